This is an optimization exercise on Yosys and OpenROAD, whose aim is small area, a short achievable clock period and few clock cycles per item, not a production implementation. Where RTL was checked, it was by simulation tests only, not by an equivalence proof against the original. Order is by start time. A run may have started before the one above it ended, and the first run may already hold edits. The series may have gaps, and a smaller design here may also do less where the tests do not look. Only the layout flow was run in run 2; the RTL was not checked for function there.

### config.mk
export PLATFORM = sky130hd
export DESIGN_NAME = magnetometer_heading_core
export DESIGN_NICKNAME = magnetometer_heading_core
export VERILOG_FILES = /design/flow/design.v
export SDC_FILE = /design/flow/constraint.sdc
export NUM_CORES = 4
export LEC_CHECK = 0
export CAP_MARGIN = 20
export CORE_MARGIN = 2
export CORE_UTILIZATION = 40
export SLEW_MARGIN = 20
### constraint.sdc
create_clock -name core_clock -period 13.0 [get_ports {i_clk}]
set_input_delay 2.6000 -clock core_clock [delete_from_list [all_inputs] [get_ports {i_clk}]]
set_output_delay 2.6000 -clock core_clock [all_outputs]
set_load 0.01 [all_outputs]
### design.v
`timescale 1ns / 1ps
package mhdg_pkg;
    localparam int IN_W        = 16;    
    localparam int GAIN_W      = 24;    
    localparam int GAIN_FRAC   = 16;
    localparam int BEARING_W   = 9;
    localparam int CFG_IDX_W   = 3;
    localparam int CFG_DATA_W  = 24;
    localparam int S_TDATA_W   = 32;
    localparam int M_TDATA_W   = 24;
    localparam int PRESCALE_SH = 8;     
    localparam int Z_W         = 26;    
    localparam int Z_FRAC      = 16;
    localparam int ATAN_IDX_W  = 5;
    localparam int CORDIC_STEPS_DEF = 16;
    localparam int SAMPLE_WIDTH_DEF = 16;
    localparam logic signed [Z_W-1:0]      Z_PLUS_90  = Z_W'(90 * 65536);
    localparam logic signed [Z_W-1:0]      Z_MINUS_90 = -Z_PLUS_90;
    localparam logic signed [BEARING_W-1:0] BEARING_MAX = 9'sd180;
    localparam logic signed [BEARING_W-1:0] BEARING_MIN = -9'sd180;
    localparam logic signed [BEARING_W:0]   WRAP_180    = 10'sd180;
    localparam logic signed [BEARING_W:0]   WRAP_360    = 10'sd360;
    typedef enum logic [CFG_IDX_W-1:0] {
        REG_BIAS_X       = 3'd0,
        REG_BIAS_Y       = 3'd1,
        REG_SCALE_X      = 3'd2,
        REG_SCALE_Y      = 3'd3,
        REG_AXES_SWAPPED = 3'd4
    } t_cfg_reg;
    localparam logic OP_MEASURE  = 1'b0;
    localparam logic OP_SET_ZERO = 1'b1;
    typedef struct packed {
        logic start;
    } t_cordic_ctl;
    typedef struct packed {
        logic busy;
        logic done;
    } t_cordic_sts;
    function automatic logic [Z_W-1:0] atan_deg(input logic [ATAN_IDX_W-1:0] idx);
        logic [Z_W-1:0] v;
        case (idx)
            5'd0:    v = Z_W'(2949120);
            5'd1:    v = Z_W'(1740967);
            5'd2:    v = Z_W'(919879);
            5'd3:    v = Z_W'(466945);
            5'd4:    v = Z_W'(234379);
            5'd5:    v = Z_W'(117304);
            5'd6:    v = Z_W'(58666);
            5'd7:    v = Z_W'(29335);
            5'd8:    v = Z_W'(14668);
            5'd9:    v = Z_W'(7334);
            5'd10:   v = Z_W'(3667);
            5'd11:   v = Z_W'(1833);
            5'd12:   v = Z_W'(917);
            5'd13:   v = Z_W'(458);
            5'd14:   v = Z_W'(229);
            5'd15:   v = Z_W'(115);
            5'd16:   v = Z_W'(57);
            5'd17:   v = Z_W'(29);
            5'd18:   v = Z_W'(14);
            5'd19:   v = Z_W'(7);
            5'd20:   v = Z_W'(4);
            5'd21:   v = Z_W'(2);
            5'd22:   v = Z_W'(1);
            default: v = '0;
        endcase
        atan_deg = v;
    endfunction
endpackage
`timescale 1ns / 1ps
`timescale 1ns / 1ps
`timescale 1ns / 1ps
module mhdg_wrap (
    input  logic signed [mhdg_pkg::BEARING_W-1:0] i_real,
    input  logic signed [mhdg_pkg::BEARING_W-1:0] i_offset,
    output logic signed [mhdg_pkg::BEARING_W-1:0] o_rel
);
    localparam int DW = mhdg_pkg::BEARING_W + 1;
    logic signed [DW-1:0] w_diff;
    logic signed [DW-1:0] w_neg;
    logic signed [DW-1:0] w_mod;
    logic signed [DW-1:0] w_rel;
    assign w_diff = {i_real[DW-2], i_real} - {i_offset[DW-2], i_offset};
    assign w_neg  = -w_diff;
    always_comb begin
        w_mod = '0;
        w_rel = w_diff;
        if (w_diff < -mhdg_pkg::WRAP_180) begin
            w_mod = (w_neg == mhdg_pkg::WRAP_360) ? '0 : w_neg - mhdg_pkg::WRAP_180;
            w_rel = mhdg_pkg::WRAP_180 - w_mod;
        end else if (w_diff > mhdg_pkg::WRAP_180) begin
            w_mod = (w_diff == mhdg_pkg::WRAP_360) ? '0 : w_diff - mhdg_pkg::WRAP_180;
            w_rel = w_mod - mhdg_pkg::WRAP_180;
        end
    end
    assign o_rel = w_rel[DW-2:0];
endmodule
`timescale 1ns / 1ps
module magnetometer_heading_core #(
    parameter int CORDIC_STEPS = mhdg_pkg::CORDIC_STEPS_DEF,
    parameter int SAMPLE_WIDTH = mhdg_pkg::SAMPLE_WIDTH_DEF
) (
    input  logic                                i_clk,
    input  logic                                i_rst_n,
    input  logic                                i_s_tvalid,
    output logic                                o_s_tready,
    input  logic [mhdg_pkg::S_TDATA_W-1:0]      i_s_tdata,    
    input  logic                                i_s_tuser,    
    output logic                                o_m_tvalid,
    input  logic                                i_m_tready,
    output logic [mhdg_pkg::M_TDATA_W-1:0]      o_m_tdata,    
    input  logic                                i_cfg_we,
    input  logic [mhdg_pkg::CFG_IDX_W-1:0]      i_cfg_idx,
    input  logic [mhdg_pkg::CFG_DATA_W-1:0]     i_cfg_data
);
    logic [15:0] r_bias_x, r_bias_y;
    logic [23:0] r_gain_x, r_gain_y;
    logic        r_swap;
    logic        r_adv;
    logic        r0_v, r0_op;
    logic [15:0] r0_raw_x, r0_raw_y;
    logic [8:0]  w_deg;
    logic        w_op;
    logic        w_push;
    always_ff @(posedge i_clk) begin
        if (!i_rst_n) begin
            r_bias_x <= '0;
            r_bias_y <= '0;
            r_gain_x <= '0;
            r_gain_y <= '0;
            r_swap   <= 1'b0;
        end else if (i_cfg_we) begin
            case (i_cfg_idx)
                3'd0: r_bias_x <= i_cfg_data[15:0];
                3'd1: r_bias_y <= i_cfg_data[15:0];
                3'd2: r_gain_x <= i_cfg_data;
                3'd3: r_gain_y <= i_cfg_data;
                3'd4: r_swap   <= i_cfg_data[0];
                default: ;
            endcase
        end
    end
    assign o_s_tready = r_adv;
    always_ff @(posedge i_clk) begin
        if (r_adv) begin
            r0_raw_x <= i_s_tdata[15:0];
            r0_raw_y <= i_s_tdata[31:16];
            r0_op    <= i_s_tuser;
        end
    end
    always_ff @(posedge i_clk) begin
        if (!i_rst_n)   r0_v <= 1'b0;
        else if (r_adv) r0_v <= i_s_tvalid;
    end
    logic [0:0] w0_nx;
    logic [15:0] w0_ax;
    logic [0:0] w0_ny;
    logic [15:0] w0_ay;
    logic [23:0] w1_qx;
    logic [23:0] w1_qy;
    logic [15:0] w2_x0;
    logic [15:0] w2_t0;
    logic [0:0] w2_sg;
    logic [0:0] w2_qp;
    logic [0:0] w2_qn;
    logic [0:0] w2_zero;
    logic [24:0] w3_x_1;
    logic [24:0] w3_y_1;
    logic [25:0] w3_zs_1;
    logic [0:0] w4_d_1;
    logic [25:0] w4_zs_2;
    logic [24:0] w4_y_2;
    logic [24:0] w4_x_2;
    logic [0:0] w5_d_2;
    logic [25:0] w5_zs_3;
    logic [23:0] w5_y_3;
    logic [24:0] w5_x_3;
    logic [0:0] w6_d_3;
    logic [25:0] w6_zs_4;
    logic [21:0] w6_y_4;
    logic [24:0] w6_x_4;
    logic [0:0] w7_d_4;
    logic [25:0] w7_zs_5;
    logic [21:0] w7_y_5;
    logic [24:0] w7_x_5;
    logic [0:0] w8_d_5;
    logic [25:0] w8_zs_6;
    logic [20:0] w8_y_6;
    logic [24:0] w8_x_6;
    logic [0:0] w9_d_6;
    logic [25:0] w9_zs_7;
    logic [19:0] w9_y_7;
    logic [24:0] w9_x_7;
    logic [0:0] w10_d_7;
    logic [25:0] w10_zs_8;
    logic [18:0] w10_y_8;
    logic [24:0] w10_x_8;
    logic [0:0] w11_d_8;
    logic [25:0] w11_zs_9;
    logic [17:0] w11_y_9;
    logic [24:0] w11_x_9;
    logic [0:0] w12_d_9;
    logic [25:0] w12_zs_10;
    logic [16:0] w12_y_10;
    logic [24:0] w12_x_10;
    logic [0:0] w13_d_10;
    logic [25:0] w13_zs_11;
    logic [15:0] w13_y_11;
    logic [24:0] w13_x_11;
    logic [0:0] w14_d_11;
    logic [25:0] w14_zs_12;
    logic [14:0] w14_y_12;
    logic [24:0] w14_x_12;
    logic [0:0] w15_d_12;
    logic [25:0] w15_zs_13;
    logic [13:0] w15_y_13;
    logic [24:0] w15_x_13;
    logic [0:0] w16_d_13;
    logic [25:0] w16_zs_14;
    logic [12:0] w16_y_14;
    logic [24:0] w16_x_14;
    logic [0:0] w17_d_14;
    logic [25:0] w17_zs_15;
    logic [11:0] w17_y_15;
    logic [0:0] w18_d_15;
    logic [25:0] w18_zf;
    logic [8:0] w19_deg;
    logic [0:0] r1_op;
    logic [0:0] r1_nx;
    logic [15:0] r1_ax;
    logic [0:0] r1_ny;
    logic [15:0] r1_ay;
    logic [0:0] r2_op;
    logic [0:0] r2_nx;
    logic [0:0] r2_ny;
    logic [23:0] r2_qx;
    logic [23:0] r2_qy;
    logic [0:0] r3_op;
    logic [0:0] r3_zero;
    logic [25:0] r3_zs_2;
    logic [17:0] r3_y_2;
    logic [17:0] r3_x_2;
    logic [0:0] r4_op;
    logic [0:0] r4_zero;
    logic [25:0] r4_zs_4;
    logic [19:0] r4_y_4;
    logic [22:0] r4_x_4;
    logic [0:0] r5_op;
    logic [0:0] r5_zero;
    logic [25:0] r5_zs_6;
    logic [20:0] r5_y_6;
    logic [24:0] r5_x_6;
    logic [0:0] r6_op;
    logic [0:0] r6_zero;
    logic [25:0] r6_zs_8;
    logic [18:0] r6_y_8;
    logic [24:0] r6_x_8;
    logic [0:0] r7_op;
    logic [0:0] r7_zero;
    logic [25:0] r7_zs_10;
    logic [16:0] r7_y_10;
    logic [24:0] r7_x_10;
    logic [0:0] r8_op;
    logic [0:0] r8_zero;
    logic [25:0] r8_zs_12;
    logic [14:0] r8_y_12;
    logic [24:0] r8_x_12;
    logic [0:0] r9_op;
    logic [0:0] r9_zero;
    logic [25:0] r9_zs_14;
    logic [12:0] r9_y_14;
    logic [24:0] r9_x_14;
    logic [0:0] r10_op;
    logic [0:0] r10_zero;
    logic [25:0] r10_zf;
    logic r1_v;
    logic r2_v;
    logic r3_v;
    logic r4_v;
    logic r5_v;
    logic r6_v;
    logic r7_v;
    logic r8_v;
    logic r9_v;
    logic r10_v;
    wire [16:0] w0_dpx = {r0_raw_x[15], r0_raw_x} - {r_bias_x[15], r_bias_x};
    wire [16:0] w0_dnx = {r_bias_x[15], r_bias_x} - {r0_raw_x[15], r0_raw_x};
    assign w0_nx = w0_dpx[16];
    assign w0_ax = w0_dpx[16] ? w0_dnx[15:0] : w0_dpx[15:0];
    wire [16:0] w0_dpy = {r0_raw_y[15], r0_raw_y} - {r_bias_y[15], r_bias_y};
    wire [16:0] w0_dny = {r_bias_y[15], r_bias_y} - {r0_raw_y[15], r0_raw_y};
    assign w0_ny = w0_dpy[16];
    assign w0_ay = w0_dpy[16] ? w0_dny[15:0] : w0_dpy[15:0];
    wire [39:0] w1_px = r1_ax * r_gain_x;
    assign w1_qx = w1_px[39:16];
    wire [39:0] w1_py = r1_ay * r_gain_y;
    assign w1_qy = w1_py[39:16];
    wire w2_bigx = (r2_qx[23:15] != 9'd0) && !(r2_nx && r2_qx == 24'd32768);
    wire [15:0] w2_mx = w2_bigx ? (r2_nx ? 16'd32768 : 16'd32767) : r2_qx[15:0];
    wire w2_sx = r2_nx && (r2_qx != 24'd0);
    wire w2_bigy = (r2_qy[23:15] != 9'd0) && !(r2_ny && r2_qy == 24'd32768);
    wire [15:0] w2_my = w2_bigy ? (r2_ny ? 16'd32768 : 16'd32767) : r2_qy[15:0];
    wire w2_sy = r2_ny && (r2_qy != 24'd0);
    wire w2_vsx = r_swap ? w2_sy : w2_sx;
    wire w2_vsy = r_swap ? w2_sx : w2_sy;
    wire [15:0] w2_vmx = r_swap ? w2_my : w2_mx;
    wire [15:0] w2_vmy = r_swap ? w2_mx : w2_my;
    assign w2_x0 = w2_vsx ? w2_vmy : w2_vmx;
    assign w2_t0 = w2_vsx ? w2_vmx : w2_vmy;
    assign w2_sg = w2_vsy;
    assign w2_qp = w2_vsx && !w2_vsy;
    assign w2_qn = w2_vsx && w2_vsy;
    assign w2_zero = (w2_vmx == 16'd0) && (w2_vmy == 16'd0);
    assign w3_zs_1 = (w2_qp ? 26'd66461288 : w2_qn ? 26'd54664808 : 26'd60563048) + (!w2_sg ? 26'd5898240 : 26'd0);
    wire [16:0] w3_sm = {1'b0, w2_x0} + {1'b0, w2_t0};
    wire [16:0] w3_df = w2_sg ? ({1'b0, w2_x0} - {1'b0, w2_t0}) : ({1'b0, w2_t0} - {1'b0, w2_x0});
    assign w3_x_1 = {w3_sm, 8'd0};
    assign w3_y_1 = {w3_df, 8'd0};
    assign w3_d_0 = !w2_sg;
    assign w4_d_1 = !w3_y_1[24];
    assign w4_zs_2 = w3_zs_1 + (w4_d_1 ? 26'd3481934 : 26'd0);
    wire [24:0] w4_xs = {{1{1'b0}}, w3_x_1[24:1]};
    wire [24:0] w4_yl = w3_y_1[24:0];
    wire [25:0] w4_ya = {w4_yl, 1'b1} + {w4_xs ^ {25{w4_d_1}}, w4_d_1};
    assign w4_y_2 = w4_ya[25:1];
    wire [24:0] w4_ys = {{1{w3_y_1[24]}}, w3_y_1[24:1]};
    wire [25:0] w4_xa = {w3_x_1, 1'b1} + {w4_ys ^ {25{!w4_d_1}}, !w4_d_1};
    assign w4_x_2 = w4_xa[25:1];
    wire [24:0] s3_y_2 = {r3_y_2, 7'd0};
    wire [24:0] s3_x_2 = {r3_x_2, 7'd0};
    assign w5_d_2 = !s3_y_2[24];
    assign w5_zs_3 = r3_zs_2 + (w5_d_2 ? 26'd1839758 : 26'd0);
    wire [23:0] w5_xs = {{1{1'b0}}, s3_x_2[24:2]};
    wire [23:0] w5_yl = s3_y_2[23:0];
    wire [24:0] w5_ya = {w5_yl, 1'b1} + {w5_xs ^ {24{w5_d_2}}, w5_d_2};
    assign w5_y_3 = w5_ya[24:1];
    wire [24:0] w5_ys = {{2{s3_y_2[24]}}, s3_y_2[24:2]};
    wire [25:0] w5_xa = {s3_x_2, 1'b1} + {w5_ys ^ {25{!w5_d_2}}, !w5_d_2};
    assign w5_x_3 = w5_xa[25:1];
    assign w6_d_3 = !w5_y_3[23];
    assign w6_zs_4 = w5_zs_3 + (w6_d_3 ? 26'd933890 : 26'd0);
    wire [21:0] w6_xs = w5_x_3[24:3];
    wire [21:0] w6_yl = w5_y_3[21:0];
    wire [22:0] w6_ya = {w6_yl, 1'b1} + {w6_xs ^ {22{w6_d_3}}, w6_d_3};
    assign w6_y_4 = w6_ya[22:1];
    wire [24:0] w6_ys = {{4{w5_y_3[23]}}, w5_y_3[23:3]};
    wire [25:0] w6_xa = {w5_x_3, 1'b1} + {w6_ys ^ {25{!w6_d_3}}, !w6_d_3};
    assign w6_x_4 = w6_xa[25:1];
    wire [21:0] s4_y_4 = {r4_y_4, 2'd0};
    wire [24:0] s4_x_4 = {r4_x_4, 2'd0};
    assign w7_d_4 = !s4_y_4[21];
    assign w7_zs_5 = r4_zs_4 + (w7_d_4 ? 26'd468758 : 26'd0);
    wire [21:0] w7_xs = {{1{1'b0}}, s4_x_4[24:4]};
    wire [21:0] w7_yl = s4_y_4[21:0];
    wire [22:0] w7_ya = {w7_yl, 1'b1} + {w7_xs ^ {22{w7_d_4}}, w7_d_4};
    assign w7_y_5 = w7_ya[22:1];
    wire [24:0] w7_ys = {{7{s4_y_4[21]}}, s4_y_4[21:4]};
    wire [25:0] w7_xa = {s4_x_4, 1'b1} + {w7_ys ^ {25{!w7_d_4}}, !w7_d_4};
    assign w7_x_5 = w7_xa[25:1];
    assign w8_d_5 = !w7_y_5[21];
    assign w8_zs_6 = w7_zs_5 + (w8_d_5 ? 26'd234608 : 26'd0);
    wire [20:0] w8_xs = {{1{1'b0}}, w7_x_5[24:5]};
    wire [20:0] w8_yl = w7_y_5[20:0];
    wire [21:0] w8_ya = {w8_yl, 1'b1} + {w8_xs ^ {21{w8_d_5}}, w8_d_5};
    assign w8_y_6 = w8_ya[21:1];
    wire [24:0] w8_ys = {{8{w7_y_5[21]}}, w7_y_5[21:5]};
    wire [25:0] w8_xa = {w7_x_5, 1'b1} + {w8_ys ^ {25{!w8_d_5}}, !w8_d_5};
    assign w8_x_6 = w8_xa[25:1];
    assign w9_d_6 = !r5_y_6[20];
    assign w9_zs_7 = r5_zs_6 + (w9_d_6 ? 26'd117332 : 26'd0);
    wire [19:0] w9_xs = {{1{1'b0}}, r5_x_6[24:6]};
    wire [19:0] w9_yl = r5_y_6[19:0];
    wire [20:0] w9_ya = {w9_yl, 1'b1} + {w9_xs ^ {20{w9_d_6}}, w9_d_6};
    assign w9_y_7 = w9_ya[20:1];
    wire [24:0] w9_ys = {{10{r5_y_6[20]}}, r5_y_6[20:6]};
    wire [25:0] w9_xa = {r5_x_6, 1'b1} + {w9_ys ^ {25{!w9_d_6}}, !w9_d_6};
    assign w9_x_7 = w9_xa[25:1];
    assign w10_d_7 = !w9_y_7[19];
    assign w10_zs_8 = w9_zs_7 + (w10_d_7 ? 26'd58670 : 26'd0);
    wire [18:0] w10_xs = {{1{1'b0}}, w9_x_7[24:7]};
    wire [18:0] w10_yl = w9_y_7[18:0];
    wire [19:0] w10_ya = {w10_yl, 1'b1} + {w10_xs ^ {19{w10_d_7}}, w10_d_7};
    assign w10_y_8 = w10_ya[19:1];
    wire [24:0] w10_ys = {{12{w9_y_7[19]}}, w9_y_7[19:7]};
    wire [25:0] w10_xa = {w9_x_7, 1'b1} + {w10_ys ^ {25{!w10_d_7}}, !w10_d_7};
    assign w10_x_8 = w10_xa[25:1];
    assign w11_d_8 = !r6_y_8[18];
    assign w11_zs_9 = r6_zs_8 + (w11_d_8 ? 26'd29336 : 26'd0);
    wire [17:0] w11_xs = {{1{1'b0}}, r6_x_8[24:8]};
    wire [17:0] w11_yl = r6_y_8[17:0];
    wire [18:0] w11_ya = {w11_yl, 1'b1} + {w11_xs ^ {18{w11_d_8}}, w11_d_8};
    assign w11_y_9 = w11_ya[18:1];
    wire [24:0] w11_ys = {{14{r6_y_8[18]}}, r6_y_8[18:8]};
    wire [25:0] w11_xa = {r6_x_8, 1'b1} + {w11_ys ^ {25{!w11_d_8}}, !w11_d_8};
    assign w11_x_9 = w11_xa[25:1];
    assign w12_d_9 = !w11_y_9[17];
    assign w12_zs_10 = w11_zs_9 + (w12_d_9 ? 26'd14668 : 26'd0);
    wire [16:0] w12_xs = {{1{1'b0}}, w11_x_9[24:9]};
    wire [16:0] w12_yl = w11_y_9[16:0];
    wire [17:0] w12_ya = {w12_yl, 1'b1} + {w12_xs ^ {17{w12_d_9}}, w12_d_9};
    assign w12_y_10 = w12_ya[17:1];
    wire [24:0] w12_ys = {{16{w11_y_9[17]}}, w11_y_9[17:9]};
    wire [25:0] w12_xa = {w11_x_9, 1'b1} + {w12_ys ^ {25{!w12_d_9}}, !w12_d_9};
    assign w12_x_10 = w12_xa[25:1];
    assign w13_d_10 = !r7_y_10[16];
    assign w13_zs_11 = r7_zs_10 + (w13_d_10 ? 26'd7334 : 26'd0);
    wire [15:0] w13_xs = {{1{1'b0}}, r7_x_10[24:10]};
    wire [15:0] w13_yl = r7_y_10[15:0];
    wire [16:0] w13_ya = {w13_yl, 1'b1} + {w13_xs ^ {16{w13_d_10}}, w13_d_10};
    assign w13_y_11 = w13_ya[16:1];
    wire [24:0] w13_ys = {{18{r7_y_10[16]}}, r7_y_10[16:10]};
    wire [25:0] w13_xa = {r7_x_10, 1'b1} + {w13_ys ^ {25{!w13_d_10}}, !w13_d_10};
    assign w13_x_11 = w13_xa[25:1];
    assign w14_d_11 = !w13_y_11[15];
    assign w14_zs_12 = w13_zs_11 + (w14_d_11 ? 26'd3666 : 26'd0);
    wire [14:0] w14_xs = {{1{1'b0}}, w13_x_11[24:11]};
    wire [14:0] w14_yl = w13_y_11[14:0];
    wire [15:0] w14_ya = {w14_yl, 1'b1} + {w14_xs ^ {15{w14_d_11}}, w14_d_11};
    assign w14_y_12 = w14_ya[15:1];
    wire [24:0] w14_ys = {{20{w13_y_11[15]}}, w13_y_11[15:11]};
    wire [25:0] w14_xa = {w13_x_11, 1'b1} + {w14_ys ^ {25{!w14_d_11}}, !w14_d_11};
    assign w14_x_12 = w14_xa[25:1];
    assign w15_d_12 = !r8_y_12[14];
    assign w15_zs_13 = r8_zs_12 + (w15_d_12 ? 26'd1834 : 26'd0);
    wire [13:0] w15_xs = {{1{1'b0}}, r8_x_12[24:12]};
    wire [13:0] w15_yl = r8_y_12[13:0];
    wire [14:0] w15_ya = {w15_yl, 1'b1} + {w15_xs ^ {14{w15_d_12}}, w15_d_12};
    assign w15_y_13 = w15_ya[14:1];
    wire [24:0] w15_ys = {{22{r8_y_12[14]}}, r8_y_12[14:12]};
    wire [25:0] w15_xa = {r8_x_12, 1'b1} + {w15_ys ^ {25{!w15_d_12}}, !w15_d_12};
    assign w15_x_13 = w15_xa[25:1];
    assign w16_d_13 = !w15_y_13[13];
    assign w16_zs_14 = w15_zs_13 + (w16_d_13 ? 26'd916 : 26'd0);
    wire [12:0] w16_xs = {{1{1'b0}}, w15_x_13[24:13]};
    wire [12:0] w16_yl = w15_y_13[12:0];
    wire [13:0] w16_ya = {w16_yl, 1'b1} + {w16_xs ^ {13{w16_d_13}}, w16_d_13};
    assign w16_y_14 = w16_ya[13:1];
    wire [24:0] w16_ys = {{24{w15_y_13[13]}}, w15_y_13[13:13]};
    wire [25:0] w16_xa = {w15_x_13, 1'b1} + {w16_ys ^ {25{!w16_d_13}}, !w16_d_13};
    assign w16_x_14 = w16_xa[25:1];
    assign w17_d_14 = !r9_y_14[12];
    assign w17_zs_15 = r9_zs_14 + (w17_d_14 ? 26'd458 : 26'd0);
    wire [11:0] w17_xs = {{1{1'b0}}, r9_x_14[24:14]};
    wire [11:0] w17_yl = r9_y_14[11:0];
    wire [12:0] w17_ya = {w17_yl, 1'b1} + {w17_xs ^ {12{w17_d_14}}, w17_d_14};
    assign w17_y_15 = w17_ya[12:1];
    assign w18_d_15 = !w17_y_15[11];
    assign w18_zf = w17_zs_15 + (w18_d_15 ? 26'd230 : 26'd0);
    wire signed [9:0] w19_dr = r10_zf[25:16] + {9'd0, r10_zf[25] && (r10_zf[15:0] != 16'd0)};
    assign w19_deg = r10_zero ? 9'sd0 : (w19_dr > 10'sd180) ? 9'sd180 : (w19_dr < -10'sd180) ? -9'sd180 : w19_dr[8:0];
    always_ff @(posedge i_clk) begin
        if (r_adv) begin
            r1_op <= r0_op;
            r1_nx <= w0_nx;
            r1_ax <= w0_ax;
            r1_ny <= w0_ny;
            r1_ay <= w0_ay;
            r2_op <= r1_op;
            r2_nx <= r1_nx;
            r2_ny <= r1_ny;
            r2_qx <= w1_qx;
            r2_qy <= w1_qy;
            r3_op <= r2_op;
            r3_zero <= w2_zero;
            r3_zs_2 <= w4_zs_2;
            r3_y_2 <= w4_y_2[24:7];
            r3_x_2 <= w4_x_2[24:7];
            r4_op <= r3_op;
            r4_zero <= r3_zero;
            r4_zs_4 <= w6_zs_4;
            r4_y_4 <= w6_y_4[21:2];
            r4_x_4 <= w6_x_4[24:2];
            r5_op <= r4_op;
            r5_zero <= r4_zero;
            r5_zs_6 <= w8_zs_6;
            r5_y_6 <= w8_y_6;
            r5_x_6 <= w8_x_6;
            r6_op <= r5_op;
            r6_zero <= r5_zero;
            r6_zs_8 <= w10_zs_8;
            r6_y_8 <= w10_y_8;
            r6_x_8 <= w10_x_8;
            r7_op <= r6_op;
            r7_zero <= r6_zero;
            r7_zs_10 <= w12_zs_10;
            r7_y_10 <= w12_y_10;
            r7_x_10 <= w12_x_10;
            r8_op <= r7_op;
            r8_zero <= r7_zero;
            r8_zs_12 <= w14_zs_12;
            r8_y_12 <= w14_y_12;
            r8_x_12 <= w14_x_12;
            r9_op <= r8_op;
            r9_zero <= r8_zero;
            r9_zs_14 <= w16_zs_14;
            r9_y_14 <= w16_y_14;
            r9_x_14 <= w16_x_14;
            r10_op <= r9_op;
            r10_zero <= r9_zero;
            r10_zf <= w18_zf;
        end
    end
    always_ff @(posedge i_clk) begin
        if (!i_rst_n) begin
            r1_v <= 1'b0;
            r2_v <= 1'b0;
            r3_v <= 1'b0;
            r4_v <= 1'b0;
            r5_v <= 1'b0;
            r6_v <= 1'b0;
            r7_v <= 1'b0;
            r8_v <= 1'b0;
            r9_v <= 1'b0;
            r10_v <= 1'b0;
        end else if (r_adv) begin
            r1_v <= r0_v;
            r2_v <= r1_v;
            r3_v <= r2_v;
            r4_v <= r3_v;
            r5_v <= r4_v;
            r6_v <= r5_v;
            r7_v <= r6_v;
            r8_v <= r7_v;
            r9_v <= r8_v;
            r10_v <= r9_v;
        end
    end
    assign w_deg  = w19_deg;
    assign w_op   = r10_op;
    assign w_push = r_adv && r10_v;
    logic [8:0] r_zero_offset;
    logic [8:0] w_offset;
    logic [8:0] w_rel;
    assign w_offset = w_op ? w_deg : r_zero_offset;
    mhdg_wrap u_wrap (
        .i_real   (w_deg),
        .i_offset (w_offset),
        .o_rel    (w_rel)
    );
    always_ff @(posedge i_clk) begin
        if (!i_rst_n)    r_zero_offset <= '0;
        else if (w_push) r_zero_offset <= w_offset;
    end
    logic        r_o_v, r_k_v;
    logic [17:0] r_o_d, r_k_d;
    logic        w_take;
    assign w_take = r_o_v && i_m_tready;
    always_ff @(posedge i_clk) begin
        if (!i_rst_n) begin
            r_o_v <= 1'b0;
            r_k_v <= 1'b0;
            r_adv <= 1'b1;
        end else begin
            if (r_k_v) begin
                if (w_take) begin
                    r_k_v <= 1'b0;
                    r_adv <= 1'b1;
                end
            end else if (w_push && r_o_v && !w_take) begin
                r_k_v <= 1'b1;
                r_adv <= 1'b0;
            end
            if (w_push || r_k_v) r_o_v <= 1'b1;
            else if (w_take)     r_o_v <= 1'b0;
        end
    end
    always_ff @(posedge i_clk) begin
        if (r_k_v) begin
            if (w_take) r_o_d <= r_k_d;
        end else if (!r_o_v || w_take) begin
            r_o_d <= {w_rel, w_deg};
        end
        if (!r_k_v) r_k_d <= {w_rel, w_deg};
    end
    assign o_m_tvalid = r_o_v;
    assign o_m_tdata  = {6'd0, r_o_d};
endmodule
### run.sh
#!/bin/bash
# synth_recipe.tcl (not shown) runs the flow's synth.tcl, then flattens the netlist and writes it again
# the make line also repeats each setting of config.mk as NAME=value (left out here)
make -C /OpenROAD-flow-scripts/flow DESIGN_CONFIG=/design/flow/config.mk WORK_HOME=/design/flow/orfs CLKGATE_MAP_FILE= SYNTH_SCRIPT=/design/flow/synth_recipe.tcl finish
==> results of run 1 <==
==> metrics by stage <==
step	instances	hold WS [ns]
after floorplan	8723	0.400
after global placement	11200	0.404
after detailed placement	11200	0.407
after CTS	11400	0.417
after global routing	11400	0.424
final	11400	0.418
==> logic make-up (layout without fill, tap and decap cells) <==
logic type	after synthesis	in the layout	share of synthesized area, %
AND/OR/NAND/NOR	2455	2455	14.0
AO/OA/AOI/OAI	1572	1572	12.5
adder cells (fa/ha/maj)	1505	1505	29.0
buffers and inverters	1262	1271	5.85
XOR/XNOR	1098	1098	11.8
flip-flops	735	735	25.7
multiplexers	90	90	1.15
other	1	7	0.00458
==> cell type report <==
type | count | share of cell area [%]
flip-flops and latches | 735 | 23.8
repair buffers | 138 | 1.41
diodes | 1 | 0.00283
clock inverters | 59 | 0.739
multi-input cells | 6726 | 63.5
clock buffers | 104 | 2.67
well taps | 2672 | 3.78
inverters | 970 | 4.13
==> how the worst min path moves through the flow <==
stage	to	slack, ns	depth (start not counted)
2_1_floorplan	r10_op	0.40	0
3_3_place_gp	r2_op	0.40	0
3_5_place_dp	r9_op	0.41	0
4_1_cts	r5_op	0.42	0
5_1_grt	r9_op	0.42	0
6_report	r5_op	0.42	0
==> sequential cells by signal, indices dropped and copies added, names as in the netlist, 23 cells and up <==
signal,flops
r10_zf,25
r9_zs_14,25
r6_x_8,25
r2_qy,24
r7_zs_10,25
r7_x_10,25
r_gain_y,24
r8_x_12,25
r8_zs_12,25
r5_x_6,25
r4_zs_4,25
r2_qx,24
r4_x_4,23
r5_zs_6,25
r6_zs_8,25
r_gain_x,24
==> placed cells by master, fill, tap and decap left out, types with 69 or more instances in the layout <==
| cell | synthesis | layout |
|---|---|---|
| dfxtp_1 | 104 | 103 |
| edfxtp_1 | 631 | 631 |
| o21bai_1 | 77 | 77 |
| nand3_1 | 130 | 130 |
| nand2_1 | 1105 | 1105 |
| mux2i_1 | 69 | 69 |
| fa_1 | 650 | 650 |
| clkbuf_16 | 0 | 92 |
| a21oi_1 | 502 | 501 |
| xor2_1 | 330 | 328 |
| clkdlybuf4s50_1 | 0 | 84 |
| nor3_1 | 114 | 114 |
| nand2b_1 | 71 | 71 |
| inv_1 | 965 | 964 |
| and2_1 | 254 | 254 |
| ha_1 | 855 | 855 |
| a21o_1 | 235 | 235 |
| nor2b_1 | 95 | 95 |
| o21ai_0 | 248 | 247 |
| nor2_1 | 406 | 406 |
| xnor2_1 | 766 | 766 |
| o21a_1 | 98 | 98 |
==> metal layers <==
metal	share of wire (%)	track usage, %	vias up	wire (um)
met5	0	0	-	0
met4	3.1	6.32	0	6130
met3	3.6	1.89	274	7070
met2	50	33.3	1103	97400
met1	44	23.9	29300	85700
li1	-	-	29200	-
==> impl_metrics.json, run 1 <==
{
  "status": "complete, no violations",
  "port_buffers": 84,
  "r2r-start": "r1_ax[6]",
  "yosysMostFrequentCell": "nand2_1",
  "r2r_slack_ns": 4.16,
  "avgViaCountPerCell": 5.26,
  "die_w_um": 456,
  "syn_to_final_growth_pct": 7.99,
  "io_pins": 91,
  "setup_slack_ns": 4.16,
  "ys.flop_type": "edfxtp_1",
  "cts_hold_buf": 0,
  "grt-ovfl-total": 0,
  "setup_viol": 0,
  "timing.final.max_slew_violations": 0,
  "yosys-top-cells-area": "edfxtp_1 (23%), fa_1 (16%), ha_1 (13%)",
  "r2r_cells": 25,
  "wire_per_inst_um": 17.2,
  "ys_top_cells_by_count": "nand2_1 (1,105), inv_1 (965), ha_1 (855)",
  "critPathLaunch": "r1_ax[6]",
  "drt-pass1-iter-count": 6,
  "seqCellArea_um2": 21000,
  "crit_fanout": 24,
  "ys_warn_count": 3,
  "cp-start-kind": "flip-flop",
  "post_cts_buffers": 0,
  "gp_congestion": 0.909,
  "grt_pass1_vias": 61600,
  "clk_pin_slew_worst_paths_ns": 0.06,
  "drc_errors": 0,
  "fin_skew_ns": 0.0328,
  "syn_inst": 8718,
  "num_rows": 165,
  "grt_pass1_wl_um": 322000,
  "synth_edf_count": 631,
  "ys_ff_latch": 735,
  "cts_buffer_depth": 3,
  "grt_max_degree": 82,
  "worstPathArrival_ns": 9.29,
  "synth.distinct_cells": 109,
  "dpl_cell_area_um2": 85300,
  "synth-async-reset-ratio_pct": 0,
  "cts_resized": 0,
  "cp-end-kind": "flip-flop",
  "cp-endpoint": "r2_qx[23]",
  "track_usage_pct": 18.8,
  "fill_cells": 19400,
  "crit_type": "flip-flop to flip-flop",
  "dp_hpwl_um": 158000,
  "synth_top_cell_area_share_pct": 23.2,
  "worst_path_largest_cell_delay_ns": 0.98,
  "wl_um": 196000,
  "hold_viol": 0,
  "initial_core_util_pct": 40.4,
  "cp_common_cell": "fa_1",
  "cp.depth": 25,
  "critPathRequiredTime_ns": 13.45,
  "fin_crit_ns": 8.84,
  "synth_area_leader_cell": "edfxtp_1",
  "slew_headroom_pct": 21.1,
  "die_y_um": 456,
  "pre_cts_ws_ns": 4.20,
  "nets": 10200,
  "finalInstanceArea_um2": 88300,
  "hold_path_startpoint": "r4_op",
  "slowest_stage": "edfxtp_1",
  "core-area_um2": 203000,
  "antenna_found_initial": 1,
  "fin_crit_sh_pct": 68.0,
  "cts.sink_count": 735,
  "fp.dieArea_um2": 208000,
  "synth.yosys.seq_area_share_pct": 25.7,
  "drv_cap": 0,
  "numCtsBuffers": 88,
  "utilization_pct": 43.6,
  "path_buf_inv": 5,
  "dr_total_vias": 59900,
  "holdCritPathClass": "flip-flop to flip-flop",
  "clk_latency_ns": 0.73,
  "ant_nets": 0,
  "r2r-end": "r2_qx[23]",
  "multi_input_comb_area_um2": 56100,
  "tns_ns": 0,
  "final_layout_size_suffix_gt1_share_pct": 3.56,
  "path_delay_family": "compound AO/OA/AOI/OAI gates",
  "syn_area_um2": 81800,
  "fmax_mhz": 113,
  "drt_iter0_drc": 3675,
  "synth.avg_cell_area_um2": 9.38,
  "worst_pin_slew_ns": 1.17,
  "cts_tree": "built",
  "root_buffer": "clkbuf_16",
  "rsz0062_at_grt": "false",
  "h-tree-depth": 3
}
Testbench counts, summed over its fixed seeds: cycles 3,648, items 3,072.
Power of run 1 is not shown: default switching activity piles up to over one toggle a cycle in this logic, so the estimate is an artifact.
## Run 2: large edit since run 1, in outline
design.v: 577 -> 2531 lines; modules unchanged: 0
  mhdg_wrap: edited, 25 -> 19 lines
  magnetometer_heading_core: edited, 479 -> 2439 lines, shown in part
==> module mhdg_wrap as of run 2 <==
module mhdg_wrap (
    input  logic signed [mhdg_pkg::BEARING_W-1:0] i_real,
    input  logic signed [mhdg_pkg::BEARING_W-1:0] i_offset,
    input  logic                                  i_set_zero,
    output logic signed [mhdg_pkg::BEARING_W-1:0] o_rel
);
    logic signed [10:0] w_diff, w_up, w_dn;
    assign w_diff = 11'(i_real) - 11'(i_offset);
    assign w_up   = 11'(i_real) - 11'(i_offset) + 11'sd360;
    assign w_dn   = 11'(i_real) - 11'(i_offset) - 11'sd360;
    always_comb begin
        if (i_set_zero)                 o_rel = '0;
        else if (w_diff == -11'sd360)   o_rel = 9'sd180;
        else if (w_diff == 11'sd360)    o_rel = -9'sd180;
        else if (w_diff < -11'sd180)    o_rel = w_up[8:0];
        else if (w_diff > 11'sd180)     o_rel = w_dn[8:0];
        else                            o_rel = w_diff[8:0];
    end
endmodule
==> module magnetometer_heading_core, changes in run 2, first 57 of 2643 lines <==
@@ -24,22 +24,33 @@
     logic [8:0]  w_deg;
     logic        w_op;
     logic        w_push;
+    logic        r_cfg_we;
+    logic [2:0]  r_cfg_idx;
+    logic [23:0] r_cfg_data;
+    always_ff @(posedge i_clk) begin
+        r_cfg_idx  <= i_cfg_idx;
+        r_cfg_data <= i_cfg_data;
+    end
     always_ff @(posedge i_clk) begin
         if (!i_rst_n) begin
+            r_cfg_we <= 1'b0;
             r_bias_x <= '0;
             r_bias_y <= '0;
             r_gain_x <= '0;
             r_gain_y <= '0;
             r_swap   <= 1'b0;
-        end else if (i_cfg_we) begin
-            case (i_cfg_idx)
-                3'd0: r_bias_x <= i_cfg_data[15:0];
-                3'd1: r_bias_y <= i_cfg_data[15:0];
-                3'd2: r_gain_x <= i_cfg_data;
-                3'd3: r_gain_y <= i_cfg_data;
-                3'd4: r_swap   <= i_cfg_data[0];
-                default: ;
-            endcase
+        end else begin
+            r_cfg_we <= i_cfg_we;
+            if (r_cfg_we) begin
+                case (r_cfg_idx)
+                    3'd0: r_bias_x <= r_cfg_data[15:0];
+                    3'd1: r_bias_y <= r_cfg_data[15:0];
+                    3'd2: r_gain_x <= r_cfg_data;
+                    3'd3: r_gain_y <= r_cfg_data;
+                    3'd4: r_swap   <= r_cfg_data[0];
+                    default: ;
+                endcase
+            end
         end
     end
     assign o_s_tready = r_adv;
@@ -58,75 +69,70 @@
     logic [15:0] w0_ax;
     logic [0:0] w0_ny;
     logic [15:0] w0_ay;
-    logic [23:0] w1_qx;
-    logic [23:0] w1_qy;
-    logic [15:0] w2_x0;
-    logic [15:0] w2_t0;
-    logic [0:0] w2_sg;
-    logic [0:0] w2_qp;
-    logic [0:0] w2_qn;
-    logic [0:0] w2_zero;
-    logic [24:0] w3_x_1;
-    logic [24:0] w3_y_1;
==> run 2 against run 1 <==
Still clean. Fmax rose by 73%. Synthesized area rose by 22%. Register-to-register slack improved by 4.1 ns. Routed wire length rose by 23%. Clock skew rose by 0.046 ns. Via count rose by 14%. Clock-buffer cell count rose by 106. Sequential share of layout area rose by 11 points. Synthesized cell count rose by 11%. Worst hold slack got worse by 0.034 ns. Worst setup slack improved by 3.7 ns. Critical path type is now flip-flop to output port. Critical endpoint is now o_s_tready.
==> impl_metrics.json, run 2 <==
{
  "status": "complete, no violations",
  "drv_cap": 0,
  "critPathLaunch": "r_adv",
  "ys_top_cells_by_count": "inv_1 (1,174), edfxtp_1 (1,143), nand2_1 (903)",
  "drt_iter0_drc": 4488,
  "h-tree-depth": 4,
  "drt-pass1-iter-count": 6,
  "rsz0062_at_grt": "false",
  "final_layout_size_suffix_gt1_share_pct": 4.35,
  "cts_hold_buf": 0,
  "holdCritPathClass": "flip-flop to flip-flop",
  "fin_crit_ns": 5.11,
  "die_y_um": 504,
  "nets": 11100,
  "path_delay_family": "buffers and inverters",
  "path_buf_inv": 1,
  "worst_path_largest_cell_delay_ns": 0.95,
  "cts.sink_count": 1342,
  "path_cells": "clkdlybuf4s50_1",
  "ys_ff_latch": 1342,
  "cts_tree": "built",
  "ant_nets": 0,
  "crit_fanout": 38,
  "fmax_mhz": 196,
  "cts_resized": 0,
  "hold_viol": 0,
  "yosysMostFrequentCell": "inv_1",
  "setup_viol": 0,
  "ys.flop_type": "edfxtp_1",
  "synth_top_cell_area_share_pct": 34.4,
  "wire_per_inst_um": 18.4,
  "cp-endpoint": "o_s_tready",
  "die_w_um": 504,
  "r2r_cells": 10,
  "wl_um": 241000,
  "yosys-top-cells-area": "edfxtp_1 (34%), fa_1 (13%), ha_1 (9.3%)",
  "r2r_slack_ns": 8.23,
  "syn_to_final_growth_pct": 9.83,
  "synth-async-reset-ratio_pct": 0,
  "layout_common_cells": "inv_1 (1,174), edfxtp_1 (1,143), nand2_1 (903)",
  "slew_headroom_pct": 22.5,
  "worstPathArrival_ns": 2.51,
  "initial_core_util_pct": 40.2,
  "root_buffer": "clkbuf_16",
  "drc_errors": 0,
  "synth.yosys.seq_area_share_pct": 38.4,
  "crit_type": "flip-flop to output port",
  "worst_pin_slew_ns": 1.16,
  "syn_area_um2": 99900,
  "tns_ns": 0,
  "io_pins": 91,
  "dp_hpwl_um": 178000,
  "fin_crit_sh_pct": 39.3,
  "numCtsBuffers": 159,
  "gp_congestion": 0.885,
  "core-area_um2": 248000,
  "clk_pin_slew_worst_paths_ns": 0.06,
  "synth.distinct_cells": 103,
  "cp-end-kind": "output port",
  "grt_pass1_wl_um": 383000,
  "dr_total_vias": 68500,
  "timing.final.max_slew_violations": 0,
  "synth.avg_cell_area_um2": 10.3,
  "slowest_stage": "clkdlybuf4s50_1",
  "cts_buffer_depth": 3,
  "critPathRequiredTime_ns": 10.40,
  "port_buffers": 84,
  "r2r-start": "r1_ay[1]",
  "final_common_cell": "inv_1",
  "syn_inst": 9685,
  "avgViaCountPerCell": 5.22,
  "clk_latency_ns": 0.85,
  "grt_pass1_vias": 69900,
  "synth_edf_count": 1143,
  "r2r-end": "r2_rby[21]",
  "grt-ovfl-total": 0,
  "cp-start-kind": "flip-flop",
  "fin_skew_ns": 0.0790,
  "synth_area_leader_cell": "edfxtp_1",
  "track_usage_pct": 19.0,
  "fill_cells": 23300,
  "num_rows": 183,
  "ys_warn_count": 2,
  "cp.depth": 1,
  "post_cts_buffers": 0,
  "grt_max_degree": 175,
  "fp.dieArea_um2": 254000,
  "antenna_found_initial": 9
}
## run 2: cell types whose count changed after synthesis, moves of 124 or more
cell and delta:
edfxtp_1 +512, xnor2_1 -297, and2_1 +258, inv_1 +209
nand2_1 -202, nor2_1 +124
## run 2: how the worst min path moves through the flow
stage | startpoint | cells past startpoint | slack [ns] | to
2_1_floorplan | w20_zlut0[21] | 0 | 0.39 | r20_zb[21]
3_3_place_gp | r20_zero | 0 | 0.40 | r21_zero
3_5_place_dp | r13_d_4 | 0 | 0.40 | r14_d_4
4_1_cts | r9_op | 0 | 0.38 | r10_op
5_1_grt | r9_op | 0 | 0.41 | r10_op
6_report | r9_op | 0 | 0.38 | r10_op
## run 2: metrics by stage
step / util, % / instance area [um^2] / hold slack (ns) / setup WS [ns] / std cells
floorplan: - / 99900 / 0.386 / 2.04 / 9690
CTS: 44.1 / 110000 / 0.381 / 7.76 / 13100
detailed placement: 41.9 / 104000 / 0.405 / 8.27 / 12800
global route: 44.1 / 110000 / 0.407 / 7.68 / 13100
global placement: 41.9 / 104000 / 0.400 / 8.33 / 12800
finish: 44.2 / 110000 / 0.384 / 7.89 / 13100
## run 2: routing by layer
metal	part of all wire, %	GRT usage, %	wire length [um]
met4	2.9	5.76	6870
met3	4.5	2.69	10900
met2	50	33.3	120000
met5	0.0054	0	13
met1	43	24.2	103000
## run 2: cells by family after synthesis
group,after synthesis,share of synthesized area (%)
AND/OR/NAND/NOR,2760,13.4
AO/OA/AOI/OAI,1684,11.2
buffers and inverters,1509,5.72
adder cells (fa/ha/maj),1403,22.5
flip-flops,1342,38.4
XOR/XNOR,862,7.56
multiplexers,124,1.29
other,1,0.00375
## run 2: cell type report
class | count | area [um^2] | area share, %
Clock inverter | 85 | 1130 | 1.03
Sequential cell | 1342 | 38300 | 34.9
Timing Repair Buffer | 148 | 1370 | 1.25
Tap cell | 3330 | 4170 | 3.80
Inverter | 1177 | 4420 | 4.03
Multi-Input combinational cell | 6839 | 55900 | 51.0
Antenna cell | 2 | 5.00 | 0.00456
Clock buffer | 210 | 4360 | 3.97
Power of run 2 is not shown: the default activity estimate is doubtful for this run.
==> run 3, diff against run 2 <==
--- a/design.v
+++ b/design.v
@@ -110,7 +110,7 @@
     logic [15:0] r_bias_x, r_bias_y;
     logic [23:0] r_gain_x, r_gain_y;
     logic        r_swap;
-    logic        r_adv;
+    logic        r_adv, r_rdy;
     logic        r0_v, r0_op;
     logic [15:0] r0_raw_x, r0_raw_y;
     logic [8:0]  w_deg;
@@ -145,7 +145,7 @@
             end
         end
     end
-    assign o_s_tready = r_adv;
+    assign o_s_tready = r_rdy;
     always_ff @(posedge i_clk) begin
         if (r_adv) begin
             r0_raw_x <= i_s_tdata[15:0];
@@ -155,7 +155,7 @@
     end
     always_ff @(posedge i_clk) begin
         if (!i_rst_n)   r0_v <= 1'b0;
-        else if (r_adv) r0_v <= i_s_tvalid;
+        else if (r_adv) r0_v <= i_s_tvalid && r_rdy;
     end
     logic [0:0] w0_nx;
     logic [15:0] w0_ax;
@@ -165,6 +165,8 @@
     logic [39:0] w1_rbx;
     logic [39:0] w1_ray;
     logic [39:0] w1_rby;
+    logic [39:0] w1_rcx;
+    logic [39:0] w1_rcy;
     logic [15:0] w2_mx;
     logic [0:0] w2_sx;
     logic [15:0] w2_my;
@@ -237,6 +239,8 @@
     logic [39:0] r2_rbx;
     logic [39:0] r2_ray;
     logic [39:0] r2_rby;
+    logic [39:0] r2_rcx;
+    logic [39:0] r2_rcy;
     logic [0:0] r3_op;
     logic [15:0] r3_mx;
     logic [0:0] r3_sx;
@@ -1070,80 +1074,9 @@
     wire w1_tx570 = ((w1_tx500) & (w1_tx502)) | ((w1_tx500) & (w1_tx503)) | ((w1_tx502) & (w1_tx503));
     wire w1_tx571 = (w1_tx504) ^ (r1_ax[13] & r_gain_x[23]) ^ (r1_ax[14] & r_gain_x[22]);
     wire w1_tx572 = ((w1_tx504) & (r1_ax[13] & r_gain_x[23])) | ((w1_tx504) & (r1_ax[14] & r_gain_x[22])) | ((r1_ax[13] & r_gain_x[23]) & (r1_ax[14] & r_gain_x[22]));
-    wire w1_tx573 = (r1_ax[0] & r_gain_x[2]) ^ (r1_ax[1] & r_gain_x[1]);
-    wire w1_tx574 = (r1_ax[0] & r_gain_x[2]) & (r1_ax[1] & r_gain_x[1]);
-    wire w1_tx575 = (w1_tx505) ^ (r1_ax[2] & r_gain_x[1]) ^ (r1_ax[3] & r_gain_x[0]);
-    wire w1_tx576 = ((w1_tx505) & (r1_ax[2] & r_gain_x[1])) | ((w1_tx505) & (r1_ax[3] & r_gain_x[0])) | ((r1_ax[2] & r_gain_x[1]) & (r1_ax[3] & r_gain_x[0]));
-    wire w1_tx577 = (w1_tx506) ^ (w1_tx507) ^ (r1_ax[4] & r_gain_x[0]);
-    wire w1_tx578 = ((w1_tx506) & (w1_tx507)) | ((w1_tx506) & (r1_ax[4] & r_gain_x[0])) | ((w1_tx507) & (r1_ax[4] & r_gain_x[0]));
-    wire w1_tx579 = (w1_tx508) ^ (w1_tx509) ^ (r1_ax[5] & r_gain_x[0]);
-    wire w1_tx580 = ((w1_tx508) & (w1_tx509)) | ((w1_tx508) & (r1_ax[5] & r_gain_x[0])) | ((w1_tx509) & (r1_ax[5] & r_gain_x[0]));
-    wire w1_tx581 = (w1_tx510) ^ (w1_tx511) ^ (w1_tx389);
-    wire w1_tx582 = ((w1_tx510) & (w1_tx511)) | ((w1_tx510) & (w1_tx389)) | ((w1_tx511) & (w1_tx389));
-    wire w1_tx583 = (w1_tx512) ^ (w1_tx513) ^ (w1_tx393);
-    wire w1_tx584 = ((w1_tx512) & (w1_tx513)) | ((w1_tx512) & (w1_tx393)) | ((w1_tx513) & (w1_tx393));
-    wire w1_tx585 = (w1_tx514) ^ (w1_tx515) ^ (w1_tx397);
-    wire w1_tx586 = ((w1_tx514) & (w1_tx515)) | ((w1_tx514) & (w1_tx397)) | ((w1_tx515) & (w1_tx397));
-    wire w1_tx587 = (w1_tx516) ^ (w1_tx517) ^ (w1_tx401);
-    wire w1_tx588 = ((w1_tx516) & (w1_tx517)) | ((w1_tx516) & (w1_tx401)) | ((w1_tx517) & (w1_tx401));
-    wire w1_tx589 = (w1_tx518) ^ (w1_tx519) ^ (w1_tx405);
-    wire w1_tx590 = ((w1_tx518) & (w1_tx519)) | ((w1_tx518) & (w1_tx405)) | ((w1_tx519) & (w1_tx405));
-    wire w1_tx591 = (w1_tx520) ^ (w1_tx521) ^ (w1_tx409);
-    wire w1_tx592 = ((w1_tx520) & (w1_tx521)) | ((w1_tx520) & (w1_tx409)) | ((w1_tx521) & (w1_tx409));
-    wire w1_tx593 = (w1_tx522) ^ (w1_tx523) ^ (w1_tx413);
-    wire w1_tx594 = ((w1_tx522) & (w1_tx523)) | ((w1_tx522) & (w1_tx413)) | ((w1_tx523) & (w1_tx413));
-    wire w1_tx595 = (w1_tx524) ^ (w1_tx525) ^ (w1_tx417);
-    wire w1_tx596 = ((w1_tx524) & (w1_tx525)) | ((w1_tx524) & (w1_tx417)) | ((w1_tx525) & (w1_tx417));
-    wire w1_tx597 = (w1_tx526) ^ (w1_tx527) ^ (w1_tx421);
-    wire w1_tx598 = ((w1_tx526) & (w1_tx527)) | ((w1_tx526) & (w1_tx421)) | ((w1_tx527) & (w1_tx421));
-    wire w1_tx599 = (w1_tx528) ^ (w1_tx529) ^ (w1_tx425);
-    wire w1_tx600 = ((w1_tx528) & (w1_tx529)) | ((w1_tx528) & (w1_tx425)) | ((w1_tx529) & (w1_tx425));
-    wire w1_tx601 = (w1_tx530) ^ (w1_tx531) ^ (w1_tx429);
-    wire w1_tx602 = ((w1_tx530) & (w1_tx531)) | ((w1_tx530) & (w1_tx429)) | ((w1_tx531) & (w1_tx429));
-    wire w1_tx603 = (w1_tx532) ^ (w1_tx533) ^ (w1_tx433);
-    wire w1_tx604 = ((w1_tx532) & (w1_tx533)) | ((w1_tx532) & (w1_tx433)) | ((w1_tx533) & (w1_tx433));
-    wire w1_tx605 = (w1_tx534) ^ (w1_tx535) ^ (w1_tx437);
-    wire w1_tx606 = ((w1_tx534) & (w1_tx535)) | ((w1_tx534) & (w1_tx437)) | ((w1_tx535) & (w1_tx437));
-    wire w1_tx607 = (w1_tx536) ^ (w1_tx537) ^ (w1_tx441);
-    wire w1_tx608 = ((w1_tx536) & (w1_tx537)) | ((w1_tx536) & (w1_tx441)) | ((w1_tx537) & (w1_tx441));
-    wire w1_tx609 = (w1_tx538) ^ (w1_tx539) ^ (w1_tx445);
-    wire w1_tx610 = ((w1_tx538) & (w1_tx539)) | ((w1_tx538) & (w1_tx445)) | ((w1_tx539) & (w1_tx445));
-    wire w1_tx611 = (w1_tx540) ^ (w1_tx541) ^ (w1_tx449);
-    wire w1_tx612 = ((w1_tx540) & (w1_tx541)) | ((w1_tx540) & (w1_tx449)) | ((w1_tx541) & (w1_tx449));
-    wire w1_tx613 = (w1_tx542) ^ (w1_tx543) ^ (w1_tx453);
-    wire w1_tx614 = ((w1_tx542) & (w1_tx543)) | ((w1_tx542) & (w1_tx453)) | ((w1_tx543) & (w1_tx453));
-    wire w1_tx615 = (w1_tx544) ^ (w1_tx545) ^ (w1_tx457);
-    wire w1_tx616 = ((w1_tx544) & (w1_tx545)) | ((w1_tx544) & (w1_tx457)) | ((w1_tx545) & (w1_tx457));
-    wire w1_tx617 = (w1_tx546) ^ (w1_tx547) ^ (w1_tx461);
-    wire w1_tx618 = ((w1_tx546) & (w1_tx547)) | ((w1_tx546) & (w1_tx461)) | ((w1_tx547) & (w1_tx461));
-    wire w1_tx619 = (w1_tx548) ^ (w1_tx549) ^ (w1_tx465);
-    wire w1_tx620 = ((w1_tx548) & (w1_tx549)) | ((w1_tx548) & (w1_tx465)) | ((w1_tx549) & (w1_tx465));
-    wire w1_tx621 = (w1_tx550) ^ (w1_tx551) ^ (w1_tx469);
-    wire w1_tx622 = ((w1_tx550) & (w1_tx551)) | ((w1_tx550) & (w1_tx469)) | ((w1_tx551) & (w1_tx469));
-    wire w1_tx623 = (w1_tx552) ^ (w1_tx553) ^ (w1_tx473);
-    wire w1_tx624 = ((w1_tx552) & (w1_tx553)) | ((w1_tx552) & (w1_tx473)) | ((w1_tx553) & (w1_tx473));
-    wire w1_tx625 = (w1_tx554) ^ (w1_tx555) ^ (w1_tx477);
-    wire w1_tx626 = ((w1_tx554) & (w1_tx555)) | ((w1_tx554) & (w1_tx477)) | ((w1_tx555) & (w1_tx477));
-    wire w1_tx627 = (w1_tx556) ^ (w1_tx557) ^ (w1_tx481);
-    wire w1_tx628 = ((w1_tx556) & (w1_tx557)) | ((w1_tx556) & (w1_tx481)) | ((w1_tx557) & (w1_tx481));
-    wire w1_tx629 = (w1_tx558) ^ (w1_tx559) ^ (w1_tx485);
-    wire w1_tx630 = ((w1_tx558) & (w1_tx559)) | ((w1_tx558) & (w1_tx485)) | ((w1_tx559) & (w1_tx485));
-    wire w1_tx631 = (w1_tx560) ^ (w1_tx561) ^ (w1_tx489);
-    wire w1_tx632 = ((w1_tx560) & (w1_tx561)) | ((w1_tx560) & (w1_tx489)) | ((w1_tx561) & (w1_tx489));
-    wire w1_tx633 = (w1_tx562) ^ (w1_tx563) ^ (w1_tx493);
-    wire w1_tx634 = ((w1_tx562) & (w1_tx563)) | ((w1_tx562) & (w1_tx493)) | ((w1_tx563) & (w1_tx493));
-    wire w1_tx635 = (w1_tx564) ^ (w1_tx565) ^ (w1_tx497);
-    wire w1_tx636 = ((w1_tx564) & (w1_tx565)) | ((w1_tx564) & (w1_tx497)) | ((w1_tx565) & (w1_tx497));
-    wire w1_tx637 = (w1_tx566) ^ (w1_tx567) ^ (w1_tx501);
-    wire w1_tx638 = ((w1_tx566) & (w1_tx567)) | ((w1_tx566) & (w1_tx501)) | ((w1_tx567) & (w1_tx501));
-    wire w1_tx639 = (w1_tx568) ^ (w1_tx569) ^ (r1_ax[15] & r_gain_x[20]);
-    wire w1_tx640 = ((w1_tx568) & (w1_tx569)) | ((w1_tx568) & (r1_ax[15] & r_gain_x[20])) | ((w1_tx569) & (r1_ax[15] & r_gain_x[20]));
-    wire w1_tx641 = (w1_tx570) ^ (w1_tx571) ^ (r1_ax[15] & r_gain_x[21]);
-    wire w1_tx642 = ((w1_tx570) & (w1_tx571)) | ((w1_tx570) & (r1_ax[15] & r_gain_x[21])) | ((w1_tx571) & (r1_ax[15] & r_gain_x[21]));
-    wire w1_tx643 = (w1_tx572) ^ (r1_ax[14] & r_gain_x[23]) ^ (r1_ax[15] & r_gain_x[22]);
-    wire w1_tx644 = ((w1_tx572) & (r1_ax[14] & r_gain_x[23])) | ((w1_tx572) & (r1_ax[15] & r_gain_x[22])) | ((r1_ax[14] & r_gain_x[23]) & (r1_ax[15] & r_gain_x[22]));
-    assign w1_rax = {1'b0, w1_tx644, w1_tx642, w1_tx640, w1_tx638, w1_tx636, w1_tx634, w1_tx632, w1_tx630, w1_tx628, w1_tx626, w1_tx624, w1_tx622, w1_tx620, w1_tx618, w1_tx616, w1_tx614, w1_tx612, w1_tx610, w1_tx608, w1_tx606, w1_tx604, w1_tx602, w1_tx600, w1_tx598, w1_tx596, w1_tx594, w1_tx592, w1_tx590, w1_tx588, w1_tx586, w1_tx584, w1_tx582, w1_tx580, w1_tx578, w1_tx576, w1_tx574, w1_tx573, r1_ax[0] & r_gain_x[1], r1_ax[0] & r_gain_x[0]};
-    assign w1_rbx = {1'b0, r1_ax[15] & r_gain_x[23], w1_tx643, w1_tx641, w1_tx639, w1_tx637, w1_tx635, w1_tx633, w1_tx631, w1_tx629, w1_tx627, w1_tx625, w1_tx623, w1_tx621, w1_tx619, w1_tx617, w1_tx615, w1_tx613, w1_tx611, w1_tx609, w1_tx607, w1_tx605, w1_tx603, w1_tx601, w1_tx599, w1_tx597, w1_tx595, w1_tx593, w1_tx591, w1_tx589, w1_tx587, w1_tx585, w1_tx583, w1_tx581, w1_tx579, w1_tx577, w1_tx575, r1_ax[2] & r_gain_x[0], r1_ax[1] & r_gain_x[0], 1'b0};
+    assign w1_rcx = {1'b0, 1'b0, r1_ax[15] & r_gain_x[22], r1_ax[15] & r_gain_x[21], r1_ax[15] & r_gain_x[20], w1_tx501, w1_tx497, w1_tx493, w1_tx489, w1_tx485, w1_tx481, w1_tx477, w1_tx473, w1_tx469, w1_tx465, w1_tx461, w1_tx457, w1_tx453, w1_tx449, w1_tx445, w1_tx441, w1_tx437, w1_tx433, w1_tx429, w1_tx425, w1_tx421, w1_tx417, w1_tx413, w1_tx409, w1_tx405, w1_tx401, w1_tx397, w1_tx393, w1_tx389, r1_ax[5] & r_gain_x[0], r1_ax[4] & r_gain_x[0], r1_ax[3] & r_gain_x[0], r1_ax[2] & r_gain_x[0], 1'b0, 1'b0};
+    assign w1_rax = {1'b0, r1_ax[15] & r_gain_x[23], w1_tx572, w1_tx570, w1_tx568, w1_tx566, w1_tx564, w1_tx562, w1_tx560, w1_tx558, w1_tx556, w1_tx554, w1_tx552, w1_tx550, w1_tx548, w1_tx546, w1_tx544, w1_tx542, w1_tx540, w1_tx538, w1_tx536, w1_tx534, w1_tx532, w1_tx530, w1_tx528, w1_tx526, w1_tx524, w1_tx522, w1_tx520, w1_tx518, w1_tx516, w1_tx514, w1_tx512, w1_tx510, w1_tx508, w1_tx506, w1_tx505, r1_ax[0] & r_gain_x[2], r1_ax[0] & r_gain_x[1], r1_ax[0] & r_gain_x[0]};
+    assign w1_rbx = {1'b0, 1'b0, r1_ax[14] & r_gain_x[23], w1_tx571, w1_tx569, w1_tx567, w1_tx565, w1_tx563, w1_tx561, w1_tx559, w1_tx557, w1_tx555, w1_tx553, w1_tx551, w1_tx549, w1_tx547, w1_tx545, w1_tx543, w1_tx541, w1_tx539, w1_tx537, w1_tx535, w1_tx533, w1_tx531, w1_tx529, w1_tx527, w1_tx525, w1_tx523, w1_tx521, w1_tx519, w1_tx517, w1_tx515, w1_tx513, w1_tx511, w1_tx509, w1_tx507, r1_ax[2] & r_gain_x[1], r1_ax[1] & r_gain_x[1], r1_ax[1] & r_gain_x[0], 1'b0};
     wire w1_ty1 = (r1_ay[0] & r_gain_y[13]) ^ (r1_ay[1] & r_gain_y[12]);
     wire w1_ty2 = (r1_ay[0] & r_gain_y[13]) & (r1_ay[1] & r_gain_y[12]);
     wire w1_ty3 = (r1_ay[0] & r_gain_y[14]) ^ (r1_ay[1] & r_gain_y[13]) ^ (r1_ay[2] & r_gain_y[12]);
@@ -1716,86 +1649,19 @@
     wire w1_ty570 = ((w1_ty500) & (w1_ty502)) | ((w1_ty500) & (w1_ty503)) | ((w1_ty502) & (w1_ty503));
     wire w1_ty571 = (w1_ty504) ^ (r1_ay[13] & r_gain_y[23]) ^ (r1_ay[14] & r_gain_y[22]);
     wire w1_ty572 = ((w1_ty504) & (r1_ay[13] & r_gain_y[23])) | ((w1_ty504) & (r1_ay[14] & r_gain_y[22])) | ((r1_ay[13] & r_gain_y[23]) & (r1_ay[14] & r_gain_y[22]));
-    wire w1_ty573 = (r1_ay[0] & r_gain_y[2]) ^ (r1_ay[1] & r_gain_y[1]);
-    wire w1_ty574 = (r1_ay[0] & r_gain_y[2]) & (r1_ay[1] & r_gain_y[1]);
-    wire w1_ty575 = (w1_ty505) ^ (r1_ay[2] & r_gain_y[1]) ^ (r1_ay[3] & r_gain_y[0]);
-    wire w1_ty576 = ((w1_ty505) & (r1_ay[2] & r_gain_y[1])) | ((w1_ty505) & (r1_ay[3] & r_gain_y[0])) | ((r1_ay[2] & r_gain_y[1]) & (r1_ay[3] & r_gain_y[0]));
-    wire w1_ty577 = (w1_ty506) ^ (w1_ty507) ^ (r1_ay[4] & r_gain_y[0]);
-    wire w1_ty578 = ((w1_ty506) & (w1_ty507)) | ((w1_ty506) & (r1_ay[4] & r_gain_y[0])) | ((w1_ty507) & (r1_ay[4] & r_gain_y[0]));
-    wire w1_ty579 = (w1_ty508) ^ (w1_ty509) ^ (r1_ay[5] & r_gain_y[0]);
-    wire w1_ty580 = ((w1_ty508) & (w1_ty509)) | ((w1_ty508) & (r1_ay[5] & r_gain_y[0])) | ((w1_ty509) & (r1_ay[5] & r_gain_y[0]));
-    wire w1_ty581 = (w1_ty510) ^ (w1_ty511) ^ (w1_ty389);
-    wire w1_ty582 = ((w1_ty510) & (w1_ty511)) | ((w1_ty510) & (w1_ty389)) | ((w1_ty511) & (w1_ty389));
-    wire w1_ty583 = (w1_ty512) ^ (w1_ty513) ^ (w1_ty393);
-    wire w1_ty584 = ((w1_ty512) & (w1_ty513)) | ((w1_ty512) & (w1_ty393)) | ((w1_ty513) & (w1_ty393));
-    wire w1_ty585 = (w1_ty514) ^ (w1_ty515) ^ (w1_ty397);
-    wire w1_ty586 = ((w1_ty514) & (w1_ty515)) | ((w1_ty514) & (w1_ty397)) | ((w1_ty515) & (w1_ty397));
-    wire w1_ty587 = (w1_ty516) ^ (w1_ty517) ^ (w1_ty401);
-    wire w1_ty588 = ((w1_ty516) & (w1_ty517)) | ((w1_ty516) & (w1_ty401)) | ((w1_ty517) & (w1_ty401));
-    wire w1_ty589 = (w1_ty518) ^ (w1_ty519) ^ (w1_ty405);
-    wire w1_ty590 = ((w1_ty518) & (w1_ty519)) | ((w1_ty518) & (w1_ty405)) | ((w1_ty519) & (w1_ty405));
-    wire w1_ty591 = (w1_ty520) ^ (w1_ty521) ^ (w1_ty409);
-    wire w1_ty592 = ((w1_ty520) & (w1_ty521)) | ((w1_ty520) & (w1_ty409)) | ((w1_ty521) & (w1_ty409));
-    wire w1_ty593 = (w1_ty522) ^ (w1_ty523) ^ (w1_ty413);
-    wire w1_ty594 = ((w1_ty522) & (w1_ty523)) | ((w1_ty522) & (w1_ty413)) | ((w1_ty523) & (w1_ty413));
-    wire w1_ty595 = (w1_ty524) ^ (w1_ty525) ^ (w1_ty417);
-    wire w1_ty596 = ((w1_ty524) & (w1_ty525)) | ((w1_ty524) & (w1_ty417)) | ((w1_ty525) & (w1_ty417));
-    wire w1_ty597 = (w1_ty526) ^ (w1_ty527) ^ (w1_ty421);
-    wire w1_ty598 = ((w1_ty526) & (w1_ty527)) | ((w1_ty526) & (w1_ty421)) | ((w1_ty527) & (w1_ty421));
-    wire w1_ty599 = (w1_ty528) ^ (w1_ty529) ^ (w1_ty425);
-    wire w1_ty600 = ((w1_ty528) & (w1_ty529)) | ((w1_ty528) & (w1_ty425)) | ((w1_ty529) & (w1_ty425));
-    wire w1_ty601 = (w1_ty530) ^ (w1_ty531) ^ (w1_ty429);
-    wire w1_ty602 = ((w1_ty530) & (w1_ty531)) | ((w1_ty530) & (w1_ty429)) | ((w1_ty531) & (w1_ty429));
-    wire w1_ty603 = (w1_ty532) ^ (w1_ty533) ^ (w1_ty433);
-    wire w1_ty604 = ((w1_ty532) & (w1_ty533)) | ((w1_ty532) & (w1_ty433)) | ((w1_ty533) & (w1_ty433));
-    wire w1_ty605 = (w1_ty534) ^ (w1_ty535) ^ (w1_ty437);
-    wire w1_ty606 = ((w1_ty534) & (w1_ty535)) | ((w1_ty534) & (w1_ty437)) | ((w1_ty535) & (w1_ty437));
-    wire w1_ty607 = (w1_ty536) ^ (w1_ty537) ^ (w1_ty441);
-    wire w1_ty608 = ((w1_ty536) & (w1_ty537)) | ((w1_ty536) & (w1_ty441)) | ((w1_ty537) & (w1_ty441));
-    wire w1_ty609 = (w1_ty538) ^ (w1_ty539) ^ (w1_ty445);
-    wire w1_ty610 = ((w1_ty538) & (w1_ty539)) | ((w1_ty538) & (w1_ty445)) | ((w1_ty539) & (w1_ty445));
-    wire w1_ty611 = (w1_ty540) ^ (w1_ty541) ^ (w1_ty449);
-    wire w1_ty612 = ((w1_ty540) & (w1_ty541)) | ((w1_ty540) & (w1_ty449)) | ((w1_ty541) & (w1_ty449));
-    wire w1_ty613 = (w1_ty542) ^ (w1_ty543) ^ (w1_ty453);
-    wire w1_ty614 = ((w1_ty542) & (w1_ty543)) | ((w1_ty542) & (w1_ty453)) | ((w1_ty543) & (w1_ty453));
-    wire w1_ty615 = (w1_ty544) ^ (w1_ty545) ^ (w1_ty457);
-    wire w1_ty616 = ((w1_ty544) & (w1_ty545)) | ((w1_ty544) & (w1_ty457)) | ((w1_ty545) & (w1_ty457));
-    wire w1_ty617 = (w1_ty546) ^ (w1_ty547) ^ (w1_ty461);
-    wire w1_ty618 = ((w1_ty546) & (w1_ty547)) | ((w1_ty546) & (w1_ty461)) | ((w1_ty547) & (w1_ty461));
-    wire w1_ty619 = (w1_ty548) ^ (w1_ty549) ^ (w1_ty465);
-    wire w1_ty620 = ((w1_ty548) & (w1_ty549)) | ((w1_ty548) & (w1_ty465)) | ((w1_ty549) & (w1_ty465));
-    wire w1_ty621 = (w1_ty550) ^ (w1_ty551) ^ (w1_ty469);
-    wire w1_ty622 = ((w1_ty550) & (w1_ty551)) | ((w1_ty550) & (w1_ty469)) | ((w1_ty551) & (w1_ty469));
-    wire w1_ty623 = (w1_ty552) ^ (w1_ty553) ^ (w1_ty473);
-    wire w1_ty624 = ((w1_ty552) & (w1_ty553)) | ((w1_ty552) & (w1_ty473)) | ((w1_ty553) & (w1_ty473));
-    wire w1_ty625 = (w1_ty554) ^ (w1_ty555) ^ (w1_ty477);
-    wire w1_ty626 = ((w1_ty554) & (w1_ty555)) | ((w1_ty554) & (w1_ty477)) | ((w1_ty555) & (w1_ty477));
-    wire w1_ty627 = (w1_ty556) ^ (w1_ty557) ^ (w1_ty481);
-    wire w1_ty628 = ((w1_ty556) & (w1_ty557)) | ((w1_ty556) & (w1_ty481)) | ((w1_ty557) & (w1_ty481));
-    wire w1_ty629 = (w1_ty558) ^ (w1_ty559) ^ (w1_ty485);
-    wire w1_ty630 = ((w1_ty558) & (w1_ty559)) | ((w1_ty558) & (w1_ty485)) | ((w1_ty559) & (w1_ty485));
-    wire w1_ty631 = (w1_ty560) ^ (w1_ty561) ^ (w1_ty489);
-    wire w1_ty632 = ((w1_ty560) & (w1_ty561)) | ((w1_ty560) & (w1_ty489)) | ((w1_ty561) & (w1_ty489));
-    wire w1_ty633 = (w1_ty562) ^ (w1_ty563) ^ (w1_ty493);
-    wire w1_ty634 = ((w1_ty562) & (w1_ty563)) | ((w1_ty562) & (w1_ty493)) | ((w1_ty563) & (w1_ty493));
-    wire w1_ty635 = (w1_ty564) ^ (w1_ty565) ^ (w1_ty497);
-    wire w1_ty636 = ((w1_ty564) & (w1_ty565)) | ((w1_ty564) & (w1_ty497)) | ((w1_ty565) & (w1_ty497));
-    wire w1_ty637 = (w1_ty566) ^ (w1_ty567) ^ (w1_ty501);
-    wire w1_ty638 = ((w1_ty566) & (w1_ty567)) | ((w1_ty566) & (w1_ty501)) | ((w1_ty567) & (w1_ty501));
-    wire w1_ty639 = (w1_ty568) ^ (w1_ty569) ^ (r1_ay[15] & r_gain_y[20]);
-    wire w1_ty640 = ((w1_ty568) & (w1_ty569)) | ((w1_ty568) & (r1_ay[15] & r_gain_y[20])) | ((w1_ty569) & (r1_ay[15] & r_gain_y[20]));
-    wire w1_ty641 = (w1_ty570) ^ (w1_ty571) ^ (r1_ay[15] & r_gain_y[21]);
-    wire w1_ty642 = ((w1_ty570) & (w1_ty571)) | ((w1_ty570) & (r1_ay[15] & r_gain_y[21])) | ((w1_ty571) & (r1_ay[15] & r_gain_y[21]));
-    wire w1_ty643 = (w1_ty572) ^ (r1_ay[14] & r_gain_y[23]) ^ (r1_ay[15] & r_gain_y[22]);
-    wire w1_ty644 = ((w1_ty572) & (r1_ay[14] & r_gain_y[23])) | ((w1_ty572) & (r1_ay[15] & r_gain_y[22])) | ((r1_ay[14] & r_gain_y[23]) & (r1_ay[15] & r_gain_y[22]));
-    assign w1_ray = {1'b0, w1_ty644, w1_ty642, w1_ty640, w1_ty638, w1_ty636, w1_ty634, w1_ty632, w1_ty630, w1_ty628, w1_ty626, w1_ty624, w1_ty622, w1_ty620, w1_ty618, w1_ty616, w1_ty614, w1_ty612, w1_ty610, w1_ty608, w1_ty606, w1_ty604, w1_ty602, w1_ty600, w1_ty598, w1_ty596, w1_ty594, w1_ty592, w1_ty590, w1_ty588, w1_ty586, w1_ty584, w1_ty582, w1_ty580, w1_ty578, w1_ty576, w1_ty574, w1_ty573, r1_ay[0] & r_gain_y[1], r1_ay[0] & r_gain_y[0]};
-    assign w1_rby = {1'b0, r1_ay[15] & r_gain_y[23], w1_ty643, w1_ty641, w1_ty639, w1_ty637, w1_ty635, w1_ty633, w1_ty631, w1_ty629, w1_ty627, w1_ty625, w1_ty623, w1_ty621, w1_ty619, w1_ty617, w1_ty615, w1_ty613, w1_ty611, w1_ty609, w1_ty607, w1_ty605, w1_ty603, w1_ty601, w1_ty599, w1_ty597, w1_ty595, w1_ty593, w1_ty591, w1_ty589, w1_ty587, w1_ty585, w1_ty583, w1_ty581, w1_ty579, w1_ty577, w1_ty575, r1_ay[2] & r_gain_y[0], r1_ay[1] & r_gain_y[0], 1'b0};
-    wire [39:0] w2_px = r2_rax + r2_rbx;
+    assign w1_rcy = {1'b0, 1'b0, r1_ay[15] & r_gain_y[22], r1_ay[15] & r_gain_y[21], r1_ay[15] & r_gain_y[20], w1_ty501, w1_ty497, w1_ty493, w1_ty489, w1_ty485, w1_ty481, w1_ty477, w1_ty473, w1_ty469, w1_ty465, w1_ty461, w1_ty457, w1_ty453, w1_ty449, w1_ty445, w1_ty441, w1_ty437, w1_ty433, w1_ty429, w1_ty425, w1_ty421, w1_ty417, w1_ty413, w1_ty409, w1_ty405, w1_ty401, w1_ty397, w1_ty393, w1_ty389, r1_ay[5] & r_gain_y[0], r1_ay[4] & r_gain_y[0], r1_ay[3] & r_gain_y[0], r1_ay[2] & r_gain_y[0], 1'b0, 1'b0};
+    assign w1_ray = {1'b0, r1_ay[15] & r_gain_y[23], w1_ty572, w1_ty570, w1_ty568, w1_ty566, w1_ty564, w1_ty562, w1_ty560, w1_ty558, w1_ty556, w1_ty554, w1_ty552, w1_ty550, w1_ty548, w1_ty546, w1_ty544, w1_ty542, w1_ty540, w1_ty538, w1_ty536, w1_ty534, w1_ty532, w1_ty530, w1_ty528, w1_ty526, w1_ty524, w1_ty522, w1_ty520, w1_ty518, w1_ty516, w1_ty514, w1_ty512, w1_ty510, w1_ty508, w1_ty506, w1_ty505, r1_ay[0] & r_gain_y[2], r1_ay[0] & r_gain_y[1], r1_ay[0] & r_gain_y[0]};
+    assign w1_rby = {1'b0, 1'b0, r1_ay[14] & r_gain_y[23], w1_ty571, w1_ty569, w1_ty567, w1_ty565, w1_ty563, w1_ty561, w1_ty559, w1_ty557, w1_ty555, w1_ty553, w1_ty551, w1_ty549, w1_ty547, w1_ty545, w1_ty543, w1_ty541, w1_ty539, w1_ty537, w1_ty535, w1_ty533, w1_ty531, w1_ty529, w1_ty527, w1_ty525, w1_ty523, w1_ty521, w1_ty519, w1_ty517, w1_ty515, w1_ty513, w1_ty511, w1_ty509, w1_ty507, r1_ay[2] & r_gain_y[1], r1_ay[1] & r_gain_y[1], r1_ay[1] & r_gain_y[0], 1'b0};
+    wire [39:0] w2_csx = r2_rax ^ r2_rbx ^ r2_rcx;
+    wire [39:0] w2_ccx = {((r2_rax & r2_rbx) | (r2_rax & r2_rcx) | (r2_rbx & r2_rcx)), 1'b0};
+    wire [39:0] w2_px = w2_csx + w2_ccx;
     wire [23:0] w2_qx = w2_px[39:16];
     wire w2_bigx = (w2_qx[23:15] != 9'd0) && !(r2_nx && w2_qx == 24'd32768);
     assign w2_mx = w2_bigx ? (r2_nx ? 16'd32768 : 16'd32767) : w2_qx[15:0];
     assign w2_sx = r2_nx && (w2_qx != 24'd0);
-    wire [39:0] w2_py = r2_ray + r2_rby;
+    wire [39:0] w2_csy = r2_ray ^ r2_rby ^ r2_rcy;
+    wire [39:0] w2_ccy = {((r2_ray & r2_rby) | (r2_ray & r2_rcy) | (r2_rby & r2_rcy)), 1'b0};
+    wire [39:0] w2_py = w2_csy + w2_ccy;
     wire [23:0] w2_qy = w2_py[39:16];
     wire w2_bigy = (w2_qy[23:15] != 9'd0) && !(r2_ny && w2_qy == 24'd32768);
     assign w2_my = w2_bigy ? (r2_ny ? 16'd32768 : 16'd32767) : w2_qy[15:0];
@@ -2196,6 +2062,8 @@
             r2_rbx <= w1_rbx;
             r2_ray <= w1_ray;
             r2_rby <= w1_rby;
+            r2_rcx <= w1_rcx;
+            r2_rcy <= w1_rcy;
             r3_op <= r2_op;
             r3_mx <= w2_mx;
             r3_sx <= w2_sx;
@@ -2499,21 +2367,18 @@
     logic [17:0] r_o_d, r_k_d;
     logic        w_take;
     assign w_take = r_o_v && i_m_tready;
+    logic        w_kv_next;
+    assign w_kv_next = r_k_v ? !w_take : (w_push && r_o_v && !w_take);
     always_ff @(posedge i_clk) begin
         if (!i_rst_n) begin
             r_o_v <= 1'b0;
             r_k_v <= 1'b0;
             r_adv <= 1'b1;
+            r_rdy <= 1'b0;
         end else begin
-            if (r_k_v) begin
-                if (w_take) begin
-                    r_k_v <= 1'b0;
-                    r_adv <= 1'b1;
-                end
-            end else if (w_push && r_o_v && !w_take) begin
-                r_k_v <= 1'b1;
-                r_adv <= 1'b0;
-            end
+            r_k_v <= w_kv_next;
+            r_adv <= !w_kv_next;
+            r_rdy <= !w_kv_next;
             if (w_push || r_k_v) r_o_v <= 1'b1;
             else if (w_take)     r_o_v <= 1'b0;
         end
--- a/config.mk
+++ b/config.mk
@@ -5,6 +5,7 @@
 export SDC_FILE = /design/flow/constraint.sdc
 export NUM_CORES = 4
 export LEC_CHECK = 0
+export ABC_AREA = 1
 export CAP_MARGIN = 20
 export CORE_MARGIN = 2
 export CORE_UTILIZATION = 40
==> run 3 against run 2 <==
Core utilization about the same. Worst hold slack worse by 0.046 ns. First-iteration DRC count up 24%. Cell count up 19%. Still clean on timing, DRC and antenna. Critical path depth unchanged.
==> impl_metrics.json, run 3 <==
{
  "synth-compound-area-share_pct": 8.64,
  "final_layout_size_suffix_gt1_share_pct": 3.85,
  "synth.distinct_cells": 72,
  "cts_tree": "built",
  "syn_area_um2": 106000,
  "h-tree-depth": 4,
  "status": "complete, no violations",
  "clk_pin_slew_worst_paths_ns": 0.06,
  "io_pins": 91,
  "ant_nets": 0,
  "antenna_found_initial": 6,
  "grt-ovfl-total": 0,
  "synthAdderAreaFrac_pct": 21.2,
  "tns_ns": 0,
  "avgViaCountPerCell": 4.90,
  "synth_top_cell_area_share_pct": 34.4,
  "numCtsBuffers": 170,
  "post_cts_buffers": 0,
  "cts_buffer_depth": 4,
  "ys.flop_type": "edfxtp_1",
  "port_buffers": 84,
  "synth_xor_area_share_pct": 7.14,
  "fp.dieArea_um2": 269000,
  "cts.sink_count": 1413,
  "cts_hold_buf": 0,
  "path_buf_inv": 1,
  "wire_per_inst_um": 16.9,
  "critPathRequiredTime_ns": 10.40,
  "path_cells": "clkdlybuf4s50_1",
  "holdWs_ns": 0.338,
  "drt_iter0_drc": 5553,
  "worst_pin_slew_ns": 1.11,
  "ys_warn_count": 2,
  "ys_top_cells_by_count": "nand2_1 (2,581), inv_1 (2,226), edfxtp_1 (1,213)",
  "r2r-end": "r2_rby[20]",
  "r2r-start": "r1_ay[0]",
  "path_delay_family": "buffers and inverters",
  "grt_pass1_wl_um": 412000,
  "grt_max_degree": 178,
  "fmax_mhz": 224,
  "hold_viol": 0,
  "synthMuxAreaShare_pct": 0.0756,
  "synth-simple-area-share_pct": 15.5,
  "cts_resized": 0,
  "cp-endpoint": "o_m_tdata[6]",
  "fin_crit_sh_pct": 34.4,
  "synth.yosys.seq_area_share_pct": 38.2,
  "synth_area_leader_cell": "edfxtp_1",
  "core-area_um2": 263000,
  "slew_headroom_pct": 26.2,
  "fill_cells": 25800,
  "top_regs": "r2_rax: 38 flops, r2_ray: 38 flops",
  "synth.avg_cell_area_um2": 8.87,
  "wl_um": 263000,
  "worstPathArrival_ns": 1.87,
  "holdCritPathClass": "flip-flop to flip-flop",
  "nets": 13400,
  "die_y_um": 519,
  "gp_congestion": 0.893,
  "utilization_pct": 44.1,
  "dr_total_vias": 76400,
  "cp-start-kind": "flip-flop",
  "num_rows": 188,
  "setup_slack_ns": 8.53,
  "drc_errors": 0,
  "drv_cap": 0,
  "track_usage_pct": 19.1,
  "die_w_um": 519,
  "rsz0062_at_grt": "false",
  "timing.final.max_slew_violations": 0,
  "grt_pass1_vias": 74700,
  "synth_edf_count": 1213,
  "drt-pass1-iter-count": 6,
  "setup_viol": 0,
  "r2r_slack_ns": 8.95,
  "yosysMostFrequentCell": "nand2_1",
  "crit_type": "flip-flop to output port",
  "yosys-top-cells-area": "edfxtp_1 (34%), fa_1 (13%), nand2_1 (9.1%)",
  "syn_inst": 11900,
  "syn_to_final_growth_pct": 9.50,
  "ys_ff_latch": 1413,
  "synth_comb_area_leader": "adder cells",
  "dp_hpwl_um": 197000,
  "final_common_cell": "nand2_1",
  "layout_common_cells": "nand2_1 (2,581), inv_1 (2,226), edfxtp_1 (1,213)",
  "pre_cts_ws_ns": 8.66,
  "synth-async-reset-ratio_pct": 0,
  "cp-end-kind": "output port",
  "clk_latency_ns": 0.87,
  "initial_core_util_pct": 40.3,
  "fin_skew_ns": 0.0918,
  "r2r_cells": 7,
  "fin_crit_ns": 4.47,
  "critPathLaunch": "r_o_d[6]",
  "root_buffer": "clkbuf_16",
  "crit_fanout": 1,
  "slowest_stage": "clkdlybuf4s50_1",
  "worst_path_largest_cell_delay_ns": 0.68,
  "cp.depth": 1
}
## run 3: cell count changes after synthesis, moves of 161 or more
cell / delta
and2_1: -509
xnor2_1: -336
xor2_1: +334
nand2_1: +1678
nor2_1: +161
nand3_1: +188
inv_1: +1052
o21ai_0: +314
a21oi_1: +239
## run 3: how the worst min path moves through the flow
stage / from / to / cells past startpoint
6_report: r17_qn / r18_qn / 0
5_1_grt: r10_d_2 / r11_d_2 / 0
3_5_place_dp: w20_zlut0[23] / r20_zb[23] / 0
2_1_floorplan: w20_zlut0[21] / r20_zb[21] / 0
4_1_cts: r17_qn / r18_qn / 0
3_3_place_gp: w20_zlut0[21] / r20_zb[21] / 0
## run 3: area by class of cell
class | instances | area, um^2 | share of cell area [%]
Antenna cell | 5 | 12.5 | 0.0108
Sequential cell | 1413 | 40400 | 34.8
Timing Repair Buffer | 168 | 1590 | 1.37
Inverter | 2257 | 8470 | 7.30
Multi-Input combinational cell | 7934 | 55700 | 48.0
Tap cell | 3515 | 4400 | 3.79
Clock inverter | 103 | 931 | 0.802
Clock buffer | 196 | 4490 | 3.87
## run 3: per-layer routing
| layer | GRT usage, % | routed length, um | up-vias |
|---|---|---|---|
| met1 | 25.1 | 115000 | 36200 |
| li1 | - | - | 38100 |
| met3 | 2.35 | 12000 | 426 |
| met5 | 0 | 13 | - |
| met4 | 6.54 | 9010 | 2 |
| met2 | 32.6 | 127000 | 1659 |
## run 3: kinds of logic (layout without fill, tap and decap cells)
| family | Yosys count | after routing |
|---|---|---|
| muxes | 8 | 8 |
| other | 1 | 11 |
| adders and majority gates | 1400 | 1400 |
| DFF | 1413 | 1413 |
| xor gates and xnor gates | 862 | 862 |
| AOI/OAI and AO/OA | 1667 | 1667 |
| and+or+nand+nor | 3991 | 3991 |
| buffers and inverters | 2603 | 2724 |
## run 3: metrics by stage
step	cells	instance area (um^2)
floorplan	12000	106000
global placement	15300	111000
detailed placement	15300	111000
CTS	15600	116000
global route	15600	116000
finish	15600	116000
Testbench counts for the RTL of run 3, summed over its fixed seeds: cycles 4,224, items 3,072.
Power of run 3 is not shown: the default activity estimate is doubtful for this run.
## Run 4: large edit since run 3, in outline
design.v: 2396 -> 1938 lines; modules unchanged: 1
  magnetometer_heading_core: edited, 2304 -> 1846 lines, shown in part
==> module magnetometer_heading_core, changes in run 4, first 69 of 3363 lines <==
@@ -66,9 +66,13 @@
         else if (r_adv) r0_v <= i_s_tvalid && r_rdy;
     end
     logic [0:0] w0_nx;
-    logic [15:0] w0_ax;
     logic [0:0] w0_ny;
-    logic [15:0] w0_ay;
+    logic [8:0] w0_box;
+    logic [8:0] w0_btx;
+    logic [8:0] w0_bnx;
+    logic [8:0] w0_boy;
+    logic [8:0] w0_bty;
+    logic [8:0] w0_bny;
     logic [39:0] w1_rax;
     logic [39:0] w1_rbx;
     logic [39:0] w1_ray;
@@ -79,67 +83,68 @@
     logic [0:0] w2_sx;
     logic [15:0] w2_my;
     logic [0:0] w2_sy;
-    logic [15:0] w3_x0;
-    logic [15:0] w3_t0;
-    logic [0:0] w3_sg;
+    logic [24:0] w3_x_1;
+    logic [24:0] w3_y_1;
+    logic [0:0] w3_d_0;
     logic [0:0] w3_qp;
     logic [0:0] w3_qn;
     logic [0:0] w3_zero;
-    logic [24:0] w4_x_1;
-    logic [24:0] w4_y_1;
-    logic [0:0] w4_d_0;
-    logic [0:0] w5_d_1;
-    logic [24:0] w5_y_2;
-    logic [24:0] w5_x_2;
-    logic [0:0] w6_d_2;
-    logic [23:0] w6_y_3;
-    logic [24:0] w6_x_3;
-    logic [0:0] w7_d_3;
-    logic [21:0] w7_y_4;
-    logic [24:0] w7_x_4;
-    logic [0:0] w8_d_4;
-    logic [21:0] w8_y_5;
-    logic [24:0] w8_x_5;
-    logic [0:0] w9_d_5;
-    logic [20:0] w9_y_6;
-    logic [24:0] w9_x_6;
-    logic [0:0] w10_d_6;
-    logic [19:0] w10_y_7;
-    logic [24:0] w10_x_7;
-    logic [0:0] w11_d_7;
-    logic [18:0] w11_y_8;
-    logic [24:0] w11_x_8;
-    logic [0:0] w12_d_8;
-    logic [17:0] w12_y_9;
-    logic [24:0] w12_x_9;
-    logic [0:0] w13_d_9;
-    logic [16:0] w13_y_10;
-    logic [24:0] w13_x_10;
-    logic [0:0] w14_d_10;
-    logic [15:0] w14_y_11;
-    logic [24:0] w14_x_11;
-    logic [0:0] w15_d_11;
-    logic [14:0] w15_y_12;
-    logic [24:0] w15_x_12;
-    logic [0:0] w16_d_12;
-    logic [13:0] w16_y_13;
-    logic [24:0] w16_x_13;
-    logic [0:0] w17_d_13;
removed: run.sh
==> flow/run.sh (new file) <==
#!/bin/bash
# The standard layout, except that the port buffers buffer_ports inserts are
# sky130_fd_sc_hd__buf_4 cells rather than the library's default choice.
set -euo pipefail
bash standard.sh 'BUFFER_PORTS_ARGS=-buffer_cell sky130_fd_sc_hd__buf_4' finish > standard_sh.log 2>&1
==> standard.sh (new file) <==
#!/bin/bash
# synth_recipe.tcl (not shown) runs the flow's synth.tcl, then flattens the netlist and writes it again
# the make line also repeats each setting of config.mk as NAME=value (left out here)
make -C /OpenROAD-flow-scripts/flow DESIGN_CONFIG=/design/flow/config.mk WORK_HOME=/design/flow/orfs CLKGATE_MAP_FILE= SYNTH_SCRIPT=/design/flow/synth_recipe.tcl "${@:-finish}"
==> run 4 against run 3 <==
Still clean. Global-route usage is 1.6 points higher. Clock skew is 0.033 ns lower. Cell count is 6.8% lower. Worst hold slack better by 0.062 ns.
==> impl_metrics.json, run 4 <==
{
  "status": "complete, no violations",
  "dp_hpwl_um": 209000,
  "synth.distinct_cells": 66,
  "h-tree-depth": 4,
  "slew_headroom_pct": 25.8,
  "cp-start-kind": "flip-flop",
  "port_buffers": 84,
  "synth.avg_cell_area_um2": 9.10,
  "holdWs_ns": 0.400,
  "die_y_um": 506,
  "drv_cap": 0,
  "tns_ns": 0,
  "ys_warn_count": 2,
  "drc_errors": 0,
  "gp_congestion": 0.947,
  "dpl_cell_area_um2": 105000,
  "drt-pass1-iter-count": 8,
  "hold_viol": 0,
  "cts_resized": 0,
  "path_cells": "buf_4 > buf_4 > buf_4 > buf_4",
  "syn_to_final_growth_pct": 9.46,
  "finalInstanceArea_um2": 110000,
  "worst_path_largest_cell_delay_ns": 0.90,
  "cts.sink_count": 1397,
  "final_layout_size_suffix_gt1_share_pct": 4.42,
  "clk_latency_ns": 0.84,
  "cts_hold_buf": 0,
  "drt_iter0_drc": 6259,
  "top_regs": "r2_rax: 40 flops, r2_ray: 40 flops",
  "cts_buffer_depth": 3,
  "numCtsBuffers": 161,
  "synth_edf_count": 1198,
  "fmax_mhz": 221,
  "die_w_um": 506,
  "cts_tree": "built",
  "ant_nets": 0,
  "synth_top_cell_area_share_pct": 35.7,
  "setup_viol": 0,
  "core-area_um2": 251000,
  "fp.dieArea_um2": 256000,
  "root_buffer": "clkbuf_16",
  "syn_area_um2": 101000,
  "grt_max_degree": 89,
  "io_pins": 91,
  "cp-end-kind": "flip-flop",
  "worstPathArrival_ns": 4.93,
  "ys.flop_type": "edfxtp_1",
  "rsz0062_at_grt": "false",
  "synth-async-reset-ratio_pct": 0,
  "crit_type": "flip-flop to flip-flop",
  "critPathRequiredTime_ns": 13.41,
  "final_common_cell": "nand2_1",
  "yosys-top-cells-area": "edfxtp_1 (36%), xor2_1 (10%), ha_1 (9.7%)",
  "fin_skew_ns": 0.0587,
  "ys_top_cells_by_count": "nand2_1 (1,871), inv_1 (1,422), edfxtp_1 (1,198)",
  "fin_crit_ns": 4.53,
  "worst_pin_slew_ns": 1.11,
  "initial_core_util_pct": 40.1,
  "cp_common_cell": "buf_4",
  "synth_area_leader_cell": "edfxtp_1",
  "num_rows": 184,
  "antenna_found_initial": 5,
  "holdCritPathClass": "flip-flop to flip-flop",
  "grt_pass1_wl_um": 425000,
  "yosysMostFrequentCell": "nand2_1",
  "fin_crit_sh_pct": 34.8,
  "grt-ovfl-total": 0,
  "track_usage_pct": 20.8,
  "hold-path-cell-count": 0,
  "clk_pin_slew_worst_paths_ns": 0.06,
  "ys_ff_latch": 1397,
  "nets": 12200,
  "r2r_cells": 4,
  "crit_fanout": 81,
  "wire_per_inst_um": 18.7,
  "synth.yosys.seq_area_share_pct": 39.7,
  "wl_um": 271000,
  "layout_common_cells": "nand2_1 (1,871), inv_1 (1,419), edfxtp_1 (1,198)",
  "dr_total_vias": 76400,
  "post_cts_buffers": 0,
  "timing.final.max_slew_violations": 0,
  "avgViaCountPerCell": 5.26,
  "slowest_stage": "buf_4",
  "grt_pass1_vias": 76300,
  "syn_inst": 11100
}
## run 4: changes by cell type in the layout (fill, tap and decap cells not counted), sizes merged, moves of 56 or more
cell / delta
fa: -302
buf: +56
o22ai: +364
xor2: +415
nand2: -720
inv: -816
a21oi: +70
clkdlybuf4s50: -83
## run 4: cell type report
class	instances	area, um^2
timing repair buffer	141	1060
sequential	1397	40000
fill	24000	141000
clock inverter	96	1120
clock buffer	203	4470
multi-input combinational	7843	53700
antenna	3	7.51
tap	3348	4190
inverter	1497	5620
## run 4: cell families (layout without fill, tap and decap cells)
kind of cell / after synthesis / after routing / synth area share, %
and+or+nand+nor: 3332 / 3332 / 13.8
other: 1 / 9 / 0.00373
adders and majority gates: 1143 / 1143 / 16.9
xor gates and xnor gates: 1282 / 1282 / 11.2
buffers and inverters: 1825 / 1937 / 6.92
DFF: 1397 / 1397 / 39.7
AOI/OAI and AO/OA: 2075 / 2075 / 11.5
muxes: 5 / 5 / 0.0497
## run 4: path summary, 6_finish.rpt
check                              startpoint          to  slack [ns]
worst min-delay path            w19_zlut0[21]  r19_zb[21]        0.40
worst min register to register  w19_zlut0[21]  r19_zb[21]        0.40
worst max-delay path                    r_adv   r2_rby[2]        8.47
worst max register to register          r_adv   r2_rby[2]        8.47
## run 4: routing by layer
layer  vias up  global-route usage (%)  routed length [um]
li1      37100                       -                   -
met1     36400                    26.3              115000
met2      2286                    35.9              132000
met3       586                    2.84               14500
met4         0                    7.76               10100
met5         -                       0                   0
## run 4: critical path: cells and delay by family, from the launching register on
kind / cells / cell delay (ns)
buffers and inverters: 4 / 3.18
flip-flops: 1 / 0.68
## run 4: through the flow
stage / setup slack, ns / instances / utilization, %
floorplan: 1.88 / 11100 / -
global placement: 8.59 / 14200 / 41.7
detailed placement: 8.46 / 14200 / 41.7
CTS: 8.41 / 14500 / 43.9
global route: 8.10 / 14500 / 43.9
finish: 8.47 / 14500 / 43.9
Testbench counts for the RTL of run 4, summed over its fixed seeds: cycles 4,176, items 3,072.
Power of run 4 is not shown: default switching activity piles up to over one toggle a cycle in this logic, so the estimate is an artifact.
==> run 5, diff against run 4 <==
==> run.sh (new file) <==
#!/bin/bash
# synth_recipe.tcl (not shown) runs the flow's synth.tcl, then flattens the netlist and writes it again
# the make line also repeats each setting of config.mk as NAME=value (left out here)
make -C /OpenROAD-flow-scripts/flow DESIGN_CONFIG=/design/flow/config.mk WORK_HOME=/design/flow/orfs CLKGATE_MAP_FILE= SYNTH_SCRIPT=/design/flow/synth_recipe.tcl finish
removed: flow/run.sh
removed: standard.sh
==> run 5 against run 4 <==
Die area is the same. Critical path type unchanged. Routed wire length grew 0.51%. Synthesized area is the same. Design area grew 0.30%.
==> impl_metrics.json, run 5 <==
{
  "hold_end": "r16_d_10",
  "io_pins": 91,
  "grt_max_degree": 169,
  "fin_crit_sh_pct": 36.1,
  "final_common_cell": "nand2_1",
  "core-area_um2": 251000,
  "timing.final.max_slew_violations": 0,
  "fmax_mhz": 213,
  "num_rows": 184,
  "ys_warn_count": 2,
  "drt-pass1-iter-count": 9,
  "syn_area_um2": 101000,
  "port_buffers": 84,
  "cp-start-kind": "flip-flop",
  "drc_errors": 0,
  "clk_latency_ns": 0.85,
  "synth-async-reset-ratio_pct": 0,
  "track_usage_pct": 20.9,
  "numCtsBuffers": 164,
  "synth.distinct_cells": 66,
  "synth_edf_count": 1198,
  "gp_congestion": 0.921,
  "fin_skew_ns": 0.0723,
  "post_cts_buffers": 0,
  "h-tree-depth": 4,
  "ys.flop_type": "edfxtp_1",
  "final_layout_size_suffix_gt1_share_pct": 3.58,
  "worst_pin_slew_ns": 1.08,
  "critPathRequiredTime_ns": 13.44,
  "ys_ff_latch": 1397,
  "antenna_found_initial": 7,
  "syn_inst": 11100,
  "ant_nets": 0,
  "synth_area_leader_cell": "edfxtp_1",
  "ys_top_cells_by_count": "nand2_1 (1,871), inv_1 (1,422), edfxtp_1 (1,198)",
  "cts.sink_count": 1397,
  "fin_crit_ns": 4.69,
  "synth_top_cell_area_share_pct": 35.7,
  "setup_viol": 0,
  "yosysMostFrequentCell": "nand2_1",
  "r2r-end": "r0_raw_y[12]",
  "tns_ns": 0,
  "dp_hpwl_um": 211000,
  "grt_pass1_wl_um": 426000,
  "cts_hold_buf": 0,
  "syn_to_final_growth_pct": 9.79,
  "cts_resized": 0,
  "slew_headroom_pct": 28.2,
  "die_y_um": 506,
  "r2r-start": "r_adv",
  "drv_cap": 0,
  "crit_type": "flip-flop to flip-flop",
  "drt_iter0_drc": 5850,
  "synth.avg_cell_area_um2": 9.10,
  "holdCritPathClass": "flip-flop to flip-flop",
  "yosys-top-cells-area": "edfxtp_1 (36%), xor2_1 (10%), ha_1 (9.7%)",
  "wire_per_inst_um": 18.8,
  "status": "complete, no violations",
  "synth.yosys.seq_area_share_pct": 39.7,
  "wl_um": 272000,
  "rsz0062_at_grt": "false",
  "hold_viol": 0,
  "cp-end-kind": "flip-flop",
  "r2r_slack_ns": 8.31,
  "layout_common_cells": "nand2_1 (1,871), inv_1 (1,421), edfxtp_1 (1,198)",
  "cts_buffer_depth": 3,
  "hold-path-cell-count": 0,
  "grt-ovfl-total": 0,
  "avgViaCountPerCell": 5.22,
  "grt_pass1_vias": 75800,
  "clk_pin_slew_worst_paths_ns": 0.06,
  "root_buffer": "clkbuf_16",
  "r2r_cells": 4,
  "die_w_um": 506,
  "crit_fanout": 168,
  "hold_path_startpoint": "r15_d_10",
  "fp.dieArea_um2": 256000,
  "nets": 12200,
  "dr_total_vias": 75800,
  "initial_core_util_pct": 40.1,
  "top_regs": "r2_rax: 40 flops, r2_ray: 40 flops",
  "cts_tree": "built",
  "critPathLaunch": "r_adv",
  "worstPathArrival_ns": 5.13
}
run 5: cell counts after synthesis:
No cell type changed its count.
run 5: how the worst max path moves through the flow:
stage | depth (start not counted) | slack [ns] | end
2_1_floorplan | 11 | 1.88 | w19_zlut0[21]
3_3_place_gp | 4 | 8.39 | r2_rby[4]
3_5_place_dp | 4 | 8.23 | r1_boy[5]
4_1_cts | 4 | 8.22 | r1_boy[5]
5_1_grt | 4 | 7.86 | r1_boy[5]
6_report | 4 | 8.31 | r0_raw_y[12]
run 5: stage by stage:
stage / area (um^2) / hold slack, ns / setup WS [ns] / std cells / utilization, %
detailed placement: 105000 / 0.389 / 8.23 / 14200 / 41.8
floorplan: 101000 / 0.386 / 1.88 / 11100 / -
global route: 110000 / 0.408 / 7.86 / 14500 / 44.1
CTS: 110000 / 0.385 / 8.22 / 14500 / 44.1
global placement: 105000 / 0.394 / 8.39 / 14200 / 41.8
finish: 110000 / 0.393 / 8.31 / 14500 / 44.1
run 5: routing by layer:
| layer | vias up | share of wire, % | global-route usage (%) |
|---|---|---|---|
| li1 | 37100 | - | - |
| met1 | 36200 | 43 | 26.8 |
| met2 | 1977 | 48 | 35.9 |
| met3 | 461 | 4.8 | 2.59 |
| met4 | 2 | 3.6 | 7.57 |
| met5 | - | 0.0022 | 0 |
run 5: logic make-up after synthesis:
family                     count (synthesis)  share of synthesized area (%)
other                                      1                        0.00373
DFF                                     1397                           39.7
AOI/OAI and AO/OA                       2075                           11.5
xor gates and xnor gates                1282                           11.2
adders and majority gates               1143                           16.9
buffers and inverters                   1825                           6.92
and+or+nand+nor                         3332                           13.8
muxes                                      5                         0.0497
run 5: cell type report:
cell class              instances  area [um^2]
repair buffers                137         1270
inverters                    1497         5620
flip-flops and latches       1397        40000
fillers                     24100       140000
clock buffers                 211         4520
diodes                          1         2.50
clock inverters                92         1190
well taps                    3348         4190
multi-input cells            7843        53700
run 5: critical path: stages, from the launching register on:
cell and delay, ns:
dfxtp_4 0.93, buf_4 0.85, buf_12 0.64, buf_12 0.56, buf_4 0.90
Power of run 5 is left out for the same reason.
==> run 6, diff against run 5 <==
==> flow/run.sh (new file) <==
#!/bin/bash
# The standard layout, except that the port buffers buffer_ports inserts are
# sky130_fd_sc_hd__buf_4 cells rather than the library's default choice.
set -euo pipefail
bash standard.sh 'BUFFER_PORTS_ARGS=-buffer_cell sky130_fd_sc_hd__buf_4' finish > standard_sh.log 2>&1
==> standard.sh (new file) <==
#!/bin/bash
# synth_recipe.tcl (not shown) runs the flow's synth.tcl, then flattens the netlist and writes it again
# the make line also repeats each setting of config.mk as NAME=value (left out here)
make -C /OpenROAD-flow-scripts/flow DESIGN_CONFIG=/design/flow/config.mk WORK_HOME=/design/flow/orfs CLKGATE_MAP_FILE= SYNTH_SCRIPT=/design/flow/synth_recipe.tcl "${@:-finish}"
--- a/config.mk
+++ b/config.mk
@@ -9,4 +9,5 @@
 export CAP_MARGIN = 20
 export CORE_MARGIN = 2
 export CORE_UTILIZATION = 40
+export GPL_TIMING_DRIVEN = 0
 export SLEW_MARGIN = 20
removed: run.sh
==> run 6 against run 5 <==
Clock skew fell by 0.0040 ns. Synthesized area did not move. First-iteration DRC count rose by 0.85%. Clock-buffer cell count fell by 5. Worst setup slack improved by 0.41 ns. Critical path depth rose by 4. Synthesized cell count did not move. Highest routed layer unchanged.
==> impl_metrics.json, run 6 <==
{
  "use_met2_pct": 39.3,
  "slew_headroom_pct": 23.2,
  "final_layout_size_suffix_gt1_share_pct": 4.34,
  "fill_cells": 24200,
  "drc_errors": 0,
  "track_usage_pct": 22.9,
  "cts.sink_count": 1397,
  "die_y_um": 506,
  "fin_crit_ns": 4.29,
  "worst_pin_slew_ns": 1.15,
  "setup_slack_ns": 8.71,
  "timing.final.max_slew_violations": 0,
  "cp-start-kind": "flip-flop",
  "wire_per_inst_um": 20.1,
  "numCtsBuffers": 164,
  "layout_common_cells": "nand2_1 (1,871), inv_1 (1,422), edfxtp_1 (1,198)",
  "cts_tree": "built",
  "rsz0062_at_grt": "false",
  "path_delay_family": "adder cells",
  "syn_area_um2": 101000,
  "ys_top_cells_by_count": "nand2_1 (1,871), inv_1 (1,422), edfxtp_1 (1,198)",
  "clk_latency_ns": 0.83,
  "syn_inst": 11100,
  "io_pins": 91,
  "worstPathArrival_ns": 4.79,
  "worst_path_largest_cell_delay_ns": 0.58,
  "grt_pass1_wl_um": 455000,
  "core-area_um2": 251000,
  "grt-ovfl-total": 0,
  "num_rows": 184,
  "dr_total_vias": 78100,
  "drv_cap": 0,
  "yosys-top-cells-area": "edfxtp_1 (36%), xor2_1 (10%), ha_1 (9.7%)",
  "fin_skew_ns": 0.0683,
  "dp_hpwl_um": 239000,
  "ant_nets": 0,
  "holdWs_ns": 0.383,
  "synth_area_leader_cell": "edfxtp_1",
  "drt-pass1-iter-count": 7,
  "grt_util_met3_pct": 2.61,
  "path_cells": "clkbuf_1 > clkinv_1 > o22ai_1 > xor2_1 > fa_1 > fa_1 > fa_1 > fa_1",
  "dpl_cell_area_um2": 106000,
  "synth_top_cell_area_share_pct": 35.7,
  "gp_congestion": 0.976,
  "fp.dieArea_um2": 256000,
  "port_buffers": 83,
  "syn_to_final_growth_pct": 11.0,
  "synth_edf_count": 1198,
  "grt_max_degree": 63,
  "root_buffer": "clkbuf_16",
  "fin_cells": 14800,
  "hold_viol": 0,
  "initial_core_util_pct": 40.1,
  "final_common_cell": "nand2_1",
  "cts_hold_buf": 0,
  "fin_crit_sh_pct": 33.0,
  "synth.avg_cell_area_um2": 9.10,
  "dp_cells": 14500,
  "status": "complete, no violations",
  "grtUsageMet1_pct": 29.5,
  "grt_pass1_vias": 77700,
  "avgViaCountPerCell": 5.27,
  "cp_common_cell": "fa_1",
  "crit_fanout": 10,
  "fmax_mhz": 233,
  "setup_viol": 0,
  "cts_buffer_depth": 3,
  "holdCritPathClass": "flip-flop to flip-flop",
  "synth.distinct_cells": 66,
  "antenna_found_initial": 3,
  "yosysMostFrequentCell": "nand2_1",
  "top_regs": "r2_rax: 40 flops, r2_ray: 40 flops",
  "clk_pin_slew_worst_paths_ns": 0.07,
  "finalInstanceArea_um2": 112000,
  "ys_ff_latch": 1397,
  "wl_um": 298000,
  "crit_type": "flip-flop to flip-flop",
  "ys.flop_type": "edfxtp_1",
  "critPathRequiredTime_ns": 13.51,
  "slowest_stage": "fa_1",
  "nets": 12500,
  "ys_warn_count": 2,
  "post_cts_buffers": 0,
  "top_usage_layer": "met2",
  "die_w_um": 506,
  "path_buf_inv": 2,
  "synth.yosys.seq_area_share_pct": 39.7,
  "cts_resized": 0,
  "pre_cts_ws_ns": 8.51,
  "synth-async-reset-ratio_pct": 0,
  "drt_iter0_drc": 5900,
  "h-tree-depth": 4,
  "cp-end-kind": "flip-flop"
}
[run 6: cell count changes in the layout (fill, tap and decap cells not counted), sizes merged]
cell / previous run / this run
inv: 1448 / 1445
clkinv: 114 / 126
diode: 1 / 3
clkbuf: 211 / 453
clkdlybuf4s50: 83 / 0
buf: 54 / 185
bufinv: 16 / 15
[run 6: layout make-up]
| class | instances | area [um^2] | share of cell area [%] |
|---|---|---|---|
| buffer | 328 | 1350 | 1.21 |
| sequential | 1397 | 40000 | 35.8 |
| inverter | 1497 | 5620 | 5.03 |
| clock inverter | 100 | 1240 | 1.11 |
| tap | 3348 | 4190 | 3.75 |
| antenna | 3 | 7.51 | 0.00672 |
| clock buffer | 206 | 4440 | 3.97 |
| timing repair buffer | 104 | 1200 | 1.07 |
| multi-input combinational | 7843 | 53700 | 48.1 |
[run 6: per-layer routing]
metal  routed length [um]  vias to the layer above
met3                13900                      579
met2               143000                     2269
met4                12000                        2
li1                     -                    37700
met1               130000                    37600
met5                   13                        -
[run 6: through the flow]
stage,TNS (ns),utilization [%]
final,0,44.6
after detailed placement,0,42.3
after CTS,0,44.6
after global placement,-166.25,42.1
after floorplan,0,-
after global routing,0,44.6
[run 6: path summary, 6_finish.rpt]
path	start	end	slack, ns	cells after the start
max	r_gain_y[23]	r2_rby[26]	8.71	8
min	r14_op	r15_op	0.38	0
max reg2reg	r_gain_y[23]	r2_rby[26]	8.71	8
min reg2reg	r14_op	r15_op	0.38	0
[run 6: kinds of logic (layout without fill, tap and decap cells)]
family / count (synthesis) / count (layout) / share of synthesized area [%]
flip-flops: 1397 / 1397 / 39.7
multiplexers: 5 / 5 / 0.0497
adder cells (fa/ha/maj): 1143 / 1143 / 16.9
buffers and inverters: 1825 / 2235 / 6.92
AO/OA/AOI/OAI: 2075 / 2075 / 11.5
other: 1 / 9 / 0.00373
XOR/XNOR: 1282 / 1282 / 11.2
AND/OR/NAND/NOR: 3332 / 3332 / 13.8
Power of run 6 is left out for the same reason.
==> run 7, diff against run 6 <==
--- a/config.mk
+++ b/config.mk
@@ -8,6 +8,6 @@
 export ABC_AREA = 1
 export CAP_MARGIN = 20
 export CORE_MARGIN = 2
-export CORE_UTILIZATION = 40
+export CORE_UTILIZATION = 60
 export GPL_TIMING_DRIVEN = 0
 export SLEW_MARGIN = 20
==> run 7 against run 6 <==
Still clean on timing, DRC and antenna. Sequential share of layout area is 0.62 points higher. Die area is 33% lower. Worst hold slack better by 0.018 ns. Worst setup slack worse by 0.24 ns. Core utilization is 21 points higher. Clock-buffer cell count is 17 lower. Synthesized cell count stayed put. Cell count is 7.9% lower. Sequential cell count stayed put.
==> impl_metrics.json, run 7 <==
{
  "synth-async-reset-ratio_pct": 0,
  "antenna_found_initial": 4,
  "finalInstanceArea_um2": 110000,
  "num_rows": 150,
  "port_buffers": 83,
  "layout_common_cells": "nand2_1 (1,871), inv_1 (1,422), edfxtp_1 (1,198)",
  "setup_slack_ns": 8.48,
  "nets": 12500,
  "final_layout_size_suffix_gt1_share_pct": 4.10,
  "crit_type": "flip-flop to flip-flop",
  "synth-compound-area-share_pct": 11.5,
  "fill_cells": 13300,
  "critPathRequiredTime_ns": 13.72,
  "cp-end-kind": "flip-flop",
  "initial_core_util_pct": 60.3,
  "die_y_um": 414,
  "synth_xor_area_share_pct": 11.2,
  "grt_pass1_vias": 78800,
  "grt_max_degree": 65,
  "grt-ovfl-total": 0,
  "slew_headroom_pct": 20.5,
  "ys.flop_type": "edfxtp_1",
  "numCtsBuffers": 154,
  "synth_edf_count": 1198,
  "syn_area_um2": 101000,
  "synth_top_cell_area_share_pct": 35.7,
  "synth_area_leader_cell": "edfxtp_1",
  "drv_cap": 0,
  "status": "complete, no violations",
  "ys_top_cells_by_count": "nand2_1 (1,871), inv_1 (1,422), edfxtp_1 (1,198)",
  "synth.distinct_cells": 66,
  "cts_resized": 0,
  "rsz0062_at_grt": "false",
  "ys_ff_latch": 1397,
  "setup_viol": 0,
  "avgViaCountPerCell": 5.78,
  "cp-start-kind": "flip-flop",
  "drt_iter0_drc": 6912,
  "ys_warn_count": 2,
  "root_buffer": "clkbuf_16",
  "yosysMostFrequentCell": "nand2_1",
  "drc_errors": 0,
  "drt-pass1-iter-count": 6,
  "dr_total_vias": 79000,
  "cts_tree": "built",
  "synth.yosys.seq_area_share_pct": 39.7,
  "synthMuxAreaShare_pct": 0.0497,
  "worst_pin_slew_ns": 1.19,
  "dp_hpwl_um": 226000,
  "crit_fanout": 63,
  "worstPathArrival_ns": 5.25,
  "gp_congestion": 0.994,
  "holdCritPathClass": "flip-flop to flip-flop",
  "yosys-top-cells-area": "edfxtp_1 (36%), xor2_1 (10%), ha_1 (9.7%)",
  "hold_viol": 0,
  "synth.avg_cell_area_um2": 9.10,
  "ant_nets": 0,
  "dpl_cell_area_um2": 105000,
  "fin_crit_ns": 4.52,
  "fin_crit_sh_pct": 34.8,
  "fmax_mhz": 221,
  "synthAdderAreaFrac_pct": 16.9,
  "io_pins": 91,
  "track_usage_pct": 33.0,
  "core-area_um2": 167000,
  "cts.sink_count": 1397,
  "syn_to_final_growth_pct": 9.16,
  "h-tree-depth": 4,
  "wire_per_inst_um": 20.9,
  "clk_pin_slew_worst_paths_ns": 0.06,
  "cts_buffer_depth": 3,
  "wl_um": 285000,
  "top_regs": "r2_rax: 40 flops, r2_ray: 40 flops",
  "syn_inst": 11100,
  "fp.dieArea_um2": 171000,
  "final_common_cell": "nand2_1",
  "synth-simple-area-share_pct": 13.8,
  "cts_hold_buf": 0,
  "timing.final.max_slew_violations": 0,
  "clk_latency_ns": 0.84,
  "post_cts_buffers": 0,
  "pre_cts_ws_ns": 8.30,
  "die_w_um": 414,
  "grt_pass1_wl_um": 435000,
  "synth_comb_area_leader": "adder cells",
  "fin_skew_ns": 0.0417
}
==> run 7: cell counts after synthesis <==
Identical to the previous run, type by type.
==> run 7: worst paths after layout <==
path,start,endpoint,slack (ns),cells after the start
hold / removal,w19_zlut0[23],r19_zb[23],0.40,0
hold reg to reg,w19_zlut0[23],r19_zb[23],0.40,0
setup / recovery,r_adv,w19_zlut1[6],8.48,12
setup reg to reg,r_adv,w19_zlut1[6],8.48,12
==> run 7: worst max-delay path, cell delays in order, from the launching register on <==
cell and delay, ns:
dfxtp_4 0.64, buf_12 0.31, buf_16 0.31, buf_12 0.29, buf_12 0.26, inv_1 0.23
clkbuf_1 0.36, or2_2 0.37, o21ai_0 0.38, inv_1 0.35, ha_1 0.28, or2_2 0.31
a31oi_1 0.22
==> run 7: metal layers <==
layer  wire (um)  vias to the layer above  GRT usage, %
met4       18300                        2          19.4
met5          13                        -             0
met2      139000                     3122          57.0
met1      110000                    37400          38.7
met3       18500                      870          5.29
li1            -                    37700             -
==> run 7: cell families after synthesis <==
logic type	Yosys count
multiplexers	5
adder cells (fa/ha/maj)	1143
XOR/XNOR	1282
AND/OR/NAND/NOR	3332
flip-flops	1397
other	1
AO/OA/AOI/OAI	2075
buffers and inverters	1825
==> run 7: per-stage QoR <==
step           util (%)  hold slack, ns  TNS [ns]  instances
2_1_floorplan         -           0.386         0      11100
3_3_place_gp       62.4           0.388   -206.50      13400
3_5_place_dp       62.7           0.389         0      13400
4_1_cts            65.8           0.402         0      13700
5_1_grt            65.8           0.408         0      13700
6_report           65.8           0.402         0      13700
==> run 7: area by class of cell <==
class | instances | area (um^2) | area share [%]
Multi-Input combinational cell | 7843 | 53700 | 48.9
Sequential cell | 1397 | 40000 | 36.4
Inverter | 1497 | 5620 | 5.11
Clock buffer | 189 | 4120 | 3.75
Tap cell | 2204 | 2760 | 2.51
Buffer | 328 | 1350 | 1.23
Timing Repair Buffer | 104 | 1170 | 1.07
Clock inverter | 92 | 1120 | 1.02
Antenna cell | 8 | 20.0 | 0.0182
Power of run 7 is left out for the same reason.
==> run 8, diff against run 7 <==
--- a/design.v
+++ b/design.v
@@ -1233,9 +1233,8 @@
     assign w4_d_1 = !s4_y_1[24];
     wire [24:0] w4_xs = {{1{1'b0}}, s4_x_1[24:1]};
     wire [24:0] w4_yl = s4_y_1[24:0];
-    wire [24:0] w4_yp = w4_yl - w4_xs;
-    wire [24:0] w4_yn = w4_yl + w4_xs;
-    assign w4_y_2 = w4_d_1 ? w4_yp : w4_yn;
+    wire [25:0] w4_ya = {w4_yl, 1'b1} + {w4_xs ^ {25{w4_d_1}}, w4_d_1};
+    assign w4_y_2 = w4_ya[25:1];
     wire [24:0] w4_ys = {{1{s4_y_1[24]}}, s4_y_1[24:1]};
     wire [25:0] w4_xa = {s4_x_1, 1'b1} + {w4_ys ^ {25{!w4_d_1}}, !w4_d_1};
     assign w4_x_2 = w4_xa[25:1];
@@ -1244,9 +1243,8 @@
     assign w5_d_2 = !s5_y_2[24];
     wire [23:0] w5_xs = {{1{1'b0}}, s5_x_2[24:2]};
     wire [23:0] w5_yl = s5_y_2[23:0];
-    wire [23:0] w5_yp = w5_yl - w5_xs;
-    wire [23:0] w5_yn = w5_yl + w5_xs;
-    assign w5_y_3 = w5_d_2 ? w5_yp : w5_yn;
+    wire [24:0] w5_ya = {w5_yl, 1'b1} + {w5_xs ^ {24{w5_d_2}}, w5_d_2};
+    assign w5_y_3 = w5_ya[24:1];
     wire [24:0] w5_ys = {{2{s5_y_2[24]}}, s5_y_2[24:2]};
     wire [25:0] w5_xa = {s5_x_2, 1'b1} + {w5_ys ^ {25{!w5_d_2}}, !w5_d_2};
     assign w5_x_3 = w5_xa[25:1];
@@ -1255,9 +1253,8 @@
     assign w6_d_3 = !s6_y_3[23];
     wire [21:0] w6_xs = s6_x_3[24:3];
     wire [21:0] w6_yl = s6_y_3[21:0];
-    wire [21:0] w6_yp = w6_yl - w6_xs;
-    wire [21:0] w6_yn = w6_yl + w6_xs;
-    assign w6_y_4 = w6_d_3 ? w6_yp : w6_yn;
+    wire [22:0] w6_ya = {w6_yl, 1'b1} + {w6_xs ^ {22{w6_d_3}}, w6_d_3};
+    assign w6_y_4 = w6_ya[22:1];
     wire [24:0] w6_ys = {{4{s6_y_3[23]}}, s6_y_3[23:3]};
     wire [25:0] w6_xa = {s6_x_3, 1'b1} + {w6_ys ^ {25{!w6_d_3}}, !w6_d_3};
     assign w6_x_4 = w6_xa[25:1];
@@ -1266,99 +1263,88 @@
     assign w7_d_4 = !s7_y_4[21];
     wire [21:0] w7_xs = {{1{1'b0}}, s7_x_4[24:4]};
     wire [21:0] w7_yl = s7_y_4[21:0];
-    wire [21:0] w7_yp = w7_yl - w7_xs;
-    wire [21:0] w7_yn = w7_yl + w7_xs;
-    assign w7_y_5 = w7_d_4 ? w7_yp : w7_yn;
+    wire [22:0] w7_ya = {w7_yl, 1'b1} + {w7_xs ^ {22{w7_d_4}}, w7_d_4};
+    assign w7_y_5 = w7_ya[22:1];
     wire [24:0] w7_ys = {{7{s7_y_4[21]}}, s7_y_4[21:4]};
     wire [25:0] w7_xa = {s7_x_4, 1'b1} + {w7_ys ^ {25{!w7_d_4}}, !w7_d_4};
     assign w7_x_5 = w7_xa[25:1];
     assign w8_d_5 = !r8_y_5[21];
     wire [20:0] w8_xs = {{1{1'b0}}, r8_x_5[24:5]};
     wire [20:0] w8_yl = r8_y_5[20:0];
-    wire [20:0] w8_yp = w8_yl - w8_xs;
-    wire [20:0] w8_yn = w8_yl + w8_xs;
-    assign w8_y_6 = w8_d_5 ? w8_yp : w8_yn;
+    wire [21:0] w8_ya = {w8_yl, 1'b1} + {w8_xs ^ {21{w8_d_5}}, w8_d_5};
+    assign w8_y_6 = w8_ya[21:1];
     wire [24:0] w8_ys = {{8{r8_y_5[21]}}, r8_y_5[21:5]};
     wire [25:0] w8_xa = {r8_x_5, 1'b1} + {w8_ys ^ {25{!w8_d_5}}, !w8_d_5};
     assign w8_x_6 = w8_xa[25:1];
     assign w9_d_6 = !r9_y_6[20];
     wire [19:0] w9_xs = {{1{1'b0}}, r9_x_6[24:6]};
     wire [19:0] w9_yl = r9_y_6[19:0];
-    wire [19:0] w9_yp = w9_yl - w9_xs;
-    wire [19:0] w9_yn = w9_yl + w9_xs;
-    assign w9_y_7 = w9_d_6 ? w9_yp : w9_yn;
+    wire [20:0] w9_ya = {w9_yl, 1'b1} + {w9_xs ^ {20{w9_d_6}}, w9_d_6};
+    assign w9_y_7 = w9_ya[20:1];
     wire [24:0] w9_ys = {{10{r9_y_6[20]}}, r9_y_6[20:6]};
     wire [25:0] w9_xa = {r9_x_6, 1'b1} + {w9_ys ^ {25{!w9_d_6}}, !w9_d_6};
     assign w9_x_7 = w9_xa[25:1];
     assign w10_d_7 = !r10_y_7[19];
     wire [18:0] w10_xs = {{1{1'b0}}, r10_x_7[24:7]};
     wire [18:0] w10_yl = r10_y_7[18:0];
-    wire [18:0] w10_yp = w10_yl - w10_xs;
-    wire [18:0] w10_yn = w10_yl + w10_xs;
-    assign w10_y_8 = w10_d_7 ? w10_yp : w10_yn;
+    wire [19:0] w10_ya = {w10_yl, 1'b1} + {w10_xs ^ {19{w10_d_7}}, w10_d_7};
+    assign w10_y_8 = w10_ya[19:1];
     wire [24:0] w10_ys = {{12{r10_y_7[19]}}, r10_y_7[19:7]};
     wire [25:0] w10_xa = {r10_x_7, 1'b1} + {w10_ys ^ {25{!w10_d_7}}, !w10_d_7};
     assign w10_x_8 = w10_xa[25:1];
     assign w11_d_8 = !r11_y_8[18];
     wire [17:0] w11_xs = {{1{1'b0}}, r11_x_8[24:8]};
     wire [17:0] w11_yl = r11_y_8[17:0];
-    wire [17:0] w11_yp = w11_yl - w11_xs;
-    wire [17:0] w11_yn = w11_yl + w11_xs;
-    assign w11_y_9 = w11_d_8 ? w11_yp : w11_yn;
+    wire [18:0] w11_ya = {w11_yl, 1'b1} + {w11_xs ^ {18{w11_d_8}}, w11_d_8};
+    assign w11_y_9 = w11_ya[18:1];
     wire [24:0] w11_ys = {{14{r11_y_8[18]}}, r11_y_8[18:8]};
     wire [25:0] w11_xa = {r11_x_8, 1'b1} + {w11_ys ^ {25{!w11_d_8}}, !w11_d_8};
     assign w11_x_9 = w11_xa[25:1];
     assign w12_d_9 = !r12_y_9[17];
     wire [16:0] w12_xs = {{1{1'b0}}, r12_x_9[24:9]};
     wire [16:0] w12_yl = r12_y_9[16:0];
-    wire [16:0] w12_yp = w12_yl - w12_xs;
-    wire [16:0] w12_yn = w12_yl + w12_xs;
-    assign w12_y_10 = w12_d_9 ? w12_yp : w12_yn;
+    wire [17:0] w12_ya = {w12_yl, 1'b1} + {w12_xs ^ {17{w12_d_9}}, w12_d_9};
+    assign w12_y_10 = w12_ya[17:1];
     wire [24:0] w12_ys = {{16{r12_y_9[17]}}, r12_y_9[17:9]};
     wire [25:0] w12_xa = {r12_x_9, 1'b1} + {w12_ys ^ {25{!w12_d_9}}, !w12_d_9};
     assign w12_x_10 = w12_xa[25:1];
     assign w13_d_10 = !r13_y_10[16];
     wire [15:0] w13_xs = {{1{1'b0}}, r13_x_10[24:10]};
     wire [15:0] w13_yl = r13_y_10[15:0];
-    wire [15:0] w13_yp = w13_yl - w13_xs;
-    wire [15:0] w13_yn = w13_yl + w13_xs;
-    assign w13_y_11 = w13_d_10 ? w13_yp : w13_yn;
+    wire [16:0] w13_ya = {w13_yl, 1'b1} + {w13_xs ^ {16{w13_d_10}}, w13_d_10};
+    assign w13_y_11 = w13_ya[16:1];
     wire [24:0] w13_ys = {{18{r13_y_10[16]}}, r13_y_10[16:10]};
     wire [25:0] w13_xa = {r13_x_10, 1'b1} + {w13_ys ^ {25{!w13_d_10}}, !w13_d_10};
     assign w13_x_11 = w13_xa[25:1];
     assign w14_d_11 = !r14_y_11[15];
     wire [14:0] w14_xs = {{1{1'b0}}, r14_x_11[24:11]};
     wire [14:0] w14_yl = r14_y_11[14:0];
-    wire [14:0] w14_yp = w14_yl - w14_xs;
-    wire [14:0] w14_yn = w14_yl + w14_xs;
-    assign w14_y_12 = w14_d_11 ? w14_yp : w14_yn;
+    wire [15:0] w14_ya = {w14_yl, 1'b1} + {w14_xs ^ {15{w14_d_11}}, w14_d_11};
+    assign w14_y_12 = w14_ya[15:1];
     wire [24:0] w14_ys = {{20{r14_y_11[15]}}, r14_y_11[15:11]};
     wire [25:0] w14_xa = {r14_x_11, 1'b1} + {w14_ys ^ {25{!w14_d_11}}, !w14_d_11};
     assign w14_x_12 = w14_xa[25:1];
     assign w15_d_12 = !r15_y_12[14];
     wire [13:0] w15_xs = {{1{1'b0}}, r15_x_12[24:12]};
     wire [13:0] w15_yl = r15_y_12[13:0];
-    wire [13:0] w15_yp = w15_yl - w15_xs;
-    wire [13:0] w15_yn = w15_yl + w15_xs;
-    assign w15_y_13 = w15_d_12 ? w15_yp : w15_yn;
+    wire [14:0] w15_ya = {w15_yl, 1'b1} + {w15_xs ^ {14{w15_d_12}}, w15_d_12};
+    assign w15_y_13 = w15_ya[14:1];
     wire [24:0] w15_ys = {{22{r15_y_12[14]}}, r15_y_12[14:12]};
     wire [25:0] w15_xa = {r15_x_12, 1'b1} + {w15_ys ^ {25{!w15_d_12}}, !w15_d_12};
     assign w15_x_13 = w15_xa[25:1];
     assign w16_d_13 = !r16_y_13[13];
     wire [12:0] w16_xs = {{1{1'b0}}, r16_x_13[24:13]};
     wire [12:0] w16_yl = r16_y_13[12:0];
-    wire [12:0] w16_yp = w16_yl - w16_xs;
-    wire [12:0] w16_yn = w16_yl + w16_xs;
-    assign w16_y_14 = w16_d_13 ? w16_yp : w16_yn;
+    wire [13:0] w16_ya = {w16_yl, 1'b1} + {w16_xs ^ {13{w16_d_13}}, w16_d_13};
+    assign w16_y_14 = w16_ya[13:1];
     wire [24:0] w16_ys = {{24{r16_y_13[13]}}, r16_y_13[13:13]};
     wire [25:0] w16_xa = {r16_x_13, 1'b1} + {w16_ys ^ {25{!w16_d_13}}, !w16_d_13};
     assign w16_x_14 = w16_xa[25:1];
     assign w17_d_14 = !r17_y_14[12];
     wire [11:0] w17_xs = {{1{1'b0}}, r17_x_14[24:14]};
     wire [11:0] w17_yl = r17_y_14[11:0];
-    wire [11:0] w17_yp = w17_yl - w17_xs;
-    wire [11:0] w17_yn = w17_yl + w17_xs;
-    assign w17_y_15 = w17_d_14 ? w17_yp : w17_yn;
+    wire [12:0] w17_ya = {w17_yl, 1'b1} + {w17_xs ^ {12{w17_d_14}}, w17_d_14};
+    assign w17_y_15 = w17_ya[12:1];
     assign w18_d_15 = !r18_y_15[11];
     wire [5:0] w19_zsel0 = {r18_qp, r18_qn, r18_d_0, r18_d_1, r18_d_2, r18_d_3};
     logic [25:0] w19_zlut0;
--- a/config.mk
+++ b/config.mk
@@ -8,6 +8,6 @@
 export ABC_AREA = 1
 export CAP_MARGIN = 20
 export CORE_MARGIN = 2
-export CORE_UTILIZATION = 60
+export CORE_UTILIZATION = 40
 export GPL_TIMING_DRIVEN = 0
 export SLEW_MARGIN = 20
==> run 8 against run 7 <==
Still clean on timing, DRC and antenna. Clock-buffer cell count grew 22. Die area rose by 44%. Core utilization shrank 21 points. Global-route usage fell by 11 points. Register-to-register slack got worse by 0.06 ns. Cell count is 1.3% higher. Worst setup slack worse by 0.060 ns. First-iteration DRC count shrank 25%. Non-clock buffer count fell by 20. Synthesized cell count decreased by 7.5%. Clock skew grew 0.026 ns.
==> impl_metrics.json, run 8 <==
{
  "status": "complete, no violations",
  "crit_type": "flip-flop to flip-flop",
  "finalInstanceArea_um2": 108000,
  "slowest_stage": "clkinv_1",
  "drt-pass1-iter-count": 6,
  "dr_total_vias": 72200,
  "final_layout_size_suffix_gt1_share_pct": 4.63,
  "synth_top_cell_area_share_pct": 37.2,
  "fp.dieArea_um2": 246000,
  "yosys-top-cells-area": "edfxtp_1 (37%), ha_1 (9.0%), xor2_1 (8.9%)",
  "layout_common_cells": "nand2_1 (1,691), inv_1 (1,218), edfxtp_1 (1,198)",
  "clk_pin_slew_worst_paths_ns": 0.06,
  "wl_um": 272000,
  "root_buffer": "clkbuf_16",
  "nets": 11600,
  "dp_hpwl_um": 218000,
  "rsz0062_at_grt": "false",
  "grt_pass1_wl_um": 418000,
  "dpl_cell_area_um2": 102000,
  "path_delay_family": "adder cells",
  "ys.flop_type": "edfxtp_1",
  "worstPathArrival_ns": 5.12,
  "synth.distinct_cells": 63,
  "worst_path_largest_cell_delay_ns": 0.71,
  "fin_crit_sh_pct": 35.3,
  "track_usage_pct": 21.9,
  "port_buffers": 83,
  "grt_pass1_vias": 72400,
  "wire_per_inst_um": 19.7,
  "worst_pin_slew_ns": 1.23,
  "ys_ff_latch": 1397,
  "setup_viol": 0,
  "pre_cts_ws_ns": 8.08,
  "syn_area_um2": 96700,
  "ys_warn_count": 2,
  "cts_buffer_depth": 3,
  "cts.sink_count": 1397,
  "syn_inst": 10200,
  "gp_congestion": 0.985,
  "final_common_cell": "nand2_1",
  "avgViaCountPerCell": 5.22,
  "fin_crit_ns": 4.58,
  "cp-start-kind": "flip-flop",
  "hold_path_startpoint": "r9_qn",
  "io_pins": 91,
  "yosysMostFrequentCell": "nand2_1",
  "grt-ovfl-total": 0,
  "critPathRequiredTime_ns": 13.54,
  "cp_common_cell": "fa_1",
  "holdCritPathClass": "flip-flop to flip-flop",
  "core-area_um2": 241000,
  "synth_area_leader_cell": "edfxtp_1",
  "drv_cap": 0,
  "path_buf_inv": 2,
  "drt_iter0_drc": 5217,
  "synth.yosys.seq_area_share_pct": 41.3,
  "path_cells": "clkbuf_1 > clkinv_1 > o22ai_1 > xor2_1 > fa_1 > fa_1 > fa_1 > fa_1",
  "timing.final.max_slew_violations": 0,
  "cts_tree": "built",
  "synth.avg_cell_area_um2": 9.46,
  "syn_to_final_growth_pct": 11.4,
  "top_regs": "r2_rax: 40 flops, r2_ray: 40 flops",
  "num_rows": 180,
  "tns_ns": 0,
  "die_y_um": 496,
  "hold_end": "r10_qn",
  "slew_headroom_pct": 17.8,
  "hold_viol": 0,
  "h-tree-depth": 4,
  "numCtsBuffers": 164,
  "r2r_slack_ns": 8.42,
  "setup_slack_ns": 8.42,
  "initial_core_util_pct": 40.2,
  "r2r_cells": 8,
  "die_w_um": 496,
  "fin_skew_ns": 0.0679,
  "synth_edf_count": 1198,
  "crit_fanout": 10,
  "r2r-end": "r2_rbx[26]",
  "cp-end-kind": "flip-flop",
  "r2r-start": "r_gain_x[23]",
  "synth-async-reset-ratio_pct": 0,
  "clk_latency_ns": 0.84,
  "ant_nets": 0,
  "fmax_mhz": 218,
  "post_cts_buffers": 0,
  "antenna_found_initial": 4,
  "drc_errors": 0,
  "ys_top_cells_by_count": "nand2_1 (1,691), inv_1 (1,218), edfxtp_1 (1,198)",
  "cts_resized": 0,
  "cts_hold_buf": 0,
  "grt_max_degree": 64,
  "hold-path-cell-count": 0
}
## run 8: per-layer routing
layer,GRT usage [%],up-vias,wire length [um]
li1,-,35000,-
met1,28.1,34600,117000
met2,37.3,1979,130000
met3,3.14,532,14200
met4,8.38,0,10900
met5,0,-,0
## run 8: area by class of cell
type	instances	area, um^2
tap	3185	3990
inverter	1291	4850
clock inverter	97	1330
multi-input combinational	7237	50700
antenna	3	7.51
clock buffer	211	4530
fill	22900	133000
timing repair buffer	105	1180
buffer	307	1270
sequential	1397	40000
## run 8: worst register-to-register path, cell delays in order (launching register included)
cell and delay [ns]:
dfxtp_1 0.30, clkbuf_1 0.58, clkinv_1 0.72, o22ai_1 0.35, xor2_1 0.22, fa_1 0.48, fa_1 0.56, fa_1 0.61
fa_1 0.47
## run 8: how the worst max path moves through the flow
stage                  from             to  slack [ns]  cells after the start
5_1_grt        r_gain_x[23]     r2_rbx[26]        8.28                      8
3_3_place_gp          r_adv  w19_zlut0[19]       -3.32                      7
6_report       r_gain_x[23]     r2_rbx[26]        8.42                      8
4_1_cts        r_gain_x[23]     r2_rbx[26]        8.53                      8
3_5_place_dp        i_rst_n   r_gain_y[12]        8.08                      4
2_1_floorplan         r_adv  w19_zlut0[21]        1.74                     13
## run 8: kinds of logic after synthesis
logic type | after synthesis | share of synthesized area, %
AND/OR/NAND/NOR | 2894 | 12.4
AO/OA/AOI/OAI | 1882 | 11.0
buffers and inverters | 1598 | 6.32
XOR/XNOR | 1400 | 12.7
flip-flops | 1397 | 41.3
adder cells (fa/ha/maj) | 1051 | 16.3
multiplexers | 4 | 0.0414
other | 1 | 0.00388
## run 8: metrics by stage
step	utilization, %	hold WS, ns	instances
2_1_floorplan	-	0.386	10200
3_3_place_gp	42.1	0.389	13500
3_5_place_dp	42.4	0.389	13500
4_1_cts	44.8	0.382	13800
5_1_grt	44.8	0.378	13800
6_report	44.8	0.381	13800
Testbench counts for the RTL of run 8, summed over its fixed seeds: cycles 4,176, items 3,072.
Power of run 8 is left out for the same reason.
==> run 9, diff against run 8 <==
--- a/design.v
+++ b/design.v
@@ -1347,129 +1347,17 @@
     assign w17_y_15 = w17_ya[12:1];
     assign w18_d_15 = !r18_y_15[11];
     wire [5:0] w19_zsel0 = {r18_qp, r18_qn, r18_d_0, r18_d_1, r18_d_2, r18_d_3};
-    logic [25:0] w19_zlut0;
-    always_comb begin
-        case (w19_zsel0)
-            6'd0: w19_zlut0 = 26'd60563048;
-            6'd1: w19_zlut0 = 26'd61496938;
-            6'd2: w19_zlut0 = 26'd62402806;
-            6'd3: w19_zlut0 = 26'd63336696;
-            6'd4: w19_zlut0 = 26'd64044982;
-            6'd5: w19_zlut0 = 26'd64978872;
-            6'd6: w19_zlut0 = 26'd65884740;
-            6'd7: w19_zlut0 = 26'd66818630;
-            6'd8: w19_zlut0 = 26'd66461288;
-            6'd9: w19_zlut0 = 26'd286314;
-            6'd10: w19_zlut0 = 26'd1192182;
-            6'd11: w19_zlut0 = 26'd2126072;
-            6'd12: w19_zlut0 = 26'd2834358;
-            6'd13: w19_zlut0 = 26'd3768248;
-            6'd14: w19_zlut0 = 26'd4674116;
-            6'd15: w19_zlut0 = 26'd5608006;
-            6'd16: w19_zlut0 = 26'd54664808;
-            6'd17: w19_zlut0 = 26'd55598698;
-            6'd18: w19_zlut0 = 26'd56504566;
-            6'd19: w19_zlut0 = 26'd57438456;
-            6'd20: w19_zlut0 = 26'd58146742;
-            6'd21: w19_zlut0 = 26'd59080632;
-            6'd22: w19_zlut0 = 26'd59986500;
-            6'd23: w19_zlut0 = 26'd60920390;
-            6'd24: w19_zlut0 = 26'd60563048;
-            6'd25: w19_zlut0 = 26'd61496938;
-            6'd26: w19_zlut0 = 26'd62402806;
-            6'd27: w19_zlut0 = 26'd63336696;
-            6'd28: w19_zlut0 = 26'd64044982;
-            6'd29: w19_zlut0 = 26'd64978872;
-            6'd30: w19_zlut0 = 26'd65884740;
-            6'd31: w19_zlut0 = 26'd66818630;
-            6'd32: w19_zlut0 = 26'd66461288;
-            6'd33: w19_zlut0 = 26'd286314;
-            6'd34: w19_zlut0 = 26'd1192182;
-            6'd35: w19_zlut0 = 26'd2126072;
-            6'd36: w19_zlut0 = 26'd2834358;
-            6'd37: w19_zlut0 = 26'd3768248;
-            6'd38: w19_zlut0 = 26'd4674116;
-            6'd39: w19_zlut0 = 26'd5608006;
-            6'd40: w19_zlut0 = 26'd5250664;
-            6'd41: w19_zlut0 = 26'd6184554;
-            6'd42: w19_zlut0 = 26'd7090422;
-            6'd43: w19_zlut0 = 26'd8024312;
-            6'd44: w19_zlut0 = 26'd8732598;
-            6'd45: w19_zlut0 = 26'd9666488;
-            6'd46: w19_zlut0 = 26'd10572356;
-            6'd47: w19_zlut0 = 26'd11506246;
-            default: w19_zlut0 = 26'd0;
-        endcase
-    end
+    wire [1663:0] w19_ztab0 = {26'd0, 26'd0, 26'd0, 26'd0, 26'd0, 26'd0, 26'd0, 26'd0, 26'd0, 26'd0, 26'd0, 26'd0, 26'd0, 26'd0, 26'd0, 26'd0, 26'd11506246, 26'd10572356, 26'd9666488, 26'd8732598, 26'd8024312, 26'd7090422, 26'd6184554, 26'd5250664, 26'd5608006, 26'd4674116, 26'd3768248, 26'd2834358, 26'd2126072, 26'd1192182, 26'd286314, 26'd66461288, 26'd66818630, 26'd65884740, 26'd64978872, 26'd64044982, 26'd63336696, 26'd62402806, 26'd61496938, 26'd60563048, 26'd60920390, 26'd59986500, 26'd59080632, 26'd58146742, 26'd57438456, 26'd56504566, 26'd55598698, 26'd54664808, 26'd5608006, 26'd4674116, 26'd3768248, 26'd2834358, 26'd2126072, 26'd1192182, 26'd286314, 26'd66461288, 26'd66818630, 26'd65884740, 26'd64978872, 26'd64044982, 26'd63336696, 26'd62402806, 26'd61496938, 26'd60563048};
+    wire [25:0] w19_zlut0 = w19_ztab0[w19_zsel0 * 26 +: 26];
     wire [3:0] w19_zsel1 = {r18_d_4, r18_d_5, r18_d_6, r18_d_7};
-    logic [25:0] w19_zlut1;
-    always_comb begin
-        case (w19_zsel1)
-            4'd0: w19_zlut1 = 26'd0;
-            4'd1: w19_zlut1 = 26'd58670;
-            4'd2: w19_zlut1 = 26'd117332;
-            4'd3: w19_zlut1 = 26'd176002;
-            4'd4: w19_zlut1 = 26'd234608;
-            4'd5: w19_zlut1 = 26'd293278;
-            4'd6: w19_zlut1 = 26'd351940;
-            4'd7: w19_zlut1 = 26'd410610;
-            4'd8: w19_zlut1 = 26'd468758;
-            4'd9: w19_zlut1 = 26'd527428;
-            4'd10: w19_zlut1 = 26'd586090;
-            4'd11: w19_zlut1 = 26'd644760;
-            4'd12: w19_zlut1 = 26'd703366;
-            4'd13: w19_zlut1 = 26'd762036;
-            4'd14: w19_zlut1 = 26'd820698;
-            4'd15: w19_zlut1 = 26'd879368;
-            default: w19_zlut1 = 26'd0;
-        endcase
-    end
+    wire [415:0] w19_ztab1 = {26'd879368, 26'd820698, 26'd762036, 26'd703366, 26'd644760, 26'd586090, 26'd527428, 26'd468758, 26'd410610, 26'd351940, 26'd293278, 26'd234608, 26'd176002, 26'd117332, 26'd58670, 26'd0};
+    wire [25:0] w19_zlut1 = w19_ztab1[w19_zsel1 * 26 +: 26];
     wire [3:0] w19_zsel2 = {r18_d_8, r18_d_9, r18_d_10, r18_d_11};
-    logic [25:0] w19_zlut2;
-    always_comb begin
-        case (w19_zsel2)
-            4'd0: w19_zlut2 = 26'd0;
-            4'd1: w19_zlut2 = 26'd3666;
-            4'd2: w19_zlut2 = 26'd7334;
-            4'd3: w19_zlut2 = 26'd11000;
-            4'd4: w19_zlut2 = 26'd14668;
-            4'd5: w19_zlut2 = 26'd18334;
-            4'd6: w19_zlut2 = 26'd22002;
-            4'd7: w19_zlut2 = 26'd25668;
-            4'd8: w19_zlut2 = 26'd29336;
-            4'd9: w19_zlut2 = 26'd33002;
-            4'd10: w19_zlut2 = 26'd36670;
-            4'd11: w19_zlut2 = 26'd40336;
-            4'd12: w19_zlut2 = 26'd44004;
-            4'd13: w19_zlut2 = 26'd47670;
-            4'd14: w19_zlut2 = 26'd51338;
-            4'd15: w19_zlut2 = 26'd55004;
-            default: w19_zlut2 = 26'd0;
-        endcase
-    end
+    wire [415:0] w19_ztab2 = {26'd55004, 26'd51338, 26'd47670, 26'd44004, 26'd40336, 26'd36670, 26'd33002, 26'd29336, 26'd25668, 26'd22002, 26'd18334, 26'd14668, 26'd11000, 26'd7334, 26'd3666, 26'd0};
+    wire [25:0] w19_zlut2 = w19_ztab2[w19_zsel2 * 26 +: 26];
     wire [3:0] w19_zsel3 = {r18_d_12, r18_d_13, r18_d_14, w18_d_15};
-    logic [25:0] w19_zlut3;
-    always_comb begin
-        case (w19_zsel3)
-            4'd0: w19_zlut3 = 26'd0;
-            4'd1: w19_zlut3 = 26'd230;
-            4'd2: w19_zlut3 = 26'd458;
-            4'd3: w19_zlut3 = 26'd688;
-            4'd4: w19_zlut3 = 26'd916;
-            4'd5: w19_zlut3 = 26'd1146;
-            4'd6: w19_zlut3 = 26'd1374;
-            4'd7: w19_zlut3 = 26'd1604;
-            4'd8: w19_zlut3 = 26'd1834;
-            4'd9: w19_zlut3 = 26'd2064;
-            4'd10: w19_zlut3 = 26'd2292;
-            4'd11: w19_zlut3 = 26'd2522;
-            4'd12: w19_zlut3 = 26'd2750;
-            4'd13: w19_zlut3 = 26'd2980;
-            4'd14: w19_zlut3 = 26'd3208;
-            4'd15: w19_zlut3 = 26'd3438;
-            default: w19_zlut3 = 26'd0;
-        endcase
-    end
+    wire [415:0] w19_ztab3 = {26'd3438, 26'd3208, 26'd2980, 26'd2750, 26'd2522, 26'd2292, 26'd2064, 26'd1834, 26'd1604, 26'd1374, 26'd1146, 26'd916, 26'd688, 26'd458, 26'd230, 26'd0};
+    wire [25:0] w19_zlut3 = w19_ztab3[w19_zsel3 * 26 +: 26];
     wire w19_zt1 = (w19_zlut0[0]) ^ (w19_zlut1[0]);
     wire w19_zt2 = (w19_zlut0[0]) & (w19_zlut1[0]);
     wire w19_zt3 = (w19_zlut0[1]) ^ (w19_zlut1[1]) ^ (w19_zlut2[1]);
==> run.sh (new file) <==
#!/bin/bash
# synth_recipe.tcl (not shown) runs the flow's synth.tcl, then flattens the netlist and writes it again
# the make line also repeats each setting of config.mk as NAME=value (left out here)
make -C /OpenROAD-flow-scripts/flow DESIGN_CONFIG=/design/flow/config.mk WORK_HOME=/design/flow/orfs CLKGATE_MAP_FILE= SYNTH_SCRIPT=/design/flow/synth_recipe.tcl finish
removed: flow/run.sh
removed: standard.sh
==> run 9 against run 8 <==
Sequential cell count down 55. Non-clock buffer count fell by 2. Clock skew shrank 0.011 ns. Via count is 0.54% higher. Cell count fell by 0.43%. Fmax up 2.3%. First-iteration DRC count rose by 18%. Global-route usage fell by 0.32 points. Critical endpoint is now o_m_tvalid.
==> impl_metrics.json, run 9 <==
{
  "hold_viol": 0,
  "hold_path_startpoint": "r17_d_2",
  "drv_cap": 0,
  "final_layout_size_suffix_gt1_share_pct": 3.91,
  "critPathRequiredTime_ns": 10.40,
  "synth_edf_count": 1198,
  "cp.depth": 1,
  "yosysMostFrequentCell": "nand2_1",
  "io_pins": 91,
  "antenna_found_initial": 8,
  "clk_pin_slew_worst_paths_ns": 0.06,
  "dr_total_vias": 72600,
  "drt_iter0_drc": 6161,
  "setup_slack_ns": 8.52,
  "dpl_cell_area_um2": 101000,
  "pre_cts_ws_ns": 8.46,
  "status": "complete, no violations",
  "cp-start-kind": "flip-flop",
  "drt-pass1-iter-count": 6,
  "use_met2_pct": 35.1,
  "synth_top_cell_area_share_pct": 37.5,
  "grt_pass1_wl_um": 411000,
  "synth_xor_area_share_pct": 12.8,
  "r2r_cells": 8,
  "syn_area_um2": 95800,
  "fin_skew_ns": 0.0571,
  "fill_cells": 22800,
  "synth-async-reset-ratio_pct": 0,
  "grt_pass1_vias": 71700,
  "numCtsBuffers": 158,
  "r2r-end": "r2_rbx[26]",
  "cp-end-kind": "output port",
  "ys_ff_latch": 1342,
  "worst_path_largest_cell_delay_ns": 0.60,
  "synth-compound-area-share_pct": 10.9,
  "port_buffers": 83,
  "path_delay_family": "buffers and inverters",
  "holdCritPathClass": "flip-flop to flip-flop",
  "cts_resized": 0,
  "hold-path-cell-count": 0,
  "yosys-top-cells-area": "edfxtp_1 (38%), ha_1 (9.0%), xor2_1 (8.9%)",
  "grt-ovfl-total": 0,
  "syn_to_final_growth_pct": 10.9,
  "synth.distinct_cells": 70,
  "final_common_cell": "nand2_1",
  "setup_viol": 0,
  "synthMuxAreaShare_pct": 0.0313,
  "drc_errors": 0,
  "track_usage_pct": 21.6,
  "cts_hold_buf": 0,
  "synth-simple-area-share_pct": 13.1,
  "slowest_stage": "clkdlybuf4s50_1",
  "slew_headroom_pct": 23.0,
  "fin_crit_sh_pct": 34.5,
  "crit_type": "flip-flop to output port",
  "grt_max_degree": 63,
  "cts.sink_count": 1342,
  "worstPathArrival_ns": 1.88,
  "wl_um": 268000,
  "path_cells": "clkdlybuf4s50_1",
  "r2r-start": "r_gain_x[23]",
  "r2r_slack_ns": 8.77,
  "syn_inst": 10200,
  "crit_fanout": 3,
  "nets": 11600,
  "rsz0062_at_grt": "false",
  "clk_latency_ns": 0.85,
  "num_rows": 179,
  "fp.dieArea_um2": 243000,
  "layout_common_cells": "nand2_1 (1,706), edfxtp_1 (1,198), inv_1 (1,177)",
  "tns_ns": 0,
  "top_regs": "r2_rax: 40 flops, r2_ray: 40 flops",
  "grtUsageMet1_pct": 29.1,
  "synth.yosys.seq_area_share_pct": 40.6,
  "h-tree-depth": 4,
  "path_buf_inv": 1,
  "die_w_um": 493,
  "root_buffer": "clkbuf_16",
  "timing.final.max_slew_violations": 0,
  "fin_crit_ns": 4.48,
  "synth_comb_area_leader": "adder cells",
  "initial_core_util_pct": 40.2,
  "finalInstanceArea_um2": 106000,
  "synth_area_leader_cell": "edfxtp_1",
  "post_cts_buffers": 0,
  "wire_per_inst_um": 19.4,
  "ys_top_cells_by_count": "nand2_1 (1,706), edfxtp_1 (1,198), inv_1 (1,177)",
  "avgViaCountPerCell": 5.27,
  "cts_tree": "built",
  "fmax_mhz": 223,
  "dp_hpwl_um": 213000,
  "ant_nets": 0,
  "ys_warn_count": 2,
  "top_usage_layer": "met2",
  "hold_end": "r18_d_2",
  "grt_util_met3_pct": 3.56,
  "cts_buffer_depth": 3,
  "synth.avg_cell_area_um2": 9.39,
  "core-area_um2": 238000,
  "synthAdderAreaFrac_pct": 16.4,
  "worst_pin_slew_ns": 1.16,
  "gp_congestion": 0.972,
  "ys.flop_type": "edfxtp_1",
  "die_y_um": 493
}
-- run 9: layout make-up --
cell class / instances / area [um^2] / area share [%]
Buffer: 305 / 1300 / 1.23
Multi-Input combinational cell: 7307 / 51000 / 48.0
Timing Repair Buffer: 105 / 1380 / 1.30
Sequential cell: 1342 / 38900 / 36.6
Clock inverter: 108 / 1050 / 0.988
Inverter: 1253 / 4700 / 4.42
Clock buffer: 181 / 4050 / 3.81
Tap cell: 3167 / 3960 / 3.73
Antenna cell: 5 / 12.5 / 0.0118
-- run 9: per-layer routing --
metal	vias to the layer above	part of all wire [%]	wire length [um]
met5	-	0.010	27
met4	4	3.2	8560
met3	468	6.3	16900
met2	2193	46	123000
met1	34900	45	120000
li1	35000	-	-
-- run 9: worst max-delay path by stage --
stage               slack, ns          endpoint  startpoint
detailed placement       8.46      r_bias_y[14]     i_rst_n
global placement        -1.10  r_zero_offset[8]       r_adv
finish                   8.52        o_m_tvalid       r_o_v
floorplan                2.81  r_zero_offset[8]       r_adv
CTS                      8.44        o_m_tvalid       r_o_v
global route             8.44        o_m_tvalid       r_o_v
-- run 9: logic make-up (layout without fill, tap and decap cells) --
group                      count (synthesis)  count (layout)
buffers and inverters                   1558            1952
xor gates and xnor gates                1403            1403
adders and majority gates               1045            1045
other                                      1              11
muxes                                      3               3
and+or+nand+nor                         2985            2985
AOI/OAI and AO/OA                       1865            1865
DFF                                     1342            1342
-- run 9: per-stage QoR --
stage	cells	util (%)	hold slack, ns
5_1_grt	13800	44.6	0.404
3_3_place_gp	13500	42.3	0.401
4_1_cts	13800	44.6	0.393
2_1_floorplan	10200	-	0.400
6_report	13800	44.6	0.397
3_5_place_dp	13500	42.5	0.405
Testbench counts for the RTL of run 9, summed over its fixed seeds: cycles 4,176, items 3,072.
Power of run 9 is left out for the same reason.
==> run 10, diff against run 9 <==
--- a/design.v
+++ b/design.v
@@ -225,9 +225,7 @@
     logic [0:0] w18_d_15;
     logic [25:0] w19_za;
     logic [25:0] w19_zb;
-    logic [9:0] w20_zh;
-    logic [0:0] w20_zi;
-    logic [8:0] w21_deg;
+    logic [8:0] w20_deg;
     logic [0:0] r1_op;
     logic [0:0] r1_nx;
     logic [0:0] r1_ny;
@@ -465,11 +463,7 @@
     logic [25:0] r19_za;
     logic [25:0] r19_zb;
     logic [0:0] r20_op;
-    logic [0:0] r20_zero;
-    logic [9:0] r20_zh;
-    logic [0:0] r20_zi;
-    logic [0:0] r21_op;
-    logic [8:0] r21_deg;
+    logic [8:0] r20_deg;
     logic r1_v;
     logic r2_v;
     logic r3_v;
@@ -490,7 +484,6 @@
     logic r18_v;
     logic r19_v;
     logic r20_v;
-    logic r21_v;
     wire [16:0] w0_dpx = {r0_raw_x[15], r0_raw_x} - {r_bias_x[15], r_bias_x};
     wire [16:0] w0_dnx = {r_bias_x[15], r_bias_x} - {r0_raw_x[15], r0_raw_x};
     assign w0_nx = w0_dpx[16];
@@ -1464,11 +1457,12 @@
     wire w19_zt104 = ((w19_zt50) & (w19_zt51)) | ((w19_zt50) & (w19_zlut3[25])) | ((w19_zt51) & (w19_zlut3[25]));
     assign w19_za = {w19_zt102, w19_zt100, w19_zt98, w19_zt96, w19_zt94, w19_zt92, w19_zt90, w19_zt88, w19_zt86, w19_zt84, w19_zt82, w19_zt80, w19_zt78, w19_zt76, w19_zt74, w19_zt72, w19_zt70, w19_zt68, w19_zt66, w19_zt64, w19_zt62, w19_zt60, w19_zt58, w19_zt56, w19_zt54, w19_zt53};
     assign w19_zb = {w19_zt103, w19_zt101, w19_zt99, w19_zt97, w19_zt95, w19_zt93, w19_zt91, w19_zt89, w19_zt87, w19_zt85, w19_zt83, w19_zt81, w19_zt79, w19_zt77, w19_zt75, w19_zt73, w19_zt71, w19_zt69, w19_zt67, w19_zt65, w19_zt63, w19_zt61, w19_zt59, w19_zt57, w19_zt55, w19_zlut3[0]};
-    wire [25:0] w20_z = r19_za + r19_zb;
-    assign w20_zh = w20_z[25:16];
-    assign w20_zi = w20_z[25] && (w20_z[15:0] != 16'd0);
-    wire signed [9:0] w21_dr = r20_zh + {9'd0, r20_zi};
-    assign w21_deg = r20_zero ? 9'sd0 : (w21_dr > 10'sd180) ? 9'sd180 : (w21_dr < -10'sd180) ? -9'sd180 : w21_dr[8:0];
+    wire [25:0] w20_z1 = r19_za + r19_zb;
+    wire [25:0] w20_zx = r19_za ^ r19_zb ^ 26'd65535;
+    wire [25:0] w20_zy = {((r19_za & r19_zb) | (r19_za & 26'd65535) | (r19_zb & 26'd65535)), 1'b0};
+    wire [25:0] w20_z2 = w20_zx + w20_zy;
+    wire signed [9:0] w20_dr = w20_z1[25] ? w20_z2[25:16] : w20_z1[25:16];
+    assign w20_deg = r19_zero ? 9'sd0 : (w20_dr > 10'sd180) ? 9'sd180 : (w20_dr < -10'sd180) ? -9'sd180 : w20_dr[8:0];
     always_ff @(posedge i_clk) begin
         if (r_adv) begin
             r1_op <= r0_op;
@@ -1708,11 +1702,7 @@
             r19_za <= w19_za;
             r19_zb <= w19_zb;
             r20_op <= r19_op;
-            r20_zero <= r19_zero;
-            r20_zh <= w20_zh;
-            r20_zi <= w20_zi;
-            r21_op <= r20_op;
-            r21_deg <= w21_deg;
+            r20_deg <= w20_deg;
         end
     end
     always_ff @(posedge i_clk) begin
@@ -1737,7 +1727,6 @@
             r18_v <= 1'b0;
             r19_v <= 1'b0;
             r20_v <= 1'b0;
-            r21_v <= 1'b0;
         end else if (r_adv) begin
             r1_v <= r0_v;
             r2_v <= r1_v;
@@ -1759,12 +1748,11 @@
             r18_v <= r17_v;
             r19_v <= r18_v;
             r20_v <= r19_v;
-            r21_v <= r20_v;
         end
     end
-    assign w_deg  = r21_deg;
-    assign w_op   = r21_op;
-    assign w_push = r_adv && r21_v;
+    assign w_deg  = r20_deg;
+    assign w_op   = r20_op;
+    assign w_push = r_adv && r20_v;
     logic [8:0] r_zero_offset;
     logic [8:0] w_offset;
     logic [8:0] w_rel;
==> run 10 against run 9 <==
Die area is 0.83% higher. Still clean. Worst setup slack worse by 0.040 ns. Clock-buffer cell count is 3 higher. Worst hold slack improved by 0.0099 ns. Highest routed layer unchanged. Core utilization is essentially flat. Critical path type unchanged. Critical endpoint unchanged. Global-route usage up 0.96 points.
==> impl_metrics.json, run 10 <==
{
  "status": "complete, no violations",
  "top_regs": "r2_rax: 40 flops, r2_ray: 40 flops",
  "cts_tree": "built",
  "antenna_found_initial": 10,
  "worst_path_largest_cell_delay_ns": 0.63,
  "ys_ff_latch": 1328,
  "slew_headroom_pct": 20.9,
  "dpl_cell_area_um2": 102000,
  "initial_core_util_pct": 40.2,
  "rsz0062_at_grt": "false",
  "synth.yosys.seq_area_share_pct": 39.8,
  "r2r-end": "r2_rby[26]",
  "cp-start-kind": "flip-flop",
  "pre_cts_ws_ns": 8.15,
  "path_buf_inv": 1,
  "synth.distinct_cells": 79,
  "drt-pass1-iter-count": 6,
  "final_common_cell": "nand2_1",
  "clk_pin_slew_worst_paths_ns": 0.06,
  "r2r_slack_ns": 8.53,
  "grt-ovfl-total": 0,
  "track_usage_pct": 22.5,
  "port_buffers": 83,
  "root_buffer": "clkbuf_16",
  "drc_errors": 0,
  "nets": 11800,
  "ys.flop_type": "edfxtp_1",
  "numCtsBuffers": 154,
  "setup_slack_ns": 8.48,
  "cts_resized": 0,
  "layout_common_cells": "nand2_1 (1,717), inv_1 (1,277), edfxtp_1 (1,185)",
  "critPathLaunch": "r_o_v",
  "critPathRequiredTime_ns": 10.40,
  "dp_hpwl_um": 226000,
  "timing.final.max_slew_violations": 0,
  "ys_warn_count": 2,
  "gp_congestion": 0.954,
  "wl_um": 281000,
  "synth.avg_cell_area_um2": 9.31,
  "hold_viol": 0,
  "post_cts_buffers": 0,
  "path_delay_family": "buffers and inverters",
  "synth-async-reset-ratio_pct": 0,
  "holdCritPathClass": "flip-flop to flip-flop",
  "final_layout_size_suffix_gt1_share_pct": 4.00,
  "worstPathArrival_ns": 1.92,
  "fp.dieArea_um2": 245000,
  "clk_latency_ns": 0.83,
  "setup_viol": 0,
  "wire_per_inst_um": 20.1,
  "fin_crit_sh_pct": 34.8,
  "num_rows": 180,
  "syn_inst": 10400,
  "r2r_cells": 8,
  "grt_pass1_vias": 72600,
  "grt_pass1_wl_um": 428000,
  "drt_iter0_drc": 5566,
  "cts_buffer_depth": 3,
  "die_y_um": 495,
  "core-area_um2": 240000,
  "die_w_um": 495,
  "cts.sink_count": 1328,
  "dr_total_vias": 73300,
  "fmax_mhz": 221,
  "r2r-start": "r_gain_y[23]",
  "cts_hold_buf": 0,
  "worst_pin_slew_ns": 1.19,
  "yosysMostFrequentCell": "nand2_1",
  "crit_fanout": 3,
  "hold-path-cell-count": 0,
  "synth_edf_count": 1185,
  "fin_crit_ns": 4.52,
  "hold_end": "r18_d_6",
  "synth_top_cell_area_share_pct": 36.8,
  "io_pins": 91,
  "grt_max_degree": 64,
  "fin_skew_ns": 0.0488,
  "utilization_pct": 44.6,
  "ant_nets": 0,
  "cp-end-kind": "output port",
  "finalInstanceArea_um2": 107000,
  "yosys-top-cells-area": "edfxtp_1 (37%), ha_1 (9.4%), xor2_1 (8.8%)",
  "ys_top_cells_by_count": "nand2_1 (1,717), inv_1 (1,277), edfxtp_1 (1,185)",
  "syn_to_final_growth_pct": 11.0,
  "h-tree-depth": 4,
  "drv_cap": 0,
  "slowest_stage": "clkdlybuf4s50_1",
  "tns_ns": 0,
  "syn_area_um2": 96600,
  "path_cells": "clkdlybuf4s50_1",
  "avgViaCountPerCell": 5.25,
  "crit_type": "flip-flop to output port",
  "hold_path_startpoint": "r17_d_6",
  "synth_area_leader_cell": "edfxtp_1"
}
[run 10: cell types whose count changed in the layout (fill, tap and decap cells not counted), sizes merged, moves of 7 or more]
cell | before | now
nand2 | 1724 | 1734
inv | 1210 | 1304
o21ai | 547 | 567
nand3 | 378 | 348
a21oi | 702 | 725
o211ai | 19 | 26
a21boi | 25 | 41
ha | 691 | 723
xnor2 | 429 | 416
o2111ai | 1 | 10
edfxtp | 1198 | 1185
buf | 136 | 148
a21o | 33 | 19
[run 10: worst max path at each step]
stage / end / slack, ns / depth (start not counted)
after global routing: r12_y_9[14] / 8.37 / 14
after floorplan: r_zero_offset[8] / 2.91 / 4
after CTS: o_m_tvalid / 8.41 / 1
after detailed placement: r_bias_x[15] / 8.15 / 4
final: o_m_tvalid / 8.48 / 1
after global placement: r_zero_offset[8] / -1.09 / 4
[run 10: final cells by class]
cell class	instances	area, um^2
Fill cell	23200	133000
Tap cell	3185	3990
Buffer	310	1320
Multi-Input combinational cell	7389	51800
Clock inverter	104	1060
Timing Repair Buffer	105	1410
Antenna cell	5	12.5
Inverter	1354	5080
Clock buffer	184	4110
Sequential cell	1328	38500
[run 10: cells by family after synthesis]
family	Yosys count	share of synthesized area, %
and+or+nand+nor	2972	12.9
DFF	1328	39.8
other	1	0.00388
muxes	5	0.0531
xor gates and xnor gates	1396	12.7
adders and majority gates	1081	16.7
buffers and inverters	1664	6.63
AOI/OAI and AO/OA	1929	11.2
[run 10: per-stage QoR]
| step | instances | hold WS (ns) |
|---|---|---|
| floorplan | 10400 | 0.400 |
| global placement | 13600 | 0.401 |
| detailed placement | 13700 | 0.405 |
| CTS | 14000 | 0.404 |
| global route | 14000 | 0.414 |
| finish | 14000 | 0.407 |
[run 10: routing by layer]
metal,track usage [%],wire length [um]
met5,0,127
met2,36.2,127000
met4,6.44,8060
met1,31.3,129000
met3,3.65,17300
Testbench counts for the RTL of run 10, summed over its fixed seeds: cycles 4,128, items 3,072.
Power of run 10 is left out for the same reason.
==> run 11, diff against run 10 <==
==> flow/run.sh (new file) <==
#!/bin/bash
# The standard layout, except that the port buffers buffer_ports inserts are
# sky130_fd_sc_hd__buf_4 cells rather than the library's default choice.
set -euo pipefail
bash standard.sh 'BUFFER_PORTS_ARGS=-buffer_cell sky130_fd_sc_hd__buf_4' finish > standard_sh.log 2>&1
==> standard.sh (new file) <==
#!/bin/bash
# synth_recipe.tcl (not shown) runs the flow's synth.tcl, then flattens the netlist and writes it again
# the make line also repeats each setting of config.mk as NAME=value (left out here)
make -C /OpenROAD-flow-scripts/flow DESIGN_CONFIG=/design/flow/config.mk WORK_HOME=/design/flow/orfs CLKGATE_MAP_FILE= SYNTH_SCRIPT=/design/flow/synth_recipe.tcl "${@:-finish}"
removed: run.sh
==> run 11 against run 10 <==
Synthesized area unchanged. Worst setup slack better by 0.048 ns. Design area down 0.19%. Critical path type is now flip-flop to flip-flop. Die area unchanged. Core utilization down 0.085 points. Sequential cell count unchanged. Via count down 0.44%. First-iteration DRC count up 1.4%. Non-clock buffer count up 2. Sequential share of layout area up 0.068 points.
==> impl_metrics.json, run 11 <==
{
  "status": "complete, no violations",
  "finalInstanceArea_um2": 107000,
  "drt-pass1-iter-count": 7,
  "fp.dieArea_um2": 245000,
  "top_regs": "r2_rax: 40 flops, r2_ray: 40 flops",
  "dr_total_vias": 73000,
  "hold_path_startpoint": "r10_d_0",
  "gp_congestion": 0.947,
  "synth.yosys.seq_area_share_pct": 39.8,
  "crit_type": "flip-flop to flip-flop",
  "syn_inst": 10400,
  "cts_hold_buf": 0,
  "timing.final.max_slew_violations": 0,
  "worstPathArrival_ns": 4.99,
  "top_usage_layer": "met2",
  "r2r-start": "r_gain_x[23]",
  "grt-ovfl-total": 0,
  "synth-simple-area-share_pct": 12.9,
  "root_buffer": "clkbuf_16",
  "wl_um": 276000,
  "synth-async-reset-ratio_pct": 0,
  "hold-path-cell-count": 0,
  "cp_common_cell": "fa_1",
  "setup_viol": 0,
  "ys_warn_count": 2,
  "synth_edf_count": 1185,
  "initial_core_util_pct": 40.2,
  "synth_xor_area_share_pct": 12.7,
  "hold_viol": 0,
  "yosysMostFrequentCell": "nand2_1",
  "synth_comb_area_leader": "adder cells",
  "syn_area_um2": 96600,
  "ys_ff_latch": 1328,
  "r2r_slack_ns": 8.53,
  "nets": 11800,
  "drv_cap": 0,
  "num_rows": 180,
  "clk_latency_ns": 0.82,
  "wire_per_inst_um": 19.8,
  "dp_hpwl_um": 222000,
  "avgViaCountPerCell": 5.23,
  "final_common_cell": "nand2_1",
  "die_y_um": 495,
  "synth.distinct_cells": 79,
  "numCtsBuffers": 153,
  "r2r-end": "r2_rbx[26]",
  "fin_crit_sh_pct": 34.4,
  "worst_pin_slew_ns": 1.10,
  "drc_errors": 0,
  "crit_fanout": 10,
  "track_usage_pct": 22.2,
  "critPathRequiredTime_ns": 13.52,
  "drt_iter0_drc": 5642,
  "synth_top_cell_area_share_pct": 36.8,
  "grt_max_degree": 61,
  "final_layout_size_suffix_gt1_share_pct": 4.78,
  "slew_headroom_pct": 26.4,
  "grtUsageMet1_pct": 30.9,
  "post_cts_buffers": 0,
  "use_met2_pct": 35.8,
  "path_cells": "clkbuf_1 > clkinv_1 > o22ai_1 > xor2_1 > fa_1 > fa_1 > fa_1 > fa_1",
  "grt_util_met3_pct": 3.45,
  "antenna_found_initial": 8,
  "layout_common_cells": "nand2_1 (1,717), inv_1 (1,277), edfxtp_1 (1,185)",
  "fin_crit_ns": 4.47,
  "fmax_mhz": 224,
  "fin_skew_ns": 0.0585,
  "cts_resized": 0,
  "ys_top_cells_by_count": "nand2_1 (1,717), inv_1 (1,277), edfxtp_1 (1,185)",
  "ant_nets": 0,
  "cp-start-kind": "flip-flop",
  "slowest_stage": "clkinv_1",
  "h-tree-depth": 4,
  "syn_to_final_growth_pct": 10.8,
  "grt_pass1_vias": 72300,
  "synth-compound-area-share_pct": 11.2,
  "worst_path_largest_cell_delay_ns": 0.66,
  "synthMuxAreaShare_pct": 0.0531,
  "dpl_cell_area_um2": 102000,
  "core-area_um2": 240000,
  "die_w_um": 495,
  "synthAdderAreaFrac_pct": 16.7,
  "yosys-top-cells-area": "edfxtp_1 (37%), ha_1 (9.4%), xor2_1 (8.8%)",
  "holdCritPathClass": "flip-flop to flip-flop",
  "grt_pass1_wl_um": 423000,
  "clk_pin_slew_worst_paths_ns": 0.06,
  "cts.sink_count": 1328,
  "hold_end": "r11_d_0",
  "ys.flop_type": "edfxtp_1",
  "cts_tree": "built",
  "io_pins": 91,
  "synth.avg_cell_area_um2": 9.31,
  "synth_area_leader_cell": "edfxtp_1",
  "r2r_cells": 8,
  "cts_buffer_depth": 3,
  "port_buffers": 83,
  "cp-end-kind": "flip-flop",
  "rsz0062_at_grt": "false"
}
==> run 11: worst max path at each step <==
stage                  endpoint  depth (start not counted)          from  slack [ns]
6_report             r2_rbx[26]                          8  r_gain_x[23]        8.53
5_1_grt              r6_y_3[18]                         16    r5_y_2[17]        8.40
4_1_cts              r2_rbx[26]                          8  r_gain_x[23]        8.63
3_5_place_dp       r_gain_y[23]                          4       i_rst_n        8.12
3_3_place_gp   r_zero_offset[8]                          4         r_adv       -1.07
2_1_floorplan  r_zero_offset[8]                          4         r_adv        2.91
==> run 11: logic make-up after synthesis <==
family	after synthesis
xor+xnor	1396
mux	5
compound gates	1929
flops	1328
fa+ha+maj	1081
other cells	1
buf+inv	1664
simple gates	2972
==> run 11: final cells by class <==
type	count	area [um^2]
inverters	1354	5080
plain buffers	310	1320
flip-flops and latches	1328	38500
repair buffers	107	1220
multi-input cells	7389	51800
fillers	23000	133000
well taps	3185	3990
clock buffers	187	4100
diodes	3	7.51
clock inverters	97	1050
==> run 11: stage by stage <==
step                      hold WS [ns]  utilization (%)  cells  worst slack, ns  TNS [ns]
after floorplan                  0.400                -  10400             2.91         0
after global placement           0.401             42.1  13600            -1.07     -8.80
after detailed placement         0.405             42.4  13700             8.12         0
after CTS                        0.390             44.5  14000             8.63         0
after global routing             0.403             44.5  14000             8.40         0
final                            0.405             44.5  14000             8.53         0
==> run 11: metal layers <==
layer	share of wire, %	up-vias
met5	0.0047	-
met2	45	2018
met3	5.8	428
li1	-	35500
met4	2.8	2
met1	46	35000
==> run 11: critical path, delay by kind of cell, from the launching register on <==
| kind | cells | cell delay [ns] |
|---|---|---|
| adders and majority gates | 4 | 2.04 |
| buffers and inverters | 2 | 1.29 |
| AOI/OAI and AO/OA | 1 | 0.32 |
| DFF | 1 | 0.30 |
| xor gates and xnor gates | 1 | 0.22 |
Power of run 11 is left out for the same reason.
==> run 12: too many edits to list; what changed since run 11 <==
design.v: 1800 -> 1809 lines; modules unchanged: 1
  magnetometer_heading_core: edited, 1708 -> 1717 lines, shown in part
==> module magnetometer_heading_core, changes in run 12, first 37 of 598 lines <==
@@ -17,6 +17,7 @@
 );
     logic [15:0] r_bias_x, r_bias_y;
     logic [23:0] r_gain_x, r_gain_y;
+    logic [23:0] r_gain_nx, r_gain_ny;    
     logic        r_swap;
     logic        r_adv, r_rdy;
     logic        r0_v, r0_op;
@@ -38,6 +39,8 @@
             r_bias_y <= '0;
             r_gain_x <= '0;
             r_gain_y <= '0;
+            r_gain_nx <= '1;
+            r_gain_ny <= '1;
             r_swap   <= 1'b0;
         end else begin
             r_cfg_we <= i_cfg_we;
@@ -45,8 +48,14 @@
                 case (r_cfg_idx)
                     3'd0: r_bias_x <= r_cfg_data[15:0];
                     3'd1: r_bias_y <= r_cfg_data[15:0];
-                    3'd2: r_gain_x <= r_cfg_data;
-                    3'd3: r_gain_y <= r_cfg_data;
+                    3'd2: begin
+                        r_gain_x  <= r_cfg_data;
+                        r_gain_nx <= ~r_cfg_data;
+                    end
+                    3'd3: begin
+                        r_gain_y  <= r_cfg_data;
+                        r_gain_ny <= ~r_cfg_data;
+                    end
                     3'd4: r_swap   <= r_cfg_data[0];
                     default: ;
                 endcase
@@ -490,106 +499,106 @@
     wire w1_tx34 = ((((r1_box[3] & r_gain_x[7]) | (r1_btx[3] & r_gain_x[6])) ^ r1_bnx[3])) & ((((r1_box[4] & r_gain_x[5]) | (r1_btx[4] & r_gain_x[4])) ^ r1_bnx[4]));
     wire w1_tx35 = ((((r1_box[0] & r_gain_x[14]) | (r1_btx[0] & r_gain_x[13])) ^ r1_bnx[0])) ^ ((((r1_box[1] & r_gain_x[12]) | (r1_btx[1] & r_gain_x[11])) ^ r1_bnx[1])) ^ ((((r1_box[2] & r_gain_x[10]) | (r1_btx[2] & r_gain_x[9])) ^ r1_bnx[2]));
==> run 12 against run 11 <==
Synthesized cell count up 0.17%. Via count down 0.67%. Core utilization about the same. Critical path depth down 7. Sequential share of layout area up 0.49 points. Global-route usage down 1.3 points. Worst setup slack better by 0.29 ns. Cell count up 0.36%. Clock skew up 0.010 ns. Clock-buffer cell count up 9.
==> impl_metrics.json, run 12 <==
{
  "slowest_stage": "edfxtp_1",
  "cts_buffer_depth": 3,
  "rsz0062_at_grt": "false",
  "dr_total_vias": 72500,
  "seqCellArea_um2": 39400,
  "cts_tree": "built",
  "ant_nets": 0,
  "ys_ff_latch": 1376,
  "grt_util_met3_pct": 2.38,
  "final_layout_size_suffix_gt1_share_pct": 5.01,
  "cp-end-kind": "output port",
  "drc_errors": 0,
  "drt_iter0_drc": 5188,
  "track_usage_pct": 20.9,
  "path_cells": "buf_4",
  "status": "complete, no violations",
  "dp_hpwl_um": 213000,
  "hold_viol": 0,
  "fp.dieArea_um2": 248000,
  "final_common_cell": "nand2_1",
  "wire_per_inst_um": 18.8,
  "grtUsageMet1_pct": 26.6,
  "tns_ns": 0,
  "fin_skew_ns": 0.0685,
  "die_y_um": 498,
  "holdWs_ns": 0.386,
  "synth.distinct_cells": 76,
  "top_usage_layer": "met2",
  "io_pins": 91,
  "synth_area_leader_cell": "edfxtp_1",
  "post_cts_buffers": 0,
  "grt-ovfl-total": 0,
  "wl_um": 263000,
  "top_regs": "r2_rax: 40 flops, r2_ray: 40 flops",
  "synth.avg_cell_area_um2": 9.37,
  "crit_fanout": 1,
  "grt_max_degree": 62,
  "syn_to_final_growth_pct": 11.0,
  "grt_pass1_vias": 72400,
  "cts_resized": 0,
  "die_w_um": 498,
  "syn_inst": 10400,
  "drv_cap": 0,
  "drt-pass1-iter-count": 7,
  "clk_pin_slew_worst_paths_ns": 0.06,
  "h-tree-depth": 4,
  "multi_input_comb_area_um2": 51800,
  "numCtsBuffers": 163,
  "initial_core_util_pct": 40.1,
  "cts_hold_buf": 0,
  "worstPathArrival_ns": 1.58,
  "synth_edf_count": 1185,
  "port_buffers": 84,
  "grt_pass1_wl_um": 408000,
  "synth.yosys.seq_area_share_pct": 40.4,
  "worst_pin_slew_ns": 1.02,
  "path_buf_inv": 1,
  "avgViaCountPerCell": 5.17,
  "cp-start-kind": "flip-flop",
  "path_delay_family": "flip-flops",
  "num_rows": 181,
  "gp_congestion": 0.933,
  "clk_latency_ns": 0.84,
  "holdCritPathClass": "flip-flop to flip-flop",
  "worst_path_largest_cell_delay_ns": 0.53,
  "ys.flop_type": "edfxtp_1",
  "ys_top_cells_by_count": "nand2_1 (1,763), inv_1 (1,237), edfxtp_1 (1,185)",
  "synth-async-reset-ratio_pct": 0,
  "cts.sink_count": 1376,
  "synth_top_cell_area_share_pct": 36.5,
  "core-area_um2": 243000,
  "fill_cells": 23100,
  "ys_warn_count": 2,
  "antenna_found_initial": 10,
  "fin_crit_ns": 4.18,
  "setup_viol": 0,
  "yosysMostFrequentCell": "nand2_1",
  "critPathRequiredTime_ns": 10.40,
  "use_met2_pct": 36.8,
  "yosys-top-cells-area": "edfxtp_1 (37%), ha_1 (9.3%), xor2_1 (8.7%)",
  "fmax_mhz": 239,
  "timing.final.max_slew_violations": 0,
  "slew_headroom_pct": 32.0,
  "layout_common_cells": "nand2_1 (1,763), inv_1 (1,237), edfxtp_1 (1,185)",
  "root_buffer": "clkbuf_16",
  "syn_area_um2": 97400,
  "fin_crit_sh_pct": 32.2,
  "crit_type": "flip-flop to output port",
  "nets": 11800
}
## run 12: cell count changes after synthesis, sizes merged, moves of 7 or more
cell and change:
inv -38, o21ai -42, nand2 +46, nand4 -17, a21o +21, clkbuf +37
xnor2 +18, o21bai -7, dfxtp +48, nand3 +21, buf -33, xor2 -12
nor2 +9, a21oi -20
## run 12: stage by stage
step / util [%] / instances / instance area (um^2) / worst slack [ns]
floorplan: - / 10400 / 97500 / 2.76
global placement: 42.1 / 13700 / 102000 / -1.53
detailed placement: 42.3 / 13700 / 103000 / 8.03
CTS: 44.6 / 14000 / 108000 / 8.73
global route: 44.6 / 14000 / 108000 / 8.49
finish: 44.6 / 14000 / 108000 / 8.82
## run 12: kinds of logic (layout without fill, tap and decap cells)
logic type	after synthesis	after routing	share of synthesized area (%)
adders and majority gates	1079	1079	16.6
AOI/OAI and AO/OA	1885	1885	11.0
other	1	9	0.00385
muxes	2	2	0.0205
xor gates and xnor gates	1402	1402	12.6
and+or+nand+nor	3025	3025	13.0
buffers and inverters	1624	2030	6.40
DFF	1376	1376	40.4
## run 12: final timing paths
kind / from / end / slack, ns / cells after the start
worst max-delay path: r_o_d[16] / o_m_tdata[16] / 8.82 / 1
worst min-delay path: r11_zero / r12_zero / 0.39 / 0
worst max register to register: r4_y_1[16] / r5_y_2[15] / 8.83 / 13
worst min register to register: r11_zero / r12_zero / 0.39 / 0
## run 12: cell type report
cell class,count,share of cell area (%)
diodes,3,0.00694
plain buffers,314,1.22
clock buffers,196,3.96
clock inverters,105,1.16
inverters,1310,4.54
multi-input cells,7399,47.9
flip-flops and latches,1376,36.4
well taps,3202,3.70
repair buffers,105,1.09
## run 12: routing by layer
| layer | part of all wire [%] | vias to the layer above |
|---|---|---|
| met5 | 0 | - |
| met4 | 3.4 | 0 |
| met2 | 49 | 1760 |
| met3 | 4.2 | 426 |
| li1 | - | 35500 |
| met1 | 43 | 34800 |
Testbench counts for the RTL of run 12, summed over its fixed seeds: cycles 4,128, items 3,072.
Power of run 12 is left out for the same reason.
==> run 13, diff against run 12 <==
--- a/design.v
+++ b/design.v
@@ -448,31 +448,11 @@
     logic [12:0] r17_y_14;
     logic [24:0] r17_x_14;
     logic [0:0] r18_op;
-    logic [0:0] r18_d_0;
-    logic [0:0] r18_qp;
-    logic [0:0] r18_qn;
     logic [0:0] r18_zero;
-    logic [0:0] r18_d_1;
-    logic [0:0] r18_d_2;
-    logic [0:0] r18_d_3;
-    logic [0:0] r18_d_4;
-    logic [0:0] r18_d_5;
-    logic [0:0] r18_d_6;
-    logic [0:0] r18_d_7;
-    logic [0:0] r18_d_8;
-    logic [0:0] r18_d_9;
-    logic [0:0] r18_d_10;
-    logic [0:0] r18_d_11;
-    logic [0:0] r18_d_12;
-    logic [0:0] r18_d_13;
-    logic [0:0] r18_d_14;
-    logic [11:0] r18_y_15;
+    logic [25:0] r18_za;
+    logic [25:0] r18_zb;
     logic [0:0] r19_op;
-    logic [0:0] r19_zero;
-    logic [25:0] r19_za;
-    logic [25:0] r19_zb;
-    logic [0:0] r20_op;
-    logic [8:0] r20_deg;
+    logic [8:0] r19_deg;
     logic r1_v;
     logic r2_v;
     logic r3_v;
@@ -492,7 +472,6 @@
     logic r17_v;
     logic r18_v;
     logic r19_v;
-    logic r20_v;
     wire [16:0] w0_dpx = {r0_raw_x[15], r0_raw_x} - {r_bias_x[15], r_bias_x};
     wire [16:0] w0_dnx = {r_bias_x[15], r_bias_x} - {r0_raw_x[15], r0_raw_x};
     assign w0_nx = w0_dpx[16];
@@ -1347,131 +1326,183 @@
     wire [11:0] w17_yl = r17_y_14[11:0];
     wire [12:0] w17_ya = {w17_yl, 1'b1} + {w17_xs ^ {12{w17_d_14}}, w17_d_14};
     assign w17_y_15 = w17_ya[12:1];
-    assign w18_d_15 = !r18_y_15[11];
-    wire [5:0] w19_zsel0 = {r18_qp, r18_qn, r18_d_0, r18_d_1, r18_d_2, r18_d_3};
+    assign w18_d_15 = !w17_y_15[11];
+    wire [5:0] w19_zsel0 = {r17_qp, r17_qn, r17_d_0, r17_d_1, r17_d_2, r17_d_3};
     wire [1663:0] w19_ztab0 = {26'd0, 26'd0, 26'd0, 26'd0, 26'd0, 26'd0, 26'd0, 26'd0, 26'd0, 26'd0, 26'd0, 26'd0, 26'd0, 26'd0, 26'd0, 26'd0, 26'd11506246, 26'd10572356, 26'd9666488, 26'd8732598, 26'd8024312, 26'd7090422, 26'd6184554, 26'd5250664, 26'd5608006, 26'd4674116, 26'd3768248, 26'd2834358, 26'd2126072, 26'd1192182, 26'd286314, 26'd66461288, 26'd66818630, 26'd65884740, 26'd64978872, 26'd64044982, 26'd63336696, 26'd62402806, 26'd61496938, 26'd60563048, 26'd60920390, 26'd59986500, 26'd59080632, 26'd58146742, 26'd57438456, 26'd56504566, 26'd55598698, 26'd54664808, 26'd5608006, 26'd4674116, 26'd3768248, 26'd2834358, 26'd2126072, 26'd1192182, 26'd286314, 26'd66461288, 26'd66818630, 26'd65884740, 26'd64978872, 26'd64044982, 26'd63336696, 26'd62402806, 26'd61496938, 26'd60563048};
     wire [25:0] w19_zlut0 = w19_ztab0[w19_zsel0 * 26 +: 26];
-    wire [3:0] w19_zsel1 = {r18_d_4, r18_d_5, r18_d_6, r18_d_7};
+    wire [3:0] w19_zsel1 = {r17_d_4, r17_d_5, r17_d_6, r17_d_7};
     wire [415:0] w19_ztab1 = {26'd879368, 26'd820698, 26'd762036, 26'd703366, 26'd644760, 26'd586090, 26'd527428, 26'd468758, 26'd410610, 26'd351940, 26'd293278, 26'd234608, 26'd176002, 26'd117332, 26'd58670, 26'd0};
     wire [25:0] w19_zlut1 = w19_ztab1[w19_zsel1 * 26 +: 26];
-    wire [3:0] w19_zsel2 = {r18_d_8, r18_d_9, r18_d_10, r18_d_11};
+    wire [3:0] w19_zsel2 = {r17_d_8, r17_d_9, r17_d_10, r17_d_11};
     wire [415:0] w19_ztab2 = {26'd55004, 26'd51338, 26'd47670, 26'd44004, 26'd40336, 26'd36670, 26'd33002, 26'd29336, 26'd25668, 26'd22002, 26'd18334, 26'd14668, 26'd11000, 26'd7334, 26'd3666, 26'd0};
     wire [25:0] w19_zlut2 = w19_ztab2[w19_zsel2 * 26 +: 26];
-    wire [3:0] w19_zsel3 = {r18_d_12, r18_d_13, r18_d_14, w18_d_15};
-    wire [415:0] w19_ztab3 = {26'd3438, 26'd3208, 26'd2980, 26'd2750, 26'd2522, 26'd2292, 26'd2064, 26'd1834, 26'd1604, 26'd1374, 26'd1146, 26'd916, 26'd688, 26'd458, 26'd230, 26'd0};
+    wire [2:0] w19_zsel3 = {r17_d_12, r17_d_13, w17_d_14};
+    wire [207:0] w19_ztab3 = {26'd3208, 26'd2750, 26'd2292, 26'd1834, 26'd1374, 26'd916, 26'd458, 26'd0};
     wire [25:0] w19_zlut3 = w19_ztab3[w19_zsel3 * 26 +: 26];
-    wire w19_zt1 = (w19_zlut0[0]) ^ (w19_zlut1[0]);
-    wire w19_zt2 = (w19_zlut0[0]) & (w19_zlut1[0]);
-    wire w19_zt3 = (w19_zlut0[1]) ^ (w19_zlut1[1]) ^ (w19_zlut2[1]);
-    wire w19_zt4 = ((w19_zlut0[1]) & (w19_zlut1[1])) | ((w19_zlut0[1]) & (w19_zlut2[1])) | ((w19_zlut1[1]) & (w19_zlut2[1]));
-    wire w19_zt5 = (w19_zlut0[2]) ^ (w19_zlut1[2]) ^ (w19_zlut2[2]);
-    wire w19_zt6 = ((w19_zlut0[2]) & (w19_zlut1[2])) | ((w19_zlut0[2]) & (w19_zlut2[2])) | ((w19_zlut1[2]) & (w19_zlut2[2]));
-    wire w19_zt7 = (w19_zlut0[3]) ^ (w19_zlut1[3]) ^ (w19_zlut2[3]);
-    wire w19_zt8 = ((w19_zlut0[3]) & (w19_zlut1[3])) | ((w19_zlut0[3]) & (w19_zlut2[3])) | ((w19_zlut1[3]) & (w19_zlut2[3]));
-    wire w19_zt9 = (w19_zlut0[4]) ^ (w19_zlut1[4]) ^ (w19_zlut2[4]);
-    wire w19_zt10 = ((w19_zlut0[4]) & (w19_zlut1[4])) | ((w19_zlut0[4]) & (w19_zlut2[4])) | ((w19_zlut1[4]) & (w19_zlut2[4]));
-    wire w19_zt11 = (w19_zlut0[5]) ^ (w19_zlut1[5]) ^ (w19_zlut2[5]);
-    wire w19_zt12 = ((w19_zlut0[5]) & (w19_zlut1[5])) | ((w19_zlut0[5]) & (w19_zlut2[5])) | ((w19_zlut1[5]) & (w19_zlut2[5]));
-    wire w19_zt13 = (w19_zlut0[6]) ^ (w19_zlut1[6]) ^ (w19_zlut2[6]);
-    wire w19_zt14 = ((w19_zlut0[6]) & (w19_zlut1[6])) | ((w19_zlut0[6]) & (w19_zlut2[6])) | ((w19_zlut1[6]) & (w19_zlut2[6]));
-    wire w19_zt15 = (w19_zlut0[7]) ^ (w19_zlut1[7]) ^ (w19_zlut2[7]);
-    wire w19_zt16 = ((w19_zlut0[7]) & (w19_zlut1[7])) | ((w19_zlut0[7]) & (w19_zlut2[7])) | ((w19_zlut1[7]) & (w19_zlut2[7]));
-    wire w19_zt17 = (w19_zlut0[8]) ^ (w19_zlut1[8]) ^ (w19_zlut2[8]);
-    wire w19_zt18 = ((w19_zlut0[8]) & (w19_zlut1[8])) | ((w19_zlut0[8]) & (w19_zlut2[8])) | ((w19_zlut1[8]) & (w19_zlut2[8]));
-    wire w19_zt19 = (w19_zlut0[9]) ^ (w19_zlut1[9]) ^ (w19_zlut2[9]);
-    wire w19_zt20 = ((w19_zlut0[9]) & (w19_zlut1[9])) | ((w19_zlut0[9]) & (w19_zlut2[9])) | ((w19_zlut1[9]) & (w19_zlut2[9]));
-    wire w19_zt21 = (w19_zlut0[10]) ^ (w19_zlut1[10]) ^ (w19_zlut2[10]);
-    wire w19_zt22 = ((w19_zlut0[10]) & (w19_zlut1[10])) | ((w19_zlut0[10]) & (w19_zlut2[10])) | ((w19_zlut1[10]) & (w19_zlut2[10]));
-    wire w19_zt23 = (w19_zlut0[11]) ^ (w19_zlut1[11]) ^ (w19_zlut2[11]);
-    wire w19_zt24 = ((w19_zlut0[11]) & (w19_zlut1[11])) | ((w19_zlut0[11]) & (w19_zlut2[11])) | ((w19_zlut1[11]) & (w19_zlut2[11]));
-    wire w19_zt25 = (w19_zlut0[12]) ^ (w19_zlut1[12]) ^ (w19_zlut2[12]);
-    wire w19_zt26 = ((w19_zlut0[12]) & (w19_zlut1[12])) | ((w19_zlut0[12]) & (w19_zlut2[12])) | ((w19_zlut1[12]) & (w19_zlut2[12]));
-    wire w19_zt27 = (w19_zlut0[13]) ^ (w19_zlut1[13]) ^ (w19_zlut2[13]);
-    wire w19_zt28 = ((w19_zlut0[13]) & (w19_zlut1[13])) | ((w19_zlut0[13]) & (w19_zlut2[13])) | ((w19_zlut1[13]) & (w19_zlut2[13]));
-    wire w19_zt29 = (w19_zlut0[14]) ^ (w19_zlut1[14]) ^ (w19_zlut2[14]);
-    wire w19_zt30 = ((w19_zlut0[14]) & (w19_zlut1[14])) | ((w19_zlut0[14]) & (w19_zlut2[14])) | ((w19_zlut1[14]) & (w19_zlut2[14]));
-    wire w19_zt31 = (w19_zlut0[15]) ^ (w19_zlut1[15]) ^ (w19_zlut2[15]);
-    wire w19_zt32 = ((w19_zlut0[15]) & (w19_zlut1[15])) | ((w19_zlut0[15]) & (w19_zlut2[15])) | ((w19_zlut1[15]) & (w19_zlut2[15]));
-    wire w19_zt33 = (w19_zlut0[16]) ^ (w19_zlut1[16]) ^ (w19_zlut2[16]);
-    wire w19_zt34 = ((w19_zlut0[16]) & (w19_zlut1[16])) | ((w19_zlut0[16]) & (w19_zlut2[16])) | ((w19_zlut1[16]) & (w19_zlut2[16]));
-    wire w19_zt35 = (w19_zlut0[17]) ^ (w19_zlut1[17]) ^ (w19_zlut2[17]);
-    wire w19_zt36 = ((w19_zlut0[17]) & (w19_zlut1[17])) | ((w19_zlut0[17]) & (w19_zlut2[17])) | ((w19_zlut1[17]) & (w19_zlut2[17]));
-    wire w19_zt37 = (w19_zlut0[18]) ^ (w19_zlut1[18]) ^ (w19_zlut2[18]);
-    wire w19_zt38 = ((w19_zlut0[18]) & (w19_zlut1[18])) | ((w19_zlut0[18]) & (w19_zlut2[18])) | ((w19_zlut1[18]) & (w19_zlut2[18]));
-    wire w19_zt39 = (w19_zlut0[19]) ^ (w19_zlut1[19]) ^ (w19_zlut2[19]);
-    wire w19_zt40 = ((w19_zlut0[19]) & (w19_zlut1[19])) | ((w19_zlut0[19]) & (w19_zlut2[19])) | ((w19_zlut1[19]) & (w19_zlut2[19]));
-    wire w19_zt41 = (w19_zlut0[20]) ^ (w19_zlut1[20]) ^ (w19_zlut2[20]);
-    wire w19_zt42 = ((w19_zlut0[20]) & (w19_zlut1[20])) | ((w19_zlut0[20]) & (w19_zlut2[20])) | ((w19_zlut1[20]) & (w19_zlut2[20]));
-    wire w19_zt43 = (w19_zlut0[21]) ^ (w19_zlut1[21]) ^ (w19_zlut2[21]);
-    wire w19_zt44 = ((w19_zlut0[21]) & (w19_zlut1[21])) | ((w19_zlut0[21]) & (w19_zlut2[21])) | ((w19_zlut1[21]) & (w19_zlut2[21]));
-    wire w19_zt45 = (w19_zlut0[22]) ^ (w19_zlut1[22]) ^ (w19_zlut2[22]);
-    wire w19_zt46 = ((w19_zlut0[22]) & (w19_zlut1[22])) | ((w19_zlut0[22]) & (w19_zlut2[22])) | ((w19_zlut1[22]) & (w19_zlut2[22]));
-    wire w19_zt47 = (w19_zlut0[23]) ^ (w19_zlut1[23]) ^ (w19_zlut2[23]);
-    wire w19_zt48 = ((w19_zlut0[23]) & (w19_zlut1[23])) | ((w19_zlut0[23]) & (w19_zlut2[23])) | ((w19_zlut1[23]) & (w19_zlut2[23]));
-    wire w19_zt49 = (w19_zlut0[24]) ^ (w19_zlut1[24]) ^ (w19_zlut2[24]);
-    wire w19_zt50 = ((w19_zlut0[24]) & (w19_zlut1[24])) | ((w19_zlut0[24]) & (w19_zlut2[24])) | ((w19_zlut1[24]) & (w19_zlut2[24]));
-    wire w19_zt51 = (w19_zlut0[25]) ^ (w19_zlut1[25]) ^ (w19_zlut2[25]);
-    wire w19_zt52 = ((w19_zlut0[25]) & (w19_zlut1[25])) | ((w19_zlut0[25]) & (w19_zlut2[25])) | ((w19_zlut1[25]) & (w19_zlut2[25]));
-    wire w19_zt53 = (w19_zt1) ^ (w19_zlut2[0]);
-    wire w19_zt54 = (w19_zt1) & (w19_zlut2[0]);
-    wire w19_zt55 = (w19_zt2) ^ (w19_zt3) ^ (w19_zlut3[1]);
-    wire w19_zt56 = ((w19_zt2) & (w19_zt3)) | ((w19_zt2) & (w19_zlut3[1])) | ((w19_zt3) & (w19_zlut3[1]));
-    wire w19_zt57 = (w19_zt4) ^ (w19_zt5) ^ (w19_zlut3[2]);
-    wire w19_zt58 = ((w19_zt4) & (w19_zt5)) | ((w19_zt4) & (w19_zlut3[2])) | ((w19_zt5) & (w19_zlut3[2]));
-    wire w19_zt59 = (w19_zt6) ^ (w19_zt7) ^ (w19_zlut3[3]);
-    wire w19_zt60 = ((w19_zt6) & (w19_zt7)) | ((w19_zt6) & (w19_zlut3[3])) | ((w19_zt7) & (w19_zlut3[3]));
-    wire w19_zt61 = (w19_zt8) ^ (w19_zt9) ^ (w19_zlut3[4]);
-    wire w19_zt62 = ((w19_zt8) & (w19_zt9)) | ((w19_zt8) & (w19_zlut3[4])) | ((w19_zt9) & (w19_zlut3[4]));
-    wire w19_zt63 = (w19_zt10) ^ (w19_zt11) ^ (w19_zlut3[5]);
-    wire w19_zt64 = ((w19_zt10) & (w19_zt11)) | ((w19_zt10) & (w19_zlut3[5])) | ((w19_zt11) & (w19_zlut3[5]));
-    wire w19_zt65 = (w19_zt12) ^ (w19_zt13) ^ (w19_zlut3[6]);
-    wire w19_zt66 = ((w19_zt12) & (w19_zt13)) | ((w19_zt12) & (w19_zlut3[6])) | ((w19_zt13) & (w19_zlut3[6]));
-    wire w19_zt67 = (w19_zt14) ^ (w19_zt15) ^ (w19_zlut3[7]);
-    wire w19_zt68 = ((w19_zt14) & (w19_zt15)) | ((w19_zt14) & (w19_zlut3[7])) | ((w19_zt15) & (w19_zlut3[7]));
-    wire w19_zt69 = (w19_zt16) ^ (w19_zt17) ^ (w19_zlut3[8]);
-    wire w19_zt70 = ((w19_zt16) & (w19_zt17)) | ((w19_zt16) & (w19_zlut3[8])) | ((w19_zt17) & (w19_zlut3[8]));
-    wire w19_zt71 = (w19_zt18) ^ (w19_zt19) ^ (w19_zlut3[9]);
-    wire w19_zt72 = ((w19_zt18) & (w19_zt19)) | ((w19_zt18) & (w19_zlut3[9])) | ((w19_zt19) & (w19_zlut3[9]));
-    wire w19_zt73 = (w19_zt20) ^ (w19_zt21) ^ (w19_zlut3[10]);
-    wire w19_zt74 = ((w19_zt20) & (w19_zt21)) | ((w19_zt20) & (w19_zlut3[10])) | ((w19_zt21) & (w19_zlut3[10]));
-    wire w19_zt75 = (w19_zt22) ^ (w19_zt23) ^ (w19_zlut3[11]);
-    wire w19_zt76 = ((w19_zt22) & (w19_zt23)) | ((w19_zt22) & (w19_zlut3[11])) | ((w19_zt23) & (w19_zlut3[11]));
-    wire w19_zt77 = (w19_zt24) ^ (w19_zt25) ^ (w19_zlut3[12]);
-    wire w19_zt78 = ((w19_zt24) & (w19_zt25)) | ((w19_zt24) & (w19_zlut3[12])) | ((w19_zt25) & (w19_zlut3[12]));
-    wire w19_zt79 = (w19_zt26) ^ (w19_zt27) ^ (w19_zlut3[13]);
-    wire w19_zt80 = ((w19_zt26) & (w19_zt27)) | ((w19_zt26) & (w19_zlut3[13])) | ((w19_zt27) & (w19_zlut3[13]));
-    wire w19_zt81 = (w19_zt28) ^ (w19_zt29) ^ (w19_zlut3[14]);
-    wire w19_zt82 = ((w19_zt28) & (w19_zt29)) | ((w19_zt28) & (w19_zlut3[14])) | ((w19_zt29) & (w19_zlut3[14]));
-    wire w19_zt83 = (w19_zt30) ^ (w19_zt31) ^ (w19_zlut3[15]);
-    wire w19_zt84 = ((w19_zt30) & (w19_zt31)) | ((w19_zt30) & (w19_zlut3[15])) | ((w19_zt31) & (w19_zlut3[15]));
-    wire w19_zt85 = (w19_zt32) ^ (w19_zt33) ^ (w19_zlut3[16]);
-    wire w19_zt86 = ((w19_zt32) & (w19_zt33)) | ((w19_zt32) & (w19_zlut3[16])) | ((w19_zt33) & (w19_zlut3[16]));
-    wire w19_zt87 = (w19_zt34) ^ (w19_zt35) ^ (w19_zlut3[17]);
-    wire w19_zt88 = ((w19_zt34) & (w19_zt35)) | ((w19_zt34) & (w19_zlut3[17])) | ((w19_zt35) & (w19_zlut3[17]));
-    wire w19_zt89 = (w19_zt36) ^ (w19_zt37) ^ (w19_zlut3[18]);
-    wire w19_zt90 = ((w19_zt36) & (w19_zt37)) | ((w19_zt36) & (w19_zlut3[18])) | ((w19_zt37) & (w19_zlut3[18]));
-    wire w19_zt91 = (w19_zt38) ^ (w19_zt39) ^ (w19_zlut3[19]);
-    wire w19_zt92 = ((w19_zt38) & (w19_zt39)) | ((w19_zt38) & (w19_zlut3[19])) | ((w19_zt39) & (w19_zlut3[19]));
-    wire w19_zt93 = (w19_zt40) ^ (w19_zt41) ^ (w19_zlut3[20]);
-    wire w19_zt94 = ((w19_zt40) & (w19_zt41)) | ((w19_zt40) & (w19_zlut3[20])) | ((w19_zt41) & (w19_zlut3[20]));
-    wire w19_zt95 = (w19_zt42) ^ (w19_zt43) ^ (w19_zlut3[21]);
-    wire w19_zt96 = ((w19_zt42) & (w19_zt43)) | ((w19_zt42) & (w19_zlut3[21])) | ((w19_zt43) & (w19_zlut3[21]));
-    wire w19_zt97 = (w19_zt44) ^ (w19_zt45) ^ (w19_zlut3[22]);
-    wire w19_zt98 = ((w19_zt44) & (w19_zt45)) | ((w19_zt44) & (w19_zlut3[22])) | ((w19_zt45) & (w19_zlut3[22]));
-    wire w19_zt99 = (w19_zt46) ^ (w19_zt47) ^ (w19_zlut3[23]);
-    wire w19_zt100 = ((w19_zt46) & (w19_zt47)) | ((w19_zt46) & (w19_zlut3[23])) | ((w19_zt47) & (w19_zlut3[23]));
-    wire w19_zt101 = (w19_zt48) ^ (w19_zt49) ^ (w19_zlut3[24]);
-    wire w19_zt102 = ((w19_zt48) & (w19_zt49)) | ((w19_zt48) & (w19_zlut3[24])) | ((w19_zt49) & (w19_zlut3[24]));
-    wire w19_zt103 = (w19_zt50) ^ (w19_zt51) ^ (w19_zlut3[25]);
-    wire w19_zt104 = ((w19_zt50) & (w19_zt51)) | ((w19_zt50) & (w19_zlut3[25])) | ((w19_zt51) & (w19_zlut3[25]));
-    assign w19_za = {w19_zt102, w19_zt100, w19_zt98, w19_zt96, w19_zt94, w19_zt92, w19_zt90, w19_zt88, w19_zt86, w19_zt84, w19_zt82, w19_zt80, w19_zt78, w19_zt76, w19_zt74, w19_zt72, w19_zt70, w19_zt68, w19_zt66, w19_zt64, w19_zt62, w19_zt60, w19_zt58, w19_zt56, w19_zt54, w19_zt53};
-    assign w19_zb = {w19_zt103, w19_zt101, w19_zt99, w19_zt97, w19_zt95, w19_zt93, w19_zt91, w19_zt89, w19_zt87, w19_zt85, w19_zt83, w19_zt81, w19_zt79, w19_zt77, w19_zt75, w19_zt73, w19_zt71, w19_zt69, w19_zt67, w19_zt65, w19_zt63, w19_zt61, w19_zt59, w19_zt57, w19_zt55, w19_zlut3[0]};
-    wire [25:0] w20_z1 = r19_za + r19_zb;
-    wire [25:0] w20_zx = r19_za ^ r19_zb ^ 26'd65535;
-    wire [25:0] w20_zy = {((r19_za & r19_zb) | (r19_za & 26'd65535) | (r19_zb & 26'd65535)), 1'b0};
+    wire w19_zt1 = (w19_zlut0[1]) ^ (w19_zlut1[1]);
+    wire w19_zt2 = (w19_zlut0[1]) & (w19_zlut1[1]);
+    wire w19_zt3 = (w19_zlut0[2]) ^ (w19_zlut1[2]) ^ (w19_zlut2[2]);
+    wire w19_zt4 = ((w19_zlut0[2]) & (w19_zlut1[2])) | ((w19_zlut0[2]) & (w19_zlut2[2])) | ((w19_zlut1[2]) & (w19_zlut2[2]));
+    wire w19_zt5 = (w19_zlut0[3]) ^ (w19_zlut1[3]);
+    wire w19_zt6 = (w19_zlut0[3]) & (w19_zlut1[3]);
+    wire w19_zt7 = (w19_zlut0[4]) ^ (w19_zlut1[4]);
+    wire w19_zt8 = (w19_zlut0[4]) & (w19_zlut1[4]);
+    wire w19_zt9 = (w19_zlut0[5]) ^ (w19_zlut1[5]) ^ (w19_zlut2[5]);
+    wire w19_zt10 = ((w19_zlut0[5]) & (w19_zlut1[5])) | ((w19_zlut0[5]) & (w19_zlut2[5])) | ((w19_zlut1[5]) & (w19_zlut2[5]));
+    wire w19_zt11 = (w19_zlut0[6]) ^ (w19_zlut1[6]) ^ (w19_zlut2[6]);
+    wire w19_zt12 = ((w19_zlut0[6]) & (w19_zlut1[6])) | ((w19_zlut0[6]) & (w19_zlut2[6])) | ((w19_zlut1[6]) & (w19_zlut2[6]));
+    wire w19_zt13 = (w19_zlut0[7]) ^ (w19_zlut1[7]) ^ (w19_zlut2[7]);
+    wire w19_zt14 = ((w19_zlut0[7]) & (w19_zlut1[7])) | ((w19_zlut0[7]) & (w19_zlut2[7])) | ((w19_zlut1[7]) & (w19_zlut2[7]));
+    wire w19_zt15 = (w19_zlut0[8]) ^ (w19_zlut1[8]);
+    wire w19_zt16 = (w19_zlut0[8]) & (w19_zlut1[8]);
+    wire w19_zt17 = (w19_zlut0[9]) ^ (w19_zlut1[9]);
+    wire w19_zt18 = (w19_zlut0[9]) & (w19_zlut1[9]);
+    wire w19_zt19 = (w19_zlut0[10]) ^ (w19_zlut1[10]);
+    wire w19_zt20 = (w19_zlut0[10]) & (w19_zlut1[10]);
+    wire w19_zt21 = (w19_zlut0[11]) ^ (w19_zlut1[11]);
+    wire w19_zt22 = (w19_zlut0[11]) & (w19_zlut1[11]);
+    wire w19_zt23 = (w19_zlut0[12]) ^ (w19_zlut1[12]);
+    wire w19_zt24 = (w19_zlut0[12]) & (w19_zlut1[12]);
+    wire w19_zt25 = (w19_zlut0[13]) ^ (w19_zlut1[13]);
+    wire w19_zt26 = (w19_zlut0[13]) & (w19_zlut1[13]);
+    wire w19_zt27 = (w19_zlut0[14]) ^ (w19_zlut1[14]);
+    wire w19_zt28 = (w19_zlut0[14]) & (w19_zlut1[14]);
+    wire w19_zt29 = (w19_zlut0[15]) ^ (w19_zlut1[15]);
+    wire w19_zt30 = (w19_zlut0[15]) & (w19_zlut1[15]);
+    wire w19_zt31 = (w19_zlut0[16]) ^ (w19_zlut1[16]);
+    wire w19_zt32 = (w19_zlut0[16]) & (w19_zlut1[16]);
+    wire w19_zt33 = (w19_zlut0[17]) ^ (w19_zlut1[17]);
+    wire w19_zt34 = (w19_zlut0[17]) & (w19_zlut1[17]);
+    wire w19_zt35 = (w19_zlut0[18]) ^ (w19_zlut1[18]);
+    wire w19_zt36 = (w19_zlut0[18]) & (w19_zlut1[18]);
+    wire w19_zt37 = (w19_zlut0[19]) ^ (w19_zlut1[19]);
+    wire w19_zt38 = (w19_zlut0[19]) & (w19_zlut1[19]);
+    wire w19_zt39 = (w19_zlut0[20]) ^ (w19_zlut1[20]);
+    wire w19_zt40 = (w19_zlut0[20]) & (w19_zlut1[20]);
+    wire w19_zt41 = (w19_zlut0[21]) ^ (w19_zlut1[21]);
+    wire w19_zt42 = (w19_zlut0[21]) & (w19_zlut1[21]);
+    wire w19_zt43 = (w19_zlut0[22]) ^ (w19_zlut1[22]);
+    wire w19_zt44 = (w19_zlut0[22]) & (w19_zlut1[22]);
+    wire w19_zt45 = (w19_zlut0[23]) ^ (w19_zlut1[23]);
+    wire w19_zt46 = (w19_zlut0[23]) & (w19_zlut1[23]);
+    wire w19_zt47 = (w19_zlut0[24]) ^ (w19_zlut1[24]);
+    wire w19_zt48 = (w19_zlut0[24]) & (w19_zlut1[24]);
+    wire w19_zt49 = (w19_zlut0[25]) ^ (w19_zlut1[25]);
+    wire w19_zt50 = (w19_zlut0[25]) & (w19_zlut1[25]);
+    wire w19_zt51 = (w19_zlut0[0]) ^ (w19_zlut1[0]);
+    wire w19_zt52 = (w19_zlut0[0]) & (w19_zlut1[0]);
+    wire w19_zt53 = (w19_zt1) ^ (w19_zlut2[1]) ^ (w19_zlut3[1]);
+    wire w19_zt54 = ((w19_zt1) & (w19_zlut2[1])) | ((w19_zt1) & (w19_zlut3[1])) | ((w19_zlut2[1]) & (w19_zlut3[1]));
+    wire w19_zt55 = (w19_zt2) ^ (w19_zt3) ^ (w19_zlut3[2]);
+    wire w19_zt56 = ((w19_zt2) & (w19_zt3)) | ((w19_zt2) & (w19_zlut3[2])) | ((w19_zt3) & (w19_zlut3[2]));
+    wire w19_zt57 = (w19_zt4) ^ (w19_zt5) ^ (w19_zlut2[3]);
+    wire w19_zt58 = ((w19_zt4) & (w19_zt5)) | ((w19_zt4) & (w19_zlut2[3])) | ((w19_zt5) & (w19_zlut2[3]));
+    wire w19_zt59 = (w19_zt6) ^ (w19_zt7) ^ (w19_zlut2[4]);
+    wire w19_zt60 = ((w19_zt6) & (w19_zt7)) | ((w19_zt6) & (w19_zlut2[4])) | ((w19_zt7) & (w19_zlut2[4]));
+    wire w19_zt61 = (w19_zt8) ^ (w19_zt9) ^ (w19_zlut3[5]);
+    wire w19_zt62 = ((w19_zt8) & (w19_zt9)) | ((w19_zt8) & (w19_zlut3[5])) | ((w19_zt9) & (w19_zlut3[5]));
+    wire w19_zt63 = (w19_zt10) ^ (w19_zt11) ^ (w19_zlut3[6]);
+    wire w19_zt64 = ((w19_zt10) & (w19_zt11)) | ((w19_zt10) & (w19_zlut3[6])) | ((w19_zt11) & (w19_zlut3[6]));
+    wire w19_zt65 = (w19_zt12) ^ (w19_zt13) ^ (w19_zlut3[7]);
+    wire w19_zt66 = ((w19_zt12) & (w19_zt13)) | ((w19_zt12) & (w19_zlut3[7])) | ((w19_zt13) & (w19_zlut3[7]));
+    wire w19_zt67 = (w19_zt14) ^ (w19_zt15) ^ (w19_zlut2[8]);
+    wire w19_zt68 = ((w19_zt14) & (w19_zt15)) | ((w19_zt14) & (w19_zlut2[8])) | ((w19_zt15) & (w19_zlut2[8]));
+    wire w19_zt69 = (w19_zt16) ^ (w19_zt17) ^ (w19_zlut2[9]);
+    wire w19_zt70 = ((w19_zt16) & (w19_zt17)) | ((w19_zt16) & (w19_zlut2[9])) | ((w19_zt17) & (w19_zlut2[9]));
+    wire w19_zt71 = (w19_zt18) ^ (w19_zt19) ^ (w19_zlut2[10]);
+    wire w19_zt72 = ((w19_zt18) & (w19_zt19)) | ((w19_zt18) & (w19_zlut2[10])) | ((w19_zt19) & (w19_zlut2[10]));
+    wire w19_zt73 = (w19_zt20) ^ (w19_zt21) ^ (w19_zlut2[11]);
+    wire w19_zt74 = ((w19_zt20) & (w19_zt21)) | ((w19_zt20) & (w19_zlut2[11])) | ((w19_zt21) & (w19_zlut2[11]));
+    wire w19_zt75 = (w19_zt22) ^ (w19_zt23) ^ (w19_zlut2[12]);
+    wire w19_zt76 = ((w19_zt22) & (w19_zt23)) | ((w19_zt22) & (w19_zlut2[12])) | ((w19_zt23) & (w19_zlut2[12]));
+    wire w19_zt77 = (w19_zt24) ^ (w19_zt25) ^ (w19_zlut2[13]);
+    wire w19_zt78 = ((w19_zt24) & (w19_zt25)) | ((w19_zt24) & (w19_zlut2[13])) | ((w19_zt25) & (w19_zlut2[13]));
+    wire w19_zt79 = (w19_zt26) ^ (w19_zt27) ^ (w19_zlut2[14]);
+    wire w19_zt80 = ((w19_zt26) & (w19_zt27)) | ((w19_zt26) & (w19_zlut2[14])) | ((w19_zt27) & (w19_zlut2[14]));
+    wire w19_zt81 = (w19_zt28) ^ (w19_zt29) ^ (w19_zlut2[15]);
+    wire w19_zt82 = ((w19_zt28) & (w19_zt29)) | ((w19_zt28) & (w19_zlut2[15])) | ((w19_zt29) & (w19_zlut2[15]));
+    wire w19_zt83 = (w19_zt30) ^ (w19_zt31) ^ (w19_zlut2[16]);
+    wire w19_zt84 = ((w19_zt30) & (w19_zt31)) | ((w19_zt30) & (w19_zlut2[16])) | ((w19_zt31) & (w19_zlut2[16]));
+    wire w19_zt85 = (w19_zt32) ^ (w19_zt33) ^ (w19_zlut2[17]);
+    wire w19_zt86 = ((w19_zt32) & (w19_zt33)) | ((w19_zt32) & (w19_zlut2[17])) | ((w19_zt33) & (w19_zlut2[17]));
+    wire w19_zt87 = (w19_zt34) ^ (w19_zt35) ^ (w19_zlut2[18]);
+    wire w19_zt88 = ((w19_zt34) & (w19_zt35)) | ((w19_zt34) & (w19_zlut2[18])) | ((w19_zt35) & (w19_zlut2[18]));
+    wire w19_zt89 = (w19_zt36) ^ (w19_zt37) ^ (w19_zlut2[19]);
+    wire w19_zt90 = ((w19_zt36) & (w19_zt37)) | ((w19_zt36) & (w19_zlut2[19])) | ((w19_zt37) & (w19_zlut2[19]));
+    wire w19_zt91 = (w19_zt38) ^ (w19_zt39) ^ (w19_zlut2[20]);
+    wire w19_zt92 = ((w19_zt38) & (w19_zt39)) | ((w19_zt38) & (w19_zlut2[20])) | ((w19_zt39) & (w19_zlut2[20]));
+    wire w19_zt93 = (w19_zt40) ^ (w19_zt41) ^ (w19_zlut2[21]);
+    wire w19_zt94 = ((w19_zt40) & (w19_zt41)) | ((w19_zt40) & (w19_zlut2[21])) | ((w19_zt41) & (w19_zlut2[21]));
+    wire w19_zt95 = (w19_zt42) ^ (w19_zt43) ^ (w19_zlut2[22]);
+    wire w19_zt96 = ((w19_zt42) & (w19_zt43)) | ((w19_zt42) & (w19_zlut2[22])) | ((w19_zt43) & (w19_zlut2[22]));
+    wire w19_zt97 = (w19_zt44) ^ (w19_zt45) ^ (w19_zlut2[23]);
+    wire w19_zt98 = ((w19_zt44) & (w19_zt45)) | ((w19_zt44) & (w19_zlut2[23])) | ((w19_zt45) & (w19_zlut2[23]));
+    wire w19_zt99 = (w19_zt46) ^ (w19_zt47) ^ (w19_zlut2[24]);
+    wire w19_zt100 = ((w19_zt46) & (w19_zt47)) | ((w19_zt46) & (w19_zlut2[24])) | ((w19_zt47) & (w19_zlut2[24]));
+    wire w19_zt101 = (w19_zt48) ^ (w19_zt49) ^ (w19_zlut2[25]);
+    wire w19_zt102 = ((w19_zt48) & (w19_zt49)) | ((w19_zt48) & (w19_zlut2[25])) | ((w19_zt49) & (w19_zlut2[25]));
+    wire w19_zt103 = (w19_zt51) ^ (w19_zlut2[0]);
+    wire w19_zt104 = (w19_zt51) & (w19_zlut2[0]);
+    wire w19_zt105 = (w19_zt52) ^ (w19_zt53) ^ (w18_d_15);
+    wire w19_zt106 = ((w19_zt52) & (w19_zt53)) | ((w19_zt52) & (w18_d_15)) | ((w19_zt53) & (w18_d_15));
+    wire w19_zt107 = (w19_zt54) ^ (w19_zt55) ^ (w18_d_15);
+    wire w19_zt108 = ((w19_zt54) & (w19_zt55)) | ((w19_zt54) & (w18_d_15)) | ((w19_zt55) & (w18_d_15));
+    wire w19_zt109 = (w19_zt56) ^ (w19_zt57) ^ (w19_zlut3[3]);
+    wire w19_zt110 = ((w19_zt56) & (w19_zt57)) | ((w19_zt56) & (w19_zlut3[3])) | ((w19_zt57) & (w19_zlut3[3]));
+    wire w19_zt111 = (w19_zt58) ^ (w19_zt59) ^ (w19_zlut3[4]);
+    wire w19_zt112 = ((w19_zt58) & (w19_zt59)) | ((w19_zt58) & (w19_zlut3[4])) | ((w19_zt59) & (w19_zlut3[4]));
+    wire w19_zt113 = (w19_zt60) ^ (w19_zt61) ^ (w18_d_15);
+    wire w19_zt114 = ((w19_zt60) & (w19_zt61)) | ((w19_zt60) & (w18_d_15)) | ((w19_zt61) & (w18_d_15));
+    wire w19_zt115 = (w19_zt62) ^ (w19_zt63) ^ (w18_d_15);
+    wire w19_zt116 = ((w19_zt62) & (w19_zt63)) | ((w19_zt62) & (w18_d_15)) | ((w19_zt63) & (w18_d_15));
+    wire w19_zt117 = (w19_zt64) ^ (w19_zt65) ^ (w18_d_15);
+    wire w19_zt118 = ((w19_zt64) & (w19_zt65)) | ((w19_zt64) & (w18_d_15)) | ((w19_zt65) & (w18_d_15));
+    wire w19_zt119 = (w19_zt66) ^ (w19_zt67) ^ (w19_zlut3[8]);
+    wire w19_zt120 = ((w19_zt66) & (w19_zt67)) | ((w19_zt66) & (w19_zlut3[8])) | ((w19_zt67) & (w19_zlut3[8]));
+    wire w19_zt121 = (w19_zt68) ^ (w19_zt69) ^ (w19_zlut3[9]);
+    wire w19_zt122 = ((w19_zt68) & (w19_zt69)) | ((w19_zt68) & (w19_zlut3[9])) | ((w19_zt69) & (w19_zlut3[9]));
+    wire w19_zt123 = (w19_zt70) ^ (w19_zt71) ^ (w19_zlut3[10]);
+    wire w19_zt124 = ((w19_zt70) & (w19_zt71)) | ((w19_zt70) & (w19_zlut3[10])) | ((w19_zt71) & (w19_zlut3[10]));
+    wire w19_zt125 = (w19_zt72) ^ (w19_zt73) ^ (w19_zlut3[11]);
+    wire w19_zt126 = ((w19_zt72) & (w19_zt73)) | ((w19_zt72) & (w19_zlut3[11])) | ((w19_zt73) & (w19_zlut3[11]));
+    wire w19_zt127 = (w19_zt74) ^ (w19_zt75) ^ (w19_zlut3[12]);
+    wire w19_zt128 = ((w19_zt74) & (w19_zt75)) | ((w19_zt74) & (w19_zlut3[12])) | ((w19_zt75) & (w19_zlut3[12]));
+    wire w19_zt129 = (w19_zt76) ^ (w19_zt77) ^ (w19_zlut3[13]);
+    wire w19_zt130 = ((w19_zt76) & (w19_zt77)) | ((w19_zt76) & (w19_zlut3[13])) | ((w19_zt77) & (w19_zlut3[13]));
+    wire w19_zt131 = (w19_zt78) ^ (w19_zt79) ^ (w19_zlut3[14]);
+    wire w19_zt132 = ((w19_zt78) & (w19_zt79)) | ((w19_zt78) & (w19_zlut3[14])) | ((w19_zt79) & (w19_zlut3[14]));
+    wire w19_zt133 = (w19_zt80) ^ (w19_zt81) ^ (w19_zlut3[15]);
+    wire w19_zt134 = ((w19_zt80) & (w19_zt81)) | ((w19_zt80) & (w19_zlut3[15])) | ((w19_zt81) & (w19_zlut3[15]));
+    wire w19_zt135 = (w19_zt82) ^ (w19_zt83) ^ (w19_zlut3[16]);
+    wire w19_zt136 = ((w19_zt82) & (w19_zt83)) | ((w19_zt82) & (w19_zlut3[16])) | ((w19_zt83) & (w19_zlut3[16]));
+    wire w19_zt137 = (w19_zt84) ^ (w19_zt85) ^ (w19_zlut3[17]);
+    wire w19_zt138 = ((w19_zt84) & (w19_zt85)) | ((w19_zt84) & (w19_zlut3[17])) | ((w19_zt85) & (w19_zlut3[17]));
+    wire w19_zt139 = (w19_zt86) ^ (w19_zt87) ^ (w19_zlut3[18]);
+    wire w19_zt140 = ((w19_zt86) & (w19_zt87)) | ((w19_zt86) & (w19_zlut3[18])) | ((w19_zt87) & (w19_zlut3[18]));
+    wire w19_zt141 = (w19_zt88) ^ (w19_zt89) ^ (w19_zlut3[19]);
+    wire w19_zt142 = ((w19_zt88) & (w19_zt89)) | ((w19_zt88) & (w19_zlut3[19])) | ((w19_zt89) & (w19_zlut3[19]));
+    wire w19_zt143 = (w19_zt90) ^ (w19_zt91) ^ (w19_zlut3[20]);
+    wire w19_zt144 = ((w19_zt90) & (w19_zt91)) | ((w19_zt90) & (w19_zlut3[20])) | ((w19_zt91) & (w19_zlut3[20]));
+    wire w19_zt145 = (w19_zt92) ^ (w19_zt93) ^ (w19_zlut3[21]);
+    wire w19_zt146 = ((w19_zt92) & (w19_zt93)) | ((w19_zt92) & (w19_zlut3[21])) | ((w19_zt93) & (w19_zlut3[21]));
+    wire w19_zt147 = (w19_zt94) ^ (w19_zt95) ^ (w19_zlut3[22]);
+    wire w19_zt148 = ((w19_zt94) & (w19_zt95)) | ((w19_zt94) & (w19_zlut3[22])) | ((w19_zt95) & (w19_zlut3[22]));
+    wire w19_zt149 = (w19_zt96) ^ (w19_zt97) ^ (w19_zlut3[23]);
+    wire w19_zt150 = ((w19_zt96) & (w19_zt97)) | ((w19_zt96) & (w19_zlut3[23])) | ((w19_zt97) & (w19_zlut3[23]));
+    wire w19_zt151 = (w19_zt98) ^ (w19_zt99) ^ (w19_zlut3[24]);
+    wire w19_zt152 = ((w19_zt98) & (w19_zt99)) | ((w19_zt98) & (w19_zlut3[24])) | ((w19_zt99) & (w19_zlut3[24]));
+    wire w19_zt153 = (w19_zt100) ^ (w19_zt101) ^ (w19_zlut3[25]);
+    wire w19_zt154 = ((w19_zt100) & (w19_zt101)) | ((w19_zt100) & (w19_zlut3[25])) | ((w19_zt101) & (w19_zlut3[25]));
+    wire w19_zt155 = (w19_zt102) ^ (w19_zt50);
+    wire w19_zt156 = (w19_zt102) & (w19_zt50);
+    assign w19_za = {w19_zt152, w19_zt150, w19_zt148, w19_zt146, w19_zt144, w19_zt142, w19_zt140, w19_zt138, w19_zt136, w19_zt134, w19_zt132, w19_zt130, w19_zt128, w19_zt126, w19_zt124, w19_zt122, w19_zt120, w19_zt118, w19_zt116, w19_zt114, w19_zt112, w19_zt110, w19_zt108, w19_zt106, w19_zt104, w19_zt103};
+    assign w19_zb = {w19_zt153, w19_zt151, w19_zt149, w19_zt147, w19_zt145, w19_zt143, w19_zt141, w19_zt139, w19_zt137, w19_zt135, w19_zt133, w19_zt131, w19_zt129, w19_zt127, w19_zt125, w19_zt123, w19_zt121, w19_zt119, w19_zt117, w19_zt115, w19_zt113, w19_zt111, w19_zt109, w19_zt107, w19_zt105, w19_zlut3[0]};
+    wire [25:0] w20_z1 = r18_za + r18_zb;
+    wire [25:0] w20_zx = r18_za ^ r18_zb ^ 26'd65535;
+    wire [25:0] w20_zy = {((r18_za & r18_zb) | (r18_za & 26'd65535) | (r18_zb & 26'd65535)), 1'b0};
     wire [25:0] w20_z2 = w20_zx + w20_zy;
     wire signed [9:0] w20_dr = w20_z1[25] ? w20_z2[25:16] : w20_z1[25:16];
-    assign w20_deg = r19_zero ? 9'sd0 : (w20_dr > 10'sd180) ? 9'sd180 : (w20_dr < -10'sd180) ? -9'sd180 : w20_dr[8:0];
+    assign w20_deg = r18_zero ? 9'sd0 : (w20_dr > 10'sd180) ? 9'sd180 : (w20_dr < -10'sd180) ? -9'sd180 : w20_dr[8:0];
     always_ff @(posedge i_clk) begin
         if (r_adv) begin
             r1_op <= r0_op;
@@ -1687,31 +1718,11 @@
             r17_y_14 <= w16_y_14;
             r17_x_14 <= w16_x_14;
             r18_op <= r17_op;
-            r18_d_0 <= r17_d_0;
-            r18_qp <= r17_qp;
-            r18_qn <= r17_qn;
             r18_zero <= r17_zero;
-            r18_d_1 <= r17_d_1;
-            r18_d_2 <= r17_d_2;
-            r18_d_3 <= r17_d_3;
-            r18_d_4 <= r17_d_4;
-            r18_d_5 <= r17_d_5;
-            r18_d_6 <= r17_d_6;
-            r18_d_7 <= r17_d_7;
-            r18_d_8 <= r17_d_8;
-            r18_d_9 <= r17_d_9;
-            r18_d_10 <= r17_d_10;
-            r18_d_11 <= r17_d_11;
-            r18_d_12 <= r17_d_12;
-            r18_d_13 <= r17_d_13;
-            r18_d_14 <= w17_d_14;
-            r18_y_15 <= w17_y_15;
+            r18_za <= w19_za;
+            r18_zb <= w19_zb;
             r19_op <= r18_op;
-            r19_zero <= r18_zero;
-            r19_za <= w19_za;
-            r19_zb <= w19_zb;
-            r20_op <= r19_op;
-            r20_deg <= w20_deg;
+            r19_deg <= w20_deg;
         end
     end
     always_ff @(posedge i_clk) begin
@@ -1735,7 +1746,6 @@
             r17_v <= 1'b0;
             r18_v <= 1'b0;
             r19_v <= 1'b0;
-            r20_v <= 1'b0;
         end else if (r_adv) begin
             r1_v <= r0_v;
             r2_v <= r1_v;
@@ -1756,12 +1766,11 @@
             r17_v <= r16_v;
             r18_v <= r17_v;
             r19_v <= r18_v;
-            r20_v <= r19_v;
         end
     end
-    assign w_deg  = r20_deg;
-    assign w_op   = r20_op;
-    assign w_push = r_adv && r20_v;
+    assign w_deg  = r19_deg;
+    assign w_op   = r19_op;
+    assign w_push = r_adv && r19_v;
     logic [8:0] r_zero_offset;
     logic [8:0] w_offset;
     logic [8:0] w_rel;
==> run 13 against run 12 <==
Highest routed layer is now met5. Critical path type unchanged. Via count grew 0.97%. Non-clock buffer count down 3. Still clean. Synthesized cell count rose by 1.2%. Clock skew shrank 0.0092 ns. Fmax is 0.32% lower. Critical endpoint is now o_m_tvalid. Sequential share of layout area is 0.55 points lower. Worst setup slack got worse by 0.013 ns. Core utilization barely moved. Sequential cell count down 20. Design area barely moved. Critical path depth stayed put. First-iteration DRC count rose by 4.1%.
==> impl_metrics.json, run 13 <==
{
  "status": "complete, no violations",
  "dr_total_vias": 73200,
  "wire_per_inst_um": 18.9,
  "path_delay_family": "flip-flops",
  "rsz0062_at_grt": "false",
  "nets": 12000,
  "syn_area_um2": 97700,
  "synth-async-reset-ratio_pct": 0,
  "track_usage_pct": 21.0,
  "synth-simple-area-share_pct": 13.4,
  "avgViaCountPerCell": 5.18,
  "grt-ovfl-total": 0,
  "cts.sink_count": 1356,
  "utilization_pct": 44.5,
  "yosysMostFrequentCell": "nand2_1",
  "io_pins": 91,
  "cp-end-kind": "output port",
  "worst_pin_slew_ns": 1.20,
  "synth-compound-area-share_pct": 11.1,
  "fin_crit_sh_pct": 32.3,
  "path_cells": "buf_4",
  "path_buf_inv": 1,
  "synthAdderAreaFrac_pct": 16.9,
  "critPathRequiredTime_ns": 10.40,
  "pre_cts_ws_ns": 8.20,
  "setup_slack_ns": 8.80,
  "post_cts_buffers": 0,
  "slowest_stage": "dfxtp_1",
  "ant_nets": 0,
  "grt_pass1_vias": 73000,
  "holdCritPathClass": "flip-flop to flip-flop",
  "ys_ff_latch": 1356,
  "hold_viol": 0,
  "fin_skew_ns": 0.0594,
  "crit_fanout": 3,
  "top_regs": "r2_rax: 40 flops, r2_ray: 40 flops",
  "worstPathArrival_ns": 1.60,
  "root_buffer": "clkbuf_16",
  "cp-start-kind": "flip-flop",
  "syn_inst": 10500,
  "ys.flop_type": "edfxtp_1",
  "dp_hpwl_um": 216000,
  "synth_comb_area_leader": "adder cells",
  "num_rows": 181,
  "synth_top_cell_area_share_pct": 35.9,
  "fp.dieArea_um2": 248000,
  "antenna_found_initial": 4,
  "synth_edf_count": 1166,
  "finalInstanceArea_um2": 108000,
  "final_common_cell": "nand2_1",
  "setup_viol": 0,
  "clk_pin_slew_worst_paths_ns": 0.06,
  "cts_tree": "built",
  "numCtsBuffers": 156,
  "port_buffers": 84,
  "drc_errors": 0,
  "fmax_mhz": 238,
  "cts_hold_buf": 0,
  "h-tree-depth": 4,
  "die_w_um": 498,
  "core-area_um2": 243000,
  "synth_area_leader_cell": "edfxtp_1",
  "synth.avg_cell_area_um2": 9.28,
  "ys_top_cells_by_count": "nand2_1 (1,797), inv_1 (1,238), edfxtp_1 (1,166)",
  "drv_cap": 0,
  "synth.distinct_cells": 70,
  "synthMuxAreaShare_pct": 0.0205,
  "layout_common_cells": "nand2_1 (1,797), inv_1 (1,238), edfxtp_1 (1,166)",
  "grt_pass1_wl_um": 413000,
  "syn_to_final_growth_pct": 10.8,
  "tns_ns": 0,
  "drt_iter0_drc": 5399,
  "synth.yosys.seq_area_share_pct": 39.7,
  "clk_latency_ns": 0.85,
  "die_y_um": 498,
  "cts_resized": 0,
  "slew_headroom_pct": 20.3,
  "gp_congestion": 0.942,
  "initial_core_util_pct": 40.2,
  "final_layout_size_suffix_gt1_share_pct": 4.89,
  "synth_xor_area_share_pct": 12.4,
  "cts_buffer_depth": 3,
  "worst_path_largest_cell_delay_ns": 0.54,
  "fin_crit_ns": 4.20,
  "wl_um": 266000,
  "crit_type": "flip-flop to output port",
  "yosys-top-cells-area": "edfxtp_1 (36%), ha_1 (9.5%), xor2_1 (8.5%)",
  "timing.final.max_slew_violations": 0,
  "drt-pass1-iter-count": 8,
  "dpl_cell_area_um2": 103000,
  "grt_max_degree": 62,
  "ys_warn_count": 2
}
-- run 13: kinds of logic (layout without fill, tap and decap cells) --
| group | Yosys count | in the layout |
|---|---|---|
| flip-flops | 1356 | 1356 |
| multiplexers | 2 | 2 |
| AND/OR/NAND/NOR | 3134 | 3134 |
| buffers and inverters | 1622 | 2017 |
| AO/OA/AOI/OAI | 1922 | 1922 |
| adder cells (fa/ha/maj) | 1104 | 1104 |
| XOR/XNOR | 1382 | 1382 |
| other | 1 | 7 |
-- run 13: path summary, 6_finish.rpt --
kind	start	end	slack (ns)	cells past startpoint
setup / recovery	r_o_v	o_m_tvalid	8.80	1
hold / removal	r1_ny	r2_ny	0.40	0
setup reg to reg	r8_y_5[21]	r9_y_6[16]	8.82	12
hold reg to reg	r1_ny	r2_ny	0.40	0
-- run 13: stage by stage --
stage	hold slack [ns]	instances
after CTS	0.401	14100
final	0.399	14100
after detailed placement	0.405	13800
after floorplan	0.400	10500
after global routing	0.415	14100
after global placement	0.401	13800
-- run 13: cell type report --
cell class                 instances  area, um^2
inverter                        1312        4920
sequential                      1356       38800
multi-input combinational       7550       52600
clock inverter                   100        1180
tap                             3202        4010
antenna                            1        2.50
fill                           23300      135000
clock buffer                     189        4130
timing repair buffer             106        1200
buffer                           310        1320
-- run 13: layer usage --
metal | vias to the layer above | GRT usage [%] | wire [um]
li1 | 35900 | - | -
met1 | 34900 | 28.2 | 120000
met2 | 1864 | 35.0 | 125000
met3 | 420 | 3.02 | 13700
met4 | 2 | 6.42 | 7840
met5 | - | 0 | 8
Testbench counts for the RTL of run 13, summed over its fixed seeds: cycles 4,080, items 3,072.
Power of run 13 is left out for the same reason.
==> run 14, diff against run 13 <==
--- a/design.v
+++ b/design.v
@@ -189,7 +189,6 @@
     logic [0:0] w3_d_0;
     logic [0:0] w3_qp;
     logic [0:0] w3_qn;
-    logic [0:0] w3_zero;
     logic [0:0] w4_d_1;
     logic [24:0] w4_y_2;
     logic [24:0] w4_x_2;
@@ -217,6 +216,7 @@
     logic [0:0] w12_d_9;
     logic [16:0] w12_y_10;
     logic [24:0] w12_x_10;
+    logic [0:0] w12_zero;
     logic [0:0] w13_d_10;
     logic [15:0] w13_y_11;
     logic [24:0] w13_x_11;
@@ -264,12 +264,10 @@
     logic [0:0] r4_d_0;
     logic [0:0] r4_qp;
     logic [0:0] r4_qn;
-    logic [0:0] r4_zero;
     logic [0:0] r5_op;
     logic [0:0] r5_d_0;
     logic [0:0] r5_qp;
     logic [0:0] r5_qn;
-    logic [0:0] r5_zero;
     logic [0:0] r5_d_1;
     logic [17:0] r5_y_2;
     logic [17:0] r5_x_2;
@@ -277,7 +275,6 @@
     logic [0:0] r6_d_0;
     logic [0:0] r6_qp;
     logic [0:0] r6_qn;
-    logic [0:0] r6_zero;
     logic [0:0] r6_d_1;
     logic [0:0] r6_d_2;
     logic [18:0] r6_y_3;
@@ -286,7 +283,6 @@
     logic [0:0] r7_d_0;
     logic [0:0] r7_qp;
     logic [0:0] r7_qn;
-    logic [0:0] r7_zero;
     logic [0:0] r7_d_1;
     logic [0:0] r7_d_2;
     logic [0:0] r7_d_3;
@@ -296,7 +292,6 @@
     logic [0:0] r8_d_0;
     logic [0:0] r8_qp;
     logic [0:0] r8_qn;
-    logic [0:0] r8_zero;
     logic [0:0] r8_d_1;
     logic [0:0] r8_d_2;
     logic [0:0] r8_d_3;
@@ -307,7 +302,6 @@
     logic [0:0] r9_d_0;
     logic [0:0] r9_qp;
     logic [0:0] r9_qn;
-    logic [0:0] r9_zero;
     logic [0:0] r9_d_1;
     logic [0:0] r9_d_2;
     logic [0:0] r9_d_3;
@@ -319,7 +313,6 @@
     logic [0:0] r10_d_0;
     logic [0:0] r10_qp;
     logic [0:0] r10_qn;
-    logic [0:0] r10_zero;
     logic [0:0] r10_d_1;
     logic [0:0] r10_d_2;
     logic [0:0] r10_d_3;
@@ -332,7 +325,6 @@
     logic [0:0] r11_d_0;
     logic [0:0] r11_qp;
     logic [0:0] r11_qn;
-    logic [0:0] r11_zero;
     logic [0:0] r11_d_1;
     logic [0:0] r11_d_2;
     logic [0:0] r11_d_3;
@@ -346,7 +338,6 @@
     logic [0:0] r12_d_0;
     logic [0:0] r12_qp;
     logic [0:0] r12_qn;
-    logic [0:0] r12_zero;
     logic [0:0] r12_d_1;
     logic [0:0] r12_d_2;
     logic [0:0] r12_d_3;
@@ -361,7 +352,6 @@
     logic [0:0] r13_d_0;
     logic [0:0] r13_qp;
     logic [0:0] r13_qn;
-    logic [0:0] r13_zero;
     logic [0:0] r13_d_1;
     logic [0:0] r13_d_2;
     logic [0:0] r13_d_3;
@@ -373,11 +363,11 @@
     logic [0:0] r13_d_9;
     logic [16:0] r13_y_10;
     logic [24:0] r13_x_10;
+    logic [0:0] r13_zero;
     logic [0:0] r14_op;
     logic [0:0] r14_d_0;
     logic [0:0] r14_qp;
     logic [0:0] r14_qn;
-    logic [0:0] r14_zero;
     logic [0:0] r14_d_1;
     logic [0:0] r14_d_2;
     logic [0:0] r14_d_3;
@@ -387,6 +377,7 @@
     logic [0:0] r14_d_7;
     logic [0:0] r14_d_8;
     logic [0:0] r14_d_9;
+    logic [0:0] r14_zero;
     logic [0:0] r14_d_10;
     logic [15:0] r14_y_11;
     logic [24:0] r14_x_11;
@@ -394,7 +385,6 @@
     logic [0:0] r15_d_0;
     logic [0:0] r15_qp;
     logic [0:0] r15_qn;
-    logic [0:0] r15_zero;
     logic [0:0] r15_d_1;
     logic [0:0] r15_d_2;
     logic [0:0] r15_d_3;
@@ -404,6 +394,7 @@
     logic [0:0] r15_d_7;
     logic [0:0] r15_d_8;
     logic [0:0] r15_d_9;
+    logic [0:0] r15_zero;
     logic [0:0] r15_d_10;
     logic [0:0] r15_d_11;
     logic [14:0] r15_y_12;
@@ -412,7 +403,6 @@
     logic [0:0] r16_d_0;
     logic [0:0] r16_qp;
     logic [0:0] r16_qn;
-    logic [0:0] r16_zero;
     logic [0:0] r16_d_1;
     logic [0:0] r16_d_2;
     logic [0:0] r16_d_3;
@@ -422,6 +412,7 @@
     logic [0:0] r16_d_7;
     logic [0:0] r16_d_8;
     logic [0:0] r16_d_9;
+    logic [0:0] r16_zero;
     logic [0:0] r16_d_10;
     logic [0:0] r16_d_11;
     logic [0:0] r16_d_12;
@@ -431,7 +422,6 @@
     logic [0:0] r17_d_0;
     logic [0:0] r17_qp;
     logic [0:0] r17_qn;
-    logic [0:0] r17_zero;
     logic [0:0] r17_d_1;
     logic [0:0] r17_d_2;
     logic [0:0] r17_d_3;
@@ -441,6 +431,7 @@
     logic [0:0] r17_d_7;
     logic [0:0] r17_d_8;
     logic [0:0] r17_d_9;
+    logic [0:0] r17_zero;
     logic [0:0] r17_d_10;
     logic [0:0] r17_d_11;
     logic [0:0] r17_d_12;
@@ -1208,7 +1199,6 @@
     assign w3_d_0 = !w3_vsy;
     assign w3_qp = w3_vsx && !w3_vsy;
     assign w3_qn = w3_vsx && w3_vsy;
-    assign w3_zero = (r3_mx == 16'd0) && (r3_my == 16'd0);
     wire [24:0] s4_x_1 = {r4_x_1, 8'd0};
     wire [24:0] s4_y_1 = {r4_y_1, 8'd0};
     assign w4_d_1 = !s4_y_1[24];
@@ -1286,6 +1276,7 @@
     wire [16:0] w12_yl = r12_y_9[16:0];
     wire [17:0] w12_ya = {w12_yl, 1'b1} + {w12_xs ^ {17{w12_d_9}}, w12_d_9};
     assign w12_y_10 = w12_ya[17:1];
+    assign w12_zero = (r12_x_9[24:8] == 17'd0);
     wire [24:0] w12_ys = {{16{r12_y_9[17]}}, r12_y_9[17:9]};
     wire [25:0] w12_xa = {r12_x_9, 1'b1} + {w12_ys ^ {25{!w12_d_9}}, !w12_d_9};
     assign w12_x_10 = w12_xa[25:1];
@@ -1534,12 +1525,10 @@
             r4_d_0 <= w3_d_0;
             r4_qp <= w3_qp;
             r4_qn <= w3_qn;
-            r4_zero <= w3_zero;
             r5_op <= r4_op;
             r5_d_0 <= r4_d_0;
             r5_qp <= r4_qp;
             r5_qn <= r4_qn;
-            r5_zero <= r4_zero;
             r5_d_1 <= w4_d_1;
             r5_y_2 <= w4_y_2[24:7];
             r5_x_2 <= w4_x_2[24:7];
@@ -1547,7 +1536,6 @@
             r6_d_0 <= r5_d_0;
             r6_qp <= r5_qp;
             r6_qn <= r5_qn;
-            r6_zero <= r5_zero;
             r6_d_1 <= r5_d_1;
             r6_d_2 <= w5_d_2;
             r6_y_3 <= w5_y_3[23:5];
@@ -1556,7 +1544,6 @@
             r7_d_0 <= r6_d_0;
             r7_qp <= r6_qp;
             r7_qn <= r6_qn;
-            r7_zero <= r6_zero;
             r7_d_1 <= r6_d_1;
             r7_d_2 <= r6_d_2;
             r7_d_3 <= w6_d_3;
@@ -1566,7 +1553,6 @@
             r8_d_0 <= r7_d_0;
             r8_qp <= r7_qp;
             r8_qn <= r7_qn;
-            r8_zero <= r7_zero;
             r8_d_1 <= r7_d_1;
             r8_d_2 <= r7_d_2;
             r8_d_3 <= r7_d_3;
@@ -1577,7 +1563,6 @@
             r9_d_0 <= r8_d_0;
             r9_qp <= r8_qp;
             r9_qn <= r8_qn;
-            r9_zero <= r8_zero;
             r9_d_1 <= r8_d_1;
             r9_d_2 <= r8_d_2;
             r9_d_3 <= r8_d_3;
@@ -1589,7 +1574,6 @@
             r10_d_0 <= r9_d_0;
             r10_qp <= r9_qp;
             r10_qn <= r9_qn;
-            r10_zero <= r9_zero;
             r10_d_1 <= r9_d_1;
             r10_d_2 <= r9_d_2;
             r10_d_3 <= r9_d_3;
@@ -1602,7 +1586,6 @@
             r11_d_0 <= r10_d_0;
             r11_qp <= r10_qp;
             r11_qn <= r10_qn;
-            r11_zero <= r10_zero;
             r11_d_1 <= r10_d_1;
             r11_d_2 <= r10_d_2;
             r11_d_3 <= r10_d_3;
@@ -1616,7 +1599,6 @@
             r12_d_0 <= r11_d_0;
             r12_qp <= r11_qp;
             r12_qn <= r11_qn;
-            r12_zero <= r11_zero;
             r12_d_1 <= r11_d_1;
             r12_d_2 <= r11_d_2;
             r12_d_3 <= r11_d_3;
@@ -1631,7 +1613,6 @@
             r13_d_0 <= r12_d_0;
             r13_qp <= r12_qp;
             r13_qn <= r12_qn;
-            r13_zero <= r12_zero;
             r13_d_1 <= r12_d_1;
             r13_d_2 <= r12_d_2;
             r13_d_3 <= r12_d_3;
@@ -1643,11 +1624,11 @@
             r13_d_9 <= w12_d_9;
             r13_y_10 <= w12_y_10;
             r13_x_10 <= w12_x_10;
+            r13_zero <= w12_zero;
             r14_op <= r13_op;
             r14_d_0 <= r13_d_0;
             r14_qp <= r13_qp;
             r14_qn <= r13_qn;
-            r14_zero <= r13_zero;
             r14_d_1 <= r13_d_1;
             r14_d_2 <= r13_d_2;
             r14_d_3 <= r13_d_3;
@@ -1657,6 +1638,7 @@
             r14_d_7 <= r13_d_7;
             r14_d_8 <= r13_d_8;
             r14_d_9 <= r13_d_9;
+            r14_zero <= r13_zero;
             r14_d_10 <= w13_d_10;
             r14_y_11 <= w13_y_11;
             r14_x_11 <= w13_x_11;
@@ -1664,7 +1646,6 @@
             r15_d_0 <= r14_d_0;
             r15_qp <= r14_qp;
             r15_qn <= r14_qn;
-            r15_zero <= r14_zero;
             r15_d_1 <= r14_d_1;
             r15_d_2 <= r14_d_2;
             r15_d_3 <= r14_d_3;
@@ -1674,6 +1655,7 @@
             r15_d_7 <= r14_d_7;
             r15_d_8 <= r14_d_8;
             r15_d_9 <= r14_d_9;
+            r15_zero <= r14_zero;
             r15_d_10 <= r14_d_10;
             r15_d_11 <= w14_d_11;
             r15_y_12 <= w14_y_12;
@@ -1682,7 +1664,6 @@
             r16_d_0 <= r15_d_0;
             r16_qp <= r15_qp;
             r16_qn <= r15_qn;
-            r16_zero <= r15_zero;
             r16_d_1 <= r15_d_1;
             r16_d_2 <= r15_d_2;
             r16_d_3 <= r15_d_3;
@@ -1692,6 +1673,7 @@
             r16_d_7 <= r15_d_7;
             r16_d_8 <= r15_d_8;
             r16_d_9 <= r15_d_9;
+            r16_zero <= r15_zero;
             r16_d_10 <= r15_d_10;
             r16_d_11 <= r15_d_11;
             r16_d_12 <= w15_d_12;
@@ -1701,7 +1683,6 @@
             r17_d_0 <= r16_d_0;
             r17_qp <= r16_qp;
             r17_qn <= r16_qn;
-            r17_zero <= r16_zero;
             r17_d_1 <= r16_d_1;
             r17_d_2 <= r16_d_2;
             r17_d_3 <= r16_d_3;
@@ -1711,6 +1692,7 @@
             r17_d_7 <= r16_d_7;
             r17_d_8 <= r16_d_8;
             r17_d_9 <= r16_d_9;
+            r17_zero <= r16_zero;
             r17_d_10 <= r16_d_10;
             r17_d_11 <= r16_d_11;
             r17_d_12 <= r16_d_12;
==> run 14 against run 13 <==
First-iteration DRC count grew 3.6%. Non-clock buffer count increased by 7. Global-route usage about the same. Largest cell class unchanged. Routed wire length hardly changed. Critical path depth rose by 12.
==> impl_metrics.json, run 14 <==
{
  "status": "complete, no violations",
  "synth-async-reset-ratio_pct": 0,
  "hold_path_startpoint": "r15_d_9",
  "drv_cap": 0,
  "synth_edf_count": 1157,
  "drt-pass1-iter-count": 7,
  "fill_cells": 23200,
  "root_buffer": "clkbuf_16",
  "r2r-start": "r4_y_1[16]",
  "cp-start-kind": "flip-flop",
  "cts.sink_count": 1347,
  "layout_common_cells": "nand2_1 (1,807), inv_1 (1,265), edfxtp_1 (1,157)",
  "syn_to_final_growth_pct": 10.9,
  "fin_crit_sh_pct": 34.4,
  "ys_top_cells_by_count": "nand2_1 (1,807), inv_1 (1,265), edfxtp_1 (1,157)",
  "die_y_um": 497,
  "ant_nets": 0,
  "hold-path-cell-count": 0,
  "cts_hold_buf": 0,
  "numCtsBuffers": 158,
  "wire_per_inst_um": 18.9,
  "synth_area_leader_cell": "edfxtp_1",
  "ys_warn_count": 2,
  "fin_crit_ns": 4.47,
  "final_common_cell": "nand2_1",
  "h-tree-depth": 4,
  "setup_slack_ns": 8.53,
  "grt_max_degree": 63,
  "rsz0062_at_grt": "false",
  "r2r-end": "r5_x_2[13]",
  "avgViaCountPerCell": 5.17,
  "yosysMostFrequentCell": "nand2_1",
  "nets": 12000,
  "ys.flop_type": "edfxtp_1",
  "synth.yosys.seq_area_share_pct": 39.6,
  "crit_fanout": 10,
  "grt_pass1_vias": 72900,
  "cts_resized": 0,
  "utilization_pct": 44.5,
  "dr_total_vias": 73100,
  "fmax_mhz": 224,
  "final_layout_size_suffix_gt1_share_pct": 4.98,
  "dp_cells": 13800,
  "die_w_um": 497,
  "tns_ns": 0,
  "setup_viol": 0,
  "initial_core_util_pct": 40.1,
  "gp_congestion": 0.936,
  "synth.distinct_cells": 72,
  "track_usage_pct": 21.0,
  "dp_hpwl_um": 215000,
  "fp.dieArea_um2": 247000,
  "synth.avg_cell_area_um2": 9.25,
  "port_buffers": 84,
  "num_rows": 181,
  "cp-end-kind": "flip-flop",
  "synth_top_cell_area_share_pct": 35.7,
  "grt-ovfl-total": 0,
  "cts_buffer_depth": 3,
  "clk_pin_slew_worst_paths_ns": 0.06,
  "syn_inst": 10500,
  "post_cts_buffers": 0,
  "pre_cts_ws_ns": 8.39,
  "hold_end": "r16_d_9",
  "antenna_found_initial": 3,
  "critPathRequiredTime_ns": 13.55,
  "hold_viol": 0,
  "fin_skew_ns": 0.0594,
  "yosys-top-cells-area": "edfxtp_1 (36%), ha_1 (9.6%), xor2_1 (8.6%)",
  "timing.final.max_slew_violations": 0,
  "top_regs": "r2_rax: 40 flops, r2_ray: 40 flops",
  "core-area_um2": 243000,
  "drc_errors": 0,
  "io_pins": 91,
  "worstPathArrival_ns": 5.02,
  "syn_area_um2": 97300,
  "wl_um": 266000,
  "crit_type": "flip-flop to flip-flop",
  "fin_cells": 14100,
  "drt_iter0_drc": 5593,
  "cts_tree": "built",
  "holdCritPathClass": "flip-flop to flip-flop",
  "ys_ff_latch": 1347,
  "grt_pass1_wl_um": 412000,
  "worst_pin_slew_ns": 1.17,
  "slew_headroom_pct": 21.8,
  "clk_latency_ns": 0.83,
  "r2r_cells": 13,
  "r2r_slack_ns": 8.53
}
-- run 14: worst max path at each step --
stage,cells past startpoint,from,slack (ns),to
after floorplan,4,r_adv,3.13,r_zero_offset[8]
after global placement,4,r_adv,-1.08,r_zero_offset[8]
after detailed placement,6,i_rst_n,8.39,r0_v
after CTS,13,r4_y_1[16],8.52,r5_x_2[13]
after global routing,13,r4_y_1[16],8.25,r5_x_2[13]
final,13,r4_y_1[16],8.53,r5_x_2[13]
-- run 14: area by class of cell --
cell class	instances	area [um^2]	area share, %
repair buffers	108	1220	1.13
flip-flops and latches	1347	38600	35.7
clock inverters	88	1040	0.960
well taps	3202	4010	3.71
diodes	2	5.00	0.00464
plain buffers	315	1330	1.23
multi-input cells	7529	52400	48.6
inverters	1336	5010	4.65
clock buffers	197	4280	3.97
-- run 14: metal layers --
layer | vias to the layer above | wire length, um | part of all wire (%) | GRT usage (%)
li1 | 35800 | - | - | -
met1 | 34900 | 120000 | 45 | 28.4
met2 | 1880 | 125000 | 47 | 35.3
met3 | 438 | 12400 | 4.7 | 2.47
met4 | 2 | 8330 | 3.1 | 6.55
met5 | - | 13 | 0.0049 | 0
-- run 14: critical path, stage by stage, from the launching register on --
cell      delay [ns]
edfxtp_1        0.47
clkbuf_1        0.60
clkbuf_1        0.67
xor2_1          0.16
ha_1            0.41
nand2_1         0.10
o21ai_0         0.33
a21oi_1         0.20
o21ai_0         0.40
a21oi_1         0.21
nor3_1          0.24
nor2_1          0.10
o21ai_0         0.19
xor2_1          0.10
-- run 14: logic make-up after synthesis --
family	count (synthesis)	synth area share, %
adders and majority gates	1105	17.0
and+or+nand+nor	3126	13.4
other	1	0.00385
xor gates and xnor gates	1389	12.5
muxes	1	0.0103
DFF	1347	39.6
AOI/OAI and AO/OA	1902	11.0
buffers and inverters	1651	6.52
-- run 14: stage by stage --
step / area (um^2) / hold slack (ns)
finish: 108000 / 0.415
global placement: 102000 / 0.401
CTS: 108000 / 0.415
detailed placement: 103000 / 0.405
global route: 108000 / 0.421
floorplan: 97300 / 0.400
Testbench counts for the RTL of run 14, summed over its fixed seeds: cycles 4,080, items 3,072.
Power of run 14 is left out for the same reason.
==> run 15, diff against run 14 <==
--- a/config.mk
+++ b/config.mk
@@ -8,6 +8,6 @@
 export ABC_AREA = 1
 export CAP_MARGIN = 20
 export CORE_MARGIN = 2
-export CORE_UTILIZATION = 40
+export CORE_UTILIZATION = 55
 export GPL_TIMING_DRIVEN = 0
 export SLEW_MARGIN = 20
==> run 15 against run 14 <==
Via count grew 0.72%. Critical endpoint is now r15_y_12[12]. Highest routed layer unchanged. Cell count fell by 6.1%. Core utilization increased by 16 points. Critical path type unchanged.
==> impl_metrics.json, run 15 <==
{
  "setup_viol": 0,
  "worst_pin_slew_ns": 1.12,
  "numCtsBuffers": 154,
  "initial_core_util_pct": 55.3,
  "critPathRequiredTime_ns": 13.54,
  "post_cts_buffers": 0,
  "grt_pass1_vias": 71600,
  "hold-path-cell-count": 0,
  "drt_iter0_drc": 5805,
  "r2r_slack_ns": 8.65,
  "cts_buffer_depth": 3,
  "die_w_um": 425,
  "avgViaCountPerCell": 5.55,
  "dr_total_vias": 73600,
  "path_buf_inv": 3,
  "hold_end": "r16_d_1",
  "holdCritPathClass": "flip-flop to flip-flop",
  "hold_path_startpoint": "r15_d_1",
  "dp_cells": 13000,
  "crit_type": "flip-flop to flip-flop",
  "synth-async-reset-ratio_pct": 0,
  "final_layout_size_suffix_gt1_share_pct": 4.84,
  "die_y_um": 425,
  "clk_latency_ns": 0.82,
  "drc_errors": 0,
  "tns_ns": 0,
  "worstPathArrival_ns": 4.89,
  "top_regs": "r2_rax: 40 flops, r2_ray: 40 flops",
  "fin_crit_sh_pct": 33.4,
  "fp.dieArea_um2": 180000,
  "cts_tree": "built",
  "synth.distinct_cells": 72,
  "status": "complete, no violations",
  "track_usage_pct": 28.7,
  "syn_to_final_growth_pct": 9.71,
  "timing.final.max_slew_violations": 0,
  "r2r-end": "r15_y_12[12]",
  "yosys-top-cells-area": "edfxtp_1 (36%), ha_1 (9.6%), xor2_1 (8.6%)",
  "nets": 12000,
  "antenna_found_initial": 4,
  "synth.yosys.seq_area_share_pct": 39.6,
  "critPathLaunch": "r14_y_11[15]",
  "h-tree-depth": 4,
  "fill_cells": 15100,
  "cp-start-kind": "flip-flop",
  "fin_cells": 13300,
  "cts.sink_count": 1347,
  "ys_warn_count": 2,
  "grt_max_degree": 62,
  "final_common_cell": "nand2_1",
  "drt-pass1-iter-count": 9,
  "ys_ff_latch": 1347,
  "drv_cap": 0,
  "cts_resized": 0,
  "wire_per_inst_um": 19.9,
  "ant_nets": 0,
  "synth_area_leader_cell": "edfxtp_1",
  "ys.flop_type": "edfxtp_1",
  "fin_skew_ns": 0.0363,
  "r2r_cells": 14,
  "ys_top_cells_by_count": "nand2_1 (1,807), inv_1 (1,265), edfxtp_1 (1,157)",
  "root_buffer": "clkbuf_16",
  "slowest_stage": "clkbuf_1",
  "num_rows": 154,
  "crit_fanout": 10,
  "port_buffers": 84,
  "slew_headroom_pct": 25.5,
  "synth_top_cell_area_share_pct": 35.7,
  "synth.avg_cell_area_um2": 9.25,
  "worst_path_largest_cell_delay_ns": 0.61,
  "path_delay_family": "compound AO/OA/AOI/OAI gates",
  "syn_area_um2": 97300,
  "gp_congestion": 0.975,
  "clk_pin_slew_worst_paths_ns": 0.06,
  "fin_crit_ns": 4.35,
  "dp_hpwl_um": 211000,
  "layout_common_cells": "nand2_1 (1,807), inv_1 (1,265), edfxtp_1 (1,157)",
  "core-area_um2": 176000,
  "cp-end-kind": "flip-flop",
  "wl_um": 263000,
  "hold_viol": 0,
  "r2r-start": "r14_y_11[15]",
  "rsz0062_at_grt": "false",
  "cts_hold_buf": 0,
  "fmax_mhz": 230,
  "syn_inst": 10500,
  "io_pins": 91,
  "cp_common_cell": "o21ai_0",
  "synth_edf_count": 1157,
  "grt-ovfl-total": 0,
  "yosysMostFrequentCell": "nand2_1",
  "grt_pass1_wl_um": 405000,
  "path_cells": "buf_4 > clkbuf_1 > clkbuf_1 > xnor2_1 > ha_1 > nand2_1 > nor2_1 > a211oi_1 > o21ai_0 > a21boi_0 > o21ai_0 > a21boi_0 > o21ai_0 > xor2_1"
}
## run 15: changes by cell type in the layout (fill, tap and decap cells not counted), sizes merged
cell and change:
inv -2, clkinvlp -6, bufinv +6, clkbuf -2, buf -3, clkinv +5
## run 15: area by class of cell
cell class | instances | area [um^2] | share of cell area, %
timing repair buffer | 105 | 1190 | 1.12
multi-input combinational | 7529 | 52400 | 49.1
clock buffer | 195 | 4160 | 3.90
inverter | 1336 | 5010 | 4.70
antenna | 2 | 5.00 | 0.00469
sequential | 1347 | 38600 | 36.1
buffer | 315 | 1330 | 1.24
tap | 2340 | 2930 | 2.74
clock inverter | 91 | 1130 | 1.06
## run 15: routing by layer
layer	wire, um	GRT usage, %
met1	113000	37.5
met2	124000	47.7
met4	11800	12.1
met3	15000	4.36
met5	13	0
## run 15: worst max-delay path by stage
| stage | end | cells past startpoint | slack, ns |
|---|---|---|---|
| detailed placement | r_bias_y[7] | 5 | 8.00 |
| CTS | r5_y_2[15] | 13 | 8.71 |
| floorplan | r_zero_offset[8] | 4 | 3.13 |
| finish | r15_y_12[12] | 14 | 8.65 |
| global route | r5_y_2[15] | 13 | 8.24 |
| global placement | r_zero_offset[8] | 4 | -0.69 |
## run 15: cell families (layout without fill, tap and decap cells)
kind of cell             count (synthesis)  after routing  share of synthesized area [%]
other                                    1              8                        0.00385
flip-flops                            1347           1347                           39.6
buffers and inverters                 1651           2042                           6.52
AND/OR/NAND/NOR                       3126           3126                           13.4
multiplexers                             1              1                         0.0103
XOR/XNOR                              1389           1389                           12.5
adder cells (fa/ha/maj)               1105           1105                           17.0
AO/OA/AOI/OAI                         1902           1902                           11.0
## run 15: through the flow
stage          setup slack [ns]  hold slack, ns  util, %  instance area [um^2]
2_1_floorplan              3.13           0.400        -                 97300
3_3_place_gp             -0.694           0.401     57.3                101000
3_5_place_dp               8.00           0.405     57.7                101000
4_1_cts                    8.71           0.409     60.7                107000
5_1_grt                    8.24           0.412     60.7                107000
6_report                   8.65           0.411     60.7                107000
## run 15: worst register-to-register path, cell delays in order (launching register included)
cell and delay [ns]:
edfxtp_1 0.32, buf_4 0.16, clkbuf_1 0.51, clkbuf_1 0.61, xnor2_1 0.16, ha_1 0.35, nand2_1 0.08, nor2_1 0.04
a211oi_1 0.29, o21ai_0 0.21, a21boi_0 0.44, o21ai_0 0.24, a21boi_0 0.36, o21ai_0 0.16, xor2_1 0.15
Power of run 15 is left out for the same reason.
==> run 16, diff against run 15 <==
--- a/design.v
+++ b/design.v
@@ -117,41 +117,30 @@
     logic [8:0]  w_deg;
     logic        w_op;
     logic        w_push;
-    logic        r_cfg_we;
-    logic [2:0]  r_cfg_idx;
-    logic [23:0] r_cfg_data;
-    always_ff @(posedge i_clk) begin
-        r_cfg_idx  <= i_cfg_idx;
-        r_cfg_data <= i_cfg_data;
-    end
     always_ff @(posedge i_clk) begin
         if (!i_rst_n) begin
-            r_cfg_we <= 1'b0;
-            r_bias_x <= '0;
-            r_bias_y <= '0;
-            r_gain_x <= '0;
-            r_gain_y <= '0;
+            r_bias_x  <= '0;
+            r_bias_y  <= '0;
+            r_gain_x  <= '0;
+            r_gain_y  <= '0;
             r_gain_nx <= '1;
             r_gain_ny <= '1;
-            r_swap   <= 1'b0;
-        end else begin
-            r_cfg_we <= i_cfg_we;
-            if (r_cfg_we) begin
-                case (r_cfg_idx)
-                    3'd0: r_bias_x <= r_cfg_data[15:0];
-                    3'd1: r_bias_y <= r_cfg_data[15:0];
-                    3'd2: begin
-                        r_gain_x  <= r_cfg_data;
-                        r_gain_nx <= ~r_cfg_data;
-                    end
-                    3'd3: begin
-                        r_gain_y  <= r_cfg_data;
-                        r_gain_ny <= ~r_cfg_data;
-                    end
-                    3'd4: r_swap   <= r_cfg_data[0];
-                    default: ;
-                endcase
-            end
+            r_swap    <= 1'b0;
+        end else if (i_cfg_we) begin
+            case (i_cfg_idx)
+                3'd0: r_bias_x <= i_cfg_data[15:0];
+                3'd1: r_bias_y <= i_cfg_data[15:0];
+                3'd2: begin
+                    r_gain_x  <= i_cfg_data;
+                    r_gain_nx <= ~i_cfg_data;
+                end
+                3'd3: begin
+                    r_gain_y  <= i_cfg_data;
+                    r_gain_ny <= ~i_cfg_data;
+                end
+                3'd4: r_swap   <= i_cfg_data[0];
+                default: ;
+            endcase
         end
     end
     assign o_s_tready = r_rdy;
@@ -187,8 +176,7 @@
     logic [24:0] w3_x_1;
     logic [24:0] w3_y_1;
     logic [0:0] w3_d_0;
-    logic [0:0] w3_qp;
-    logic [0:0] w3_qn;
+    logic [0:0] w3_qv;
     logic [0:0] w4_d_1;
     logic [24:0] w4_y_2;
     logic [24:0] w4_x_2;
@@ -262,27 +250,23 @@
     logic [16:0] r4_x_1;
     logic [16:0] r4_y_1;
     logic [0:0] r4_d_0;
-    logic [0:0] r4_qp;
-    logic [0:0] r4_qn;
+    logic [0:0] r4_qv;
     logic [0:0] r5_op;
     logic [0:0] r5_d_0;
-    logic [0:0] r5_qp;
-    logic [0:0] r5_qn;
+    logic [0:0] r5_qv;
     logic [0:0] r5_d_1;
     logic [17:0] r5_y_2;
     logic [17:0] r5_x_2;
     logic [0:0] r6_op;
     logic [0:0] r6_d_0;
-    logic [0:0] r6_qp;
-    logic [0:0] r6_qn;
+    logic [0:0] r6_qv;
     logic [0:0] r6_d_1;
     logic [0:0] r6_d_2;
     logic [18:0] r6_y_3;
     logic [19:0] r6_x_3;
     logic [0:0] r7_op;
     logic [0:0] r7_d_0;
-    logic [0:0] r7_qp;
-    logic [0:0] r7_qn;
+    logic [0:0] r7_qv;
     logic [0:0] r7_d_1;
     logic [0:0] r7_d_2;
     logic [0:0] r7_d_3;
@@ -290,8 +274,7 @@
     logic [22:0] r7_x_4;
     logic [0:0] r8_op;
     logic [0:0] r8_d_0;
-    logic [0:0] r8_qp;
-    logic [0:0] r8_qn;
+    logic [0:0] r8_qv;
     logic [0:0] r8_d_1;
     logic [0:0] r8_d_2;
     logic [0:0] r8_d_3;
@@ -300,8 +283,7 @@
     logic [24:0] r8_x_5;
     logic [0:0] r9_op;
     logic [0:0] r9_d_0;
-    logic [0:0] r9_qp;
-    logic [0:0] r9_qn;
+    logic [0:0] r9_qv;
     logic [0:0] r9_d_1;
     logic [0:0] r9_d_2;
     logic [0:0] r9_d_3;
@@ -311,8 +293,7 @@
     logic [24:0] r9_x_6;
     logic [0:0] r10_op;
     logic [0:0] r10_d_0;
-    logic [0:0] r10_qp;
-    logic [0:0] r10_qn;
+    logic [0:0] r10_qv;
     logic [0:0] r10_d_1;
     logic [0:0] r10_d_2;
     logic [0:0] r10_d_3;
@@ -323,8 +304,7 @@
     logic [24:0] r10_x_7;
     logic [0:0] r11_op;
     logic [0:0] r11_d_0;
-    logic [0:0] r11_qp;
-    logic [0:0] r11_qn;
+    logic [0:0] r11_qv;
     logic [0:0] r11_d_1;
     logic [0:0] r11_d_2;
     logic [0:0] r11_d_3;
@@ -336,8 +316,7 @@
     logic [24:0] r11_x_8;
     logic [0:0] r12_op;
     logic [0:0] r12_d_0;
-    logic [0:0] r12_qp;
-    logic [0:0] r12_qn;
+    logic [0:0] r12_qv;
     logic [0:0] r12_d_1;
     logic [0:0] r12_d_2;
     logic [0:0] r12_d_3;
@@ -350,8 +329,7 @@
     logic [24:0] r12_x_9;
     logic [0:0] r13_op;
     logic [0:0] r13_d_0;
-    logic [0:0] r13_qp;
-    logic [0:0] r13_qn;
+    logic [0:0] r13_qv;
     logic [0:0] r13_d_1;
     logic [0:0] r13_d_2;
     logic [0:0] r13_d_3;
@@ -366,8 +344,7 @@
     logic [0:0] r13_zero;
     logic [0:0] r14_op;
     logic [0:0] r14_d_0;
-    logic [0:0] r14_qp;
-    logic [0:0] r14_qn;
+    logic [0:0] r14_qv;
     logic [0:0] r14_d_1;
     logic [0:0] r14_d_2;
     logic [0:0] r14_d_3;
@@ -383,8 +360,7 @@
     logic [24:0] r14_x_11;
     logic [0:0] r15_op;
     logic [0:0] r15_d_0;
-    logic [0:0] r15_qp;
-    logic [0:0] r15_qn;
+    logic [0:0] r15_qv;
     logic [0:0] r15_d_1;
     logic [0:0] r15_d_2;
     logic [0:0] r15_d_3;
@@ -401,8 +377,7 @@
     logic [24:0] r15_x_12;
     logic [0:0] r16_op;
     logic [0:0] r16_d_0;
-    logic [0:0] r16_qp;
-    logic [0:0] r16_qn;
+    logic [0:0] r16_qv;
     logic [0:0] r16_d_1;
     logic [0:0] r16_d_2;
     logic [0:0] r16_d_3;
@@ -420,8 +395,7 @@
     logic [24:0] r16_x_13;
     logic [0:0] r17_op;
     logic [0:0] r17_d_0;
-    logic [0:0] r17_qp;
-    logic [0:0] r17_qn;
+    logic [0:0] r17_qv;
     logic [0:0] r17_d_1;
     logic [0:0] r17_d_2;
     logic [0:0] r17_d_3;
@@ -1197,8 +1171,7 @@
     assign w3_x_1 = {w3_sm, 8'd0};
     assign w3_y_1 = {(w3_vsx ^ r_swap ^ w3_vsy) ? w3_dxy : w3_dyx, 8'd0};
     assign w3_d_0 = !w3_vsy;
-    assign w3_qp = w3_vsx && !w3_vsy;
-    assign w3_qn = w3_vsx && w3_vsy;
+    assign w3_qv = w3_vsx;
     wire [24:0] s4_x_1 = {r4_x_1, 8'd0};
     wire [24:0] s4_y_1 = {r4_y_1, 8'd0};
     assign w4_d_1 = !s4_y_1[24];
@@ -1318,8 +1291,8 @@
     wire [12:0] w17_ya = {w17_yl, 1'b1} + {w17_xs ^ {12{w17_d_14}}, w17_d_14};
     assign w17_y_15 = w17_ya[12:1];
     assign w18_d_15 = !w17_y_15[11];
-    wire [5:0] w19_zsel0 = {r17_qp, r17_qn, r17_d_0, r17_d_1, r17_d_2, r17_d_3};
-    wire [1663:0] w19_ztab0 = {26'd0, 26'd0, 26'd0, 26'd0, 26'd0, 26'd0, 26'd0, 26'd0, 26'd0, 26'd0, 26'd0, 26'd0, 26'd0, 26'd0, 26'd0, 26'd0, 26'd11506246, 26'd10572356, 26'd9666488, 26'd8732598, 26'd8024312, 26'd7090422, 26'd6184554, 26'd5250664, 26'd5608006, 26'd4674116, 26'd3768248, 26'd2834358, 26'd2126072, 26'd1192182, 26'd286314, 26'd66461288, 26'd66818630, 26'd65884740, 26'd64978872, 26'd64044982, 26'd63336696, 26'd62402806, 26'd61496938, 26'd60563048, 26'd60920390, 26'd59986500, 26'd59080632, 26'd58146742, 26'd57438456, 26'd56504566, 26'd55598698, 26'd54664808, 26'd5608006, 26'd4674116, 26'd3768248, 26'd2834358, 26'd2126072, 26'd1192182, 26'd286314, 26'd66461288, 26'd66818630, 26'd65884740, 26'd64978872, 26'd64044982, 26'd63336696, 26'd62402806, 26'd61496938, 26'd60563048};
+    wire [4:0] w19_zsel0 = {r17_qv, r17_d_0, r17_d_1, r17_d_2, r17_d_3};
+    wire [831:0] w19_ztab0 = {26'd11506246, 26'd10572356, 26'd9666488, 26'd8732598, 26'd8024312, 26'd7090422, 26'd6184554, 26'd5250664, 26'd60920390, 26'd59986500, 26'd59080632, 26'd58146742, 26'd57438456, 26'd56504566, 26'd55598698, 26'd54664808, 26'd5608006, 26'd4674116, 26'd3768248, 26'd2834358, 26'd2126072, 26'd1192182, 26'd286314, 26'd66461288, 26'd66818630, 26'd65884740, 26'd64978872, 26'd64044982, 26'd63336696, 26'd62402806, 26'd61496938, 26'd60563048};
     wire [25:0] w19_zlut0 = w19_ztab0[w19_zsel0 * 26 +: 26];
     wire [3:0] w19_zsel1 = {r17_d_4, r17_d_5, r17_d_6, r17_d_7};
     wire [415:0] w19_ztab1 = {26'd879368, 26'd820698, 26'd762036, 26'd703366, 26'd644760, 26'd586090, 26'd527428, 26'd468758, 26'd410610, 26'd351940, 26'd293278, 26'd234608, 26'd176002, 26'd117332, 26'd58670, 26'd0};
@@ -1523,27 +1496,23 @@
             r4_x_1 <= w3_x_1[24:8];
             r4_y_1 <= w3_y_1[24:8];
             r4_d_0 <= w3_d_0;
-            r4_qp <= w3_qp;
-            r4_qn <= w3_qn;
+            r4_qv <= w3_qv;
             r5_op <= r4_op;
             r5_d_0 <= r4_d_0;
-            r5_qp <= r4_qp;
-            r5_qn <= r4_qn;
+            r5_qv <= r4_qv;
             r5_d_1 <= w4_d_1;
             r5_y_2 <= w4_y_2[24:7];
             r5_x_2 <= w4_x_2[24:7];
             r6_op <= r5_op;
             r6_d_0 <= r5_d_0;
-            r6_qp <= r5_qp;
-            r6_qn <= r5_qn;
+            r6_qv <= r5_qv;
             r6_d_1 <= r5_d_1;
             r6_d_2 <= w5_d_2;
             r6_y_3 <= w5_y_3[23:5];
             r6_x_3 <= w5_x_3[24:5];
             r7_op <= r6_op;
             r7_d_0 <= r6_d_0;
-            r7_qp <= r6_qp;
-            r7_qn <= r6_qn;
+            r7_qv <= r6_qv;
             r7_d_1 <= r6_d_1;
             r7_d_2 <= r6_d_2;
             r7_d_3 <= w6_d_3;
@@ -1551,8 +1520,7 @@
             r7_x_4 <= w6_x_4[24:2];
             r8_op <= r7_op;
             r8_d_0 <= r7_d_0;
-            r8_qp <= r7_qp;
-            r8_qn <= r7_qn;
+            r8_qv <= r7_qv;
             r8_d_1 <= r7_d_1;
             r8_d_2 <= r7_d_2;
             r8_d_3 <= r7_d_3;
@@ -1561,8 +1529,7 @@
             r8_x_5 <= w7_x_5;
             r9_op <= r8_op;
             r9_d_0 <= r8_d_0;
-            r9_qp <= r8_qp;
-            r9_qn <= r8_qn;
+            r9_qv <= r8_qv;
             r9_d_1 <= r8_d_1;
             r9_d_2 <= r8_d_2;
             r9_d_3 <= r8_d_3;
@@ -1572,8 +1539,7 @@
             r9_x_6 <= w8_x_6;
             r10_op <= r9_op;
             r10_d_0 <= r9_d_0;
-            r10_qp <= r9_qp;
-            r10_qn <= r9_qn;
+            r10_qv <= r9_qv;
             r10_d_1 <= r9_d_1;
             r10_d_2 <= r9_d_2;
             r10_d_3 <= r9_d_3;
@@ -1584,8 +1550,7 @@
             r10_x_7 <= w9_x_7;
             r11_op <= r10_op;
             r11_d_0 <= r10_d_0;
-            r11_qp <= r10_qp;
-            r11_qn <= r10_qn;
+            r11_qv <= r10_qv;
             r11_d_1 <= r10_d_1;
             r11_d_2 <= r10_d_2;
             r11_d_3 <= r10_d_3;
@@ -1597,8 +1562,7 @@
             r11_x_8 <= w10_x_8;
             r12_op <= r11_op;
             r12_d_0 <= r11_d_0;
-            r12_qp <= r11_qp;
-            r12_qn <= r11_qn;
+            r12_qv <= r11_qv;
             r12_d_1 <= r11_d_1;
             r12_d_2 <= r11_d_2;
             r12_d_3 <= r11_d_3;
@@ -1611,8 +1575,7 @@
             r12_x_9 <= w11_x_9;
             r13_op <= r12_op;
             r13_d_0 <= r12_d_0;
-            r13_qp <= r12_qp;
-            r13_qn <= r12_qn;
+            r13_qv <= r12_qv;
             r13_d_1 <= r12_d_1;
             r13_d_2 <= r12_d_2;
             r13_d_3 <= r12_d_3;
@@ -1627,8 +1590,7 @@
             r13_zero <= w12_zero;
             r14_op <= r13_op;
             r14_d_0 <= r13_d_0;
-            r14_qp <= r13_qp;
-            r14_qn <= r13_qn;
+            r14_qv <= r13_qv;
             r14_d_1 <= r13_d_1;
             r14_d_2 <= r13_d_2;
             r14_d_3 <= r13_d_3;
@@ -1644,8 +1606,7 @@
             r14_x_11 <= w13_x_11;
             r15_op <= r14_op;
             r15_d_0 <= r14_d_0;
-            r15_qp <= r14_qp;
-            r15_qn <= r14_qn;
+            r15_qv <= r14_qv;
             r15_d_1 <= r14_d_1;
             r15_d_2 <= r14_d_2;
             r15_d_3 <= r14_d_3;
@@ -1662,8 +1623,7 @@
             r15_x_12 <= w14_x_12;
             r16_op <= r15_op;
             r16_d_0 <= r15_d_0;
-            r16_qp <= r15_qp;
-            r16_qn <= r15_qn;
+            r16_qv <= r15_qv;
             r16_d_1 <= r15_d_1;
             r16_d_2 <= r15_d_2;
             r16_d_3 <= r15_d_3;
@@ -1681,8 +1641,7 @@
             r16_x_13 <= w15_x_13;
             r17_op <= r16_op;
             r17_d_0 <= r16_d_0;
-            r17_qp <= r16_qp;
-            r17_qn <= r16_qn;
+            r17_qv <= r16_qv;
             r17_d_1 <= r16_d_1;
             r17_d_2 <= r16_d_2;
             r17_d_3 <= r16_d_3;
--- a/config.mk
+++ b/config.mk
@@ -8,6 +8,6 @@
 export ABC_AREA = 1
 export CAP_MARGIN = 20
 export CORE_MARGIN = 2
-export CORE_UTILIZATION = 55
+export CORE_UTILIZATION = 40
 export GPL_TIMING_DRIVEN = 0
 export SLEW_MARGIN = 20
==> run 16 against run 15 <==
Still clean on timing, DRC and antenna. Fmax decreased by 4.4%. Register-to-register slack improved by 0.18 ns. Design area hardly changed. Highest routed layer unchanged.
==> impl_metrics.json, run 16 <==
{
  "worst_path_largest_cell_delay_ns": 0.93,
  "dp_hpwl_um": 210000,
  "port_buffers": 83,
  "antenna_found_initial": 14,
  "drc_errors": 0,
  "gp_congestion": 0.932,
  "worstPathArrival_ns": 5.25,
  "synth.distinct_cells": 80,
  "final_common_cell": "nand2_1",
  "syn_to_final_growth_pct": 10.8,
  "drt-pass1-iter-count": 6,
  "yosys-top-cells-area": "edfxtp_1 (36%), ha_1 (9.7%), xor2_1 (8.8%)",
  "grt-ovfl-total": 0,
  "synth_top_cell_area_share_pct": 35.6,
  "fmax_mhz": 220,
  "slew_headroom_pct": 19.6,
  "core-area_um2": 240000,
  "status": "complete, no violations",
  "fill_cells": 23100,
  "synth_area_leader_cell": "edfxtp_1",
  "timing.final.max_slew_violations": 0,
  "wire_per_inst_um": 18.6,
  "cts.sink_count": 1305,
  "cts_tree": "built",
  "clk_latency_ns": 0.82,
  "path_buf_inv": 3,
  "tns_ns": 0,
  "r2r-end": "r9_x_6[24]",
  "root_buffer": "clkbuf_16",
  "track_usage_pct": 20.9,
  "fin_cells": 14000,
  "wl_um": 261000,
  "num_rows": 180,
  "cp-start-kind": "input port",
  "cts_resized": 0,
  "cts_hold_buf": 0,
  "die_w_um": 495,
  "ant_nets": 0,
  "layout_common_cells": "nand2_1 (1,774), inv_1 (1,256), edfxtp_1 (1,143)",
  "hold_end": "r10_d_5",
  "grt_max_degree": 62,
  "dp_cells": 13700,
  "hold_viol": 0,
  "synth-async-reset-ratio_pct": 0,
  "io_pins": 91,
  "r2r_slack_ns": 8.83,
  "yosysMostFrequentCell": "nand2_1",
  "ys_ff_latch": 1305,
  "h-tree-depth": 4,
  "fin_skew_ns": 0.0520,
  "die_y_um": 495,
  "synth_edf_count": 1143,
  "crit_fanout": 10,
  "rsz0062_at_grt": "false",
  "worst_pin_slew_ns": 1.21,
  "synth.avg_cell_area_um2": 9.24,
  "top_regs": "r2_rax: 40 flops, r2_ray: 40 flops",
  "initial_core_util_pct": 40.1,
  "drt_iter0_drc": 5644,
  "holdWs_ns": 0.406,
  "numCtsBuffers": 151,
  "slowest_stage": "clkinv_1",
  "ys_warn_count": 2,
  "final_layout_size_suffix_gt1_share_pct": 5.19,
  "cp-end-kind": "flip-flop",
  "synth.yosys.seq_area_share_pct": 39.0,
  "holdCritPathClass": "flip-flop to flip-flop",
  "grt_pass1_vias": 71800,
  "syn_inst": 10400,
  "drv_cap": 0,
  "multi_input_comb_area_um2": 52400,
  "seqCellArea_um2": 37600,
  "syn_area_um2": 96300,
  "path_cells": "clkbuf_1 > clkinv_1 > clkbuf_2 > a21oi_1",
  "grt_pass1_wl_um": 404000,
  "ys_top_cells_by_count": "nand2_1 (1,774), inv_1 (1,256), edfxtp_1 (1,143)",
  "avgViaCountPerCell": 5.22,
  "r2r-start": "r8_y_5[21]",
  "post_cts_buffers": 0,
  "crit_type": "input port to flip-flop",
  "clk_pin_slew_worst_paths_ns": 0.06,
  "nets": 11900,
  "fin_crit_sh_pct": 35.0,
  "path_delay_family": "buffers and inverters",
  "fin_crit_ns": 4.55,
  "fp.dieArea_um2": 245000,
  "r2r_cells": 13,
  "cts_buffer_depth": 3,
  "ys.flop_type": "edfxtp_1",
  "hold_path_startpoint": "r9_d_5",
  "dr_total_vias": 73100,
  "critPathRequiredTime_ns": 13.71,
  "setup_viol": 0,
  "hold-path-cell-count": 0
}
==> run 16: cell count changes in the layout (fill, tap and decap cells not counted), moves of 13 or more <==
cell      delta
nand3_1     +16
nor2_1      -15
clkbuf_1    -25
o21ai_0     -25
dfxtp_1     -28
xor2_1      +14
nand2_1     -33
a21oi_1     -24
edfxtp_1    -14
o21ai_2     -13
==> run 16: final cells by class <==
class,count,area share [%]
antenna,2,0.00469
buffer,315,1.27
clock buffer,184,3.82
clock inverter,97,1.08
inverter,1328,4.67
multi-input combinational,7486,49.1
sequential,1305,35.2
tap,3185,3.73
timing repair buffer,105,1.11
==> run 16: how the worst max path moves through the flow <==
stage,startpoint,end,depth (start not counted)
final,i_rst_n,r_gain_y[17],4
after global placement,r_adv,r_zero_offset[8],4
after CTS,i_rst_n,r_gain_y[17],4
after detailed placement,i_rst_n,r_swap,4
after floorplan,r_adv,r_zero_offset[8],4
after global routing,r8_y_5[21],r9_x_6[24],13
==> run 16: stage by stage <==
stage               utilization [%]  instance area (um^2)  setup slack [ns]
global route                   44.5                107000              8.38
global placement               42.1                101000            -0.568
CTS                            44.5                107000              8.62
floorplan                         -                 96400              3.24
finish                         44.5                107000              8.45
detailed placement             42.3                102000              7.74
==> run 16: kinds of logic (layout without fill, tap and decap cells) <==
group / Yosys count / after routing / share of synthesized area [%]
muxes: 3 / 3 / 0.0312
buffers and inverters: 1643 / 2029 / 6.58
and+or+nand+nor: 3114 / 3114 / 13.6
adders and majority gates: 1103 / 1103 / 17.1
xor gates and xnor gates: 1395 / 1395 / 12.7
AOI/OAI and AO/OA: 1865 / 1865 / 10.9
other: 1 / 8 / 0.00389
DFF: 1305 / 1305 / 39.0
==> run 16: per-layer routing <==
layer | vias to the layer above | GRT usage [%] | wire length, um
met5 | - | 0 | 105
met4 | 14 | 6.19 | 7590
met3 | 438 | 3.00 | 14200
met2 | 2030 | 34.4 | 121000
met1 | 35000 | 28.6 | 118000
li1 | 35600 | - | -
Testbench counts for the RTL of run 16, summed over its fixed seeds: cycles 4,080, items 3,072.
Power of run 16 is left out for the same reason.
==> run 17, diff against run 16 <==
--- a/design.v
+++ b/design.v
@@ -177,49 +177,49 @@
     logic [24:0] w3_y_1;
     logic [0:0] w3_d_0;
     logic [0:0] w3_qv;
-    logic [0:0] w4_d_1;
+    logic [0:0] w3_d_1;
     logic [24:0] w4_y_2;
+    logic [0:0] w4_d_2;
     logic [24:0] w4_x_2;
-    logic [0:0] w5_d_2;
     logic [23:0] w5_y_3;
+    logic [0:0] w5_d_3;
     logic [24:0] w5_x_3;
-    logic [0:0] w6_d_3;
     logic [21:0] w6_y_4;
+    logic [0:0] w6_d_4;
     logic [24:0] w6_x_4;
-    logic [0:0] w7_d_4;
     logic [21:0] w7_y_5;
+    logic [0:0] w7_d_5;
     logic [24:0] w7_x_5;
-    logic [0:0] w8_d_5;
     logic [20:0] w8_y_6;
+    logic [0:0] w8_d_6;
     logic [24:0] w8_x_6;
-    logic [0:0] w9_d_6;
     logic [19:0] w9_y_7;
+    logic [0:0] w9_d_7;
     logic [24:0] w9_x_7;
-    logic [0:0] w10_d_7;
     logic [18:0] w10_y_8;
+    logic [0:0] w10_d_8;
     logic [24:0] w10_x_8;
-    logic [0:0] w11_d_8;
     logic [17:0] w11_y_9;
+    logic [0:0] w11_d_9;
     logic [24:0] w11_x_9;
-    logic [0:0] w12_d_9;
     logic [16:0] w12_y_10;
+    logic [0:0] w12_d_10;
     logic [24:0] w12_x_10;
     logic [0:0] w12_zero;
-    logic [0:0] w13_d_10;
     logic [15:0] w13_y_11;
+    logic [0:0] w13_d_11;
     logic [24:0] w13_x_11;
-    logic [0:0] w14_d_11;
     logic [14:0] w14_y_12;
+    logic [0:0] w14_d_12;
     logic [24:0] w14_x_12;
-    logic [0:0] w15_d_12;
     logic [13:0] w15_y_13;
+    logic [0:0] w15_d_13;
     logic [24:0] w15_x_13;
-    logic [0:0] w16_d_13;
     logic [12:0] w16_y_14;
+    logic [0:0] w16_d_14;
     logic [24:0] w16_x_14;
-    logic [0:0] w17_d_14;
     logic [11:0] w17_y_15;
-    logic [0:0] w18_d_15;
+    logic [0:0] w17_d_15;
     logic [25:0] w19_za;
     logic [25:0] w19_zb;
     logic [8:0] w20_deg;
@@ -251,11 +251,13 @@
     logic [16:0] r4_y_1;
     logic [0:0] r4_d_0;
     logic [0:0] r4_qv;
+    logic [0:0] r4_d_1;
     logic [0:0] r5_op;
     logic [0:0] r5_d_0;
     logic [0:0] r5_qv;
     logic [0:0] r5_d_1;
     logic [17:0] r5_y_2;
+    logic [0:0] r5_d_2;
     logic [17:0] r5_x_2;
     logic [0:0] r6_op;
     logic [0:0] r6_d_0;
@@ -263,6 +265,7 @@
     logic [0:0] r6_d_1;
     logic [0:0] r6_d_2;
     logic [18:0] r6_y_3;
+    logic [0:0] r6_d_3;
     logic [19:0] r6_x_3;
     logic [0:0] r7_op;
     logic [0:0] r7_d_0;
@@ -271,6 +274,7 @@
     logic [0:0] r7_d_2;
     logic [0:0] r7_d_3;
     logic [19:0] r7_y_4;
+    logic [0:0] r7_d_4;
     logic [22:0] r7_x_4;
     logic [0:0] r8_op;
     logic [0:0] r8_d_0;
@@ -280,6 +284,7 @@
     logic [0:0] r8_d_3;
     logic [0:0] r8_d_4;
     logic [21:0] r8_y_5;
+    logic [0:0] r8_d_5;
     logic [24:0] r8_x_5;
     logic [0:0] r9_op;
     logic [0:0] r9_d_0;
@@ -290,6 +295,7 @@
     logic [0:0] r9_d_4;
     logic [0:0] r9_d_5;
     logic [20:0] r9_y_6;
+    logic [0:0] r9_d_6;
     logic [24:0] r9_x_6;
     logic [0:0] r10_op;
     logic [0:0] r10_d_0;
@@ -301,6 +307,7 @@
     logic [0:0] r10_d_5;
     logic [0:0] r10_d_6;
     logic [19:0] r10_y_7;
+    logic [0:0] r10_d_7;
     logic [24:0] r10_x_7;
     logic [0:0] r11_op;
     logic [0:0] r11_d_0;
@@ -313,6 +320,7 @@
     logic [0:0] r11_d_6;
     logic [0:0] r11_d_7;
     logic [18:0] r11_y_8;
+    logic [0:0] r11_d_8;
     logic [24:0] r11_x_8;
     logic [0:0] r12_op;
     logic [0:0] r12_d_0;
@@ -326,6 +334,7 @@
     logic [0:0] r12_d_7;
     logic [0:0] r12_d_8;
     logic [17:0] r12_y_9;
+    logic [0:0] r12_d_9;
     logic [24:0] r12_x_9;
     logic [0:0] r13_op;
     logic [0:0] r13_d_0;
@@ -340,6 +349,7 @@
     logic [0:0] r13_d_8;
     logic [0:0] r13_d_9;
     logic [16:0] r13_y_10;
+    logic [0:0] r13_d_10;
     logic [24:0] r13_x_10;
     logic [0:0] r13_zero;
     logic [0:0] r14_op;
@@ -354,9 +364,10 @@
     logic [0:0] r14_d_7;
     logic [0:0] r14_d_8;
     logic [0:0] r14_d_9;
-    logic [0:0] r14_zero;
     logic [0:0] r14_d_10;
+    logic [0:0] r14_zero;
     logic [15:0] r14_y_11;
+    logic [0:0] r14_d_11;
     logic [24:0] r14_x_11;
     logic [0:0] r15_op;
     logic [0:0] r15_d_0;
@@ -370,10 +381,11 @@
     logic [0:0] r15_d_7;
     logic [0:0] r15_d_8;
     logic [0:0] r15_d_9;
-    logic [0:0] r15_zero;
     logic [0:0] r15_d_10;
+    logic [0:0] r15_zero;
     logic [0:0] r15_d_11;
     logic [14:0] r15_y_12;
+    logic [0:0] r15_d_12;
     logic [24:0] r15_x_12;
     logic [0:0] r16_op;
     logic [0:0] r16_d_0;
@@ -387,11 +399,12 @@
     logic [0:0] r16_d_7;
     logic [0:0] r16_d_8;
     logic [0:0] r16_d_9;
-    logic [0:0] r16_zero;
     logic [0:0] r16_d_10;
+    logic [0:0] r16_zero;
     logic [0:0] r16_d_11;
     logic [0:0] r16_d_12;
     logic [13:0] r16_y_13;
+    logic [0:0] r16_d_13;
     logic [24:0] r16_x_13;
     logic [0:0] r17_op;
     logic [0:0] r17_d_0;
@@ -405,12 +418,13 @@
     logic [0:0] r17_d_7;
     logic [0:0] r17_d_8;
     logic [0:0] r17_d_9;
-    logic [0:0] r17_zero;
     logic [0:0] r17_d_10;
+    logic [0:0] r17_zero;
     logic [0:0] r17_d_11;
     logic [0:0] r17_d_12;
     logic [0:0] r17_d_13;
     logic [12:0] r17_y_14;
+    logic [0:0] r17_d_14;
     logic [24:0] r17_x_14;
     logic [0:0] r18_op;
     logic [0:0] r18_zero;
@@ -1171,126 +1185,153 @@
     assign w3_x_1 = {w3_sm, 8'd0};
     assign w3_y_1 = {(w3_vsx ^ r_swap ^ w3_vsy) ? w3_dxy : w3_dyx, 8'd0};
     assign w3_d_0 = !w3_vsy;
+    assign w3_d_1 = !w3_y_1[24];
     assign w3_qv = w3_vsx;
     wire [24:0] s4_x_1 = {r4_x_1, 8'd0};
     wire [24:0] s4_y_1 = {r4_y_1, 8'd0};
-    assign w4_d_1 = !s4_y_1[24];
+    wire w4_dy = !s4_y_1[24];
     wire [24:0] w4_xs = {{1{1'b0}}, s4_x_1[24:1]};
     wire [24:0] w4_yl = s4_y_1[24:0];
-    wire [25:0] w4_ya = {w4_yl, 1'b1} + {w4_xs ^ {25{w4_d_1}}, w4_d_1};
+    wire [25:0] w4_ya = {w4_yl, 1'b1} + {w4_xs ^ {25{w4_dy}}, w4_dy};
     assign w4_y_2 = w4_ya[25:1];
-    wire [24:0] w4_ys = {{1{s4_y_1[24]}}, s4_y_1[24:1]};
-    wire [25:0] w4_xa = {s4_x_1, 1'b1} + {w4_ys ^ {25{!w4_d_1}}, !w4_d_1};
+    assign w4_d_2 = !w4_ya[25];
+    wire w4_m = !r4_d_1;
+    wire [24:0] w4_ys = {2'd0, s4_y_1[23:1] ^ {23{w4_m}}};
+    wire [25:0] w4_xa = {s4_x_1, 1'b1} + {w4_ys, w4_m};
     assign w4_x_2 = w4_xa[25:1];
     wire [24:0] s5_y_2 = {r5_y_2, 7'd0};
     wire [24:0] s5_x_2 = {r5_x_2, 7'd0};
-    assign w5_d_2 = !s5_y_2[24];
+    wire w5_dy = !s5_y_2[24];
     wire [23:0] w5_xs = {{1{1'b0}}, s5_x_2[24:2]};
     wire [23:0] w5_yl = s5_y_2[23:0];
-    wire [24:0] w5_ya = {w5_yl, 1'b1} + {w5_xs ^ {24{w5_d_2}}, w5_d_2};
+    wire [24:0] w5_ya = {w5_yl, 1'b1} + {w5_xs ^ {24{w5_dy}}, w5_dy};
     assign w5_y_3 = w5_ya[24:1];
-    wire [24:0] w5_ys = {{2{s5_y_2[24]}}, s5_y_2[24:2]};
-    wire [25:0] w5_xa = {s5_x_2, 1'b1} + {w5_ys ^ {25{!w5_d_2}}, !w5_d_2};
+    assign w5_d_3 = !w5_ya[24];
+    wire w5_m = !r5_d_2;
+    wire [24:0] w5_ys = {3'd0, s5_y_2[23:2] ^ {22{w5_m}}};
+    wire [25:0] w5_xa = {s5_x_2, 1'b1} + {w5_ys, w5_m};
     assign w5_x_3 = w5_xa[25:1];
     wire [23:0] s6_y_3 = {r6_y_3, 5'd0};
     wire [24:0] s6_x_3 = {r6_x_3, 5'd0};
-    assign w6_d_3 = !s6_y_3[23];
+    wire w6_dy = !s6_y_3[23];
     wire [21:0] w6_xs = s6_x_3[24:3];
     wire [21:0] w6_yl = s6_y_3[21:0];
-    wire [22:0] w6_ya = {w6_yl, 1'b1} + {w6_xs ^ {22{w6_d_3}}, w6_d_3};
+    wire [22:0] w6_ya = {w6_yl, 1'b1} + {w6_xs ^ {22{w6_dy}}, w6_dy};
     assign w6_y_4 = w6_ya[22:1];
-    wire [24:0] w6_ys = {{4{s6_y_3[23]}}, s6_y_3[23:3]};
-    wire [25:0] w6_xa = {s6_x_3, 1'b1} + {w6_ys ^ {25{!w6_d_3}}, !w6_d_3};
+    assign w6_d_4 = !w6_ya[22];
+    wire w6_m = !r6_d_3;
+    wire [24:0] w6_ys = {5'd0, s6_y_3[22:3] ^ {20{w6_m}}};
+    wire [25:0] w6_xa = {s6_x_3, 1'b1} + {w6_ys, w6_m};
     assign w6_x_4 = w6_xa[25:1];
     wire [21:0] s7_y_4 = {r7_y_4, 2'd0};
     wire [24:0] s7_x_4 = {r7_x_4, 2'd0};
-    assign w7_d_4 = !s7_y_4[21];
+    wire w7_dy = !s7_y_4[21];
     wire [21:0] w7_xs = {{1{1'b0}}, s7_x_4[24:4]};
     wire [21:0] w7_yl = s7_y_4[21:0];
-    wire [22:0] w7_ya = {w7_yl, 1'b1} + {w7_xs ^ {22{w7_d_4}}, w7_d_4};
+    wire [22:0] w7_ya = {w7_yl, 1'b1} + {w7_xs ^ {22{w7_dy}}, w7_dy};
     assign w7_y_5 = w7_ya[22:1];
-    wire [24:0] w7_ys = {{7{s7_y_4[21]}}, s7_y_4[21:4]};
-    wire [25:0] w7_xa = {s7_x_4, 1'b1} + {w7_ys ^ {25{!w7_d_4}}, !w7_d_4};
+    assign w7_d_5 = !w7_ya[22];
+    wire w7_m = !r7_d_4;
+    wire [24:0] w7_ys = {8'd0, s7_y_4[20:4] ^ {17{w7_m}}};
+    wire [25:0] w7_xa = {s7_x_4, 1'b1} + {w7_ys, w7_m};
     assign w7_x_5 = w7_xa[25:1];
-    assign w8_d_5 = !r8_y_5[21];
+    wire w8_dy = !r8_y_5[21];
     wire [20:0] w8_xs = {{1{1'b0}}, r8_x_5[24:5]};
     wire [20:0] w8_yl = r8_y_5[20:0];
-    wire [21:0] w8_ya = {w8_yl, 1'b1} + {w8_xs ^ {21{w8_d_5}}, w8_d_5};
+    wire [21:0] w8_ya = {w8_yl, 1'b1} + {w8_xs ^ {21{w8_dy}}, w8_dy};
     assign w8_y_6 = w8_ya[21:1];
-    wire [24:0] w8_ys = {{8{r8_y_5[21]}}, r8_y_5[21:5]};
-    wire [25:0] w8_xa = {r8_x_5, 1'b1} + {w8_ys ^ {25{!w8_d_5}}, !w8_d_5};
+    assign w8_d_6 = !w8_ya[21];
+    wire w8_m = !r8_d_5;
+    wire [24:0] w8_ys = {9'd0, r8_y_5[20:5] ^ {16{w8_m}}};
+    wire [25:0] w8_xa = {r8_x_5, 1'b1} + {w8_ys, w8_m};
     assign w8_x_6 = w8_xa[25:1];
-    assign w9_d_6 = !r9_y_6[20];
+    wire w9_dy = !r9_y_6[20];
     wire [19:0] w9_xs = {{1{1'b0}}, r9_x_6[24:6]};
     wire [19:0] w9_yl = r9_y_6[19:0];
-    wire [20:0] w9_ya = {w9_yl, 1'b1} + {w9_xs ^ {20{w9_d_6}}, w9_d_6};
+    wire [20:0] w9_ya = {w9_yl, 1'b1} + {w9_xs ^ {20{w9_dy}}, w9_dy};
     assign w9_y_7 = w9_ya[20:1];
-    wire [24:0] w9_ys = {{10{r9_y_6[20]}}, r9_y_6[20:6]};
-    wire [25:0] w9_xa = {r9_x_6, 1'b1} + {w9_ys ^ {25{!w9_d_6}}, !w9_d_6};
+    assign w9_d_7 = !w9_ya[20];
+    wire w9_m = !r9_d_6;
+    wire [24:0] w9_ys = {11'd0, r9_y_6[19:6] ^ {14{w9_m}}};
+    wire [25:0] w9_xa = {r9_x_6, 1'b1} + {w9_ys, w9_m};
     assign w9_x_7 = w9_xa[25:1];
-    assign w10_d_7 = !r10_y_7[19];
+    wire w10_dy = !r10_y_7[19];
     wire [18:0] w10_xs = {{1{1'b0}}, r10_x_7[24:7]};
     wire [18:0] w10_yl = r10_y_7[18:0];
-    wire [19:0] w10_ya = {w10_yl, 1'b1} + {w10_xs ^ {19{w10_d_7}}, w10_d_7};
+    wire [19:0] w10_ya = {w10_yl, 1'b1} + {w10_xs ^ {19{w10_dy}}, w10_dy};
     assign w10_y_8 = w10_ya[19:1];
-    wire [24:0] w10_ys = {{12{r10_y_7[19]}}, r10_y_7[19:7]};
-    wire [25:0] w10_xa = {r10_x_7, 1'b1} + {w10_ys ^ {25{!w10_d_7}}, !w10_d_7};
+    assign w10_d_8 = !w10_ya[19];
+    wire w10_m = !r10_d_7;
+    wire [24:0] w10_ys = {13'd0, r10_y_7[18:7] ^ {12{w10_m}}};
+    wire [25:0] w10_xa = {r10_x_7, 1'b1} + {w10_ys, w10_m};
     assign w10_x_8 = w10_xa[25:1];
-    assign w11_d_8 = !r11_y_8[18];
+    wire w11_dy = !r11_y_8[18];
     wire [17:0] w11_xs = {{1{1'b0}}, r11_x_8[24:8]};
     wire [17:0] w11_yl = r11_y_8[17:0];
-    wire [18:0] w11_ya = {w11_yl, 1'b1} + {w11_xs ^ {18{w11_d_8}}, w11_d_8};
+    wire [18:0] w11_ya = {w11_yl, 1'b1} + {w11_xs ^ {18{w11_dy}}, w11_dy};
     assign w11_y_9 = w11_ya[18:1];
-    wire [24:0] w11_ys = {{14{r11_y_8[18]}}, r11_y_8[18:8]};
-    wire [25:0] w11_xa = {r11_x_8, 1'b1} + {w11_ys ^ {25{!w11_d_8}}, !w11_d_8};
+    assign w11_d_9 = !w11_ya[18];
+    wire w11_m = !r11_d_8;
+    wire [24:0] w11_ys = {15'd0, r11_y_8[17:8] ^ {10{w11_m}}};
+    wire [25:0] w11_xa = {r11_x_8, 1'b1} + {w11_ys, w11_m};
     assign w11_x_9 = w11_xa[25:1];
-    assign w12_d_9 = !r12_y_9[17];
+    wire w12_dy = !r12_y_9[17];
     wire [16:0] w12_xs = {{1{1'b0}}, r12_x_9[24:9]};
     wire [16:0] w12_yl = r12_y_9[16:0];
-    wire [17:0] w12_ya = {w12_yl, 1'b1} + {w12_xs ^ {17{w12_d_9}}, w12_d_9};
+    wire [17:0] w12_ya = {w12_yl, 1'b1} + {w12_xs ^ {17{w12_dy}}, w12_dy};
     assign w12_y_10 = w12_ya[17:1];
+    assign w12_d_10 = !w12_ya[17];
     assign w12_zero = (r12_x_9[24:8] == 17'd0);
-    wire [24:0] w12_ys = {{16{r12_y_9[17]}}, r12_y_9[17:9]};
-    wire [25:0] w12_xa = {r12_x_9, 1'b1} + {w12_ys ^ {25{!w12_d_9}}, !w12_d_9};
+    wire w12_m = !r12_d_9;
+    wire [24:0] w12_ys = {17'd0, r12_y_9[16:9] ^ {8{w12_m}}};
+    wire [25:0] w12_xa = {r12_x_9, 1'b1} + {w12_ys, w12_m};
     assign w12_x_10 = w12_xa[25:1];
-    assign w13_d_10 = !r13_y_10[16];
+    wire w13_dy = !r13_y_10[16];
     wire [15:0] w13_xs = {{1{1'b0}}, r13_x_10[24:10]};
     wire [15:0] w13_yl = r13_y_10[15:0];
-    wire [16:0] w13_ya = {w13_yl, 1'b1} + {w13_xs ^ {16{w13_d_10}}, w13_d_10};
+    wire [16:0] w13_ya = {w13_yl, 1'b1} + {w13_xs ^ {16{w13_dy}}, w13_dy};
     assign w13_y_11 = w13_ya[16:1];
-    wire [24:0] w13_ys = {{18{r13_y_10[16]}}, r13_y_10[16:10]};
-    wire [25:0] w13_xa = {r13_x_10, 1'b1} + {w13_ys ^ {25{!w13_d_10}}, !w13_d_10};
+    assign w13_d_11 = !w13_ya[16];
+    wire w13_m = !r13_d_10;
+    wire [24:0] w13_ys = {19'd0, r13_y_10[15:10] ^ {6{w13_m}}};
+    wire [25:0] w13_xa = {r13_x_10, 1'b1} + {w13_ys, w13_m};
     assign w13_x_11 = w13_xa[25:1];
-    assign w14_d_11 = !r14_y_11[15];
+    wire w14_dy = !r14_y_11[15];
     wire [14:0] w14_xs = {{1{1'b0}}, r14_x_11[24:11]};
     wire [14:0] w14_yl = r14_y_11[14:0];
-    wire [15:0] w14_ya = {w14_yl, 1'b1} + {w14_xs ^ {15{w14_d_11}}, w14_d_11};
+    wire [15:0] w14_ya = {w14_yl, 1'b1} + {w14_xs ^ {15{w14_dy}}, w14_dy};
     assign w14_y_12 = w14_ya[15:1];
-    wire [24:0] w14_ys = {{20{r14_y_11[15]}}, r14_y_11[15:11]};
-    wire [25:0] w14_xa = {r14_x_11, 1'b1} + {w14_ys ^ {25{!w14_d_11}}, !w14_d_11};
+    assign w14_d_12 = !w14_ya[15];
+    wire w14_m = !r14_d_11;
+    wire [24:0] w14_ys = {21'd0, r14_y_11[14:11] ^ {4{w14_m}}};
+    wire [25:0] w14_xa = {r14_x_11, 1'b1} + {w14_ys, w14_m};
     assign w14_x_12 = w14_xa[25:1];
-    assign w15_d_12 = !r15_y_12[14];
+    wire w15_dy = !r15_y_12[14];
     wire [13:0] w15_xs = {{1{1'b0}}, r15_x_12[24:12]};
     wire [13:0] w15_yl = r15_y_12[13:0];
-    wire [14:0] w15_ya = {w15_yl, 1'b1} + {w15_xs ^ {14{w15_d_12}}, w15_d_12};
+    wire [14:0] w15_ya = {w15_yl, 1'b1} + {w15_xs ^ {14{w15_dy}}, w15_dy};
     assign w15_y_13 = w15_ya[14:1];
-    wire [24:0] w15_ys = {{22{r15_y_12[14]}}, r15_y_12[14:12]};
-    wire [25:0] w15_xa = {r15_x_12, 1'b1} + {w15_ys ^ {25{!w15_d_12}}, !w15_d_12};
+    assign w15_d_13 = !w15_ya[14];
+    wire w15_m = !r15_d_12;
+    wire [24:0] w15_ys = {23'd0, r15_y_12[13:12] ^ {2{w15_m}}};
+    wire [25:0] w15_xa = {r15_x_12, 1'b1} + {w15_ys, w15_m};
     assign w15_x_13 = w15_xa[25:1];
-    assign w16_d_13 = !r16_y_13[13];
+    wire w16_dy = !r16_y_13[13];
     wire [12:0] w16_xs = {{1{1'b0}}, r16_x_13[24:13]};
     wire [12:0] w16_yl = r16_y_13[12:0];
-    wire [13:0] w16_ya = {w16_yl, 1'b1} + {w16_xs ^ {13{w16_d_13}}, w16_d_13};
+    wire [13:0] w16_ya = {w16_yl, 1'b1} + {w16_xs ^ {13{w16_dy}}, w16_dy};
     assign w16_y_14 = w16_ya[13:1];
-    wire [24:0] w16_ys = {{24{r16_y_13[13]}}, r16_y_13[13:13]};
-    wire [25:0] w16_xa = {r16_x_13, 1'b1} + {w16_ys ^ {25{!w16_d_13}}, !w16_d_13};
+    assign w16_d_14 = !w16_ya[13];
+    wire w16_m = !r16_d_13;
+    wire [24:0] w16_ys = 25'd0;
+    wire [25:0] w16_xa = {r16_x_13, 1'b1} + {w16_ys, w16_m};
     assign w16_x_14 = w16_xa[25:1];
-    assign w17_d_14 = !r17_y_14[12];
+    wire w17_dy = !r17_y_14[12];
     wire [11:0] w17_xs = {{1{1'b0}}, r17_x_14[24:14]};
     wire [11:0] w17_yl = r17_y_14[11:0];
-    wire [12:0] w17_ya = {w17_yl, 1'b1} + {w17_xs ^ {12{w17_d_14}}, w17_d_14};
+    wire [12:0] w17_ya = {w17_yl, 1'b1} + {w17_xs ^ {12{w17_dy}}, w17_dy};
     assign w17_y_15 = w17_ya[12:1];
-    assign w18_d_15 = !w17_y_15[11];
+    assign w17_d_15 = !w17_ya[12];
     wire [4:0] w19_zsel0 = {r17_qv, r17_d_0, r17_d_1, r17_d_2, r17_d_3};
     wire [831:0] w19_ztab0 = {26'd11506246, 26'd10572356, 26'd9666488, 26'd8732598, 26'd8024312, 26'd7090422, 26'd6184554, 26'd5250664, 26'd60920390, 26'd59986500, 26'd59080632, 26'd58146742, 26'd57438456, 26'd56504566, 26'd55598698, 26'd54664808, 26'd5608006, 26'd4674116, 26'd3768248, 26'd2834358, 26'd2126072, 26'd1192182, 26'd286314, 26'd66461288, 26'd66818630, 26'd65884740, 26'd64978872, 26'd64044982, 26'd63336696, 26'd62402806, 26'd61496938, 26'd60563048};
     wire [25:0] w19_zlut0 = w19_ztab0[w19_zsel0 * 26 +: 26];
@@ -1300,7 +1341,7 @@
     wire [3:0] w19_zsel2 = {r17_d_8, r17_d_9, r17_d_10, r17_d_11};
     wire [415:0] w19_ztab2 = {26'd55004, 26'd51338, 26'd47670, 26'd44004, 26'd40336, 26'd36670, 26'd33002, 26'd29336, 26'd25668, 26'd22002, 26'd18334, 26'd14668, 26'd11000, 26'd7334, 26'd3666, 26'd0};
     wire [25:0] w19_zlut2 = w19_ztab2[w19_zsel2 * 26 +: 26];
-    wire [2:0] w19_zsel3 = {r17_d_12, r17_d_13, w17_d_14};
+    wire [2:0] w19_zsel3 = {r17_d_12, r17_d_13, r17_d_14};
     wire [207:0] w19_ztab3 = {26'd3208, 26'd2750, 26'd2292, 26'd1834, 26'd1374, 26'd916, 26'd458, 26'd0};
     wire [25:0] w19_zlut3 = w19_ztab3[w19_zsel3 * 26 +: 26];
     wire w19_zt1 = (w19_zlut0[1]) ^ (w19_zlut1[1]);
@@ -1407,20 +1448,20 @@
     wire w19_zt102 = ((w19_zt48) & (w19_zt49)) | ((w19_zt48) & (w19_zlut2[25])) | ((w19_zt49) & (w19_zlut2[25]));
     wire w19_zt103 = (w19_zt51) ^ (w19_zlut2[0]);
     wire w19_zt104 = (w19_zt51) & (w19_zlut2[0]);
-    wire w19_zt105 = (w19_zt52) ^ (w19_zt53) ^ (w18_d_15);
-    wire w19_zt106 = ((w19_zt52) & (w19_zt53)) | ((w19_zt52) & (w18_d_15)) | ((w19_zt53) & (w18_d_15));
-    wire w19_zt107 = (w19_zt54) ^ (w19_zt55) ^ (w18_d_15);
-    wire w19_zt108 = ((w19_zt54) & (w19_zt55)) | ((w19_zt54) & (w18_d_15)) | ((w19_zt55) & (w18_d_15));
+    wire w19_zt105 = (w19_zt52) ^ (w19_zt53) ^ (w17_d_15);
+    wire w19_zt106 = ((w19_zt52) & (w19_zt53)) | ((w19_zt52) & (w17_d_15)) | ((w19_zt53) & (w17_d_15));
+    wire w19_zt107 = (w19_zt54) ^ (w19_zt55) ^ (w17_d_15);
+    wire w19_zt108 = ((w19_zt54) & (w19_zt55)) | ((w19_zt54) & (w17_d_15)) | ((w19_zt55) & (w17_d_15));
     wire w19_zt109 = (w19_zt56) ^ (w19_zt57) ^ (w19_zlut3[3]);
     wire w19_zt110 = ((w19_zt56) & (w19_zt57)) | ((w19_zt56) & (w19_zlut3[3])) | ((w19_zt57) & (w19_zlut3[3]));
     wire w19_zt111 = (w19_zt58) ^ (w19_zt59) ^ (w19_zlut3[4]);
     wire w19_zt112 = ((w19_zt58) & (w19_zt59)) | ((w19_zt58) & (w19_zlut3[4])) | ((w19_zt59) & (w19_zlut3[4]));
-    wire w19_zt113 = (w19_zt60) ^ (w19_zt61) ^ (w18_d_15);
-    wire w19_zt114 = ((w19_zt60) & (w19_zt61)) | ((w19_zt60) & (w18_d_15)) | ((w19_zt61) & (w18_d_15));
-    wire w19_zt115 = (w19_zt62) ^ (w19_zt63) ^ (w18_d_15);
-    wire w19_zt116 = ((w19_zt62) & (w19_zt63)) | ((w19_zt62) & (w18_d_15)) | ((w19_zt63) & (w18_d_15));
-    wire w19_zt117 = (w19_zt64) ^ (w19_zt65) ^ (w18_d_15);
-    wire w19_zt118 = ((w19_zt64) & (w19_zt65)) | ((w19_zt64) & (w18_d_15)) | ((w19_zt65) & (w18_d_15));
+    wire w19_zt113 = (w19_zt60) ^ (w19_zt61) ^ (w17_d_15);
+    wire w19_zt114 = ((w19_zt60) & (w19_zt61)) | ((w19_zt60) & (w17_d_15)) | ((w19_zt61) & (w17_d_15));
+    wire w19_zt115 = (w19_zt62) ^ (w19_zt63) ^ (w17_d_15);
+    wire w19_zt116 = ((w19_zt62) & (w19_zt63)) | ((w19_zt62) & (w17_d_15)) | ((w19_zt63) & (w17_d_15));
+    wire w19_zt117 = (w19_zt64) ^ (w19_zt65) ^ (w17_d_15);
+    wire w19_zt118 = ((w19_zt64) & (w19_zt65)) | ((w19_zt64) & (w17_d_15)) | ((w19_zt65) & (w17_d_15));
     wire w19_zt119 = (w19_zt66) ^ (w19_zt67) ^ (w19_zlut3[8]);
     wire w19_zt120 = ((w19_zt66) & (w19_zt67)) | ((w19_zt66) & (w19_zlut3[8])) | ((w19_zt67) & (w19_zlut3[8]));
     wire w19_zt121 = (w19_zt68) ^ (w19_zt69) ^ (w19_zlut3[9]);
@@ -1497,26 +1538,30 @@
             r4_y_1 <= w3_y_1[24:8];
             r4_d_0 <= w3_d_0;
             r4_qv <= w3_qv;
+            r4_d_1 <= w3_d_1;
             r5_op <= r4_op;
             r5_d_0 <= r4_d_0;
             r5_qv <= r4_qv;
-            r5_d_1 <= w4_d_1;
+            r5_d_1 <= r4_d_1;
             r5_y_2 <= w4_y_2[24:7];
+            r5_d_2 <= w4_d_2;
             r5_x_2 <= w4_x_2[24:7];
             r6_op <= r5_op;
             r6_d_0 <= r5_d_0;
             r6_qv <= r5_qv;
             r6_d_1 <= r5_d_1;
-            r6_d_2 <= w5_d_2;
+            r6_d_2 <= r5_d_2;
             r6_y_3 <= w5_y_3[23:5];
+            r6_d_3 <= w5_d_3;
             r6_x_3 <= w5_x_3[24:5];
             r7_op <= r6_op;
             r7_d_0 <= r6_d_0;
             r7_qv <= r6_qv;
             r7_d_1 <= r6_d_1;
             r7_d_2 <= r6_d_2;
-            r7_d_3 <= w6_d_3;
+            r7_d_3 <= r6_d_3;
             r7_y_4 <= w6_y_4[21:2];
+            r7_d_4 <= w6_d_4;
             r7_x_4 <= w6_x_4[24:2];
             r8_op <= r7_op;
             r8_d_0 <= r7_d_0;
@@ -1524,8 +1569,9 @@
             r8_d_1 <= r7_d_1;
             r8_d_2 <= r7_d_2;
             r8_d_3 <= r7_d_3;
-            r8_d_4 <= w7_d_4;
+            r8_d_4 <= r7_d_4;
             r8_y_5 <= w7_y_5;
+            r8_d_5 <= w7_d_5;
             r8_x_5 <= w7_x_5;
             r9_op <= r8_op;
             r9_d_0 <= r8_d_0;
@@ -1534,8 +1580,9 @@
             r9_d_2 <= r8_d_2;
             r9_d_3 <= r8_d_3;
             r9_d_4 <= r8_d_4;
-            r9_d_5 <= w8_d_5;
+            r9_d_5 <= r8_d_5;
             r9_y_6 <= w8_y_6;
+            r9_d_6 <= w8_d_6;
             r9_x_6 <= w8_x_6;
             r10_op <= r9_op;
             r10_d_0 <= r9_d_0;
@@ -1545,8 +1592,9 @@
             r10_d_3 <= r9_d_3;
             r10_d_4 <= r9_d_4;
             r10_d_5 <= r9_d_5;
-            r10_d_6 <= w9_d_6;
+            r10_d_6 <= r9_d_6;
             r10_y_7 <= w9_y_7;
+            r10_d_7 <= w9_d_7;
             r10_x_7 <= w9_x_7;
             r11_op <= r10_op;
             r11_d_0 <= r10_d_0;
@@ -1557,8 +1605,9 @@
             r11_d_4 <= r10_d_4;
             r11_d_5 <= r10_d_5;
             r11_d_6 <= r10_d_6;
-            r11_d_7 <= w10_d_7;
+            r11_d_7 <= r10_d_7;
             r11_y_8 <= w10_y_8;
+            r11_d_8 <= w10_d_8;
             r11_x_8 <= w10_x_8;
             r12_op <= r11_op;
             r12_d_0 <= r11_d_0;
@@ -1570,8 +1619,9 @@
             r12_d_5 <= r11_d_5;
             r12_d_6 <= r11_d_6;
             r12_d_7 <= r11_d_7;
-            r12_d_8 <= w11_d_8;
+            r12_d_8 <= r11_d_8;
             r12_y_9 <= w11_y_9;
+            r12_d_9 <= w11_d_9;
             r12_x_9 <= w11_x_9;
             r13_op <= r12_op;
             r13_d_0 <= r12_d_0;
@@ -1584,8 +1634,9 @@
             r13_d_6 <= r12_d_6;
             r13_d_7 <= r12_d_7;
             r13_d_8 <= r12_d_8;
-            r13_d_9 <= w12_d_9;
+            r13_d_9 <= r12_d_9;
             r13_y_10 <= w12_y_10;
+            r13_d_10 <= w12_d_10;
             r13_x_10 <= w12_x_10;
             r13_zero <= w12_zero;
             r14_op <= r13_op;
@@ -1600,9 +1651,10 @@
             r14_d_7 <= r13_d_7;
             r14_d_8 <= r13_d_8;
             r14_d_9 <= r13_d_9;
+            r14_d_10 <= r13_d_10;
             r14_zero <= r13_zero;
-            r14_d_10 <= w13_d_10;
             r14_y_11 <= w13_y_11;
+            r14_d_11 <= w13_d_11;
             r14_x_11 <= w13_x_11;
             r15_op <= r14_op;
             r15_d_0 <= r14_d_0;
@@ -1616,10 +1668,11 @@
             r15_d_7 <= r14_d_7;
             r15_d_8 <= r14_d_8;
             r15_d_9 <= r14_d_9;
-            r15_zero <= r14_zero;
             r15_d_10 <= r14_d_10;
-            r15_d_11 <= w14_d_11;
+            r15_zero <= r14_zero;
+            r15_d_11 <= r14_d_11;
             r15_y_12 <= w14_y_12;
+            r15_d_12 <= w14_d_12;
             r15_x_12 <= w14_x_12;
             r16_op <= r15_op;
             r16_d_0 <= r15_d_0;
@@ -1633,11 +1686,12 @@
             r16_d_7 <= r15_d_7;
             r16_d_8 <= r15_d_8;
             r16_d_9 <= r15_d_9;
-            r16_zero <= r15_zero;
             r16_d_10 <= r15_d_10;
+            r16_zero <= r15_zero;
             r16_d_11 <= r15_d_11;
-            r16_d_12 <= w15_d_12;
+            r16_d_12 <= r15_d_12;
             r16_y_13 <= w15_y_13;
+            r16_d_13 <= w15_d_13;
             r16_x_13 <= w15_x_13;
             r17_op <= r16_op;
             r17_d_0 <= r16_d_0;
@@ -1651,12 +1705,13 @@
             r17_d_7 <= r16_d_7;
             r17_d_8 <= r16_d_8;
             r17_d_9 <= r16_d_9;
-            r17_zero <= r16_zero;
             r17_d_10 <= r16_d_10;
+            r17_zero <= r16_zero;
             r17_d_11 <= r16_d_11;
             r17_d_12 <= r16_d_12;
-            r17_d_13 <= w16_d_13;
+            r17_d_13 <= r16_d_13;
             r17_y_14 <= w16_y_14;
+            r17_d_14 <= w16_d_14;
             r17_x_14 <= w16_x_14;
             r18_op <= r17_op;
             r18_zero <= r17_zero;
==> run 17 against run 16 <==
Highest routed layer is now met4. Critical endpoint is now r5_y_2[15]. Largest cell class unchanged. Core utilization is essentially flat. Worst setup slack improved by 0.24 ns. Worst hold slack lost 0.0060 ns. Still clean on timing, DRC and antenna. Critical path type is now flip-flop to flip-flop. Synthesized area rose by 0.19%. Register-to-register slack worse by 0.13 ns.
==> impl_metrics.json, run 17 <==
{
  "gp_congestion": 0.952,
  "yosysMostFrequentCell": "nand2_1",
  "drv_cap": 0,
  "syn_to_final_growth_pct": 10.7,
  "cts_tree": "built",
  "cts_buffer_depth": 3,
  "path_delay_family": "compound AO/OA/AOI/OAI gates",
  "worstPathArrival_ns": 4.80,
  "die_y_um": 495,
  "cp-end-kind": "flip-flop",
  "grt_pass1_vias": 72300,
  "drc_errors": 0,
  "ys.flop_type": "edfxtp_1",
  "core-area_um2": 240000,
  "hold-path-cell-count": 0,
  "clk_pin_slew_worst_paths_ns": 0.06,
  "wire_per_inst_um": 18.7,
  "avgViaCountPerCell": 5.16,
  "grt_max_degree": 64,
  "cp-endpoint": "r5_y_2[15]",
  "syn_inst": 10400,
  "ys_top_cells_by_count": "nand2_1 (1,725), inv_1 (1,327), edfxtp_1 (1,157)",
  "fin_crit_ns": 4.30,
  "die_w_um": 495,
  "worst_pin_slew_ns": 1.14,
  "fin_crit_sh_pct": 33.1,
  "layout_common_cells": "nand2_1 (1,725), inv_1 (1,327), edfxtp_1 (1,157)",
  "antenna_found_initial": 5,
  "ys_ff_latch": 1319,
  "fin_cells": 14000,
  "numCtsBuffers": 153,
  "final_common_cell": "nand2_1",
  "r2r-end": "r5_y_2[15]",
  "holdCritPathClass": "flip-flop to flip-flop",
  "synth_top_cell_area_share_pct": 36.0,
  "cts_resized": 0,
  "ant_nets": 0,
  "fp.dieArea_um2": 245000,
  "hold_viol": 0,
  "cp-start-kind": "flip-flop",
  "cts.sink_count": 1319,
  "slowest_stage": "clkbuf_1",
  "synth.distinct_cells": 75,
  "grt-ovfl-total": 0,
  "r2r_slack_ns": 8.70,
  "critPathLaunch": "r4_y_1[16]",
  "drt_iter0_drc": 5431,
  "wl_um": 261000,
  "cp.depth": 13,
  "initial_core_util_pct": 40.2,
  "synth.yosys.seq_area_share_pct": 39.4,
  "synth.avg_cell_area_um2": 9.27,
  "status": "complete, no violations",
  "setup_viol": 0,
  "synth_area_leader_cell": "edfxtp_1",
  "grt_pass1_wl_um": 406000,
  "synth_edf_count": 1157,
  "nets": 11800,
  "timing.final.max_slew_violations": 0,
  "rsz0062_at_grt": "false",
  "top_regs": "r2_rax: 40 flops, r2_ray: 40 flops",
  "fmax_mhz": 233,
  "dp_hpwl_um": 211000,
  "worst_path_largest_cell_delay_ns": 0.59,
  "syn_area_um2": 96500,
  "cts_hold_buf": 0,
  "path_buf_inv": 3,
  "slew_headroom_pct": 24.0,
  "final_layout_size_suffix_gt1_share_pct": 4.58,
  "clk_latency_ns": 0.82,
  "cp_common_cell": "a21oi_1",
  "post_cts_buffers": 0,
  "path_cells": "clkbuf_1 > clkbuf_1 > xnor2_1 > ha_1 > a21oi_1 > o21ai_0 > a21oi_1 > o21ai_0 > a21oi_1 > inv_1 > a21oi_1 > o21ai_0 > xor2_1",
  "track_usage_pct": 21.0,
  "h-tree-depth": 4,
  "r2r_cells": 13,
  "dp_cells": 13700,
  "port_buffers": 84,
  "dr_total_vias": 72200,
  "io_pins": 91,
  "synth-async-reset-ratio_pct": 0,
  "critPathRequiredTime_ns": 13.50,
  "num_rows": 180,
  "crit_fanout": 10,
  "root_buffer": "clkbuf_16",
  "fin_skew_ns": 0.0576,
  "r2r-start": "r4_y_1[16]",
  "yosys-top-cells-area": "edfxtp_1 (36%), ha_1 (9.6%), xor2_1 (7.7%)",
  "crit_type": "flip-flop to flip-flop",
  "ys_warn_count": 2,
  "drt-pass1-iter-count": 9
}
==> run 17: worst register-to-register path: cells and delay by family, from the launching register on <==
kind	cells	cell delay (ns)
XOR/XNOR	2	0.35
AO/OA/AOI/OAI	7	1.64
buffers and inverters	3	1.25
adder cells (fa/ha/maj)	1	0.39
flip-flops	1	0.36
==> run 17: through the flow <==
step	setup TNS, ns	setup slack [ns]	utilization (%)	instance area [um^2]	hold slack, ns
2_1_floorplan	0	2.99	-	96500	0.400
3_3_place_gp	-7.18	-0.836	42.1	101000	0.401
3_5_place_dp	0	7.98	42.3	102000	0.405
4_1_cts	0	8.77	44.5	107000	0.401
5_1_grt	0	8.42	44.5	107000	0.410
6_report	0	8.70	44.5	107000	0.400
==> run 17: cell families (layout without fill, tap and decap cells) <==
family | Yosys count | count (layout) | share of synthesized area (%)
adder cells (fa/ha/maj) | 1104 | 1104 | 17.1
buffers and inverters | 1696 | 2074 | 6.76
AO/OA/AOI/OAI | 1909 | 1909 | 11.2
multiplexers | 3 | 3 | 0.0311
flip-flops | 1319 | 1319 | 39.4
other | 1 | 9 | 0.00389
XOR/XNOR | 1401 | 1401 | 12.7
AND/OR/NAND/NOR | 2979 | 2979 | 12.8
==> run 17: area by class of cell <==
cell class                 count  area, um^2
antenna                        3        7.51
buffer                       322        1360
clock buffer                 191        4170
clock inverter                82        1000
fill                       23000      133000
inverter                    1374        5160
multi-input combinational   7402       52000
sequential                  1319       38000
tap                         3185        3990
timing repair buffer         105        1190
==> run 17: per-layer routing <==
metal	GRT usage, %	part of all wire [%]	up-vias	routed length, um
met2	35.1	47	1898	122000
met3	2.78	4.9	471	12700
li1	-	-	35400	-
met1	27.9	45	34400	116000
met4	7.71	3.9	0	10100
met5	0	0	-	0
==> run 17: how the worst min path moves through the flow <==
stage	startpoint	endpoint	slack [ns]
after floorplan	r9_d_0	r10_d_0	0.40
after global placement	r7_d_0	r8_d_0	0.40
after detailed placement	r11_qv	r12_qv	0.40
after CTS	r10_qv	r11_qv	0.40
after global routing	r10_qv	r11_qv	0.41
final	r16_d_12	r17_d_12	0.40
Testbench counts for the RTL of run 17, summed over its fixed seeds: cycles 4,080, items 3,072.
Power of run 17 is left out for the same reason.
==> run 18, diff against run 17 <==
--- a/config.mk
+++ b/config.mk
@@ -10,4 +10,5 @@
 export CORE_MARGIN = 2
 export CORE_UTILIZATION = 40
 export GPL_TIMING_DRIVEN = 0
+export PLACE_DENSITY = 0.75
 export SLEW_MARGIN = 20
==> run 18 against run 17 <==
Still clean on timing, DRC and antenna. Worst hold slack worse by 0.0035 ns. Sequential cell count is the same. Core utilization grew 0.13 points. Clock-buffer cell count decreased by 6. Highest routed layer is now met5.
==> impl_metrics.json, run 18 <==
{
  "status": "complete, no violations",
  "root_buffer": "clkbuf_16",
  "finalInstanceArea_um2": 107000,
  "setup_viol": 0,
  "gp_congestion": 0.979,
  "ys.flop_type": "edfxtp_1",
  "top_regs": "r2_rax: 40 flops, r2_ray: 40 flops",
  "yosys-top-cells-area": "edfxtp_1 (36%), ha_1 (9.6%), xor2_1 (7.7%)",
  "final_common_cell": "nand2_1",
  "drt_iter0_drc": 5771,
  "ys_warn_count": 2,
  "yosysMostFrequentCell": "nand2_1",
  "die_w_um": 495,
  "grt_pass1_wl_um": 381000,
  "rsz0062_at_grt": "false",
  "hold_end": "r8_d_0",
  "r2r-start": "r4_y_1[16]",
  "cts_resized": 0,
  "synth_top_cell_area_share_pct": 36.0,
  "avgViaCountPerCell": 5.14,
  "cp-end-kind": "flip-flop",
  "dpl_cell_area_um2": 102000,
  "synth.avg_cell_area_um2": 9.27,
  "crit_fanout": 10,
  "slew_headroom_pct": 25.5,
  "syn_to_final_growth_pct": 11.1,
  "synth.distinct_cells": 75,
  "num_rows": 180,
  "pre_cts_ws_ns": 7.79,
  "nets": 11800,
  "fin_crit_ns": 4.41,
  "grt-ovfl-total": 0,
  "ys_ff_latch": 1319,
  "drt-pass1-iter-count": 7,
  "track_usage_pct": 19.6,
  "antenna_found_initial": 7,
  "hold_viol": 0,
  "fin_skew_ns": 0.0538,
  "drv_cap": 0,
  "dp_hpwl_um": 194000,
  "clk_pin_slew_worst_paths_ns": 0.06,
  "synth-async-reset-ratio_pct": 0,
  "numCtsBuffers": 153,
  "die_y_um": 495,
  "worst_pin_slew_ns": 1.12,
  "ant_nets": 0,
  "layout_common_cells": "nand2_1 (1,725), inv_1 (1,327), edfxtp_1 (1,157)",
  "setup_slack_ns": 8.59,
  "grt_max_degree": 64,
  "final_layout_size_suffix_gt1_share_pct": 4.84,
  "cts_tree": "built",
  "synth.yosys.seq_area_share_pct": 39.4,
  "port_buffers": 84,
  "synth_edf_count": 1157,
  "core-area_um2": 240000,
  "hold-path-cell-count": 0,
  "crit_type": "input port to flip-flop",
  "r2r-end": "r5_y_2[15]",
  "grt_pass1_vias": 70200,
  "clk_latency_ns": 0.84,
  "holdCritPathClass": "flip-flop to flip-flop",
  "cts_buffer_depth": 3,
  "fp.dieArea_um2": 245000,
  "dr_total_vias": 71900,
  "cts.sink_count": 1319,
  "h-tree-depth": 4,
  "ys_top_cells_by_count": "nand2_1 (1,725), inv_1 (1,327), edfxtp_1 (1,157)",
  "wl_um": 244000,
  "r2r_slack_ns": 8.84,
  "initial_core_util_pct": 40.2,
  "wire_per_inst_um": 17.4,
  "syn_area_um2": 96500,
  "drc_errors": 0,
  "synth_area_leader_cell": "edfxtp_1",
  "hold_path_startpoint": "r7_d_0",
  "timing.final.max_slew_violations": 0,
  "post_cts_buffers": 0,
  "fin_crit_sh_pct": 33.9,
  "critPathRequiredTime_ns": 13.65,
  "syn_inst": 10400,
  "worstPathArrival_ns": 5.05,
  "cts_hold_buf": 0,
  "r2r_cells": 13,
  "fmax_mhz": 227,
  "io_pins": 91,
  "cp-start-kind": "input port"
}
==> run 18: cell counts after synthesis <==
Identical to the previous run, type by type.
==> run 18: worst max-delay path: stages <==
cell and delay (ns):
buf_4 0.08, clkbuf_1 0.78, clkbuf_1 0.90, o21ai_0 0.22, a21oi_1 0.46
==> run 18: how the worst max path moves through the flow <==
stage | from | to | slack, ns | depth (start not counted)
6_report | i_rst_n | r_swap | 8.59 | 5
5_1_grt | i_rst_n | r_swap | 8.54 | 5
4_1_cts | i_rst_n | r_swap | 8.68 | 5
3_5_place_dp | i_rst_n | r_swap | 7.79 | 5
3_3_place_gp | r_adv | r_zero_offset[8] | -1.17 | 4
2_1_floorplan | r_adv | r_zero_offset[8] | 2.99 | 4
==> run 18: logic make-up (layout without fill, tap and decap cells) <==
| logic type | Yosys count | after routing | synth area share [%] |
|---|---|---|---|
| buf+inv | 1696 | 2088 | 6.76 |
| xor+xnor | 1401 | 1401 | 12.7 |
| mux | 3 | 3 | 0.0311 |
| compound gates | 1909 | 1909 | 11.2 |
| simple gates | 2979 | 2979 | 12.8 |
| other cells | 1 | 9 | 0.00389 |
| fa+ha+maj | 1104 | 1104 | 17.1 |
| flops | 1319 | 1319 | 39.4 |
==> run 18: area by class of cell <==
type,count,area (um^2)
antenna,3,7.51
buffer,322,1360
clock buffer,185,4080
clock inverter,100,1370
fill,22700,133000
inverter,1374,5160
multi-input combinational,7402,52000
sequential,1319,38000
tap,3185,3990
timing repair buffer,107,1210
==> run 18: metrics by stage <==
stage | cells | utilization (%) | hold slack [ns] | TNS [ns]
floorplan | 10400 | - | 0.400 | 0
global placement | 13700 | 42.1 | 0.401 | -9.94
detailed placement | 13700 | 42.3 | 0.405 | 0
CTS | 14000 | 44.6 | 0.397 | 0
global route | 14000 | 44.6 | 0.403 | 0
finish | 14000 | 44.6 | 0.397 | 0
==> run 18: metal layers <==
metal	vias to the layer above	share of wire, %	wire length (um)	GRT usage [%]
li1	35400	-	-	-
met1	33800	43	105000	25.4
met2	2198	47	115000	32.9
met3	472	6.1	14900	2.86
met4	2	3.9	9490	7.43
met5	-	0.0057	14	0
Power of run 18 is left out for the same reason.
==> run 19, diff against run 18 <==
--- a/design.v
+++ b/design.v
@@ -1192,9 +1192,10 @@
     wire w4_dy = !s4_y_1[24];
     wire [24:0] w4_xs = {{1{1'b0}}, s4_x_1[24:1]};
     wire [24:0] w4_yl = s4_y_1[24:0];
-    wire [25:0] w4_ya = {w4_yl, 1'b1} + {w4_xs ^ {25{w4_dy}}, w4_dy};
-    assign w4_y_2 = w4_ya[25:1];
-    assign w4_d_2 = !w4_ya[25];
+    wire [24:0] w4_yp = w4_yl - w4_xs;
+    wire [24:0] w4_yn = w4_yl + w4_xs;
+    assign w4_y_2 = w4_dy ? w4_yp : w4_yn;
+    assign w4_d_2 = !w4_y_2[24];
     wire w4_m = !r4_d_1;
     wire [24:0] w4_ys = {2'd0, s4_y_1[23:1] ^ {23{w4_m}}};
     wire [25:0] w4_xa = {s4_x_1, 1'b1} + {w4_ys, w4_m};
@@ -1204,9 +1205,10 @@
     wire w5_dy = !s5_y_2[24];
     wire [23:0] w5_xs = {{1{1'b0}}, s5_x_2[24:2]};
     wire [23:0] w5_yl = s5_y_2[23:0];
-    wire [24:0] w5_ya = {w5_yl, 1'b1} + {w5_xs ^ {24{w5_dy}}, w5_dy};
-    assign w5_y_3 = w5_ya[24:1];
-    assign w5_d_3 = !w5_ya[24];
+    wire [23:0] w5_yp = w5_yl - w5_xs;
+    wire [23:0] w5_yn = w5_yl + w5_xs;
+    assign w5_y_3 = w5_dy ? w5_yp : w5_yn;
+    assign w5_d_3 = !w5_y_3[23];
     wire w5_m = !r5_d_2;
     wire [24:0] w5_ys = {3'd0, s5_y_2[23:2] ^ {22{w5_m}}};
     wire [25:0] w5_xa = {s5_x_2, 1'b1} + {w5_ys, w5_m};
@@ -1216,9 +1218,10 @@
     wire w6_dy = !s6_y_3[23];
     wire [21:0] w6_xs = s6_x_3[24:3];
     wire [21:0] w6_yl = s6_y_3[21:0];
-    wire [22:0] w6_ya = {w6_yl, 1'b1} + {w6_xs ^ {22{w6_dy}}, w6_dy};
-    assign w6_y_4 = w6_ya[22:1];
-    assign w6_d_4 = !w6_ya[22];
+    wire [21:0] w6_yp = w6_yl - w6_xs;
+    wire [21:0] w6_yn = w6_yl + w6_xs;
+    assign w6_y_4 = w6_dy ? w6_yp : w6_yn;
+    assign w6_d_4 = !w6_y_4[21];
     wire w6_m = !r6_d_3;
     wire [24:0] w6_ys = {5'd0, s6_y_3[22:3] ^ {20{w6_m}}};
     wire [25:0] w6_xa = {s6_x_3, 1'b1} + {w6_ys, w6_m};
@@ -1228,9 +1231,10 @@
     wire w7_dy = !s7_y_4[21];
     wire [21:0] w7_xs = {{1{1'b0}}, s7_x_4[24:4]};
     wire [21:0] w7_yl = s7_y_4[21:0];
-    wire [22:0] w7_ya = {w7_yl, 1'b1} + {w7_xs ^ {22{w7_dy}}, w7_dy};
-    assign w7_y_5 = w7_ya[22:1];
-    assign w7_d_5 = !w7_ya[22];
+    wire [21:0] w7_yp = w7_yl - w7_xs;
+    wire [21:0] w7_yn = w7_yl + w7_xs;
+    assign w7_y_5 = w7_dy ? w7_yp : w7_yn;
+    assign w7_d_5 = !w7_y_5[21];
     wire w7_m = !r7_d_4;
     wire [24:0] w7_ys = {8'd0, s7_y_4[20:4] ^ {17{w7_m}}};
     wire [25:0] w7_xa = {s7_x_4, 1'b1} + {w7_ys, w7_m};
@@ -1238,9 +1242,10 @@
     wire w8_dy = !r8_y_5[21];
     wire [20:0] w8_xs = {{1{1'b0}}, r8_x_5[24:5]};
     wire [20:0] w8_yl = r8_y_5[20:0];
-    wire [21:0] w8_ya = {w8_yl, 1'b1} + {w8_xs ^ {21{w8_dy}}, w8_dy};
-    assign w8_y_6 = w8_ya[21:1];
-    assign w8_d_6 = !w8_ya[21];
+    wire [20:0] w8_yp = w8_yl - w8_xs;
+    wire [20:0] w8_yn = w8_yl + w8_xs;
+    assign w8_y_6 = w8_dy ? w8_yp : w8_yn;
+    assign w8_d_6 = !w8_y_6[20];
     wire w8_m = !r8_d_5;
     wire [24:0] w8_ys = {9'd0, r8_y_5[20:5] ^ {16{w8_m}}};
     wire [25:0] w8_xa = {r8_x_5, 1'b1} + {w8_ys, w8_m};
@@ -1248,9 +1253,10 @@
     wire w9_dy = !r9_y_6[20];
     wire [19:0] w9_xs = {{1{1'b0}}, r9_x_6[24:6]};
     wire [19:0] w9_yl = r9_y_6[19:0];
-    wire [20:0] w9_ya = {w9_yl, 1'b1} + {w9_xs ^ {20{w9_dy}}, w9_dy};
-    assign w9_y_7 = w9_ya[20:1];
-    assign w9_d_7 = !w9_ya[20];
+    wire [19:0] w9_yp = w9_yl - w9_xs;
+    wire [19:0] w9_yn = w9_yl + w9_xs;
+    assign w9_y_7 = w9_dy ? w9_yp : w9_yn;
+    assign w9_d_7 = !w9_y_7[19];
     wire w9_m = !r9_d_6;
     wire [24:0] w9_ys = {11'd0, r9_y_6[19:6] ^ {14{w9_m}}};
     wire [25:0] w9_xa = {r9_x_6, 1'b1} + {w9_ys, w9_m};
@@ -1258,9 +1264,10 @@
     wire w10_dy = !r10_y_7[19];
     wire [18:0] w10_xs = {{1{1'b0}}, r10_x_7[24:7]};
     wire [18:0] w10_yl = r10_y_7[18:0];
-    wire [19:0] w10_ya = {w10_yl, 1'b1} + {w10_xs ^ {19{w10_dy}}, w10_dy};
-    assign w10_y_8 = w10_ya[19:1];
-    assign w10_d_8 = !w10_ya[19];
+    wire [18:0] w10_yp = w10_yl - w10_xs;
+    wire [18:0] w10_yn = w10_yl + w10_xs;
+    assign w10_y_8 = w10_dy ? w10_yp : w10_yn;
+    assign w10_d_8 = !w10_y_8[18];
     wire w10_m = !r10_d_7;
     wire [24:0] w10_ys = {13'd0, r10_y_7[18:7] ^ {12{w10_m}}};
     wire [25:0] w10_xa = {r10_x_7, 1'b1} + {w10_ys, w10_m};
@@ -1268,9 +1275,10 @@
     wire w11_dy = !r11_y_8[18];
     wire [17:0] w11_xs = {{1{1'b0}}, r11_x_8[24:8]};
     wire [17:0] w11_yl = r11_y_8[17:0];
-    wire [18:0] w11_ya = {w11_yl, 1'b1} + {w11_xs ^ {18{w11_dy}}, w11_dy};
-    assign w11_y_9 = w11_ya[18:1];
-    assign w11_d_9 = !w11_ya[18];
+    wire [17:0] w11_yp = w11_yl - w11_xs;
+    wire [17:0] w11_yn = w11_yl + w11_xs;
+    assign w11_y_9 = w11_dy ? w11_yp : w11_yn;
+    assign w11_d_9 = !w11_y_9[17];
     wire w11_m = !r11_d_8;
     wire [24:0] w11_ys = {15'd0, r11_y_8[17:8] ^ {10{w11_m}}};
     wire [25:0] w11_xa = {r11_x_8, 1'b1} + {w11_ys, w11_m};
@@ -1278,9 +1286,10 @@
     wire w12_dy = !r12_y_9[17];
     wire [16:0] w12_xs = {{1{1'b0}}, r12_x_9[24:9]};
     wire [16:0] w12_yl = r12_y_9[16:0];
-    wire [17:0] w12_ya = {w12_yl, 1'b1} + {w12_xs ^ {17{w12_dy}}, w12_dy};
-    assign w12_y_10 = w12_ya[17:1];
-    assign w12_d_10 = !w12_ya[17];
+    wire [16:0] w12_yp = w12_yl - w12_xs;
+    wire [16:0] w12_yn = w12_yl + w12_xs;
+    assign w12_y_10 = w12_dy ? w12_yp : w12_yn;
+    assign w12_d_10 = !w12_y_10[16];
     assign w12_zero = (r12_x_9[24:8] == 17'd0);
     wire w12_m = !r12_d_9;
     wire [24:0] w12_ys = {17'd0, r12_y_9[16:9] ^ {8{w12_m}}};
@@ -1289,9 +1298,10 @@
     wire w13_dy = !r13_y_10[16];
     wire [15:0] w13_xs = {{1{1'b0}}, r13_x_10[24:10]};
     wire [15:0] w13_yl = r13_y_10[15:0];
-    wire [16:0] w13_ya = {w13_yl, 1'b1} + {w13_xs ^ {16{w13_dy}}, w13_dy};
-    assign w13_y_11 = w13_ya[16:1];
-    assign w13_d_11 = !w13_ya[16];
+    wire [15:0] w13_yp = w13_yl - w13_xs;
+    wire [15:0] w13_yn = w13_yl + w13_xs;
+    assign w13_y_11 = w13_dy ? w13_yp : w13_yn;
+    assign w13_d_11 = !w13_y_11[15];
     wire w13_m = !r13_d_10;
     wire [24:0] w13_ys = {19'd0, r13_y_10[15:10] ^ {6{w13_m}}};
     wire [25:0] w13_xa = {r13_x_10, 1'b1} + {w13_ys, w13_m};
@@ -1299,9 +1309,10 @@
     wire w14_dy = !r14_y_11[15];
     wire [14:0] w14_xs = {{1{1'b0}}, r14_x_11[24:11]};
     wire [14:0] w14_yl = r14_y_11[14:0];
-    wire [15:0] w14_ya = {w14_yl, 1'b1} + {w14_xs ^ {15{w14_dy}}, w14_dy};
-    assign w14_y_12 = w14_ya[15:1];
-    assign w14_d_12 = !w14_ya[15];
+    wire [14:0] w14_yp = w14_yl - w14_xs;
+    wire [14:0] w14_yn = w14_yl + w14_xs;
+    assign w14_y_12 = w14_dy ? w14_yp : w14_yn;
+    assign w14_d_12 = !w14_y_12[14];
     wire w14_m = !r14_d_11;
     wire [24:0] w14_ys = {21'd0, r14_y_11[14:11] ^ {4{w14_m}}};
     wire [25:0] w14_xa = {r14_x_11, 1'b1} + {w14_ys, w14_m};
@@ -1309,9 +1320,10 @@
     wire w15_dy = !r15_y_12[14];
     wire [13:0] w15_xs = {{1{1'b0}}, r15_x_12[24:12]};
     wire [13:0] w15_yl = r15_y_12[13:0];
-    wire [14:0] w15_ya = {w15_yl, 1'b1} + {w15_xs ^ {14{w15_dy}}, w15_dy};
-    assign w15_y_13 = w15_ya[14:1];
-    assign w15_d_13 = !w15_ya[14];
+    wire [13:0] w15_yp = w15_yl - w15_xs;
+    wire [13:0] w15_yn = w15_yl + w15_xs;
+    assign w15_y_13 = w15_dy ? w15_yp : w15_yn;
+    assign w15_d_13 = !w15_y_13[13];
     wire w15_m = !r15_d_12;
     wire [24:0] w15_ys = {23'd0, r15_y_12[13:12] ^ {2{w15_m}}};
     wire [25:0] w15_xa = {r15_x_12, 1'b1} + {w15_ys, w15_m};
@@ -1319,9 +1331,10 @@
     wire w16_dy = !r16_y_13[13];
     wire [12:0] w16_xs = {{1{1'b0}}, r16_x_13[24:13]};
     wire [12:0] w16_yl = r16_y_13[12:0];
-    wire [13:0] w16_ya = {w16_yl, 1'b1} + {w16_xs ^ {13{w16_dy}}, w16_dy};
-    assign w16_y_14 = w16_ya[13:1];
-    assign w16_d_14 = !w16_ya[13];
+    wire [12:0] w16_yp = w16_yl - w16_xs;
+    wire [12:0] w16_yn = w16_yl + w16_xs;
+    assign w16_y_14 = w16_dy ? w16_yp : w16_yn;
+    assign w16_d_14 = !w16_y_14[12];
     wire w16_m = !r16_d_13;
     wire [24:0] w16_ys = 25'd0;
     wire [25:0] w16_xa = {r16_x_13, 1'b1} + {w16_ys, w16_m};
@@ -1329,9 +1342,10 @@
     wire w17_dy = !r17_y_14[12];
     wire [11:0] w17_xs = {{1{1'b0}}, r17_x_14[24:14]};
     wire [11:0] w17_yl = r17_y_14[11:0];
-    wire [12:0] w17_ya = {w17_yl, 1'b1} + {w17_xs ^ {12{w17_dy}}, w17_dy};
-    assign w17_y_15 = w17_ya[12:1];
-    assign w17_d_15 = !w17_ya[12];
+    wire [11:0] w17_yp = w17_yl - w17_xs;
+    wire [11:0] w17_yn = w17_yl + w17_xs;
+    assign w17_y_15 = w17_dy ? w17_yp : w17_yn;
+    assign w17_d_15 = !w17_y_15[11];
     wire [4:0] w19_zsel0 = {r17_qv, r17_d_0, r17_d_1, r17_d_2, r17_d_3};
     wire [831:0] w19_ztab0 = {26'd11506246, 26'd10572356, 26'd9666488, 26'd8732598, 26'd8024312, 26'd7090422, 26'd6184554, 26'd5250664, 26'd60920390, 26'd59986500, 26'd59080632, 26'd58146742, 26'd57438456, 26'd56504566, 26'd55598698, 26'd54664808, 26'd5608006, 26'd4674116, 26'd3768248, 26'd2834358, 26'd2126072, 26'd1192182, 26'd286314, 26'd66461288, 26'd66818630, 26'd65884740, 26'd64978872, 26'd64044982, 26'd63336696, 26'd62402806, 26'd61496938, 26'd60563048};
     wire [25:0] w19_zlut0 = w19_ztab0[w19_zsel0 * 26 +: 26];
--- a/config.mk
+++ b/config.mk
@@ -10,5 +10,4 @@
 export CORE_MARGIN = 2
 export CORE_UTILIZATION = 40
 export GPL_TIMING_DRIVEN = 0
-export PLACE_DENSITY = 0.75
 export SLEW_MARGIN = 20
==> run 19 against run 18 <==
Still clean. Worst hold slack worse by 0.015 ns. Highest routed layer unchanged. Non-clock buffer count up 20. Routed wire length is 18% higher.
==> impl_metrics.json, run 19 <==
{
  "syn_to_final_growth_pct": 10.7,
  "cp-end-kind": "flip-flop",
  "rsz0062_at_grt": "false",
  "dp_hpwl_um": 235000,
  "cts.sink_count": 1319,
  "status": "complete, no violations",
  "syn_area_um2": 101000,
  "antenna_found_initial": 13,
  "num_rows": 184,
  "fmax_mhz": 219,
  "synth-async-reset-ratio_pct": 0,
  "cp_common_cell": "nand2_1",
  "initial_core_util_pct": 40.3,
  "wl_um": 288000,
  "port_buffers": 83,
  "setup_viol": 0,
  "avgViaCountPerCell": 5.20,
  "critPathRequiredTime_ns": 13.48,
  "h-tree-depth": 4,
  "slowest_stage": "o311ai_0",
  "core-area_um2": 251000,
  "grt-ovfl-total": 0,
  "path_cells": "nor2_1 > inv_1 > nor4_1 > nand2_1 > nor3_1 > nand2_1 > o41ai_1 > o21ai_0 > xor2_1 > ha_1 > inv_1 > nor3_1 > nand2_1 > o311ai_0 > xnor2_1",
  "path_delay_family": "compound AO/OA/AOI/OAI gates",
  "synth.distinct_cells": 78,
  "holdCritPathClass": "flip-flop to flip-flop",
  "io_pins": 91,
  "synth.yosys.seq_area_share_pct": 37.5,
  "synth.avg_cell_area_um2": 8.92,
  "final_layout_size_suffix_gt1_share_pct": 4.74,
  "fin_crit_ns": 4.56,
  "cts_resized": 0,
  "yosys-top-cells-area": "edfxtp_1 (34%), ha_1 (10%), xor2_1 (8.7%)",
  "path_buf_inv": 2,
  "ys.flop_type": "edfxtp_1",
  "fin_skew_ns": 0.0833,
  "holdWs_ns": 0.382,
  "cp-start-kind": "flip-flop",
  "nets": 12900,
  "crit_type": "flip-flop to flip-flop",
  "seqCellArea_um2": 38000,
  "synth_top_cell_area_share_pct": 34.3,
  "grt_max_degree": 65,
  "dr_total_vias": 78500,
  "wire_per_inst_um": 19.1,
  "die_y_um": 507,
  "grt_pass1_vias": 77800,
  "fin_crit_sh_pct": 35.1,
  "track_usage_pct": 22.0,
  "hold_viol": 0,
  "post_cts_buffers": 0,
  "fp.dieArea_um2": 257000,
  "slew_headroom_pct": 24.2,
  "drv_cap": 0,
  "top_regs": "r2_rax: 40 flops, r2_ray: 40 flops",
  "drt_iter0_drc": 5891,
  "cts_tree": "built",
  "final_common_cell": "nand2_1",
  "layout_common_cells": "nand2_1 (1,905), inv_1 (1,547), edfxtp_1 (1,157)",
  "ys_top_cells_by_count": "nand2_1 (1,905), inv_1 (1,547), edfxtp_1 (1,157)",
  "yosysMostFrequentCell": "nand2_1",
  "timing.final.max_slew_violations": 0,
  "grt_pass1_wl_um": 445000,
  "cts_buffer_depth": 3,
  "die_w_um": 507,
  "drc_errors": 0,
  "syn_inst": 11300,
  "ys_ff_latch": 1319,
  "ys_warn_count": 2,
  "worst_path_largest_cell_delay_ns": 0.87,
  "crit_fanout": 4,
  "root_buffer": "clkbuf_16",
  "gp_congestion": 0.963,
  "multi_input_comb_area_um2": 55800,
  "cts_hold_buf": 0,
  "drt-pass1-iter-count": 8,
  "fill_cells": 24300,
  "numCtsBuffers": 156,
  "ant_nets": 0,
  "worst_pin_slew_ns": 1.14,
  "clk_pin_slew_worst_paths_ns": 0.07,
  "synth_edf_count": 1157,
  "worstPathArrival_ns": 5.03,
  "clk_latency_ns": 0.85,
  "synth_area_leader_cell": "edfxtp_1"
}
[run 19: cell count changes in the layout (fill, tap and decap cells not counted), sizes merged, moves of 19 or more]
| cell | before | now |
|---|---|---|
| inv | 1350 | 1569 |
| nand2 | 1741 | 1932 |
| clkbuf | 415 | 444 |
| nand3 | 335 | 408 |
| nor4 | 21 | 44 |
| xor2 | 849 | 1006 |
| nor3 | 71 | 132 |
| xnor2 | 552 | 282 |
| o31ai | 20 | 39 |
| nor2 | 656 | 784 |
| ha | 744 | 824 |
| o21ai | 530 | 632 |
| a21oi | 725 | 801 |
[run 19: path summary, 6_finish.rpt]
path	slack [ns]	startpoint	to	depth (start not counted)
setup / recovery	8.44	r10_x_7[10]	r11_y_8[18]	15
hold / removal	0.38	r12_d_7	r13_d_7	0
setup reg to reg	8.44	r10_x_7[10]	r11_y_8[18]	15
hold reg to reg	0.38	r12_d_7	r13_d_7	0
[run 19: worst register-to-register path: cells and delay by family, from the launching register on]
kind | cells | cell delay (ns)
AO/OA/AOI/OAI | 3 | 1.47
AND/OR/NAND/NOR | 7 | 1.31
flip-flops | 1 | 0.51
XOR/XNOR | 2 | 0.49
adder cells (fa/ha/maj) | 1 | 0.35
buffers and inverters | 2 | 0.15
[run 19: logic make-up (layout without fill, tap and decap cells)]
family          after synthesis  in the layout  share of synthesized area, %
compound gates             2138           2138                          12.0
xor+xnor                   1288           1288                          11.2
fa+ha+maj                  1198           1198                          17.5
buf+inv                    1943           2335                          7.38
flops                      1319           1319                          37.5
mux                           5              5                        0.0494
other cells                   1              9                       0.00370
simple gates               3451           3451                          14.3
[run 19: metal layers]
layer  global-route usage [%]  vias to the layer above  share of wire, %
li1                         -                    38500                 -
met4                     6.47                       18               2.7
met5                        0                        -             0.044
met1                     29.7                    37500                45
met3                     2.91                      420               5.5
met2                     36.9                     2070                47
[run 19: area by class of cell]
class                      instances  area share [%]
tap                             3348            3.74
sequential                      1319            33.9
buffer                           345            1.32
inverter                        1598            5.35
clock inverter                   107            1.21
clock buffer                     181            3.61
timing repair buffer             104            1.05
multi-input combinational       8086            49.8
antenna                            3         0.00670
[run 19: through the flow]
stage / instances / setup slack, ns / setup TNS (ns) / instance area (um^2) / utilization, %
final: 15100 / 8.44 / 0 / 112000 / 44.6
after global routing: 15100 / 7.99 / 0 / 112000 / 44.6
after CTS: 15100 / 8.36 / 0 / 112000 / 44.6
after detailed placement: 14800 / 8.27 / 0 / 107000 / 42.4
after global placement: 14800 / -0.759 / -5.97 / 106000 / 42.2
after floorplan: 11300 / 3.13 / 0 / 101000 / -
Testbench counts for the RTL of run 19, summed over its fixed seeds: cycles 4,080, items 3,072.
Power of run 19 is left out for the same reason.
==> run 20, diff against run 19 <==
==> design.v: back to that of run 17 <==
--- a/config.mk
+++ b/config.mk
@@ -8,6 +8,6 @@
 export ABC_AREA = 1
 export CAP_MARGIN = 20
 export CORE_MARGIN = 2
-export CORE_UTILIZATION = 40
+export CORE_UTILIZATION = 50
 export GPL_TIMING_DRIVEN = 0
 export SLEW_MARGIN = 20
==> run 20 against run 19 <==
Largest cell class unchanged. Sequential cell count unchanged. Non-clock buffer count down 21. Still clean. Register-to-register slack better by 0.46 ns. Critical path depth down 6. Core utilization up 11 points. Critical endpoint is now r_gain_y[22]. Worst hold slack worse by 0.0017 ns. Global-route usage up 5.1 points. Design area down 5.2%.
==> impl_metrics.json, run 20 <==
{
  "clk_latency_ns": 0.84,
  "ys_top_cells_by_count": "nand2_1 (1,725), inv_1 (1,327), edfxtp_1 (1,157)",
  "cp-end-kind": "flip-flop",
  "die_w_um": 443,
  "r2r-end": "r2_rby[21]",
  "initial_core_util_pct": 50.2,
  "avgViaCountPerCell": 5.46,
  "r2r_cells": 8,
  "clk_pin_slew_worst_paths_ns": 0.06,
  "fp.dieArea_um2": 197000,
  "drt_iter0_drc": 5634,
  "yosys-top-cells-area": "edfxtp_1 (36%), ha_1 (9.6%), xor2_1 (7.7%)",
  "layout_common_cells": "nand2_1 (1,725), inv_1 (1,327), edfxtp_1 (1,157)",
  "grt_pass1_wl_um": 413000,
  "hold-path-cell-count": 0,
  "ys.flop_type": "edfxtp_1",
  "synth-async-reset-ratio_pct": 0,
  "final_common_cell": "nand2_1",
  "die_y_um": 443,
  "holdCritPathClass": "flip-flop to flip-flop",
  "drt-pass1-iter-count": 6,
  "syn_to_final_growth_pct": 10.1,
  "track_usage_pct": 27.1,
  "cts_resized": 0,
  "h-tree-depth": 4,
  "core-area_um2": 192000,
  "status": "complete, no violations",
  "worstPathArrival_ns": 4.92,
  "fin_crit_ns": 4.28,
  "io_pins": 91,
  "r2r-start": "r1_bny[4]",
  "yosysMostFrequentCell": "nand2_1",
  "worst_pin_slew_ns": 1.14,
  "drv_cap": 0,
  "fmax_mhz": 234,
  "post_cts_buffers": 0,
  "rsz0062_at_grt": "false",
  "ys_ff_latch": 1319,
  "synth_area_leader_cell": "edfxtp_1",
  "tns_ns": 0,
  "critPathRequiredTime_ns": 13.64,
  "final_layout_size_suffix_gt1_share_pct": 4.69,
  "crit_type": "input port to flip-flop",
  "grt_max_degree": 64,
  "ant_nets": 0,
  "top_regs": "r2_rax: 40 flops, r2_ray: 40 flops",
  "grt-ovfl-total": 0,
  "ys_warn_count": 2,
  "cts.sink_count": 1319,
  "setup_viol": 0,
  "syn_area_um2": 96500,
  "cp-start-kind": "input port",
  "fill_cells": 17500,
  "hold_end": "r11_d_0",
  "port_buffers": 84,
  "wire_per_inst_um": 20.3,
  "synth.avg_cell_area_um2": 9.27,
  "num_rows": 161,
  "r2r_slack_ns": 8.90,
  "dr_total_vias": 72800,
  "slew_headroom_pct": 24.1,
  "fin_skew_ns": 0.0488,
  "dp_hpwl_um": 219000,
  "gp_congestion": 0.960,
  "crit_fanout": 10,
  "synth.yosys.seq_area_share_pct": 39.4,
  "cts_hold_buf": 0,
  "hold_viol": 0,
  "wl_um": 270000,
  "numCtsBuffers": 154,
  "root_buffer": "clkbuf_16",
  "synth_edf_count": 1157,
  "grt_pass1_vias": 71400,
  "cts_tree": "built",
  "cts_buffer_depth": 3,
  "antenna_found_initial": 10,
  "drc_errors": 0,
  "nets": 11800,
  "synth_top_cell_area_share_pct": 36.0,
  "hold_path_startpoint": "r10_d_0",
  "timing.final.max_slew_violations": 0,
  "synth.distinct_cells": 75,
  "utilization_pct": 55.3,
  "fin_crit_sh_pct": 32.9,
  "syn_inst": 10400
}
run 20: cell types whose count changed in the layout (fill, tap and decap cells not counted), moves of 23 or more:
cell      previous run  this run
xnor2_1            282       552
nor4_1              41        18
o21ai_0            566       464
a21oi_1            794       719
nor2_1             751       635
nand2_1           1905      1725
ha_1               824       744
nor3_1             124        67
inv_1             1547      1327
xor2_1            1002       847
a21boi_0            36         9
nand3_1            395       330
run 20: cell type report:
type | instances | area (um^2) | area share [%]
Multi-Input combinational cell | 7402 | 52000 | 49.0
Sequential cell | 1319 | 38000 | 35.8
Inverter | 1374 | 5160 | 4.85
Clock buffer | 198 | 4180 | 3.93
Tap cell | 2526 | 3160 | 2.98
Buffer | 322 | 1370 | 1.29
Timing Repair Buffer | 106 | 1210 | 1.14
Clock inverter | 85 | 1130 | 1.06
Antenna cell | 5 | 12.5 | 0.0118
run 20: cells by family after synthesis:
| logic type | after synthesis | synth area share, % |
|---|---|---|
| buffers and inverters | 1696 | 6.76 |
| XOR/XNOR | 1401 | 12.7 |
| AO/OA/AOI/OAI | 1909 | 11.2 |
| adder cells (fa/ha/maj) | 1104 | 17.1 |
| multiplexers | 3 | 0.0311 |
| flip-flops | 1319 | 39.4 |
| other | 1 | 0.00389 |
| AND/OR/NAND/NOR | 2979 | 12.8 |
run 20: worst max path at each step:
stage | depth (start not counted) | startpoint | end
after detailed placement | 9 | i_cfg_we | r_gain_y[21]
after global routing | 12 | r10_y_7[19] | r11_y_8[18]
after global placement | 4 | r_adv | r_zero_offset[8]
after floorplan | 4 | r_adv | r_zero_offset[8]
final | 9 | i_cfg_we | r_gain_y[22]
after CTS | 9 | i_cfg_we | r_gain_y[21]
run 20: metrics by stage:
stage               worst slack, ns  area [um^2]  std cells  hold WS (ns)
floorplan                      2.99        96500      10400         0.400
global placement              -1.29       100000      13000         0.401
detailed placement             7.96       101000      13000         0.405
CTS                            8.82       106000      13300         0.377
global route                   8.67       106000      13300         0.382
finish                         8.72       106000      13300         0.380
run 20: routing by layer:
layer / track usage (%) / wire length, um / vias up
li1: - / - / 35500
met1: 36.7 / 121000 / 35000
met2: 45.0 / 127000 / 1929
met3: 3.29 / 12700 / 440
met4: 9.36 / 9470 / 4
met5: 0 / 27 / -
run 20: worst max-delay path, cell delays in order:
cell and delay [ns]:
buf_4 0.13, inv_1 0.05, nor2_1 0.13, nand2_1 0.09, nor2_1 0.59, inv_1 0.19
clkbuf_1 0.26, clkbuf_1 0.31, a21oi_1 0.56
Testbench counts for the RTL of run 20, summed over its fixed seeds: cycles 4,080, items 3,072.
Power of run 20 is left out for the same reason.

static timing again, ports no longer ideal:
How much do the figures lean on ideal ports? The routed layouts below were timed once more, with nothing changed but the port constraints.
Step 1 assumes that a clkbuf_16 drives the clock port and a buf_2 every other input.
Step 2 also shifts input and output timing later by t, the mid clock arrival at the registers, as if the neighbouring blocks saw the same clock.
a / b / c = no drivers / after step 1 / after step 2; a / b = the first two.
run	t, ns	setup WS [ns]	hold WS [ns]	pins driven straight from the clock port
run 1	0.801	4.160 / 4.160 / 4.160	0.418 / 0.418 / 0.418	1
run 2	0.899	7.889 / 7.806 / 8.231	0.384 / 0.384 / 0.384	1
run 3	0.934	8.526 / 8.415 / 8.687	0.338 / 0.338 / 0.338	1
run 4	0.891	8.470 / 8.470 / 8.470	0.400 / 0.400 / 0.400	1
run 5	0.899	8.309 / 8.309 / 8.309	0.393 / 0.393 / 0.393	1
run 6	0.887	8.715 / 8.715 / 8.118	0.383 / 0.383 / 0.383	1
run 7	0.903	8.475 / 8.475 / 8.176	0.402 / 0.402 / 0.402	1
run 8	0.892	8.416 / 8.416 / 8.174	0.381 / 0.381 / 0.381	1
run 9	0.924	8.519 / 8.419 / 8.235	0.397 / 0.397 / 0.397	1
run 10	0.881	8.478 / 8.397 / 8.004	0.407 / 0.407 / 0.407	1
run 11	0.879	8.527 / 8.527 / 8.334	0.405 / 0.405 / 0.405	1
run 12	0.893	8.818 / 8.731 / 8.029	0.386 / 0.386 / 0.386	1
run 13	0.901	8.805 / 8.725 / 8.255	0.399 / 0.399 / 0.399	1
run 14	0.893	8.526 / 8.526 / 8.438	0.415 / 0.415 / 0.415	1
run 15	0.893	8.655 / 8.655 / 8.047	0.411 / 0.411 / 0.411	1
run 16	0.885	8.454 / 8.483 / 7.599	0.406 / 0.406 / 0.406	1
run 17	0.881	8.699 / 8.699 / 7.900	0.400 / 0.400 / 0.400	1
run 18	0.896	8.594 / 8.622 / 7.726	0.397 / 0.397 / 0.397	1
run 19	0.902	8.442 / 8.442 / 8.230	0.382 / 0.382 / 0.382	1
run 20	0.897	8.718 / 8.776 / 7.879	0.380 / 0.380 / 0.380	1
After both steps every run listed still meets setup and hold. The setup slack of run 18, which loses most, moves by +0.028 ns with the drivers and by -0.868 ns with both steps.
